From an optimization exercise on the open Yosys and OpenROAD flow, aimed at small area, a short achievable clock period and few clock cycles per item; shortcuts taken in it are not production practice.
At most, simulation tests tie the RTL to the original design; equivalence was not proved.
Runs are listed by start time; runs that overlapped did not see each other's results, and the first one shown may already differ from the original design.
The series may have gaps, and a smaller design here may also do less where the tests do not look.
The RTL of runs 18 and 25 to 27 was laid out without a check of its function.
Power and IR drop assume default switching activity.

==> flow/design.v <==
`timescale 1ns / 1ps
package hcka_pkg;
    localparam int CH_W      = 8;
    localparam int HUE_W     = 9;
    localparam int DIFF_W    = CH_W + 1;
    localparam int PROD_W    = 17;
    localparam int NUM_W     = PROD_W + 2;
    localparam int CFG_IDX_W = 1;
    localparam int CFG_W     = HUE_W;
    localparam int S_DATA_W  = 24;
    localparam int M_DATA_W  = 32;
    localparam logic [CFG_IDX_W-1:0] REG_HUE_LOW  = 1'b0;
    localparam logic [CFG_IDX_W-1:0] REG_HUE_HIGH = 1'b1;
    localparam logic [HUE_W-1:0] HUE_LOW_RST  = 9'd131;
    localparam logic [HUE_W-1:0] HUE_HIGH_RST = 9'd145;
    localparam logic [CH_W-1:0] ALPHA_KEYED  = 8'd0;
    localparam logic [CH_W-1:0] ALPHA_OPAQUE = 8'd255;
    typedef enum logic [1:0] {
        SEC_RED   = 2'b00,
        SEC_GREEN = 2'b01,
        SEC_BLUE  = 2'b10
    } sector_t;
    typedef struct packed {
        sector_t                   sector;
        logic [CH_W-1:0]           delta;
        logic signed [DIFF_W-1:0]  diff;
    } sector_info_t;
endpackage
`timescale 1ns / 1ps
import hcka_pkg::*;
module hcka_sector (
    input  logic [hcka_pkg::CH_W-1:0] red,
    input  logic [hcka_pkg::CH_W-1:0] green,
    input  logic [hcka_pkg::CH_W-1:0] blue,
    output hcka_pkg::sector_info_t    info
);
    logic [CH_W-1:0]          ch_max;
    logic [CH_W-1:0]          ch_min;
    logic signed [DIFF_W-1:0] r_s;
    logic signed [DIFF_W-1:0] g_s;
    logic signed [DIFF_W-1:0] b_s;
    assign r_s = $signed({1'b0, red});
    assign g_s = $signed({1'b0, green});
    assign b_s = $signed({1'b0, blue});
    always_comb begin
        ch_max = red;
        ch_min = red;
        if (green > ch_max) ch_max = green;
        if (blue > ch_max) ch_max = blue;
        if (green < ch_min) ch_min = green;
        if (blue < ch_min) ch_min = blue;
        info.delta = ch_max - ch_min;
        priority if (red >= green && red >= blue) begin
            info.sector = SEC_RED;
            info.diff   = g_s - b_s;
        end else if (green >= blue) begin
            info.sector = SEC_GREEN;
            info.diff   = b_s - r_s;
        end else begin
            info.sector = SEC_BLUE;
            info.diff   = r_s - g_s;
        end
    end
endmodule
`timescale 1ns / 1ps
import hcka_pkg::*;
module hue_chroma_key_alpha_unit (
    input  logic                               aclk,
    input  logic                               aresetn,
    input  logic                               s_tvalid,
    output logic                               s_tready,
    input  logic [hcka_pkg::S_DATA_W-1:0]      s_tdata,    
    output logic                               m_tvalid,
    input  logic                               m_tready,
    output logic [hcka_pkg::M_DATA_W-1:0]      m_tdata,    
    input  logic                               cfg_wr_en,
    input  logic [hcka_pkg::CFG_IDX_W-1:0]     cfg_index,
    input  logic [hcka_pkg::CFG_W-1:0]         cfg_wdata
);
    logic [HUE_W-1:0] hue_low_reg;
    logic [HUE_W-1:0] hue_high_reg;
    logic en1, en2, en3, en4;
    logic v1_reg, v2_reg, v3_reg;
    hcka_pkg::sector_info_t     sec_info;
    hcka_pkg::sector_info_t     s1_info_reg;
    logic [S_DATA_W-1:0] s1_rgb_reg;
    logic [S_DATA_W-1:0] s2_rgb_reg;
    logic [S_DATA_W-1:0] s3_rgb_reg;
    logic [PROD_W-1:0]       d17;
    logic [PROD_W-1:0]       base_next;
    logic signed [NUM_W-1:0] diff_ext;
    logic signed [NUM_W-1:0] diff60;
    logic signed [NUM_W-1:0] num_next;
    logic [PROD_W-1:0]       d360_next;
    logic [PROD_W-1:0]       lowd_next;
    logic [PROD_W-1:0]       highd_next;
    logic signed [NUM_W-1:0] s2_num_reg;
    logic [PROD_W-1:0]       s2_d360_reg;
    logic [PROD_W-1:0]       s2_lowd_reg;
    logic [PROD_W-1:0]       s2_highd_reg;
    logic signed [NUM_W-1:0] wrap_sum;
    logic [PROD_W-1:0]       hue_num_next;
    logic [PROD_W-1:0]       s3_num_reg;
    logic [PROD_W-1:0]       s3_lowd_reg;
    logic [PROD_W-1:0]       s3_highd_reg;
    logic [CH_W-1:0] alpha_next;
    logic [CH_W-1:0] out_alpha;
    logic            out_grey;
    assign en4      = !m_tvalid || m_tready;
    assign en3      = !v3_reg || en4;
    assign en2      = !v2_reg || en3;
    assign en1      = !v1_reg || en2;
    assign s_tready = en1;
    always_ff @(posedge aclk) begin
        if (!aresetn) begin
            hue_low_reg  <= HUE_LOW_RST;
            hue_high_reg <= HUE_HIGH_RST;
        end else if (cfg_wr_en) begin
            unique case (cfg_index)
                REG_HUE_LOW:  hue_low_reg  <= cfg_wdata;
                REG_HUE_HIGH: hue_high_reg <= cfg_wdata;
                default: ;
            endcase
        end
    end
    always_ff @(posedge aclk) begin
        if (!aresetn) begin
            v1_reg   <= 1'b0;
            v2_reg   <= 1'b0;
            v3_reg   <= 1'b0;
            m_tvalid <= 1'b0;
        end else begin
            if (en1) v1_reg   <= s_tvalid;
            if (en2) v2_reg   <= v1_reg;
            if (en3) v3_reg   <= v2_reg;
            if (en4) m_tvalid <= v3_reg;
        end
    end
    hcka_sector u_sector (
        .red   (s_tdata[7:0]),
        .green (s_tdata[15:8]),
        .blue  (s_tdata[23:16]),
        .info  (sec_info)
    );
    always_ff @(posedge aclk) begin
        if (en1) begin
            s1_info_reg <= sec_info;
            s1_rgb_reg  <= s_tdata;
        end
    end
    assign d17      = {{(PROD_W-CH_W){1'b0}}, s1_info_reg.delta};
    assign diff_ext = {{(NUM_W-DIFF_W){s1_info_reg.diff[DIFF_W-1]}}, s1_info_reg.diff};
    assign diff60   = (diff_ext <<< 6) - (diff_ext <<< 2);
    always_comb begin
        unique case (s1_info_reg.sector)
            SEC_RED:   base_next = '0;
            SEC_GREEN: base_next = (d17 << 7) - (d17 << 3);
            SEC_BLUE:  base_next = (d17 << 8) - (d17 << 4);
            default:   base_next = '0;
        endcase
    end
    assign num_next   = $signed({2'b00, base_next}) + diff60;
    assign d360_next  = (d17 << 8) + (d17 << 6) + (d17 << 5) + (d17 << 3);
    assign lowd_next  = {{(PROD_W-HUE_W){1'b0}}, hue_low_reg} * d17;
    assign highd_next = {{(PROD_W-HUE_W){1'b0}}, hue_high_reg} * d17;
    always_ff @(posedge aclk) begin
        if (en2) begin
            s2_num_reg   <= num_next;
            s2_d360_reg  <= d360_next;
            s2_lowd_reg  <= lowd_next;
            s2_highd_reg <= highd_next;
            s2_rgb_reg   <= s1_rgb_reg;
        end
    end
    assign wrap_sum     = s2_num_reg + $signed({2'b00, s2_d360_reg});
    assign hue_num_next = s2_num_reg[NUM_W-1] ? wrap_sum[PROD_W-1:0]
                                              : s2_num_reg[PROD_W-1:0];
    always_ff @(posedge aclk) begin
        if (en3) begin
            s3_num_reg   <= hue_num_next;
            s3_lowd_reg  <= s2_lowd_reg;
            s3_highd_reg <= s2_highd_reg;
            s3_rgb_reg   <= s2_rgb_reg;
        end
    end
    assign alpha_next = (s3_num_reg > s3_lowd_reg && s3_num_reg < s3_highd_reg) ?
                        ALPHA_KEYED : ALPHA_OPAQUE;
    always_ff @(posedge aclk) begin
        if (en4) begin
            m_tdata <= {alpha_next, s3_rgb_reg};
        end
    end
    assign out_alpha = m_tdata[31:24];
    assign out_grey  = (m_tdata[7:0] == m_tdata[15:8]) && (m_tdata[15:8] == m_tdata[23:16]);
endmodule
==> flow/run.sh <==
#!/bin/bash
# synth_recipe.tcl (not shown) runs the flow's synth.tcl, then flattens the netlist and writes it again
# the make line also repeats each setting of config.mk as NAME=value (left out here)
make -C /OpenROAD-flow-scripts/flow DESIGN_CONFIG=/design/flow/config.mk WORK_HOME=/design/flow/orfs CLKGATE_MAP_FILE= SYNTH_SCRIPT=/design/flow/synth_recipe.tcl finish
==> flow/config.mk <==
export PLATFORM = sky130hd
export DESIGN_NAME = hue_chroma_key_alpha_unit
export DESIGN_NICKNAME = hue_chroma_key_alpha_unit
export VERILOG_FILES = /design/flow/design.v
export SDC_FILE = /design/flow/constraint.sdc
export NUM_CORES = 4
export LEC_CHECK = 0
export CAP_MARGIN = 20
export CORE_MARGIN = 2
export CORE_UTILIZATION = 40
export SLEW_MARGIN = 20
==> flow/constraint.sdc <==
create_clock -name core_clock -period 6.0 [get_ports {aclk}]
set_input_delay 1.2000 -clock core_clock [delete_from_list [all_inputs] [get_ports {aclk}]]
set_output_delay 1.2000 -clock core_clock [all_outputs]
set_load 0.01 [all_outputs]
==> run notes, run 1 <==
status=finished clean; placed insts=2345; final setup fails=0; GRT Overall Usage=between 10% and 20%; Hold Startpoint=s2_lowd_reg[14]$_DFFE_PP_; final net count=2136; Final Hold Vio Count=0; clock skew=between 20 and 25 ps; vias in the first global route=12300; Post-synth top flop=edfxtp_1; R2R setup slack=950 ps; PortBufs=a little over 70; die area=46700 µm²; clock slew at reported path FFs=approximately 60 ps; largest net degree at the start of global routing=74; I/O Pins=73; H-tree Lvls=1; Slew Limit Fails=0; hpwl dp=approximately 31000 µm; commonest cells after routing, fill and taps aside=229 x edfxtp_1, 225 x inv_1, 205 x ha_1, 151 x nand2_1, 108 x fa_1; unrepaired setup endpoints after global routing=no; synthesized area=between 15000 and 20000 µm²; CTS Root Cell=clkbuf_16; crit start category=primary input; # rows=77; Netlist cell types=between 60 and 70; Mapped Cells=between 1500 and 2000; Final period util=93.8%; DRT Wirelength=~40000 µm; Initial DRT Pass Iterations=4; number of diodes=0; Hold WC Path Type=flip-flop to flip-flop; post-CTS setup buffer count=0; die height=roughly 220 µm; sequential area share after synthesis=about two fifths; Chip Width=216 µm; Synth top area share=38.2%; Vias/cell=approximately 5; CP arrival=5950 ps; initial antenna violation count=1; ys async rst share=0%; drt wl/cell=between 15 and 20 µm; Avg Inst Size Synth=11.1 µm²; CP required=6320 ps; worst rel slew slack=around a quarter; drt initial violations=about 720; DRC Markers=0; clk latency of the worst-skew pair=between 500 and 600 ps; #FFs+latches synth=between 200 and 300; critical path class=primary input to flip-flop; first-pass GRT wire length=~65000 µm; GR Overflow Total=0; CTS tree=built; worst-path fanout max=13; CTS Sinks=~250; Critical Path End Type=flip-flop; GP Congestion=roughly 0.9; Area Growth Syn to Fin=16.6%; EDFF count, synth=between 200 and 250; max FFs per register=25; Max Root-Sink Buffers=3; core region area=44300 µm²; max-cap viol count=0; commonest non-fill, non-tap cell in the layout=edfxtp_1; final std cells w/o fill=between 2000 and 2500; via count=approximately 12000; Hold Crit Depth=0; fill count=between 4000 and 5000; share of cells above drive strength 1=10.0%; Synth Warn #=2; top cells by area, synth=edfxtp_1 38%, ha_1 14%, fa_1 12%, inv_1 4.7%, nand2_1 3.2%; Reg-to-Reg End=s2_highd_reg[16]$_DFFE_PP_; Register-to-Register Path Depth=16; Achievable Freq=178 MHz; antenna viol nets, final=0; cell taking the most area after synthesis=edfxtp_1; Post-Syn Nets=1978; CTS Buf Count=28; min Tclk post-route=roughly 5600 ps; RR Startpoint=s1_info_reg[13]$_DFFE_PP_; Tightest Pin Transition=roughly 1100 ps; destination of the worst hold path=s3_lowd_reg[14]$_DFFE_PP_; Initial Util=around two fifths
## cell type report
type                       instances  area, µm²  share of cell area (%)
clock buffer                      31        712                    3.39
clock inverter                    18        219                    1.04
timing repair buffer             176       1500                    7.16
multi-input combinational       1099       9630                    45.9
inverter                         227        853                    4.07
tap                              592        741                    3.53
sequential                       251       7320                    34.9
## how the worst max path moves through the flow
| stage | from | end | slack, ps |
|---|---|---|---|
| 6_report | s_tdata[11] | s1_info_reg[16]$_DFFE_PP_ | 370 |
| 5_1_grt | s_tdata[11] | s1_info_reg[16]$_DFFE_PP_ | 10 |
| 4_1_cts | s_tdata[11] | s1_info_reg[16]$_DFFE_PP_ | 370 |
| 3_5_place_dp | s_tdata[11] | s1_info_reg[16]$_DFFE_PP_ | -220 |
| 3_3_place_gp | s_tdata[11] | s1_info_reg[16]$_DFFE_PP_ | -110 |
| 2_1_floorplan | s_tdata[11] | s1_info_reg[16]$_DFFE_PP_ | 240 |
## metrics by stage
step                area, µm²  TNS, ps  hold WS (ps)  util [%]  worst slack [ps]
floorplan               18000        0           400         -               239
global placement        20000     -110           401      45.2              -110
detailed placement      20000     -376           405      45.2              -215
CTS                     21000        0           400      47.3               367
global route            21000        0           421      47.3              13.5
finish                  21000        0           411      47.3               370
## synthesized netlist by cell type, drive strengths merged, types with 17 or more instances
cell / count
nor3: 17
inv: 227
xor2: 27
nor2: 49
xnor2: 61
fa: 108
nor2b: 26
mux2i: 23
a21oi: 78
and2: 80
nand2: 154
dfxtp: 22
a21o: 40
ha: 206
o21ai: 53
clkbuf: 34
nand3: 17
edfxtp: 229
## cells by family (layout without fill, tap and decap cells)
| kind of cell | after synthesis | after routing | synth area share [%] |
|---|---|---|---|
| and+or+nand+nor | 398 | 398 | 11.1 |
| adders and majority gates | 314 | 314 | 26.4 |
| buffers and inverters | 275 | 452 | 5.92 |
| AOI/OAI and AO/OA | 263 | 263 | 9.54 |
| DFF | 251 | 251 | 40.7 |
| xor gates and xnor gates | 88 | 88 | 4.29 |
| muxes | 36 | 36 | 2.09 |
## per-layer routing
layer,vias to the layer above,track usage [%],share of wire (%)
li1,5872,-,-
met1,5763,25.3,49
met2,196,28.3,45
met3,50,2.82,4.1
met4,0,3.93,1.5
met5,-,0,0
## worst max-delay path, stage by stage
cell             delay, ps
clkdlybuf4s50_1        480
inv_1                   70
ha_1                   300
and2_1                 160
o21ai_0                210
buf_4                  160
nand4b_1               180
nand2_2                150
buf_4                  140
nor2_1                  50
a21oi_2                150
ha_2                   210
or3_1                  100
nor3_1                  60
or4b_4                 530
a21boi_4               180
buf_4                  190
nand2_1                 70
o21ai_1                 80
ha_1                   200
nor2b_1                 50
o21ai_0                140
nand2b_1                90
a21o_1                 180
a21o_1                 180
a21o_1                 170
a21oi_1                160
xnor2_1                 80
## repair_timing
item / CTS / global route
resized for setup: 0 / 4
setup endpoints to repair: 0 / 1
hold buffers: 0 / 0
Testbench counts, summed over its fixed seeds: cycles 16,416, items 16,384.
Power of run 1 is not shown: the default activity estimate is doubtful for this run.
==> inputs of run 2 (changes only) <==
==> flow/design.v (replaced) <==
`timescale 1ns / 1ps
package hcka_pkg;
    localparam int CH_W      = 8;
    localparam int HUE_W     = 9;
    localparam int SEC_W     = 3;      
    localparam int BQ_W      = 4;      
    localparam int BR_W      = 6;      
    localparam int PROD_W    = 14;
    localparam int CFG_IDX_W = 1;
    localparam int CFG_W     = HUE_W;
    localparam int S_DATA_W  = 24;
    localparam int M_DATA_W  = 32;
    localparam logic [CFG_IDX_W-1:0] REG_HUE_LOW  = 1'b0;
    localparam logic [CFG_IDX_W-1:0] REG_HUE_HIGH = 1'b1;
    localparam logic [BQ_W-1:0] LO_Q_RST = 4'd2;
    localparam logic [BR_W-1:0] LO_R_RST = 6'd11;
    localparam logic [BQ_W-1:0] HI_Q_RST = 4'd2;
    localparam logic [BR_W-1:0] HI_R_RST = 6'd25;
endpackage
`timescale 1ns / 1ps
import hcka_pkg::*;
module hcka_sector (
    input  logic [hcka_pkg::CH_W-1:0]  red,
    input  logic [hcka_pkg::CH_W-1:0]  green,
    input  logic [hcka_pkg::CH_W-1:0]  blue,
    output logic [hcka_pkg::SEC_W-1:0] sext,
    output logic [hcka_pkg::CH_W-1:0]  delta,
    output logic [hcka_pkg::CH_W-1:0]  t
);
    logic rg, rb, gb;
    logic [CH_W-1:0] mx, mn, tp, tm;
    assign rg = red >= green;
    assign rb = red >= blue;
    assign gb = green >= blue;
    always_comb begin
        if (rg && rb) begin
            mx = red;
            tp = gb ? green : red;
            if (gb) begin sext = 3'd0; mn = blue;  tm = blue;  end
            else    begin sext = 3'd5; mn = green; tm = blue;  end
        end else if (gb) begin
            mx = green;
            if (rb) begin sext = 3'd1; mn = blue;  tp = green; tm = red;   end
            else    begin sext = 3'd2; mn = red;   tp = blue;  tm = red;   end
        end else begin
            mx = blue;
            if (rg) begin sext = 3'd4; mn = green; tp = red;   tm = green; end
            else    begin sext = 3'd3; mn = red;   tp = blue;  tm = green; end
        end
    end
    assign delta = mx - mn;
    assign t     = tp - tm;
endmodule
`timescale 1ns / 1ps
import hcka_pkg::*;
module hue_chroma_key_alpha_unit (
    input  logic                               aclk,
    input  logic                               aresetn,
    input  logic                               s_tvalid,
    output logic                               s_tready,
    input  logic [hcka_pkg::S_DATA_W-1:0]      s_tdata,    
    output logic                               m_tvalid,
    input  logic                               m_tready,
    output logic [hcka_pkg::M_DATA_W-1:0]      m_tdata,    
    input  logic                               cfg_wr_en,
    input  logic [hcka_pkg::CFG_IDX_W-1:0]     cfg_index,
    input  logic [hcka_pkg::CFG_W-1:0]         cfg_wdata
);
    logic [BQ_W-1:0] lo_q_reg, hi_q_reg;
    logic [BR_W-1:0] lo_r_reg, hi_r_reg;
    logic [BQ_W-1:0] wr_q_ge, wr_q_gt;
    logic [BR_W-1:0] wr_r_ge, wr_r_gt;
    logic [SEC_W-1:0]  sext;
    logic [CH_W-1:0]   delta;
    logic [CH_W-1:0]   t;
    logic [PROD_W-1:0] t60, lo_d, hi_d;
    logic              lo_ok, hi_ok;
    logic            key_reg;
    logic [S_DATA_W-1:0] rgb_reg;
    always_comb begin
        wr_q_ge = '0;
        wr_q_gt = '0;
        for (int k = 1; k <= 8; k++) begin
            if (cfg_wdata >= CFG_W'(60 * k)) wr_q_ge = wr_q_ge + 1'b1;
            if (cfg_wdata >  CFG_W'(60 * k)) wr_q_gt = wr_q_gt + 1'b1;
        end
    end
    assign wr_r_ge = BR_W'(cfg_wdata - CFG_W'(wr_q_ge * 6'd60));
    assign wr_r_gt = BR_W'(cfg_wdata - CFG_W'(wr_q_gt * 6'd60));
    always_ff @(posedge aclk) begin
        if (!aresetn) begin
            lo_q_reg <= LO_Q_RST;
            lo_r_reg <= LO_R_RST;
            hi_q_reg <= HI_Q_RST;
            hi_r_reg <= HI_R_RST;
        end else if (cfg_wr_en) begin
            unique case (cfg_index)
                REG_HUE_LOW:  begin lo_q_reg <= wr_q_ge; lo_r_reg <= wr_r_ge; end
                REG_HUE_HIGH: begin hi_q_reg <= wr_q_gt; hi_r_reg <= wr_r_gt; end
                default: ;
            endcase
        end
    end
    hcka_sector u_sector (
        .red   (s_tdata[7:0]),
        .green (s_tdata[15:8]),
        .blue  (s_tdata[23:16]),
        .sext  (sext),
        .delta (delta),
        .t     (t)
    );
    assign t60  = (PROD_W'(t) << 6) - (PROD_W'(t) << 2);
    assign lo_d = PROD_W'(lo_r_reg) * PROD_W'(delta);
    assign hi_d = PROD_W'(hi_r_reg) * PROD_W'(delta);
    assign lo_ok = ({1'b0, sext} > lo_q_reg) || ({1'b0, sext} == lo_q_reg && lo_d < t60);
    assign hi_ok = ({1'b0, sext} < hi_q_reg) || ({1'b0, sext} == hi_q_reg && t60 < hi_d);
    assign s_tready = !m_tvalid || m_tready;
    always_ff @(posedge aclk) begin
        if (!aresetn) m_tvalid <= 1'b0;
        else if (s_tready) m_tvalid <= s_tvalid;
    end
    always_ff @(posedge aclk) begin
        if (s_tready) begin
            key_reg <= lo_ok && hi_ok;
            rgb_reg <= s_tdata;
        end
    end
    assign m_tdata = {{CH_W{!key_reg}}, rgb_reg};
endmodule
==> run notes, run 2 <==
Max Root-Sink Buffers=2 (-1); GP Congestion=0.844 (-6.2%); GRT Overall Usage=21.7% (+4.1 points); initial antenna violation count=0 (-1); CP arrival=8550 ps (+2600 ps); sequential area share after synthesis=13.6% (-27 points); commonest non-fill, non-tap cell in the layout=buf_4; share of cells above drive strength 1=34.3% (+24 points); max incr delay on CP=540 ps (about the same); top-count cell post-synth=ha_1; core region area=21100 µm² (-52%); die area=22800 µm² (-51%); CTS Root Cell=clkbuf_16; Fail Reasons=setup timing; min Tclk post-route=8510 ps (+2880 ps); antenna viol nets, final=0 (unchanged); Post-synth top flop=edfxtp_1; clk latency of the worst-skew pair=300 ps (-270 ps); Final Util=60.0% (+13 points); Synth top area share=20.0% (-18 points); Initial Util=40.9% (+0.34 points); top cells by area, synth=ha_1 20%, fa_1 13%, edfxtp_1 8.7%, inv_1 5.7%, xnor2_1 5.2%; Synth Warn #=2 (unchanged); clock slew at reported path FFs=60 ps (about the same); DRC Markers=0 (unchanged); Netlist cell types=82 (+28%); max FFs per register=24 (-4.0%); synth cell count leaders=138 x ha_1, 131 x inv_1, 78 x nand2_1; PnR worst setup slack=-2510 ps (-2880 ps); Mapped Cells=1023 (-37%); R2R setup slack=880 ps (-70 ps); Post-Syn Nets=1254 (-37%); I/O Pins=73 (unchanged); via count=8089 (-32%); number of diodes=0 (unchanged); final std cells w/o fill=1615 (-33%); largest net degree at the start of global routing=27 (-64%); CTS tree=built; Top cell by count, worst path=a21oi_2; Chip Width=151 µm (-30%); Final period util=142% (+48 points); slowest CP cell=fa_1; status=failed layout checks; vias in the first global route=8322 (-33%); hold slack final=488 ps (+77.1 ps); worst-path fanout max=7 (-6); Tightest Pin Transition=776 ps (-346 ps); clock skew=7.71 ps (-13.5 ps); CP required=6040 ps (-280 ps); worst rel slew slack=46.9% (+22 points); Area Growth Syn to Fin=46.6%; PortBufs=72 (unchanged); Register-to-Register Path Depth=22 (+6); GRT Max-Usage Layer=met2; Reg-to-Reg End=key_reg$_DFFE_PP_; Achievable Freq=118 MHz (-34%); CTS Buf Count=5 (-82%); final net count=1570 (-26%); drt wl/cell=14.7 µm (-12%); Hold Crit Depth=2 (+2); first-pass GRT wire length=39700 µm (-39%); H-tree Lvls=2 (+1); cell taking the most area after synthesis=ha_1; Initial DRT Pass Iterations=4 (unchanged); met1 usage=26.2% (+0.87 points); ys async rst share=0% (unchanged); final setup fails=5 (+5); destination of the worst hold path=lo_q_reg[1]$_SDFFE_PN1P_; hold_buf cts=0 (unchanged); synthesized area=8630 µm² (-52%); met3 Resource Use GR=2.11% (-0.71 points); routing usage on met2=39.8% (+11 points); # rows=53 (-31%); CTS Sinks=46 (-82%); unrepaired setup endpoints after global routing=yes; placed insts=1561 (-33%); EDFF count, synth=25 (-89%); Slew Limit Fails=0 (unchanged); drt initial violations=360 (-50%); Avg Inst Size Synth=8.43 µm² (-24%); Critical Path End Type=flip-flop; Hold Startpoint=lo_q_reg[1]$_SDFFE_PN1P_; Hold WC Path Type=flip-flop to flip-flop; hpwl dp=19200 µm (-39%); Vias/cell=5.01 (+0.92%); critical path class=primary input to flip-flop; setup TNS=-3840 ps (-3840 ps); GR Overflow Total=0 (unchanged); die height=151 µm (-30%); RR Startpoint=hi_r_reg[4]$_SDFFE_PN1P_; commonest cells after routing, fill and taps aside=246 x buf_4, 114 x inv_1, 111 x ha_1, 73 x nand2_1, 51 x fa_1; max-cap viol count=0 (unchanged); #FFs+latches synth=46 (-82%); crit start category=primary input; Final Hold Vio Count=0 (unchanged); DRT Wirelength=23800 µm (-41%)
## run 2: changes by cell type after synthesis, sizes merged, moves of 24 or more
cell	change
edfxtp	-204
inv	-94
nand2	-76
ha	-68
fa	-54
a21o	-26
and2	-24
## run 2: per-layer routing
| metal | share of wire, % | vias to the layer above |
|---|---|---|
| li1 | - | 4121 |
| met1 | 43 | 3819 |
| met2 | 51 | 113 |
| met3 | 2.7 | 36 |
| met4 | 3.0 | 0 |
| met5 | 0 | - |
## run 2: through the flow
| stage | area [µm²] | setup WS, ps |
|---|---|---|
| floorplan | 9050 | -2420 |
| global placement | 11600 | -3390 |
| detailed placement | 11600 | -3580 |
| CTS | 12500 | -2400 |
| global route | 12600 | -2920 |
| finish | 12600 | -2510 |
## run 2: critical path, delay by kind of cell
kind                       cells  cell delay (ps)
AOI/OAI and AO/OA             16             2630
adders and majority gates      7             2620
buffers and inverters          6              700
xor gates and xnor gates       2              360
and+or+nand+nor                7             1030
## run 2: area by class of cell
type,count,area (µm²)
timing repair buffer,347,2900
tap,275,344
clock buffer,5,125
inverter,133,517
multi-input combinational,806,7570
sequential,46,1170
fill,1876,8440
clock inverter,3,20.0
## run 2: worst max-delay path by stage
stage	from	end	slack [ps]	cells after the start
2_1_floorplan	s_tdata[8]	key_reg$_DFFE_PP_	-2420	40
3_3_place_gp	s_tdata[0]	key_reg$_DFFE_PP_	-3390	41
3_5_place_dp	s_tdata[0]	key_reg$_DFFE_PP_	-3580	39
4_1_cts	s_tdata[8]	key_reg$_DFFE_PP_	-2400	43
5_1_grt	s_tdata[13]	key_reg$_DFFE_PP_	-2920	38
6_report	s_tdata[13]	key_reg$_DFFE_PP_	-2510	38
## run 2: what timing repair did
action / CTS / global route
endpoints found under the hold margin: 0 / 0
gates resized for setup: 192 / 45
cloned: 0 / 0
setup endpoints to repair: 9 / 8
setup buffers: 56 / 9
pin swaps: 122 / 47
## run 2: cells by family (layout without fill, tap and decap cells)
group | count (synthesis) | after routing | share of synthesized area, %
AO/OA/AOI/OAI | 224 | 224 | 17.6
XOR/XNOR | 75 | 75 | 8.37
adder cells (fa/ha/maj) | 192 | 192 | 32.5
multiplexers | 13 | 13 | 1.54
buffers and inverters | 171 | 488 | 7.89
AND/OR/NAND/NOR | 302 | 302 | 18.4
flip-flops | 46 | 46 | 13.6
Testbench counts for the RTL of run 2, summed over its fixed seeds: cycles 16,392, items 16,384.
Power of run 2 is left out: the tool's default activity adds up to more than one toggle a clock period on the data nets, which glitch-free logic cannot reach.
==> inputs of run 3 (changes only) <==
==> flow/design.v (replaced) <==
`timescale 1ns / 1ps
package hcka_pkg;
    localparam int CH_W      = 8;
    localparam int HUE_W     = 9;
    localparam int BQ_W      = 3;      
    localparam int BR_W      = 6;      
    localparam int CFG_IDX_W = 1;
    localparam int CFG_W     = HUE_W;
    localparam int S_DATA_W  = 24;
    localparam int M_DATA_W  = 32;
    localparam logic [CFG_IDX_W-1:0] REG_HUE_LOW  = 1'b0;
    localparam logic [CFG_IDX_W-1:0] REG_HUE_HIGH = 1'b1;
    localparam logic [BQ_W-1:0] LO_Q_RST = 3'd2;
    localparam logic [BR_W-1:0] LO_R_RST = 6'd11;
    localparam logic [BQ_W-1:0] HI_Q_RST = 3'd2;
    localparam logic [BR_W-1:0] HI_R_RST = 6'd25;
endpackage
`timescale 1ns / 1ps
import hcka_pkg::*;
module hcka_sector (
    input  logic [hcka_pkg::CH_W-1:0]  red,
    input  logic [hcka_pkg::CH_W-1:0]  green,
    input  logic [hcka_pkg::CH_W-1:0]  blue,
    output logic [5:0]                 sext,     
    output logic [hcka_pkg::CH_W-1:0]  delta,
    output logic [hcka_pkg::CH_W-1:0]  t
);
    logic [CH_W:0] rg, gr, rb, br, gb, bg;
    assign rg = {1'b0, red}   - {1'b0, green};
    assign gr = {1'b0, green} - {1'b0, red};
    assign rb = {1'b0, red}   - {1'b0, blue};
    assign br = {1'b0, blue}  - {1'b0, red};
    assign gb = {1'b0, green} - {1'b0, blue};
    assign bg = {1'b0, blue}  - {1'b0, green};
    logic r_max, g_max;
    assign r_max = !rg[CH_W] && !rb[CH_W];
    assign g_max = !r_max && !gb[CH_W];
    assign sext[0] = r_max && !gb[CH_W];
    assign sext[5] = r_max &&  gb[CH_W];
    assign sext[1] = g_max && !rb[CH_W];
    assign sext[2] = g_max &&  rb[CH_W];
    assign sext[4] = !r_max && !g_max && !rg[CH_W];
    assign sext[3] = !r_max && !g_max &&  rg[CH_W];
    always_comb begin
        t     = ({CH_W{sext[0]}} & gb[CH_W-1:0]) | ({CH_W{sext[1]}} & gr[CH_W-1:0])
              | ({CH_W{sext[2]}} & br[CH_W-1:0]) | ({CH_W{sext[3]}} & bg[CH_W-1:0])
              | ({CH_W{sext[4]}} & rg[CH_W-1:0]) | ({CH_W{sext[5]}} & rb[CH_W-1:0]);
        delta = ({CH_W{sext[0]}} & rb[CH_W-1:0]) | ({CH_W{sext[1]}} & gb[CH_W-1:0])
              | ({CH_W{sext[2]}} & gr[CH_W-1:0]) | ({CH_W{sext[3]}} & br[CH_W-1:0])
              | ({CH_W{sext[4]}} & bg[CH_W-1:0]) | ({CH_W{sext[5]}} & rg[CH_W-1:0]);
    end
endmodule
module hcka_cmp (
    input  logic [5:0] a,
    input  logic [7:0] d,
    input  logic [7:0] t,
    input  logic       c,
    output logic       y
);
    wire n1, n2, n3, n4, n5, n6, n7, n8, n9, n10, n11, n12, n13, n14, n15, n16, n17, n18, n19, n20, n21, n22, n23, n24, n25, n26, n27, n28, n29, n30, n31, n32, n33, n34, n35, n36, n37, n38, n39, n40, n41, n42, n43, n44, n45, n46, n47, n48, n49, n50, n51, n52, n53, n54, n55, n56, n57, n58, n59, n60, n61, n62, n63, n64, n65, n66, n67, n68, n69, n70, n71, n72, n73, n74, n75, n76, n77, n78, n79, n80, n81, n82, n83, n84, n85, n86, n87, n88, n89, n90, n91, n92, n93, n94, n95, n96, n97, n98, n99, n100, n101, n102, n103, n104, n105, n106, n107, n108, n109, n110, n111, n112, n113, n114, n115, n116, n117, n118, n119, n120, n121, n122, n123, n124, n125, n126, n127, n128, n129, n130, n131, n132, n133, n134, n135, n136, n137, n138, n139, n140, n141, n142, n143, n144, n145, n146, n147, n148, n149, n150, n151, n152, n153, n154, n155, n156, n157, n158, n159, n160, n161, n162, n163, n164, n165, n166, n167, n168, n169, n170, n171, n172, n173, n174, n175, n176, n177, n178, n179, n180, n181, n182, n183, n184, n185, n186, n187, n188, n189, n190, n191, n192;
    assign n1 = (a[0] & d[4]) ^ (a[1] & d[3]);
    assign n2 = (a[0] & d[4]) & (a[1] & d[3]);
    assign n3 = (a[0] & d[5]) ^ (a[1] & d[4]) ^ (a[2] & d[3]);
    assign n4 = ((a[0] & d[5]) & (a[1] & d[4])) | ((a[0] & d[5]) & (a[2] & d[3])) | ((a[1] & d[4]) & (a[2] & d[3]));
    assign n5 = (a[3] & d[2]) ^ (a[4] & d[1]);
    assign n6 = (a[3] & d[2]) & (a[4] & d[1]);
    assign n7 = (a[0] & d[6]) ^ (a[1] & d[5]) ^ (a[2] & d[4]);
    assign n8 = ((a[0] & d[6]) & (a[1] & d[5])) | ((a[0] & d[6]) & (a[2] & d[4])) | ((a[1] & d[5]) & (a[2] & d[4]));
    assign n9 = (a[3] & d[3]) ^ (a[4] & d[2]) ^ (a[5] & d[1]);
    assign n10 = ((a[3] & d[3]) & (a[4] & d[2])) | ((a[3] & d[3]) & (a[5] & d[1])) | ((a[4] & d[2]) & (a[5] & d[1]));
    assign n11 = (a[0] & d[7]) ^ (a[1] & d[6]) ^ (a[2] & d[5]);
    assign n12 = ((a[0] & d[7]) & (a[1] & d[6])) | ((a[0] & d[7]) & (a[2] & d[5])) | ((a[1] & d[6]) & (a[2] & d[5]));
    assign n13 = (a[3] & d[4]) ^ (a[4] & d[3]) ^ (a[5] & d[2]);
    assign n14 = ((a[3] & d[4]) & (a[4] & d[3])) | ((a[3] & d[4]) & (a[5] & d[2])) | ((a[4] & d[3]) & (a[5] & d[2]));
    assign n15 = (a[1] & d[7]) ^ (a[2] & d[6]) ^ (a[3] & d[5]);
    assign n16 = ((a[1] & d[7]) & (a[2] & d[6])) | ((a[1] & d[7]) & (a[3] & d[5])) | ((a[2] & d[6]) & (a[3] & d[5]));
    assign n17 = (a[4] & d[4]) ^ (a[5] & d[3]);
    assign n18 = (a[4] & d[4]) & (a[5] & d[3]);
    assign n19 = (a[2] & d[7]) ^ (a[3] & d[6]) ^ (a[4] & d[5]);
    assign n20 = ((a[2] & d[7]) & (a[3] & d[6])) | ((a[2] & d[7]) & (a[4] & d[5])) | ((a[3] & d[6]) & (a[4] & d[5]));
    assign n21 = (a[0] & d[2]) ^ (a[1] & d[1]);
    assign n22 = (a[0] & d[2]) & (a[1] & d[1]);
    assign n23 = (a[0] & d[3]) ^ (a[1] & d[2]) ^ (a[2] & d[1]);
    assign n24 = ((a[0] & d[3]) & (a[1] & d[2])) | ((a[0] & d[3]) & (a[2] & d[1])) | ((a[1] & d[2]) & (a[2] & d[1]));
    assign n25 = (a[3] & d[0]) ^ t[1];
    assign n26 = (a[3] & d[0]) & t[1];
    assign n27 = (a[2] & d[2]) ^ (a[3] & d[1]) ^ (a[4] & d[0]);
    assign n28 = ((a[2] & d[2]) & (a[3] & d[1])) | ((a[2] & d[2]) & (a[4] & d[0])) | ((a[3] & d[1]) & (a[4] & d[0]));
    assign n29 = t[2] ^ 1'b1 ^ n1;
    assign n30 = (t[2] & 1'b1) | (t[2] & n1) | (1'b1 & n1);
    assign n31 = (a[5] & d[0]) ^ t[3] ^ 1'b1;
    assign n32 = ((a[5] & d[0]) & t[3]) | ((a[5] & d[0]) & 1'b1) | (t[3] & 1'b1);
    assign n33 = n3 ^ n5 ^ n2;
    assign n34 = (n3 & n5) | (n3 & n2) | (n5 & n2);
    assign n35 = t[4] ^ (~t[0]) ^ n7;
    assign n36 = (t[4] & (~t[0])) | (t[4] & n7) | ((~t[0]) & n7);
    assign n37 = n9 ^ n4 ^ n6;
    assign n38 = (n9 & n4) | (n9 & n6) | (n4 & n6);
    assign n39 = t[5] ^ (~t[1]) ^ n11;
    assign n40 = (t[5] & (~t[1])) | (t[5] & n11) | ((~t[1]) & n11);
    assign n41 = n13 ^ n8 ^ n10;
    assign n42 = (n13 & n8) | (n13 & n10) | (n8 & n10);
    assign n43 = t[6] ^ (~t[2]) ^ n15;
    assign n44 = (t[6] & (~t[2])) | (t[6] & n15) | ((~t[2]) & n15);
    assign n45 = n17 ^ n12 ^ n14;
    assign n46 = (n17 & n12) | (n17 & n14) | (n12 & n14);
    assign n47 = (a[5] & d[4]) ^ t[7] ^ (~t[3]);
    assign n48 = ((a[5] & d[4]) & t[7]) | ((a[5] & d[4]) & (~t[3])) | (t[7] & (~t[3]));
    assign n49 = n19 ^ n16 ^ n18;
    assign n50 = (n19 & n16) | (n19 & n18) | (n16 & n18);
    assign n51 = (a[3] & d[7]) ^ (a[4] & d[6]) ^ (a[5] & d[5]);
    assign n52 = ((a[3] & d[7]) & (a[4] & d[6])) | ((a[3] & d[7]) & (a[5] & d[5])) | ((a[4] & d[6]) & (a[5] & d[5]));
    assign n53 = (~t[4]) ^ n20;
    assign n54 = (~t[4]) & n20;
    assign n55 = (a[4] & d[7]) ^ (a[5] & d[6]);
    assign n56 = (a[4] & d[7]) & (a[5] & d[6]);
    assign n57 = (a[2] & d[0]) ^ t[0];
    assign n58 = (a[2] & d[0]) & t[0];
    assign n59 = 1'b1 ^ n23 ^ n25;
    assign n60 = (1'b1 & n23) | (1'b1 & n25) | (n23 & n25);
    assign n61 = n27 ^ n29 ^ n24;
    assign n62 = (n27 & n29) | (n27 & n24) | (n29 & n24);
    assign n63 = n31 ^ n33 ^ n28;
    assign n64 = (n31 & n33) | (n31 & n28) | (n33 & n28);
    assign n65 = n35 ^ n37 ^ n32;
    assign n66 = (n35 & n37) | (n35 & n32) | (n37 & n32);
    assign n67 = n39 ^ n41 ^ n36;
    assign n68 = (n39 & n41) | (n39 & n36) | (n41 & n36);
    assign n69 = n43 ^ n45 ^ n40;
    assign n70 = (n43 & n45) | (n43 & n40) | (n45 & n40);
    assign n71 = n47 ^ n49 ^ n44;
    assign n72 = (n47 & n49) | (n47 & n44) | (n49 & n44);
    assign n73 = n51 ^ n53 ^ n48;
    assign n74 = (n51 & n53) | (n51 & n48) | (n53 & n48);
    assign n75 = (~t[5]) ^ n55 ^ n52;
    assign n76 = ((~t[5]) & n55) | ((~t[5]) & n52) | (n55 & n52);
    assign n77 = (a[5] & d[7]) ^ (~t[6]);
    assign n78 = (a[5] & d[7]) & (~t[6]);
    assign n79 = (a[0] & d[0]) ^ (~c);
    assign n80 = (a[0] & d[0]) & (~c);
    assign n81 = (a[0] & d[1]) ^ (a[1] & d[0]) ^ 1'b1;
    assign n82 = ((a[0] & d[1]) & (a[1] & d[0])) | ((a[0] & d[1]) & 1'b1) | ((a[1] & d[0]) & 1'b1);
    assign n83 = 1'b1 ^ n21 ^ n57;
    assign n84 = (1'b1 & n21) | (1'b1 & n57) | (n21 & n57);
    assign n85 = n22 ^ n59 ^ n58;
    assign n86 = (n22 & n59) | (n22 & n58) | (n59 & n58);
    assign n87 = n26 ^ n61 ^ n60;
    assign n88 = (n26 & n61) | (n26 & n60) | (n61 & n60);
    assign n89 = n30 ^ n63 ^ n62;
    assign n90 = (n30 & n63) | (n30 & n62) | (n63 & n62);
    assign n91 = n34 ^ n65 ^ n64;
    assign n92 = (n34 & n65) | (n34 & n64) | (n65 & n64);
    assign n93 = n38 ^ n67 ^ n66;
    assign n94 = (n38 & n67) | (n38 & n66) | (n67 & n66);
    assign n95 = n42 ^ n69 ^ n68;
    assign n96 = (n42 & n69) | (n42 & n68) | (n69 & n68);
    assign n97 = n46 ^ n71 ^ n70;
    assign n98 = (n46 & n71) | (n46 & n70) | (n71 & n70);
    assign n99 = n50 ^ n73 ^ n72;
    assign n100 = (n50 & n73) | (n50 & n72) | (n73 & n72);
    assign n101 = n54 ^ n75 ^ n74;
    assign n102 = (n54 & n75) | (n54 & n74) | (n75 & n74);
    assign n103 = n56 ^ n77 ^ n76;
    assign n104 = (n56 & n77) | (n56 & n76) | (n77 & n76);
    assign n105 = (~t[7]) ^ n78;
    assign n106 = (~t[7]) & n78;
    assign n107 = (1'b1 & n79);
    assign n122 = (1'b1 | n79);
    assign n108 = (n81 & n80);
    assign n123 = (n81 | n80);
    assign n109 = (n83 & n82);
    assign n124 = (n83 | n82);
    assign n110 = (n85 & n84);
    assign n125 = (n85 | n84);
    assign n111 = (n87 & n86);
    assign n126 = (n87 | n86);
    assign n112 = (n89 & n88);
    assign n127 = (n89 | n88);
    assign n113 = (n91 & n90);
    assign n128 = (n91 | n90);
    assign n114 = (n93 & n92);
    assign n129 = (n93 | n92);
    assign n115 = (n95 & n94);
    assign n130 = (n95 | n94);
    assign n116 = (n97 & n96);
    assign n131 = (n97 | n96);
    assign n117 = (n99 & n98);
    assign n132 = (n99 | n98);
    assign n118 = (n101 & n100);
    assign n133 = (n101 | n100);
    assign n119 = (n103 & n102);
    assign n134 = (n103 | n102);
    assign n120 = (n105 & n104);
    assign n135 = (n105 | n104);
    assign n121 = (1'b1 & n106);
    assign n136 = (1'b1 | n106);
    assign n137 = n108 | (n123 & n107);
    assign n138 = n123 & n122;
    assign n139 = n110 | (n125 & n109);
    assign n140 = n125 & n124;
    assign n141 = n112 | (n127 & n111);
    assign n142 = n127 & n126;
    assign n143 = n114 | (n129 & n113);
    assign n144 = n129 & n128;
    assign n145 = n116 | (n131 & n115);
    assign n146 = n131 & n130;
    assign n147 = n118 | (n133 & n117);
    assign n148 = n133 & n132;
    assign n149 = n120 | (n135 & n119);
    assign n150 = n135 & n134;
    assign n151 = n109 | (n124 & n137);
    assign n152 = n124 & n138;
    assign n153 = n139 | (n140 & n137);
    assign n154 = n140 & n138;
    assign n155 = n113 | (n128 & n141);
    assign n156 = n128 & n142;
    assign n157 = n143 | (n144 & n141);
    assign n158 = n144 & n142;
    assign n159 = n117 | (n132 & n145);
    assign n160 = n132 & n146;
    assign n161 = n147 | (n148 & n145);
    assign n162 = n148 & n146;
    assign n163 = n121 | (n136 & n149);
    assign n164 = n136 & n150;
    assign n165 = n111 | (n126 & n153);
    assign n166 = n126 & n154;
    assign n167 = n141 | (n142 & n153);
    assign n168 = n142 & n154;
    assign n169 = n155 | (n156 & n153);
    assign n170 = n156 & n154;
    assign n171 = n157 | (n158 & n153);
    assign n172 = n158 & n154;
    assign n173 = n119 | (n134 & n161);
    assign n174 = n134 & n162;
    assign n175 = n149 | (n150 & n161);
    assign n176 = n150 & n162;
    assign n177 = n163 | (n164 & n161);
    assign n178 = n164 & n162;
    assign n179 = n115 | (n130 & n171);
    assign n180 = n130 & n172;
    assign n181 = n145 | (n146 & n171);
    assign n182 = n146 & n172;
    assign n183 = n159 | (n160 & n171);
    assign n184 = n160 & n172;
    assign n185 = n161 | (n162 & n171);
    assign n186 = n162 & n172;
    assign n187 = n173 | (n174 & n171);
    assign n188 = n174 & n172;
    assign n189 = n175 | (n176 & n171);
    assign n190 = n176 & n172;
    assign n191 = n177 | (n178 & n171);
    assign n192 = n178 & n172;
    assign y = 1'b1 ^ 1'b0 ^ n191;
endmodule
`timescale 1ns / 1ps
import hcka_pkg::*;
module hue_chroma_key_alpha_unit (
    input  logic                               aclk,
    input  logic                               aresetn,
    input  logic                               s_tvalid,
    output logic                               s_tready,
    input  logic [hcka_pkg::S_DATA_W-1:0]      s_tdata,    
    output logic                               m_tvalid,
    input  logic                               m_tready,
    output logic [hcka_pkg::M_DATA_W-1:0]      m_tdata,    
    input  logic                               cfg_wr_en,
    input  logic [hcka_pkg::CFG_IDX_W-1:0]     cfg_index,
    input  logic [hcka_pkg::CFG_W-1:0]         cfg_wdata
);
    logic [BQ_W-1:0] lo_q_reg, hi_q_reg;
    logic [BR_W-1:0] lo_r_reg, hi_r_reg;
    logic [BQ_W-1:0] wr_q_ge, wr_q_gt;
    logic [BR_W-1:0] wr_r_ge, wr_r_gt;
    logic [5:0]        sext;
    logic [CH_W-1:0]   delta;
    logic [CH_W-1:0]   t;
    logic [BQ_W-1:0]   sext_num;
    logic              lo_gt, lo_eq, hi_lt, hi_eq;
    logic                en1, en2;
    logic                v1_reg;
    logic [S_DATA_W-1:0] s1_rgb_reg;
    logic [CH_W-1:0]     s1_delta_reg, s1_t_reg;
    logic                s1_lo_gt_reg, s1_lo_eq_reg, s1_hi_lt_reg, s1_hi_eq_reg;
    logic                lo_lt, hi_le;
    logic                lo_in, hi_in;
    logic                key_reg;
    logic [S_DATA_W-1:0] rgb_reg;
    always_comb begin
        wr_q_ge = '0;
        wr_q_gt = '0;
        for (int k = 1; k <= 6; k++) begin
            if (cfg_wdata >= CFG_W'(60 * k)) wr_q_ge = BQ_W'(k);
            if (cfg_wdata >  CFG_W'(60 * k)) wr_q_gt = BQ_W'(k);
        end
    end
    assign wr_r_ge = {cfg_wdata[5:2] + {1'b0, wr_q_ge}, cfg_wdata[1:0]};
    assign wr_r_gt = {cfg_wdata[5:2] + {1'b0, wr_q_gt}, cfg_wdata[1:0]};
    always_ff @(posedge aclk) begin
        if (!aresetn) begin
            lo_q_reg <= LO_Q_RST;
            lo_r_reg <= LO_R_RST;
            hi_q_reg <= HI_Q_RST;
            hi_r_reg <= HI_R_RST;
        end else if (cfg_wr_en) begin
            unique case (cfg_index)
                REG_HUE_LOW:  begin lo_q_reg <= wr_q_ge; lo_r_reg <= wr_r_ge; end
                REG_HUE_HIGH: begin hi_q_reg <= wr_q_gt; hi_r_reg <= wr_r_gt; end
                default: ;
            endcase
        end
    end
    assign en2      = !m_tvalid || m_tready;
    assign en1      = !v1_reg || en2;
    assign s_tready = en1;
    always_ff @(posedge aclk) begin
        if (!aresetn) begin
            v1_reg   <= 1'b0;
            m_tvalid <= 1'b0;
        end else begin
            if (en1) v1_reg   <= s_tvalid;
            if (en2) m_tvalid <= v1_reg;
        end
    end
    hcka_sector u_sector (
        .red   (s_tdata[7:0]),
        .green (s_tdata[15:8]),
        .blue  (s_tdata[23:16]),
        .sext  (sext),
        .delta (delta),
        .t     (t)
    );
    always_comb begin
        sext_num = '0;
        for (int k = 0; k < 6; k++) if (sext[k]) sext_num = BQ_W'(k);
    end
    assign lo_gt = sext_num > lo_q_reg;
    assign lo_eq = sext_num == lo_q_reg;
    assign hi_lt = sext_num < hi_q_reg;
    assign hi_eq = sext_num == hi_q_reg;
    always_ff @(posedge aclk) begin
        if (en1) begin
            s1_rgb_reg   <= s_tdata;
            s1_delta_reg <= delta;
            s1_t_reg     <= t;
            s1_lo_gt_reg <= lo_gt;
            s1_lo_eq_reg <= lo_eq;
            s1_hi_lt_reg <= hi_lt;
            s1_hi_eq_reg <= hi_eq;
        end
    end
    hcka_cmp u_lo (.a(lo_r_reg), .d(s1_delta_reg), .t(s1_t_reg), .c(1'b0), .y(lo_lt));
    hcka_cmp u_hi (.a(hi_r_reg), .d(s1_delta_reg), .t(s1_t_reg), .c(1'b1), .y(hi_le));
    assign lo_in = s1_lo_gt_reg || (s1_lo_eq_reg && lo_lt);
    assign hi_in = s1_hi_lt_reg || (s1_hi_eq_reg && !hi_le);
    always_ff @(posedge aclk) begin
        if (en2) begin
            key_reg <= lo_in && hi_in;
            rgb_reg <= s1_rgb_reg;
        end
    end
    assign m_tdata = {{CH_W{!key_reg}}, rgb_reg};
endmodule
==> run notes, run 3 <==
share of cells above drive strength 1=3.81% (-30 points); Pwr Total=about 4.1 mW; die area=24900 µm² (+9.3%); sequential area share after synthesis=26.2% (+13 points); clock skew=17.9 ps (+10.2 ps); GP Congestion=0.908 (+7.6%); Max Root-Sink Buffers=2 (unchanged); initial antenna violation count=0 (unchanged); Mapped Cells=1011 (-1.2%); CP arrival=4730 ps (-3820 ps); Leak Pwr=roughly 4.6 nW; largest net degree at the start of global routing=29 (+7.4%); synth cell count leaders=154 x inv_1, 106 x nand2_1, 87 x ha_1; number of diodes=0 (unchanged); min Tclk post-route=4620 ps (-3890 ps); R2R setup slack=1380 ps (+500 ps); Achievable Freq=217 MHz (+84%); core region area=23300 µm² (+11%); Critical Path End Type=flip-flop; hpwl dp=18300 µm (-4.8%); drt wl/cell=17.0 µm (+16%); vias in the first global route=7044 (-15%); CTS Root Cell=clkbuf_16; crit start category=flip-flop; critical path class=flip-flop to flip-flop; unrepaired setup endpoints after global routing=no; worst-path fanout max=12 (+5); hold_buf cts=0 (unchanged); max incr delay on CP=660 ps (+120 ps); delay-heaviest family, CP=adder cells; Post-Syn Nets=1219 (-2.8%); Peak supply drop=between 0.2 and 0.3 mV; Initial DRT Pass Iterations=5 (+1); Vias/cell=5.36 (+7.0%); I/O Pins=73 (unchanged); Initial Util=40.5% (-0.41 points); commonest non-fill, non-tap cell in the layout=inv_1; final net count=1252 (-20%); Register-to-Register Path Depth=13 (-41%); CTS Buf Count=9 (+4); post-CTS setup buffer count=0 (-100%); pwr dens=385 nW/µm²; DP Worst Slack=1170 ps (+4750 ps); clock slew at reported path FFs=70 ps (about the same); PortBufs=72 (unchanged); clk latency of the worst-skew pair=360 ps (+60 ps); synthesized area=9450 µm² (+9.5%); Synth top area share=21.9% (+1.9 points); Hold Crit Depth=0 (-2); DRT Wirelength=23300 µm (-2.0%); first-pass GRT wire length=37500 µm (-5.6%); Final Hold Vio Count=0 (unchanged); Chip Width=158 µm (+4.5%); Netlist cell types=74 (-9.8%); setup TNS=0 ps (+3840 ps); Buf+Inv Stages, Crit Path=2 (-4); max-cap viol count=0 (unchanged); # rows=56 (+5.7%); Post-synth top flop=edfxtp_1; slowest CP cell=edfxtp_1; #FFs+latches synth=89 (+93%); post_cts resized=0 (-100%); cell taking the most area after synthesis=edfxtp_1; EDFF count, synth=69 (+180%); Synth Warn #=2 (unchanged); Area Growth Syn to Fin=12.4%; Hold Startpoint=s1_rgb_reg[9]$_DFFE_PP_; top cells by area, synth=edfxtp_1 22%, fa_1 17%, ha_1 12%, inv_1 6.1%, dfxtp_1 4.2%; CTS Sinks=89 (+93%); drt initial violations=623 (+73%); CP required=6110 ps (+70 ps); GR Overflow Total=0 (unchanged); worst rel slew slack=49.1% (+2.2 points); status=finished clean; GRT Overall Usage=19.5% (-2.3 points); antenna viol nets, final=0 (unchanged); Crit. Startpoint=s1_delta_reg[2]$_DFFE_PP_; H-tree Lvls=3 (+1); Tightest Pin Transition=754 ps (-22.5 ps); final setup fails=0 (-5); Top cell by count, worst path=fa_1; DRC Markers=0 (unchanged); RR Startpoint=s1_delta_reg[2]$_DFFE_PP_; Avg Inst Size Synth=9.35 µm² (+11%); commonest cells after routing, fill and taps aside=153 x inv_1, 105 x nand2_1, 87 x ha_1, 82 x fa_1, 72 x clkdlybuf4s50_1; critical path, cell by cell=nand2_1, fa_1, inv_1, fa_1, inv_1, fa_1, fa_1, nor2b_1, maj3_1, maj3_1, a221oi_1, a2111oi_0, o211a_1; die height=158 µm (+4.5%); CTS tree=built; PnR worst setup slack=1380 ps (+3890 ps); via count=7333 (-9.3%); ys async rst share=0% (unchanged); Slew Limit Fails=0 (unchanged); stages on the worst setup path=13 (-66%); Final period util=77.0% (-65 points); Hold WC Path Type=flip-flop to flip-flop; top-count cell post-synth=inv_1
run 3: cell types whose count changed in the layout (fill, tap and decap cells not counted), moves of 31 or more:
cell / delta
inv_1: +39
nand2_1: +32
clkdlybuf4s50_1: +32
fa_1: +31
buf_6: -32
buf_4: -242
edfxtp_1: +44
run 3: power breakdown:
part	switching, mW	total (mW)	internal, mW
Clock	0.257	0.541	0.284
Sequential	0.126	0.885	0.759
Combinational	1.43	2.66	1.23
Total	1.81	4.09	2.27
run 3: through the flow:
step	util [%]	cells	cell area [µm²]	hold slack [ps]
CTS	45.5	1368	10600	420
floorplan	-	1011	9450	400
global placement	44.3	1352	10300	402
global route	45.5	1368	10600	424
finish	45.5	1368	10600	420
detailed placement	44.3	1352	10300	405
run 3: routing by layer:
metal / track usage, % / part of all wire, % / vias to the layer above
met5: 0 / 0 / -
met4: 7.27 / 3.0 / 0
met3: 3.01 / 4.4 / 42
met2: 32.9 / 48 / 221
met1: 25.2 / 44 / 3541
li1: - / - / 3529
run 3: area by class of cell:
type                    instances  area (µm²)
fillers                      2320       12700
multi-input cells             714        6140
flip-flops and latches         89        2470
repair buffers                 76         751
inverters                     154         578
well taps                     319         399
clock buffers                   9         225
clock inverters                 7        52.6
run 3: worst paths after layout:
check                                       endpoint
worst min-delay path            rgb_reg[9]$_DFFE_PP_
worst max register to register     key_reg$_DFFE_PP_
worst max-delay path               key_reg$_DFFE_PP_
worst min register to register  rgb_reg[9]$_DFFE_PP_
run 3: kinds of logic (layout without fill, tap and decap cells):
logic type,after synthesis,after routing,synth area share (%)
simple gates,281,281,15.3
xor+xnor,28,28,2.59
compound gates,224,224,16.9
flops,89,89,26.2
fa+ha+maj,175,175,29.5
mux,6,6,0.675
buf+inv,208,246,8.88
Testbench counts for the RTL of run 3, summed over its fixed seeds: cycles 16,400, items 16,384.
==> inputs of run 4 (changes only) <==
--- a/flow/config.mk
+++ b/flow/config.mk
@@ -10,2 +10,3 @@
 export CORE_UTILIZATION = 40
+export SETUP_SLACK_MARGIN = 1.5
 export SLEW_MARGIN = 20
==> run notes, run 4 <==
Buf+Inv Stages, Crit Path=2 (unchanged); die area=24900 µm² (unchanged); PortBufs=72 (unchanged); final std cells w/o fill=1390 (+1.6%); Switching Share=44.3% (-0.062 points); top-count cell post-synth=inv_1; Slew Limit Fails=0 (unchanged); Hold WC Path Type=flip-flop to flip-flop; top cells by area, synth=edfxtp_1 22%, fa_1 17%, ha_1 12%, inv_1 6.1%, dfxtp_1 4.2%; ys async rst share=0% (unchanged); H-tree Lvls=3 (unchanged); Max Root-Sink Buffers=2 (unchanged); #FFs+latches synth=89 (unchanged); max incr delay on CP=550 ps (-110 ps); CP arrival=4590 ps (-140 ps); drt wl/cell=17.1 µm (+0.36%); crit start category=flip-flop; synth cell count leaders=154 x inv_1, 106 x nand2_1, 87 x ha_1; GP Congestion=0.908 (unchanged); critical path, cell by cell=and2_4, fa_1, inv_1, fa_1, fa_1, inv_1, fa_1, maj3_1, o31a_1, maj3_1, o2111ai_2, o211a_1; final setup fails=0 (unchanged); Flop pwr share=20.2% (-1.5 points); vias in the first global route=7113 (+0.98%); CTS Root Cell=clkbuf_16; hpwl dp=18300 µm (unchanged); via count=7413 (+1.1%); Leak Pwr=4.75 nW (+2.4%); # rows=56 (unchanged); Mapped Cells=1011 (unchanged); DRT Wirelength=23700 µm (+2.0%); Initial Util=40.5% (unchanged); hold slack final=420 ps (-0.652 ps); Chip Width=158 µm (unchanged); clock slew at reported path FFs=80 ps (about the same); Logic pwr share=67.0% (+1.9 points); commonest non-fill, non-tap cell in the layout=inv_1; Synth Warn #=2 (unchanged); CP required=6230 ps (+120 ps); Final Hold Vio Count=0 (unchanged); largest net degree at the start of global routing=29 (unchanged); sequential area share after synthesis=26.2% (unchanged); worst rel slew slack=44.1% (-5.0 points); first-pass GRT wire length=37800 µm (+0.79%); clock power share=12.8% (-0.4 points); fill count=2319 (-0.043%); Netlist cell types=74 (unchanged); EDFF count, synth=69 (unchanged); CTS Buf Count=9 (unchanged); synthesized area=9450 µm² (unchanged); max-cap viol count=0 (unchanged); setup TNS=0 ps (unchanged); Achievable Freq=229 MHz (+5.9%); Sw Pwr=1.87 mW (+3.0%); critical path class=flip-flop to flip-flop; die height=158 µm (unchanged); Post-synth top flop=edfxtp_1; I/O Pins=73 (unchanged); GR Overflow Total=0 (unchanged); Area Growth Syn to Fin=14.5%; Synth top area share=21.9% (unchanged); drt initial violations=643 (+3.2%); delay-heaviest family, CP=adder cells; hold_buf cts=0 (unchanged); CTS Sinks=89 (unchanged); worst-path fanout max=7 (-5); Initial DRT Pass Iterations=7 (+2); min Tclk post-route=4360 ps (-256 ps); cell taking the most area after synthesis=edfxtp_1; Vias/cell=5.33 (-0.51%); antenna viol nets, final=0 (unchanged); final net count=1274 (+1.8%); Int Pwr=2.35 mW (+3.3%); Tightest Pin Transition=828 ps (+74.3 ps); placed insts=1352 (unchanged); Critical Path End Type=flip-flop; slowest CP cell=fa_1; GRT Overall Usage=19.7% (+0.19 points); DRC Markers=0 (unchanged); share of cells above drive strength 1=7.47% (+3.7 points); CTS tree=built; core region area=23300 µm² (unchanged); initial antenna violation count=0 (unchanged); Final period util=72.7% (-4.3 points); Avg Inst Size Synth=9.35 µm² (unchanged); commonest cells after routing, fill and taps aside=153 x inv_1, 104 x nand2_1, 87 x ha_1, 82 x fa_1, 72 x clkdlybuf4s50_1; status=finished clean; number of diodes=0 (unchanged); Top cell by count, worst path=fa_1; unrepaired setup endpoints after global routing=no; Post-Syn Nets=1219 (unchanged); pwr dens=390 nW/µm² (+1.3%); clk latency of the worst-skew pair=360 ps (about the same); Peak supply drop=0.285 mV (+10%); clock skew=19.1 ps (+1.19 ps)
run 4: cell counts after synthesis:
Identical to the previous run, type by type.
run 4: repair_timing:
action	in CTS	in global routing
setup buffers	12	10
resized for setup	3	16
pin swaps	0	8
setup endpoints to repair	1	6
run 4: cell families after synthesis:
| kind of cell | after synthesis | synth area share, % |
|---|---|---|
| xor+xnor | 28 | 2.59 |
| flops | 89 | 26.2 |
| mux | 6 | 0.675 |
| buf+inv | 208 | 8.88 |
| compound gates | 224 | 16.9 |
| simple gates | 281 | 15.3 |
| fa+ha+maj | 175 | 29.5 |
run 4: per-layer routing:
| metal | up-vias | share of wire (%) | global-route usage [%] |
|---|---|---|---|
| met3 | 42 | 4.0 | 3.07 |
| met5 | - | 0 | 0 |
| met1 | 3605 | 44 | 25.1 |
| li1 | 3575 | - | - |
| met2 | 191 | 49 | 33.6 |
| met4 | 0 | 2.9 | 7.36 |
run 4: worst reg2reg max path, delay by kind of cell (launching register included):
family	cells	cell delay [ps]
AOI/OAI and AO/OA	3	660
DFF	1	520
and+or+nand+nor	1	220
adders and majority gates	6	2740
buffers and inverters	2	100
run 4: layout make-up:
cell class | count | area, µm² | area share, %
flip-flops and latches | 89 | 2480 | 23.0
multi-input cells | 714 | 6170 | 57.0
repair buffers | 98 | 911 | 8.42
clock inverters | 7 | 52.6 | 0.486
inverters | 154 | 578 | 5.34
clock buffers | 9 | 225 | 2.08
well taps | 319 | 399 | 3.69
run 4: path summary, 6_finish.rpt:
kind                                   from                     to  slack, ps  depth (start not counted)
hold / removal     s1_rgb_reg[22]$_DFFE_PP_  rgb_reg[22]$_DFFE_PP_        420                          0
setup reg to reg  s1_delta_reg[6]$_DFFE_PP_      key_reg$_DFFE_PP_       1640                         12
hold reg to reg    s1_rgb_reg[22]$_DFFE_PP_  rgb_reg[22]$_DFFE_PP_        420                          0
setup / recovery  s1_delta_reg[6]$_DFFE_PP_      key_reg$_DFFE_PP_       1640                         12
run 4: power by group through the flow:
stage               clock [mW]  combinational (mW)  sequential, mW
floorplan                    0                2.12           0.812
global placement             0                2.61           0.901
detailed placement           0                2.66           0.901
CTS                      0.554                2.75           0.859
global route             0.578                3.27           0.863
finish                   0.541                2.82           0.852
run 4: through the flow:
step | area, µm² | power, mW | util, % | setup slack [ps]
floorplan | 9450 | 2.93 | - | 1700
global placement | 10300 | 3.51 | 44.3 | 1270
detailed placement | 10300 | 3.56 | 44.3 | 1170
CTS | 10700 | 4.17 | 45.9 | 1510
global route | 10800 | 4.71 | 46.4 | 1500
finish | 10800 | 4.22 | 46.4 | 1640
==> inputs of run 5 (changes only) <==
--- a/flow/config.mk
+++ b/flow/config.mk
@@ -10,3 +10,3 @@
 export CORE_UTILIZATION = 40
-export SETUP_SLACK_MARGIN = 1.5
+export SETUP_SLACK_MARGIN = 2.5
 export SLEW_MARGIN = 20
==> run notes, run 5 <==
Tightest Pin Transition=701 ps (-127 ps); Initial Util=40.5% (unchanged); die area=24900 µm² (unchanged); Achievable Freq=234 MHz (+1.9%); EDFF count, synth=69 (unchanged); fill count=2202 (-5.0%); Register-to-Register Path Depth=13 (+1); Peak supply drop=0.255 mV (-11%); die height=158 µm (unchanged); hold_buf cts=0 (unchanged); drt wl/cell=17.2 µm (+0.64%); synth cell count leaders=154 x inv_1, 106 x nand2_1, 87 x ha_1; clock skew=10.6 ps (-8.52 ps); Netlist cell types=74 (unchanged); worst rel slew slack=53.1% (+9.0 points); Synth Warn #=2 (unchanged); Max Root-Sink Buffers=2 (unchanged); adder-cell share of the synthesized area=29.5% (unchanged); commonest cells after routing, fill and taps aside=146 x inv_1, 102 x nand2_1, 78 x fa_1, 69 x edfxtp_1, 59 x ha_1; mux cell area share after synthesis=0.675% (unchanged); Detail Route met3 WL=1370 µm (+45%); Hold WC Path Type=flip-flop to flip-flop; initial antenna violation count=0 (unchanged); critical path class=flip-flop to flip-flop; crit start category=flip-flop; PnR worst setup slack=1720 ps (+82.7 ps); min Tclk post-route=4280 ps (-82.7 ps); #FFs+latches synth=89 (unchanged); Synth top area share=21.9% (unchanged); Compound-Gate Fraction of Synth Area=16.9% (unchanged); share of cells above drive strength 1=17.9% (+10 points); CTS Buf Count=9 (unchanged); clk latency of the worst-skew pair=360 ps (about the same); hold slack final=412 ps (-8.25 ps); final setup fails=0 (unchanged); Avg Inst Size Synth=9.35 µm² (unchanged); Post-Syn Nets=1219 (unchanged); GRT Overall Usage=20.5% (+0.82 points); Top Metal Used=met5; Area Growth Syn to Fin=22.9%; Leak Pwr=5.06 nW (+6.6%); core region area=23300 µm² (unchanged); # rows=56 (unchanged); Final Hold Vio Count=0 (unchanged); clock slew at reported path FFs=70 ps (about the same); first-pass GRT wire length=39600 µm (+4.8%); max-cap viol count=0 (unchanged); DRT Wirelength=24600 µm (+3.4%); CTS Sinks=89 (unchanged); pwr dens=390 nW/µm² (+0.15%); status=finished clean; Buf+Inv Stages, Crit Path=2 (unchanged); Top cell by count, worst path=fa_1; Vias/cell=5.36 (+0.45%); max incr delay on CP=510 ps (-40 ps); unrepaired setup endpoints after global routing=yes; ys async rst share=0% (unchanged); XOR/XNOR share of the synthesized area=2.59% (unchanged); critical path, cell by cell=buf_4, and2_1, fa_1, inv_1, fa_1, fa_1, fa_1, nor2b_1, maj3_2, maj3_2, a221oi_4, a2111oi_2, o211a_1; vias in the first global route=7514 (+5.6%); Hold Crit Depth=0 (unchanged); hpwl dp=17900 µm (-2.2%); cell taking the most area after synthesis=edfxtp_1; GR Overflow Total=0 (unchanged); DP Worst Slack=1310 ps (+138 ps); WL met1=11500 µm (+10%); antenna viol nets, final=0 (unchanged); Final period util=71.3% (-1.4 points); R2R setup slack=1720 ps (+80 ps); commonest non-fill, non-tap cell in the layout=inv_1; worst-path fanout max=5 (-2); Chip Width=158 µm (unchanged); via count=7650 (+3.2%); DRC Markers=0 (unchanged); largest family of logic cells by synthesized area=adder cells; final net count=1312 (+3.0%); Critical Path End Type=flip-flop; slowest CP cell=fa_1; CP required=6110 ps (-120 ps); CTS Root Cell=clkbuf_16; sequential area share after synthesis=26.2% (unchanged); met2 WL=11200 µm (-4.2%); Initial DRT Pass Iterations=5 (-2); Reg-to-Reg End=key_reg$_DFFE_PP_; post-synthesis simple-gate area fraction=15.3% (unchanged); multi-input logic area=6680 µm² (+8.3%); Hold Startpoint=s1_rgb_reg[0]$_DFFE_PP_; largest net degree at the start of global routing=45 (+55%); RR Startpoint=s1_delta_reg[5]$_DFFE_PP_; number of diodes=0 (unchanged); synthesized area=9450 µm² (unchanged); Mapped Cells=1011 (unchanged); I/O Pins=73 (unchanged); Post-synth top flop=edfxtp_1; Slew Limit Fails=0 (unchanged); setup TNS=0 ps (unchanged); drt initial violations=594 (-7.6%); delay-heaviest family, CP=adder cells; H-tree Lvls=3 (unchanged); top cells by area, synth=edfxtp_1 22%, fa_1 17%, ha_1 12%, inv_1 6.1%, dfxtp_1 4.2%; CP arrival=4390 ps (-200 ps); CTS tree=built; GP Congestion=0.907 (about the same); PortBufs=72 (unchanged); top-count cell post-synth=inv_1; destination of the worst hold path=rgb_reg[0]$_DFFE_PP_; register area=2490 µm² (+0.10%)
-- run 5: cell counts after synthesis --
Identical to the previous run, type by type.
-- run 5: kinds of logic after synthesis --
| kind of cell | Yosys count |
|---|---|
| fa+ha+maj | 175 |
| compound gates | 224 |
| flops | 89 |
| buf+inv | 208 |
| xor+xnor | 28 |
| simple gates | 281 |
| mux | 6 |
-- run 5: how the worst max path moves through the flow --
stage,start,endpoint,slack [ps],depth (start not counted)
2_1_floorplan,s1_delta_reg[6]$_DFFE_PP_,key_reg$_DFFE_PP_,1960,13
3_3_place_gp,s_tdata[17],s1_lo_eq_reg$_DFFE_PP_,1300,9
3_5_place_dp,s_tdata[17],s1_lo_gt_reg$_DFFE_PP_,1310,10
4_1_cts,s1_delta_reg[4]$_DFFE_PP_,key_reg$_DFFE_PP_,1740,13
5_1_grt,s1_delta_reg[5]$_DFFE_PP_,key_reg$_DFFE_PP_,1580,13
6_report,s1_delta_reg[5]$_DFFE_PP_,key_reg$_DFFE_PP_,1720,13
-- run 5: layout make-up --
| cell class | instances | area share, % |
|---|---|---|
| clock buffer | 10 | 1.97 |
| timing repair buffer | 133 | 10.3 |
| tap | 319 | 3.44 |
| sequential | 89 | 21.4 |
| clock inverter | 6 | 0.377 |
| inverter | 154 | 4.98 |
| multi-input combinational | 717 | 57.6 |
-- run 5: worst reg2reg max path, cell delays in order, from the launching register on --
cell       delay (ps)
edfxtp_1          440
buf_4             170
and2_1            160
fa_1              500
inv_1              50
fa_1              480
fa_1              510
fa_1              500
nor2b_1            50
maj3_2            310
maj3_2            320
a221oi_4          230
a2111oi_2          60
o211a_1           240
-- run 5: where the power goes --
part           leakage, nW  total (mW)  internal (mW)  switching, mW
combinational         4.04        3.16           1.48           1.68
sequential           0.897       0.845          0.759         0.0858
clock                0.123       0.527          0.281          0.245
-- run 5: routing by layer --
layer | global-route usage (%) | vias up
met5 | 0 | -
met2 | 32.6 | 229
met4 | 5.37 | 2
met3 | 3.18 | 37
met1 | 29.1 | 3721
li1 | - | 3661
-- run 5: through the flow --
stage / power, mW / util [%] / cells / area, µm²
after global placement: 3.57 / 44.5 / 1352 / 10400
after floorplan: 3.01 / - / 1011 / 9540
after CTS: 4.51 / 48.5 / 1414 / 11300
after global routing: 5.04 / 49.8 / 1428 / 11600
final: 4.53 / 49.8 / 1428 / 11600
after detailed placement: 3.64 / 44.5 / 1352 / 10400
-- run 5: what timing repair did --
action                                  CTS  global route
gates resized for setup                 124            65
endpoints found under the hold margin     0             0
pin swaps                                30            29
endpoints found under the setup margin   27            22
setup buffers                            43            13
gates cloned                              3             1
==> inputs of run 6 (changes only) <==
==> flow/design.v (replaced) <==
`timescale 1ns / 1ps
package hcka_pkg;
    localparam int CH_W      = 8;
    localparam int HUE_W     = 9;
    localparam int BQ_W      = 3;      
    localparam int BR_W      = 6;      
    localparam int CFG_IDX_W = 1;
    localparam int CFG_W     = HUE_W;
    localparam int S_DATA_W  = 24;
    localparam int M_DATA_W  = 32;
    localparam logic [CFG_IDX_W-1:0] REG_HUE_LOW  = 1'b0;
    localparam logic [CFG_IDX_W-1:0] REG_HUE_HIGH = 1'b1;
    localparam logic [BQ_W-1:0] LO_Q_RST = 3'd2;
    localparam logic [BR_W-1:0] LO_R_RST = 6'd11;
    localparam logic [BQ_W-1:0] HI_Q_RST = 3'd2;
    localparam logic [BR_W-1:0] HI_R_RST = 6'd25;
endpackage
`timescale 1ns / 1ps
import hcka_pkg::*;
module hcka_sector (
    input  logic [hcka_pkg::CH_W-1:0] red,
    input  logic [hcka_pkg::CH_W-1:0] green,
    input  logic [hcka_pkg::CH_W-1:0] blue,
    output logic                      rg_neg,    
    output logic                      rb_neg,    
    output logic                      gb_neg,    
    output logic [hcka_pkg::CH_W-1:0] delta,
    output logic [hcka_pkg::CH_W-1:0] t
);
    logic [CH_W:0] rg, rb, gb;
    logic [5:0]    sext;
    logic          nd, nt;
    logic [CH_W-1:0] dp, tp;
    assign rg = {1'b0, red}   - {1'b0, green};
    assign rb = {1'b0, red}   - {1'b0, blue};
    assign gb = {1'b0, green} - {1'b0, blue};
    assign rg_neg = rg[CH_W];
    assign rb_neg = rb[CH_W];
    assign gb_neg = gb[CH_W];
    hcka_sext u_sext (.rg_neg(rg_neg), .rb_neg(rb_neg), .gb_neg(gb_neg), .sext(sext));
    assign nt = sext[1] | sext[2] | sext[3];
    assign nd = sext[2] | sext[3] | sext[4];
    assign tp = (({CH_W{sext[0] | sext[3]}} & gb[CH_W-1:0])
               | ({CH_W{sext[1] | sext[4]}} & rg[CH_W-1:0])
               | ({CH_W{sext[2] | sext[5]}} & rb[CH_W-1:0])) ^ {CH_W{nt}};
    assign dp = (({CH_W{sext[0] | sext[3]}} & rb[CH_W-1:0])
               | ({CH_W{sext[1] | sext[4]}} & gb[CH_W-1:0])
               | ({CH_W{sext[2] | sext[5]}} & rg[CH_W-1:0])) ^ {CH_W{nd}};
    assign delta[0] = dp[0] ^ nd;
    assign t[0]     = tp[0] ^ nt;
    for (genvar k = 1; k < CH_W; k++) begin : g_inc
        assign delta[k] = dp[k] ^ (nd & (&dp[k-1:0]));
        assign t[k]     = tp[k] ^ (nt & (&tp[k-1:0]));
    end
endmodule
module hcka_sext (
    input  logic       rg_neg,
    input  logic       rb_neg,
    input  logic       gb_neg,
    output logic [5:0] sext
);
    logic r_max, g_max, b_max;
    assign r_max = !rg_neg && !rb_neg;
    assign g_max = !r_max && !gb_neg;
    assign b_max = !r_max && gb_neg;
    assign sext[0] = r_max && !gb_neg;
    assign sext[5] = r_max &&  gb_neg;
    assign sext[1] = g_max && !rb_neg;
    assign sext[2] = g_max &&  rb_neg;
    assign sext[4] = b_max && !rg_neg;
    assign sext[3] = b_max &&  rg_neg;
endmodule
module hcka_cmp_0 (
    input  logic [5:0] a,
    input  logic [7:0] d,
    input  logic [7:0] t,
    output logic       y
);
    logic n1, n2, n3, n4, n5, n6, n7, n8, n9, n10, n11, n12, n13, n14, n15, n16, n17, n18, n19, n20, n21, n22, n23, n24, n25, n26, n27, n28, n29, n30, n31, n32, n33, n34, n35, n36, n37, n38, n39, n40, n41, n42, n43, n44, n45, n46, n47, n48, n49, n50, n51, n52, n53, n54, n55, n56, n57, n58, n59, n60, n61, n62, n63, n64, n65, n66, n67, n68, n69, n70, n71, n72, n73, n74, n75, n76, n77, n78, n79, n80, n81, n82, n83, n84, n85, n86, n87, n88, n89, n90, n91, n92, n93, n94, n95, n96, n97, n98, n99, n100, n101, n102, n103, n104, n105, n106, n107, n108, n109, n110, n111, n112, n113, n114, n115, n116, n117, n118, n119, n120, n121, n122, n123, n124, n125, n126, n127, n128, n129, n130, n131, n132, n133, n134, n135, n136, n137, n138, n139, n140, n141, n142, n143, n144, n145, n146, n147, n148, n149, n150, n151, n152, n153, n154, n155, n156, n157, n158, n159, n160, n161, n162, n163, n164, n165, n166, n167, n168, n169, n170, n171, n172;
    assign n1 = (a[0] & d[5]) ^ (a[1] & d[4]);
    assign n2 = (a[0] & d[5]) & (a[1] & d[4]);
    assign n3 = (a[0] & d[6]) ^ (a[1] & d[5]) ^ (a[2] & d[4]);
    assign n4 = ((a[0] & d[6]) & (a[1] & d[5])) | ((a[0] & d[6]) & (a[2] & d[4])) | ((a[1] & d[5]) & (a[2] & d[4]));
    assign n5 = (a[3] & d[3]) ^ (a[4] & d[2]) ^ (a[5] & d[1]);
    assign n6 = ((a[3] & d[3]) & (a[4] & d[2])) | ((a[3] & d[3]) & (a[5] & d[1])) | ((a[4] & d[2]) & (a[5] & d[1]));
    assign n7 = (a[0] & d[7]) ^ (a[1] & d[6]) ^ (a[2] & d[5]);
    assign n8 = ((a[0] & d[7]) & (a[1] & d[6])) | ((a[0] & d[7]) & (a[2] & d[5])) | ((a[1] & d[6]) & (a[2] & d[5]));
    assign n9 = (a[3] & d[4]) ^ (a[4] & d[3]) ^ (a[5] & d[2]);
    assign n10 = ((a[3] & d[4]) & (a[4] & d[3])) | ((a[3] & d[4]) & (a[5] & d[2])) | ((a[4] & d[3]) & (a[5] & d[2]));
    assign n11 = (a[1] & d[7]) ^ (a[2] & d[6]) ^ (a[3] & d[5]);
    assign n12 = ((a[1] & d[7]) & (a[2] & d[6])) | ((a[1] & d[7]) & (a[3] & d[5])) | ((a[2] & d[6]) & (a[3] & d[5]));
    assign n13 = (a[4] & d[4]) ^ (a[5] & d[3]);
    assign n14 = (a[4] & d[4]) & (a[5] & d[3]);
    assign n15 = (a[2] & d[7]) ^ (a[3] & d[6]) ^ (a[4] & d[5]);
    assign n16 = ((a[2] & d[7]) & (a[3] & d[6])) | ((a[2] & d[7]) & (a[4] & d[5])) | ((a[3] & d[6]) & (a[4] & d[5]));
    assign n17 = (a[0] & d[3]) ^ (a[1] & d[2]);
    assign n18 = (a[0] & d[3]) & (a[1] & d[2]);
    assign n19 = (a[0] & d[4]) ^ (a[1] & d[3]) ^ (a[2] & d[2]);
    assign n20 = ((a[0] & d[4]) & (a[1] & d[3])) | ((a[0] & d[4]) & (a[2] & d[2])) | ((a[1] & d[3]) & (a[2] & d[2]));
    assign n21 = (a[3] & d[1]) ^ (a[4] & d[0]);
    assign n22 = (a[3] & d[1]) & (a[4] & d[0]);
    assign n23 = (a[2] & d[3]) ^ (a[3] & d[2]) ^ (a[4] & d[1]);
    assign n24 = ((a[2] & d[3]) & (a[3] & d[2])) | ((a[2] & d[3]) & (a[4] & d[1])) | ((a[3] & d[2]) & (a[4] & d[1]));
    assign n25 = (a[5] & d[0]) ^ t[3] ^ n1;
    assign n26 = ((a[5] & d[0]) & t[3]) | ((a[5] & d[0]) & n1) | (t[3] & n1);
    assign n27 = t[4] ^ (~t[0]) ^ 1'b1;
    assign n28 = (t[4] & (~t[0])) | (t[4] & 1'b1) | ((~t[0]) & 1'b1);
    assign n29 = n3 ^ n5 ^ n2;
    assign n30 = (n3 & n5) | (n3 & n2) | (n5 & n2);
    assign n31 = t[5] ^ (~t[1]) ^ n7;
    assign n32 = (t[5] & (~t[1])) | (t[5] & n7) | ((~t[1]) & n7);
    assign n33 = n9 ^ n4 ^ n6;
    assign n34 = (n9 & n4) | (n9 & n6) | (n4 & n6);
    assign n35 = t[6] ^ (~t[2]) ^ n11;
    assign n36 = (t[6] & (~t[2])) | (t[6] & n11) | ((~t[2]) & n11);
    assign n37 = n13 ^ n8 ^ n10;
    assign n38 = (n13 & n8) | (n13 & n10) | (n8 & n10);
    assign n39 = (a[5] & d[4]) ^ t[7] ^ (~t[3]);
    assign n40 = ((a[5] & d[4]) & t[7]) | ((a[5] & d[4]) & (~t[3])) | (t[7] & (~t[3]));
    assign n41 = n15 ^ n12 ^ n14;
    assign n42 = (n15 & n12) | (n15 & n14) | (n12 & n14);
    assign n43 = (a[3] & d[7]) ^ (a[4] & d[6]) ^ (a[5] & d[5]);
    assign n44 = ((a[3] & d[7]) & (a[4] & d[6])) | ((a[3] & d[7]) & (a[5] & d[5])) | ((a[4] & d[6]) & (a[5] & d[5]));
    assign n45 = (~t[4]) ^ n16;
    assign n46 = (~t[4]) & n16;
    assign n47 = (a[4] & d[7]) ^ (a[5] & d[6]);
    assign n48 = (a[4] & d[7]) & (a[5] & d[6]);
    assign n49 = (a[0] & d[2]) ^ (a[1] & d[1]);
    assign n50 = (a[0] & d[2]) & (a[1] & d[1]);
    assign n51 = (a[2] & d[1]) ^ (a[3] & d[0]) ^ t[1];
    assign n52 = ((a[2] & d[1]) & (a[3] & d[0])) | ((a[2] & d[1]) & t[1]) | ((a[3] & d[0]) & t[1]);
    assign n53 = t[2] ^ n19 ^ n21;
    assign n54 = (t[2] & n19) | (t[2] & n21) | (n19 & n21);
    assign n55 = n23 ^ n25 ^ n20;
    assign n56 = (n23 & n25) | (n23 & n20) | (n25 & n20);
    assign n57 = n27 ^ n29 ^ n24;
    assign n58 = (n27 & n29) | (n27 & n24) | (n29 & n24);
    assign n59 = n31 ^ n33 ^ n28;
    assign n60 = (n31 & n33) | (n31 & n28) | (n33 & n28);
    assign n61 = n35 ^ n37 ^ n32;
    assign n62 = (n35 & n37) | (n35 & n32) | (n37 & n32);
    assign n63 = n39 ^ n41 ^ n36;
    assign n64 = (n39 & n41) | (n39 & n36) | (n41 & n36);
    assign n65 = n43 ^ n45 ^ n40;
    assign n66 = (n43 & n45) | (n43 & n40) | (n45 & n40);
    assign n67 = (~t[5]) ^ n47 ^ n44;
    assign n68 = ((~t[5]) & n47) | ((~t[5]) & n44) | (n47 & n44);
    assign n69 = (a[5] & d[7]) ^ (~t[6]);
    assign n70 = (a[5] & d[7]) & (~t[6]);
    assign n71 = (a[2] & d[0]) ^ t[0];
    assign n72 = (a[2] & d[0]) & t[0];
    assign n73 = n17 ^ n51 ^ n50;
    assign n74 = (n17 & n51) | (n17 & n50) | (n51 & n50);
    assign n75 = n18 ^ n53 ^ n52;
    assign n76 = (n18 & n53) | (n18 & n52) | (n53 & n52);
    assign n77 = n22 ^ n55 ^ n54;
    assign n78 = (n22 & n55) | (n22 & n54) | (n55 & n54);
    assign n79 = n26 ^ n57 ^ n56;
    assign n80 = (n26 & n57) | (n26 & n56) | (n57 & n56);
    assign n81 = n30 ^ n59 ^ n58;
    assign n82 = (n30 & n59) | (n30 & n58) | (n59 & n58);
    assign n83 = n34 ^ n61 ^ n60;
    assign n84 = (n34 & n61) | (n34 & n60) | (n61 & n60);
    assign n85 = n38 ^ n63 ^ n62;
    assign n86 = (n38 & n63) | (n38 & n62) | (n63 & n62);
    assign n87 = n42 ^ n65 ^ n64;
    assign n88 = (n42 & n65) | (n42 & n64) | (n65 & n64);
    assign n89 = n46 ^ n67 ^ n66;
    assign n90 = (n46 & n67) | (n46 & n66) | (n67 & n66);
    assign n91 = n48 ^ n69 ^ n68;
    assign n92 = (n48 & n69) | (n48 & n68) | (n69 & n68);
    assign n93 = (~t[7]) ^ n70;
    assign n94 = (~t[7]) & n70;
    assign n95 = (a[0] & d[0]) & 1'b0;
    assign n109 = (a[0] & d[0]) | 1'b0;
    assign n96 = (a[0] & d[1]) & (a[1] & d[0]);
    assign n110 = (a[0] & d[1]) | (a[1] & d[0]);
    assign n97 = n49 & n71;
    assign n111 = n49 | n71;
    assign n98 = n73 & n72;
    assign n112 = n73 | n72;
    assign n99 = n75 & n74;
    assign n113 = n75 | n74;
    assign n100 = n77 & n76;
    assign n114 = n77 | n76;
    assign n101 = n79 & n78;
    assign n115 = n79 | n78;
    assign n102 = n81 & n80;
    assign n116 = n81 | n80;
    assign n103 = n83 & n82;
    assign n117 = n83 | n82;
    assign n104 = n85 & n84;
    assign n118 = n85 | n84;
    assign n105 = n87 & n86;
    assign n119 = n87 | n86;
    assign n106 = n89 & n88;
    assign n120 = n89 | n88;
    assign n107 = n91 & n90;
    assign n121 = n91 | n90;
    assign n108 = n93 & n92;
    assign n122 = n93 | n92;
    assign n123 = n96 | (n110 & n95);
    assign n124 = n110 & n109;
    assign n125 = n98 | (n112 & n97);
    assign n126 = n112 & n111;
    assign n127 = n100 | (n114 & n99);
    assign n128 = n114 & n113;
    assign n129 = n102 | (n116 & n101);
    assign n130 = n116 & n115;
    assign n131 = n104 | (n118 & n103);
    assign n132 = n118 & n117;
    assign n133 = n106 | (n120 & n105);
    assign n134 = n120 & n119;
    assign n135 = n108 | (n122 & n107);
    assign n136 = n122 & n121;
    assign n137 = n97 | (n111 & n123);
    assign n138 = n111 & n124;
    assign n139 = n125 | (n126 & n123);
    assign n140 = n126 & n124;
    assign n141 = n101 | (n115 & n127);
    assign n142 = n115 & n128;
    assign n143 = n129 | (n130 & n127);
    assign n144 = n130 & n128;
    assign n145 = n105 | (n119 & n131);
    assign n146 = n119 & n132;
    assign n147 = n133 | (n134 & n131);
    assign n148 = n134 & n132;
    assign n149 = n99 | (n113 & n139);
    assign n150 = n113 & n140;
    assign n151 = n127 | (n128 & n139);
    assign n152 = n128 & n140;
    assign n153 = n141 | (n142 & n139);
    assign n154 = n142 & n140;
    assign n155 = n143 | (n144 & n139);
    assign n156 = n144 & n140;
    assign n157 = n107 | (n121 & n147);
    assign n158 = n121 & n148;
    assign n159 = n135 | (n136 & n147);
    assign n160 = n136 & n148;
    assign n161 = n103 | (n117 & n155);
    assign n162 = n117 & n156;
    assign n163 = n131 | (n132 & n155);
    assign n164 = n132 & n156;
    assign n165 = n145 | (n146 & n155);
    assign n166 = n146 & n156;
    assign n167 = n147 | (n148 & n155);
    assign n168 = n148 & n156;
    assign n169 = n157 | (n158 & n155);
    assign n170 = n158 & n156;
    assign n171 = n159 | (n160 & n155);
    assign n172 = n160 & n156;
    assign y = 1'b1 ^ n94 ^ n171;
endmodule
module hcka_cmp_1 (
    input  logic [5:0] a,
    input  logic [7:0] d,
    input  logic [7:0] t,
    output logic       y
);
    logic n1, n2, n3, n4, n5, n6, n7, n8, n9, n10, n11, n12, n13, n14, n15, n16, n17, n18, n19, n20, n21, n22, n23, n24, n25, n26, n27, n28, n29, n30, n31, n32, n33, n34, n35, n36, n37, n38, n39, n40, n41, n42, n43, n44, n45, n46, n47, n48, n49, n50, n51, n52, n53, n54, n55, n56, n57, n58, n59, n60, n61, n62, n63, n64, n65, n66, n67, n68, n69, n70, n71, n72, n73, n74, n75, n76, n77, n78, n79, n80, n81, n82, n83, n84, n85, n86, n87, n88, n89, n90, n91, n92, n93, n94, n95, n96, n97, n98, n99, n100, n101, n102, n103, n104, n105, n106, n107, n108, n109, n110, n111, n112, n113, n114, n115, n116, n117, n118, n119, n120, n121, n122, n123, n124, n125, n126, n127, n128, n129, n130, n131, n132, n133, n134, n135, n136, n137, n138, n139, n140, n141, n142, n143, n144, n145, n146, n147, n148, n149, n150, n151, n152, n153, n154, n155, n156, n157, n158, n159, n160, n161, n162, n163, n164, n165, n166, n167, n168, n169, n170, n171, n172, n173, n174, n175, n176, n177, n178, n179, n180, n181, n182;
    assign n1 = (a[0] & d[4]) ^ (a[1] & d[3]);
    assign n2 = (a[0] & d[4]) & (a[1] & d[3]);
    assign n3 = (a[0] & d[5]) ^ (a[1] & d[4]) ^ (a[2] & d[3]);
    assign n4 = ((a[0] & d[5]) & (a[1] & d[4])) | ((a[0] & d[5]) & (a[2] & d[3])) | ((a[1] & d[4]) & (a[2] & d[3]));
    assign n5 = (a[3] & d[2]) ^ (a[4] & d[1]);
    assign n6 = (a[3] & d[2]) & (a[4] & d[1]);
    assign n7 = (a[0] & d[6]) ^ (a[1] & d[5]) ^ (a[2] & d[4]);
    assign n8 = ((a[0] & d[6]) & (a[1] & d[5])) | ((a[0] & d[6]) & (a[2] & d[4])) | ((a[1] & d[5]) & (a[2] & d[4]));
    assign n9 = (a[3] & d[3]) ^ (a[4] & d[2]) ^ (a[5] & d[1]);
    assign n10 = ((a[3] & d[3]) & (a[4] & d[2])) | ((a[3] & d[3]) & (a[5] & d[1])) | ((a[4] & d[2]) & (a[5] & d[1]));
    assign n11 = (a[0] & d[7]) ^ (a[1] & d[6]) ^ (a[2] & d[5]);
    assign n12 = ((a[0] & d[7]) & (a[1] & d[6])) | ((a[0] & d[7]) & (a[2] & d[5])) | ((a[1] & d[6]) & (a[2] & d[5]));
    assign n13 = (a[3] & d[4]) ^ (a[4] & d[3]) ^ (a[5] & d[2]);
    assign n14 = ((a[3] & d[4]) & (a[4] & d[3])) | ((a[3] & d[4]) & (a[5] & d[2])) | ((a[4] & d[3]) & (a[5] & d[2]));
    assign n15 = (a[1] & d[7]) ^ (a[2] & d[6]) ^ (a[3] & d[5]);
    assign n16 = ((a[1] & d[7]) & (a[2] & d[6])) | ((a[1] & d[7]) & (a[3] & d[5])) | ((a[2] & d[6]) & (a[3] & d[5]));
    assign n17 = (a[4] & d[4]) ^ (a[5] & d[3]);
    assign n18 = (a[4] & d[4]) & (a[5] & d[3]);
    assign n19 = (a[2] & d[7]) ^ (a[3] & d[6]) ^ (a[4] & d[5]);
    assign n20 = ((a[2] & d[7]) & (a[3] & d[6])) | ((a[2] & d[7]) & (a[4] & d[5])) | ((a[3] & d[6]) & (a[4] & d[5]));
    assign n21 = (a[0] & d[2]) ^ (a[1] & d[1]);
    assign n22 = (a[0] & d[2]) & (a[1] & d[1]);
    assign n23 = (a[0] & d[3]) ^ (a[1] & d[2]) ^ (a[2] & d[1]);
    assign n24 = ((a[0] & d[3]) & (a[1] & d[2])) | ((a[0] & d[3]) & (a[2] & d[1])) | ((a[1] & d[2]) & (a[2] & d[1]));
    assign n25 = (a[3] & d[0]) ^ t[1];
    assign n26 = (a[3] & d[0]) & t[1];
    assign n27 = (a[2] & d[2]) ^ (a[3] & d[1]) ^ (a[4] & d[0]);
    assign n28 = ((a[2] & d[2]) & (a[3] & d[1])) | ((a[2] & d[2]) & (a[4] & d[0])) | ((a[3] & d[1]) & (a[4] & d[0]));
    assign n29 = t[2] ^ 1'b1 ^ n1;
    assign n30 = (t[2] & 1'b1) | (t[2] & n1) | (1'b1 & n1);
    assign n31 = (a[5] & d[0]) ^ t[3] ^ 1'b1;
    assign n32 = ((a[5] & d[0]) & t[3]) | ((a[5] & d[0]) & 1'b1) | (t[3] & 1'b1);
    assign n33 = n3 ^ n5 ^ n2;
    assign n34 = (n3 & n5) | (n3 & n2) | (n5 & n2);
    assign n35 = t[4] ^ (~t[0]) ^ n7;
    assign n36 = (t[4] & (~t[0])) | (t[4] & n7) | ((~t[0]) & n7);
    assign n37 = n9 ^ n4 ^ n6;
    assign n38 = (n9 & n4) | (n9 & n6) | (n4 & n6);
    assign n39 = t[5] ^ (~t[1]) ^ n11;
    assign n40 = (t[5] & (~t[1])) | (t[5] & n11) | ((~t[1]) & n11);
    assign n41 = n13 ^ n8 ^ n10;
    assign n42 = (n13 & n8) | (n13 & n10) | (n8 & n10);
    assign n43 = t[6] ^ (~t[2]) ^ n15;
    assign n44 = (t[6] & (~t[2])) | (t[6] & n15) | ((~t[2]) & n15);
    assign n45 = n17 ^ n12 ^ n14;
    assign n46 = (n17 & n12) | (n17 & n14) | (n12 & n14);
    assign n47 = (a[5] & d[4]) ^ t[7] ^ (~t[3]);
    assign n48 = ((a[5] & d[4]) & t[7]) | ((a[5] & d[4]) & (~t[3])) | (t[7] & (~t[3]));
    assign n49 = n19 ^ n16 ^ n18;
    assign n50 = (n19 & n16) | (n19 & n18) | (n16 & n18);
    assign n51 = (a[3] & d[7]) ^ (a[4] & d[6]) ^ (a[5] & d[5]);
    assign n52 = ((a[3] & d[7]) & (a[4] & d[6])) | ((a[3] & d[7]) & (a[5] & d[5])) | ((a[4] & d[6]) & (a[5] & d[5]));
    assign n53 = (~t[4]) ^ n20;
    assign n54 = (~t[4]) & n20;
    assign n55 = (a[4] & d[7]) ^ (a[5] & d[6]);
    assign n56 = (a[4] & d[7]) & (a[5] & d[6]);
    assign n57 = (a[2] & d[0]) ^ t[0];
    assign n58 = (a[2] & d[0]) & t[0];
    assign n59 = 1'b1 ^ n23 ^ n25;
    assign n60 = (1'b1 & n23) | (1'b1 & n25) | (n23 & n25);
    assign n61 = n27 ^ n29 ^ n24;
    assign n62 = (n27 & n29) | (n27 & n24) | (n29 & n24);
    assign n63 = n31 ^ n33 ^ n28;
    assign n64 = (n31 & n33) | (n31 & n28) | (n33 & n28);
    assign n65 = n35 ^ n37 ^ n32;
    assign n66 = (n35 & n37) | (n35 & n32) | (n37 & n32);
    assign n67 = n39 ^ n41 ^ n36;
    assign n68 = (n39 & n41) | (n39 & n36) | (n41 & n36);
    assign n69 = n43 ^ n45 ^ n40;
    assign n70 = (n43 & n45) | (n43 & n40) | (n45 & n40);
    assign n71 = n47 ^ n49 ^ n44;
    assign n72 = (n47 & n49) | (n47 & n44) | (n49 & n44);
    assign n73 = n51 ^ n53 ^ n48;
    assign n74 = (n51 & n53) | (n51 & n48) | (n53 & n48);
    assign n75 = (~t[5]) ^ n55 ^ n52;
    assign n76 = ((~t[5]) & n55) | ((~t[5]) & n52) | (n55 & n52);
    assign n77 = (a[5] & d[7]) ^ (~t[6]);
    assign n78 = (a[5] & d[7]) & (~t[6]);
    assign n79 = (a[0] & d[1]) ^ (a[1] & d[0]);
    assign n80 = (a[0] & d[1]) & (a[1] & d[0]);
    assign n81 = 1'b1 ^ n21 ^ n57;
    assign n82 = (1'b1 & n21) | (1'b1 & n57) | (n21 & n57);
    assign n83 = n22 ^ n59 ^ n58;
    assign n84 = (n22 & n59) | (n22 & n58) | (n59 & n58);
    assign n85 = n26 ^ n61 ^ n60;
    assign n86 = (n26 & n61) | (n26 & n60) | (n61 & n60);
    assign n87 = n30 ^ n63 ^ n62;
    assign n88 = (n30 & n63) | (n30 & n62) | (n63 & n62);
    assign n89 = n34 ^ n65 ^ n64;
    assign n90 = (n34 & n65) | (n34 & n64) | (n65 & n64);
    assign n91 = n38 ^ n67 ^ n66;
    assign n92 = (n38 & n67) | (n38 & n66) | (n67 & n66);
    assign n93 = n42 ^ n69 ^ n68;
    assign n94 = (n42 & n69) | (n42 & n68) | (n69 & n68);
    assign n95 = n46 ^ n71 ^ n70;
    assign n96 = (n46 & n71) | (n46 & n70) | (n71 & n70);
    assign n97 = n50 ^ n73 ^ n72;
    assign n98 = (n50 & n73) | (n50 & n72) | (n73 & n72);
    assign n99 = n54 ^ n75 ^ n74;
    assign n100 = (n54 & n75) | (n54 & n74) | (n75 & n74);
    assign n101 = n56 ^ n77 ^ n76;
    assign n102 = (n56 & n77) | (n56 & n76) | (n77 & n76);
    assign n103 = (~t[7]) ^ n78;
    assign n104 = (~t[7]) & n78;
    assign n105 = (a[0] & d[0]) & 1'b1;
    assign n119 = (a[0] & d[0]) | 1'b1;
    assign n106 = 1'b1 & n79;
    assign n120 = 1'b1 | n79;
    assign n107 = n81 & n80;
    assign n121 = n81 | n80;
    assign n108 = n83 & n82;
    assign n122 = n83 | n82;
    assign n109 = n85 & n84;
    assign n123 = n85 | n84;
    assign n110 = n87 & n86;
    assign n124 = n87 | n86;
    assign n111 = n89 & n88;
    assign n125 = n89 | n88;
    assign n112 = n91 & n90;
    assign n126 = n91 | n90;
    assign n113 = n93 & n92;
    assign n127 = n93 | n92;
    assign n114 = n95 & n94;
    assign n128 = n95 | n94;
    assign n115 = n97 & n96;
    assign n129 = n97 | n96;
    assign n116 = n99 & n98;
    assign n130 = n99 | n98;
    assign n117 = n101 & n100;
    assign n131 = n101 | n100;
    assign n118 = n103 & n102;
    assign n132 = n103 | n102;
    assign n133 = n106 | (n120 & n105);
    assign n134 = n120 & n119;
    assign n135 = n108 | (n122 & n107);
    assign n136 = n122 & n121;
    assign n137 = n110 | (n124 & n109);
    assign n138 = n124 & n123;
    assign n139 = n112 | (n126 & n111);
    assign n140 = n126 & n125;
    assign n141 = n114 | (n128 & n113);
    assign n142 = n128 & n127;
    assign n143 = n116 | (n130 & n115);
    assign n144 = n130 & n129;
    assign n145 = n118 | (n132 & n117);
    assign n146 = n132 & n131;
    assign n147 = n107 | (n121 & n133);
    assign n148 = n121 & n134;
    assign n149 = n135 | (n136 & n133);
    assign n150 = n136 & n134;
    assign n151 = n111 | (n125 & n137);
    assign n152 = n125 & n138;
    assign n153 = n139 | (n140 & n137);
    assign n154 = n140 & n138;
    assign n155 = n115 | (n129 & n141);
    assign n156 = n129 & n142;
    assign n157 = n143 | (n144 & n141);
    assign n158 = n144 & n142;
    assign n159 = n109 | (n123 & n149);
    assign n160 = n123 & n150;
    assign n161 = n137 | (n138 & n149);
    assign n162 = n138 & n150;
    assign n163 = n151 | (n152 & n149);
    assign n164 = n152 & n150;
    assign n165 = n153 | (n154 & n149);
    assign n166 = n154 & n150;
    assign n167 = n117 | (n131 & n157);
    assign n168 = n131 & n158;
    assign n169 = n145 | (n146 & n157);
    assign n170 = n146 & n158;
    assign n171 = n113 | (n127 & n165);
    assign n172 = n127 & n166;
    assign n173 = n141 | (n142 & n165);
    assign n174 = n142 & n166;
    assign n175 = n155 | (n156 & n165);
    assign n176 = n156 & n166;
    assign n177 = n157 | (n158 & n165);
    assign n178 = n158 & n166;
    assign n179 = n167 | (n168 & n165);
    assign n180 = n168 & n166;
    assign n181 = n169 | (n170 & n165);
    assign n182 = n170 & n166;
    assign y = 1'b1 ^ n104 ^ n181;
endmodule
`timescale 1ns / 1ps
import hcka_pkg::*;
module hue_chroma_key_alpha_unit (
    input  logic                               aclk,
    input  logic                               aresetn,
    input  logic                               s_tvalid,
    output logic                               s_tready,
    input  logic [hcka_pkg::S_DATA_W-1:0]      s_tdata,    
    output logic                               m_tvalid,
    input  logic                               m_tready,
    output logic [hcka_pkg::M_DATA_W-1:0]      m_tdata,    
    input  logic                               cfg_wr_en,
    input  logic [hcka_pkg::CFG_IDX_W-1:0]     cfg_index,
    input  logic [hcka_pkg::CFG_W-1:0]         cfg_wdata
);
    logic [BQ_W-1:0] lo_q_reg, hi_q_reg;
    logic [BR_W-1:0] lo_r_reg, hi_r_reg;
    logic [BQ_W-1:0] wr_q_ge, wr_q_gt;
    logic [BR_W-1:0] wr_r_ge, wr_r_gt;
    logic              rg_neg, rb_neg, gb_neg;
    logic [CH_W-1:0]   delta, t;
    logic                en1, en2;
    logic                v1_reg;
    logic [S_DATA_W-1:0] s1_rgb_reg;
    logic [CH_W-1:0]     s1_delta_reg, s1_t_reg;
    logic                s1_rg_neg_reg, s1_rb_neg_reg, s1_gb_neg_reg;
    logic [5:0]          sext;
    logic [5:0]          lo_gt_mask, lo_eq_mask, hi_lt_mask, hi_eq_mask;
    logic                lo_lt, hi_le;
    logic                lo_in, hi_in;
    logic                key_reg;
    logic [S_DATA_W-1:0] rgb_reg;
    always_comb begin
        wr_q_ge = '0;
        wr_q_gt = '0;
        for (int k = 1; k <= 6; k++) begin
            if (cfg_wdata >= CFG_W'(60 * k)) wr_q_ge = BQ_W'(k);
            if (cfg_wdata >  CFG_W'(60 * k)) wr_q_gt = BQ_W'(k);
        end
    end
    assign wr_r_ge = {cfg_wdata[5:2] + {1'b0, wr_q_ge}, cfg_wdata[1:0]};
    assign wr_r_gt = {cfg_wdata[5:2] + {1'b0, wr_q_gt}, cfg_wdata[1:0]};
    always_ff @(posedge aclk) begin
        if (!aresetn) begin
            lo_q_reg <= LO_Q_RST;
            lo_r_reg <= LO_R_RST;
            hi_q_reg <= HI_Q_RST;
            hi_r_reg <= HI_R_RST;
        end else if (cfg_wr_en) begin
            unique case (cfg_index)
                REG_HUE_LOW:  begin lo_q_reg <= wr_q_ge; lo_r_reg <= wr_r_ge; end
                REG_HUE_HIGH: begin hi_q_reg <= wr_q_gt; hi_r_reg <= wr_r_gt; end
                default: ;
            endcase
        end
    end
    assign en2      = !m_tvalid || m_tready;
    assign en1      = !v1_reg || en2;
    assign s_tready = en1;
    always_ff @(posedge aclk) begin
        if (!aresetn) begin
            v1_reg   <= 1'b0;
            m_tvalid <= 1'b0;
        end else begin
            if (en1) v1_reg   <= s_tvalid;
            if (en2) m_tvalid <= v1_reg;
        end
    end
    hcka_sector u_sector (
        .red    (s_tdata[7:0]),
        .green  (s_tdata[15:8]),
        .blue   (s_tdata[23:16]),
        .rg_neg (rg_neg),
        .rb_neg (rb_neg),
        .gb_neg (gb_neg),
        .delta  (delta),
        .t      (t)
    );
    always_ff @(posedge aclk) begin
        if (en1) begin
            s1_rgb_reg    <= s_tdata;
            s1_delta_reg  <= delta;
            s1_t_reg      <= t;
            s1_rg_neg_reg <= rg_neg;
            s1_rb_neg_reg <= rb_neg;
            s1_gb_neg_reg <= gb_neg;
        end
    end
    hcka_sext u_sext (
        .rg_neg (s1_rg_neg_reg),
        .rb_neg (s1_rb_neg_reg),
        .gb_neg (s1_gb_neg_reg),
        .sext   (sext)
    );
    always_comb begin
        for (int k = 0; k < 6; k++) begin
            lo_gt_mask[k] = BQ_W'(k) >  lo_q_reg;
            lo_eq_mask[k] = BQ_W'(k) == lo_q_reg;
            hi_lt_mask[k] = BQ_W'(k) <  hi_q_reg;
            hi_eq_mask[k] = BQ_W'(k) == hi_q_reg;
        end
    end
    hcka_cmp_0 u_lo (.a(lo_r_reg), .d(s1_delta_reg), .t(s1_t_reg), .y(lo_lt));
    hcka_cmp_1 u_hi (.a(hi_r_reg), .d(s1_delta_reg), .t(s1_t_reg), .y(hi_le));
    assign lo_in = |(sext & lo_gt_mask) || (|(sext & lo_eq_mask) && lo_lt);
    assign hi_in = |(sext & hi_lt_mask) || (|(sext & hi_eq_mask) && !hi_le);
    always_ff @(posedge aclk) begin
        if (en2) begin
            key_reg <= lo_in && hi_in;
            rgb_reg <= s1_rgb_reg;
        end
    end
    assign m_tdata = {{CH_W{!key_reg}}, rgb_reg};
endmodule
--- a/flow/config.mk
+++ b/flow/config.mk
@@ -10,3 +10,2 @@
 export CORE_UTILIZATION = 40
-export SETUP_SLACK_MARGIN = 2.5
 export SLEW_MARGIN = 20
==> run notes, run 6 <==
Avg Inst Size Synth=9.42 µm² (+0.75%); Peak supply drop=0.383 mV (+50%); pwr dens=501 nW/µm² (+29%); Critical Path Sink=s1_t_reg[6]$_DFFE_PP_; die height=150 µm (-4.6%); Vias/cell=5.21 (-2.8%); drt initial violations=464 (-22%); via count=6522 (-15%); Reg-to-Reg End=key_reg$_DFFE_PP_; RR Startpoint=s1_delta_reg[4]$_DFFE_PP_; clock skew=7.43 ps (-3.17 ps); Max Root-Sink Buffers=2 (unchanged); Initial Util=40.8% (+0.31 points); Final Util=47.1% (-2.6 points); hold_buf cts=0 (unchanged); first-pass GRT wire length=31600 µm (-20%); Pwr Total=4.97 mW (+9.6%); worst rel slew slack=46.6% (-6.6 points); top cells by area, synth=edfxtp_1 24%, fa_1 18%, ha_1 8.6%, inv_1 5.6%, and2_1 5.2%; commonest non-fill, non-tap cell in the layout=inv_1; #FFs+latches synth=88 (-1.1%); Chip Width=150 µm (-4.6%); sequential area share after synthesis=28.5% (+2.3 points); number of diodes=0 (unchanged); commonest cells after routing, fill and taps aside=129 x inv_1, 89 x nand2_1, 78 x fa_1, 72 x clkdlybuf4s50_1, 71 x and2_1; Slew Limit Fails=0 (unchanged); Hold Startpoint=s1_rgb_reg[12]$_DFFE_PP_; initial antenna violation count=0 (unchanged); Post-synth top flop=edfxtp_1; hpwl dp=15100 µm (-16%); Mapped Cells=911 (-9.9%); I/O Pins=73 (unchanged); CTS Buf Count=9 (unchanged); final net count=1148 (-13%); Register-to-Register Path Depth=15 (+2); worst-path fanout max=10 (+5); ys async rst share=0% (unchanged); Netlist cell types=81 (+9.5%); antenna viol nets, final=0 (unchanged); top-count cell post-synth=inv_1; crit start category=primary input; Synth Warn #=1 (-1); final std cells w/o fill=1252 (-12%); Critical Path End Type=flip-flop; DRC Markers=0 (unchanged); Crit. Startpoint=s_tdata[16]; PnR worst setup slack=487 ps (-1230 ps); CTS tree=built; setup TNS=0 ps (unchanged); unrepaired setup endpoints after global routing=no; # rows=53 (-5.4%); CTS Sinks=88 (-1.1%); hold slack final=413 ps (+1.97 ps); DRT Wirelength=19000 µm (-22%); clock power share=12.0% (+0.4 points); Logic pwr share=70.1% (+0.4 points); R2R setup slack=590 ps (-1130 ps); Switching Share=45.0% (+0.73 points); PortBufs=72 (unchanged); Final Hold Vio Count=0 (unchanged); Flop pwr share=17.9% (-0.8 points); synthesized area=8580 µm² (-9.2%); CTS Root Cell=clkbuf_16; critical path class=primary input to flip-flop; CP required=6100 ps (about the same); largest net degree at the start of global routing=44 (-2.2%); Leak Pwr=4.23 nW (-16%); GR Overflow Total=0 (unchanged); max-cap viol count=0 (unchanged); Int Pwr=2.73 mW (+8.2%); core region area=21000 µm² (-9.9%); CP arrival=5610 ps (+1220 ps); post-place instance area=9580 µm² (-7.7%); Synth top area share=23.8% (+1.9 points); Area Growth Syn to Fin=15.4%; DP Worst Slack=168 ps (-1140 ps); Initial DRT Pass Iterations=7 (+2); GRT Overall Usage=17.8% (-2.7 points); clock slew at reported path FFs=70 ps (about the same); drt wl/cell=15.2 µm (-12%); Final Cell Area=9910 µm² (-15%); Hold WC Path Type=flip-flop to flip-flop; post_cts resized=0 (-100%); final setup fails=0 (unchanged); post-CTS setup buffer count=0 (-100%); share of cells above drive strength 1=5.94% (-12 points); GP Congestion=0.927 (+2.2%); Post-Syn Nets=1087 (-11%); H-tree Lvls=3 (unchanged); Sw Pwr=2.24 mW (+11%); clk latency of the worst-skew pair=360 ps (about the same); EDFF count, synth=68 (-1.4%); placed insts=1235 (-8.7%); Achievable Freq=181 MHz (-22%); cell taking the most area after synthesis=edfxtp_1; vias in the first global route=6235 (-17%); Tightest Pin Transition=781 ps (+80.3 ps); status=finished clean; min Tclk post-route=5510 ps (+1230 ps); die area=22600 µm² (-9.0%); synth cell count leaders=129 x inv_1, 90 x nand2_1, 78 x fa_1; Final period util=91.9% (+21 points)
==> run 6: cell types whose count changed after synthesis, sizes merged, moves of 12 or more <==
| cell | previous run | this run |
|---|---|---|
| and2 | 53 | 71 |
| a21o | 24 | 9 |
| buf | 26 | 14 |
| inv | 154 | 131 |
| and3 | 16 | 3 |
| nand2 | 106 | 90 |
| ha | 87 | 59 |
==> run 6: critical path, stage by stage <==
cell and delay (ps):
clkdlybuf4s50_1 540, ha_1 190, inv_1 50, fa_1 420, a211oi_1 390, o21ai_1 120, o21a_1 240, inv_2 120
a21oi_2 80, a21oi_1 390, o22ai_1 150, nor2_1 130, ha_1 250, a311oi_1 210, nand4_1 190, or4b_4 610
nand2b_1 170, xnor2_1 140
==> run 6: logic make-up after synthesis <==
logic type / after synthesis / share of synthesized area (%)
and+or+nand+nor: 272 / 16.3
AOI/OAI and AO/OA: 194 / 15.3
buffers and inverters: 171 / 8.05
adders and majority gates: 143 / 27.5
DFF: 88 / 28.5
xor gates and xnor gates: 43 / 4.39
==> run 6: final cells by class <==
| cell class | instances | area [µm²] |
|---|---|---|
| Fill cell | 1992 | 11100 |
| Clock inverter | 7 | 90.1 |
| Clock buffer | 9 | 225 |
| Tap cell | 275 | 344 |
| Inverter | 132 | 498 |
| Sequential cell | 88 | 2440 |
| Timing Repair Buffer | 89 | 856 |
| Multi-Input combinational cell | 652 | 5450 |
==> run 6: worst min path at each step <==
stage / endpoint / slack [ps] / cells past startpoint
detailed placement: rgb_reg[10]$_DFFE_PP_ / 400 / 0
global placement: rgb_reg[12]$_DFFE_PP_ / 400 / 0
floorplan: rgb_reg[0]$_DFFE_PP_ / 400 / 0
CTS: rgb_reg[13]$_DFFE_PP_ / 420 / 0
global route: rgb_reg[12]$_DFFE_PP_ / 420 / 0
finish: rgb_reg[12]$_DFFE_PP_ / 410 / 0
==> run 6: power groups by stage <==
stage | sequential, mW | clock (mW) | combinational, mW
after floorplan | 0.833 | 0 | 2.77
after global placement | 0.907 | 0 | 3.45
after detailed placement | 0.908 | 0 | 3.51
after CTS | 0.895 | 0.612 | 3.53
after global routing | 0.909 | 0.640 | 4.04
final | 0.890 | 0.596 | 3.48
==> run 6: layer usage <==
| layer | vias up | part of all wire [%] | global-route usage [%] |
|---|---|---|---|
| met1 | 3151 | 48 | 25.9 |
| met2 | 163 | 46 | 28.1 |
| met3 | 11 | 5.4 | 2.79 |
| li1 | 3197 | - | - |
| met4 | 0 | 0.81 | 3.54 |
| met5 | - | 0 | 0 |
Testbench counts for the RTL of run 6, summed over its fixed seeds: cycles 16,400, items 16,384.
==> inputs of run 7 (changes only) <==
--- a/flow/config.mk
+++ b/flow/config.mk
@@ -7,2 +7,3 @@
 export LEC_CHECK = 0
+export ABC_AREA = 1
 export CAP_MARGIN = 20
==> run notes, run 7 <==
final setup fails=0 (unchanged); synth cell count leaders=273 x nand2_1, 271 x inv_1, 78 x fa_1; Post-synth top flop=edfxtp_1; slowest CP cell=clkdlybuf4s50_1; # rows=54 (+1.9%); Flop pwr share=18.2% (+0.3 points); core region area=22000 µm² (+4.5%); Final period util=74.7% (-17 points); worst-path fanout max=15 (+5); number of diodes=0 (unchanged); Max Root-Sink Buffers=2 (unchanged); Initial DRT Pass Iterations=5 (-2); Chip Width=154 µm (+2.5%); Netlist cell types=51 (-37%); DP Worst Slack=1180 ps (+1010 ps); GP Congestion=0.863 (-6.9%); first-pass GRT wire length=34200 µm (+8.2%); CTS Sinks=88 (unchanged); PortBufs=72 (unchanged); post-place instance area=9940 µm² (+3.8%); clock power share=11.2% (-0.8 points); Initial Util=41.1% (+0.30 points); #FFs+latches synth=88 (unchanged); PnR worst setup slack=1520 ps (+1030 ps); cell taking the most area after synthesis=edfxtp_1; Slew Limit Fails=0 (unchanged); crit start category=primary input; critical path class=primary input to flip-flop; Logic pwr share=70.6% (+0.5 points); largest net degree at the start of global routing=41 (-6.8%); ys async rst share=0% (unchanged); final net count=1369 (+19%); Avg Inst Size Synth=7.90 µm² (-16%); unrepaired setup endpoints after global routing=no; Final Cell Area=10300 µm² (+3.5%); max incr delay on CP=420 ps (-190 ps); hold_buf cts=0 (unchanged); Leak Pwr=5.33 nW (+26%); hpwl dp=16500 µm (+9.2%); initial antenna violation count=0 (unchanged); worst rel slew slack=41.8% (-4.8 points); CTS Buf Count=9 (unchanged); commonest cells after routing, fill and taps aside=272 x nand2_1, 271 x inv_1, 78 x fa_1, 72 x clkdlybuf4s50_1, 71 x nor2_1; pwr dens=517 nW/µm² (+3.2%); Hold WC Path Type=flip-flop to flip-flop; GR Overflow Total=0 (unchanged); CP required=6110 ps (about the same); Switching Share=50.1% (+5.0 points); max-cap viol count=0 (unchanged); Buf+Inv Stages, Crit Path=4 (+1); CP arrival=4590 ps (-1020 ps); post_cts resized=0 (unchanged); EDFF count, synth=68 (unchanged); clock slew at reported path FFs=70 ps (about the same); Int Pwr=2.65 mW (-3.0%); setup TNS=0 ps (unchanged); top cells by area, synth=edfxtp_1 23%, fa_1 17%, nand2_1 11%, inv_1 11%, ha_1 8.2%; fill count=2142 (+7.5%); Pwr Total=5.30 mW (+6.7%); Peak supply drop=0.369 mV (-3.6%); antenna viol nets, final=0 (unchanged); drt wl/cell=13.8 µm (-9.5%); commonest non-fill, non-tap cell in the layout=nand2_1; I/O Pins=73 (unchanged); post-CTS setup buffer count=0 (unchanged); Vias/cell=4.83 (-7.3%); multi-input logic area=5370 µm² (-1.4%); synthesized area=9030 µm² (+5.2%); Top cell by count, worst path=nand2_1; drt initial violations=385 (-17%); vias in the first global route=7106 (+14%); die height=154 µm (+2.5%); Synth top area share=22.6% (-1.2 points); min Tclk post-route=4480 ps (-1030 ps); Achievable Freq=223 MHz (+23%); critical path, cell by cell=clkdlybuf4s50_1, inv_1, ha_1, inv_1, fa_1, nand2_1, nand2_1, nand2_4, nor2_4, nor2_4, nand2_8, nand2_4, inv_1, o22ai_1, nor2_1, ha_1, a21oi_2, nand4_1, nor2_2, nand2_2, nor2_4, nand2_1, nand2_1, nand2_1; Post-Syn Nets=1319 (+21%); Mapped Cells=1143 (+25%); clk latency of the worst-skew pair=350 ps (about the same); final std cells w/o fill=1478 (+18%); DRT Wirelength=20300 µm (+6.8%); CTS tree=built; Area Growth Syn to Fin=13.5%; top-count cell post-synth=nand2_1; Critical Path End Type=flip-flop; share of cells above drive strength 1=6.76% (+0.82 points); delay-heaviest family, CP=simple AND/OR/NAND/NOR gates; sequential area share after synthesis=27.1% (-1.4 points); H-tree Lvls=3 (unchanged); Sw Pwr=2.66 mW (+19%); GRT Overall Usage=17.9% (+0.15 points); DRC Markers=0 (unchanged); die area=23800 µm² (+5.1%); via count=7135 (+9.4%); CTS Root Cell=clkbuf_16; status=finished clean; clock skew=8.32 ps (+0.898 ps); placed insts=1462 (+18%); register area=2440 µm² (unchanged); Final Hold Vio Count=0 (unchanged); Tightest Pin Transition=870 ps (+89.5 ps); Synth Warn #=1 (unchanged)
-- run 7: cell count changes after synthesis, moves of 17 or more --
cell     previous run  this run
inv_1             129       271
nand2_1            90       273
xnor2_1            25         8
nand4_1             3        33
nor2_1             35        71
a21oi_1            51        32
and2_1             71         0
nand3_1            13        38
-- run 7: logic make-up after synthesis --
| family | count (synthesis) | synth area share [%] |
|---|---|---|
| AND/OR/NAND/NOR | 486 | 25.2 |
| adder cells (fa/ha/maj) | 137 | 25.5 |
| flip-flops | 88 | 27.1 |
| AO/OA/AOI/OAI | 97 | 6.39 |
| buffers and inverters | 311 | 13.5 |
| XOR/XNOR | 24 | 2.33 |
-- run 7: power by group through the flow --
| stage | clock [mW] | sequential [mW] | combinational (mW) |
|---|---|---|---|
| finish | 0.596 | 0.965 | 3.74 |
| detailed placement | 0 | 0.979 | 3.78 |
| global placement | 0 | 0.979 | 3.70 |
| CTS | 0.617 | 0.967 | 3.80 |
| global route | 0.636 | 0.985 | 4.48 |
| floorplan | 0 | 0.839 | 3.07 |
-- run 7: path summary, 6_finish.rpt --
path	startpoint	end	slack, ps	cells past startpoint
max	s_tdata[0]	s1_t_reg[6]$_DFFE_PP_	1520	24
min	s1_rgb_reg[11]$_DFFE_PP_	rgb_reg[11]$_DFFE_PP_	420	0
max reg2reg	s1_delta_reg[4]$_DFFE_PP_	key_reg$_DFFE_PP_	1630	18
min reg2reg	s1_rgb_reg[11]$_DFFE_PP_	rgb_reg[11]$_DFFE_PP_	420	0
-- run 7: cell type report --
class | count | area share (%)
multi-input cells | 744 | 52.4
flip-flops and latches | 88 | 23.8
inverters | 277 | 10.2
repair buffers | 73 | 7.10
well taps | 280 | 3.42
clock buffers | 9 | 2.20
clock inverters | 7 | 0.879
-- run 7: stage by stage --
step / utilization (%) / hold WS [ps]
detailed placement: 45.2 / 405
finish: 46.7 / 418
floorplan: - / 400
global route: 46.7 / 423
global placement: 45.2 / 401
CTS: 46.7 / 421
-- run 7: worst register-to-register path: stages (launching register included) --
cell	delay [ps]
edfxtp_1	680
nand2_1	160
fa_1	550
inv_1	50
fa_1	570
fa_1	450
fa_1	510
inv_1	70
a22oi_1	220
o211ai_1	120
o21bai_1	170
nand2_1	120
nand2_1	90
nand2_1	60
nand2_1	70
nand3_1	90
nand2_1	50
nand2_1	80
inv_1	40
-- run 7: per-layer routing --
layer,global-route usage (%),wire length (µm)
met4,5.56,522
met3,2.91,606
met1,22.4,9310
met5,0,0
met2,31.8,9890
==> inputs of run 8 (changes only) <==
==> flow/design.v (replaced) <==
`timescale 1ns / 1ps
package hcka_pkg;
    localparam int CH_W      = 8;
    localparam int HUE_W     = 9;
    localparam int BQ_W      = 3;      
    localparam int BR_W      = 6;      
    localparam int CFG_IDX_W = 1;
    localparam int CFG_W     = HUE_W;
    localparam int S_DATA_W  = 24;
    localparam int M_DATA_W  = 32;
    localparam logic [CFG_IDX_W-1:0] REG_HUE_LOW  = 1'b0;
    localparam logic [CFG_IDX_W-1:0] REG_HUE_HIGH = 1'b1;
    localparam logic [BQ_W-1:0] LO_Q_RST = 3'd2;
    localparam logic [BR_W-1:0] LO_R_RST = 6'd11;
    localparam logic [BQ_W-1:0] HI_Q_RST = 3'd2;
    localparam logic [BR_W-1:0] HI_R_RST = 6'd25;
endpackage
`timescale 1ns / 1ps
import hcka_pkg::*;
module hcka_sector (
    input  logic [hcka_pkg::CH_W-1:0] red,
    input  logic [hcka_pkg::CH_W-1:0] green,
    input  logic [hcka_pkg::CH_W-1:0] blue,
    output logic                      rg_neg,    
    output logic                      rb_neg,    
    output logic                      gb_neg,    
    output logic [hcka_pkg::CH_W-1:0] dp,
    output logic                      nd,
    output logic [hcka_pkg::CH_W-1:0] tp,
    output logic                      nt
);
    logic [CH_W:0] rg, rb, gb;
    logic [5:0]    sext;
    assign rg = {1'b0, red}   - {1'b0, green};
    assign rb = {1'b0, red}   - {1'b0, blue};
    assign gb = {1'b0, green} - {1'b0, blue};
    assign rg_neg = rg[CH_W];
    assign rb_neg = rb[CH_W];
    assign gb_neg = gb[CH_W];
    hcka_sext u_sext (.rg_neg(rg_neg), .rb_neg(rb_neg), .gb_neg(gb_neg), .sext(sext));
    assign nt = sext[1] | sext[2] | sext[3];
    assign nd = sext[2] | sext[3] | sext[4];
    assign tp = (({CH_W{sext[0] | sext[3]}} & gb[CH_W-1:0])
               | ({CH_W{sext[1] | sext[4]}} & rg[CH_W-1:0])
               | ({CH_W{sext[2] | sext[5]}} & rb[CH_W-1:0])) ^ {CH_W{nt}};
    assign dp = (({CH_W{sext[0] | sext[3]}} & rb[CH_W-1:0])
               | ({CH_W{sext[1] | sext[4]}} & gb[CH_W-1:0])
               | ({CH_W{sext[2] | sext[5]}} & rg[CH_W-1:0])) ^ {CH_W{nd}};
endmodule
module hcka_sext (
    input  logic       rg_neg,
    input  logic       rb_neg,
    input  logic       gb_neg,
    output logic [5:0] sext
);
    logic r_max, g_max, b_max;
    assign r_max = !rg_neg && !rb_neg;
    assign g_max = !r_max && !gb_neg;
    assign b_max = !r_max && gb_neg;
    assign sext[0] = r_max && !gb_neg;
    assign sext[5] = r_max &&  gb_neg;
    assign sext[1] = g_max && !rb_neg;
    assign sext[2] = g_max &&  rb_neg;
    assign sext[4] = b_max && !rg_neg;
    assign sext[3] = b_max &&  rg_neg;
endmodule
module hcka_cmp_0 (
    input  logic [5:0] a,
    input  logic [7:0] dp,
    input  logic       nd,
    input  logic [7:0] tp,
    input  logic       nt,
    output logic       y
);
    logic n1, n2, n3, n4, n5, n6, n7, n8, n9, n10, n11, n12, n13, n14, n15, n16, n17, n18, n19, n20, n21, n22, n23, n24, n25, n26, n27, n28, n29, n30, n31, n32, n33, n34, n35, n36, n37, n38, n39, n40, n41, n42, n43, n44, n45, n46, n47, n48, n49, n50, n51, n52, n53, n54, n55, n56, n57, n58, n59, n60, n61, n62, n63, n64, n65, n66, n67, n68, n69, n70, n71, n72, n73, n74, n75, n76, n77, n78, n79, n80, n81, n82, n83, n84, n85, n86, n87, n88, n89, n90, n91, n92, n93, n94, n95, n96, n97, n98, n99, n100, n101, n102, n103, n104, n105, n106, n107, n108, n109, n110, n111, n112, n113, n114, n115, n116, n117, n118, n119, n120, n121, n122, n123, n124, n125, n126, n127, n128, n129, n130, n131, n132, n133, n134, n135, n136, n137, n138, n139, n140, n141, n142, n143, n144, n145, n146, n147, n148, n149, n150, n151, n152, n153, n154, n155, n156, n157, n158, n159, n160, n161, n162, n163, n164, n165, n166, n167, n168, n169, n170, n171, n172, n173, n174, n175, n176, n177, n178, n179, n180, n181, n182, n183, n184, n185, n186, n187, n188, n189, n190, n191, n192, n193, n194;
    assign n1 = (a[0] & dp[2]) ^ (a[1] & dp[1]);
    assign n2 = (a[0] & dp[2]) & (a[1] & dp[1]);
    assign n3 = (a[0] & dp[3]) ^ (a[1] & dp[2]) ^ (a[2] & dp[1]);
    assign n4 = ((a[0] & dp[3]) & (a[1] & dp[2])) | ((a[0] & dp[3]) & (a[2] & dp[1])) | ((a[1] & dp[2]) & (a[2] & dp[1]));
    assign n5 = (a[0] & dp[4]) ^ (a[1] & dp[3]) ^ (a[2] & dp[2]);
    assign n6 = ((a[0] & dp[4]) & (a[1] & dp[3])) | ((a[0] & dp[4]) & (a[2] & dp[2])) | ((a[1] & dp[3]) & (a[2] & dp[2]));
    assign n7 = (a[3] & dp[1]) ^ (a[4] & dp[0]);
    assign n8 = (a[3] & dp[1]) & (a[4] & dp[0]);
    assign n9 = (a[0] & dp[5]) ^ (a[1] & dp[4]) ^ (a[2] & dp[3]);
    assign n10 = ((a[0] & dp[5]) & (a[1] & dp[4])) | ((a[0] & dp[5]) & (a[2] & dp[3])) | ((a[1] & dp[4]) & (a[2] & dp[3]));
    assign n11 = (a[3] & dp[2]) ^ (a[4] & dp[1]) ^ (a[5] & dp[0]);
    assign n12 = ((a[3] & dp[2]) & (a[4] & dp[1])) | ((a[3] & dp[2]) & (a[5] & dp[0])) | ((a[4] & dp[1]) & (a[5] & dp[0]));
    assign n13 = (a[5] & nd) ^ tp[3];
    assign n14 = (a[5] & nd) & tp[3];
    assign n15 = (a[0] & dp[6]) ^ (a[1] & dp[5]) ^ (a[2] & dp[4]);
    assign n16 = ((a[0] & dp[6]) & (a[1] & dp[5])) | ((a[0] & dp[6]) & (a[2] & dp[4])) | ((a[1] & dp[5]) & (a[2] & dp[4]));
    assign n17 = (a[3] & dp[3]) ^ (a[4] & dp[2]) ^ (a[5] & dp[1]);
    assign n18 = ((a[3] & dp[3]) & (a[4] & dp[2])) | ((a[3] & dp[3]) & (a[5] & dp[1])) | ((a[4] & dp[2]) & (a[5] & dp[1]));
    assign n19 = tp[4] ^ (~tp[0]);
    assign n20 = tp[4] & (~tp[0]);
    assign n21 = (a[0] & dp[7]) ^ (a[1] & dp[6]) ^ (a[2] & dp[5]);
    assign n22 = ((a[0] & dp[7]) & (a[1] & dp[6])) | ((a[0] & dp[7]) & (a[2] & dp[5])) | ((a[1] & dp[6]) & (a[2] & dp[5]));
    assign n23 = (a[3] & dp[4]) ^ (a[4] & dp[3]) ^ (a[5] & dp[2]);
    assign n24 = ((a[3] & dp[4]) & (a[4] & dp[3])) | ((a[3] & dp[4]) & (a[5] & dp[2])) | ((a[4] & dp[3]) & (a[5] & dp[2]));
    assign n25 = tp[5] ^ (~tp[1]);
    assign n26 = tp[5] & (~tp[1]);
    assign n27 = (a[1] & dp[7]) ^ (a[2] & dp[6]) ^ (a[3] & dp[5]);
    assign n28 = ((a[1] & dp[7]) & (a[2] & dp[6])) | ((a[1] & dp[7]) & (a[3] & dp[5])) | ((a[2] & dp[6]) & (a[3] & dp[5]));
    assign n29 = (a[4] & dp[4]) ^ (a[5] & dp[3]) ^ tp[6];
    assign n30 = ((a[4] & dp[4]) & (a[5] & dp[3])) | ((a[4] & dp[4]) & tp[6]) | ((a[5] & dp[3]) & tp[6]);
    assign n31 = (a[2] & dp[7]) ^ (a[3] & dp[6]) ^ (a[4] & dp[5]);
    assign n32 = ((a[2] & dp[7]) & (a[3] & dp[6])) | ((a[2] & dp[7]) & (a[4] & dp[5])) | ((a[3] & dp[6]) & (a[4] & dp[5]));
    assign n33 = (a[2] & dp[0]) ^ (a[2] & nd) ^ tp[0];
    assign n34 = ((a[2] & dp[0]) & (a[2] & nd)) | ((a[2] & dp[0]) & tp[0]) | ((a[2] & nd) & tp[0]);
    assign n35 = (a[3] & dp[0]) ^ (a[3] & nd) ^ tp[1];
    assign n36 = ((a[3] & dp[0]) & (a[3] & nd)) | ((a[3] & dp[0]) & tp[1]) | ((a[3] & nd) & tp[1]);
    assign n37 = (~nt) ^ n3;
    assign n38 = (~nt) & n3;
    assign n39 = (a[4] & nd) ^ tp[2] ^ (~nt);
    assign n40 = ((a[4] & nd) & tp[2]) | ((a[4] & nd) & (~nt)) | (tp[2] & (~nt));
    assign n41 = n5 ^ n7 ^ n4;
    assign n42 = (n5 & n7) | (n5 & n4) | (n7 & n4);
    assign n43 = (~nt) ^ n9 ^ n11;
    assign n44 = ((~nt) & n9) | ((~nt) & n11) | (n9 & n11);
    assign n45 = n13 ^ n6 ^ n8;
    assign n46 = (n13 & n6) | (n13 & n8) | (n6 & n8);
    assign n47 = n15 ^ n17 ^ n19;
    assign n48 = (n15 & n17) | (n15 & n19) | (n17 & n19);
    assign n49 = n10 ^ n12 ^ n14;
    assign n50 = (n10 & n12) | (n10 & n14) | (n12 & n14);
    assign n51 = n21 ^ n23 ^ n25;
    assign n52 = (n21 & n23) | (n21 & n25) | (n23 & n25);
    assign n53 = n16 ^ n18 ^ n20;
    assign n54 = (n16 & n18) | (n16 & n20) | (n18 & n20);
    assign n55 = (~tp[2]) ^ n27 ^ n29;
    assign n56 = ((~tp[2]) & n27) | ((~tp[2]) & n29) | (n27 & n29);
    assign n57 = n22 ^ n24 ^ n26;
    assign n58 = (n22 & n24) | (n22 & n26) | (n24 & n26);
    assign n59 = (a[5] & dp[4]) ^ tp[7] ^ (~tp[3]);
    assign n60 = ((a[5] & dp[4]) & tp[7]) | ((a[5] & dp[4]) & (~tp[3])) | (tp[7] & (~tp[3]));
    assign n61 = n31 ^ n28 ^ n30;
    assign n62 = (n31 & n28) | (n31 & n30) | (n28 & n30);
    assign n63 = (a[3] & dp[7]) ^ (a[4] & dp[6]) ^ (a[5] & dp[5]);
    assign n64 = ((a[3] & dp[7]) & (a[4] & dp[6])) | ((a[3] & dp[7]) & (a[5] & dp[5])) | ((a[4] & dp[6]) & (a[5] & dp[5]));
    assign n65 = (~tp[4]) ^ n32;
    assign n66 = (~tp[4]) & n32;
    assign n67 = (a[4] & dp[7]) ^ (a[5] & dp[6]);
    assign n68 = (a[4] & dp[7]) & (a[5] & dp[6]);
    assign n69 = (~nt) ^ 1'b1;
    assign n70 = (~nt) & 1'b1;
    assign n71 = n2 ^ n35 ^ n37;
    assign n72 = (n2 & n35) | (n2 & n37) | (n35 & n37);
    assign n73 = n39 ^ n41 ^ n36;
    assign n74 = (n39 & n41) | (n39 & n36) | (n41 & n36);
    assign n75 = n43 ^ n45 ^ n40;
    assign n76 = (n43 & n45) | (n43 & n40) | (n45 & n40);
    assign n77 = n47 ^ n49 ^ n44;
    assign n78 = (n47 & n49) | (n47 & n44) | (n49 & n44);
    assign n79 = n51 ^ n53 ^ n48;
    assign n80 = (n51 & n53) | (n51 & n48) | (n53 & n48);
    assign n81 = n55 ^ n57 ^ n52;
    assign n82 = (n55 & n57) | (n55 & n52) | (n57 & n52);
    assign n83 = n59 ^ n61 ^ n56;
    assign n84 = (n59 & n61) | (n59 & n56) | (n61 & n56);
    assign n85 = n63 ^ n65 ^ n60;
    assign n86 = (n63 & n65) | (n63 & n60) | (n65 & n60);
    assign n87 = (~tp[5]) ^ n67 ^ n64;
    assign n88 = ((~tp[5]) & n67) | ((~tp[5]) & n64) | (n67 & n64);
    assign n89 = (a[5] & dp[7]) ^ (~tp[6]);
    assign n90 = (a[5] & dp[7]) & (~tp[6]);
    assign n91 = (a[0] & dp[1]) ^ (a[1] & dp[0]);
    assign n92 = (a[0] & dp[1]) & (a[1] & dp[0]);
    assign n93 = n1 ^ n33 ^ n69;
    assign n94 = (n1 & n33) | (n1 & n69) | (n33 & n69);
    assign n95 = n34 ^ n71 ^ n70;
    assign n96 = (n34 & n71) | (n34 & n70) | (n71 & n70);
    assign n97 = n38 ^ n73 ^ n72;
    assign n98 = (n38 & n73) | (n38 & n72) | (n73 & n72);
    assign n99 = n42 ^ n75 ^ n74;
    assign n100 = (n42 & n75) | (n42 & n74) | (n75 & n74);
    assign n101 = n46 ^ n77 ^ n76;
    assign n102 = (n46 & n77) | (n46 & n76) | (n77 & n76);
    assign n103 = n50 ^ n79 ^ n78;
    assign n104 = (n50 & n79) | (n50 & n78) | (n79 & n78);
    assign n105 = n54 ^ n81 ^ n80;
    assign n106 = (n54 & n81) | (n54 & n80) | (n81 & n80);
    assign n107 = n58 ^ n83 ^ n82;
    assign n108 = (n58 & n83) | (n58 & n82) | (n83 & n82);
    assign n109 = n62 ^ n85 ^ n84;
    assign n110 = (n62 & n85) | (n62 & n84) | (n85 & n84);
    assign n111 = n66 ^ n87 ^ n86;
    assign n112 = (n66 & n87) | (n66 & n86) | (n87 & n86);
    assign n113 = n68 ^ n89 ^ n88;
    assign n114 = (n68 & n89) | (n68 & n88) | (n89 & n88);
    assign n115 = (~tp[7]) ^ n90;
    assign n116 = (~tp[7]) & n90;
    assign n117 = (a[0] & dp[0]) & (a[0] & nd);
    assign n131 = (a[0] & dp[0]) | (a[0] & nd);
    assign n118 = (a[1] & nd) & n91;
    assign n132 = (a[1] & nd) | n91;
    assign n119 = n93 & n92;
    assign n133 = n93 | n92;
    assign n120 = n95 & n94;
    assign n134 = n95 | n94;
    assign n121 = n97 & n96;
    assign n135 = n97 | n96;
    assign n122 = n99 & n98;
    assign n136 = n99 | n98;
    assign n123 = n101 & n100;
    assign n137 = n101 | n100;
    assign n124 = n103 & n102;
    assign n138 = n103 | n102;
    assign n125 = n105 & n104;
    assign n139 = n105 | n104;
    assign n126 = n107 & n106;
    assign n140 = n107 | n106;
    assign n127 = n109 & n108;
    assign n141 = n109 | n108;
    assign n128 = n111 & n110;
    assign n142 = n111 | n110;
    assign n129 = n113 & n112;
    assign n143 = n113 | n112;
    assign n130 = n115 & n114;
    assign n144 = n115 | n114;
    assign n145 = n118 | (n132 & n117);
    assign n146 = n132 & n131;
    assign n147 = n120 | (n134 & n119);
    assign n148 = n134 & n133;
    assign n149 = n122 | (n136 & n121);
    assign n150 = n136 & n135;
    assign n151 = n124 | (n138 & n123);
    assign n152 = n138 & n137;
    assign n153 = n126 | (n140 & n125);
    assign n154 = n140 & n139;
    assign n155 = n128 | (n142 & n127);
    assign n156 = n142 & n141;
    assign n157 = n130 | (n144 & n129);
    assign n158 = n144 & n143;
    assign n159 = n119 | (n133 & n145);
    assign n160 = n133 & n146;
    assign n161 = n147 | (n148 & n145);
    assign n162 = n148 & n146;
    assign n163 = n123 | (n137 & n149);
    assign n164 = n137 & n150;
    assign n165 = n151 | (n152 & n149);
    assign n166 = n152 & n150;
    assign n167 = n127 | (n141 & n153);
    assign n168 = n141 & n154;
    assign n169 = n155 | (n156 & n153);
    assign n170 = n156 & n154;
    assign n171 = n121 | (n135 & n161);
    assign n172 = n135 & n162;
    assign n173 = n149 | (n150 & n161);
    assign n174 = n150 & n162;
    assign n175 = n163 | (n164 & n161);
    assign n176 = n164 & n162;
    assign n177 = n165 | (n166 & n161);
    assign n178 = n166 & n162;
    assign n179 = n129 | (n143 & n169);
    assign n180 = n143 & n170;
    assign n181 = n157 | (n158 & n169);
    assign n182 = n158 & n170;
    assign n183 = n125 | (n139 & n177);
    assign n184 = n139 & n178;
    assign n185 = n153 | (n154 & n177);
    assign n186 = n154 & n178;
    assign n187 = n167 | (n168 & n177);
    assign n188 = n168 & n178;
    assign n189 = n169 | (n170 & n177);
    assign n190 = n170 & n178;
    assign n191 = n179 | (n180 & n177);
    assign n192 = n180 & n178;
    assign n193 = n181 | (n182 & n177);
    assign n194 = n182 & n178;
    assign y = 1'b1 ^ n116 ^ n193;
endmodule
module hcka_cmp_1 (
    input  logic [5:0] a,
    input  logic [7:0] dp,
    input  logic       nd,
    input  logic [7:0] tp,
    input  logic       nt,
    output logic       y
);
    logic n1, n2, n3, n4, n5, n6, n7, n8, n9, n10, n11, n12, n13, n14, n15, n16, n17, n18, n19, n20, n21, n22, n23, n24, n25, n26, n27, n28, n29, n30, n31, n32, n33, n34, n35, n36, n37, n38, n39, n40, n41, n42, n43, n44, n45, n46, n47, n48, n49, n50, n51, n52, n53, n54, n55, n56, n57, n58, n59, n60, n61, n62, n63, n64, n65, n66, n67, n68, n69, n70, n71, n72, n73, n74, n75, n76, n77, n78, n79, n80, n81, n82, n83, n84, n85, n86, n87, n88, n89, n90, n91, n92, n93, n94, n95, n96, n97, n98, n99, n100, n101, n102, n103, n104, n105, n106, n107, n108, n109, n110, n111, n112, n113, n114, n115, n116, n117, n118, n119, n120, n121, n122, n123, n124, n125, n126, n127, n128, n129, n130, n131, n132, n133, n134, n135, n136, n137, n138, n139, n140, n141, n142, n143, n144, n145, n146, n147, n148, n149, n150, n151, n152, n153, n154, n155, n156, n157, n158, n159, n160, n161, n162, n163, n164, n165, n166, n167, n168, n169, n170, n171, n172, n173, n174, n175, n176, n177, n178, n179, n180, n181, n182, n183, n184, n185, n186, n187, n188, n189, n190, n191, n192, n193, n194, n195, n196;
    assign n1 = (a[0] & dp[3]) ^ (a[1] & dp[2]);
    assign n2 = (a[0] & dp[3]) & (a[1] & dp[2]);
    assign n3 = (a[0] & dp[4]) ^ (a[1] & dp[3]) ^ (a[2] & dp[2]);
    assign n4 = ((a[0] & dp[4]) & (a[1] & dp[3])) | ((a[0] & dp[4]) & (a[2] & dp[2])) | ((a[1] & dp[3]) & (a[2] & dp[2]));
    assign n5 = (a[3] & dp[1]) ^ (a[4] & dp[0]);
    assign n6 = (a[3] & dp[1]) & (a[4] & dp[0]);
    assign n7 = (a[0] & dp[5]) ^ (a[1] & dp[4]) ^ (a[2] & dp[3]);
    assign n8 = ((a[0] & dp[5]) & (a[1] & dp[4])) | ((a[0] & dp[5]) & (a[2] & dp[3])) | ((a[1] & dp[4]) & (a[2] & dp[3]));
    assign n9 = (a[3] & dp[2]) ^ (a[4] & dp[1]) ^ (a[5] & dp[0]);
    assign n10 = ((a[3] & dp[2]) & (a[4] & dp[1])) | ((a[3] & dp[2]) & (a[5] & dp[0])) | ((a[4] & dp[1]) & (a[5] & dp[0]));
    assign n11 = (a[5] & nd) ^ tp[3];
    assign n12 = (a[5] & nd) & tp[3];
    assign n13 = (a[0] & dp[6]) ^ (a[1] & dp[5]) ^ (a[2] & dp[4]);
    assign n14 = ((a[0] & dp[6]) & (a[1] & dp[5])) | ((a[0] & dp[6]) & (a[2] & dp[4])) | ((a[1] & dp[5]) & (a[2] & dp[4]));
    assign n15 = (a[3] & dp[3]) ^ (a[4] & dp[2]) ^ (a[5] & dp[1]);
    assign n16 = ((a[3] & dp[3]) & (a[4] & dp[2])) | ((a[3] & dp[3]) & (a[5] & dp[1])) | ((a[4] & dp[2]) & (a[5] & dp[1]));
    assign n17 = tp[4] ^ (~tp[0]);
    assign n18 = tp[4] & (~tp[0]);
    assign n19 = (a[0] & dp[7]) ^ (a[1] & dp[6]) ^ (a[2] & dp[5]);
    assign n20 = ((a[0] & dp[7]) & (a[1] & dp[6])) | ((a[0] & dp[7]) & (a[2] & dp[5])) | ((a[1] & dp[6]) & (a[2] & dp[5]));
    assign n21 = (a[3] & dp[4]) ^ (a[4] & dp[3]) ^ (a[5] & dp[2]);
    assign n22 = ((a[3] & dp[4]) & (a[4] & dp[3])) | ((a[3] & dp[4]) & (a[5] & dp[2])) | ((a[4] & dp[3]) & (a[5] & dp[2]));
    assign n23 = tp[5] ^ (~tp[1]);
    assign n24 = tp[5] & (~tp[1]);
    assign n25 = (a[1] & dp[7]) ^ (a[2] & dp[6]) ^ (a[3] & dp[5]);
    assign n26 = ((a[1] & dp[7]) & (a[2] & dp[6])) | ((a[1] & dp[7]) & (a[3] & dp[5])) | ((a[2] & dp[6]) & (a[3] & dp[5]));
    assign n27 = (a[4] & dp[4]) ^ (a[5] & dp[3]) ^ tp[6];
    assign n28 = ((a[4] & dp[4]) & (a[5] & dp[3])) | ((a[4] & dp[4]) & tp[6]) | ((a[5] & dp[3]) & tp[6]);
    assign n29 = (a[2] & dp[7]) ^ (a[3] & dp[6]) ^ (a[4] & dp[5]);
    assign n30 = ((a[2] & dp[7]) & (a[3] & dp[6])) | ((a[2] & dp[7]) & (a[4] & dp[5])) | ((a[3] & dp[6]) & (a[4] & dp[5]));
    assign n31 = (a[0] & dp[2]) ^ (a[1] & dp[1]) ^ (a[2] & dp[0]);
    assign n32 = ((a[0] & dp[2]) & (a[1] & dp[1])) | ((a[0] & dp[2]) & (a[2] & dp[0])) | ((a[1] & dp[1]) & (a[2] & dp[0]));
    assign n33 = (a[2] & dp[1]) ^ (a[3] & dp[0]) ^ (a[3] & nd);
    assign n34 = ((a[2] & dp[1]) & (a[3] & dp[0])) | ((a[2] & dp[1]) & (a[3] & nd)) | ((a[3] & dp[0]) & (a[3] & nd));
    assign n35 = tp[1] ^ (~nt);
    assign n36 = tp[1] & (~nt);
    assign n37 = (a[4] & nd) ^ tp[2] ^ (~nt);
    assign n38 = ((a[4] & nd) & tp[2]) | ((a[4] & nd) & (~nt)) | (tp[2] & (~nt));
    assign n39 = n3 ^ n5 ^ n2;
    assign n40 = (n3 & n5) | (n3 & n2) | (n5 & n2);
    assign n41 = (~nt) ^ n7 ^ n9;
    assign n42 = ((~nt) & n7) | ((~nt) & n9) | (n7 & n9);
    assign n43 = n11 ^ n4 ^ n6;
    assign n44 = (n11 & n4) | (n11 & n6) | (n4 & n6);
    assign n45 = n13 ^ n15 ^ n17;
    assign n46 = (n13 & n15) | (n13 & n17) | (n15 & n17);
    assign n47 = n8 ^ n10 ^ n12;
    assign n48 = (n8 & n10) | (n8 & n12) | (n10 & n12);
    assign n49 = n19 ^ n21 ^ n23;
    assign n50 = (n19 & n21) | (n19 & n23) | (n21 & n23);
    assign n51 = n14 ^ n16 ^ n18;
    assign n52 = (n14 & n16) | (n14 & n18) | (n16 & n18);
    assign n53 = (~tp[2]) ^ n25 ^ n27;
    assign n54 = ((~tp[2]) & n25) | ((~tp[2]) & n27) | (n25 & n27);
    assign n55 = n20 ^ n22 ^ n24;
    assign n56 = (n20 & n22) | (n20 & n24) | (n22 & n24);
    assign n57 = (a[5] & dp[4]) ^ tp[7] ^ (~tp[3]);
    assign n58 = ((a[5] & dp[4]) & tp[7]) | ((a[5] & dp[4]) & (~tp[3])) | (tp[7] & (~tp[3]));
    assign n59 = n29 ^ n26 ^ n28;
    assign n60 = (n29 & n26) | (n29 & n28) | (n26 & n28);
    assign n61 = (a[3] & dp[7]) ^ (a[4] & dp[6]) ^ (a[5] & dp[5]);
    assign n62 = ((a[3] & dp[7]) & (a[4] & dp[6])) | ((a[3] & dp[7]) & (a[5] & dp[5])) | ((a[4] & dp[6]) & (a[5] & dp[5]));
    assign n63 = (~tp[4]) ^ n30;
    assign n64 = (~tp[4]) & n30;
    assign n65 = (a[4] & dp[7]) ^ (a[5] & dp[6]);
    assign n66 = (a[4] & dp[7]) & (a[5] & dp[6]);
    assign n67 = (a[0] & dp[1]) ^ (a[1] & dp[0]);
    assign n68 = (a[0] & dp[1]) & (a[1] & dp[0]);
    assign n69 = (a[2] & nd) ^ tp[0] ^ (~nt);
    assign n70 = ((a[2] & nd) & tp[0]) | ((a[2] & nd) & (~nt)) | (tp[0] & (~nt));
    assign n71 = n1 ^ n33 ^ n35;
    assign n72 = (n1 & n33) | (n1 & n35) | (n33 & n35);
    assign n73 = n37 ^ n39 ^ n34;
    assign n74 = (n37 & n39) | (n37 & n34) | (n39 & n34);
    assign n75 = n41 ^ n43 ^ n38;
    assign n76 = (n41 & n43) | (n41 & n38) | (n43 & n38);
    assign n77 = n45 ^ n47 ^ n42;
    assign n78 = (n45 & n47) | (n45 & n42) | (n47 & n42);
    assign n79 = n49 ^ n51 ^ n46;
    assign n80 = (n49 & n51) | (n49 & n46) | (n51 & n46);
    assign n81 = n53 ^ n55 ^ n50;
    assign n82 = (n53 & n55) | (n53 & n50) | (n55 & n50);
    assign n83 = n57 ^ n59 ^ n54;
    assign n84 = (n57 & n59) | (n57 & n54) | (n59 & n54);
    assign n85 = n61 ^ n63 ^ n58;
    assign n86 = (n61 & n63) | (n61 & n58) | (n63 & n58);
    assign n87 = (~tp[5]) ^ n65 ^ n62;
    assign n88 = ((~tp[5]) & n65) | ((~tp[5]) & n62) | (n65 & n62);
    assign n89 = (a[5] & dp[7]) ^ (~tp[6]);
    assign n90 = (a[5] & dp[7]) & (~tp[6]);
    assign n91 = (a[0] & dp[0]) ^ (a[0] & nd);
    assign n92 = (a[0] & dp[0]) & (a[0] & nd);
    assign n93 = (a[1] & nd) ^ 1'b1 ^ n67;
    assign n94 = ((a[1] & nd) & 1'b1) | ((a[1] & nd) & n67) | (1'b1 & n67);
    assign n95 = n31 ^ n69 ^ n68;
    assign n96 = (n31 & n69) | (n31 & n68) | (n69 & n68);
    assign n97 = n32 ^ n71 ^ n70;
    assign n98 = (n32 & n71) | (n32 & n70) | (n71 & n70);
    assign n99 = n36 ^ n73 ^ n72;
    assign n100 = (n36 & n73) | (n36 & n72) | (n73 & n72);
    assign n101 = n40 ^ n75 ^ n74;
    assign n102 = (n40 & n75) | (n40 & n74) | (n75 & n74);
    assign n103 = n44 ^ n77 ^ n76;
    assign n104 = (n44 & n77) | (n44 & n76) | (n77 & n76);
    assign n105 = n48 ^ n79 ^ n78;
    assign n106 = (n48 & n79) | (n48 & n78) | (n79 & n78);
    assign n107 = n52 ^ n81 ^ n80;
    assign n108 = (n52 & n81) | (n52 & n80) | (n81 & n80);
    assign n109 = n56 ^ n83 ^ n82;
    assign n110 = (n56 & n83) | (n56 & n82) | (n83 & n82);
    assign n111 = n60 ^ n85 ^ n84;
    assign n112 = (n60 & n85) | (n60 & n84) | (n85 & n84);
    assign n113 = n64 ^ n87 ^ n86;
    assign n114 = (n64 & n87) | (n64 & n86) | (n87 & n86);
    assign n115 = n66 ^ n89 ^ n88;
    assign n116 = (n66 & n89) | (n66 & n88) | (n89 & n88);
    assign n117 = (~tp[7]) ^ n90;
    assign n118 = (~tp[7]) & n90;
    assign n119 = 1'b1 & n91;
    assign n133 = 1'b1 | n91;
    assign n120 = n93 & n92;
    assign n134 = n93 | n92;
    assign n121 = n95 & n94;
    assign n135 = n95 | n94;
    assign n122 = n97 & n96;
    assign n136 = n97 | n96;
    assign n123 = n99 & n98;
    assign n137 = n99 | n98;
    assign n124 = n101 & n100;
    assign n138 = n101 | n100;
    assign n125 = n103 & n102;
    assign n139 = n103 | n102;
    assign n126 = n105 & n104;
    assign n140 = n105 | n104;
    assign n127 = n107 & n106;
    assign n141 = n107 | n106;
    assign n128 = n109 & n108;
    assign n142 = n109 | n108;
    assign n129 = n111 & n110;
    assign n143 = n111 | n110;
    assign n130 = n113 & n112;
    assign n144 = n113 | n112;
    assign n131 = n115 & n114;
    assign n145 = n115 | n114;
    assign n132 = n117 & n116;
    assign n146 = n117 | n116;
    assign n147 = n120 | (n134 & n119);
    assign n148 = n134 & n133;
    assign n149 = n122 | (n136 & n121);
    assign n150 = n136 & n135;
    assign n151 = n124 | (n138 & n123);
    assign n152 = n138 & n137;
    assign n153 = n126 | (n140 & n125);
    assign n154 = n140 & n139;
    assign n155 = n128 | (n142 & n127);
    assign n156 = n142 & n141;
    assign n157 = n130 | (n144 & n129);
    assign n158 = n144 & n143;
    assign n159 = n132 | (n146 & n131);
    assign n160 = n146 & n145;
    assign n161 = n121 | (n135 & n147);
    assign n162 = n135 & n148;
    assign n163 = n149 | (n150 & n147);
    assign n164 = n150 & n148;
    assign n165 = n125 | (n139 & n151);
    assign n166 = n139 & n152;
    assign n167 = n153 | (n154 & n151);
    assign n168 = n154 & n152;
    assign n169 = n129 | (n143 & n155);
    assign n170 = n143 & n156;
    assign n171 = n157 | (n158 & n155);
    assign n172 = n158 & n156;
    assign n173 = n123 | (n137 & n163);
    assign n174 = n137 & n164;
    assign n175 = n151 | (n152 & n163);
    assign n176 = n152 & n164;
    assign n177 = n165 | (n166 & n163);
    assign n178 = n166 & n164;
    assign n179 = n167 | (n168 & n163);
    assign n180 = n168 & n164;
    assign n181 = n131 | (n145 & n171);
    assign n182 = n145 & n172;
    assign n183 = n159 | (n160 & n171);
    assign n184 = n160 & n172;
    assign n185 = n127 | (n141 & n179);
    assign n186 = n141 & n180;
    assign n187 = n155 | (n156 & n179);
    assign n188 = n156 & n180;
    assign n189 = n169 | (n170 & n179);
    assign n190 = n170 & n180;
    assign n191 = n171 | (n172 & n179);
    assign n192 = n172 & n180;
    assign n193 = n181 | (n182 & n179);
    assign n194 = n182 & n180;
    assign n195 = n183 | (n184 & n179);
    assign n196 = n184 & n180;
    assign y = 1'b1 ^ n118 ^ n195;
endmodule
`timescale 1ns / 1ps
import hcka_pkg::*;
module hue_chroma_key_alpha_unit (
    input  logic                               aclk,
    input  logic                               aresetn,
    input  logic                               s_tvalid,
    output logic                               s_tready,
    input  logic [hcka_pkg::S_DATA_W-1:0]      s_tdata,    
    output logic                               m_tvalid,
    input  logic                               m_tready,
    output logic [hcka_pkg::M_DATA_W-1:0]      m_tdata,    
    input  logic                               cfg_wr_en,
    input  logic [hcka_pkg::CFG_IDX_W-1:0]     cfg_index,
    input  logic [hcka_pkg::CFG_W-1:0]         cfg_wdata
);
    logic [BQ_W-1:0] lo_q_reg, hi_q_reg;
    logic [BR_W-1:0] lo_r_reg, hi_r_reg;
    logic [BQ_W-1:0] wr_q_ge, wr_q_gt;
    logic [BR_W-1:0] wr_r_ge, wr_r_gt;
    logic              rg_neg, rb_neg, gb_neg;
    logic [CH_W-1:0]   dp, tp;
    logic              nd, nt;
    logic                en1, en2;
    logic                v1_reg;
    logic [S_DATA_W-1:0] s1_rgb_reg;
    logic [CH_W-1:0]     s1_dp_reg, s1_tp_reg;
    logic                s1_nd_reg, s1_nt_reg;
    logic                s1_rg_neg_reg, s1_rb_neg_reg, s1_gb_neg_reg;
    logic [5:0]          sext;
    logic [5:0]          lo_gt_mask, lo_eq_mask, hi_lt_mask, hi_eq_mask;
    logic                lo_lt, hi_le;
    logic                lo_in, hi_in;
    logic                key_reg;
    logic [S_DATA_W-1:0] rgb_reg;
    always_comb begin
        wr_q_ge = '0;
        wr_q_gt = '0;
        for (int k = 1; k <= 6; k++) begin
            if (cfg_wdata >= CFG_W'(60 * k)) wr_q_ge = BQ_W'(k);
            if (cfg_wdata >  CFG_W'(60 * k)) wr_q_gt = BQ_W'(k);
        end
    end
    assign wr_r_ge = {cfg_wdata[5:2] + {1'b0, wr_q_ge}, cfg_wdata[1:0]};
    assign wr_r_gt = {cfg_wdata[5:2] + {1'b0, wr_q_gt}, cfg_wdata[1:0]};
    always_ff @(posedge aclk) begin
        if (!aresetn) begin
            lo_q_reg <= LO_Q_RST;
            lo_r_reg <= LO_R_RST;
            hi_q_reg <= HI_Q_RST;
            hi_r_reg <= HI_R_RST;
        end else if (cfg_wr_en) begin
            unique case (cfg_index)
                REG_HUE_LOW:  begin lo_q_reg <= wr_q_ge; lo_r_reg <= wr_r_ge; end
                REG_HUE_HIGH: begin hi_q_reg <= wr_q_gt; hi_r_reg <= wr_r_gt; end
                default: ;
            endcase
        end
    end
    assign en2      = !m_tvalid || m_tready;
    assign en1      = !v1_reg || en2;
    assign s_tready = en1;
    always_ff @(posedge aclk) begin
        if (!aresetn) begin
            v1_reg   <= 1'b0;
            m_tvalid <= 1'b0;
        end else begin
            if (en1) v1_reg   <= s_tvalid;
            if (en2) m_tvalid <= v1_reg;
        end
    end
    hcka_sector u_sector (
        .red    (s_tdata[7:0]),
        .green  (s_tdata[15:8]),
        .blue   (s_tdata[23:16]),
        .rg_neg (rg_neg),
        .rb_neg (rb_neg),
        .gb_neg (gb_neg),
        .dp     (dp),
        .nd     (nd),
        .tp     (tp),
        .nt     (nt)
    );
    always_ff @(posedge aclk) begin
        if (en1) begin
            s1_rgb_reg    <= s_tdata;
            s1_dp_reg     <= dp;
            s1_nd_reg     <= nd;
            s1_tp_reg     <= tp;
            s1_nt_reg     <= nt;
            s1_rg_neg_reg <= rg_neg;
            s1_rb_neg_reg <= rb_neg;
            s1_gb_neg_reg <= gb_neg;
        end
    end
    hcka_sext u_sext (
        .rg_neg (s1_rg_neg_reg),
        .rb_neg (s1_rb_neg_reg),
        .gb_neg (s1_gb_neg_reg),
        .sext   (sext)
    );
    always_comb begin
        for (int k = 0; k < 6; k++) begin
            lo_gt_mask[k] = BQ_W'(k) >  lo_q_reg;
            lo_eq_mask[k] = BQ_W'(k) == lo_q_reg;
            hi_lt_mask[k] = BQ_W'(k) <  hi_q_reg;
            hi_eq_mask[k] = BQ_W'(k) == hi_q_reg;
        end
    end
    hcka_cmp_0 u_lo (.a(lo_r_reg), .dp(s1_dp_reg), .nd(s1_nd_reg), .tp(s1_tp_reg),
                     .nt(s1_nt_reg), .y(lo_lt));
    hcka_cmp_1 u_hi (.a(hi_r_reg), .dp(s1_dp_reg), .nd(s1_nd_reg), .tp(s1_tp_reg),
                     .nt(s1_nt_reg), .y(hi_le));
    assign lo_in = |(sext & lo_gt_mask) || (|(sext & lo_eq_mask) && lo_lt);
    assign hi_in = |(sext & hi_lt_mask) || (|(sext & hi_eq_mask) && !hi_le);
    always_ff @(posedge aclk) begin
        if (en2) begin
            key_reg <= lo_in && hi_in;
            rgb_reg <= s1_rgb_reg;
        end
    end
    assign m_tdata = {{CH_W{!key_reg}}, rgb_reg};
endmodule
==> run notes, run 8 <==
GRT Overall Usage=18.1% (+0.19 points); final setup fails=0 (unchanged); post_cts resized=0 (unchanged); Chip Width=155 µm (+0.77%); Leak Pwr=5.40 nW (+1.3%); H-tree Lvls=3 (unchanged); Vias/cell=4.83 (about the same); Netlist cell types=40 (-22%); # rows=55 (+1.9%); ys async rst share=0% (unchanged); synthesized area=9170 µm² (+1.6%); Tightest Pin Transition=736 ps (-134 ps); largest net degree at the start of global routing=46 (+12%); XOR/XNOR share of the synthesized area=1.15% (-1.2 points); min Tclk post-route=4060 ps (-418 ps); CP required=6110 ps (about the same); met2 WL=10100 µm (+2.6%); multi-input logic area=5430 µm² (+1.0%); Initial DRT Pass Iterations=5 (unchanged); Top Metal Used=met4; Final Hold Vio Count=0 (unchanged); Hold WC Path Type=flip-flop to flip-flop; Synth Warn #=1 (unchanged); post-synthesis simple-gate area fraction=23.4% (-1.9 points); share of cells above drive strength 1=3.98% (-2.8 points); post-CTS setup buffer count=0 (unchanged); clock skew=8.38 ps (+0.0554 ps); Final period util=67.7% (-7.0 points); EDFF count, synth=70 (+2.9%); Synth top area share=22.9% (+0.30 points); Slew Limit Fails=0 (unchanged); mux cell area share after synthesis=0% (unchanged); critical path class=flip-flop to flip-flop; max-cap viol count=0 (unchanged); initial antenna violation count=0 (unchanged); final net count=1388 (+1.4%); setup TNS=0 ps (unchanged); Final Util=45.9% (-0.79 points); commonest cells after routing, fill and taps aside=281 x nand2_1, 276 x inv_1, 97 x fa_1, 92 x nand3_1, 72 x clkdlybuf4s50_1; Avg Inst Size Synth=7.95 µm² (+0.70%); Post-synth top flop=edfxtp_1; I/O Pins=73 (unchanged); status=finished clean; Detail Route met3 WL=768 µm (+27%); unrepaired setup endpoints after global routing=no; first-pass GRT wire length=34700 µm (+1.6%); hpwl dp=16700 µm (+1.5%); pwr dens=480 nW/µm² (-7.3%); drt initial violations=561 (+46%); fill count=2234 (+4.3%); antenna viol nets, final=0 (unchanged); clock slew at reported path FFs=70 ps (about the same); largest family of logic cells by synthesized area=adder cells; WL met1=9470 µm (+1.7%); CTS Buf Count=9 (unchanged); PortBufs=72 (unchanged); CTS Sinks=90 (+2.3%); DRT Wirelength=20700 µm (+1.6%); Area Growth Syn to Fin=13.0%; #FFs+latches synth=90 (+2.3%); Post-Syn Nets=1341 (+1.7%); number of diodes=0 (unchanged); worst rel slew slack=50.7% (+9.0 points); vias in the first global route=7002 (-1.5%); via count=7194 (+0.83%); GR Overflow Total=0 (unchanged); top cells by area, synth=edfxtp_1 23%, fa_1 21%, nand2_1 12%, inv_1 11%, ha_1 7.1%; CP arrival=4170 ps (-420 ps); drt wl/cell=13.9 µm (+0.75%); top-count cell post-synth=nand2_1; synth cell count leaders=281 x nand2_1, 276 x inv_1, 97 x fa_1; worst-path fanout max=12 (-3); register area=2500 µm² (+2.5%); clk latency of the worst-skew pair=350 ps (about the same); die height=155 µm (+0.77%); core region area=22600 µm² (+2.8%); CTS Root Cell=clkbuf_16; crit start category=flip-flop; sequential area share after synthesis=27.3% (+0.23 points); commonest non-fill, non-tap cell in the layout=nand2_1; Initial Util=40.6% (-0.48 points); Achievable Freq=246 MHz (+10%); adder-cell share of the synthesized area=28.3% (+2.8 points); CTS tree=built; Peak supply drop=0.256 mV (-31%); Max Root-Sink Buffers=2 (unchanged); Critical Path End Type=flip-flop; cell taking the most area after synthesis=edfxtp_1; DRC Markers=0 (unchanged); die area=24200 µm² (+1.5%); Mapped Cells=1153 (+0.87%); Compound-Gate Fraction of Synth Area=6.34% (-0.045 points); GP Congestion=0.848 (-1.7%); hold_buf cts=0 (unchanged)
==> run 8: cell count changes after synthesis, sizes merged, moves of 8 or more <==
cell / delta
nand3: +59
o21ai: +13
a21oi: +8
nor2: -26
nand4: -15
fa: +19
==> run 8: worst max-delay path, stage by stage (launching register included) <==
cell and delay, ps:
edfxtp_1 610, nand2_1 150, fa_1 530, fa_1 540, inv_1 50, fa_1 490
inv_1 60, fa_1 520, inv_1 40, nand2_1 50, nand2_1 40, nand3_1 70
a21oi_1 60, nor2_1 180, nand3_1 100, nand3_1 150, nand2_1 70, nand2_1 70
inv_1 40
==> run 8: kinds of logic after synthesis <==
| group | count (synthesis) |
|---|---|
| AOI/OAI and AO/OA | 102 |
| adders and majority gates | 149 |
| DFF | 90 |
| and+or+nand+nor | 484 |
| xor gates and xnor gates | 12 |
| buffers and inverters | 316 |
==> run 8: layout make-up <==
cell class / count / area share (%)
timing repair buffer: 74 / 7.10
clock inverter: 6 / 0.628
multi-input combinational: 747 / 52.4
inverter: 278 / 10.1
clock buffer: 10 / 2.21
tap: 285 / 3.44
sequential: 90 / 24.2
==> run 8: through the flow <==
| stage | total power, mW | instance area [µm²] | cells | worst slack, ps | hold slack (ps) |
|---|---|---|---|---|---|
| after floorplan | 3.74 | 9170 | 1153 | 2130 | 400 |
| after global placement | 4.38 | 10100 | 1474 | 1950 | 401 |
| after detailed placement | 4.46 | 10100 | 1474 | 1910 | 405 |
| after CTS | 5.05 | 10400 | 1490 | 1890 | 421 |
| after global routing | 5.76 | 10400 | 1490 | 1590 | 425 |
| final | 4.97 | 10400 | 1490 | 1940 | 421 |
==> run 8: path summary, 6_finish.rpt <==
path                                 start                     to  slack [ps]  depth (start not counted)
setup / recovery    s1_dp_reg[7]$_DFFE_PP_      key_reg$_DFFE_PP_        1940                         18
hold / removal    s1_rgb_reg[23]$_DFFE_PP_  rgb_reg[23]$_DFFE_PP_         420                          0
setup reg to reg    s1_dp_reg[7]$_DFFE_PP_      key_reg$_DFFE_PP_        1940                         18
hold reg to reg   s1_rgb_reg[23]$_DFFE_PP_  rgb_reg[23]$_DFFE_PP_         420                          0
==> run 8: layer usage <==
layer / up-vias / global-route usage (%)
met4: 0 / 3.58
met1: 3368 / 24.4
met5: - / 0
met3: 20 / 2.28
li1: 3655 / -
met2: 151 / 31.5
==> run 8: power breakdown <==
part | total [mW] | leakage, nW | switching, mW | internal (mW)
clock | 0.569 | 0.133 | 0.246 | 0.323
combinational | 3.48 | 4.36 | 2.03 | 1.45
sequential | 0.922 | 0.903 | 0.152 | 0.771
Testbench counts for the RTL of run 8, summed over its fixed seeds: cycles 16,400, items 16,384.
==> inputs of run 9 (changes only) <==
--- a/flow/config.mk
+++ b/flow/config.mk
@@ -7,3 +7,2 @@
 export LEC_CHECK = 0
-export ABC_AREA = 1
 export CAP_MARGIN = 20
==> run notes, run 9 <==
routing usage on met2=29.7% (-1.9 points); top-count cell post-synth=inv_1; die area=23400 µm² (-3.0%); synthesized area=8890 µm² (-3.1%); critical path class=flip-flop to flip-flop; Mapped Cells=951 (-18%); Chip Width=153 µm (-1.5%); pwr dens=456 nW/µm² (-4.8%); Netlist cell types=68 (+70%); clk latency of the worst-skew pair=350 ps (about the same); initial antenna violation count=0 (unchanged); share of cells above drive strength 1=3.43% (-0.56 points); Reg-to-Reg End=key_reg$_DFFE_PP_; Hold WC Path Type=flip-flop to flip-flop; crit start category=flip-flop; post-place instance area=9730 µm² (-3.3%); PortBufs=72 (unchanged); status=finished clean; Initial Util=40.7% (+0.11 points); Final Cell Area=10000 µm² (-3.2%); Post-Syn Nets=1139 (-15%); worst rel slew slack=30.0% (-21 points); fill count=2106 (-5.7%); hpwl dp=15700 µm (-5.9%); synth cell count leaders=141 x inv_1, 114 x nand2_1, 97 x fa_1; CTS Buf Count=9 (unchanged); ys async rst share=0% (unchanged); vias in the first global route=6722 (-4.0%); number of diodes=0 (unchanged); hold_buf cts=0 (unchanged); Synth top area share=23.6% (+0.72 points); Achievable Freq=212 MHz (-14%); met1 usage=25.0% (+0.62 points); DRT Wirelength=20500 µm (-0.76%); CTS tree=built; sequential area share after synthesis=28.1% (+0.86 points); Post-synth top flop=edfxtp_1; cell taking the most area after synthesis=edfxtp_1; max-cap viol count=0 (unchanged); antenna viol nets, final=0 (unchanged); Register-to-Register Path Depth=12 (-6); top cells by area, synth=edfxtp_1 24%, fa_1 22%, ha_1 7.3%, inv_1 6.0%, nand2_1 4.8%; Vias/cell=5.31 (+10%); worst-path fanout max=12 (unchanged); Max Root-Sink Buffers=2 (unchanged); clock slew at reported path FFs=70 ps (about the same); setup TNS=0 ps (unchanged); drt initial violations=422 (-25%); clock skew=7.95 ps (-0.429 ps); commonest cells after routing, fill and taps aside=141 x inv_1, 113 x nand2_1, 97 x fa_1, 72 x clkdlybuf4s50_1, 70 x edfxtp_1; RR Startpoint=s1_dp_reg[5]$_DFFE_PP_; EDFF count, synth=70 (unchanged); GRT Max-Usage Layer=met2; Leak Pwr=4.25 nW (-21%); post-CTS setup buffer count=0 (unchanged); unrepaired setup endpoints after global routing=no; Hold Startpoint=s1_rgb_reg[16]$_DFFE_PP_; post_cts resized=0 (unchanged); GRT Overall Usage=17.9% (-0.19 points); # rows=54 (-1.8%); min Tclk post-route=4720 ps (+661 ps); final net count=1175 (-15%); Synth Warn #=1 (unchanged); die height=153 µm (-1.5%); H-tree Lvls=3 (unchanged); CTS Sinks=90 (unchanged); core region area=21800 µm² (-3.3%); Area Growth Syn to Fin=12.8%; GP Congestion=0.874 (+3.0%); via count=6756 (-6.1%); GR Overflow Total=0 (unchanged); Peak supply drop=0.277 mV (+8.3%); final setup fails=0 (unchanged); hold slack final=420 ps (-0.633 ps); first-pass GRT wire length=34100 µm (-1.9%); CP arrival=4810 ps (+640 ps); largest net degree at the start of global routing=46 (unchanged); R2R setup slack=1280 ps (-660 ps); Avg Inst Size Synth=9.35 µm² (+18%); Final Hold Vio Count=0 (unchanged); destination of the worst hold path=rgb_reg[16]$_DFFE_PP_; I/O Pins=73 (unchanged); Critical Path End Type=flip-flop; drt wl/cell=16.1 µm (+16%); Hold Crit Depth=0 (unchanged); CP required=6080 ps (-30 ps); Initial DRT Pass Iterations=5 (unchanged); Slew Limit Fails=0 (unchanged); DRC Markers=0 (unchanged); Final period util=78.7% (+11 points); Tightest Pin Transition=1050 ps (+312 ps); commonest non-fill, non-tap cell in the layout=inv_1; CTS Root Cell=clkbuf_16; #FFs+latches synth=90 (unchanged); met3 Resource Use GR=2.04% (-0.24 points)
[run 9: cell types whose count changed in the layout (fill, tap and decap cells not counted), moves of 10 or more]
cell and delta:
o211ai_1 +12, a22oi_1 +10, inv_1 -135, and2_1 +67, nand4_1 -16, nand2_1 -168
a21oi_1 +17, o22ai_1 +16, nor2_1 -11, nand3_1 -74, xnor2_1 +10, nand3_2 -13
[run 9: layer usage]
metal / wire length, µm / vias up
met1: 9500 / 3324
met5: 0 / -
li1: - / 3272
met3: 679 / 30
met2: 9940 / 130
met4: 372 / 0
[run 9: how the worst max path moves through the flow]
stage | startpoint | end | slack (ps) | cells past startpoint
after global routing | s1_dp_reg[5]$_DFFE_PP_ | key_reg$_DFFE_PP_ | 1030 | 12
after detailed placement | s1_dp_reg[5]$_DFFE_PP_ | key_reg$_DFFE_PP_ | 1290 | 12
after CTS | s1_dp_reg[5]$_DFFE_PP_ | key_reg$_DFFE_PP_ | 1270 | 12
after floorplan | s1_dp_reg[5]$_DFFE_PP_ | key_reg$_DFFE_PP_ | 1940 | 13
final | s1_dp_reg[5]$_DFFE_PP_ | key_reg$_DFFE_PP_ | 1280 | 12
after global placement | s1_dp_reg[5]$_DFFE_PP_ | key_reg$_DFFE_PP_ | 1350 | 12
[run 9: stage by stage]
step	setup WS, ps	instances	power (mW)	utilization, %
after global routing	1030	1272	5.14	46.0
after detailed placement	1290	1256	4.01	44.6
after CTS	1270	1272	4.62	46.0
after global placement	1350	1256	3.95	44.6
final	1280	1272	4.58	46.0
after floorplan	1940	951	3.28	-
[run 9: kinds of logic after synthesis]
| family | Yosys count | share of synthesized area (%) |
|---|---|---|
| mux | 11 | 1.31 |
| flops | 90 | 28.1 |
| compound gates | 205 | 15.3 |
| xor+xnor | 19 | 1.87 |
| buf+inv | 191 | 8.81 |
| fa+ha+maj | 149 | 29.2 |
| simple gates | 286 | 15.4 |
[run 9: report_power, final]
group | switching (mW) | internal [mW]
clock | 0.256 | 0.328
combinational | 1.73 | 1.36
sequential | 0.131 | 0.764
[run 9: worst max-delay path, stage by stage, from the launching register on]
cell	delay (ps)
edfxtp_1	590
and2_1	270
fa_1	560
fa_1	450
fa_1	540
inv_1	50
fa_1	520
o22ai_1	100
a2111oi_0	440
o221ai_1	290
a21oi_1	210
xor2_1	320
a211oi_1	120
[run 9: layout make-up]
class	count	area, µm²	share of cell area (%)
multi-input combinational	670	5610	55.9
sequential	90	2500	25.0
timing repair buffer	73	728	7.26
inverter	143	542	5.40
tap	280	350	3.49
clock buffer	10	229	2.28
clock inverter	6	70.1	0.699
==> inputs of run 10 (changes only) <==
==> flow/design.v (replaced) <==
`timescale 1ns / 1ps
package hcka_pkg;
    localparam int CH_W      = 8;
    localparam int HUE_W     = 9;
    localparam int BQ_W      = 3;      
    localparam int BR_W      = 6;      
    localparam int CFG_IDX_W = 1;
    localparam int CFG_W     = HUE_W;
    localparam int S_DATA_W  = 24;
    localparam int M_DATA_W  = 32;
    localparam logic [CFG_IDX_W-1:0] REG_HUE_LOW  = 1'b0;
    localparam logic [CFG_IDX_W-1:0] REG_HUE_HIGH = 1'b1;
    localparam logic [BQ_W-1:0] LO_Q_RST = 3'd2;
    localparam logic [BR_W-1:0] LO_R_RST = 6'd11;
    localparam logic [BQ_W-1:0] HI_Q_RST = 3'd2;
    localparam logic [BR_W-1:0] HI_R_RST = 6'd25;
endpackage
`timescale 1ns / 1ps
import hcka_pkg::*;
module hcka_sector (
    input  logic [hcka_pkg::CH_W-1:0] red,
    input  logic [hcka_pkg::CH_W-1:0] green,
    input  logic [hcka_pkg::CH_W-1:0] blue,
    output logic                      rg_neg,    
    output logic                      rb_neg,    
    output logic                      gb_neg,    
    output logic [hcka_pkg::CH_W-1:0] delta,
    output logic [hcka_pkg::CH_W-1:0] tp,
    output logic                      nt
);
    logic [CH_W:0] rg, rb, gb;
    logic [5:0]    sext;
    logic          nd;
    logic [CH_W-1:0] dp;
    assign rg = {1'b0, red}   - {1'b0, green};
    assign rb = {1'b0, red}   - {1'b0, blue};
    assign gb = {1'b0, green} - {1'b0, blue};
    assign rg_neg = rg[CH_W];
    assign rb_neg = rb[CH_W];
    assign gb_neg = gb[CH_W];
    hcka_sext u_sext (.rg_neg(rg_neg), .rb_neg(rb_neg), .gb_neg(gb_neg), .sext(sext));
    assign nt = sext[1] | sext[2] | sext[3];
    assign nd = sext[2] | sext[3] | sext[4];
    assign tp = (({CH_W{sext[0] | sext[3]}} & gb[CH_W-1:0])
               | ({CH_W{sext[1] | sext[4]}} & rg[CH_W-1:0])
               | ({CH_W{sext[2] | sext[5]}} & rb[CH_W-1:0])) ^ {CH_W{nt}};
    assign dp = (({CH_W{sext[0] | sext[3]}} & rb[CH_W-1:0])
               | ({CH_W{sext[1] | sext[4]}} & gb[CH_W-1:0])
               | ({CH_W{sext[2] | sext[5]}} & rg[CH_W-1:0])) ^ {CH_W{nd}};
    assign delta[0] = dp[0] ^ nd;
    for (genvar k = 1; k < CH_W; k++) begin : g_inc
        assign delta[k] = dp[k] ^ (nd & (&dp[k-1:0]));
    end
endmodule
module hcka_sext (
    input  logic       rg_neg,
    input  logic       rb_neg,
    input  logic       gb_neg,
    output logic [5:0] sext
);
    logic r_max, g_max, b_max;
    assign r_max = !rg_neg && !rb_neg;
    assign g_max = !r_max && !gb_neg;
    assign b_max = !r_max && gb_neg;
    assign sext[0] = r_max && !gb_neg;
    assign sext[5] = r_max &&  gb_neg;
    assign sext[1] = g_max && !rb_neg;
    assign sext[2] = g_max &&  rb_neg;
    assign sext[4] = b_max && !rg_neg;
    assign sext[3] = b_max &&  rg_neg;
endmodule
module hcka_cmp_0 (
    input  logic [2:0] one,
    input  logic [2:0] two,
    input  logic [2:0] neg,
    input  logic [7:0] d,
    input  logic [7:0] tp,
    input  logic       nt,
    output logic       y
);
    logic n1, n2, n3, n4, n5, n6, n7, n8, n9, n10, n11, n12, n13, n14, n15, n16, n17, n18, n19, n20, n21, n22, n23, n24, n25, n26, n27, n28, n29, n30, n31, n32, n33, n34, n35, n36, n37, n38, n39, n40, n41, n42, n43, n44, n45, n46, n47, n48, n49, n50, n51, n52, n53, n54, n55, n56, n57, n58, n59, n60, n61, n62, n63, n64, n65, n66, n67, n68, n69, n70, n71, n72, n73, n74, n75, n76, n77, n78, n79, n80, n81, n82, n83, n84, n85, n86, n87, n88, n89, n90, n91, n92, n93, n94, n95, n96, n97, n98, n99, n100, n101, n102, n103, n104, n105, n106, n107, n108, n109, n110, n111, n112, n113, n114, n115, n116, n117, n118, n119, n120, n121, n122, n123, n124, n125, n126, n127, n128, n129, n130, n131, n132, n133, n134, n135, n136, n137, n138, n139, n140, n141, n142, n143, n144, n145, n146, n147, n148, n149, n150, n151, n152, n153, n154, n155, n156, n157, n158, n159, n160, n161, n162;
    assign n1 = (((one[0] & d[2]) | (two[0] & d[1])) ^ neg[0]) ^ (((one[1] & d[0])) ^ neg[1]) ^ neg[1];
    assign n2 = ((((one[0] & d[2]) | (two[0] & d[1])) ^ neg[0]) & (((one[1] & d[0])) ^ neg[1])) | ((((one[0] & d[2]) | (two[0] & d[1])) ^ neg[0]) & neg[1]) | ((((one[1] & d[0])) ^ neg[1]) & neg[1]);
    assign n3 = (((one[0] & d[3]) | (two[0] & d[2])) ^ neg[0]) ^ (((one[1] & d[1]) | (two[1] & d[0])) ^ neg[1]);
    assign n4 = (((one[0] & d[3]) | (two[0] & d[2])) ^ neg[0]) & (((one[1] & d[1]) | (two[1] & d[0])) ^ neg[1]);
    assign n5 = (((one[0] & d[4]) | (two[0] & d[3])) ^ neg[0]) ^ (((one[1] & d[2]) | (two[1] & d[1])) ^ neg[1]) ^ (((one[2] & d[0])) ^ neg[2]);
    assign n6 = ((((one[0] & d[4]) | (two[0] & d[3])) ^ neg[0]) & (((one[1] & d[2]) | (two[1] & d[1])) ^ neg[1])) | ((((one[0] & d[4]) | (two[0] & d[3])) ^ neg[0]) & (((one[2] & d[0])) ^ neg[2])) | ((((one[1] & d[2]) | (two[1] & d[1])) ^ neg[1]) & (((one[2] & d[0])) ^ neg[2]));
    assign n7 = neg[2] ^ tp[2];
    assign n8 = neg[2] & tp[2];
    assign n9 = (((one[0] & d[5]) | (two[0] & d[4])) ^ neg[0]) ^ (((one[1] & d[3]) | (two[1] & d[2])) ^ neg[1]) ^ (((one[2] & d[1]) | (two[2] & d[0])) ^ neg[2]);
    assign n10 = ((((one[0] & d[5]) | (two[0] & d[4])) ^ neg[0]) & (((one[1] & d[3]) | (two[1] & d[2])) ^ neg[1])) | ((((one[0] & d[5]) | (two[0] & d[4])) ^ neg[0]) & (((one[2] & d[1]) | (two[2] & d[0])) ^ neg[2])) | ((((one[1] & d[3]) | (two[1] & d[2])) ^ neg[1]) & (((one[2] & d[1]) | (two[2] & d[0])) ^ neg[2]));
    assign n11 = tp[3] ^ (~nt);
    assign n12 = tp[3] & (~nt);
    assign n13 = (((one[0] & d[6]) | (two[0] & d[5])) ^ neg[0]) ^ (((one[1] & d[4]) | (two[1] & d[3])) ^ neg[1]) ^ (((one[2] & d[2]) | (two[2] & d[1])) ^ neg[2]);
    assign n14 = ((((one[0] & d[6]) | (two[0] & d[5])) ^ neg[0]) & (((one[1] & d[4]) | (two[1] & d[3])) ^ neg[1])) | ((((one[0] & d[6]) | (two[0] & d[5])) ^ neg[0]) & (((one[2] & d[2]) | (two[2] & d[1])) ^ neg[2])) | ((((one[1] & d[4]) | (two[1] & d[3])) ^ neg[1]) & (((one[2] & d[2]) | (two[2] & d[1])) ^ neg[2]));
    assign n15 = (neg[2] & d[0]) ^ tp[4] ^ (~tp[0]);
    assign n16 = ((neg[2] & d[0]) & tp[4]) | ((neg[2] & d[0]) & (~tp[0])) | (tp[4] & (~tp[0]));
    assign n17 = (((one[0] & d[7]) | (two[0] & d[6])) ^ neg[0]) ^ (((one[1] & d[5]) | (two[1] & d[4])) ^ neg[1]) ^ (((one[2] & d[3]) | (two[2] & d[2])) ^ neg[2]);
    assign n18 = ((((one[0] & d[7]) | (two[0] & d[6])) ^ neg[0]) & (((one[1] & d[5]) | (two[1] & d[4])) ^ neg[1])) | ((((one[0] & d[7]) | (two[0] & d[6])) ^ neg[0]) & (((one[2] & d[3]) | (two[2] & d[2])) ^ neg[2])) | ((((one[1] & d[5]) | (two[1] & d[4])) ^ neg[1]) & (((one[2] & d[3]) | (two[2] & d[2])) ^ neg[2]));
    assign n19 = (neg[2] & d[1]) ^ tp[5] ^ (~tp[1]);
    assign n20 = ((neg[2] & d[1]) & tp[5]) | ((neg[2] & d[1]) & (~tp[1])) | (tp[5] & (~tp[1]));
    assign n21 = (((two[0] & d[7])) ^ neg[0]) ^ (((one[1] & d[6]) | (two[1] & d[5])) ^ neg[1]) ^ (((one[2] & d[4]) | (two[2] & d[3])) ^ neg[2]);
    assign n22 = ((((two[0] & d[7])) ^ neg[0]) & (((one[1] & d[6]) | (two[1] & d[5])) ^ neg[1])) | ((((two[0] & d[7])) ^ neg[0]) & (((one[2] & d[4]) | (two[2] & d[3])) ^ neg[2])) | ((((one[1] & d[6]) | (two[1] & d[5])) ^ neg[1]) & (((one[2] & d[4]) | (two[2] & d[3])) ^ neg[2]));
    assign n23 = (neg[2] & d[2]) ^ tp[6] ^ (~tp[2]);
    assign n24 = ((neg[2] & d[2]) & tp[6]) | ((neg[2] & d[2]) & (~tp[2])) | (tp[6] & (~tp[2]));
    assign n25 = (((one[1] & d[7]) | (two[1] & d[6])) ^ neg[1]) ^ (((one[2] & d[5]) | (two[2] & d[4])) ^ neg[2]) ^ (neg[2] & d[3]);
    assign n26 = ((((one[1] & d[7]) | (two[1] & d[6])) ^ neg[1]) & (((one[2] & d[5]) | (two[2] & d[4])) ^ neg[2])) | ((((one[1] & d[7]) | (two[1] & d[6])) ^ neg[1]) & (neg[2] & d[3])) | ((((one[2] & d[5]) | (two[2] & d[4])) ^ neg[2]) & (neg[2] & d[3]));
    assign n27 = tp[7] ^ (~tp[3]) ^ (~(~neg[0]));
    assign n28 = (tp[7] & (~tp[3])) | (tp[7] & (~(~neg[0]))) | ((~tp[3]) & (~(~neg[0])));
    assign n29 = (((two[1] & d[7])) ^ neg[1]) ^ (((one[2] & d[6]) | (two[2] & d[5])) ^ neg[2]) ^ (neg[2] & d[4]);
    assign n30 = ((((two[1] & d[7])) ^ neg[1]) & (((one[2] & d[6]) | (two[2] & d[5])) ^ neg[2])) | ((((two[1] & d[7])) ^ neg[1]) & (neg[2] & d[4])) | ((((one[2] & d[6]) | (two[2] & d[5])) ^ neg[2]) & (neg[2] & d[4]));
    assign n31 = (~tp[4]) ^ 1'b1 ^ (~neg[0]);
    assign n32 = ((~tp[4]) & 1'b1) | ((~tp[4]) & (~neg[0])) | (1'b1 & (~neg[0]));
    assign n33 = (~neg[1]) ^ (((one[2] & d[7]) | (two[2] & d[6])) ^ neg[2]) ^ (neg[2] & d[5]);
    assign n34 = ((~neg[1]) & (((one[2] & d[7]) | (two[2] & d[6])) ^ neg[2])) | ((~neg[1]) & (neg[2] & d[5])) | ((((one[2] & d[7]) | (two[2] & d[6])) ^ neg[2]) & (neg[2] & d[5]));
    assign n35 = (((two[2] & d[7])) ^ neg[2]) ^ (neg[2] & d[6]);
    assign n36 = (((two[2] & d[7])) ^ neg[2]) & (neg[2] & d[6]);
    assign n37 = tp[0] ^ (~nt);
    assign n38 = tp[0] & (~nt);
    assign n39 = tp[1] ^ (~nt) ^ n3;
    assign n40 = (tp[1] & (~nt)) | (tp[1] & n3) | ((~nt) & n3);
    assign n41 = (~nt) ^ n5 ^ n7;
    assign n42 = ((~nt) & n5) | ((~nt) & n7) | (n5 & n7);
    assign n43 = n9 ^ n11 ^ n6;
    assign n44 = (n9 & n11) | (n9 & n6) | (n11 & n6);
    assign n45 = n13 ^ n15 ^ n10;
    assign n46 = (n13 & n15) | (n13 & n10) | (n15 & n10);
    assign n47 = n17 ^ n19 ^ n14;
    assign n48 = (n17 & n19) | (n17 & n14) | (n19 & n14);
    assign n49 = n21 ^ n23 ^ n18;
    assign n50 = (n21 & n23) | (n21 & n18) | (n23 & n18);
    assign n51 = n25 ^ n27 ^ n22;
    assign n52 = (n25 & n27) | (n25 & n22) | (n27 & n22);
    assign n53 = n29 ^ n31 ^ n26;
    assign n54 = (n29 & n31) | (n29 & n26) | (n31 & n26);
    assign n55 = (~tp[5]) ^ n33 ^ n30;
    assign n56 = ((~tp[5]) & n33) | ((~tp[5]) & n30) | (n33 & n30);
    assign n57 = (~tp[6]) ^ 1'b1 ^ n35;
    assign n58 = ((~tp[6]) & 1'b1) | ((~tp[6]) & n35) | (1'b1 & n35);
    assign n59 = (~neg[2]) ^ (neg[2] & d[7]) ^ (~tp[7]);
    assign n60 = ((~neg[2]) & (neg[2] & d[7])) | ((~neg[2]) & (~tp[7])) | ((neg[2] & d[7]) & (~tp[7]));
    assign n61 = 1'b1 ^ n1;
    assign n62 = 1'b1 & n1;
    assign n63 = n2 ^ n39 ^ n38;
    assign n64 = (n2 & n39) | (n2 & n38) | (n39 & n38);
    assign n65 = n4 ^ n41 ^ n40;
    assign n66 = (n4 & n41) | (n4 & n40) | (n41 & n40);
    assign n67 = n8 ^ n43 ^ n42;
    assign n68 = (n8 & n43) | (n8 & n42) | (n43 & n42);
    assign n69 = n12 ^ n45 ^ n44;
    assign n70 = (n12 & n45) | (n12 & n44) | (n45 & n44);
    assign n71 = n16 ^ n47 ^ n46;
    assign n72 = (n16 & n47) | (n16 & n46) | (n47 & n46);
    assign n73 = n20 ^ n49 ^ n48;
    assign n74 = (n20 & n49) | (n20 & n48) | (n49 & n48);
    assign n75 = n24 ^ n51 ^ n50;
    assign n76 = (n24 & n51) | (n24 & n50) | (n51 & n50);
    assign n77 = n28 ^ n53 ^ n52;
    assign n78 = (n28 & n53) | (n28 & n52) | (n53 & n52);
    assign n79 = n32 ^ n55 ^ n54;
    assign n80 = (n32 & n55) | (n32 & n54) | (n55 & n54);
    assign n81 = n34 ^ n57 ^ n56;
    assign n82 = (n34 & n57) | (n34 & n56) | (n57 & n56);
    assign n83 = n36 ^ n59 ^ n58;
    assign n84 = (n36 & n59) | (n36 & n58) | (n59 & n58);
    assign n85 = (((one[0] & d[0])) ^ neg[0]) & neg[0];
    assign n99 = (((one[0] & d[0])) ^ neg[0]) | neg[0];
    assign n86 = (((one[0] & d[1]) | (two[0] & d[0])) ^ neg[0]) & 1'b0;
    assign n100 = (((one[0] & d[1]) | (two[0] & d[0])) ^ neg[0]) | 1'b0;
    assign n87 = n37 & n61;
    assign n101 = n37 | n61;
    assign n88 = n63 & n62;
    assign n102 = n63 | n62;
    assign n89 = n65 & n64;
    assign n103 = n65 | n64;
    assign n90 = n67 & n66;
    assign n104 = n67 | n66;
    assign n91 = n69 & n68;
    assign n105 = n69 | n68;
    assign n92 = n71 & n70;
    assign n106 = n71 | n70;
    assign n93 = n73 & n72;
    assign n107 = n73 | n72;
    assign n94 = n75 & n74;
    assign n108 = n75 | n74;
    assign n95 = n77 & n76;
    assign n109 = n77 | n76;
    assign n96 = n79 & n78;
    assign n110 = n79 | n78;
    assign n97 = n81 & n80;
    assign n111 = n81 | n80;
    assign n98 = n83 & n82;
    assign n112 = n83 | n82;
    assign n113 = n86 | (n100 & n85);
    assign n114 = n100 & n99;
    assign n115 = n88 | (n102 & n87);
    assign n116 = n102 & n101;
    assign n117 = n90 | (n104 & n89);
    assign n118 = n104 & n103;
    assign n119 = n92 | (n106 & n91);
    assign n120 = n106 & n105;
    assign n121 = n94 | (n108 & n93);
    assign n122 = n108 & n107;
    assign n123 = n96 | (n110 & n95);
    assign n124 = n110 & n109;
    assign n125 = n98 | (n112 & n97);
    assign n126 = n112 & n111;
    assign n127 = n87 | (n101 & n113);
    assign n128 = n101 & n114;
    assign n129 = n115 | (n116 & n113);
    assign n130 = n116 & n114;
    assign n131 = n91 | (n105 & n117);
    assign n132 = n105 & n118;
    assign n133 = n119 | (n120 & n117);
    assign n134 = n120 & n118;
    assign n135 = n95 | (n109 & n121);
    assign n136 = n109 & n122;
    assign n137 = n123 | (n124 & n121);
    assign n138 = n124 & n122;
    assign n139 = n89 | (n103 & n129);
    assign n140 = n103 & n130;
    assign n141 = n117 | (n118 & n129);
    assign n142 = n118 & n130;
    assign n143 = n131 | (n132 & n129);
    assign n144 = n132 & n130;
    assign n145 = n133 | (n134 & n129);
    assign n146 = n134 & n130;
    assign n147 = n97 | (n111 & n137);
    assign n148 = n111 & n138;
    assign n149 = n125 | (n126 & n137);
    assign n150 = n126 & n138;
    assign n151 = n93 | (n107 & n145);
    assign n152 = n107 & n146;
    assign n153 = n121 | (n122 & n145);
    assign n154 = n122 & n146;
    assign n155 = n135 | (n136 & n145);
    assign n156 = n136 & n146;
    assign n157 = n137 | (n138 & n145);
    assign n158 = n138 & n146;
    assign n159 = n147 | (n148 & n145);
    assign n160 = n148 & n146;
    assign n161 = n149 | (n150 & n145);
    assign n162 = n150 & n146;
    assign y = n60 ^ n84 ^ n161;
endmodule
module hcka_cmp_1 (
    input  logic [2:0] one,
    input  logic [2:0] two,
    input  logic [2:0] neg,
    input  logic [7:0] d,
    input  logic [7:0] tp,
    input  logic       nt,
    output logic       y
);
    logic n1, n2, n3, n4, n5, n6, n7, n8, n9, n10, n11, n12, n13, n14, n15, n16, n17, n18, n19, n20, n21, n22, n23, n24, n25, n26, n27, n28, n29, n30, n31, n32, n33, n34, n35, n36, n37, n38, n39, n40, n41, n42, n43, n44, n45, n46, n47, n48, n49, n50, n51, n52, n53, n54, n55, n56, n57, n58, n59, n60, n61, n62, n63, n64, n65, n66, n67, n68, n69, n70, n71, n72, n73, n74, n75, n76, n77, n78, n79, n80, n81, n82, n83, n84, n85, n86, n87, n88, n89, n90, n91, n92, n93, n94, n95, n96, n97, n98, n99, n100, n101, n102, n103, n104, n105, n106, n107, n108, n109, n110, n111, n112, n113, n114, n115, n116, n117, n118, n119, n120, n121, n122, n123, n124, n125, n126, n127, n128, n129, n130, n131, n132, n133, n134, n135, n136, n137, n138, n139, n140, n141, n142, n143, n144, n145, n146, n147, n148, n149, n150, n151, n152, n153, n154, n155, n156, n157, n158, n159, n160, n161, n162, n163, n164, n165, n166;
    assign n1 = (((one[0] & d[2]) | (two[0] & d[1])) ^ neg[0]) ^ (((one[1] & d[0])) ^ neg[1]);
    assign n2 = (((one[0] & d[2]) | (two[0] & d[1])) ^ neg[0]) & (((one[1] & d[0])) ^ neg[1]);
    assign n3 = (((one[0] & d[3]) | (two[0] & d[2])) ^ neg[0]) ^ (((one[1] & d[1]) | (two[1] & d[0])) ^ neg[1]);
    assign n4 = (((one[0] & d[3]) | (two[0] & d[2])) ^ neg[0]) & (((one[1] & d[1]) | (two[1] & d[0])) ^ neg[1]);
    assign n5 = (((one[0] & d[4]) | (two[0] & d[3])) ^ neg[0]) ^ (((one[1] & d[2]) | (two[1] & d[1])) ^ neg[1]) ^ (((one[2] & d[0])) ^ neg[2]);
    assign n6 = ((((one[0] & d[4]) | (two[0] & d[3])) ^ neg[0]) & (((one[1] & d[2]) | (two[1] & d[1])) ^ neg[1])) | ((((one[0] & d[4]) | (two[0] & d[3])) ^ neg[0]) & (((one[2] & d[0])) ^ neg[2])) | ((((one[1] & d[2]) | (two[1] & d[1])) ^ neg[1]) & (((one[2] & d[0])) ^ neg[2]));
    assign n7 = neg[2] ^ tp[2];
    assign n8 = neg[2] & tp[2];
    assign n9 = (((one[0] & d[5]) | (two[0] & d[4])) ^ neg[0]) ^ (((one[1] & d[3]) | (two[1] & d[2])) ^ neg[1]) ^ (((one[2] & d[1]) | (two[2] & d[0])) ^ neg[2]);
    assign n10 = ((((one[0] & d[5]) | (two[0] & d[4])) ^ neg[0]) & (((one[1] & d[3]) | (two[1] & d[2])) ^ neg[1])) | ((((one[0] & d[5]) | (two[0] & d[4])) ^ neg[0]) & (((one[2] & d[1]) | (two[2] & d[0])) ^ neg[2])) | ((((one[1] & d[3]) | (two[1] & d[2])) ^ neg[1]) & (((one[2] & d[1]) | (two[2] & d[0])) ^ neg[2]));
    assign n11 = tp[3] ^ (~nt);
    assign n12 = tp[3] & (~nt);
    assign n13 = (((one[0] & d[6]) | (two[0] & d[5])) ^ neg[0]) ^ (((one[1] & d[4]) | (two[1] & d[3])) ^ neg[1]) ^ (((one[2] & d[2]) | (two[2] & d[1])) ^ neg[2]);
    assign n14 = ((((one[0] & d[6]) | (two[0] & d[5])) ^ neg[0]) & (((one[1] & d[4]) | (two[1] & d[3])) ^ neg[1])) | ((((one[0] & d[6]) | (two[0] & d[5])) ^ neg[0]) & (((one[2] & d[2]) | (two[2] & d[1])) ^ neg[2])) | ((((one[1] & d[4]) | (two[1] & d[3])) ^ neg[1]) & (((one[2] & d[2]) | (two[2] & d[1])) ^ neg[2]));
    assign n15 = (neg[2] & d[0]) ^ tp[4] ^ (~tp[0]);
    assign n16 = ((neg[2] & d[0]) & tp[4]) | ((neg[2] & d[0]) & (~tp[0])) | (tp[4] & (~tp[0]));
    assign n17 = (((one[0] & d[7]) | (two[0] & d[6])) ^ neg[0]) ^ (((one[1] & d[5]) | (two[1] & d[4])) ^ neg[1]) ^ (((one[2] & d[3]) | (two[2] & d[2])) ^ neg[2]);
    assign n18 = ((((one[0] & d[7]) | (two[0] & d[6])) ^ neg[0]) & (((one[1] & d[5]) | (two[1] & d[4])) ^ neg[1])) | ((((one[0] & d[7]) | (two[0] & d[6])) ^ neg[0]) & (((one[2] & d[3]) | (two[2] & d[2])) ^ neg[2])) | ((((one[1] & d[5]) | (two[1] & d[4])) ^ neg[1]) & (((one[2] & d[3]) | (two[2] & d[2])) ^ neg[2]));
    assign n19 = (neg[2] & d[1]) ^ tp[5] ^ (~tp[1]);
    assign n20 = ((neg[2] & d[1]) & tp[5]) | ((neg[2] & d[1]) & (~tp[1])) | (tp[5] & (~tp[1]));
    assign n21 = (((two[0] & d[7])) ^ neg[0]) ^ (((one[1] & d[6]) | (two[1] & d[5])) ^ neg[1]) ^ (((one[2] & d[4]) | (two[2] & d[3])) ^ neg[2]);
    assign n22 = ((((two[0] & d[7])) ^ neg[0]) & (((one[1] & d[6]) | (two[1] & d[5])) ^ neg[1])) | ((((two[0] & d[7])) ^ neg[0]) & (((one[2] & d[4]) | (two[2] & d[3])) ^ neg[2])) | ((((one[1] & d[6]) | (two[1] & d[5])) ^ neg[1]) & (((one[2] & d[4]) | (two[2] & d[3])) ^ neg[2]));
    assign n23 = (neg[2] & d[2]) ^ tp[6] ^ (~tp[2]);
    assign n24 = ((neg[2] & d[2]) & tp[6]) | ((neg[2] & d[2]) & (~tp[2])) | (tp[6] & (~tp[2]));
    assign n25 = (((one[1] & d[7]) | (two[1] & d[6])) ^ neg[1]) ^ (((one[2] & d[5]) | (two[2] & d[4])) ^ neg[2]) ^ (neg[2] & d[3]);
    assign n26 = ((((one[1] & d[7]) | (two[1] & d[6])) ^ neg[1]) & (((one[2] & d[5]) | (two[2] & d[4])) ^ neg[2])) | ((((one[1] & d[7]) | (two[1] & d[6])) ^ neg[1]) & (neg[2] & d[3])) | ((((one[2] & d[5]) | (two[2] & d[4])) ^ neg[2]) & (neg[2] & d[3]));
    assign n27 = tp[7] ^ (~tp[3]) ^ (~(~neg[0]));
    assign n28 = (tp[7] & (~tp[3])) | (tp[7] & (~(~neg[0]))) | ((~tp[3]) & (~(~neg[0])));
    assign n29 = (((two[1] & d[7])) ^ neg[1]) ^ (((one[2] & d[6]) | (two[2] & d[5])) ^ neg[2]) ^ (neg[2] & d[4]);
    assign n30 = ((((two[1] & d[7])) ^ neg[1]) & (((one[2] & d[6]) | (two[2] & d[5])) ^ neg[2])) | ((((two[1] & d[7])) ^ neg[1]) & (neg[2] & d[4])) | ((((one[2] & d[6]) | (two[2] & d[5])) ^ neg[2]) & (neg[2] & d[4]));
    assign n31 = (~tp[4]) ^ 1'b1 ^ (~neg[0]);
    assign n32 = ((~tp[4]) & 1'b1) | ((~tp[4]) & (~neg[0])) | (1'b1 & (~neg[0]));
    assign n33 = (~neg[1]) ^ (((one[2] & d[7]) | (two[2] & d[6])) ^ neg[2]) ^ (neg[2] & d[5]);
    assign n34 = ((~neg[1]) & (((one[2] & d[7]) | (two[2] & d[6])) ^ neg[2])) | ((~neg[1]) & (neg[2] & d[5])) | ((((one[2] & d[7]) | (two[2] & d[6])) ^ neg[2]) & (neg[2] & d[5]));
    assign n35 = (((two[2] & d[7])) ^ neg[2]) ^ (neg[2] & d[6]);
    assign n36 = (((two[2] & d[7])) ^ neg[2]) & (neg[2] & d[6]);
    assign n37 = neg[1] ^ tp[0];
    assign n38 = neg[1] & tp[0];
    assign n39 = tp[1] ^ (~nt) ^ n3;
    assign n40 = (tp[1] & (~nt)) | (tp[1] & n3) | ((~nt) & n3);
    assign n41 = (~nt) ^ n5 ^ n7;
    assign n42 = ((~nt) & n5) | ((~nt) & n7) | (n5 & n7);
    assign n43 = n9 ^ n11 ^ n6;
    assign n44 = (n9 & n11) | (n9 & n6) | (n11 & n6);
    assign n45 = n13 ^ n15 ^ n10;
    assign n46 = (n13 & n15) | (n13 & n10) | (n15 & n10);
    assign n47 = n17 ^ n19 ^ n14;
    assign n48 = (n17 & n19) | (n17 & n14) | (n19 & n14);
    assign n49 = n21 ^ n23 ^ n18;
    assign n50 = (n21 & n23) | (n21 & n18) | (n23 & n18);
    assign n51 = n25 ^ n27 ^ n22;
    assign n52 = (n25 & n27) | (n25 & n22) | (n27 & n22);
    assign n53 = n29 ^ n31 ^ n26;
    assign n54 = (n29 & n31) | (n29 & n26) | (n31 & n26);
    assign n55 = (~tp[5]) ^ n33 ^ n30;
    assign n56 = ((~tp[5]) & n33) | ((~tp[5]) & n30) | (n33 & n30);
    assign n57 = (~tp[6]) ^ 1'b1 ^ n35;
    assign n58 = ((~tp[6]) & 1'b1) | ((~tp[6]) & n35) | (1'b1 & n35);
    assign n59 = (~neg[2]) ^ (neg[2] & d[7]) ^ (~tp[7]);
    assign n60 = ((~neg[2]) & (neg[2] & d[7])) | ((~neg[2]) & (~tp[7])) | ((neg[2] & d[7]) & (~tp[7]));
    assign n61 = (((one[0] & d[0])) ^ neg[0]) ^ neg[0];
    assign n62 = (((one[0] & d[0])) ^ neg[0]) & neg[0];
    assign n63 = (((one[0] & d[1]) | (two[0] & d[0])) ^ neg[0]) ^ 1'b1;
    assign n64 = (((one[0] & d[1]) | (two[0] & d[0])) ^ neg[0]) & 1'b1;
    assign n65 = (~nt) ^ n1 ^ n37;
    assign n66 = ((~nt) & n1) | ((~nt) & n37) | (n1 & n37);
    assign n67 = n2 ^ n39 ^ n38;
    assign n68 = (n2 & n39) | (n2 & n38) | (n39 & n38);
    assign n69 = n4 ^ n41 ^ n40;
    assign n70 = (n4 & n41) | (n4 & n40) | (n41 & n40);
    assign n71 = n8 ^ n43 ^ n42;
    assign n72 = (n8 & n43) | (n8 & n42) | (n43 & n42);
    assign n73 = n12 ^ n45 ^ n44;
    assign n74 = (n12 & n45) | (n12 & n44) | (n45 & n44);
    assign n75 = n16 ^ n47 ^ n46;
    assign n76 = (n16 & n47) | (n16 & n46) | (n47 & n46);
    assign n77 = n20 ^ n49 ^ n48;
    assign n78 = (n20 & n49) | (n20 & n48) | (n49 & n48);
    assign n79 = n24 ^ n51 ^ n50;
    assign n80 = (n24 & n51) | (n24 & n50) | (n51 & n50);
    assign n81 = n28 ^ n53 ^ n52;
    assign n82 = (n28 & n53) | (n28 & n52) | (n53 & n52);
    assign n83 = n32 ^ n55 ^ n54;
    assign n84 = (n32 & n55) | (n32 & n54) | (n55 & n54);
    assign n85 = n34 ^ n57 ^ n56;
    assign n86 = (n34 & n57) | (n34 & n56) | (n57 & n56);
    assign n87 = n36 ^ n59 ^ n58;
    assign n88 = (n36 & n59) | (n36 & n58) | (n59 & n58);
    assign n89 = 1'b1 & n61;
    assign n103 = 1'b1 | n61;
    assign n90 = n63 & n62;
    assign n104 = n63 | n62;
    assign n91 = n65 & n64;
    assign n105 = n65 | n64;
    assign n92 = n67 & n66;
    assign n106 = n67 | n66;
    assign n93 = n69 & n68;
    assign n107 = n69 | n68;
    assign n94 = n71 & n70;
    assign n108 = n71 | n70;
    assign n95 = n73 & n72;
    assign n109 = n73 | n72;
    assign n96 = n75 & n74;
    assign n110 = n75 | n74;
    assign n97 = n77 & n76;
    assign n111 = n77 | n76;
    assign n98 = n79 & n78;
    assign n112 = n79 | n78;
    assign n99 = n81 & n80;
    assign n113 = n81 | n80;
    assign n100 = n83 & n82;
    assign n114 = n83 | n82;
    assign n101 = n85 & n84;
    assign n115 = n85 | n84;
    assign n102 = n87 & n86;
    assign n116 = n87 | n86;
    assign n117 = n90 | (n104 & n89);
    assign n118 = n104 & n103;
    assign n119 = n92 | (n106 & n91);
    assign n120 = n106 & n105;
    assign n121 = n94 | (n108 & n93);
    assign n122 = n108 & n107;
    assign n123 = n96 | (n110 & n95);
    assign n124 = n110 & n109;
    assign n125 = n98 | (n112 & n97);
    assign n126 = n112 & n111;
    assign n127 = n100 | (n114 & n99);
    assign n128 = n114 & n113;
    assign n129 = n102 | (n116 & n101);
    assign n130 = n116 & n115;
    assign n131 = n91 | (n105 & n117);
    assign n132 = n105 & n118;
    assign n133 = n119 | (n120 & n117);
    assign n134 = n120 & n118;
    assign n135 = n95 | (n109 & n121);
    assign n136 = n109 & n122;
    assign n137 = n123 | (n124 & n121);
    assign n138 = n124 & n122;
    assign n139 = n99 | (n113 & n125);
    assign n140 = n113 & n126;
    assign n141 = n127 | (n128 & n125);
    assign n142 = n128 & n126;
    assign n143 = n93 | (n107 & n133);
    assign n144 = n107 & n134;
    assign n145 = n121 | (n122 & n133);
    assign n146 = n122 & n134;
    assign n147 = n135 | (n136 & n133);
    assign n148 = n136 & n134;
    assign n149 = n137 | (n138 & n133);
    assign n150 = n138 & n134;
    assign n151 = n101 | (n115 & n141);
    assign n152 = n115 & n142;
    assign n153 = n129 | (n130 & n141);
    assign n154 = n130 & n142;
    assign n155 = n97 | (n111 & n149);
    assign n156 = n111 & n150;
    assign n157 = n125 | (n126 & n149);
    assign n158 = n126 & n150;
    assign n159 = n139 | (n140 & n149);
    assign n160 = n140 & n150;
    assign n161 = n141 | (n142 & n149);
    assign n162 = n142 & n150;
    assign n163 = n151 | (n152 & n149);
    assign n164 = n152 & n150;
    assign n165 = n153 | (n154 & n149);
    assign n166 = n154 & n150;
    assign y = n60 ^ n88 ^ n165;
endmodule
`timescale 1ns / 1ps
import hcka_pkg::*;
module hue_chroma_key_alpha_unit (
    input  logic                               aclk,
    input  logic                               aresetn,
    input  logic                               s_tvalid,
    output logic                               s_tready,
    input  logic [hcka_pkg::S_DATA_W-1:0]      s_tdata,    
    output logic                               m_tvalid,
    input  logic                               m_tready,
    output logic [hcka_pkg::M_DATA_W-1:0]      m_tdata,    
    input  logic                               cfg_wr_en,
    input  logic [hcka_pkg::CFG_IDX_W-1:0]     cfg_index,
    input  logic [hcka_pkg::CFG_W-1:0]         cfg_wdata
);
    logic [BQ_W-1:0] lo_q_reg, hi_q_reg;
    logic [8:0]      lo_rb_reg, hi_rb_reg;    
    logic [BQ_W-1:0] wr_q_ge, wr_q_gt;
    logic [BR_W-1:0] wr_r_ge, wr_r_gt;
    logic              rg_neg, rb_neg, gb_neg;
    logic [CH_W-1:0]   delta, tp;
    logic              nt;
    logic                en1, en2;
    logic                v1_reg;
    logic [S_DATA_W-1:0] s1_rgb_reg;
    logic [CH_W-1:0]     s1_delta_reg, s1_tp_reg;
    logic                s1_nt_reg;
    logic                s1_rg_neg_reg, s1_rb_neg_reg, s1_gb_neg_reg;
    logic [5:0]          sext;
    logic [5:0]          lo_gt_mask, lo_eq_mask, hi_lt_mask, hi_eq_mask;
    logic                lo_lt, hi_le;
    logic                lo_in, hi_in;
    logic                key_reg;
    logic [S_DATA_W-1:0] rgb_reg;
    always_comb begin
        wr_q_ge = '0;
        wr_q_gt = '0;
        for (int k = 1; k <= 6; k++) begin
            if (cfg_wdata >= CFG_W'(60 * k)) wr_q_ge = BQ_W'(k);
            if (cfg_wdata >  CFG_W'(60 * k)) wr_q_gt = BQ_W'(k);
        end
    end
    assign wr_r_ge = {cfg_wdata[5:2] + {1'b0, wr_q_ge}, cfg_wdata[1:0]};
    assign wr_r_gt = {cfg_wdata[5:2] + {1'b0, wr_q_gt}, cfg_wdata[1:0]};
    always_ff @(posedge aclk) begin
        if (!aresetn) begin
            lo_q_reg <= LO_Q_RST;
            lo_rb_reg <= booth(LO_R_RST);
            hi_q_reg <= HI_Q_RST;
            hi_rb_reg <= booth(HI_R_RST);
        end else if (cfg_wr_en) begin
            unique case (cfg_index)
                REG_HUE_LOW:  begin lo_q_reg <= wr_q_ge; lo_rb_reg <= booth(wr_r_ge); end
                REG_HUE_HIGH: begin hi_q_reg <= wr_q_gt; hi_rb_reg <= booth(wr_r_gt); end
                default: ;
            endcase
        end
    end
    function automatic logic [8:0] booth(input logic [BR_W-1:0] r);
        logic [6:0] x;
        logic [2:0] one, two, neg;
        x = {r, 1'b0};
        for (int i = 0; i < 3; i++) begin
            one[i] = x[2*i+1] ^ x[2*i];
            two[i] = (x[2*i+2] & !x[2*i+1] & !x[2*i]) | (!x[2*i+2] & x[2*i+1] & x[2*i]);
            neg[i] = x[2*i+2];
        end
        booth = {neg, two, one};
    endfunction
    assign en2      = !m_tvalid || m_tready;
    assign en1      = !v1_reg || en2;
    assign s_tready = en1;
    always_ff @(posedge aclk) begin
        if (!aresetn) begin
            v1_reg   <= 1'b0;
            m_tvalid <= 1'b0;
        end else begin
            if (en1) v1_reg   <= s_tvalid;
            if (en2) m_tvalid <= v1_reg;
        end
    end
    hcka_sector u_sector (
        .red    (s_tdata[7:0]),
        .green  (s_tdata[15:8]),
        .blue   (s_tdata[23:16]),
        .rg_neg (rg_neg),
        .rb_neg (rb_neg),
        .gb_neg (gb_neg),
        .delta  (delta),
        .tp     (tp),
        .nt     (nt)
    );
    always_ff @(posedge aclk) begin
        if (en1) begin
            s1_rgb_reg    <= s_tdata;
            s1_delta_reg  <= delta;
            s1_tp_reg     <= tp;
            s1_nt_reg     <= nt;
            s1_rg_neg_reg <= rg_neg;
            s1_rb_neg_reg <= rb_neg;
            s1_gb_neg_reg <= gb_neg;
        end
    end
    hcka_sext u_sext (
        .rg_neg (s1_rg_neg_reg),
        .rb_neg (s1_rb_neg_reg),
        .gb_neg (s1_gb_neg_reg),
        .sext   (sext)
    );
    always_comb begin
        for (int k = 0; k < 6; k++) begin
            lo_gt_mask[k] = BQ_W'(k) >  lo_q_reg;
            lo_eq_mask[k] = BQ_W'(k) == lo_q_reg;
            hi_lt_mask[k] = BQ_W'(k) <  hi_q_reg;
            hi_eq_mask[k] = BQ_W'(k) == hi_q_reg;
        end
    end
    hcka_cmp_0 u_lo (.one(lo_rb_reg[2:0]), .two(lo_rb_reg[5:3]), .neg(lo_rb_reg[8:6]),
                     .d(s1_delta_reg), .tp(s1_tp_reg), .nt(s1_nt_reg), .y(lo_lt));
    hcka_cmp_1 u_hi (.one(hi_rb_reg[2:0]), .two(hi_rb_reg[5:3]), .neg(hi_rb_reg[8:6]),
                     .d(s1_delta_reg), .tp(s1_tp_reg), .nt(s1_nt_reg), .y(hi_le));
    assign lo_in = |(sext & lo_gt_mask) || (|(sext & lo_eq_mask) && lo_lt);
    assign hi_in = |(sext & hi_lt_mask) || (|(sext & hi_eq_mask) && !hi_le);
    always_ff @(posedge aclk) begin
        if (en2) begin
            key_reg <= lo_in && hi_in;
            rgb_reg <= s1_rgb_reg;
        end
    end
    assign m_tdata = {{CH_W{!key_reg}}, rgb_reg};
endmodule
--- a/flow/config.mk
+++ b/flow/config.mk
@@ -7,2 +7,3 @@
 export LEC_CHECK = 0
+export ABC_AREA = 1
 export CAP_MARGIN = 20
==> run notes, run 10 <==
Final Hold Vio Count=0 (unchanged); worst rel slew slack=47.1% (+17 points); cell taking the most area after synthesis=edfxtp_1; CTS Sinks=95 (+5.6%); met1 usage=26.7% (+1.7 points); first-pass GRT wire length=35400 µm (+3.9%); status=finished clean; number of diodes=0 (unchanged); Post-synth top flop=edfxtp_1; CP required=6110 ps (+30 ps); DRC Markers=0 (unchanged); H-tree Lvls=3 (unchanged); final setup fails=0 (unchanged); Chip Width=154 µm (+0.36%); post-CTS setup buffer count=0 (unchanged); fill count=2186 (+3.8%); die area=23600 µm² (+0.71%); min Tclk post-route=4600 ps (-129 ps); crit start category=primary input; clock slew at reported path FFs=80 ps (about the same); GP Congestion=0.845 (-3.3%); commonest cells after routing, fill and taps aside=225 x inv_1, 182 x nand2_1, 74 x xor2_1, 72 x clkdlybuf4s50_1, 70 x fa_1; Critical Path End Type=flip-flop; Register-to-Register Path Depth=18 (+6); sequential area share after synthesis=28.9% (+0.80 points); top cells by area, synth=edfxtp_1 23%, fa_1 16%, inv_1 9.4%, nand2_1 7.7%, xor2_1 7.2%; CP arrival=4710 ps (-100 ps); Initial Util=40.9% (+0.17 points); R2R setup slack=1570 ps (+290 ps); final std cells w/o fill=1418 (+11%); Post-Syn Nets=1228 (+7.8%); #FFs+latches synth=95 (+5.6%); Max Root-Sink Buffers=2 (unchanged); CTS Buf Count=9 (unchanged); largest net degree at the start of global routing=46 (unchanged); drt initial violations=530 (+26%); core region area=21900 µm² (+0.31%); Tightest Pin Transition=790 ps (-258 ps); Area Growth Syn to Fin=14.4%; synth cell count leaders=225 x inv_1, 183 x nand2_1, 74 x xor2_1; initial antenna violation count=0 (unchanged); Hold Crit Depth=0 (unchanged); CTS tree=built; setup TNS=0 ps (unchanged); PortBufs=72 (unchanged); GRT Max-Usage Layer=met2; Avg Inst Size Synth=8.34 µm² (-11%); GRT Overall Usage=18.5% (+0.60 points); DRT Wirelength=21200 µm (+3.6%); Crit. Startpoint=s_tdata[16]; placed insts=1402 (+12%); ys async rst share=0% (unchanged); final net count=1287 (+9.5%); Synth Warn #=1 (unchanged); RR Startpoint=s1_delta_reg[7]$_DFFE_PP_; hold_buf cts=0 (unchanged); drt wl/cell=15.0 µm (-7.1%); Initial DRT Pass Iterations=7 (+2); Synth top area share=23.1% (-0.51 points); via count=7212 (+6.7%); I/O Pins=73 (unchanged); critical path class=primary input to flip-flop; met3 Resource Use GR=2.11% (+0.072 points); GR Overflow Total=0 (unchanged); clock skew=10.2 ps (+2.28 ps); Final period util=76.6% (-2.1 points); vias in the first global route=6912 (+2.8%); top-count cell post-synth=inv_1; die height=154 µm (+0.36%); Hold Startpoint=s1_rgb_reg[20]$_DFFE_PP_; max-cap viol count=0 (unchanged); clk latency of the worst-skew pair=360 ps (about the same); Hold WC Path Type=flip-flop to flip-flop; antenna viol nets, final=0 (unchanged); hpwl dp=17100 µm (+8.8%); routing usage on met2=29.6% (-0.047 points); unrepaired setup endpoints after global routing=no; post_cts resized=0 (unchanged); commonest non-fill, non-tap cell in the layout=inv_1; worst-path fanout max=10 (-2); Achievable Freq=218 MHz (+2.8%); Slew Limit Fails=0 (unchanged); EDFF count, synth=69 (-1.4%); synthesized area=8960 µm² (+0.73%); CTS Root Cell=clkbuf_16; # rows=54 (unchanged); Netlist cell types=41 (-40%); Vias/cell=5.09 (-4.2%); share of cells above drive strength 1=5.62% (+2.2 points); Mapped Cells=1074 (+13%)
-- run 10: cell types whose count changed after synthesis, moves of 18 or more --
cell	change
a21oi_1	-18
fa_1	-27
nand2_1	+69
nand4_1	+20
xor2_1	+66
nand3_1	+37
inv_1	+84
o22ai_1	+29
and2_1	-67
-- run 10: metal layers --
metal | vias to the layer above | share of wire [%]
met4 | 0 | 1.3
li1 | 3610 | -
met3 | 20 | 4.4
met1 | 3391 | 48
met5 | - | 0
met2 | 191 | 46
-- run 10: area by class of cell --
class	instances	area, µm²	area share [%]
Clock buffer	9	225	2.20
Clock inverter	7	95.1	0.928
Inverter	233	875	8.54
Multi-Input combinational cell	720	5370	52.4
Sequential cell	95	2590	25.3
Tap cell	280	350	3.42
Timing Repair Buffer	74	736	7.18
-- run 10: cell families after synthesis --
family	Yosys count	share of synthesized area, %
xor gates and xnor gates	81	7.92
DFF	95	28.9
AOI/OAI and AO/OA	172	11.6
buffers and inverters	259	11.1
adders and majority gates	115	21.9
and+or+nand+nor	352	18.4
-- run 10: through the flow --
| stage | hold slack, ps | instance area [µm²] | utilization (%) | worst slack (ps) |
|---|---|---|---|---|
| after floorplan | 400 | 8960 | - | 1880 |
| after global placement | 402 | 9920 | 45.3 | 1130 |
| after detailed placement | 405 | 9930 | 45.3 | 1080 |
| after CTS | 416 | 10200 | 46.8 | 1430 |
| after global routing | 423 | 10200 | 46.8 | 991 |
| final | 412 | 10200 | 46.8 | 1400 |
-- run 10: path summary, 6_finish.rpt --
path	end
worst max-delay path	s1_delta_reg[6]$_DFFE_PP_
worst min-delay path	rgb_reg[20]$_DFFE_PP_
worst max register to register	key_reg$_DFFE_PP_
worst min register to register	rgb_reg[20]$_DFFE_PP_
-- run 10: critical path, cell delays in order --
cell and delay [ps]:
clkdlybuf4s50_1 520, ha_1 160, inv_1 70, fa_1 400, nand3_1 100, nand3_2 100, nand2_1 120, nand2_4 100
nand2_8 150, inv_1 60, a21oi_2 320, inv_1 140, nor2_1 110, nor2_1 50, ha_1 310, nor2_2 130
nand4_1 140, nor2_2 140, nand2_2 70, nor2_4 130, nand2_1 60, nand2_1 60, nand2_1 50
Testbench counts for the RTL of run 10, summed over its fixed seeds: cycles 16,400, items 16,384.
Power of run 10 is not shown: the default activity estimate is doubtful for this run.
==> inputs of run 11 (changes only) <==
==> flow/flow/run.sh (new file) <==
#!/bin/bash
# The standard layout (standard.sh, unchanged synthesis), with plain buf_1 cells as
# the port buffers in place of the delay buffers that buffer_ports picks by default.
set -euo pipefail
export BUFFER_PORTS_ARGS="-buffer_cell sky130_fd_sc_hd__buf_1"
bash standard.sh finish > standard.log 2>&1
==> flow/standard.sh (new file) <==
#!/bin/bash
# synth_recipe.tcl (not shown) runs the flow's synth.tcl, then flattens the netlist and writes it again
# the make line also repeats each setting of config.mk as NAME=value (left out here)
make -C /OpenROAD-flow-scripts/flow DESIGN_CONFIG=/design/flow/config.mk WORK_HOME=/design/flow/orfs CLKGATE_MAP_FILE= SYNTH_SCRIPT=/design/flow/synth_recipe.tcl "${@:-finish}"
removed: flow/run.sh
==> run notes, run 11 <==
die height=154 µm (unchanged); placed insts=1402 (unchanged); clk latency of the worst-skew pair=360 ps (about the same); synthesized area=8960 µm² (unchanged); drt wl/cell=15.2 µm (+1.7%); Area Growth Syn to Fin=9.19%; die area=23600 µm² (unchanged); PortBufs=72 (unchanged); commonest non-fill, non-tap cell in the layout=inv_1; DRC Markers=0 (unchanged); via count=7211 (-0.014%); CTS Sinks=95 (unchanged); Synth top area share=23.1% (unchanged); share of cells above drive strength 1=5.62% (unchanged); post-synthesis simple-gate area fraction=18.4% (unchanged); Avg Inst Size Synth=8.34 µm² (unchanged); min Tclk post-route=4270 ps (-321 ps); sequential area share after synthesis=28.9% (unchanged); clock slew at reported path FFs=80 ps (about the same); multi-input logic area=5370 µm² (unchanged); initial antenna violation count=0 (unchanged); core region area=21900 µm² (unchanged); XOR/XNOR share of the synthesized area=7.92% (unchanged); Compound-Gate Fraction of Synth Area=11.6% (unchanged); hold_buf cts=0 (unchanged); DRT Wirelength=21600 µm (+1.7%); drt initial violations=553 (+4.3%); vias in the first global route=6968 (+0.81%); DP Worst Slack=1400 ps (+320 ps); Post-Syn Nets=1228 (unchanged); cell taking the most area after synthesis=edfxtp_1; destination of the worst hold path=rgb_reg[9]$_DFFE_PP_; Critical Path End Type=flip-flop; met3 Resource Use GR=1.69% (-0.42 points); Register-to-Register Path Depth=18 (unchanged); clock skew=11.0 ps (+0.805 ps); final setup fails=0 (unchanged); met1 usage=27.7% (+0.97 points); EDFF count, synth=69 (unchanged); I/O Pins=73 (unchanged); H-tree Lvls=3 (unchanged); Hold Startpoint=s1_rgb_reg[9]$_DFFE_PP_; final net count=1287 (unchanged); Max Root-Sink Buffers=2 (unchanged); CP required=6110 ps (about the same); post_cts resized=0 (unchanged); GRT Max-Usage Layer=met2; register area=2590 µm² (unchanged); RR Startpoint=s1_delta_reg[7]$_DFFE_PP_; largest family of logic cells by synthesized area=adder cells; Chip Width=154 µm (unchanged); synth cell count leaders=225 x inv_1, 183 x nand2_1, 74 x xor2_1; final std cells w/o fill=1418 (unchanged); Hold Crit Depth=0 (unchanged); Slew Limit Fails=0 (unchanged); crit start category=primary input; fill count=2261 (+3.4%); Final period util=71.2% (-5.4 points); CTS Root Cell=clkbuf_16; Netlist cell types=41 (unchanged); Final Hold Vio Count=0 (unchanged); commonest cells after routing, fill and taps aside=225 x inv_1, 182 x nand2_1, 74 x xor2_1, 72 x buf_1, 70 x fa_1; status=finished clean; # rows=54 (unchanged); top-count cell post-synth=inv_1; PnR worst setup slack=1730 ps (+321 ps); worst rel slew slack=44.2% (-2.9 points); number of diodes=0 (unchanged); Final Util=44.7% (-2.1 points); GR Overflow Total=0 (unchanged); GRT Overall Usage=18.6% (+0.097 points); R2R setup slack=1810 ps (+240 ps); critical path class=primary input to flip-flop; GP Congestion=0.904 (+7.0%); Post-synth top flop=edfxtp_1; hpwl dp=17200 µm (+0.67%); first-pass GRT wire length=35500 µm (+0.41%); CTS tree=built; #FFs+latches synth=95 (unchanged); CP arrival=4390 ps (-320 ps); Tightest Pin Transition=833 ps (+42.8 ps); Reg-to-Reg End=key_reg$_DFFE_PP_; routing usage on met2=30.0% (+0.42 points); setup TNS=0 ps (unchanged); Mapped Cells=1074 (unchanged); Synth Warn #=1 (unchanged); CTS Buf Count=9 (unchanged); unrepaired setup endpoints after global routing=no; Initial Util=40.9% (unchanged); Vias/cell=5.09 (about the same); largest net degree at the start of global routing=46 (unchanged); Hold WC Path Type=flip-flop to flip-flop; Initial DRT Pass Iterations=5 (-2); top cells by area, synth=edfxtp_1 23%, fa_1 16%, inv_1 9.4%, nand2_1 7.7%, xor2_1 7.2%; antenna viol nets, final=0 (unchanged); max-cap viol count=0 (unchanged); post-CTS setup buffer count=0 (unchanged); worst-path fanout max=10 (unchanged); mux cell area share after synthesis=0% (unchanged); adder-cell share of the synthesized area=21.9% (unchanged); Achievable Freq=234 MHz (+7.5%); ys async rst share=0% (unchanged)
==> run 11: cell counts after synthesis <==
Identical to the previous run, type by type.
==> run 11: how the worst max path moves through the flow <==
stage / startpoint / endpoint / slack, ps
after floorplan: s_tdata[0] / s1_delta_reg[6]$_DFFE_PP_ / 1880
after global placement: s_tdata[0] / s1_delta_reg[6]$_DFFE_PP_ / 1490
after detailed placement: s_tdata[16] / s1_delta_reg[6]$_DFFE_PP_ / 1400
after CTS: s_tdata[16] / s1_delta_reg[6]$_DFFE_PP_ / 1750
after global routing: s_tdata[16] / s1_delta_reg[6]$_DFFE_PP_ / 1370
final: s_tdata[16] / s1_delta_reg[6]$_DFFE_PP_ / 1730
==> run 11: layer usage <==
layer  routed length [µm]  vias up
li1                     -     3604
met1                10500     3411
met2                 9980      187
met3                  989        9
met4                  156        0
met5                    0        -
==> run 11: kinds of logic (layout without fill, tap and decap cells) <==
kind of cell | Yosys count | after routing
flip-flops | 95 | 95
AND/OR/NAND/NOR | 352 | 352
adder cells (fa/ha/maj) | 115 | 115
XOR/XNOR | 81 | 81
AO/OA/AOI/OAI | 172 | 172
buffers and inverters | 259 | 323
==> run 11: critical path, stage by stage <==
cell and delay [ps]:
buf_1 140, ha_1 160, inv_1 80, fa_1 410, nand3_1 110, nand3_2 110, nand2_1 120, nand2_4 110
nand2_8 150, inv_1 60, a21oi_2 320, inv_1 140, nor2_1 110, nor2_1 60, ha_1 310, nor2_2 130
nand4_1 140, nor2_2 140, nand2_2 80, nor2_4 130, nand2_1 70, nand2_1 60, nand2_1 50
==> run 11: area by class of cell <==
type	count	share of cell area (%)
multi-input combinational	720	54.9
sequential	95	26.5
inverter	233	8.94
tap	280	3.58
timing repair buffer	74	2.92
clock buffer	9	2.30
clock inverter	7	0.806
==> run 11: through the flow <==
| stage | cell area [µm²] | hold WS [ps] |
|---|---|---|
| 2_1_floorplan | 8960 | 400 |
| 3_3_place_gp | 9470 | 401 |
| 3_5_place_dp | 9480 | 405 |
| 4_1_cts | 9780 | 414 |
| 5_1_grt | 9780 | 428 |
| 6_report | 9780 | 409 |
Power of run 11 is not shown: the default activity estimate is doubtful for this run.
==> inputs of run 12 (changes only) <==
==> flow/design.v (replaced) <==
`timescale 1ns / 1ps
package hcka_pkg;
    localparam int CH_W      = 8;
    localparam int HUE_W     = 9;
    localparam int BQ_W      = 3;      
    localparam int BR_W      = 6;      
    localparam int CFG_IDX_W = 1;
    localparam int CFG_W     = HUE_W;
    localparam int S_DATA_W  = 24;
    localparam int M_DATA_W  = 32;
    localparam logic [CFG_IDX_W-1:0] REG_HUE_LOW  = 1'b0;
    localparam logic [CFG_IDX_W-1:0] REG_HUE_HIGH = 1'b1;
    localparam logic [BQ_W-1:0] LO_Q_RST = 3'd2;
    localparam logic [BR_W-1:0] LO_R_RST = 6'd11;
    localparam logic [BQ_W-1:0] HI_Q_RST = 3'd2;
    localparam logic [BR_W-1:0] HI_R_RST = 6'd25;
endpackage
`timescale 1ns / 1ps
import hcka_pkg::*;
module hcka_sector (
    input  logic [hcka_pkg::CH_W-1:0] red,
    input  logic [hcka_pkg::CH_W-1:0] green,
    input  logic [hcka_pkg::CH_W-1:0] blue,
    output logic                      rg_neg,    
    output logic                      rb_neg,    
    output logic                      gb_neg,    
    output logic [hcka_pkg::CH_W-1:0] delta,
    output logic [hcka_pkg::CH_W-1:0] t
);
    logic [CH_W-1:0] rg, rb, gb;
    logic [5:0]      sext;
    logic [2:0]      cls;       
    hcka_absdiff u_rg (.a(red),   .b(green), .dif(rg), .lt(rg_neg));
    hcka_absdiff u_rb (.a(red),   .b(blue),  .dif(rb), .lt(rb_neg));
    hcka_absdiff u_gb (.a(green), .b(blue),  .dif(gb), .lt(gb_neg));
    hcka_sext u_sext (.rg_neg(rg_neg), .rb_neg(rb_neg), .gb_neg(gb_neg), .sext(sext));
    assign cls[0] = sext[0] | sext[3];
    assign cls[1] = sext[1] | sext[4];
    assign cls[2] = sext[2] | sext[5];
    assign t     = ({CH_W{cls[0]}} & gb) | ({CH_W{cls[1]}} & rg) | ({CH_W{cls[2]}} & rb);
    assign delta = ({CH_W{cls[0]}} & rb) | ({CH_W{cls[1]}} & gb) | ({CH_W{cls[2]}} & rg);
endmodule
module hcka_sext (
    input  logic       rg_neg,
    input  logic       rb_neg,
    input  logic       gb_neg,
    output logic [5:0] sext
);
    logic r_max, g_max, b_max;
    assign r_max = !rg_neg && !rb_neg;
    assign g_max = !r_max && !gb_neg;
    assign b_max = !r_max && gb_neg;
    assign sext[0] = r_max && !gb_neg;
    assign sext[5] = r_max &&  gb_neg;
    assign sext[1] = g_max && !rb_neg;
    assign sext[2] = g_max &&  rb_neg;
    assign sext[4] = b_max && !rg_neg;
    assign sext[3] = b_max &&  rg_neg;
endmodule
module hcka_absdiff (
    input  logic [7:0] a,
    input  logic [7:0] b,
    output logic [7:0] dif,
    output logic       lt
);
    logic g0_1, p0_1, g0_3, p0_3, g0_5, p0_5, g0_7, p0_7, g1_2, p1_2, g1_3, p1_3, g1_6, p1_6, g1_7, p1_7, g2_4, p2_4, g2_5, p2_5, g2_6, p2_6, g2_7, p2_7;
    logic [7:0] p, g, q;
    assign p = ~(a ^ b);    
    assign g = a & ~b;      
    assign q = a | ~b;      
    assign g0_1 = g[1] | (q[1] & g[0]);
    assign p0_1 = q[1] & q[0];
    assign g0_3 = g[3] | (q[3] & g[2]);
    assign p0_3 = q[3] & q[2];
    assign g0_5 = g[5] | (q[5] & g[4]);
    assign p0_5 = q[5] & q[4];
    assign g0_7 = g[7] | (q[7] & g[6]);
    assign p0_7 = q[7] & q[6];
    assign g1_2 = g[2] | (q[2] & g0_1);
    assign p1_2 = q[2] & p0_1;
    assign g1_3 = g0_3 | (p0_3 & g0_1);
    assign p1_3 = p0_3 & p0_1;
    assign g1_6 = g[6] | (q[6] & g0_5);
    assign p1_6 = q[6] & p0_5;
    assign g1_7 = g0_7 | (p0_7 & g0_5);
    assign p1_7 = p0_7 & p0_5;
    assign g2_4 = g[4] | (q[4] & g1_3);
    assign p2_4 = q[4] & p1_3;
    assign g2_5 = g0_5 | (p0_5 & g1_3);
    assign p2_5 = p0_5 & p1_3;
    assign g2_6 = g1_6 | (p1_6 & g1_3);
    assign p2_6 = p1_6 & p1_3;
    assign g2_7 = g1_7 | (p1_7 & g1_3);
    assign p2_7 = p1_7 & p1_3;
    assign dif[0] = lt ? ~p[0] : ~p[0];
    assign dif[1] = lt ? ~(p[1] ^ g[0]) : (p[1] ^ (g[0] | q[0]));
    assign dif[2] = lt ? ~(p[2] ^ g0_1) : (p[2] ^ (g0_1 | p0_1));
    assign dif[3] = lt ? ~(p[3] ^ g1_2) : (p[3] ^ (g1_2 | p1_2));
    assign dif[4] = lt ? ~(p[4] ^ g1_3) : (p[4] ^ (g1_3 | p1_3));
    assign dif[5] = lt ? ~(p[5] ^ g2_4) : (p[5] ^ (g2_4 | p2_4));
    assign dif[6] = lt ? ~(p[6] ^ g2_5) : (p[6] ^ (g2_5 | p2_5));
    assign dif[7] = lt ? ~(p[7] ^ g2_6) : (p[7] ^ (g2_6 | p2_6));
    assign lt = ~(g2_7 | p2_7);
endmodule
module hcka_cmp_0 (
    input  logic [2:0] one,
    input  logic [2:0] two,
    input  logic [2:0] neg,
    input  logic [7:0] d,
    input  logic [7:0] t,
    output logic       y
);
    logic n1, n2, n3, n4, n5, n6, n7, n8, n9, n10, n11, n12, n13, n14, n15, n16, n17, n18, n19, n20, n21, n22, n23, n24, n25, n26, n27, n28, n29, n30, n31, n32, n33, n34, n35, n36, n37, n38, n39, n40, n41, n42, n43, n44, n45, n46, n47, n48, n49, n50, n51, n52, n53, n54, n55, n56, n57, n58, n59, n60, n61, n62, n63, n64, n65, n66, n67, n68, n69, n70, n71, n72, n73, n74, n75, n76, n77, n78, n79, n80, n81, n82, n83, n84, n85, n86, n87, n88, n89, n90, n91, n92, n93, n94, n95, n96, n97, n98, n99, n100, n101, n102, n103, n104, n105, n106, n107, n108, n109, n110, n111, n112, n113, n114, n115, n116, n117, n118, n119, n120, n121, n122, n123, n124, n125, n126, n127, n128, n129, n130, n131, n132, n133, n134, n135, n136, n137, n138, n139, n140, n141, n142, n143, n144, n145, n146, n147, n148, n149, n150, n151, n152, n153, n154, n155, n156;
    assign n1 = (((one[0] & d[4]) | (two[0] & d[3])) ^ neg[0]) ^ (((one[1] & d[2]) | (two[1] & d[1])) ^ neg[1]);
    assign n2 = (((one[0] & d[4]) | (two[0] & d[3])) ^ neg[0]) & (((one[1] & d[2]) | (two[1] & d[1])) ^ neg[1]);
    assign n3 = (((one[0] & d[5]) | (two[0] & d[4])) ^ neg[0]) ^ (((one[1] & d[3]) | (two[1] & d[2])) ^ neg[1]) ^ (((one[2] & d[1]) | (two[2] & d[0])) ^ neg[2]);
    assign n4 = ((((one[0] & d[5]) | (two[0] & d[4])) ^ neg[0]) & (((one[1] & d[3]) | (two[1] & d[2])) ^ neg[1])) | ((((one[0] & d[5]) | (two[0] & d[4])) ^ neg[0]) & (((one[2] & d[1]) | (two[2] & d[0])) ^ neg[2])) | ((((one[1] & d[3]) | (two[1] & d[2])) ^ neg[1]) & (((one[2] & d[1]) | (two[2] & d[0])) ^ neg[2]));
    assign n5 = t[3] ^ 1'b1;
    assign n6 = t[3] & 1'b1;
    assign n7 = (((one[0] & d[6]) | (two[0] & d[5])) ^ neg[0]) ^ (((one[1] & d[4]) | (two[1] & d[3])) ^ neg[1]) ^ (((one[2] & d[2]) | (two[2] & d[1])) ^ neg[2]);
    assign n8 = ((((one[0] & d[6]) | (two[0] & d[5])) ^ neg[0]) & (((one[1] & d[4]) | (two[1] & d[3])) ^ neg[1])) | ((((one[0] & d[6]) | (two[0] & d[5])) ^ neg[0]) & (((one[2] & d[2]) | (two[2] & d[1])) ^ neg[2])) | ((((one[1] & d[4]) | (two[1] & d[3])) ^ neg[1]) & (((one[2] & d[2]) | (two[2] & d[1])) ^ neg[2]));
    assign n9 = (neg[2] & d[0]) ^ t[4] ^ (~t[0]);
    assign n10 = ((neg[2] & d[0]) & t[4]) | ((neg[2] & d[0]) & (~t[0])) | (t[4] & (~t[0]));
    assign n11 = (((one[0] & d[7]) | (two[0] & d[6])) ^ neg[0]) ^ (((one[1] & d[5]) | (two[1] & d[4])) ^ neg[1]) ^ (((one[2] & d[3]) | (two[2] & d[2])) ^ neg[2]);
    assign n12 = ((((one[0] & d[7]) | (two[0] & d[6])) ^ neg[0]) & (((one[1] & d[5]) | (two[1] & d[4])) ^ neg[1])) | ((((one[0] & d[7]) | (two[0] & d[6])) ^ neg[0]) & (((one[2] & d[3]) | (two[2] & d[2])) ^ neg[2])) | ((((one[1] & d[5]) | (two[1] & d[4])) ^ neg[1]) & (((one[2] & d[3]) | (two[2] & d[2])) ^ neg[2]));
    assign n13 = (neg[2] & d[1]) ^ t[5] ^ (~t[1]);
    assign n14 = ((neg[2] & d[1]) & t[5]) | ((neg[2] & d[1]) & (~t[1])) | (t[5] & (~t[1]));
    assign n15 = (((two[0] & d[7])) ^ neg[0]) ^ (((one[1] & d[6]) | (two[1] & d[5])) ^ neg[1]) ^ (((one[2] & d[4]) | (two[2] & d[3])) ^ neg[2]);
    assign n16 = ((((two[0] & d[7])) ^ neg[0]) & (((one[1] & d[6]) | (two[1] & d[5])) ^ neg[1])) | ((((two[0] & d[7])) ^ neg[0]) & (((one[2] & d[4]) | (two[2] & d[3])) ^ neg[2])) | ((((one[1] & d[6]) | (two[1] & d[5])) ^ neg[1]) & (((one[2] & d[4]) | (two[2] & d[3])) ^ neg[2]));
    assign n17 = (neg[2] & d[2]) ^ t[6] ^ (~t[2]);
    assign n18 = ((neg[2] & d[2]) & t[6]) | ((neg[2] & d[2]) & (~t[2])) | (t[6] & (~t[2]));
    assign n19 = (((one[1] & d[7]) | (two[1] & d[6])) ^ neg[1]) ^ (((one[2] & d[5]) | (two[2] & d[4])) ^ neg[2]) ^ (neg[2] & d[3]);
    assign n20 = ((((one[1] & d[7]) | (two[1] & d[6])) ^ neg[1]) & (((one[2] & d[5]) | (two[2] & d[4])) ^ neg[2])) | ((((one[1] & d[7]) | (two[1] & d[6])) ^ neg[1]) & (neg[2] & d[3])) | ((((one[2] & d[5]) | (two[2] & d[4])) ^ neg[2]) & (neg[2] & d[3]));
    assign n21 = t[7] ^ (~t[3]) ^ (~(~neg[0]));
    assign n22 = (t[7] & (~t[3])) | (t[7] & (~(~neg[0]))) | ((~t[3]) & (~(~neg[0])));
    assign n23 = (((two[1] & d[7])) ^ neg[1]) ^ (((one[2] & d[6]) | (two[2] & d[5])) ^ neg[2]) ^ (neg[2] & d[4]);
    assign n24 = ((((two[1] & d[7])) ^ neg[1]) & (((one[2] & d[6]) | (two[2] & d[5])) ^ neg[2])) | ((((two[1] & d[7])) ^ neg[1]) & (neg[2] & d[4])) | ((((one[2] & d[6]) | (two[2] & d[5])) ^ neg[2]) & (neg[2] & d[4]));
    assign n25 = (~t[4]) ^ 1'b1 ^ (~neg[0]);
    assign n26 = ((~t[4]) & 1'b1) | ((~t[4]) & (~neg[0])) | (1'b1 & (~neg[0]));
    assign n27 = (~neg[1]) ^ (((one[2] & d[7]) | (two[2] & d[6])) ^ neg[2]) ^ (neg[2] & d[5]);
    assign n28 = ((~neg[1]) & (((one[2] & d[7]) | (two[2] & d[6])) ^ neg[2])) | ((~neg[1]) & (neg[2] & d[5])) | ((((one[2] & d[7]) | (two[2] & d[6])) ^ neg[2]) & (neg[2] & d[5]));
    assign n29 = (((two[2] & d[7])) ^ neg[2]) ^ (neg[2] & d[6]);
    assign n30 = (((two[2] & d[7])) ^ neg[2]) & (neg[2] & d[6]);
    assign n31 = (((one[0] & d[2]) | (two[0] & d[1])) ^ neg[0]) ^ (((one[1] & d[0])) ^ neg[1]);
    assign n32 = (((one[0] & d[2]) | (two[0] & d[1])) ^ neg[0]) & (((one[1] & d[0])) ^ neg[1]);
    assign n33 = (((one[0] & d[3]) | (two[0] & d[2])) ^ neg[0]) ^ (((one[1] & d[1]) | (two[1] & d[0])) ^ neg[1]);
    assign n34 = (((one[0] & d[3]) | (two[0] & d[2])) ^ neg[0]) & (((one[1] & d[1]) | (two[1] & d[0])) ^ neg[1]);
    assign n35 = (((one[2] & d[0])) ^ neg[2]) ^ neg[2] ^ t[2];
    assign n36 = ((((one[2] & d[0])) ^ neg[2]) & neg[2]) | ((((one[2] & d[0])) ^ neg[2]) & t[2]) | (neg[2] & t[2]);
    assign n37 = 1'b1 ^ n3 ^ n5;
    assign n38 = (1'b1 & n3) | (1'b1 & n5) | (n3 & n5);
    assign n39 = n7 ^ n9 ^ n4;
    assign n40 = (n7 & n9) | (n7 & n4) | (n9 & n4);
    assign n41 = n11 ^ n13 ^ n8;
    assign n42 = (n11 & n13) | (n11 & n8) | (n13 & n8);
    assign n43 = n15 ^ n17 ^ n12;
    assign n44 = (n15 & n17) | (n15 & n12) | (n17 & n12);
    assign n45 = n19 ^ n21 ^ n16;
    assign n46 = (n19 & n21) | (n19 & n16) | (n21 & n16);
    assign n47 = n23 ^ n25 ^ n20;
    assign n48 = (n23 & n25) | (n23 & n20) | (n25 & n20);
    assign n49 = (~t[5]) ^ n27 ^ n24;
    assign n50 = ((~t[5]) & n27) | ((~t[5]) & n24) | (n27 & n24);
    assign n51 = (~t[6]) ^ 1'b1 ^ n29;
    assign n52 = ((~t[6]) & 1'b1) | ((~t[6]) & n29) | (1'b1 & n29);
    assign n53 = (~neg[2]) ^ (neg[2] & d[7]) ^ (~t[7]);
    assign n54 = ((~neg[2]) & (neg[2] & d[7])) | ((~neg[2]) & (~t[7])) | ((neg[2] & d[7]) & (~t[7]));
    assign n55 = neg[1] ^ t[0];
    assign n56 = neg[1] & t[0];
    assign n57 = t[1] ^ n33 ^ n32;
    assign n58 = (t[1] & n33) | (t[1] & n32) | (n33 & n32);
    assign n59 = n1 ^ n35 ^ n34;
    assign n60 = (n1 & n35) | (n1 & n34) | (n35 & n34);
    assign n61 = n2 ^ n37 ^ n36;
    assign n62 = (n2 & n37) | (n2 & n36) | (n37 & n36);
    assign n63 = n6 ^ n39 ^ n38;
    assign n64 = (n6 & n39) | (n6 & n38) | (n39 & n38);
    assign n65 = n10 ^ n41 ^ n40;
    assign n66 = (n10 & n41) | (n10 & n40) | (n41 & n40);
    assign n67 = n14 ^ n43 ^ n42;
    assign n68 = (n14 & n43) | (n14 & n42) | (n43 & n42);
    assign n69 = n18 ^ n45 ^ n44;
    assign n70 = (n18 & n45) | (n18 & n44) | (n45 & n44);
    assign n71 = n22 ^ n47 ^ n46;
    assign n72 = (n22 & n47) | (n22 & n46) | (n47 & n46);
    assign n73 = n26 ^ n49 ^ n48;
    assign n74 = (n26 & n49) | (n26 & n48) | (n49 & n48);
    assign n75 = n28 ^ n51 ^ n50;
    assign n76 = (n28 & n51) | (n28 & n50) | (n51 & n50);
    assign n77 = n30 ^ n53 ^ n52;
    assign n78 = (n30 & n53) | (n30 & n52) | (n53 & n52);
    assign n79 = (((one[0] & d[0])) ^ neg[0]) & neg[0];
    assign n93 = (((one[0] & d[0])) ^ neg[0]) | neg[0];
    assign n80 = (((one[0] & d[1]) | (two[0] & d[0])) ^ neg[0]) & 1'b0;
    assign n94 = (((one[0] & d[1]) | (two[0] & d[0])) ^ neg[0]) | 1'b0;
    assign n81 = n31 & n55;
    assign n95 = n31 | n55;
    assign n82 = n57 & n56;
    assign n96 = n57 | n56;
    assign n83 = n59 & n58;
    assign n97 = n59 | n58;
    assign n84 = n61 & n60;
    assign n98 = n61 | n60;
    assign n85 = n63 & n62;
    assign n99 = n63 | n62;
    assign n86 = n65 & n64;
    assign n100 = n65 | n64;
    assign n87 = n67 & n66;
    assign n101 = n67 | n66;
    assign n88 = n69 & n68;
    assign n102 = n69 | n68;
    assign n89 = n71 & n70;
    assign n103 = n71 | n70;
    assign n90 = n73 & n72;
    assign n104 = n73 | n72;
    assign n91 = n75 & n74;
    assign n105 = n75 | n74;
    assign n92 = n77 & n76;
    assign n106 = n77 | n76;
    assign n107 = n80 | (n94 & n79);
    assign n108 = n94 & n93;
    assign n109 = n82 | (n96 & n81);
    assign n110 = n96 & n95;
    assign n111 = n84 | (n98 & n83);
    assign n112 = n98 & n97;
    assign n113 = n86 | (n100 & n85);
    assign n114 = n100 & n99;
    assign n115 = n88 | (n102 & n87);
    assign n116 = n102 & n101;
    assign n117 = n90 | (n104 & n89);
    assign n118 = n104 & n103;
    assign n119 = n92 | (n106 & n91);
    assign n120 = n106 & n105;
    assign n121 = n81 | (n95 & n107);
    assign n122 = n95 & n108;
    assign n123 = n109 | (n110 & n107);
    assign n124 = n110 & n108;
    assign n125 = n85 | (n99 & n111);
    assign n126 = n99 & n112;
    assign n127 = n113 | (n114 & n111);
    assign n128 = n114 & n112;
    assign n129 = n89 | (n103 & n115);
    assign n130 = n103 & n116;
    assign n131 = n117 | (n118 & n115);
    assign n132 = n118 & n116;
    assign n133 = n83 | (n97 & n123);
    assign n134 = n97 & n124;
    assign n135 = n111 | (n112 & n123);
    assign n136 = n112 & n124;
    assign n137 = n125 | (n126 & n123);
    assign n138 = n126 & n124;
    assign n139 = n127 | (n128 & n123);
    assign n140 = n128 & n124;
    assign n141 = n91 | (n105 & n131);
    assign n142 = n105 & n132;
    assign n143 = n119 | (n120 & n131);
    assign n144 = n120 & n132;
    assign n145 = n87 | (n101 & n139);
    assign n146 = n101 & n140;
    assign n147 = n115 | (n116 & n139);
    assign n148 = n116 & n140;
    assign n149 = n129 | (n130 & n139);
    assign n150 = n130 & n140;
    assign n151 = n131 | (n132 & n139);
    assign n152 = n132 & n140;
    assign n153 = n141 | (n142 & n139);
    assign n154 = n142 & n140;
    assign n155 = n143 | (n144 & n139);
    assign n156 = n144 & n140;
    assign y = n54 ^ n78 ^ n155;
endmodule
module hcka_cmp_1 (
    input  logic [2:0] one,
    input  logic [2:0] two,
    input  logic [2:0] neg,
    input  logic [7:0] d,
    input  logic [7:0] t,
    output logic       y
);
    logic n1, n2, n3, n4, n5, n6, n7, n8, n9, n10, n11, n12, n13, n14, n15, n16, n17, n18, n19, n20, n21, n22, n23, n24, n25, n26, n27, n28, n29, n30, n31, n32, n33, n34, n35, n36, n37, n38, n39, n40, n41, n42, n43, n44, n45, n46, n47, n48, n49, n50, n51, n52, n53, n54, n55, n56, n57, n58, n59, n60, n61, n62, n63, n64, n65, n66, n67, n68, n69, n70, n71, n72, n73, n74, n75, n76, n77, n78, n79, n80, n81, n82, n83, n84, n85, n86, n87, n88, n89, n90, n91, n92, n93, n94, n95, n96, n97, n98, n99, n100, n101, n102, n103, n104, n105, n106, n107, n108, n109, n110, n111, n112, n113, n114, n115, n116, n117, n118, n119, n120, n121, n122, n123, n124, n125, n126, n127, n128, n129, n130, n131, n132, n133, n134, n135, n136, n137, n138, n139, n140, n141, n142, n143, n144, n145, n146, n147, n148, n149, n150, n151, n152, n153, n154, n155, n156, n157, n158, n159, n160, n161, n162, n163, n164, n165, n166;
    assign n1 = (((one[0] & d[2]) | (two[0] & d[1])) ^ neg[0]) ^ (((one[1] & d[0])) ^ neg[1]);
    assign n2 = (((one[0] & d[2]) | (two[0] & d[1])) ^ neg[0]) & (((one[1] & d[0])) ^ neg[1]);
    assign n3 = (((one[0] & d[3]) | (two[0] & d[2])) ^ neg[0]) ^ (((one[1] & d[1]) | (two[1] & d[0])) ^ neg[1]);
    assign n4 = (((one[0] & d[3]) | (two[0] & d[2])) ^ neg[0]) & (((one[1] & d[1]) | (two[1] & d[0])) ^ neg[1]);
    assign n5 = (((one[0] & d[4]) | (two[0] & d[3])) ^ neg[0]) ^ (((one[1] & d[2]) | (two[1] & d[1])) ^ neg[1]) ^ (((one[2] & d[0])) ^ neg[2]);
    assign n6 = ((((one[0] & d[4]) | (two[0] & d[3])) ^ neg[0]) & (((one[1] & d[2]) | (two[1] & d[1])) ^ neg[1])) | ((((one[0] & d[4]) | (two[0] & d[3])) ^ neg[0]) & (((one[2] & d[0])) ^ neg[2])) | ((((one[1] & d[2]) | (two[1] & d[1])) ^ neg[1]) & (((one[2] & d[0])) ^ neg[2]));
    assign n7 = neg[2] ^ t[2];
    assign n8 = neg[2] & t[2];
    assign n9 = (((one[0] & d[5]) | (two[0] & d[4])) ^ neg[0]) ^ (((one[1] & d[3]) | (two[1] & d[2])) ^ neg[1]) ^ (((one[2] & d[1]) | (two[2] & d[0])) ^ neg[2]);
    assign n10 = ((((one[0] & d[5]) | (two[0] & d[4])) ^ neg[0]) & (((one[1] & d[3]) | (two[1] & d[2])) ^ neg[1])) | ((((one[0] & d[5]) | (two[0] & d[4])) ^ neg[0]) & (((one[2] & d[1]) | (two[2] & d[0])) ^ neg[2])) | ((((one[1] & d[3]) | (two[1] & d[2])) ^ neg[1]) & (((one[2] & d[1]) | (two[2] & d[0])) ^ neg[2]));
    assign n11 = t[3] ^ 1'b1;
    assign n12 = t[3] & 1'b1;
    assign n13 = (((one[0] & d[6]) | (two[0] & d[5])) ^ neg[0]) ^ (((one[1] & d[4]) | (two[1] & d[3])) ^ neg[1]) ^ (((one[2] & d[2]) | (two[2] & d[1])) ^ neg[2]);
    assign n14 = ((((one[0] & d[6]) | (two[0] & d[5])) ^ neg[0]) & (((one[1] & d[4]) | (two[1] & d[3])) ^ neg[1])) | ((((one[0] & d[6]) | (two[0] & d[5])) ^ neg[0]) & (((one[2] & d[2]) | (two[2] & d[1])) ^ neg[2])) | ((((one[1] & d[4]) | (two[1] & d[3])) ^ neg[1]) & (((one[2] & d[2]) | (two[2] & d[1])) ^ neg[2]));
    assign n15 = (neg[2] & d[0]) ^ t[4] ^ (~t[0]);
    assign n16 = ((neg[2] & d[0]) & t[4]) | ((neg[2] & d[0]) & (~t[0])) | (t[4] & (~t[0]));
    assign n17 = (((one[0] & d[7]) | (two[0] & d[6])) ^ neg[0]) ^ (((one[1] & d[5]) | (two[1] & d[4])) ^ neg[1]) ^ (((one[2] & d[3]) | (two[2] & d[2])) ^ neg[2]);
    assign n18 = ((((one[0] & d[7]) | (two[0] & d[6])) ^ neg[0]) & (((one[1] & d[5]) | (two[1] & d[4])) ^ neg[1])) | ((((one[0] & d[7]) | (two[0] & d[6])) ^ neg[0]) & (((one[2] & d[3]) | (two[2] & d[2])) ^ neg[2])) | ((((one[1] & d[5]) | (two[1] & d[4])) ^ neg[1]) & (((one[2] & d[3]) | (two[2] & d[2])) ^ neg[2]));
    assign n19 = (neg[2] & d[1]) ^ t[5] ^ (~t[1]);
    assign n20 = ((neg[2] & d[1]) & t[5]) | ((neg[2] & d[1]) & (~t[1])) | (t[5] & (~t[1]));
    assign n21 = (((two[0] & d[7])) ^ neg[0]) ^ (((one[1] & d[6]) | (two[1] & d[5])) ^ neg[1]) ^ (((one[2] & d[4]) | (two[2] & d[3])) ^ neg[2]);
    assign n22 = ((((two[0] & d[7])) ^ neg[0]) & (((one[1] & d[6]) | (two[1] & d[5])) ^ neg[1])) | ((((two[0] & d[7])) ^ neg[0]) & (((one[2] & d[4]) | (two[2] & d[3])) ^ neg[2])) | ((((one[1] & d[6]) | (two[1] & d[5])) ^ neg[1]) & (((one[2] & d[4]) | (two[2] & d[3])) ^ neg[2]));
    assign n23 = (neg[2] & d[2]) ^ t[6] ^ (~t[2]);
    assign n24 = ((neg[2] & d[2]) & t[6]) | ((neg[2] & d[2]) & (~t[2])) | (t[6] & (~t[2]));
    assign n25 = (((one[1] & d[7]) | (two[1] & d[6])) ^ neg[1]) ^ (((one[2] & d[5]) | (two[2] & d[4])) ^ neg[2]) ^ (neg[2] & d[3]);
    assign n26 = ((((one[1] & d[7]) | (two[1] & d[6])) ^ neg[1]) & (((one[2] & d[5]) | (two[2] & d[4])) ^ neg[2])) | ((((one[1] & d[7]) | (two[1] & d[6])) ^ neg[1]) & (neg[2] & d[3])) | ((((one[2] & d[5]) | (two[2] & d[4])) ^ neg[2]) & (neg[2] & d[3]));
    assign n27 = t[7] ^ (~t[3]) ^ (~(~neg[0]));
    assign n28 = (t[7] & (~t[3])) | (t[7] & (~(~neg[0]))) | ((~t[3]) & (~(~neg[0])));
    assign n29 = (((two[1] & d[7])) ^ neg[1]) ^ (((one[2] & d[6]) | (two[2] & d[5])) ^ neg[2]) ^ (neg[2] & d[4]);
    assign n30 = ((((two[1] & d[7])) ^ neg[1]) & (((one[2] & d[6]) | (two[2] & d[5])) ^ neg[2])) | ((((two[1] & d[7])) ^ neg[1]) & (neg[2] & d[4])) | ((((one[2] & d[6]) | (two[2] & d[5])) ^ neg[2]) & (neg[2] & d[4]));
    assign n31 = (~t[4]) ^ 1'b1 ^ (~neg[0]);
    assign n32 = ((~t[4]) & 1'b1) | ((~t[4]) & (~neg[0])) | (1'b1 & (~neg[0]));
    assign n33 = (~neg[1]) ^ (((one[2] & d[7]) | (two[2] & d[6])) ^ neg[2]) ^ (neg[2] & d[5]);
    assign n34 = ((~neg[1]) & (((one[2] & d[7]) | (two[2] & d[6])) ^ neg[2])) | ((~neg[1]) & (neg[2] & d[5])) | ((((one[2] & d[7]) | (two[2] & d[6])) ^ neg[2]) & (neg[2] & d[5]));
    assign n35 = (((two[2] & d[7])) ^ neg[2]) ^ (neg[2] & d[6]);
    assign n36 = (((two[2] & d[7])) ^ neg[2]) & (neg[2] & d[6]);
    assign n37 = neg[1] ^ t[0];
    assign n38 = neg[1] & t[0];
    assign n39 = t[1] ^ 1'b1 ^ n3;
    assign n40 = (t[1] & 1'b1) | (t[1] & n3) | (1'b1 & n3);
    assign n41 = 1'b1 ^ n5 ^ n7;
    assign n42 = (1'b1 & n5) | (1'b1 & n7) | (n5 & n7);
    assign n43 = n9 ^ n11 ^ n6;
    assign n44 = (n9 & n11) | (n9 & n6) | (n11 & n6);
    assign n45 = n13 ^ n15 ^ n10;
    assign n46 = (n13 & n15) | (n13 & n10) | (n15 & n10);
    assign n47 = n17 ^ n19 ^ n14;
    assign n48 = (n17 & n19) | (n17 & n14) | (n19 & n14);
    assign n49 = n21 ^ n23 ^ n18;
    assign n50 = (n21 & n23) | (n21 & n18) | (n23 & n18);
    assign n51 = n25 ^ n27 ^ n22;
    assign n52 = (n25 & n27) | (n25 & n22) | (n27 & n22);
    assign n53 = n29 ^ n31 ^ n26;
    assign n54 = (n29 & n31) | (n29 & n26) | (n31 & n26);
    assign n55 = (~t[5]) ^ n33 ^ n30;
    assign n56 = ((~t[5]) & n33) | ((~t[5]) & n30) | (n33 & n30);
    assign n57 = (~t[6]) ^ 1'b1 ^ n35;
    assign n58 = ((~t[6]) & 1'b1) | ((~t[6]) & n35) | (1'b1 & n35);
    assign n59 = (~neg[2]) ^ (neg[2] & d[7]) ^ (~t[7]);
    assign n60 = ((~neg[2]) & (neg[2] & d[7])) | ((~neg[2]) & (~t[7])) | ((neg[2] & d[7]) & (~t[7]));
    assign n61 = (((one[0] & d[0])) ^ neg[0]) ^ neg[0];
    assign n62 = (((one[0] & d[0])) ^ neg[0]) & neg[0];
    assign n63 = (((one[0] & d[1]) | (two[0] & d[0])) ^ neg[0]) ^ 1'b1;
    assign n64 = (((one[0] & d[1]) | (two[0] & d[0])) ^ neg[0]) & 1'b1;
    assign n65 = 1'b1 ^ n1 ^ n37;
    assign n66 = (1'b1 & n1) | (1'b1 & n37) | (n1 & n37);
    assign n67 = n2 ^ n39 ^ n38;
    assign n68 = (n2 & n39) | (n2 & n38) | (n39 & n38);
    assign n69 = n4 ^ n41 ^ n40;
    assign n70 = (n4 & n41) | (n4 & n40) | (n41 & n40);
    assign n71 = n8 ^ n43 ^ n42;
    assign n72 = (n8 & n43) | (n8 & n42) | (n43 & n42);
    assign n73 = n12 ^ n45 ^ n44;
    assign n74 = (n12 & n45) | (n12 & n44) | (n45 & n44);
    assign n75 = n16 ^ n47 ^ n46;
    assign n76 = (n16 & n47) | (n16 & n46) | (n47 & n46);
    assign n77 = n20 ^ n49 ^ n48;
    assign n78 = (n20 & n49) | (n20 & n48) | (n49 & n48);
    assign n79 = n24 ^ n51 ^ n50;
    assign n80 = (n24 & n51) | (n24 & n50) | (n51 & n50);
    assign n81 = n28 ^ n53 ^ n52;
    assign n82 = (n28 & n53) | (n28 & n52) | (n53 & n52);
    assign n83 = n32 ^ n55 ^ n54;
    assign n84 = (n32 & n55) | (n32 & n54) | (n55 & n54);
    assign n85 = n34 ^ n57 ^ n56;
    assign n86 = (n34 & n57) | (n34 & n56) | (n57 & n56);
    assign n87 = n36 ^ n59 ^ n58;
    assign n88 = (n36 & n59) | (n36 & n58) | (n59 & n58);
    assign n89 = 1'b1 & n61;
    assign n103 = 1'b1 | n61;
    assign n90 = n63 & n62;
    assign n104 = n63 | n62;
    assign n91 = n65 & n64;
    assign n105 = n65 | n64;
    assign n92 = n67 & n66;
    assign n106 = n67 | n66;
    assign n93 = n69 & n68;
    assign n107 = n69 | n68;
    assign n94 = n71 & n70;
    assign n108 = n71 | n70;
    assign n95 = n73 & n72;
    assign n109 = n73 | n72;
    assign n96 = n75 & n74;
    assign n110 = n75 | n74;
    assign n97 = n77 & n76;
    assign n111 = n77 | n76;
    assign n98 = n79 & n78;
    assign n112 = n79 | n78;
    assign n99 = n81 & n80;
    assign n113 = n81 | n80;
    assign n100 = n83 & n82;
    assign n114 = n83 | n82;
    assign n101 = n85 & n84;
    assign n115 = n85 | n84;
    assign n102 = n87 & n86;
    assign n116 = n87 | n86;
    assign n117 = n90 | (n104 & n89);
    assign n118 = n104 & n103;
    assign n119 = n92 | (n106 & n91);
    assign n120 = n106 & n105;
    assign n121 = n94 | (n108 & n93);
    assign n122 = n108 & n107;
    assign n123 = n96 | (n110 & n95);
    assign n124 = n110 & n109;
    assign n125 = n98 | (n112 & n97);
    assign n126 = n112 & n111;
    assign n127 = n100 | (n114 & n99);
    assign n128 = n114 & n113;
    assign n129 = n102 | (n116 & n101);
    assign n130 = n116 & n115;
    assign n131 = n91 | (n105 & n117);
    assign n132 = n105 & n118;
    assign n133 = n119 | (n120 & n117);
    assign n134 = n120 & n118;
    assign n135 = n95 | (n109 & n121);
    assign n136 = n109 & n122;
    assign n137 = n123 | (n124 & n121);
    assign n138 = n124 & n122;
    assign n139 = n99 | (n113 & n125);
    assign n140 = n113 & n126;
    assign n141 = n127 | (n128 & n125);
    assign n142 = n128 & n126;
    assign n143 = n93 | (n107 & n133);
    assign n144 = n107 & n134;
    assign n145 = n121 | (n122 & n133);
    assign n146 = n122 & n134;
    assign n147 = n135 | (n136 & n133);
    assign n148 = n136 & n134;
    assign n149 = n137 | (n138 & n133);
    assign n150 = n138 & n134;
    assign n151 = n101 | (n115 & n141);
    assign n152 = n115 & n142;
    assign n153 = n129 | (n130 & n141);
    assign n154 = n130 & n142;
    assign n155 = n97 | (n111 & n149);
    assign n156 = n111 & n150;
    assign n157 = n125 | (n126 & n149);
    assign n158 = n126 & n150;
    assign n159 = n139 | (n140 & n149);
    assign n160 = n140 & n150;
    assign n161 = n141 | (n142 & n149);
    assign n162 = n142 & n150;
    assign n163 = n151 | (n152 & n149);
    assign n164 = n152 & n150;
    assign n165 = n153 | (n154 & n149);
    assign n166 = n154 & n150;
    assign y = n60 ^ n88 ^ n165;
endmodule
`timescale 1ns / 1ps
import hcka_pkg::*;
module hue_chroma_key_alpha_unit (
    input  logic                               aclk,
    input  logic                               aresetn,
    input  logic                               s_tvalid,
    output logic                               s_tready,
    input  logic [hcka_pkg::S_DATA_W-1:0]      s_tdata,    
    output logic                               m_tvalid,
    input  logic                               m_tready,
    output logic [hcka_pkg::M_DATA_W-1:0]      m_tdata,    
    input  logic                               cfg_wr_en,
    input  logic [hcka_pkg::CFG_IDX_W-1:0]     cfg_index,
    input  logic [hcka_pkg::CFG_W-1:0]         cfg_wdata
);
    logic [BQ_W-1:0] lo_q_reg, hi_q_reg;
    logic [8:0]      lo_rb_reg, hi_rb_reg;    
    logic [BQ_W-1:0] wr_q_ge, wr_q_gt;
    logic [BR_W-1:0] wr_r_ge, wr_r_gt;
    logic              rg_neg, rb_neg, gb_neg;
    logic [CH_W-1:0]   delta, t;
    logic                en1, en2;
    logic                v1_reg;
    logic [S_DATA_W-1:0] s1_rgb_reg;
    logic [CH_W-1:0]     s1_delta_reg, s1_t_reg;
    logic                s1_rg_neg_reg, s1_rb_neg_reg, s1_gb_neg_reg;
    logic [5:0]          sext;
    logic [5:0]          lo_gt_mask, lo_eq_mask, hi_lt_mask, hi_eq_mask;
    logic                lo_lt, hi_le;
    logic                lo_in, hi_in;
    logic                key_reg;
    logic [S_DATA_W-1:0] rgb_reg;
    always_comb begin
        wr_q_ge = '0;
        wr_q_gt = '0;
        for (int k = 1; k <= 6; k++) begin
            if (cfg_wdata >= CFG_W'(60 * k)) wr_q_ge = BQ_W'(k);
            if (cfg_wdata >  CFG_W'(60 * k)) wr_q_gt = BQ_W'(k);
        end
    end
    assign wr_r_ge = {cfg_wdata[5:2] + {1'b0, wr_q_ge}, cfg_wdata[1:0]};
    assign wr_r_gt = {cfg_wdata[5:2] + {1'b0, wr_q_gt}, cfg_wdata[1:0]};
    always_ff @(posedge aclk) begin
        if (!aresetn) begin
            lo_q_reg <= LO_Q_RST;
            lo_rb_reg <= booth(LO_R_RST);
            hi_q_reg <= HI_Q_RST;
            hi_rb_reg <= booth(HI_R_RST);
        end else if (cfg_wr_en) begin
            unique case (cfg_index)
                REG_HUE_LOW:  begin lo_q_reg <= wr_q_ge; lo_rb_reg <= booth(wr_r_ge); end
                REG_HUE_HIGH: begin hi_q_reg <= wr_q_gt; hi_rb_reg <= booth(wr_r_gt); end
                default: ;
            endcase
        end
    end
    function automatic logic [8:0] booth(input logic [BR_W-1:0] r);
        logic [6:0] x;
        logic [2:0] one, two, neg;
        x = {r, 1'b0};
        for (int i = 0; i < 3; i++) begin
            one[i] = x[2*i+1] ^ x[2*i];
            two[i] = (x[2*i+2] & !x[2*i+1] & !x[2*i]) | (!x[2*i+2] & x[2*i+1] & x[2*i]);
            neg[i] = x[2*i+2];
        end
        booth = {neg, two, one};
    endfunction
    assign en2      = !m_tvalid || m_tready;
    assign en1      = !v1_reg || en2;
    assign s_tready = en1;
    always_ff @(posedge aclk) begin
        if (!aresetn) begin
            v1_reg   <= 1'b0;
            m_tvalid <= 1'b0;
        end else begin
            if (en1) v1_reg   <= s_tvalid;
            if (en2) m_tvalid <= v1_reg;
        end
    end
    hcka_sector u_sector (
        .red    (s_tdata[7:0]),
        .green  (s_tdata[15:8]),
        .blue   (s_tdata[23:16]),
        .rg_neg (rg_neg),
        .rb_neg (rb_neg),
        .gb_neg (gb_neg),
        .delta  (delta),
        .t      (t)
    );
    always_ff @(posedge aclk) begin
        if (en1) begin
            s1_rgb_reg    <= s_tdata;
            s1_delta_reg  <= delta;
            s1_t_reg      <= t;
            s1_rg_neg_reg <= rg_neg;
            s1_rb_neg_reg <= rb_neg;
            s1_gb_neg_reg <= gb_neg;
        end
    end
    hcka_sext u_sext (
        .rg_neg (s1_rg_neg_reg),
        .rb_neg (s1_rb_neg_reg),
        .gb_neg (s1_gb_neg_reg),
        .sext   (sext)
    );
    always_comb begin
        for (int k = 0; k < 6; k++) begin
            lo_gt_mask[k] = BQ_W'(k) >  lo_q_reg;
            lo_eq_mask[k] = BQ_W'(k) == lo_q_reg;
            hi_lt_mask[k] = BQ_W'(k) <  hi_q_reg;
            hi_eq_mask[k] = BQ_W'(k) == hi_q_reg;
        end
    end
    hcka_cmp_0 u_lo (.one(lo_rb_reg[2:0]), .two(lo_rb_reg[5:3]), .neg(lo_rb_reg[8:6]),
                     .d(s1_delta_reg), .t(s1_t_reg), .y(lo_lt));
    hcka_cmp_1 u_hi (.one(hi_rb_reg[2:0]), .two(hi_rb_reg[5:3]), .neg(hi_rb_reg[8:6]),
                     .d(s1_delta_reg), .t(s1_t_reg), .y(hi_le));
    assign lo_in = |(sext & lo_gt_mask) || (|(sext & lo_eq_mask) && lo_lt);
    assign hi_in = |(sext & hi_lt_mask) || (|(sext & hi_eq_mask) && !hi_le);
    always_ff @(posedge aclk) begin
        if (en2) begin
            key_reg <= lo_in && hi_in;
            rgb_reg <= s1_rgb_reg;
        end
    end
    assign m_tdata = {{CH_W{!key_reg}}, rgb_reg};
endmodule
==> run notes, run 12 <==
status=finished clean; Logic pwr share=a little over two thirds; top cells by area, synth=edfxtp_1 22%, fa_1 15%, ha_1 9.6%, inv_1 9.5%, nand2_1 8.9%; drt initial violations=329 (-41%); Critical Path End Type=flip-flop; post-CTS setup buffer count=0 (unchanged); share of cells above drive strength 1=3.76% (-1.9 points); register area=2560 µm² (-1.2%); Max Root-Sink Buffers=2 (unchanged); Sw Pwr=about 2.6 mW; Tightest Pin Transition=762 ps (-71.2 ps); worst-path fanout max=15 (+5); Netlist cell types=42 (+2.4%); vias in the first global route=7384 (+6.0%); clock skew=12.7 ps (+1.69 ps); unrepaired setup endpoints after global routing=no; final setup fails=0 (unchanged); clk latency of the worst-skew pair=350 ps (about the same); GP Congestion=0.926 (+2.5%); synthesized area=9260 µm² (+3.4%); first-pass GRT wire length=37100 µm (+4.5%); pwr dens=a little over 500 nW/µm²; die area=24400 µm² (+3.3%); DRT Wirelength=22800 µm (+5.7%); GR Overflow Total=0 (unchanged); post_cts resized=0 (unchanged); Switching Share=roughly half; # rows=55 (+1.9%); clock slew at reported path FFs=70 ps (about the same); Hold Crit Depth=0 (unchanged); synth cell count leaders=234 x inv_1, 219 x nand2_1, 71 x ha_1; Register-to-Register Path Depth=18 (unchanged); #FFs+latches synth=94 (-1.1%); Pwr Total=5.17 mW; commonest cells after routing, fill and taps aside=234 x inv_1, 219 x nand2_1, 72 x buf_1, 71 x ha_1, 70 x xor2_1; Final period util=69.1% (-2.2 points); Final Cell Area=10000 µm² (+2.5%); Hold Startpoint=s1_rgb_reg[6]$_DFFE_PP_; Reg-to-Reg End=key_reg$_DFFE_PP_; Initial DRT Pass Iterations=4 (-1); core region area=22700 µm² (+3.7%); destination of the worst hold path=rgb_reg[6]$_DFFE_PP_; via count=7420 (+2.9%); worst rel slew slack=49.2% (+5.0 points); CP arrival=4260 ps (-130 ps); Final Util=44.2% (-0.51 points); I/O Pins=73 (unchanged); Chip Width=156 µm (+1.6%); cell taking the most area after synthesis=edfxtp_1; hpwl dp=18600 µm (+7.9%); PortBufs=72 (unchanged); Mapped Cells=1138 (+6.0%); antenna viol nets, final=0 (unchanged); hold slack final=422 ps (+13.4 ps); top-count cell post-synth=inv_1; largest net degree at the start of global routing=44 (-4.3%); critical path class=flip-flop to flip-flop; GRT Overall Usage=19.6% (+0.97 points); Final Hold Vio Count=0 (unchanged); initial antenna violation count=0 (unchanged); CTS Sinks=94 (-1.1%); Leak Pwr=just under 5 nW; CTS Root Cell=clkbuf_16; hold_buf cts=0 (unchanged); final net count=1370 (+6.4%); number of diodes=0 (unchanged); Initial Util=40.8% (-0.14 points); Post-synth top flop=edfxtp_1; max-cap viol count=0 (unchanged); Synth top area share=22.1% (-1.1 points); CTS Buf Count=9 (unchanged); sequential area share after synthesis=27.7% (-1.3 points); Synth Warn #=1 (unchanged); fill count=2324 (+2.8%); Achievable Freq=241 MHz (+3.1%); Slew Limit Fails=0 (unchanged); H-tree Lvls=3 (unchanged); Vias/cell=5.01 (-1.5%); post-place instance area=9730 µm² (+2.7%); Int Pwr=about 2.6 mW; crit start category=flip-flop; setup TNS=0 ps (unchanged); Flop pwr share=between 15 and 20%; CTS tree=built; CP required=6110 ps (about the same); EDFF count, synth=68 (-1.4%); Peak supply drop=~0.40 mV; die height=156 µm (+1.6%); ys async rst share=0% (unchanged); min Tclk post-route=4150 ps (-130 ps); Post-Syn Nets=1316 (+7.2%); Avg Inst Size Synth=8.14 µm² (-2.4%); DRC Markers=0 (unchanged); multi-input logic area=5600 µm² (+4.3%); RR Startpoint=lo_rb_reg[8]$_SDFFE_PN0P_; clock power share=11.3%; Hold WC Path Type=flip-flop to flip-flop; Area Growth Syn to Fin=8.31%; commonest non-fill, non-tap cell in the layout=inv_1; drt wl/cell=15.4 µm (+1.1%); R2R setup slack=1850 ps (+40 ps)
[run 12: layer usage]
layer  GRT usage (%)  part of all wire [%]
met1            23.3                    43
met3            3.47                   3.9
met5               0                     0
met2            34.2                    49
met4            9.44                   4.1
[run 12: critical path, cell delays in order (launching register included)]
cell and delay (ps):
dfxtp_1 790, inv_1 320, xor2_1 290, fa_1 480
fa_1 510, inv_1 60, fa_1 460, inv_1 70
nand2_1 60, o21ai_0 100, inv_1 60, nand2_1 60
nand3_1 60, a21oi_1 170, nand3_1 100, nand3_1 90
nand2_1 80, nand2_1 110, inv_1 40
[run 12: area by class of cell]
| cell class | instances | area share (%) |
|---|---|---|
| well taps | 285 | 3.56 |
| inverters | 243 | 9.12 |
| repair buffers | 75 | 2.92 |
| flip-flops and latches | 94 | 25.6 |
| clock inverters | 7 | 0.749 |
| multi-input cells | 769 | 55.9 |
| clock buffers | 9 | 2.25 |
[run 12: stage by stage]
stage                     instances  worst slack [ps]
after global placement         1466              1910
after CTS                      1482              1870
final                          1482              1850
after detailed placement       1466              1890
after global routing           1482              1550
after floorplan                1138              2280
[run 12: cell families (layout without fill, tap and decap cells)]
family / Yosys count / count (layout) / synth area share, %
simple gates: 364 / 364 / 16.6
buf+inv: 275 / 334 / 11.9
compound gates: 182 / 182 / 11.6
fa+ha+maj: 139 / 139 / 24.3
flops: 94 / 94 / 27.7
xor+xnor: 84 / 84 / 7.95
[run 12: worst max-delay path by stage]
stage,end,start,depth (start not counted),slack [ps]
2_1_floorplan,key_reg$_DFFE_PP_,s1_delta_reg[4]$_DFFE_PP_,19,2280
3_3_place_gp,key_reg$_DFFE_PP_,lo_rb_reg[8]$_SDFFE_PN0P_,18,1910
3_5_place_dp,key_reg$_DFFE_PP_,lo_rb_reg[8]$_SDFFE_PN0P_,18,1890
4_1_cts,key_reg$_DFFE_PP_,lo_rb_reg[8]$_SDFFE_PN0P_,18,1870
5_1_grt,key_reg$_DFFE_PP_,lo_rb_reg[8]$_SDFFE_PN0P_,18,1550
6_report,key_reg$_DFFE_PP_,lo_rb_reg[8]$_SDFFE_PN0P_,18,1850
[run 12: power by group through the flow]
| stage | logic (mW) | clock network, mW | registers (mW) |
|---|---|---|---|
| detailed placement | 3.72 | 0 | 0.941 |
| CTS | 3.74 | 0.602 | 0.926 |
| floorplan | 2.96 | 0 | 0.870 |
| global placement | 3.61 | 0 | 0.940 |
| finish | 3.66 | 0.582 | 0.926 |
| global route | 4.27 | 0.621 | 0.942 |
Testbench counts for the RTL of run 12, summed over its fixed seeds: cycles 16,400, items 16,384.
==> inputs of run 13 (changes only) <==
--- a/flow/config.mk
+++ b/flow/config.mk
@@ -11,2 +11,3 @@
 export CORE_UTILIZATION = 40
+export SETUP_SLACK_MARGIN = 2.2
 export SLEW_MARGIN = 20
==> run notes, run 13 <==
status=finished clean; first-pass GRT wire length=37700 µm (+1.6%); Reg-to-Reg End=key_reg$_DFFE_PP_; Avg Inst Size Synth=8.14 µm² (unchanged); setup TNS=0 ps (unchanged); CP arrival=3980 ps (-280 ps); PnR worst setup slack=2130 ps (+276 ps); Top cell by count, worst path=inv_1; share of cells above drive strength 1=10.6% (+6.8 points); DRT Wirelength=23600 µm (+3.5%); adder-cell share of the synthesized area=24.3% (unchanged); antenna viol nets, final=0 (unchanged); Initial DRT Pass Iterations=4 (unchanged); core region area=22700 µm² (unchanged); clock slew at reported path FFs=70 ps (about the same); via count=7575 (+2.1%); hpwl dp=18600 µm (unchanged); GRT Overall Usage=20.0% (+0.42 points); number of diodes=0 (unchanged); Max Root-Sink Buffers=2 (unchanged); Achievable Freq=258 MHz (+7.1%); max-cap viol count=0 (unchanged); slowest CP cell=fa_1; clk latency of the worst-skew pair=350 ps (about the same); DRC Markers=0 (unchanged); CTS Buf Count=9 (unchanged); RR Startpoint=s1_delta_reg[5]$_DFFE_PP_; commonest cells after routing, fill and taps aside=227 x inv_1, 217 x nand2_1, 72 x buf_1, 70 x ha_1, 68 x edfxtp_1; initial antenna violation count=0 (unchanged); Vias/cell=4.99 (-0.27%); cell taking the most area after synthesis=edfxtp_1; #FFs+latches synth=94 (unchanged); drt initial violations=361 (+9.7%); ys async rst share=0% (unchanged); final setup fails=0 (unchanged); worst-path fanout max=5 (-10); CTS tree=built; Final period util=64.5% (-4.6 points); H-tree Lvls=3 (unchanged); Tightest Pin Transition=776 ps (+13.5 ps); GP Congestion=0.926 (unchanged); pwr dens=545 nW/µm² (+5.9%); sequential area share after synthesis=27.7% (unchanged); Critical Path Sink=key_reg$_DFFE_PP_; XOR/XNOR share of the synthesized area=7.95% (unchanged); Mapped Cells=1138 (unchanged); clock skew=12.6 ps (-0.170 ps); Final Cell Area=10600 µm² (+5.6%); final net count=1405 (+2.6%); drt wl/cell=15.6 µm (+1.1%); Leak Pwr=5.10 nW (+4.3%); min Tclk post-route=3870 ps (-276 ps); largest family of logic cells by synthesized area=adder cells; largest net degree at the start of global routing=44 (unchanged); top cells by area, synth=edfxtp_1 22%, fa_1 15%, ha_1 9.6%, inv_1 9.5%, nand2_1 8.9%; max incr delay on CP=530 ps (-260 ps); Critical Path End Type=flip-flop; Synth top area share=22.1% (unchanged); final std cells w/o fill=1517 (+2.4%); mux cell area share after synthesis=0% (unchanged); Netlist cell types=42 (unchanged); CTS Root Cell=clkbuf_16; GR Overflow Total=0 (unchanged); synthesized area=9260 µm² (unchanged); top-count cell post-synth=inv_1; Final Util=46.6% (+2.5 points); CTS Sinks=94 (unchanged); Post-Syn Nets=1316 (unchanged); Slew Limit Fails=0 (unchanged); worst rel slew slack=48.3% (-0.90 points); Post-synth top flop=edfxtp_1; crit start category=flip-flop; Hold WC Path Type=flip-flop to flip-flop; die area=24400 µm² (unchanged); Crit. Startpoint=s1_delta_reg[5]$_DFFE_PP_; critical path, cell by cell=clkinvlp_4, buf_6, o22ai_1, xor2_1, fa_1, fa_1, inv_1, fa_1, inv_1, o21ai_2, inv_1, a21oi_2, nand2_2, nand2_2, nand3_1, nand3_1, nand2_1, nand2_1, inv_1; post-synthesis simple-gate area fraction=16.6% (unchanged); Register-to-Register Path Depth=19 (+1); hold slack final=422 ps (-0.0950 ps); Pwr Total=5.77 mW (+12%); Initial Util=40.8% (unchanged); CP required=6120 ps (about the same); # rows=55 (unchanged); synth cell count leaders=234 x inv_1, 219 x nand2_1, 71 x ha_1; Compound-Gate Fraction of Synth Area=11.6% (unchanged); Final Hold Vio Count=0 (unchanged); commonest non-fill, non-tap cell in the layout=inv_1; Peak supply drop=0.437 mV (+9.0%); vias in the first global route=7506 (+1.7%); PortBufs=72 (unchanged); fill count=2268 (-2.4%); Chip Width=156 µm (unchanged); Area Growth Syn to Fin=14.3%; R2R setup slack=2130 ps (+280 ps); post-place instance area=9730 µm² (unchanged); DP Worst Slack=1890 ps (unchanged); die height=156 µm (unchanged); critical path class=flip-flop to flip-flop; EDFF count, synth=68 (unchanged); unrepaired setup endpoints after global routing=yes; Synth Warn #=1 (unchanged); placed insts=1466 (unchanged); I/O Pins=73 (unchanged)
run 13: cell counts after synthesis:
No cell type changed its count.
run 13: how the worst min path moves through the flow:
stage	startpoint	slack, ps	cells past startpoint	to
3_3_place_gp	s1_rgb_reg[7]$_DFFE_PP_	400	0	rgb_reg[7]$_DFFE_PP_
6_report	s1_rgb_reg[6]$_DFFE_PP_	420	0	rgb_reg[6]$_DFFE_PP_
4_1_cts	s1_rgb_reg[22]$_DFFE_PP_	430	0	rgb_reg[22]$_DFFE_PP_
2_1_floorplan	s1_rgb_reg[0]$_DFFE_PP_	400	0	rgb_reg[0]$_DFFE_PP_
5_1_grt	s1_rgb_reg[22]$_DFFE_PP_	430	0	rgb_reg[22]$_DFFE_PP_
3_5_place_dp	s1_rgb_reg[20]$_DFFE_PP_	410	0	rgb_reg[20]$_DFFE_PP_
run 13: worst max-delay path: cells and delay by family (launching register included):
family          cells  cell delay (ps)
flops               1              460
xor+xnor            1              220
compound gates      3              390
buf+inv             6              640
fa+ha+maj           3             1480
simple gates        6              440
run 13: metal layers:
metal	track usage (%)	share of wire [%]	vias to the layer above
met5	0	0	-
met4	9.87	4.3	0
met3	3.75	4.3	51
met2	34.8	49	142
met1	23.8	42	3587
li1	-	-	3795
run 13: power by group:
group	leakage, nW	switching (mW)	internal, mW
Sequential	0.935	0.122	0.799
Clock	0.144	0.286	0.295
Combinational	4.02	2.46	1.81
Total	5.10	2.87	2.91
run 13: logic make-up (layout without fill, tap and decap cells):
family                     after synthesis  in the layout
DFF                                     94             94
and+or+nand+nor                        364            364
AOI/OAI and AO/OA                      182            182
buffers and inverters                  275            369
adders and majority gates              139            139
xor gates and xnor gates                84             84
run 13: final cells by class:
type                    count  area (µm²)  area share [%]
repair inverters            1        7.51          0.0709
well taps                 285         357            3.37
flip-flops and latches     94        2570            24.3
clock buffers               9         225            2.13
inverters                 243         937            8.85
repair buffers            109         594            5.61
clock inverters             7        75.1           0.709
multi-input cells         769        5820            55.0
run 13: repair_timing:
item / in CTS / in global routing
pin swaps: 32 / 23
setup buffers: 22 / 12
hold buffers: 0 / 0
setup endpoints to repair: 1 / 8
resized for setup: 42 / 26
gates cloned: 1 / 0
==> inputs of run 14 (changes only) <==
--- a/flow/config.mk
+++ b/flow/config.mk
@@ -11,3 +11,3 @@
 export CORE_UTILIZATION = 40
-export SETUP_SLACK_MARGIN = 2.2
+export SETUP_SLACK_MARGIN = 3.0
 export SLEW_MARGIN = 20
==> run notes, run 14 <==
GRT Overall Usage=19.4% (-0.64 points); Peak supply drop=0.376 mV (-14%); top cells by area, synth=edfxtp_1 22%, fa_1 15%, ha_1 9.6%, inv_1 9.5%, nand2_1 8.9%; mux cell area share after synthesis=0% (unchanged); PortBufs=72 (unchanged); Int Pwr=2.83 mW (-2.6%); DRT Wirelength=23000 µm (-2.6%); first-pass GRT wire length=37300 µm (-0.97%); Post-Syn Nets=1316 (unchanged); pwr dens=508 nW/µm² (-6.8%); worst-path fanout max=5 (unchanged); clock power share=10.8% (+0.7 points); antenna viol nets, final=0 (unchanged); Leak Pwr=5.26 nW (+3.1%); initial antenna violation count=0 (unchanged); Final period util=62.4% (-2.1 points); Slew Limit Fails=0 (unchanged); commonest cells after routing, fill and taps aside=206 x inv_1, 205 x nand2_1, 68 x xor2_1, 68 x edfxtp_1, 63 x ha_1; Initial Util=40.8% (unchanged); vias in the first global route=7561 (+0.73%); drt wl/cell=15.1 µm (-2.9%); Sw Pwr=2.75 mW (-4.2%); Buf+Inv Stages, Crit Path=4 (-2); worst rel slew slack=52.8% (+4.5 points); ys async rst share=0% (unchanged); CTS tree=built; # rows=55 (unchanged); Avg Inst Size Synth=8.14 µm² (unchanged); synth cell count leaders=234 x inv_1, 219 x nand2_1, 71 x ha_1; Max Root-Sink Buffers=2 (unchanged); H-tree Lvls=3 (unchanged); post-synthesis simple-gate area fraction=16.6% (unchanged); CP arrival=3860 ps (-120 ps); CP required=6120 ps (about the same); stages on the worst setup path=20 (+1); Netlist cell types=42 (unchanged); Initial DRT Pass Iterations=7 (+3); critical path, cell by cell=clkinvlp_4, buf_4, o22ai_2, xor2_1, fa_1, fa_1, inv_1, fa_1, nand3_2, nand2_1, nor2_1, nand3_1, nand2_2, nand2_2, nand2_1, nand2_1, nand3_2, nand2_1, nand2_1, inv_1; status=finished clean; drt initial violations=466 (+29%); slowest CP cell=edfxtp_1; delay-heaviest family, CP=adder cells; GP Congestion=0.913 (-1.4%); Post-synth top flop=edfxtp_1; Vias/cell=5.02 (+0.51%); Synth Warn #=1 (unchanged); Pwr Total=5.58 mW (-3.4%); CTS Sinks=94 (unchanged); register area=2570 µm² (unchanged); CTS Buf Count=9 (unchanged); core region area=22700 µm² (unchanged); unrepaired setup endpoints after global routing=yes; I/O Pins=73 (unchanged); synthesized area=9260 µm² (unchanged); clk latency of the worst-skew pair=350 ps (about the same); DRC Markers=0 (unchanged); via count=7634 (+0.78%); clock slew at reported path FFs=70 ps (about the same); critical path class=flip-flop to flip-flop; cell taking the most area after synthesis=edfxtp_1; Final Cell Area=11000 µm² (+3.7%); largest family of logic cells by synthesized area=adder cells; EDFF count, synth=68 (unchanged); clock skew=5.91 ps (-6.65 ps); share of cells above drive strength 1=18.3% (+7.7 points); Flop pwr share=16.7% (+0.7 points); die area=24400 µm² (unchanged); sequential area share after synthesis=27.7% (unchanged); Chip Width=156 µm (unchanged); final setup fails=0 (unchanged); crit start category=flip-flop; largest net degree at the start of global routing=27 (-39%); GR Overflow Total=0 (unchanged); hpwl dp=17600 µm (-5.3%); Synth top area share=22.1% (unchanged); Hold WC Path Type=flip-flop to flip-flop; XOR/XNOR share of the synthesized area=7.95% (unchanged); top-count cell post-synth=inv_1; commonest non-fill, non-tap cell in the layout=inv_1; #FFs+latches synth=94 (unchanged); Top cell by count, worst path=nand2_1; Hold Crit Depth=0 (unchanged); Area Growth Syn to Fin=18.5%; setup TNS=0 ps (unchanged); Final Hold Vio Count=0 (unchanged); CTS Root Cell=clkbuf_16; Critical Path End Type=flip-flop; Compound-Gate Fraction of Synth Area=11.6% (unchanged); number of diodes=0 (unchanged); Mapped Cells=1138 (unchanged); Tightest Pin Transition=708 ps (-68.1 ps); max incr delay on CP=510 ps (-20 ps); fill count=2205 (-2.8%); die height=156 µm (unchanged); Register-to-Register Path Depth=20 (+1); Achievable Freq=267 MHz (+3.4%); max-cap viol count=0 (unchanged); multi-input logic area=5970 µm² (+2.6%); min Tclk post-route=3740 ps (-128 ps); post-place instance area=9850 µm² (+1.3%); final net count=1409 (+0.28%); adder-cell share of the synthesized area=24.3% (unchanged); Logic pwr share=72.5% (-1.5 points); Switching Share=49.2% (-0.41 points)
-- run 14: cell counts after synthesis --
No cell type changed its count.
-- run 14: worst register-to-register path, cell delays in order (launching register included) --
cell and delay, ps:
edfxtp_1 510, clkinvlp_4 220, buf_4 170, o22ai_2 150, xor2_1 190, fa_1 460, fa_1 430, inv_1 80
fa_1 450, nand3_2 90, nand2_1 80, nor2_1 90, nand3_1 80, nand2_2 90, nand2_2 50, nand2_1 60
nand2_1 50, nand3_2 100, nand2_1 60, nand2_1 60, inv_1 30
-- run 14: power groups by stage --
stage / logic (mW) / registers [mW] / clock network [mW]
global placement: 3.66 / 0.947 / 0
floorplan: 3.07 / 0.873 / 0
global route: 4.74 / 0.944 / 0.645
CTS: 3.83 / 0.929 / 0.620
finish: 4.04 / 0.931 / 0.601
detailed placement: 3.73 / 0.948 / 0
-- run 14: layout make-up --
class | instances | share of cell area (%)
multi-input cells | 770 | 54.4
flip-flops and latches | 94 | 23.4
inverters | 243 | 8.89
repair buffers | 112 | 7.07
well taps | 285 | 3.25
clock buffers | 9 | 2.05
clock inverters | 7 | 0.855
repair inverters | 1 | 0.0684
-- run 14: logic make-up after synthesis --
group | after synthesis
flip-flops | 94
AO/OA/AOI/OAI | 182
XOR/XNOR | 84
AND/OR/NAND/NOR | 364
buffers and inverters | 275
adder cells (fa/ha/maj) | 139
-- run 14: worst paths after layout --
check                                               start                    to  slack [ps]
worst min register to register    s1_rgb_reg[6]$_DFFE_PP_  rgb_reg[6]$_DFFE_PP_         420
worst max-delay path            s1_delta_reg[6]$_DFFE_PP_     key_reg$_DFFE_PP_        2260
worst max register to register  s1_delta_reg[6]$_DFFE_PP_     key_reg$_DFFE_PP_        2260
worst min-delay path              s1_rgb_reg[6]$_DFFE_PP_  rgb_reg[6]$_DFFE_PP_         420
-- run 14: metal layers --
layer	up-vias	track usage (%)	wire length, µm
li1	3815	-	-
met1	3557	24.0	9810
met2	217	34.2	11500
met3	45	3.14	1070
met4	0	6.73	662
met5	-	0	0
-- run 14: metrics by stage --
| step | std cells | utilization, % | setup WS (ps) | hold WS (ps) |
|---|---|---|---|---|
| final | 1521 | 48.3 | 2260 | 419 |
| after global routing | 1521 | 48.3 | 1970 | 424 |
| after CTS | 1500 | 46.4 | 2240 | 421 |
| after detailed placement | 1466 | 43.4 | 1920 | 405 |
| after global placement | 1466 | 43.4 | 1970 | 402 |
| after floorplan | 1138 | - | 2610 | 400 |
-- run 14: what timing repair did --
item                       4_1_cts  5_1_grt
pin swaps                       11       49
hold buffers                     0        0
gates resized for setup         59       98
gates cloned                     2        2
setup endpoints to repair       27       25
setup buffers                   16       19
==> inputs of run 15 (changes only) <==
--- a/flow/config.mk
+++ b/flow/config.mk
@@ -10,4 +10,4 @@
 export CORE_MARGIN = 2
-export CORE_UTILIZATION = 40
-export SETUP_SLACK_MARGIN = 3.0
+export CORE_UTILIZATION = 60
+export SETUP_SLACK_MARGIN = 2.6
 export SLEW_MARGIN = 20
==> run notes, run 15 <==
Final Hold Vio Count=0 (unchanged); worst-path fanout max=5 (unchanged); R2R setup slack=2220 ps (-40 ps); Post-synth top flop=edfxtp_1; Final period util=63.0% (+0.63 points); status=finished clean; Netlist cell types=42 (unchanged); Hold Crit Depth=0 (unchanged); final net count=1402 (-0.50%); Initial DRT Pass Iterations=5 (-2); crit start category=flip-flop; H-tree Lvls=3 (unchanged); clk latency of the worst-skew pair=360 ps (about the same); commonest cells after routing, fill and taps aside=219 x inv_1, 208 x nand2_1, 69 x ha_1, 68 x edfxtp_1, 66 x fa_1; top cells by area, synth=edfxtp_1 22%, fa_1 15%, ha_1 9.6%, inv_1 9.5%, nand2_1 8.9%; GRT Overall Usage=27.9% (+8.5 points); # rows=45 (-18%); PortBufs=72 (unchanged); drt wl/cell=15.6 µm (+3.5%); via count=7502 (-1.7%); clock skew=10.5 ps (+4.59 ps); share of cells above drive strength 1=13.4% (-4.9 points); Initial Util=61.1% (+20 points); Area Growth Syn to Fin=14.0%; sequential area share after synthesis=27.7% (unchanged); unrepaired setup endpoints after global routing=yes; worst rel slew slack=57.3% (+4.5 points); Hold WC Path Type=flip-flop to flip-flop; Max Root-Sink Buffers=2 (unchanged); largest net degree at the start of global routing=45 (+67%); synthesized area=9260 µm² (unchanged); #FFs+latches synth=94 (unchanged); Chip Width=128 µm (-18%); GR Overflow Total=0 (unchanged); DRC Markers=0 (unchanged); commonest non-fill, non-tap cell in the layout=inv_1; Register-to-Register Path Depth=19 (-5.0%); antenna viol nets, final=0 (unchanged); initial antenna violation count=0 (unchanged); Reg-to-Reg End=key_reg$_DFFE_PP_; Tightest Pin Transition=641 ps (-66.9 ps); CP required=6130 ps (about the same); Post-Syn Nets=1316 (unchanged); DRT Wirelength=22200 µm (-3.6%); Synth Warn #=1 (unchanged); Achievable Freq=265 MHz (-0.99%); die height=128 µm (-18%); clock slew at reported path FFs=80 ps (about the same); top-count cell post-synth=inv_1; ys async rst share=0% (unchanged); drt initial violations=462 (-0.86%); CTS Buf Count=9 (unchanged); setup TNS=0 ps (unchanged); RR Startpoint=s1_delta_reg[3]$_DFFE_PP_; Hold Startpoint=s1_rgb_reg[9]$_DFFE_PP_; EDFF count, synth=68 (unchanged); CP arrival=3910 ps (+50 ps); hpwl dp=16900 µm (-4.4%); die area=16400 µm² (-33%); Avg Inst Size Synth=8.14 µm² (unchanged); max-cap viol count=0 (unchanged); first-pass GRT wire length=35900 µm (-4.0%); synth cell count leaders=234 x inv_1, 219 x nand2_1, 71 x ha_1; CTS Root Cell=clkbuf_16; cell taking the most area after synthesis=edfxtp_1; number of diodes=0 (unchanged); Vias/cell=5.29 (+5.5%); Critical Path End Type=flip-flop; CTS tree=built; GP Congestion=0.944 (+3.5%); I/O Pins=73 (unchanged); critical path class=flip-flop to flip-flop; CTS Sinks=94 (unchanged); Synth top area share=22.1% (unchanged); destination of the worst hold path=rgb_reg[9]$_DFFE_PP_; core region area=15100 µm² (-33%); Mapped Cells=1138 (unchanged); final setup fails=0 (unchanged); min Tclk post-route=3780 ps (+37.5 ps); vias in the first global route=7362 (-2.6%); Slew Limit Fails=0 (unchanged)
-- run 15: cell types whose count changed in the layout (fill, tap and decap cells not counted), moves of 8 or more --
cell     previous run  this run
buf_1              46        65
inv_2              18        10
o22ai_1            36        28
inv_1             206       219
o21ai_0            48        61
o21ai_1            15         6
-- run 15: worst max-delay path, stage by stage (launching register included) --
cell and delay, ps:
edfxtp_1 460, clkinvlp_4 270, o22ai_4 240, xor2_2 100, fa_1 500, inv_1 50
fa_1 500, fa_1 460, buf_4 160, a21o_1 140, nand2_1 80, nor2_2 50
nand2_2 110, nand2_2 60, nand2_1 60, nand2_1 50, nand3_1 80, nand2_1 70
nand2_1 90, inv_1 30
-- run 15: per-stage QoR --
| stage | std cells | hold WS, ps | setup WS (ps) | util [%] | instance area (µm²) |
|---|---|---|---|---|---|
| 2_1_floorplan | 1138 | 400 | 2500 | - | 9310 |
| 3_3_place_gp | 1369 | 401 | 1950 | 63.4 | 9610 |
| 3_5_place_dp | 1369 | 405 | 1940 | 63.4 | 9610 |
| 4_1_cts | 1405 | 421 | 2260 | 67.4 | 10200 |
| 5_1_grt | 1417 | 426 | 2070 | 69.7 | 10600 |
| 6_report | 1417 | 420 | 2220 | 69.7 | 10600 |
-- run 15: timing repair --
item | in CTS | in global routing
resized for setup | 43 | 72
cloned | 2 | 0
pin swaps | 16 | 36
setup endpoints to repair | 19 | 24
hold buffers | 0 | 0
setup buffers | 18 | 12
-- run 15: cell families after synthesis --
logic type / Yosys count / share of synthesized area, %
XOR/XNOR: 84 / 7.95
buffers and inverters: 275 / 11.9
AO/OA/AOI/OAI: 182 / 11.6
flip-flops: 94 / 27.7
adder cells (fa/ha/maj): 139 / 24.3
AND/OR/NAND/NOR: 364 / 16.6
-- run 15: per-layer routing --
layer | global-route usage [%] | wire, µm | share of wire (%) | vias up
met3 | 3.51 | 937 | 4.2 | 52
met4 | 11.1 | 834 | 3.8 | 0
met2 | 48.8 | 10900 | 49 | 175
met5 | 0 | 0 | 0 | -
li1 | - | - | - | 3785
met1 | 35.1 | 9490 | 43 | 3490
-- run 15: cell type report --
cell class | instances | area, µm²
fill | 1262 | 4590
sequential | 94 | 2580
timing repair buffer | 105 | 557
clock inverter | 7 | 75.1
tap | 188 | 235
multi-input combinational | 769 | 5920
clock buffer | 9 | 225
inverter | 243 | 943
timing repair inverter | 2 | 15.0
-- run 15: worst max path at each step --
| stage | from | end | slack (ps) | cells after the start |
|---|---|---|---|---|
| after global placement | hi_rb_reg[8]$_SDFFE_PN0P_ | key_reg$_DFFE_PP_ | 1950 | 17 |
| after floorplan | s1_delta_reg[7]$_DFFE_PP_ | key_reg$_DFFE_PP_ | 2500 | 21 |
| final | s1_delta_reg[3]$_DFFE_PP_ | key_reg$_DFFE_PP_ | 2220 | 19 |
| after CTS | s1_delta_reg[3]$_DFFE_PP_ | key_reg$_DFFE_PP_ | 2260 | 18 |
| after detailed placement | s1_delta_reg[7]$_DFFE_PP_ | key_reg$_DFFE_PP_ | 1940 | 20 |
| after global routing | lo_rb_reg[2]$_SDFFE_PN1P_ | key_reg$_DFFE_PP_ | 2070 | 20 |
Power of run 15 is not shown: the default activity estimate is doubtful for this run.
==> inputs of run 16 (changes only) <==
--- a/flow/config.mk
+++ b/flow/config.mk
@@ -10,3 +10,4 @@
 export CORE_MARGIN = 2
-export CORE_UTILIZATION = 60
+export CORE_UTILIZATION = 40
+export GPL_TIMING_DRIVEN = 1
 export SETUP_SLACK_MARGIN = 2.6
==> run notes, run 16 <==
delay-heaviest family, CP=adder cells; GP Congestion=0.893 (-5.4%); DRC Markers=0 (unchanged); clock slew at reported path FFs=80 ps (about the same); Buf+Inv Stages, Crit Path=5 (+1); die height=156 µm (+22%); drt wl/cell=15.1 µm (-3.7%); Initial Util=40.8% (-20 points); Tightest Pin Transition=693 ps (+51.9 ps); # rows=55 (+22%); Max Root-Sink Buffers=2 (unchanged); ys async rst share=0% (unchanged); CP arrival=3960 ps (+50 ps); number of diodes=0 (unchanged); hold_buf cts=0 (unchanged); Hold WC Path Type=flip-flop to flip-flop; Initial DRT Pass Iterations=5 (unchanged); met1 usage=24.3% (-11 points); routing usage on met2=34.5% (-14 points); Mapped Cells=1138 (unchanged); status=finished clean; sequential area share after synthesis=27.7% (unchanged); CTS Root Cell=clkbuf_16; share of cells above drive strength 1=10.2% (-3.2 points); fill count=2264 (+79%); largest net degree at the start of global routing=45 (unchanged); mux cell area share after synthesis=0% (unchanged); vias in the first global route=7229 (-1.8%); largest family of logic cells by synthesized area=adder cells; placed insts=1466 (+7.1%); Final Hold Vio Count=0 (unchanged); Avg Inst Size Synth=8.14 µm² (unchanged); Critical Path End Type=flip-flop; H-tree Lvls=3 (unchanged); Post-Syn Nets=1316 (unchanged); setup TNS=0 ps (unchanged); synthesized area=9260 µm² (unchanged); CTS Buf Count=9 (unchanged); commonest cells after routing, fill and taps aside=225 x inv_1, 213 x nand2_1, 70 x ha_1, 68 x edfxtp_1, 66 x fa_1; Netlist cell types=42 (unchanged); Final period util=63.9% (+0.92 points); commonest non-fill, non-tap cell in the layout=inv_1; worst-path fanout max=4 (-1); critical path class=flip-flop to flip-flop; clock skew=13.6 ps (+3.06 ps); Synth top area share=22.1% (unchanged); first-pass GRT wire length=37000 µm (+3.1%); core region area=22700 µm² (+50%); Slew Limit Fails=0 (unchanged); I/O Pins=73 (unchanged); CTS tree=built; Register-to-Register Path Depth=20 (+1); Synth Warn #=1 (unchanged); GRT Max-Usage Layer=met2; Chip Width=156 µm (+22%); clk latency of the worst-skew pair=370 ps (about the same); CTS Sinks=94 (unchanged); cell taking the most area after synthesis=edfxtp_1; PnR worst setup slack=2170 ps (-54.9 ps); EDFF count, synth=68 (unchanged); stages on the worst setup path=20 (+1); DRT Wirelength=22600 µm (+1.8%); PortBufs=72 (unchanged); XOR/XNOR share of the synthesized area=7.95% (unchanged); Achievable Freq=261 MHz (-1.4%); final net count=1385 (-1.2%); drt initial violations=518 (+12%); CP required=6130 ps (about the same); hpwl dp=17700 µm (+5.2%); antenna viol nets, final=0 (unchanged); GR Overflow Total=0 (unchanged); Vias/cell=4.98 (-6.0%); DP Worst Slack=1780 ps (-155 ps); #FFs+latches synth=94 (unchanged); final setup fails=0 (unchanged); max incr delay on CP=550 ps (+50 ps); final std cells w/o fill=1497 (+5.6%); GRT Overall Usage=19.3% (-8.6 points); adder-cell share of the synthesized area=24.3% (unchanged); max-cap viol count=0 (unchanged); initial antenna violation count=0 (unchanged); post-synthesis simple-gate area fraction=16.6% (unchanged); unrepaired setup endpoints after global routing=yes; min Tclk post-route=3830 ps (+54.9 ps); worst rel slew slack=53.8% (-3.5 points); Compound-Gate Fraction of Synth Area=11.6% (unchanged); synth cell count leaders=234 x inv_1, 219 x nand2_1, 71 x ha_1; critical path, cell by cell=clkinvlp_4, buf_6, buf_6, o22ai_4, xor2_1, fa_1, inv_1, fa_1, fa_1, or2_4, nand2_1, nand2_1, a21oi_2, nand2_1, nand2_2, nand3_1, nand3_2, nand2_2, nand2_2, inv_1; via count=7453 (-0.65%); crit start category=flip-flop; Post-synth top flop=edfxtp_1; top-count cell post-synth=inv_1; met3 Resource Use GR=2.69% (-0.81 points); slowest CP cell=fa_1; Area Growth Syn to Fin=12.7%; die area=24400 µm² (+48%); Hold Crit Depth=0 (unchanged); top cells by area, synth=edfxtp_1 22%, fa_1 15%, ha_1 9.6%, inv_1 9.5%, nand2_1 8.9%
[run 16: cell types whose count changed in the layout (fill, tap and decap cells not counted), sizes merged]
cell and change:
clkinvlp -6, clkbuf +3, inv +5, buf -18, clkinv -1
[run 16: per-stage QoR]
step	utilization, %	area [µm²]	hold WS [ps]
2_1_floorplan	-	9310	400
3_3_place_gp	42.8	9730	401
3_5_place_dp	42.8	9730	405
4_1_cts	44.8	10200	422
5_1_grt	45.9	10400	426
6_report	45.9	10400	420
[run 16: layout make-up]
| type | count | area [µm²] | area share [%] |
|---|---|---|---|
| Timing Repair Buffer | 90 | 428 | 4.10 |
| Sequential cell | 94 | 2570 | 24.7 |
| Clock buffer | 9 | 225 | 2.16 |
| Tap cell | 285 | 357 | 3.42 |
| Multi-Input combinational cell | 769 | 5840 | 56.0 |
| Inverter | 243 | 931 | 8.92 |
| Clock inverter | 7 | 73.8 | 0.708 |
[run 16: worst reg2reg max path, cell delays in order, from the launching register on]
cell,delay [ps]
edfxtp_1,450
clkinvlp_4,160
buf_6,140
buf_6,130
o22ai_4,140
xor2_1,100
fa_1,490
inv_1,50
fa_1,550
fa_1,420
or2_4,240
nand2_1,50
nand2_1,60
a21oi_2,130
nand2_1,70
nand2_2,60
nand3_1,70
nand3_2,110
nand2_2,60
nand2_2,60
inv_1,30
[run 16: repair_timing]
item | CTS | global route
setup buffers | 6 | 9
gates resized for setup | 31 | 52
pin swaps | 19 | 21
endpoints found under the setup margin | 17 | 25
[run 16: final timing paths]
path	from	endpoint	slack (ps)
worst max-delay path	s1_delta_reg[5]$_DFFE_PP_	key_reg$_DFFE_PP_	2170
worst min-delay path	s1_rgb_reg[6]$_DFFE_PP_	rgb_reg[6]$_DFFE_PP_	420
worst max register to register	s1_delta_reg[5]$_DFFE_PP_	key_reg$_DFFE_PP_	2170
worst min register to register	s1_rgb_reg[6]$_DFFE_PP_	rgb_reg[6]$_DFFE_PP_	420
[run 16: cell families (layout without fill, tap and decap cells)]
| group | count (synthesis) | after routing |
|---|---|---|
| and+or+nand+nor | 364 | 364 |
| buffers and inverters | 275 | 349 |
| AOI/OAI and AO/OA | 182 | 182 |
| adders and majority gates | 139 | 139 |
| DFF | 94 | 94 |
| xor gates and xnor gates | 84 | 84 |
[run 16: layer usage]
layer  up-vias  share of wire, %
met5         -                 0
met4         0               2.1
met2       146                51
met3        26               3.3
met1      3527                44
li1       3754                 -
Power of run 16 is not shown: the default activity estimate is doubtful for this run.
==> inputs of run 17 (changes only) <==
--- a/flow/config.mk
+++ b/flow/config.mk
@@ -7,3 +7,3 @@
 export LEC_CHECK = 0
-export ABC_AREA = 1
+export ABC_AREA = 0
 export CAP_MARGIN = 20
@@ -11,3 +11,2 @@
 export CORE_UTILIZATION = 40
-export GPL_TIMING_DRIVEN = 1
 export SETUP_SLACK_MARGIN = 2.6
==> run notes, run 17 <==
status=finished clean; Hold WC Path Type=flip-flop to flip-flop; vias in the first global route=7573 (+4.8%); min Tclk post-route=4000 ps (+169 ps); clk latency of the worst-skew pair=360 ps (about the same); Slew Limit Fails=0 (unchanged); Peak supply drop=around 0.39 mV; pwr dens=444 nW/µm²; synthesized area=9400 µm² (+1.5%); PortBufs=72 (unchanged); CTS Root Cell=clkbuf_16; clock skew=10.1 ps (-3.45 ps); Final Util=50.8% (+4.9 points); sequential area share after synthesis=27.3% (-0.41 points); Final period util=66.7% (+2.8 points); CP arrival=4120 ps (+160 ps); DRC Markers=0 (unchanged); CTS Buf Count=9 (unchanged); DRT Wirelength=26400 µm (+17%); first-pass GRT wire length=38900 µm (+5.2%); Synth Warn #=1 (unchanged); Netlist cell types=70 (+67%); final net count=1294 (-6.6%); Area Growth Syn to Fin=25.9%; drt initial violations=623 (+20%); Pwr Total=approximately 5.3 mW; Post-synth top flop=edfxtp_1; #FFs+latches synth=94 (unchanged); H-tree Lvls=3 (unchanged); core region area=23300 µm² (+2.4%); # rows=56 (+1.8%); share of cells above drive strength 1=24.6% (+14 points); ys async rst share=0% (unchanged); Avg Inst Size Synth=9.38 µm² (+15%); Tightest Pin Transition=637 ps (-55.7 ps); R2R setup slack=2000 ps (-170 ps); largest net degree at the start of global routing=42 (-6.7%); initial antenna violation count=0 (unchanged); largest family of logic cells by synthesized area=adder cells; XOR/XNOR share of the synthesized area=9.23% (+1.3 points); adder-cell share of the synthesized area=24.4% (+0.064 points); worst-path fanout max=6 (+2); clock slew at reported path FFs=70 ps (about the same); worst rel slew slack=57.5% (+3.7 points); synth cell count leaders=130 x inv_1, 82 x nand2_1, 73 x xnor2_1; commonest cells after routing, fill and taps aside=122 x inv_1, 75 x nand2_1, 68 x edfxtp_1, 67 x xnor2_1, 64 x buf_4; commonest non-fill, non-tap cell in the layout=inv_1; CP required=6110 ps (-20 ps); Vias/cell=5.53 (+11%); Initial Util=40.4% (-0.37 points); number of diodes=0 (unchanged); Initial DRT Pass Iterations=7 (+2); top-count cell post-synth=inv_1; crit start category=flip-flop; Synth top area share=21.7% (-0.33 points); Final Hold Vio Count=0 (unchanged); placed insts=1339 (-8.7%); CTS Sinks=94 (unchanged); cell taking the most area after synthesis=edfxtp_1; I/O Pins=73 (unchanged); Compound-Gate Fraction of Synth Area=18.9% (+7.4 points); Mapped Cells=1002 (-12%); fill count=2150 (-5.0%); Critical Path End Type=flip-flop; register area=2570 µm² (about the same); critical path class=flip-flop to flip-flop; multi-input logic area=6760 µm² (+16%); setup TNS=0 ps (unchanged); Leak Pwr=approximately 5 nW; EDFF count, synth=68 (unchanged); CTS tree=built; final setup fails=0 (unchanged); GR Overflow Total=0 (unchanged); drt wl/cell=18.3 µm (+22%); Achievable Freq=250 MHz (-4.2%); top cells by area, synth=edfxtp_1 22%, fa_1 14%, ha_1 9.5%, xnor2_1 6.8%, dfxtp_1 5.5%; unrepaired setup endpoints after global routing=yes; Post-Syn Nets=1180 (-10%); final std cells w/o fill=1440 (-3.8%); die area=24700 µm² (+1.5%); Max Root-Sink Buffers=2 (unchanged); die height=157 µm (+0.74%); hpwl dp=17400 µm (-1.7%); mux cell area share after synthesis=0.958% (+0.96 points); GRT Overall Usage=20.1% (+0.82 points); max-cap viol count=0 (unchanged); post-synthesis simple-gate area fraction=10.9% (-5.7 points); Chip Width=157 µm (+0.74%); GP Congestion=0.860 (-3.7%); via count=7963 (+6.8%); antenna viol nets, final=0 (unchanged); hold slack final=422 ps (+1.53 ps)
[run 17: cell count changes after synthesis, sizes merged, moves of 13 or more]
cell    previous run  this run
nand3             66        23
inv              237       133
clkbuf            17        38
xor2              70        26
and2               0        15
a22oi              0        51
nor2              56        37
nor2b              0        16
o21ai             69        31
o22ai             43        15
a21oi             41        63
nand2            223        83
xnor2             14        73
nand2b             0        13
[run 17: logic make-up (layout without fill, tap and decap cells)]
kind of cell               after synthesis  in the layout
DFF                                     94             94
muxes                                    9              9
AOI/OAI and AO/OA                      250            251
buffers and inverters                  191            309
and+or+nand+nor                        216            216
adders and majority gates              143            143
xor gates and xnor gates                99             99
[run 17: final timing paths]
| path | end | depth (start not counted) | startpoint |
|---|---|---|---|
| min | rgb_reg[1]$_DFFE_PP_ | 0 | s1_rgb_reg[1]$_DFFE_PP_ |
| max | key_reg$_DFFE_PP_ | 15 | s1_delta_reg[5]$_DFFE_PP_ |
| min reg2reg | rgb_reg[1]$_DFFE_PP_ | 0 | s1_rgb_reg[1]$_DFFE_PP_ |
| max reg2reg | key_reg$_DFFE_PP_ | 15 | s1_delta_reg[5]$_DFFE_PP_ |
[run 17: area by class of cell]
type / count / area share, %
Clock buffer: 9 / 1.90
Clock inverter: 7 / 0.762
Inverter: 133 / 4.71
Multi-Input combinational cell: 718 / 57.2
Sequential cell: 94 / 21.8
Tap cell: 319 / 3.37
Timing Repair Buffer: 157 / 10.0
Timing Repair inverter: 3 / 0.264
[run 17: critical path: stages, from the launching register on]
cell,delay (ps)
edfxtp_1,450
buf_12,170
buf_4,150
a22oi_2,140
xnor2_1,160
fa_1,470
fa_1,470
fa_1,530
nor2b_1,50
a221o_1,280
a211oi_2,180
a22oi_1,120
o21ai_1,110
a31oi_1,70
xnor2_1,170
o211a_1,220
[run 17: report_power, final]
part / total, mW / internal, mW / switching (mW) / leakage [nW]
clock: 0.611 / 0.334 / 0.277 / 0.156
combinational: 3.74 / 1.77 / 1.97 / 3.83
sequential: 0.903 / 0.787 / 0.116 / 0.930
total: 5.25 / 2.89 / 2.37 / 4.91
[run 17: repair_timing]
| action | CTS | global route |
|---|---|---|
| endpoints found under the setup margin | 25 | 23 |
| pin swaps | 44 | 44 |
| hold buffers | 0 | 0 |
| setup buffers | 55 | 23 |
| gates resized for setup | 70 | 100 |
| gates cloned | 2 | 4 |
[run 17: per-layer routing]
layer	part of all wire [%]	track usage, %	routed length (µm)	vias up
met5	0	0	0	-
met2	50	35.4	13300	290
met3	5.2	3.22	1380	90
met4	3.3	6.02	884	0
met1	41	25.4	10800	3894
li1	-	-	-	3689
[run 17: stage by stage]
step	instance area, µm²	setup WS [ps]
2_1_floorplan	9760	2310
3_3_place_gp	10100	1350
3_5_place_dp	10100	1350
4_1_cts	11200	2000
5_1_grt	11800	1820
6_report	11800	2000
==> inputs of run 18 (changes only) <==
--- a/flow/design.v
+++ b/flow/design.v
@@ -473,2 +473,3 @@
     logic [CH_W-1:0]     s1_delta_reg, s1_t_reg;
+    logic [CH_W-1:0]     s1_delta_n_reg;           
     logic                s1_rg_neg_reg, s1_rb_neg_reg, s1_gb_neg_reg;
@@ -541,2 +542,3 @@
             s1_delta_reg  <= delta;
+            s1_delta_n_reg <= ~delta;
             s1_t_reg      <= t;
@@ -564,3 +566,3 @@
     hcka_cmp_1 u_hi (.one(hi_rb_reg[2:0]), .two(hi_rb_reg[5:3]), .neg(hi_rb_reg[8:6]),
-                     .d(s1_delta_reg), .t(s1_t_reg), .y(hi_le));
+                     .d(~s1_delta_n_reg), .t(s1_t_reg), .y(hi_le));
     assign lo_in = |(sext & lo_gt_mask) || (|(sext & lo_eq_mask) && lo_lt);
--- a/flow/config.mk
+++ b/flow/config.mk
@@ -7,3 +7,3 @@
 export LEC_CHECK = 0
-export ABC_AREA = 0
+export ABC_AREA = 1
 export CAP_MARGIN = 20
==> run notes, run 18 <==
status=finished clean; pwr dens=534 nW/µm² (+20%); CP required=6110 ps (about the same); Vias/cell=4.89 (-12%); worst rel slew slack=53.6% (-3.9 points); # rows=57 (+1.8%); sequential area share after synthesis=28.4% (+1.1 points); Synth Warn #=1 (unchanged); largest net degree at the start of global routing=53 (+26%); GRT Overall Usage=18.9% (-1.2 points); Achievable Freq=275 MHz (+9.9%); Avg Inst Size Synth=8.41 µm² (-10%); Netlist cell types=51 (-27%); unrepaired setup endpoints after global routing=yes; top cells by area, synth=edfxtp_1 23%, fa_1 14%, inv_1 9.1%, ha_1 9.0%, nand2_1 7.8%; DRT Wirelength=23700 µm (-10%); Critical Path End Type=flip-flop; Post-synth top flop=edfxtp_1; slowest CP cell=fa_1; Mapped Cells=1173 (+17%); Slew Limit Fails=0 (unchanged); max-cap viol count=0 (unchanged); Hold Startpoint=s1_rgb_reg[0]$_DFFE_PP_; PortBufs=72 (unchanged); final std cells w/o fill=1595 (+11%); Buf+Inv Stages, Crit Path=6 (+4); EDFF count, synth=76 (+12%); share of cells above drive strength 1=17.2% (-7.4 points); Final Hold Vio Count=0 (unchanged); cell taking the most area after synthesis=edfxtp_1; number of diodes=0 (unchanged); setup TNS=0 ps (unchanged); die height=161 µm (+2.4%); ys async rst share=0% (unchanged); Synth top area share=23.1% (+1.4 points); hold slack final=422 ps (-0.189 ps); CTS tree=built; PnR worst setup slack=2360 ps (+362 ps); vias in the first global route=7750 (+2.3%); I/O Pins=73 (unchanged); commonest non-fill, non-tap cell in the layout=inv_1; clk latency of the worst-skew pair=360 ps (about the same); Peak supply drop=0.335 mV (-14%); top-count cell post-synth=inv_1; Post-Syn Nets=1351 (+14%); clock skew=14.7 ps (+4.59 ps); H-tree Lvls=3 (unchanged); crit start category=flip-flop; initial antenna violation count=0 (unchanged); Max Root-Sink Buffers=2 (unchanged); commonest cells after routing, fill and taps aside=217 x inv_1, 198 x nand2_1, 76 x edfxtp_1, 71 x ha_1, 66 x xor2_1; antenna viol nets, final=0 (unchanged); core region area=24200 µm² (+4.2%); synthesized area=9860 µm² (+5.0%); min Tclk post-route=3640 ps (-362 ps); GP Congestion=0.924 (+7.4%); die area=25900 µm² (+4.8%); first-pass GRT wire length=38800 µm (-0.11%); hpwl dp=18400 µm (+5.4%); Tightest Pin Transition=696 ps (+58.9 ps); DP Worst Slack=1990 ps (+645 ps); Pwr Total=6.01 mW (+14%); Area Growth Syn to Fin=14.1%; hold_buf cts=0 (unchanged); Initial Util=40.7% (+0.28 points); Chip Width=161 µm (+2.4%); placed insts=1547 (+16%); CTS Buf Count=9 (unchanged); critical path class=flip-flop to flip-flop; worst-path fanout max=4 (-2); RR Startpoint=s1_delta_n_reg[7]$_DFFE_PP_; #FFs+latches synth=102 (+8.5%); delay-heaviest family, CP=adder cells; Initial DRT Pass Iterations=5 (-2); final setup fails=0 (unchanged); CTS Sinks=102 (+8.5%); critical path, cell by cell=buf_4, o22ai_4, xor2_1, fa_1, inv_2, fa_1, inv_2, fa_1, inv_2, nand2_2, o21ai_2, inv_1, a21oi_2, nand2_2, nand2_2, nand3_1, nand3_1, nand2_1, nand2_1, inv_1; synth cell count leaders=238 x inv_1, 205 x nand2_1, 76 x edfxtp_1; max incr delay on CP=540 ps (about the same); drt initial violations=501 (-20%); Final period util=60.7% (-6.0 points); final net count=1444 (+12%); drt wl/cell=14.8 µm (-19%); CTS Root Cell=clkbuf_16; GR Overflow Total=0 (unchanged); Crit. Startpoint=s1_delta_n_reg[7]$_DFFE_PP_; Hold WC Path Type=flip-flop to flip-flop; Leak Pwr=5.38 nW (+9.4%); CP arrival=3750 ps (-370 ps); DRC Markers=0 (unchanged); via count=7801 (-2.0%); clock slew at reported path FFs=80 ps (about the same)
==> run 18: per-layer routing <==
| metal | wire length (µm) | share of wire, % | track usage (%) | up-vias |
|---|---|---|---|---|
| met5 | 0 | 0 | 0 | - |
| met4 | 554 | 2.3 | 6.62 | 0 |
| met2 | 11900 | 50 | 33.5 | 207 |
| met3 | 1120 | 4.7 | 2.77 | 37 |
| met1 | 10100 | 43 | 23.5 | 3633 |
| li1 | - | - | - | 3924 |
==> run 18: worst paths after layout <==
path | endpoint | slack, ps | depth (start not counted)
worst max-delay path | key_reg$_DFFE_PP_ | 2360 | 20
worst min-delay path | rgb_reg[0]$_DFFE_PP_ | 420 | 0
worst max register to register | key_reg$_DFFE_PP_ | 2360 | 20
worst min register to register | rgb_reg[0]$_DFFE_PP_ | 420 | 0
==> run 18: area by class of cell <==
| type | count | area [µm²] |
|---|---|---|
| Clock inverter | 6 | 56.3 |
| Sequential cell | 102 | 2830 |
| Inverter | 260 | 996 |
| Timing Repair Buffer | 107 | 573 |
| Tap cell | 324 | 405 |
| Multi-Input combinational cell | 786 | 6170 |
| Fill cell | 2395 | 13000 |
| Clock buffer | 10 | 229 |
==> run 18: repair_timing <==
action	CTS	global route
setup buffers	24	8
setup endpoints to repair	10	21
resized for setup	49	59
pin swaps	39	33
==> run 18: per-stage QoR <==
step,instance area [µm²],util [%]
floorplan,9910,-
global placement,10400,43.0
detailed placement,10400,43.0
CTS,11000,45.4
global route,11300,46.4
finish,11300,46.4
==> run 18: power by group <==
part / switching, mW / internal (mW)
registers: 0.162 / 0.891
clock network: 0.285 / 0.290
logic: 2.57 / 1.81
total: 3.02 / 2.99
==> run 18: logic make-up (layout without fill, tap and decap cells) <==
group	Yosys count	after routing	share of synthesized area, %
xor+xnor	84	84	7.46
flops	102	102	28.4
fa+ha+maj	139	139	22.8
buf+inv	285	383	11.6
compound gates	179	179	10.8
simple gates	384	384	18.9
==> inputs of run 19 (changes only) <==
--- a/flow/design.v
+++ b/flow/design.v
@@ -473,3 +473,2 @@
     logic [CH_W-1:0]     s1_delta_reg, s1_t_reg;
-    logic [CH_W-1:0]     s1_delta_n_reg;           
     logic                s1_rg_neg_reg, s1_rb_neg_reg, s1_gb_neg_reg;
@@ -542,3 +541,2 @@
             s1_delta_reg  <= delta;
-            s1_delta_n_reg <= ~delta;
             s1_t_reg      <= t;
@@ -566,3 +564,3 @@
     hcka_cmp_1 u_hi (.one(hi_rb_reg[2:0]), .two(hi_rb_reg[5:3]), .neg(hi_rb_reg[8:6]),
-                     .d(~s1_delta_n_reg), .t(s1_t_reg), .y(hi_le));
+                     .d(s1_delta_reg), .t(s1_t_reg), .y(hi_le));
     assign lo_in = |(sext & lo_gt_mask) || (|(sext & lo_eq_mask) && lo_lt);
==> run notes, run 19 <==
status=finished clean; DRT Wirelength=22600 µm (-4.7%); clock skew=13.6 ps (-1.14 ps); cell taking the most area after synthesis=edfxtp_1; via count=7453 (-4.5%); Hold Crit Depth=0 (unchanged); share of cells above drive strength 1=10.2% (-7.0 points); max-cap viol count=0 (unchanged); unrepaired setup endpoints after global routing=yes; Slew Limit Fails=0 (unchanged); antenna viol nets, final=0 (unchanged); Synth top area share=22.1% (-1.1 points); CTS Buf Count=9 (unchanged); Tightest Pin Transition=693 ps (-3.16 ps); top-count cell post-synth=inv_1; delay-heaviest family, CP=adder cells; drt initial violations=518 (+3.4%); R2R setup slack=2170 ps (-190 ps); setup TNS=0 ps (unchanged); Post-synth top flop=edfxtp_1; DRC Markers=0 (unchanged); H-tree Lvls=3 (unchanged); synth cell count leaders=234 x inv_1, 219 x nand2_1, 71 x ha_1; hold slack final=420 ps (-1.34 ps); slowest CP cell=fa_1; Synth Warn #=1 (unchanged); hpwl dp=17700 µm (-3.6%); Register-to-Register Path Depth=20 (unchanged); GP Congestion=0.893 (-3.3%); clock slew at reported path FFs=80 ps (about the same); Mapped Cells=1138 (-3.0%); Initial DRT Pass Iterations=5 (unchanged); #FFs+latches synth=94 (-7.8%); commonest non-fill, non-tap cell in the layout=inv_1; CTS Root Cell=clkbuf_16; PortBufs=72 (unchanged); drt wl/cell=15.1 µm (+1.6%); top cells by area, synth=edfxtp_1 22%, fa_1 15%, ha_1 9.6%, inv_1 9.5%, nand2_1 8.9%; clk latency of the worst-skew pair=370 ps (about the same); sequential area share after synthesis=27.7% (-0.74 points); CTS tree=built; Final period util=63.9% (+3.2 points); GRT Overall Usage=19.3% (+0.42 points); CP arrival=3960 ps (+210 ps); Critical Path End Type=flip-flop; post-place instance area=9730 µm² (-6.6%); Area Growth Syn to Fin=12.7%; worst-path fanout max=4 (unchanged); synthesized area=9260 µm² (-6.1%); Buf+Inv Stages, Crit Path=5 (-1); stages on the worst setup path=20 (unchanged); Achievable Freq=261 MHz (-5.0%); Max Root-Sink Buffers=2 (unchanged); die area=24400 µm² (-6.0%); ys async rst share=0% (unchanged); vias in the first global route=7229 (-6.7%); critical path class=flip-flop to flip-flop; max incr delay on CP=550 ps (about the same); CTS Sinks=94 (-7.8%); final net count=1385 (-4.1%); core region area=22700 µm² (-6.3%); GR Overflow Total=0 (unchanged); Vias/cell=4.98 (+1.8%); Post-Syn Nets=1316 (-2.6%); critical path, cell by cell=clkinvlp_4, buf_6, buf_6, o22ai_4, xor2_1, fa_1, inv_1, fa_1, fa_1, or2_4, nand2_1, nand2_1, a21oi_2, nand2_1, nand2_2, nand3_1, nand3_2, nand2_2, nand2_2, inv_1; worst rel slew slack=53.8% (+0.21 points); commonest cells after routing, fill and taps aside=225 x inv_1, 213 x nand2_1, 70 x ha_1, 68 x edfxtp_1, 66 x fa_1; final setup fails=0 (unchanged); CP required=6130 ps (+20 ps); die height=156 µm (-3.0%); Final Cell Area=10400 µm² (-7.3%); initial antenna violation count=0 (unchanged); EDFF count, synth=68 (-11%); hold_buf cts=0 (unchanged); I/O Pins=73 (unchanged); largest net degree at the start of global routing=45 (-15%); Initial Util=40.8% (+0.090 points); Avg Inst Size Synth=8.14 µm² (-3.3%); Final Hold Vio Count=0 (unchanged); # rows=55 (-3.5%); Hold WC Path Type=flip-flop to flip-flop; crit start category=flip-flop; Netlist cell types=42 (-18%); Chip Width=156 µm (-3.0%); min Tclk post-route=3830 ps (+193 ps); number of diodes=0 (unchanged); first-pass GRT wire length=37000 µm (-4.8%)
[run 19: cell types whose count changed in the layout (fill, tap and decap cells not counted), moves of 8 or more]
cell	change
nand3_1	+15
o21ai_0	+16
inv_1	+8
nand2_1	+15
nand2_4	-8
nor2_1	-9
nand2_2	-12
dfxtp_1	+8
edfxtp_1	-8
inv_2	-28
buf_4	-13
[run 19: kinds of logic after synthesis]
logic type,after synthesis,synth area share [%]
AOI/OAI and AO/OA,182,11.6
and+or+nand+nor,364,16.6
buffers and inverters,275,11.9
DFF,94,27.7
xor gates and xnor gates,84,7.95
adders and majority gates,139,24.3
[run 19: area by class of cell]
cell class | count | area (µm²)
Inverter | 243 | 931
Tap cell | 285 | 357
Timing Repair Buffer | 90 | 428
Multi-Input combinational cell | 769 | 5840
Sequential cell | 94 | 2570
Clock inverter | 7 | 73.8
Fill cell | 2264 | 12300
Clock buffer | 9 | 225
[run 19: repair_timing]
action                                  CTS  global route
endpoints found under the setup margin   17            25
pin swaps                                19            21
gates resized for setup                  31            52
setup buffers                             6             9
[run 19: worst register-to-register path: cells and delay by family, from the launching register on]
kind / cells / cell delay [ps]
adder cells (fa/ha/maj): 3 / 1460
AND/OR/NAND/NOR: 9 / 780
buffers and inverters: 5 / 510
flip-flops: 1 / 450
AO/OA/AOI/OAI: 2 / 270
XOR/XNOR: 1 / 100
[run 19: routing by layer]
metal / global-route usage [%] / part of all wire, % / vias to the layer above
met1: 24.3 / 44 / 3527
met4: 5.68 / 2.1 / 0
met3: 2.69 / 3.3 / 26
li1: - / - / 3754
met2: 34.5 / 51 / 146
met5: 0 / 0 / -
[run 19: stage by stage]
step	util [%]	worst slack (ps)	std cells
after floorplan	-	2500	1138
after global placement	42.8	1810	1466
after detailed placement	42.8	1780	1466
after CTS	44.8	2190	1488
after global routing	45.9	1940	1497
final	45.9	2170	1497
[run 19: worst paths after layout]
check	startpoint	endpoint
setup / recovery	s1_delta_reg[5]$_DFFE_PP_	key_reg$_DFFE_PP_
hold / removal	s1_rgb_reg[6]$_DFFE_PP_	rgb_reg[6]$_DFFE_PP_
setup reg to reg	s1_delta_reg[5]$_DFFE_PP_	key_reg$_DFFE_PP_
hold reg to reg	s1_rgb_reg[6]$_DFFE_PP_	rgb_reg[6]$_DFFE_PP_
Testbench counts for the RTL of run 19, summed over its fixed seeds: cycles 16,400, items 16,384.
Power of run 19 is not shown: the default activity estimate is doubtful for this run.
==> inputs of run 20 (changes only) <==
--- a/flow/config.mk
+++ b/flow/config.mk
@@ -11,2 +11,3 @@
 export CORE_UTILIZATION = 40
+export CTS_BUF_LIST = sky130_fd_sc_hd__clkbuf_8
 export SETUP_SLACK_MARGIN = 2.6
==> run notes, run 20 <==
DRC Markers=0 (unchanged); Compound-Gate Fraction of Synth Area=11.6% (unchanged); Critical Path End Type=flip-flop; share of cells above drive strength 1=9.58% (-0.65 points); largest family of logic cells by synthesized area=adder cells; drt wl/cell=15.0 µm (-0.32%); vias in the first global route=7244 (+0.21%); top-count cell post-synth=inv_1; ys async rst share=0% (unchanged); antenna viol nets, final=0 (unchanged); H-tree Lvls=3 (unchanged); Achievable Freq=259 MHz (-0.56%); Crit. Startpoint=s1_delta_reg[5]$_DFFE_PP_; worst-path fanout max=4 (unchanged); min Tclk post-route=3860 ps (+21.5 ps); Hold WC Path Type=flip-flop to flip-flop; via count=7481 (+0.38%); Register-to-Register Path Depth=20 (unchanged); commonest non-fill, non-tap cell in the layout=inv_1; Synth Warn #=1 (unchanged); EDFF count, synth=68 (unchanged); DP Worst Slack=1780 ps (unchanged); Area Growth Syn to Fin=11.1%; synth cell count leaders=234 x inv_1, 219 x nand2_1, 71 x ha_1; Post-Syn Nets=1316 (unchanged); CTS Root Cell=clkbuf_8; top cells by area, synth=edfxtp_1 22%, fa_1 15%, ha_1 9.6%, inv_1 9.5%, nand2_1 8.9%; #FFs+latches synth=94 (unchanged); CP required=6170 ps (+40 ps); CTS tree=built; largest net degree at the start of global routing=45 (unchanged); Avg Inst Size Synth=8.14 µm² (unchanged); # rows=55 (unchanged); met2 WL=11300 µm (-1.0%); crit start category=flip-flop; unrepaired setup endpoints after global routing=yes; CTS Buf Count=9 (unchanged); Netlist cell types=42 (unchanged); drt initial violations=585 (+13%); number of diodes=0 (unchanged); RR Startpoint=s1_delta_reg[5]$_DFFE_PP_; Hold Crit Depth=0 (unchanged); GP Congestion=0.893 (unchanged); critical path class=flip-flop to flip-flop; Chip Width=156 µm (unchanged); core region area=22700 µm² (unchanged); mux cell area share after synthesis=0% (unchanged); fill count=2281 (+0.75%); GR Overflow Total=0 (unchanged); commonest cells after routing, fill and taps aside=227 x inv_1, 213 x nand2_1, 70 x ha_1, 68 x buf_1, 68 x edfxtp_1; Initial DRT Pass Iterations=5 (unchanged); GRT Overall Usage=19.3% (-0.032 points); WL met1=9800 µm (-0.87%); clock skew=24.9 ps (+11.4 ps); final net count=1384 (-0.072%); XOR/XNOR share of the synthesized area=7.95% (unchanged); setup TNS=0 ps (unchanged); Detail Route met3 WL=815 µm (+9.5%); cell taking the most area after synthesis=edfxtp_1; status=finished clean; sequential area share after synthesis=27.7% (unchanged); post-synthesis simple-gate area fraction=16.6% (unchanged); die area=24400 µm² (unchanged); die height=156 µm (unchanged); CTS Sinks=94 (unchanged); initial antenna violation count=0 (unchanged); Top Metal Used=met4; hold_buf cts=0 (unchanged); Hold Startpoint=s1_rgb_reg[6]$_DFFE_PP_; worst rel slew slack=55.6% (+1.7 points); I/O Pins=73 (unchanged); Mapped Cells=1138 (unchanged); Synth top area share=22.1% (unchanged); R2R setup slack=2140 ps (-20 ps); Final period util=64.3% (+0.36 points); Max Root-Sink Buffers=2 (unchanged); Critical Path Sink=key_reg$_DFFE_PP_; Vias/cell=5.00 (+0.44%); Slew Limit Fails=0 (unchanged); max-cap viol count=0 (unchanged); Final Hold Vio Count=0 (unchanged); hpwl dp=17700 µm (unchanged); first-pass GRT wire length=36900 µm (-0.19%); adder-cell share of the synthesized area=24.3% (unchanged); clk latency of the worst-skew pair=400 ps (+30 ps); PnR worst setup slack=2140 ps (-21.5 ps); hold slack final=427 ps (+6.67 ps); PortBufs=72 (unchanged); DRT Wirelength=22500 µm (-0.39%); clock slew at reported path FFs=120 ps (+40 ps); synthesized area=9260 µm² (unchanged); CP arrival=4020 ps (+60 ps); Tightest Pin Transition=667 ps (-26.1 ps); Reg-to-Reg End=key_reg$_DFFE_PP_; Post-synth top flop=edfxtp_1; final setup fails=0 (unchanged); Initial Util=40.8% (unchanged)
[run 20: layout make-up]
type	instances	area (µm²)	share of cell area (%)
sequential	94	2570	25.0
tap	285	357	3.47
clock inverter	7	73.8	0.718
multi-input combinational	769	5820	56.6
inverter	243	928	9.02
clock buffer	9	124	1.20
timing repair buffer	89	414	4.03
[run 20: kinds of logic (layout without fill, tap and decap cells)]
| logic type | after synthesis | count (layout) |
|---|---|---|
| and+or+nand+nor | 364 | 364 |
| buffers and inverters | 275 | 348 |
| AOI/OAI and AO/OA | 182 | 182 |
| adders and majority gates | 139 | 139 |
| DFF | 94 | 94 |
| xor gates and xnor gates | 84 | 84 |
[run 20: through the flow]
step	std cells	instance area (µm²)	util, %
CTS	1488	10100	44.3
detailed placement	1466	9730	42.8
global route	1496	10300	45.3
finish	1496	10300	45.3
floorplan	1138	9310	-
global placement	1466	9730	42.8
[run 20: worst min path at each step]
stage,endpoint
CTS,rgb_reg[15]$_DFFE_PP_
global placement,rgb_reg[10]$_DFFE_PP_
global route,rgb_reg[17]$_DFFE_PP_
finish,rgb_reg[6]$_DFFE_PP_
floorplan,rgb_reg[0]$_DFFE_PP_
detailed placement,rgb_reg[20]$_DFFE_PP_
[run 20: critical path: stages, from the launching register on]
cell and delay (ps):
edfxtp_1 460, clkinvlp_4 160, buf_6 140, buf_6 130, o22ai_4 140, xor2_1 110, fa_1 490, inv_1 50
fa_1 550, fa_1 420, or2_4 240, nand2_1 50, nand2_1 60, a21oi_2 130, nand2_1 70, nand2_2 60
nand3_1 80, nand3_2 120, nand2_2 60, nand2_2 60, inv_1 30
[run 20: repair_timing]
item / 4_1_cts / 5_1_grt
endpoints found under the setup margin: 10 / 24
setup buffers: 6 / 8
gates resized for setup: 30 / 38
pin swaps: 19 / 18
[run 20: layer usage]
metal,global-route usage [%],vias to the layer above
met5,0,-
met4,5.46,0
met3,2.83,35
met2,34.6,182
met1,24.1,3512
li1,-,3752
Power of run 20 is not shown: the default activity estimate is doubtful for this run.
==> inputs of run 21 (changes only) <==
--- a/flow/config.mk
+++ b/flow/config.mk
@@ -8,7 +8,6 @@
 export ABC_AREA = 1
-export CAP_MARGIN = 20
+export CAP_MARGIN = 10
 export CORE_MARGIN = 2
 export CORE_UTILIZATION = 40
-export CTS_BUF_LIST = sky130_fd_sc_hd__clkbuf_8
 export SETUP_SLACK_MARGIN = 2.6
-export SLEW_MARGIN = 20
+export SLEW_MARGIN = 10
==> run notes, run 21 <==
status=finished clean; final net count=1385 (+0.072%); Synth Warn #=1 (unchanged); vias in the first global route=7229 (-0.21%); Netlist cell types=42 (unchanged); Register-to-Register Path Depth=20 (unchanged); #FFs+latches synth=94 (unchanged); Initial Util=40.8% (unchanged); synth cell count leaders=234 x inv_1, 219 x nand2_1, 71 x ha_1; largest family of logic cells by synthesized area=adder cells; worst-path fanout max=4 (unchanged); CTS Buf Count=9 (unchanged); CTS Root Cell=clkbuf_16; Hold WC Path Type=flip-flop to flip-flop; Slew Limit Fails=0 (unchanged); mux cell area share after synthesis=0% (unchanged); multi-input logic area=5840 µm² (+0.43%); worst rel slew slack=53.8% (-1.7 points); Critical Path End Type=flip-flop; Avg Inst Size Synth=8.14 µm² (unchanged); DRT Wirelength=22600 µm (+0.39%); Compound-Gate Fraction of Synth Area=11.6% (unchanged); commonest cells after routing, fill and taps aside=225 x inv_1, 213 x nand2_1, 70 x ha_1, 68 x edfxtp_1, 66 x fa_1; CTS tree=built; via count=7453 (-0.37%); adder-cell share of the synthesized area=24.3% (unchanged); post-synthesis simple-gate area fraction=16.6% (unchanged); drt initial violations=518 (-11%); Post-synth top flop=edfxtp_1; Hold Crit Depth=0 (unchanged); Tightest Pin Transition=693 ps (+26.1 ps); CP required=6130 ps (-40 ps); H-tree Lvls=3 (unchanged); critical path class=flip-flop to flip-flop; Mapped Cells=1138 (unchanged); Final Hold Vio Count=0 (unchanged); core region area=22700 µm² (unchanged); Post-Syn Nets=1316 (unchanged); CTS Sinks=94 (unchanged); synthesized area=9260 µm² (unchanged); min Tclk post-route=3830 ps (-21.5 ps); hold_buf cts=0 (unchanged); hpwl dp=17700 µm (unchanged); register area=2570 µm² (unchanged); initial antenna violation count=0 (unchanged); clock skew=13.6 ps (-11.4 ps); Achievable Freq=261 MHz (+0.56%); Vias/cell=4.98 (-0.44%); first-pass GRT wire length=37000 µm (+0.19%); commonest non-fill, non-tap cell in the layout=inv_1; R2R setup slack=2170 ps (+20 ps); EDFF count, synth=68 (unchanged); Synth top area share=22.1% (unchanged); drt wl/cell=15.1 µm (+0.32%); final setup fails=0 (unchanged); CP arrival=3960 ps (-60 ps); cell taking the most area after synthesis=edfxtp_1; unrepaired setup endpoints after global routing=yes; share of cells above drive strength 1=10.2% (+0.65 points); ys async rst share=0% (unchanged); setup TNS=0 ps (unchanged); crit start category=flip-flop; Initial DRT Pass Iterations=5 (unchanged); largest net degree at the start of global routing=45 (unchanged); # rows=55 (unchanged); die height=156 µm (unchanged); max-cap viol count=0 (unchanged); XOR/XNOR share of the synthesized area=7.95% (unchanged); GRT Overall Usage=19.3% (+0.032 points); PortBufs=72 (unchanged); Chip Width=156 µm (unchanged); Max Root-Sink Buffers=2 (unchanged); DRC Markers=0 (unchanged); number of diodes=0 (unchanged); I/O Pins=73 (unchanged); clock slew at reported path FFs=80 ps (-40 ps); antenna viol nets, final=0 (unchanged); Final period util=63.9% (-0.36 points); clk latency of the worst-skew pair=370 ps (-30 ps); fill count=2264 (-0.75%); sequential area share after synthesis=27.7% (unchanged); top-count cell post-synth=inv_1; GP Congestion=0.893 (unchanged); die area=24400 µm² (unchanged); Area Growth Syn to Fin=12.7%; top cells by area, synth=edfxtp_1 22%, fa_1 15%, ha_1 9.6%, inv_1 9.5%, nand2_1 8.9%; GR Overflow Total=0 (unchanged)
[run 21: kinds of logic after synthesis]
| logic type | Yosys count |
|---|---|
| xor+xnor | 84 |
| simple gates | 364 |
| compound gates | 182 |
| flops | 94 |
| buf+inv | 275 |
| fa+ha+maj | 139 |
[run 21: routing by layer]
metal  global-route usage (%)  wire, µm  vias up
met1                     24.3      9890     3527
met5                        0         0        -
met2                     34.5     11500      146
met3                     2.69       744       26
met4                     5.68       480        0
li1                         -         -     3754
[run 21: through the flow]
stage	setup slack, ps	util, %	hold slack, ps	instance area, µm²	std cells
after CTS	2190	44.8	422	10200	1488
after global routing	1940	45.9	426	10400	1497
final	2170	45.9	420	10400	1497
after detailed placement	1780	42.8	405	9730	1466
after global placement	1810	42.8	401	9730	1466
after floorplan	2500	-	400	9310	1138
[run 21: path summary, 6_finish.rpt]
kind	startpoint	endpoint
max	s1_delta_reg[5]$_DFFE_PP_	key_reg$_DFFE_PP_
min	s1_rgb_reg[6]$_DFFE_PP_	rgb_reg[6]$_DFFE_PP_
max reg2reg	s1_delta_reg[5]$_DFFE_PP_	key_reg$_DFFE_PP_
min reg2reg	s1_rgb_reg[6]$_DFFE_PP_	rgb_reg[6]$_DFFE_PP_
[run 21: worst max-delay path, cell delays in order (launching register included)]
cell	delay, ps
edfxtp_1	450
clkinvlp_4	160
buf_6	140
buf_6	130
o22ai_4	140
xor2_1	100
fa_1	490
inv_1	50
fa_1	550
fa_1	420
or2_4	240
nand2_1	50
nand2_1	60
a21oi_2	130
nand2_1	70
nand2_2	60
nand3_1	70
nand3_2	110
nand2_2	60
nand2_2	60
inv_1	30
[run 21: area by class of cell]
class,count,area share [%]
Multi-Input combinational cell,769,56.0
Sequential cell,94,24.7
Inverter,243,8.92
Timing Repair Buffer,90,4.10
Tap cell,285,3.42
Clock buffer,9,2.16
Clock inverter,7,0.708
[run 21: timing repair]
action	in CTS	in global routing
setup buffers	6	9
resized for setup	31	52
endpoints found under the setup margin	17	25
pin swaps	19	21
Power of run 21 is not shown: the default activity estimate is doubtful for this run.
==> inputs of run 22 (changes only) <==
--- a/flow/config.mk
+++ b/flow/config.mk
@@ -8,6 +8,7 @@
 export ABC_AREA = 1
-export CAP_MARGIN = 10
+export CAP_MARGIN = 20
 export CORE_MARGIN = 2
 export CORE_UTILIZATION = 40
+export PLACE_DENSITY = 0.8
 export SETUP_SLACK_MARGIN = 2.6
-export SLEW_MARGIN = 10
+export SLEW_MARGIN = 20
==> run notes, run 22 <==
Netlist cell types=42 (unchanged); hpwl dp=17000 µm (-3.9%); critical path class=flip-flop to flip-flop; clock skew=13.1 ps (-0.422 ps); sequential area share after synthesis=27.7% (unchanged); Chip Width=156 µm (unchanged); CTS Sinks=94 (unchanged); first-pass GRT wire length=36400 µm (-1.5%); max-cap viol count=0 (unchanged); CP required=6110 ps (-20 ps); setup TNS=0 ps (unchanged); Mapped Cells=1138 (unchanged); ys async rst share=0% (unchanged); Max Root-Sink Buffers=2 (unchanged); GR Overflow Total=0 (unchanged); via count=7906 (+6.1%); hold_buf cts=0 (unchanged); fill count=2097 (-7.4%); multi-input logic area=5880 µm² (+0.64%); # rows=55 (unchanged); final std cells w/o fill=1503 (+0.40%); H-tree Lvls=3 (unchanged); Initial DRT Pass Iterations=6 (+1); delay-heaviest family, CP=adder cells; cell taking the most area after synthesis=edfxtp_1; min Tclk post-route=3870 ps (+35.3 ps); GP Congestion=0.917 (+2.7%); Post-Syn Nets=1316 (unchanged); Area Growth Syn to Fin=13.6%; placed insts=1466 (unchanged); core region area=22700 µm² (unchanged); Critical Path End Type=flip-flop; DRC Markers=0 (unchanged); top-count cell post-synth=inv_1; drt wl/cell=15.0 µm (-0.77%); antenna viol nets, final=0 (unchanged); GRT Overall Usage=18.7% (-0.57 points); PortBufs=72 (unchanged); worst rel slew slack=59.6% (+5.8 points); number of diodes=0 (unchanged); max incr delay on CP=530 ps (-20 ps); clk latency of the worst-skew pair=350 ps (-20 ps); worst-path fanout max=5 (+1); Synth top area share=22.1% (unchanged); Achievable Freq=258 MHz (-0.91%); commonest non-fill, non-tap cell in the layout=inv_1; Vias/cell=5.26 (+5.7%); CTS Root Cell=clkbuf_16; initial antenna violation count=0 (unchanged); drt initial violations=715 (+38%); Initial Util=40.8% (unchanged); synthesized area=9260 µm² (unchanged); die area=24400 µm² (unchanged); DRT Wirelength=22500 µm (-0.37%); #FFs+latches synth=94 (unchanged); Final period util=64.5% (+0.59 points); CTS Buf Count=9 (unchanged); Post-synth top flop=edfxtp_1; top cells by area, synth=edfxtp_1 22%, fa_1 15%, ha_1 9.6%, inv_1 9.5%, nand2_1 8.9%; Slew Limit Fails=0 (unchanged); Avg Inst Size Synth=8.14 µm² (unchanged); synth cell count leaders=234 x inv_1, 219 x nand2_1, 71 x ha_1; largest net degree at the start of global routing=45 (unchanged); commonest cells after routing, fill and taps aside=219 x inv_1, 214 x nand2_1, 70 x ha_1, 68 x edfxtp_1, 66 x fa_1; final net count=1391 (+0.43%); register area=2570 µm² (about the same); Final Hold Vio Count=0 (unchanged); status=finished clean; slowest CP cell=fa_1; vias in the first global route=7740 (+7.1%); Synth Warn #=1 (unchanged); critical path, cell by cell=clkinvlp_4, buf_6, o22ai_4, xor2_2, fa_1, fa_1, inv_1, fa_1, inv_2, o21ai_2, inv_1, nand2_1, nand3_2, a21oi_2, nand3_1, nand3_2, nand2_1, nand2_1, inv_1; CTS tree=built; share of cells above drive strength 1=12.0% (+1.8 points); CP arrival=3980 ps (+20 ps); crit start category=flip-flop; EDFF count, synth=68 (unchanged); Buf+Inv Stages, Crit Path=6 (+1); final setup fails=0 (unchanged); R2R setup slack=2130 ps (-40 ps); die height=156 µm (unchanged); Hold WC Path Type=flip-flop to flip-flop; clock slew at reported path FFs=60 ps (-20 ps); I/O Pins=73 (unchanged); Tightest Pin Transition=605 ps (-87.2 ps); unrepaired setup endpoints after global routing=yes
[run 22: path summary, 6_finish.rpt]
path / from / endpoint / depth (start not counted)
max reg2reg: s1_delta_reg[6]$_DFFE_PP_ / key_reg$_DFFE_PP_ / 19
max: s1_delta_reg[6]$_DFFE_PP_ / key_reg$_DFFE_PP_ / 19
min: s1_rgb_reg[6]$_DFFE_PP_ / rgb_reg[6]$_DFFE_PP_ / 0
min reg2reg: s1_rgb_reg[6]$_DFFE_PP_ / rgb_reg[6]$_DFFE_PP_ / 0
[run 22: through the flow]
stage               util (%)  instance area [µm²]  setup slack (ps)  hold WS (ps)
floorplan                  -                 9310              2500           400
global placement        42.8                 9730              1950           402
detailed placement      42.8                 9730              1920           405
CTS                     45.3                10300              2250           421
global route            46.3                10500              1990           433
finish                  46.3                10500              2130           419
[run 22: logic make-up after synthesis]
family                   after synthesis  share of synthesized area, %
buffers and inverters                275                          11.9
AO/OA/AOI/OAI                        182                          11.6
AND/OR/NAND/NOR                      364                          16.6
flip-flops                            94                          27.7
XOR/XNOR                              84                          7.95
adder cells (fa/ha/maj)              139                          24.3
[run 22: metal layers]
| metal | up-vias | routed length (µm) | track usage, % |
|---|---|---|---|
| li1 | 3765 | - | - |
| met1 | 3717 | 8650 | 21.8 |
| met4 | 0 | 864 | 8.21 |
| met2 | 340 | 11300 | 33.8 |
| met5 | - | 0 | 0 |
| met3 | 84 | 1630 | 3.31 |
[run 22: layout make-up]
| type | instances | share of cell area [%] |
|---|---|---|
| sequential | 94 | 24.4 |
| inverter | 243 | 8.89 |
| multi-input combinational | 769 | 55.9 |
| timing repair inverter | 2 | 0.143 |
| tap | 285 | 3.39 |
| clock buffer | 10 | 2.18 |
| timing repair buffer | 94 | 4.47 |
| clock inverter | 6 | 0.583 |
[run 22: what timing repair did]
action,CTS,global route
setup endpoints to repair,19,24
gates cloned,2,0
setup buffers,10,9
pin swaps,37,39
resized for setup,49,50
[run 22: worst register-to-register path: cells and delay by family, from the launching register on]
family	cells	cell delay, ps
compound gates	3	460
simple gates	6	500
fa+ha+maj	3	1460
flops	1	450
xor+xnor	1	170
buf+inv	6	600
Power of run 22 is not shown: the default activity estimate is doubtful for this run.
==> inputs of run 23 (changes only) <==
--- a/flow/config.mk
+++ b/flow/config.mk
@@ -11,4 +11,5 @@
 export CORE_UTILIZATION = 40
-export PLACE_DENSITY = 0.8
 export SETUP_SLACK_MARGIN = 2.6
 export SLEW_MARGIN = 20
+export SYNTH_HIERARCHICAL = 1
+export SYNTH_MINIMUM_KEEP_SIZE = 0
==> run notes, run 23 <==
status=finished clean; CTS Root Cell=clkbuf_16; first-pass GRT wire length=37600 µm (+3.4%); core region area=24200 µm² (+6.5%); I/O Pins=73 (unchanged); CP required=6120 ps (about the same); Post-synth top flop=edfxtp_1; min Tclk post-route=4020 ps (+147 ps); commonest non-fill, non-tap cell in the layout=nand2_1; Hold WC Path Type=flip-flop to flip-flop; Initial Util=40.4% (-0.33 points); share of cells above drive strength 1=18.2% (+6.2 points); Post-Syn Nets=1405 (+6.8%); Switching Share=approximately half; Avg Inst Size Synth=7.99 µm² (-1.8%); Initial DRT Pass Iterations=5 (-1); Area Growth Syn to Fin=15.2%; pwr dens=491 nW/µm²; crit start category=flip-flop; multi-input logic area=6220 µm² (+5.8%); register area=2570 µm² (unchanged); DRT Wirelength=23300 µm (+3.6%); Peak supply drop=0.324 mV; clock slew at reported path FFs=70 ps (about the same); # rows=57 (+3.6%); Synth Warn #=7 (+6); die area=25700 µm² (+5.5%); CP arrival=4130 ps (+150 ps); top-count cell post-synth=inv_1; Slew Limit Fails=0 (unchanged); hpwl dp=17700 µm (+3.8%); setup TNS=0 ps (unchanged); sequential area share after synthesis=26.2% (-1.5 points); Final Hold Vio Count=0 (unchanged); #FFs+latches synth=94 (unchanged); die height=160 µm (+2.7%); DP Worst Slack=1670 ps (-249 ps); GP Congestion=0.902 (-1.6%); final net count=1512 (+8.7%); critical path, cell by cell=buf_6, inv_4, o22ai_2, xor2_1, fa_1, fa_1, inv_1, fa_1, inv_1, o21ai_2, inv_1, nand2_1, a21oi_2, nor2_2, nand2_1, nand2_1, nand2_2, nand3_1, a31o_2, nand3_1, nand2_1, inv_1; Sw Pwr=around 2.8 mW; unrepaired setup endpoints after global routing=yes; initial antenna violation count=0 (unchanged); final setup fails=0 (unchanged); CTS Sinks=94 (unchanged); Flop pwr share=16.7%; PortBufs=72 (unchanged); Max Root-Sink Buffers=2 (unchanged); worst-path fanout max=6 (+1); cell taking the most area after synthesis=edfxtp_1; largest net degree at the start of global routing=46 (+2.2%); clock power share=about a tenth; Vias/cell=4.79 (-9.0%); clk latency of the worst-skew pair=350 ps (about the same); worst rel slew slack=57.5% (-2.2 points); Final period util=66.9% (+2.4 points); number of diodes=0 (unchanged); Pwr Total=roughly 5.5 mW; via count=7949 (+0.54%); ys async rst share=0% (unchanged); Netlist cell types=50 (+19%); GRT Overall Usage=18.2% (-0.51 points); drt wl/cell=14.0 µm (-6.2%); CTS tree=built; drt initial violations=330 (-54%); slowest CP cell=fa_1; EDFF count, synth=68 (unchanged); synthesized area=9780 µm² (+5.6%); GR Overflow Total=0 (unchanged); synth cell count leaders=262 x inv_1, 259 x nand2_1, 74 x ha_1; H-tree Lvls=3 (unchanged); Synth top area share=20.9% (-1.2 points); Critical Path End Type=flip-flop; top cells by area, synth=edfxtp_1 21%, fa_1 14%, inv_1 10%, nand2_1 9.9%, ha_1 9.5%; fill count=2348 (+12%); Int Pwr=2.78 mW; DRC Markers=0 (unchanged); Chip Width=160 µm (+2.7%); vias in the first global route=7604 (-1.8%); commonest cells after routing, fill and taps aside=253 x nand2_1, 236 x inv_1, 74 x ha_1, 68 x edfxtp_1, 67 x fa_1; Achievable Freq=249 MHz (-3.7%); max incr delay on CP=530 ps (about the same); Logic pwr share=between 70% and 80%; max-cap viol count=0 (unchanged); Leak Pwr=~5.6 nW; antenna viol nets, final=0 (unchanged); CTS Buf Count=9 (unchanged); Tightest Pin Transition=638 ps (+32.4 ps); clock skew=7.68 ps (-5.45 ps); Mapped Cells=1224 (+7.6%); critical path class=flip-flop to flip-flop; PnR worst setup slack=1980 ps (-147 ps)
## run 23: cell count changes after synthesis, sizes merged, moves of 3 or more
cell / delta
nor3: -3
nand2: +61
xnor2: -3
clkinv: -3
o31ai: -3
ha: +3
xor2: -5
buf: +8
nand3: -14
o21ai: -6
clkbuf: -13
inv: +47
nor2: +14
## run 23: logic make-up (layout without fill, tap and decap cells)
kind of cell | after synthesis | count (layout) | share of synthesized area, %
fa+ha+maj | 142 | 142 | 23.4
compound gates | 177 | 177 | 11.5
buf+inv | 314 | 424 | 13.2
simple gates | 421 | 423 | 18.8
xor+xnor | 76 | 76 | 6.88
flops | 94 | 94 | 26.2
## run 23: cell type report
cell class	count	area share (%)
clock buffers	10	2.12
well taps	324	3.60
repair inverters	1	0.0666
multi-input cells	818	55.2
inverters	287	9.79
repair buffers	120	6.07
clock inverters	6	0.311
flip-flops and latches	94	22.8
## run 23: power by group through the flow
stage / logic (mW) / clock network [mW] / registers [mW]
finish: 4.07 / 0.543 / 0.922
floorplan: 2.93 / 0 / 0.876
global placement: 3.54 / 0 / 0.950
detailed placement: 3.61 / 0 / 0.951
global route: 4.67 / 0.582 / 0.930
CTS: 3.82 / 0.557 / 0.920
## run 23: critical path: cells and delay by family (launching register included)
family | cells | cell delay (ps)
AOI/OAI and AO/OA | 4 | 530
and+or+nand+nor | 8 | 640
xor gates and xnor gates | 1 | 230
buffers and inverters | 6 | 410
adders and majority gates | 3 | 1490
DFF | 1 | 450
## run 23: metal layers
layer | vias up | routed length [µm] | GRT usage (%)
li1 | 4027 | - | -
met1 | 3669 | 10000 | 22.9
met2 | 212 | 11700 | 32.1
met3 | 41 | 909 | 2.30
met4 | 0 | 689 | 6.84
met5 | - | 0 | 0
## run 23: path summary, 6_finish.rpt
path | startpoint | end | slack (ps) | cells past startpoint
worst max-delay path | s1_delta_reg[6]$_DFFE_PP_ | key_reg$_DFFE_PP_ | 1980 | 22
worst min-delay path | s1_rgb_reg[8]$_DFFE_PP_ | rgb_reg[8]$_DFFE_PP_ | 420 | 0
worst max register to register | s1_delta_reg[6]$_DFFE_PP_ | key_reg$_DFFE_PP_ | 1980 | 22
worst min register to register | s1_rgb_reg[8]$_DFFE_PP_ | rgb_reg[8]$_DFFE_PP_ | 420 | 0
## run 23: what timing repair did
item | 4_1_cts | 5_1_grt
gates resized for setup | 32 | 68
endpoints found under the setup margin | 17 | 23
pin swaps | 16 | 36
setup buffers | 23 | 22
hold endpoints to repair | 0 | 0
hold buffers | 0 | 0
cloned | 1 | 2
## run 23: metrics by stage
step,hold WS [ps],instance area (µm²),instances,utilization (%)
finish,418,11300,1660,46.6
global route,428,11300,1660,46.6
global placement,401,10300,1596,42.7
floorplan,400,9830,1224,-
CTS,420,10900,1636,45.0
detailed placement,405,10300,1596,42.7
## run 23: modules after synthesis, one instance, submodules excluded
module	flip-flops and latches	times used	area [µm²]
hue_chroma_key_alpha_unit	94	1	3790
hcka_cmp_1	0	1	1670
hcka_cmp_0	0	1	1630
hcka_absdiff	0	3	741
hcka_sector	0	1	362
hcka_sext	0	2	55.1
==> inputs of run 24 (changes only) <==
--- a/flow/config.mk
+++ b/flow/config.mk
@@ -11,5 +11,3 @@
 export CORE_UTILIZATION = 40
-export SETUP_SLACK_MARGIN = 2.6
+export SETUP_SLACK_MARGIN = 2.4
 export SLEW_MARGIN = 20
-export SYNTH_HIERARCHICAL = 1
-export SYNTH_MINIMUM_KEEP_SIZE = 0
==> run notes, run 24 <==
Hold Startpoint=s1_rgb_reg[22]$_DFFE_PP_; # rows=55 (-3.5%); Critical Path End Type=flip-flop; met2 WL=12000 µm (+2.8%); Mapped Cells=1138 (-7.0%); die area=24400 µm² (-5.2%); Synth top area share=22.1% (+1.2 points); hold slack final=421 ps (+2.09 ps); vias in the first global route=7522 (-1.1%); Synth Warn #=1 (-6); Achievable Freq=258 MHz (+3.5%); GRT Overall Usage=19.9% (+1.7 points); CTS Buf Count=9 (unchanged); via count=7657 (-3.7%); status=finished clean; cell taking the most area after synthesis=edfxtp_1; top-count cell post-synth=inv_1; crit start category=flip-flop; Top Metal Used=met4; PortBufs=72 (unchanged); core region area=22700 µm² (-6.1%); CP arrival=4000 ps (-130 ps); ys async rst share=0% (unchanged); Post-synth top flop=edfxtp_1; slowest CP cell=fa_1; Max Root-Sink Buffers=2 (unchanged); final setup fails=0 (unchanged); hpwl dp=18200 µm (+3.0%); Final Hold Vio Count=0 (unchanged); H-tree Lvls=3 (unchanged); Register-to-Register Path Depth=18 (-18%); Tightest Pin Transition=677 ps (+39.4 ps); Area Growth Syn to Fin=15.0%; synth cell count leaders=234 x inv_1, 219 x nand2_1, 71 x ha_1; share of cells above drive strength 1=12.6% (-5.6 points); drt wl/cell=15.6 µm (+12%); worst rel slew slack=54.9% (-2.6 points); antenna viol nets, final=0 (unchanged); die height=156 µm (-2.6%); largest net degree at the start of global routing=42 (-8.7%); commonest non-fill, non-tap cell in the layout=inv_1; commonest cells after routing, fill and taps aside=226 x inv_1, 212 x nand2_1, 71 x ha_1, 69 x buf_1, 68 x edfxtp_1; synthesized area=9260 µm² (-5.3%); final net count=1408 (-6.9%); EDFF count, synth=68 (unchanged); clock skew=13.4 ps (+5.67 ps); Vias/cell=5.04 (+5.2%); CTS Sinks=94 (unchanged); Avg Inst Size Synth=8.14 µm² (+1.8%); CP required=6120 ps (about the same); first-pass GRT wire length=37900 µm (+0.66%); drt initial violations=445 (+35%); GP Congestion=0.893 (-1.1%); hold_buf cts=0 (unchanged); unrepaired setup endpoints after global routing=yes; max-cap viol count=0 (unchanged); clk latency of the worst-skew pair=360 ps (about the same); critical path class=flip-flop to flip-flop; Chip Width=156 µm (-2.6%); CTS Root Cell=clkbuf_16; max incr delay on CP=540 ps (about the same); placed insts=1466 (-8.1%); Final period util=64.7% (-2.2 points); min Tclk post-route=3880 ps (-135 ps); Hold WC Path Type=flip-flop to flip-flop; Hold Crit Depth=0 (unchanged); worst-path fanout max=6 (unchanged); Detail Route met3 WL=953 µm (+4.8%); destination of the worst hold path=rgb_reg[22]$_DFFE_PP_; Netlist cell types=42 (-16%); sequential area share after synthesis=27.7% (+1.5 points); critical path, cell by cell=clkinvlp_4, buf_6, buf_6, o22ai_2, xor2_1, fa_1, fa_1, fa_1, nand2_1, a21oi_2, nand2_1, nand3_2, a21oi_2, nand3_1, nand3_1, nand2_1, nand2_2, inv_1; DRT Wirelength=23800 µm (+2.1%); R2R setup slack=2120 ps (+130 ps); I/O Pins=73 (unchanged); Post-Syn Nets=1316 (-6.3%); CTS tree=built; final std cells w/o fill=1520 (-8.4%); Slew Limit Fails=0 (unchanged); top cells by area, synth=edfxtp_1 22%, fa_1 15%, ha_1 9.6%, inv_1 9.5%, nand2_1 8.9%; DRC Markers=0 (unchanged); RR Startpoint=s1_delta_reg[6]$_DFFE_PP_; Initial Util=40.8% (+0.33 points); WL met1=10200 µm (+1.2%); setup TNS=0 ps (unchanged); number of diodes=0 (unchanged); #FFs+latches synth=94 (unchanged); GR Overflow Total=0 (unchanged); initial antenna violation count=0 (unchanged); clock slew at reported path FFs=70 ps (about the same); Reg-to-Reg End=key_reg$_DFFE_PP_; Initial DRT Pass Iterations=5 (unchanged)
[run 24: cell count changes in the layout (fill, tap and decap cells not counted), moves of 6 or more]
cell / previous run / this run
inv_2: 41 / 5
nand2_2: 22 / 10
xor2_1: 59 / 66
buf_1: 63 / 69
o21ai_2: 16 / 2
nand2_4: 9 / 1
nand3_1: 47 / 58
nand2_1: 253 / 212
nor2_1: 61 / 50
o21ai_1: 19 / 1
o21ai_0: 28 / 65
inv_1: 236 / 226
[run 24: metal layers]
metal | vias up | GRT usage (%)
met2 | 190 | 36.3
met3 | 44 | 3.03
met5 | - | 0
li1 | 3803 | -
met1 | 3620 | 23.9
met4 | 0 | 6.77
[run 24: worst max-delay path by stage]
stage,start,endpoint,cells past startpoint
finish,s1_delta_reg[6]$_DFFE_PP_,key_reg$_DFFE_PP_,18
global route,s1_delta_reg[5]$_DFFE_PP_,key_reg$_DFFE_PP_,20
CTS,s1_delta_reg[6]$_DFFE_PP_,key_reg$_DFFE_PP_,20
detailed placement,hi_rb_reg[8]$_SDFFE_PN0P_,key_reg$_DFFE_PP_,17
global placement,hi_rb_reg[8]$_SDFFE_PN0P_,key_reg$_DFFE_PP_,17
floorplan,s1_delta_reg[4]$_DFFE_PP_,key_reg$_DFFE_PP_,19
[run 24: area by class of cell]
cell class                 instances  area [µm²]
sequential                        94        2570
timing repair inverter             1        7.51
tap                              285         357
inverter                         243         937
clock buffer                       9         225
multi-input combinational        769        5890
fill                            2212       12100
clock inverter                     7        75.1
timing repair buffer             112         593
[run 24: logic make-up (layout without fill, tap and decap cells)]
group	after synthesis	in the layout	synth area share, %
fa+ha+maj	139	139	24.3
simple gates	364	364	16.6
xor+xnor	84	84	7.95
flops	94	94	27.7
buf+inv	275	372	11.9
compound gates	182	182	11.6
[run 24: timing repair]
item	CTS	global route
endpoints found under the setup margin	2	23
pin swaps	32	22
resized for setup	51	36
gates cloned	1	0
setup buffers	27	10
[run 24: worst max-delay path: cells and delay by family (launching register included)]
kind | cells | cell delay, ps
adders and majority gates | 3 | 1460
and+or+nand+nor | 7 | 580
DFF | 1 | 430
buffers and inverters | 4 | 590
AOI/OAI and AO/OA | 3 | 380
xor gates and xnor gates | 1 | 200
[run 24: through the flow]
step / area (µm²) / util, % / setup WS (ps)
3_5_place_dp: 9730 / 42.8 / 1870
3_3_place_gp: 9730 / 42.8 / 1920
6_report: 10700 / 46.9 / 2120
4_1_cts: 10400 / 45.9 / 2200
5_1_grt: 10700 / 46.9 / 1940
2_1_floorplan: 9270 / - / 2400
Power of run 24 is not shown: the default activity estimate is doubtful for this run.
==> inputs of run 25 (changes only) <==
--- a/flow/design.v
+++ b/flow/design.v
@@ -473,2 +473,3 @@
     logic [CH_W-1:0]     s1_delta_reg, s1_t_reg;
+    logic [CH_W-1:0]     s1_delta_n_reg;           
     logic                s1_rg_neg_reg, s1_rb_neg_reg, s1_gb_neg_reg;
@@ -541,2 +542,3 @@
             s1_delta_reg  <= delta;
+            s1_delta_n_reg <= ~delta;
             s1_t_reg      <= t;
@@ -564,3 +566,3 @@
     hcka_cmp_1 u_hi (.one(hi_rb_reg[2:0]), .two(hi_rb_reg[5:3]), .neg(hi_rb_reg[8:6]),
-                     .d(s1_delta_reg), .t(s1_t_reg), .y(hi_le));
+                     .d(~s1_delta_n_reg), .t(s1_t_reg), .y(hi_le));
     assign lo_in = |(sext & lo_gt_mask) || (|(sext & lo_eq_mask) && lo_lt);
--- a/flow/config.mk
+++ b/flow/config.mk
@@ -11,3 +11,3 @@
 export CORE_UTILIZATION = 40
-export SETUP_SLACK_MARGIN = 2.4
+export SETUP_SLACK_MARGIN = 2.2
 export SLEW_MARGIN = 20
==> run notes, run 25 <==
top-count cell post-synth=inv_1; GR Overflow Total=0 (unchanged); final net count=1430 (+1.6%); Initial DRT Pass Iterations=5 (unchanged); largest family of logic cells by synthesized area=adder cells; antenna viol nets, final=0 (unchanged); critical path, cell by cell=clkinvlp_4, buf_4, nor2_1, fa_1, fa_1, inv_1, fa_1, inv_1, nor2_1, a21oi_2, nand2_1, nand2_1, a21oi_2, nand3_2, nand3_2, nand2_1, nand2_1, inv_1; clk latency of the worst-skew pair=360 ps (about the same); hpwl dp=18300 µm (+0.63%); hold slack final=423 ps (+2.21 ps); critical path class=flip-flop to flip-flop; Mapped Cells=1173 (+3.1%); Top cell by count, worst path=nand2_1; Peak supply drop=roughly 0.33 mV; Post-synth top flop=edfxtp_1; Leak Pwr=about 5.3 nW; setup TNS=0 ps (unchanged); Initial Util=40.7% (-0.090 points); drt initial violations=504 (+13%); die height=161 µm (+3.1%); Hold WC Path Type=flip-flop to flip-flop; synth cell count leaders=238 x inv_1, 205 x nand2_1, 76 x edfxtp_1; sequential area share after synthesis=28.4% (+0.74 points); Achievable Freq=270 MHz (+4.9%); vias in the first global route=7515 (-0.093%); commonest non-fill, non-tap cell in the layout=inv_1; Final period util=61.6% (-3.0 points); Area Growth Syn to Fin=11.5%; Chip Width=161 µm (+3.1%); top cells by area, synth=edfxtp_1 23%, fa_1 14%, inv_1 9.1%, ha_1 9.0%, nand2_1 7.8%; worst-path fanout max=10 (+4); Synth top area share=23.1% (+1.1 points); worst rel slew slack=52.3% (-2.5 points); CP arrival=3810 ps (-190 ps); die area=25900 µm² (+6.4%); CTS tree=built; via count=7648 (-0.12%); GP Congestion=0.916 (+2.6%); fill count=2388 (+8.0%); synthesized area=9860 µm² (+6.5%); CTS Sinks=102 (+8.5%); min Tclk post-route=3700 ps (-183 ps); Max Root-Sink Buffers=2 (unchanged); Compound-Gate Fraction of Synth Area=10.8% (-0.72 points); status=finished clean; EDFF count, synth=76 (+12%); Post-Syn Nets=1351 (+2.7%); mux cell area share after synthesis=0% (unchanged); clock slew at reported path FFs=70 ps (about the same); Avg Inst Size Synth=8.41 µm² (+3.4%); first-pass GRT wire length=37400 µm (-1.3%); slowest CP cell=fa_1; core region area=24200 µm² (+6.8%); Critical Path End Type=flip-flop; register area=2830 µm² (+9.9%); number of diodes=0 (unchanged); Netlist cell types=51 (+21%); max incr delay on CP=540 ps (about the same); drt wl/cell=14.5 µm (-7.4%); H-tree Lvls=3 (unchanged); unrepaired setup endpoints after global routing=yes; share of cells above drive strength 1=13.4% (+0.81 points); commonest cells after routing, fill and taps aside=220 x inv_1, 201 x nand2_1, 76 x edfxtp_1, 72 x buf_1, 71 x ha_1; XOR/XNOR share of the synthesized area=7.46% (-0.49 points); Synth Warn #=1 (unchanged); CP required=6110 ps (about the same); CTS Buf Count=9 (unchanged); CTS Root Cell=clkbuf_16; Slew Limit Fails=0 (unchanged); PortBufs=72 (unchanged); crit start category=flip-flop; DRT Wirelength=22900 µm (-3.7%); # rows=57 (+3.6%); pwr dens=523 nW/µm²; Vias/cell=4.84 (-4.0%); adder-cell share of the synthesized area=22.8% (-1.5 points); ys async rst share=0% (unchanged); DRC Markers=0 (unchanged); final setup fails=0 (unchanged); Final Hold Vio Count=0 (unchanged); multi-input logic area=6060 µm² (+2.9%); I/O Pins=73 (unchanged); max-cap viol count=0 (unchanged); cell taking the most area after synthesis=edfxtp_1; post-synthesis simple-gate area fraction=18.9% (+2.2 points); clock skew=17.9 ps (+4.54 ps); Tightest Pin Transition=715 ps (+38.2 ps); #FFs+latches synth=102 (+8.5%); initial antenna violation count=0 (unchanged); GRT Overall Usage=18.0% (-1.9 points); largest net degree at the start of global routing=53 (+26%)
==> run 25: cell count changes after synthesis, sizes merged, moves of 8 or more <==
cell / change
o21ai: -11
inv: +22
edfxtp: +8
nand3: -9
clkbuf: -9
nor2: +18
==> run 25: worst paths after layout <==
path,start,to,slack [ps],cells past startpoint
setup reg to reg,hi_rb_reg[8]$_SDFFE_PN0P_,key_reg$_DFFE_PP_,2300,18
hold reg to reg,s1_rgb_reg[14]$_DFFE_PP_,rgb_reg[14]$_DFFE_PP_,420,0
hold / removal,s1_rgb_reg[14]$_DFFE_PP_,rgb_reg[14]$_DFFE_PP_,420,0
setup / recovery,hi_rb_reg[8]$_SDFFE_PN0P_,key_reg$_DFFE_PP_,2300,18
==> run 25: layer usage <==
| metal | up-vias | GRT usage [%] | share of wire (%) |
|---|---|---|---|
| li1 | 3900 | - | - |
| met1 | 3537 | 23.1 | 44 |
| met2 | 177 | 32.2 | 50 |
| met3 | 34 | 2.05 | 3.9 |
| met4 | 0 | 4.83 | 1.8 |
| met5 | - | 0 | 0 |
==> run 25: metrics by stage <==
step | instance area (µm²) | std cells | power (mW) | worst slack, ps | utilization (%)
finish | 11000 | 1581 | 5.75 | 2300 | 45.3
global route | 11000 | 1581 | 6.47 | 2060 | 45.3
CTS | 10700 | 1565 | 5.45 | 2210 | 44.2
detailed placement | 10400 | 1547 | 4.85 | 2020 | 42.9
global placement | 10400 | 1547 | 4.76 | 2110 | 42.9
floorplan | 9860 | 1173 | 4.03 | 2300 | -
==> run 25: report_power, final <==
group / switching (mW) / internal [mW] / leakage, nW
clock network: 0.280 / 0.290 / 0.141
logic: 2.43 / 1.68 / 4.10
registers: 0.172 / 0.891 / 1.02
total: 2.88 / 2.86 / 5.26
==> run 25: kinds of logic (layout without fill, tap and decap cells) <==
group / count (synthesis) / in the layout
flip-flops: 102 / 102
buffers and inverters: 285 / 369
AND/OR/NAND/NOR: 384 / 384
XOR/XNOR: 84 / 84
adder cells (fa/ha/maj): 139 / 139
AO/OA/AOI/OAI: 179 / 179
==> run 25: final cells by class <==
cell class,count,share of cell area (%)
Clock buffer,10,2.08
Multi-Input combinational cell,786,55.1
Sequential cell,102,25.7
Tap cell,324,3.69
Timing Repair Buffer,93,3.93
Clock inverter,6,0.512
Inverter,260,9.02
==> run 25: worst max-delay path: cells and delay by family, from the launching register on <==
family          cells  cell delay (ps)
simple gates        8              610
flops               1              470
fa+ha+maj           3             1500
compound gates      2              210
buf+inv             5              640
==> run 25: timing repair <==
action	in CTS	in global routing
endpoints found under the hold margin	0	0
pin swaps	0	21
setup endpoints to repair	1	1
resized for setup	8	54
hold buffers	0	0
setup buffers	2	16
==> inputs of run 26 (changes only) <==
--- a/flow/design.v
+++ b/flow/design.v
@@ -465,4 +465,5 @@
     logic [8:0]      lo_rb_reg, hi_rb_reg;    
-    logic [BQ_W-1:0] wr_q_ge, wr_q_gt;
-    logic [BR_W-1:0] wr_r_ge, wr_r_gt;
+    logic [BQ_W-1:0] wr_q_ge, wr_q_gt, wr_q;
+    logic [BR_W-1:0] wr_r;
+    logic [8:0]      wr_rb;
     logic              rg_neg, rb_neg, gb_neg;
@@ -473,3 +474,2 @@
     logic [CH_W-1:0]     s1_delta_reg, s1_t_reg;
-    logic [CH_W-1:0]     s1_delta_n_reg;           
     logic                s1_rg_neg_reg, s1_rb_neg_reg, s1_gb_neg_reg;
@@ -489,4 +489,5 @@
     end
-    assign wr_r_ge = {cfg_wdata[5:2] + {1'b0, wr_q_ge}, cfg_wdata[1:0]};
-    assign wr_r_gt = {cfg_wdata[5:2] + {1'b0, wr_q_gt}, cfg_wdata[1:0]};
+    assign wr_q  = (cfg_index == REG_HUE_HIGH) ? wr_q_gt : wr_q_ge;
+    assign wr_r  = {cfg_wdata[5:2] + {1'b0, wr_q}, cfg_wdata[1:0]};
+    assign wr_rb = booth(wr_r);
     always_ff @(posedge aclk) begin
@@ -499,4 +500,4 @@
             unique case (cfg_index)
-                REG_HUE_LOW:  begin lo_q_reg <= wr_q_ge; lo_rb_reg <= booth(wr_r_ge); end
-                REG_HUE_HIGH: begin hi_q_reg <= wr_q_gt; hi_rb_reg <= booth(wr_r_gt); end
+                REG_HUE_LOW:  begin lo_q_reg <= wr_q; lo_rb_reg <= wr_rb; end
+                REG_HUE_HIGH: begin hi_q_reg <= wr_q; hi_rb_reg <= wr_rb; end
                 default: ;
@@ -542,3 +543,2 @@
             s1_delta_reg  <= delta;
-            s1_delta_n_reg <= ~delta;
             s1_t_reg      <= t;
@@ -566,3 +566,3 @@
     hcka_cmp_1 u_hi (.one(hi_rb_reg[2:0]), .two(hi_rb_reg[5:3]), .neg(hi_rb_reg[8:6]),
-                     .d(~s1_delta_n_reg), .t(s1_t_reg), .y(hi_le));
+                     .d(s1_delta_reg), .t(s1_t_reg), .y(hi_le));
     assign lo_in = |(sext & lo_gt_mask) || (|(sext & lo_eq_mask) && lo_lt);
==> run notes, run 26 <==
PortBufs=72 (unchanged); Compound-Gate Fraction of Synth Area=11.3% (+0.43 points); Tightest Pin Transition=604 ps (-111 ps); top-count cell post-synth=inv_1; GR Overflow Total=0 (unchanged); max-cap viol count=0 (unchanged); DRT Wirelength=22700 µm (-0.66%); Netlist cell types=40 (-22%); delay-heaviest family, CP=adder cells; cell taking the most area after synthesis=edfxtp_1; Vias/cell=5.01 (+3.6%); Max Root-Sink Buffers=2 (unchanged); sequential area share after synthesis=28.1% (-0.35 points); CTS Root Cell=clkbuf_16; initial antenna violation count=0 (unchanged); commonest cells after routing, fill and taps aside=227 x inv_1, 220 x nand2_1, 72 x buf_1, 68 x edfxtp_1, 67 x ha_1; hpwl dp=17500 µm (-4.3%); status=finished clean; CP required=6120 ps (about the same); number of diodes=0 (unchanged); die area=24100 µm² (-7.3%); GP Congestion=0.919 (+0.29%); # rows=55 (-3.5%); min Tclk post-route=3930 ps (+227 ps); Synth Warn #=1 (unchanged); synthesized area=9130 µm² (-7.4%); XOR/XNOR share of the synthesized area=7.58% (+0.12 points); Final period util=65.4% (+3.8 points); H-tree Lvls=3 (unchanged); Post-Syn Nets=1306 (-3.3%); vias in the first global route=7037 (-6.4%); drt initial violations=550 (+9.1%); critical path, cell by cell=clkinvlp_4, buf_4, buf_4, o22ai_1, xor2_1, fa_1, fa_1, inv_1, fa_1, inv_1, nor2_2, a21oi_2, nand2_1, nand3_1, a21oi_2, nand3_2, nand3_2, nand2_1, nand2_1, inv_1; Final Hold Vio Count=0 (unchanged); placed insts=1460 (-5.6%); core region area=22500 µm² (-7.2%); final setup fails=0 (unchanged); commonest non-fill, non-tap cell in the layout=inv_1; Mapped Cells=1132 (-3.5%); via count=7573 (-0.98%); Avg Inst Size Synth=8.07 µm² (-4.1%); clock skew=13.0 ps (-4.90 ps); worst-path fanout max=4 (-6); Buf+Inv Stages, Crit Path=6 (+1); crit start category=flip-flop; final std cells w/o fill=1511 (-4.4%); worst rel slew slack=59.7% (+7.4 points); largest family of logic cells by synthesized area=adder cells; synth cell count leaders=235 x inv_1, 225 x nand2_1, 68 x edfxtp_1, 68 x ha_1; Initial DRT Pass Iterations=5 (unchanged); Slew Limit Fails=0 (unchanged); clk latency of the worst-skew pair=350 ps (about the same); EDFF count, synth=68 (-11%); drt wl/cell=15.1 µm (+3.9%); CP arrival=4040 ps (+230 ps); Achievable Freq=255 MHz (-5.8%); mux cell area share after synthesis=0% (unchanged); largest net degree at the start of global routing=45 (-15%); DRC Markers=0 (unchanged); Post-synth top flop=edfxtp_1; CTS Sinks=94 (-7.8%); Synth top area share=22.4% (-0.77 points); Area Growth Syn to Fin=15.5%; max incr delay on CP=550 ps (about the same); first-pass GRT wire length=35800 µm (-4.3%); Chip Width=155 µm (-3.7%); CTS tree=built; setup TNS=0 ps (unchanged); final net count=1395 (-2.4%); clock slew at reported path FFs=90 ps (+20 ps); share of cells above drive strength 1=10.9% (-2.5 points); #FFs+latches synth=94 (-7.8%); unrepaired setup endpoints after global routing=yes; top cells by area, synth=edfxtp_1 22%, fa_1 15%, inv_1 9.7%, ha_1 9.3%, nand2_1 9.2%; Hold WC Path Type=flip-flop to flip-flop; Critical Path End Type=flip-flop; adder-cell share of the synthesized area=24.0% (+1.2 points); die height=155 µm (-3.7%); slowest CP cell=fa_1; CTS Buf Count=9 (unchanged); post-synthesis simple-gate area fraction=17.1% (-1.8 points); GRT Overall Usage=18.9% (+0.87 points); ys async rst share=0% (unchanged); I/O Pins=73 (unchanged); Initial Util=40.6% (-0.10 points); critical path class=flip-flop to flip-flop; antenna viol nets, final=0 (unchanged)
[run 26: worst register-to-register path: cells and delay by family, from the launching register on]
kind                       cells  cell delay [ps]
AOI/OAI and AO/OA              3              400
adders and majority gates      3             1480
xor gates and xnor gates       1              130
and+or+nand+nor                7              560
buffers and inverters          6              670
DFF                            1              450
[run 26: what timing repair did]
action                                  in CTS  in global routing
endpoints found under the setup margin       1                  1
hold endpoints to repair                     0                  0
setup buffers                               20                 14
pin swaps                                   12                 40
gates cloned                                 1                  0
hold buffers                                 0                  0
gates resized for setup                     30                 52
[run 26: logic make-up after synthesis]
logic type | count (synthesis)
xor gates and xnor gates | 79
adders and majority gates | 135
buffers and inverters | 275
AOI/OAI and AO/OA | 179
and+or+nand+nor | 370
DFF | 94
[run 26: stage by stage]
step	cell area, µm²	utilization (%)	hold slack [ps]	setup slack, ps
floorplan	9130	-	400	2280
global route	10500	46.9	427	1940
detailed placement	9600	42.7	406	1870
CTS	10200	45.3	417	2200
finish	10500	46.9	411	2070
global placement	9600	42.7	400	1940
[run 26: worst paths after layout]
check | from | to | slack (ps) | cells after the start
setup / recovery | s1_delta_reg[3]$_DFFE_PP_ | key_reg$_DFFE_PP_ | 2070 | 20
hold reg to reg | s1_rgb_reg[5]$_DFFE_PP_ | rgb_reg[5]$_DFFE_PP_ | 410 | 0
setup reg to reg | s1_delta_reg[3]$_DFFE_PP_ | key_reg$_DFFE_PP_ | 2070 | 20
hold / removal | s1_rgb_reg[5]$_DFFE_PP_ | rgb_reg[5]$_DFFE_PP_ | 410 | 0
[run 26: per-layer routing]
metal	vias to the layer above	track usage, %	part of all wire, %
met5	-	0	0
met4	0	6.31	2.9
met3	33	2.09	4.2
met2	200	32.6	49
met1	3559	24.7	44
li1	3781	-	-
[run 26: area by class of cell]
type	instances	area (µm²)
Timing Repair inverter	1	7.51
Inverter	244	937
Clock buffer	9	225
Clock inverter	7	86.3
Timing Repair Buffer	108	614
Multi-Input combinational cell	763	5750
Fill cell	2177	12000
Sequential cell	94	2570
Tap cell	285	357
Power of run 26 is not shown: the default activity estimate is doubtful for this run.
==> inputs of run 27 (changes only) <==
--- a/flow/config.mk
+++ b/flow/config.mk
@@ -11,3 +11,3 @@
 export CORE_UTILIZATION = 40
-export SETUP_SLACK_MARGIN = 2.2
+export SETUP_SLACK_MARGIN = 2.6
 export SLEW_MARGIN = 20
==> run notes, run 27 <==
Reg-to-Reg End=key_reg$_DFFE_PP_; final std cells w/o fill=1507 (-0.26%); Vias/cell=4.98 (-0.70%); drt initial violations=502 (-8.7%); DRT Wirelength=22300 µm (-2.1%); final setup fails=0 (unchanged); Max Root-Sink Buffers=2 (unchanged); drt wl/cell=14.8 µm (-1.9%); clock slew at reported path FFs=70 ps (-20 ps); mux cell area share after synthesis=0% (unchanged); Chip Width=155 µm (unchanged); sequential area share after synthesis=28.1% (unchanged); CTS Buf Count=9 (unchanged); commonest cells after routing, fill and taps aside=222 x inv_1, 216 x nand2_1, 68 x edfxtp_1, 67 x ha_1, 64 x fa_1; Netlist cell types=40 (unchanged); GR Overflow Total=0 (unchanged); ys async rst share=0% (unchanged); worst-path fanout max=3 (-1); Initial DRT Pass Iterations=7 (+2); CP required=6120 ps (about the same); Area Growth Syn to Fin=16.7%; top-count cell post-synth=inv_1; R2R setup slack=2190 ps (+120 ps); H-tree Lvls=3 (unchanged); Final Hold Vio Count=0 (unchanged); initial antenna violation count=0 (unchanged); final net count=1391 (-0.29%); die area=24100 µm² (unchanged); XOR/XNOR share of the synthesized area=7.58% (unchanged); adder-cell share of the synthesized area=24.0% (unchanged); vias in the first global route=7116 (+1.1%); #FFs+latches synth=94 (unchanged); Synth Warn #=1 (unchanged); CTS Root Cell=clkbuf_16; EDFF count, synth=68 (unchanged); Mapped Cells=1132 (unchanged); GP Congestion=0.919 (about the same); Critical Path End Type=flip-flop; Register-to-Register Path Depth=18 (-10%); Compound-Gate Fraction of Synth Area=11.3% (unchanged); die height=155 µm (unchanged); Achievable Freq=262 MHz (+3.0%); worst rel slew slack=58.4% (-1.3 points); synthesized area=9130 µm² (unchanged); Crit. Startpoint=s1_delta_reg[6]$_DFFE_PP_; GRT Overall Usage=18.8% (-0.021 points); Tightest Pin Transition=620 ps (+15.6 ps); status=finished clean; synth cell count leaders=235 x inv_1, 225 x nand2_1, 68 x edfxtp_1, 68 x ha_1; share of cells above drive strength 1=14.6% (+3.6 points); Synth top area share=22.4% (unchanged); critical path class=flip-flop to flip-flop; min Tclk post-route=3810 ps (-116 ps); setup TNS=0 ps (unchanged); largest family of logic cells by synthesized area=adder cells; DRC Markers=0 (unchanged); CP arrival=3930 ps (-110 ps); Final period util=63.5% (-1.9 points); clk latency of the worst-skew pair=350 ps (about the same); RR Startpoint=s1_delta_reg[6]$_DFFE_PP_; Avg Inst Size Synth=8.07 µm² (unchanged); # rows=55 (unchanged); max-cap viol count=0 (unchanged); Hold WC Path Type=flip-flop to flip-flop; Slew Limit Fails=0 (unchanged); Post-Syn Nets=1306 (unchanged); unrepaired setup endpoints after global routing=yes; CTS Sinks=94 (unchanged); first-pass GRT wire length=35800 µm (about the same); commonest non-fill, non-tap cell in the layout=inv_1; antenna viol nets, final=0 (unchanged); core region area=22500 µm² (unchanged); post-synthesis simple-gate area fraction=17.1% (unchanged); via count=7500 (-0.96%); I/O Pins=73 (unchanged); number of diodes=0 (unchanged); hpwl dp=17200 µm (-2.1%); top cells by area, synth=edfxtp_1 22%, fa_1 15%, inv_1 9.7%, ha_1 9.3%, nand2_1 9.2%; clock skew=8.27 ps (-4.72 ps); crit start category=flip-flop; placed insts=1460 (unchanged); CTS tree=built; Critical Path Sink=key_reg$_DFFE_PP_; Initial Util=40.6% (unchanged); Post-synth top flop=edfxtp_1; largest net degree at the start of global routing=45 (unchanged); cell taking the most area after synthesis=edfxtp_1; PortBufs=72 (unchanged)
==> run 27: changes by cell type in the layout (fill, tap and decap cells not counted), moves of 7 or more <==
| cell | delta |
|---|---|
| buf_1 | -12 |
| clkbuf_2 | +7 |
| nor2_1 | -7 |
| o21ai_0 | -8 |
| o21ai_1 | +8 |
| o22ai_1 | -7 |
| o22ai_2 | +7 |
==> run 27: cell type report <==
cell class                      instances  area, µm²
Clock inverter                          7       75.1
Inverter                              244        942
Clock buffer                            9        225
Fill cell                            2176      11800
Timing Repair Buffer                  104        557
Tap cell                              285        357
Sequential cell                        94       2570
Multi-Input combinational cell        763       5920
Timing Repair inverter                  1       7.51
==> run 27: critical path, cell delays in order (launching register included) <==
cell        delay [ps]
edfxtp_1           430
clkinvlp_4         150
buf_6              140
buf_4              120
o22ai_2            140
xor2_1             220
fa_1               480
fa_1               540
inv_2               50
fa_2               530
nor2_1              40
o21ai_0            100
nand3_2            160
a21oi_2            190
nand3_2             80
nand3_2             80
nand2_2             40
nand2_1             50
inv_1               30
==> run 27: what timing repair did <==
action	4_1_cts	5_1_grt
resized for setup	54	99
pin swaps	41	62
hold buffers	0	0
cloned	1	0
setup buffers	15	15
endpoints found under the setup margin	18	24
==> run 27: routing by layer <==
layer / up-vias / track usage, % / routed length (µm)
li1: 3774 / - / -
met1: 3518 / 24.6 / 9800
met2: 179 / 33.0 / 11100
met3: 29 / 2.34 / 868
met4: 0 / 5.20 / 468
met5: - / 0 / 0
==> run 27: cells by family (layout without fill, tap and decap cells) <==
| logic type | count (synthesis) | in the layout |
|---|---|---|
| DFF | 94 | 94 |
| xor gates and xnor gates | 79 | 79 |
| buffers and inverters | 275 | 365 |
| AOI/OAI and AO/OA | 179 | 179 |
| adders and majority gates | 135 | 135 |
| and+or+nand+nor | 370 | 370 |
==> run 27: metrics by stage <==
| step | cell area (µm²) | hold slack (ps) | setup WS [ps] | util, % |
|---|---|---|---|---|
| detailed placement | 9600 | 406 | 1880 | 42.7 |
| CTS | 10200 | 424 | 2250 | 45.4 |
| floorplan | 9180 | 400 | 2490 | - |
| finish | 10700 | 422 | 2190 | 47.4 |
| global route | 10700 | 433 | 2040 | 47.4 |
| global placement | 9600 | 401 | 1920 | 42.7 |
==> run 27: worst min-delay path by stage <==
stage	from	end	slack (ps)	depth (start not counted)
2_1_floorplan	s1_rgb_reg[0]$_DFFE_PP_	rgb_reg[0]$_DFFE_PP_	400	0
3_3_place_gp	s1_rgb_reg[22]$_DFFE_PP_	rgb_reg[22]$_DFFE_PP_	400	0
3_5_place_dp	s1_rgb_reg[19]$_DFFE_PP_	rgb_reg[19]$_DFFE_PP_	410	0
4_1_cts	s1_rgb_reg[12]$_DFFE_PP_	rgb_reg[12]$_DFFE_PP_	420	0
5_1_grt	s1_rgb_reg[21]$_DFFE_PP_	rgb_reg[21]$_DFFE_PP_	430	0
6_report	s1_rgb_reg[12]$_DFFE_PP_	rgb_reg[12]$_DFFE_PP_	420	0
Power of run 27 is not shown: the default activity estimate is doubtful for this run.

afterwards: timing with drivers on the ports:
No port has a modelled driver above. Below, the same layouts with a new extraction and two added sets of constraints. Step 1 sets driving cells, clkbuf_16 on the clock port and buf_2 on the other inputs (assumed; they add their load-dependent delay and slew). Step 2 moves the port delays by t, midway between the first and last clock arrival at a register: inputs arrive t later, outputs are due t later. That takes back most of the time a late clock gives input paths. Three values: ideal, step 1, step 2; two values: the first two.
run | t (ns) | setup slack, ns | hold slack, ns | worst setup path after step 2 | clock arrival spread, ns
run 1 | 0.613 | 0.370 / 0.396 / -0.217 | 0.411 / 0.411 / 0.411 | input to register | 0.024 / 0.024
run 2 | 0.327 | -2.509 / -2.504 / -2.830 | 0.488 / 0.488 / 0.488 | input to register | 0.008 / 0.007
run 3 | 0.391 | 1.382 / 1.382 / 1.094 | 0.420 / 0.420 / 0.420 | input to register | 0.018 / 0.018
run 4 | 0.391 | 1.639 / 1.639 / 1.431 | 0.420 / 0.420 / 0.420 | input to register | 0.019 / 0.019
run 5 | 0.391 | 1.721 / 1.721 / 1.721 | 0.412 / 0.412 / 0.412 | register to register | 0.016 / 0.016
run 6 | 0.393 | 0.487 / 0.500 / 0.107 | 0.413 / 0.413 / 0.413 | input to register | 0.008 / 0.008
run 7 | 0.388 | 1.518 / 1.533 / 1.145 | 0.418 / 0.418 / 0.418 | input to register | 0.010 / 0.010
run 8 | 0.386 | 1.936 / 1.936 / 1.936 | 0.421 / 0.421 / 0.421 | register to register | 0.009 / 0.009
run 9 | 0.383 | 1.275 / 1.275 / 1.275 | 0.420 / 0.420 / 0.420 | register to register | 0.011 / 0.011
run 10 | 0.392 | 1.404 / 1.409 / 1.017 | 0.412 / 0.412 / 0.412 | input to register | 0.014 / 0.014
run 11 | 0.394 | 1.725 / 1.729 / 1.335 | 0.409 / 0.409 / 0.409 | input to register | 0.015 / 0.015
run 12 | 0.395 | 1.855 / 1.855 / 1.855 | 0.422 / 0.422 / 0.422 | register to register | 0.017 / 0.017
run 13 | 0.396 | 2.131 / 2.131 / 2.131 | 0.422 / 0.422 / 0.422 | register to register | 0.017 / 0.017
run 14 | 0.391 | 2.259 / 2.259 / 2.259 | 0.419 / 0.419 / 0.419 | register to register | 0.009 / 0.009
run 15 | 0.396 | 2.221 / 2.221 / 2.221 | 0.420 / 0.420 / 0.420 | register to register | 0.010 / 0.010
run 16 | 0.404 | 2.166 / 2.166 / 2.166 | 0.420 / 0.420 / 0.420 | register to register | 0.015 / 0.015
run 17 | 0.406 | 1.997 / 1.997 / 1.997 | 0.422 / 0.422 / 0.422 | register to register | 0.011 / 0.010
run 18 | 0.391 | 2.359 / 2.359 / 2.359 | 0.422 / 0.422 / 0.422 | register to register | 0.016 / 0.016
run 19 | 0.404 | 2.166 / 2.166 / 2.166 | 0.420 / 0.420 / 0.420 | register to register | 0.015 / 0.015
run 20 | 0.432 | 2.145 / 2.145 / 2.145 | 0.427 / 0.427 / 0.427 | register to register | 0.025 / 0.025
run 21 | 0.404 | 2.166 / 2.166 / 2.166 | 0.420 / 0.420 / 0.420 | register to register | 0.015 / 0.015
run 22 | 0.387 | 2.131 / 2.131 / 2.131 | 0.419 / 0.419 / 0.419 | register to register | 0.013 / 0.014
run 23 | 0.389 | 1.984 / 1.984 / 1.984 | 0.418 / 0.418 / 0.418 | register to register | 0.011 / 0.011
run 24 | 0.399 | 2.119 / 2.119 / 2.119 | 0.421 / 0.421 / 0.421 | register to register | 0.018 / 0.017
run 25 | 0.392 | 2.301 / 2.301 / 2.179 | 0.423 / 0.423 / 0.423 | input to register | 0.019 / 0.019
run 26 | 0.395 | 2.074 / 2.074 / 2.042 | 0.411 / 0.411 / 0.411 | input to register | 0.019 / 0.019
run 27 | 0.393 | 2.190 / 2.190 / 2.190 | 0.422 / 0.422 / 0.422 | register to register | 0.010 / 0.011
With both steps, setup timing fails in run 1, where it was met with ideal ports. For run 1, which loses most, drivers alone change the setup slack by +0.026 ns; drivers and shift together by -0.587 ns.
